From an optimization exercise on the open Yosys and OpenROAD flow, aimed at small area, a short achievable clock period and few clock cycles per item; shortcuts taken in it are not production practice. RTL that was checked went through simulation tests only; none was proved equivalent to the original. Runs are listed by start time; runs that overlapped did not see each other's results, and the first one shown may already differ from the original design. Some runs may be left out. An edit can pass the tests and still lose a function that they never use. The RTL of runs 2 to 9, 12, 14 to 20, 23, 26, 31, 32 and 36 was laid out without a check of its function. Power figures rest on the tool's default switching activity, not on a simulated workload.

File: design/flow/config.mk
export PLATFORM = sky130hd
export DESIGN_NAME = ex_mem_top
export DESIGN_NICKNAME = ex_mem_top
export VERILOG_FILES = /design/flow/design.v
export SDC_FILE = /design/flow/constraint.sdc
export NUM_CORES = 4
export LEC_CHECK = 0
export CAP_MARGIN = 20
export CORE_MARGIN = 2
export CORE_UTILIZATION = 40
export SLEW_MARGIN = 20
File: design/flow/constraint.sdc
create_clock -name core_clock -period 5.0 [get_ports {clk_in}]
set_input_delay 1.0000 -clock core_clock [delete_from_list [all_inputs] [get_ports {clk_in}]]
set_output_delay 1.0000 -clock core_clock [all_outputs]
set_load 0.01 [all_outputs]
File: design/flow/design.v
`default_nettype none
package pipe_pkg;
    typedef logic [4:0] reg_addr_t;
    typedef logic [31:0] word_t;
    typedef logic [31:0] inst_addr_t;
    typedef logic [31:0] data_addr_t;
    typedef enum logic [3:0] {
        ADD = 4'd0,
        SUB = 4'd1,
        AND = 4'd2,
        OR  = 4'd3,
        XOR = 4'd4,
        SLT = 4'd5,
        SLL = 4'd6,
        SRL = 4'd7,
        BEQ = 4'd8,
        BNE = 4'd9,
        LW  = 4'd10,
        SW  = 4'd11,
        NOP = 4'd12
    } cmd_t;
    typedef struct packed {
        cmd_t       cmd;
        inst_addr_t pc;
        word_t      rs1;
        word_t      rs2;
        word_t      imm;
        reg_addr_t  rd;
    } issue_t;
    typedef struct packed {
        cmd_t       cmdtype;
        reg_addr_t  rsd_addr;
        word_t      rsd_data;
        logic       write_rsd;
        logic       branch;
        inst_addr_t branch_address;
        data_addr_t mem_addr;
        logic       mem_read;
    } ex_mem_t;
    typedef struct packed {
        reg_addr_t rd;
        word_t     data;
    } wb_t;
    typedef logic [5:0] stall_t;
    localparam int STALL_EX  = 3;
    localparam int STALL_MEM = 4;
endpackage
`default_nettype wire
`timescale 1ns/1ps
`default_nettype none
module ex_stage (
    input  logic    clk_in,
    input  logic    reset,
    input  pipe_pkg::stall_t  stall,
    input  pipe_pkg::issue_t  issue,
    input  logic    issue_strobe,
    output pipe_pkg::ex_mem_t ex_out,
    output logic    ex_stall_req
);
    logic       valid;
    logic       shifting;
    logic [4:0] count;
    pipe_pkg::cmd_t       cmd;
    pipe_pkg::inst_addr_t pc;
    pipe_pkg::word_t      op_a;
    pipe_pkg::word_t      op_b;
    pipe_pkg::word_t      imm;
    pipe_pkg::reg_addr_t  rd;
    pipe_pkg::word_t      result;
    logic       take;
    logic       step;
    logic       frozen;
    logic       taken;
    assign frozen = &stall;
    assign take   = issue_strobe && !stall[pipe_pkg::STALL_EX];
    assign step   = shifting && !frozen && (count != '0);
    assign ex_stall_req = shifting;
    always_ff @(posedge clk_in) begin
        if (reset) begin
            valid    <= 1'b0;
            shifting <= 1'b0;
            count    <= '0;
        end else begin
            if (shifting && !frozen && count == '0) begin
                shifting <= 1'b0;
            end
            if (step) begin
                count <= count - 1'b1;
            end
            if (!stall[pipe_pkg::STALL_EX]) begin
                valid <= issue_strobe;
                if (issue_strobe) begin
                    shifting <= (issue.cmd == pipe_pkg::SLL) || (issue.cmd == pipe_pkg::SRL);
                    count    <= issue.rs2[4:0];
                end
            end
        end
    end
    always_ff @(posedge clk_in) begin
        if (take) begin
            cmd  <= issue.cmd;
            pc   <= issue.pc;
            op_a <= issue.rs1;
            op_b <= issue.rs2;
            imm  <= issue.imm;
            rd   <= issue.rd;
        end else if (step) begin
            op_a <= (cmd == pipe_pkg::SLL) ? (op_a << 1) : (op_a >> 1);
        end
    end
    always_comb begin
        case (cmd)
            pipe_pkg::ADD: result = op_a + op_b;
            pipe_pkg::SUB: result = op_a - op_b;
            pipe_pkg::AND: result = op_a & op_b;
            pipe_pkg::OR: result = op_a | op_b;
            pipe_pkg::XOR: result = op_a ^ op_b;
            pipe_pkg::SLT: result = pipe_pkg::word_t'($signed(op_a) < $signed(op_b));
            pipe_pkg::SLL, pipe_pkg::SRL: result = op_a;
            pipe_pkg::SW: result = op_b;
            default: result = '0;
        endcase
    end
    assign taken = (cmd == pipe_pkg::BEQ && op_a == op_b) || (cmd == pipe_pkg::BNE && op_a != op_b);
    always_comb begin
        ex_out.cmdtype        = valid ? cmd : pipe_pkg::NOP;
        ex_out.rsd_addr       = rd;
        ex_out.rsd_data       = result;
        ex_out.write_rsd      = valid && (cmd == pipe_pkg::ADD || cmd == pipe_pkg::SUB ||
                                          cmd == pipe_pkg::AND || cmd == pipe_pkg::OR  ||
                                          cmd == pipe_pkg::XOR || cmd == pipe_pkg::SLT ||
                                          cmd == pipe_pkg::SLL || cmd == pipe_pkg::SRL ||
                                          cmd == pipe_pkg::LW);
        ex_out.branch         = valid && taken;
        ex_out.branch_address = pc + imm;
        ex_out.mem_addr       = op_a + imm;
        ex_out.mem_read       = valid && (cmd == pipe_pkg::LW);
    end
endmodule
`default_nettype wire
`timescale 1ns/1ps
`default_nettype none
module ex_mem_reg (
    input  logic              clk_in,
    input  logic              reset,
    input  logic              rdy_in,
    input  pipe_pkg::stall_t  stall,
    input  pipe_pkg::ex_mem_t ex_out,
    output pipe_pkg::ex_mem_t mem_in
);
    always_ff @(posedge clk_in) begin
        if (reset) begin
            mem_in         <= '0;
            mem_in.cmdtype <= pipe_pkg::NOP;
        end else if (stall[pipe_pkg::STALL_EX] && !stall[pipe_pkg::STALL_MEM]) begin
            mem_in         <= '0;
            mem_in.cmdtype <= pipe_pkg::NOP;
        end else if (!stall[pipe_pkg::STALL_EX] && rdy_in) begin
            mem_in <= ex_out;
        end
    end
endmodule
`default_nettype wire
`timescale 1ns/1ps
`default_nettype none
module mem_stage #(
    parameter int DMEM_WORDS = 16
) (
    input  logic       clk_in,
    input  logic       reset,
    input  pipe_pkg::stall_t     stall,
    input  pipe_pkg::ex_mem_t    mem_in,
    output logic       mem_stall_req,
    output pipe_pkg::wb_t        wb,
    output logic       wb_strobe,
    output logic       branch_taken,
    output pipe_pkg::inst_addr_t branch_target
);
    localparam int IDX_W = $clog2(DMEM_WORDS);
    typedef enum logic {
        IDLE,
        LOAD_WAIT
    } state_t;
    state_t           state;
    pipe_pkg::word_t            dmem [DMEM_WORDS];
    pipe_pkg::word_t            load_data;
    logic [IDX_W-1:0] idx;
    logic             frozen;
    logic             retire;
    assign frozen = &stall;
    assign idx    = mem_in.mem_addr[IDX_W+1:2];
    assign mem_stall_req = (state == IDLE) && mem_in.mem_read;
    assign retire        = !frozen && ((state == IDLE && !mem_in.mem_read) ||
                                       state == LOAD_WAIT);
    always_ff @(posedge clk_in) begin
        if (reset) begin
            state <= IDLE;
        end else if (!frozen) begin
            case (state)
                IDLE: begin
                    if (mem_in.mem_read) begin
                        state <= LOAD_WAIT;
                    end
                end
                LOAD_WAIT: state <= IDLE;
                default:   state <= IDLE;
            endcase
        end
    end
    always_ff @(posedge clk_in) begin
        if (retire && mem_in.cmdtype == pipe_pkg::SW) begin
            dmem[idx] <= mem_in.rsd_data;
        end
        if (!frozen && state == IDLE && mem_in.mem_read) begin
            load_data <= dmem[idx];
        end
    end
    always_ff @(posedge clk_in) begin
        if (reset) begin
            wb_strobe    <= 1'b0;
            branch_taken <= 1'b0;
        end else begin
            wb_strobe    <= retire && mem_in.write_rsd;
            branch_taken <= retire && mem_in.branch;
        end
    end
    always_ff @(posedge clk_in) begin
        if (retire) begin
            wb.rd         <= mem_in.rsd_addr;
            wb.data       <= mem_in.mem_read ? load_data : mem_in.rsd_data;
            branch_target <= mem_in.branch_address;
        end
    end
endmodule
`default_nettype wire
`timescale 1ns/1ps
`default_nettype none
module stall_ctrl (
    input  logic   rdy_in,
    input  logic   ex_stall_req,
    input  logic   mem_stall_req,
    output pipe_pkg::stall_t stall
);
    always_comb begin
        stall = '0;
        for (int i = 0; i < 6; i++) begin
            if (!rdy_in) begin
                stall[i] = 1'b1;
            end else if (mem_stall_req && i <= pipe_pkg::STALL_MEM) begin
                stall[i] = 1'b1;
            end else if (ex_stall_req && i <= pipe_pkg::STALL_EX) begin
                stall[i] = 1'b1;
            end
        end
    end
endmodule
`default_nettype wire
`timescale 1ns/1ps
`default_nettype none
module ex_mem_top #(
    parameter int DMEM_WORDS = 16
) (
    input  logic        clk_in,
    input  logic        reset,
    input  logic        rdy_in,
    input  logic [3:0]  issue_cmd,
    input  logic [31:0] issue_pc,
    input  logic [31:0] issue_rs1,
    input  logic [31:0] issue_rs2,
    input  logic [31:0] issue_imm,
    input  logic [4:0]  issue_rd,
    input  logic        issue_strobe,
    output logic        ex_busy,
    output logic [4:0]  wb_rd,
    output logic [31:0] wb_data,
    output logic        wb_strobe,
    output logic        branch_taken,
    output logic [31:0] branch_target
);
    pipe_pkg::issue_t  issue;
    pipe_pkg::wb_t     wb;
    pipe_pkg::ex_mem_t ex_out;
    pipe_pkg::ex_mem_t mem_in;
    pipe_pkg::stall_t  stall;
    logic              ex_stall_req;
    logic              mem_stall_req;
    assign issue.cmd = pipe_pkg::cmd_t'(issue_cmd);
    assign issue.pc  = issue_pc;
    assign issue.rs1 = issue_rs1;
    assign issue.rs2 = issue_rs2;
    assign issue.imm = issue_imm;
    assign issue.rd  = issue_rd;
    assign wb_rd   = wb.rd;
    assign wb_data = wb.data;
    assign ex_busy = stall[pipe_pkg::STALL_EX];
    ex_stage ex_stage_i (
        .clk_in       (clk_in),
        .reset        (reset),
        .stall        (stall),
        .issue        (issue),
        .issue_strobe (issue_strobe),
        .ex_out       (ex_out),
        .ex_stall_req (ex_stall_req)
    );
    ex_mem_reg ex_mem_reg_i (
        .clk_in (clk_in),
        .reset  (reset),
        .rdy_in (rdy_in),
        .stall  (stall),
        .ex_out (ex_out),
        .mem_in (mem_in)
    );
    mem_stage #(
        .DMEM_WORDS (DMEM_WORDS)
    ) mem_stage_i (
        .clk_in        (clk_in),
        .reset         (reset),
        .stall         (stall),
        .mem_in        (mem_in),
        .mem_stall_req (mem_stall_req),
        .wb            (wb),
        .wb_strobe     (wb_strobe),
        .branch_taken  (branch_taken),
        .branch_target (branch_target)
    );
    stall_ctrl stall_ctrl_i (
        .rdy_in        (rdy_in),
        .ex_stall_req  (ex_stall_req),
        .mem_stall_req (mem_stall_req),
        .stall         (stall)
    );
endmodule
`default_nettype wire
File: design/flow/run.sh
#!/bin/bash
# synth_recipe.tcl (not shown) runs the flow's synth.tcl, then flattens the netlist and writes it again
# the make line also repeats each setting of config.mk as NAME=value (left out here)
make -C /OpenROAD-flow-scripts/flow DESIGN_CONFIG=/design/flow/config.mk WORK_HOME=/design/flow/orfs CLKGATE_MAP_FILE= SYNTH_SCRIPT=/design/flow/synth_recipe.tcl finish
==> results of run 1 <==
[metal layers]
layer	wire length, µm	part of all wire, %
met5	0	0
met4	2600	2.7
met1	42460	44
met3	5869	6.0
met2	46600	48
[logic make-up after synthesis]
| family | share of synthesized area (%) |
|---|---|
| and+or+nand+nor | 5.408 |
| xor gates and xnor gates | 1.043 |
| DFF | 64.38 |
| buffers and inverters | 2.451 |
| adders and majority gates | 5.127 |
| muxes | 11.50 |
| AOI/OAI and AO/OA | 10.08 |
[area by class of cell]
| type | count | area (µm²) |
|---|---|---|
| antenna | 5 | 12.51 |
| clock inverter | 52 | 445.4 |
| clock buffer | 116 | 2454 |
| fill | 8037 | 49030 |
| sequential | 840 | 24330 |
| timing repair buffer | 261 | 2522 |
| inverter | 111 | 424.2 |
| tap | 1254 | 1569 |
| multi-input combinational | 1424 | 12680 |
[registers in the layout, summed over array words and instances (netlist names)]
| register | cells |
|---|---|
| ex_mem_reg_i.mem_in | 80 |
| ex_stage_i.cmd | 4 |
| ex_stage_i.count | 5 |
| ex_stage_i.imm | 32 |
| ex_stage_i.op_a | 32 |
| ex_stage_i.op_b | 32 |
| ex_stage_i.pc | 32 |
| ex_stage_i.rd | 5 |
| ex_stage_i.shifting | 1 |
| ex_stage_i.valid | 1 |
| mem_stage_i.branch_taken | 1 |
| mem_stage_i.branch_target | 32 |
| mem_stage_i.dmem | 512 |
| mem_stage_i.load_data | 32 |
| mem_stage_i.state | 1 |
| mem_stage_i.wb | 37 |
| mem_stage_i.wb_strobe | 1 |
[power groups by stage]
stage	registers, mW	clock network [mW]	logic, mW
after floorplan	8.03	0	0.927
after CTS	7.99	6.62	1.42
after detailed placement	8.14	0	1.42
after global routing	8.01	6.91	1.54
after global placement	8.13	0	1.40
final	7.98	6.47	1.42
[per-stage QoR]
step                utilization (%)  cell area (µm²)  total power [mW]
floorplan                         -            37780             8.959
global placement              44.43            41530             9.531
detailed placement            44.43            41530             9.554
CTS                           47.53            44430             16.03
global route                  47.55            44440             16.45
finish                        47.55            44440             15.88
[cells in the final DEF (no fill, tap or decap), types with 8 or more instances in the layout]
cell type / count
clkinv_2: 21
mux2_2: 33
mux4_2: 160
a22o_1: 18
nand3b_1: 9
clkbuf_16: 93
ha_1: 150
buf_4: 46
edfxtp_1: 750
nand3_1: 16
a21oi_1: 150
o31ai_1: 12
dfxtp_1: 85
xnor2_1: 32
a221o_1: 8
xor2_1: 13
nand4_1: 8
a211oi_1: 21
nor2_1: 139
a22oi_1: 37
o21ai_0: 99
nand2b_1: 23
mux2i_1: 37
o21bai_1: 22
clkbuf_1: 19
o211ai_1: 17
and2_1: 8
inv_1: 108
nor4_1: 14
o221ai_1: 8
a21o_1: 34
nor2_4: 14
clkdlybuf4s50_1: 211
nor3_1: 26
nor2b_1: 17
clkinv_1: 11
nand2_1: 125
a221oi_1: 24
o22ai_1: 15
[worst max-delay path: stages]
cell and delay (ps):
clkdlybuf4s50_1 580, nand2_1 160, buf_4 250, nor2_2 120, clkinv_1 260, clkdlybuf4s50_1 570
[synth_stat cells, types with 9 or more instances]
library cell	instances	area share, %
o21ai_0	99	1.3
o211ai_1	17	0.34
nor3_1	32	0.42
edfxtp_1	750	60
nand3_1	17	0.23
a22oi_1	37	0.74
a21oi_1	150	2.0
nor2b_1	17	0.28
mux2_2	33	0.98
inv_1	110	1.1
o22ai_1	15	0.25
mux4_2	160	9.5
a211oi_1	21	0.42
ha_1	150	5.0
nand2_1	125	1.2
nor4_1	15	0.25
a22o_1	18	0.42
o31ai_1	12	0.24
clkbuf_1	103	1.0
a221oi_1	24	0.56
a21o_1	34	0.68
o21bai_1	22	0.44
dfxtp_1	90	4.8
nand2b_1	23	0.38
nand3b_1	9	0.18
buf_1	19	0.19
xnor2_1	32	0.74
mux2i_1	37	0.98
nor2_1	155	1.5
xor2_1	13	0.30
[path summary, 6_finish.rpt]
check	start	to	slack (ps)	cells after the start
max	rdy_in	ex_busy	1030	6
min	ex_mem_reg_i.mem_in[33]	mem_stage_i.branch_target[0]	430	0
max reg2reg	ex_stage_i.op_a[0]	ex_mem_reg_i.mem_in[91]	1120	12
min reg2reg	ex_mem_reg_i.mem_in[33]	mem_stage_i.branch_target[0]	430	0
==> flow_metrics.py, run 1 <==
metrics = {
    "sta": {
        "finalMaxSlewViolations": 0,
        "setup-tns-final_ps": 0,
        "fmax_mhz": 252.1,
        "finalSetupViolCount": 0,
        "worst_hold_slack_ps": 429.2,
        "fin_crit_ps": 3967,
        "worst_pin_slew_ps": 1035,
        "hold_violations": 0,
        "timing.final.crit_share_pct": 79.34,
        "rsz0062_at_grt": "no",
        "setup_ws_ps": 1033,
        "max-slew-margin-rel_pct": 30.83,
        "skew_ps": 23.05,
    },
    "detailed_routing": {
        "drt-pass1-iter-count": 6,
        "ant_nets": 0,
        "vias": 22910,
        "first_iter_violations": 2230,
        "drt-total-wl_mm": 97.53,
        "vias_per_cell": 5.639,
        "drt-wirelength-per-cell_um": 24.00,
        "drcViolationCount": 0,
    },
    "worst_setup_path": {
        "crit_fanout": 21,
        "worst-setup-path-type": "input port to output port",
        "required_ps": 4000,
        "cp-end-kind": "output port",
        "critPathLaunchType": "input port",
        "arrival_ps": 2970,
    },
    "power_and_ir_drop": {
        "switching_share_pct": 23.83,
        "pwr-share-clk_pct": 40.8,
        "seq_power_share_pct": 50.3,
        "internal_power_mw": 12.09,
        "irDropWorstVdd_uv": 253.0,
        "switchingPower_mw": 3.783,
        "power_leakage_nw": 14.22,
        "combPwrFrac_pct": 8.9,
        "p_per_area_mw_per_mm2": 357.2,
    },
    "synth": {
        "ys_seq_area_share_pct": 64.38,
        "avgSynthCellArea_um2": 15.08,
        "syn_nets": 2800,
        "synthCells": 2506,
        "yosys_warnings": 4,
        "async_flop_share_pct": 0,
        "ys_types": 87,
        "ys_ff_latch": 840,
        "synth_area_mm2": 0.03778,
        "synth_edf_count": 750,
        "synth_flop_cell": "edfxtp_1",
    },
    "floorplanning": {
        "die_x_um": 311.3,
        "io_pins": 213,
        "dieArea_mm2": 0.09692,
        "num_rows": 112,
        "dieHeight_um": 311.3,
        "initial_core_util_pct": 40.42,
        "coreArea_mm2": 0.09347,
    },
    "cts": {
        "h-tree-depth": 3,
        "cts_resized": 0,
        "post_cts.repair.setup_buffers": 0,
        "hold_buffers": 0,
        "cts_sinks": 840,
        "clkTransAtPathRegs_ps": 60,
        "root_buffer": "clkbuf_16",
        "cts_buffer_depth": 3,
        "clkLatencyLatePin_ps": 650,
        "numCtsBuffers": 90,
        "cts_tree": "built",
    },
    "global_route": {
        "grt_use_met2_pct": 32.25,
        "use_met1_pct": 27.77,
        "grt_start_max_net_pins": 69,
        "busiest_layer": "met2",
        "gr-usage-all-layers_pct": 19.90,
        "grt_pass1_vias": 23360,
        "grt_pass1_wl_mm": 147.1,
        "grt_overflow": 0,
        "met3_usage_pct": 2.888,
        "grt_antenna_before_repair": 4,
    },
    "cells_and_area": {
        "fin_cells": 4063,
        "drive_gt1_share_pct": 15.94,
        "area_delta_synth_final_pct": 17.64,
        "final_nets": 3022,
    },
    "run_status": {
        "status": "finished clean",
    },
    "place": {
        "dpl.hpwl_mm": 65.95,
        "place_ws_ps": 982.7,
        "port_buffers": 212,
        "dp.cells": 3890,
        "gp_congestion": 0.9138,
    },
    "job": {
        "drv_cap": 0,
    },
    "min_path": {
        "min_path_type": "flop to flop",
    },
}
Testbench counts, summed over its fixed seeds: cycles 54,483, ops 16,000.
==> inputs of run 2 (changes only) <==
==> design/flow/design.v (replaced) <==
`default_nettype none
package pipe_pkg;
    typedef logic [4:0] reg_addr_t;
    typedef logic [31:0] word_t;
    typedef logic [31:0] inst_addr_t;
    typedef logic [31:0] data_addr_t;
    typedef enum logic [3:0] {
        ADD = 4'd0,
        SUB = 4'd1,
        AND = 4'd2,
        OR  = 4'd3,
        XOR = 4'd4,
        SLT = 4'd5,
        SLL = 4'd6,
        SRL = 4'd7,
        BEQ = 4'd8,
        BNE = 4'd9,
        LW  = 4'd10,
        SW  = 4'd11,
        NOP = 4'd12
    } cmd_t;
    typedef struct packed {
        cmd_t       cmd;
        inst_addr_t pc;
        word_t      rs1;
        word_t      rs2;
        word_t      imm;
        reg_addr_t  rd;
    } issue_t;
    typedef struct packed {
        cmd_t       cmdtype;
        reg_addr_t  rsd_addr;
        word_t      rsd_data;
        logic       write_rsd;
        logic       branch;
        inst_addr_t branch_address;
        data_addr_t mem_addr;
        logic       mem_read;
    } ex_mem_t;
    typedef struct packed {
        reg_addr_t rd;
        word_t     data;
    } wb_t;
    typedef logic [5:0] stall_t;
    localparam int STALL_EX  = 3;
    localparam int STALL_MEM = 4;
endpackage
`default_nettype wire
`timescale 1ns/1ps
`default_nettype none
module ex_mem_top #(
    parameter int DMEM_WORDS = 16
) (
    input  logic        clk_in,
    input  logic        reset,
    input  logic        rdy_in,
    input  logic [3:0]  issue_cmd,
    input  logic [31:0] issue_pc,
    input  logic [31:0] issue_rs1,
    input  logic [31:0] issue_rs2,
    input  logic [31:0] issue_imm,
    input  logic [4:0]  issue_rd,
    input  logic        issue_strobe,
    output logic        ex_busy,
    output logic [4:0]  wb_rd,
    output logic [31:0] wb_data,
    output logic        wb_strobe,
    output logic        branch_taken,
    output logic [31:0] branch_target
);
    localparam logic [3:0] C_ADD = 4'd0;
    localparam logic [3:0] C_SUB = 4'd1;
    localparam logic [3:0] C_AND = 4'd2;
    localparam logic [3:0] C_OR  = 4'd3;
    localparam logic [3:0] C_XOR = 4'd4;
    localparam logic [3:0] C_SLT = 4'd5;
    localparam logic [3:0] C_SLL = 4'd6;
    localparam logic [3:0] C_SRL = 4'd7;
    localparam logic [3:0] C_BEQ = 4'd8;
    localparam logic [3:0] C_BNE = 4'd9;
    localparam logic [3:0] C_LW  = 4'd10;
    localparam logic [3:0] C_SW  = 4'd11;
    assign ex_busy = !rdy_in;
    logic accept;
    assign accept = issue_strobe && rdy_in;
    logic        d_br, d_sll, d_inv, d_wb, d_taken;
    logic [31:0] rs1_rev;
    logic [5:0]  d_addr;
    logic [3:0]  d_tt;
    always_comb begin
        for (int i = 0; i < 32; i++) rs1_rev[i] = issue_rs1[31-i];
        d_br    = (issue_cmd == C_BEQ) || (issue_cmd == C_BNE);
        d_sll   = (issue_cmd == C_SLL);
        d_inv   = (issue_cmd == C_SUB) || (issue_cmd == C_SLT);
        d_wb    = (issue_cmd <= C_SRL) || (issue_cmd == C_LW);
        d_taken = ((issue_rs1 == issue_rs2) == (issue_cmd == C_BEQ)) && d_br;
        d_addr  = issue_rs1[5:0] + issue_imm[5:0];
        case (issue_cmd)
            C_AND:   d_tt = 4'b1000;
            C_OR:    d_tt = 4'b1110;
            C_XOR:   d_tt = 4'b0110;
            default: d_tt = 4'b0000;
        endcase
    end
    logic        s_wb, s_br, s_sw;
    logic [31:0] s_a, s_b;
    logic        s_cin;
    logic [3:0]  s_tt;
    logic        s_sum, s_slt, s_srl, s_sll, s_mem;
    logic [3:0]  s_idx;
    logic [4:0]  s_rd;
    always_ff @(posedge clk_in) begin
        if (reset) begin
            s_wb <= 1'b0;
            s_br <= 1'b0;
            s_sw <= 1'b0;
        end else begin
            s_wb <= accept && d_wb;
            s_br <= accept && d_taken;
            s_sw <= accept && (issue_cmd == C_SW);
        end
    end
    always_ff @(posedge clk_in) begin
        s_a   <= d_br ? issue_pc : (d_sll ? rs1_rev : issue_rs1);
        s_b   <= d_br ? issue_imm : (d_inv ? ~issue_rs2 : issue_rs2);
        s_cin <= d_inv;
        s_tt  <= d_tt;
        s_sum <= (issue_cmd == C_ADD) || (issue_cmd == C_SUB) || d_br;
        s_slt <= (issue_cmd == C_SLT);
        s_srl <= (issue_cmd == C_SRL);
        s_sll <= d_sll;
        s_mem <= (issue_cmd == C_LW);
        s_idx <= d_addr[5:2];
        s_rd  <= issue_rd;
    end
    logic [31:0] dmem [DMEM_WORDS];
    logic [31:0] sum, lg, sh, sh_rev, rdata, result;
    logic        lt;
    always_comb begin
        sum = s_a + s_b + {31'd0, s_cin};
        for (int i = 0; i < 32; i++) lg[i] = s_tt[{s_a[i], s_b[i]}];
        lt  = (s_a[31] == s_b[31]) ? s_a[31] : sum[31];
        sh  = s_a >> s_b[4:0];
        for (int i = 0; i < 32; i++) sh_rev[i] = sh[31-i];
        rdata  = dmem[s_idx];
        result = ({32{s_sum}} & sum) | lg | {31'd0, s_slt & lt} |
                 ({32{s_srl}} & sh) | ({32{s_sll}} & sh_rev) |
                 ({32{s_mem}} & rdata);
    end
    always_ff @(posedge clk_in) begin
        if (s_sw) begin
            dmem[s_idx] <= s_b;
        end
    end
    logic        pend_wb, pend_br;
    logic [31:0] res;
    logic [4:0]  res_rd;
    always_ff @(posedge clk_in) begin
        if (reset) begin
            wb_strobe    <= 1'b0;
            branch_taken <= 1'b0;
            pend_wb      <= 1'b0;
            pend_br      <= 1'b0;
        end else begin
            wb_strobe    <= rdy_in && (s_wb || pend_wb);
            branch_taken <= rdy_in && (s_br || pend_br);
            pend_wb      <= !rdy_in && (s_wb || pend_wb);
            pend_br      <= !rdy_in && (s_br || pend_br);
        end
    end
    always_ff @(posedge clk_in) begin
        if (s_wb || s_br) begin
            res    <= result;
            res_rd <= s_rd;
        end
    end
    assign wb_data       = res;
    assign branch_target = res;
    assign wb_rd         = res_rd;
endmodule
`default_nettype wire
==> run 2 against run 1 <==
Compared with the run above: register-to-register slack got worse by 80 ps; first-iteration DRC count about the same; critical path type is now flop to flop; clock skew rose by 1.9 ps; largest power group unchanged; sequential cell count fell by 203; count of clock-buffer cells in the layout down 28; largest cell class unchanged; hold slack worse by 21 ps; maximum frequency up 0.16%.
==> flow_metrics.py, run 2 <==
metrics = {
    "global_route": {
        "grt_start_max_net_pins": 89,
        "gr-usage-all-layers_pct": 24.39,
        "grt_overflow": 0,
        "grt_antenna_before_repair": 3,
        "grt_pass1_vias": 18000,
        "grt_pass1_wl_mm": 130.8,
    },
    "worst_setup_path": {
        "arrival_ps": 4320,
        "cpPeakStageDelay_ps": 940,
        "cp-end-kind": "flop",
        "crit_chain": "buf_4 -> mux4_2 -> mux2i_1 -> o22ai_1 -> nor2_1 -> o221ai_1 -> a21o_1",
        "worst-setup-path-type": "flop to flop",
        "critPathLaunchType": "flop",
        "required_ps": 5360,
        "crit_fanout": 33,
        "crit_path_top_delay_cell": "dfxtp_2",
    },
    "cts": {
        "root_buffer": "clkbuf_16",
        "cts_sinks": 637,
        "cts_buffer_depth": 3,
        "clkTransAtPathRegs_ps": 60,
        "cts_tree": "built",
        "clkLatencyLatePin_ps": 610,
        "post_cts.repair.setup_buffers": 0,
        "cts_resized": 0,
        "hold_buffers": 0,
        "h-tree-depth": 3,
        "numCtsBuffers": 69,
    },
    "synth": {
        "ys_top_cells_by_area": "edfxtp_1 56%, mux4_2 14%, dfxtp_1 6.0%, mux2i_1 2.8%, xor2_1 2.1%",
        "synthCells": 1881,
        "ys_seq_area_share_pct": 62.08,
        "ys_types": 68,
        "yosysTopAreaCell": "edfxtp_1",
        "synth_commonest_cells": "549 x edfxtp_1, 187 x mux4_2, 140 x nand2_1",
        "synth_top_area_share_pct": 56.09,
        "synth_most_common_cell": "edfxtp_1",
        "syn_nets": 2058,
        "avgSynthCellArea_um2": 15.63,
        "synth_flop_cell": "edfxtp_1",
        "synth_area_mm2": 0.02939,
        "async_flop_share_pct": 0,
        "synth_edf_count": 549,
        "ys_ff_latch": 637,
        "yosys_warnings": 1,
    },
    "floorplanning": {
        "die_x_um": 275.1,
        "num_rows": 99,
        "dieArea_mm2": 0.07567,
        "initial_core_util_pct": 40.36,
        "dieHeight_um": 275.1,
        "io_pins": 213,
        "coreArea_mm2": 0.07283,
    },
    "run_status": {
        "status": "finished clean",
    },
    "sta": {
        "finalSetupViolCount": 0,
        "finalMaxSlewViolations": 0,
        "rsz0062_at_grt": "no",
        "fin_crit_ps": 3961,
        "worst_pin_slew_ps": 1116,
        "fmax_mhz": 252.5,
        "skew_ps": 25.00,
        "setup-tns-final_ps": 0,
        "hold_violations": 0,
        "max-slew-margin-rel_pct": 25.49,
        "timing.final.crit_share_pct": 79.21,
    },
    "power_and_ir_drop": {
        "irDropWorstVdd_uv": 224.5,
        "finalPower_mw": 13.77,
        "power_leakage_nw": 11.42,
        "p_per_area_mw_per_mm2": 394.4,
    },
    "detailed_routing": {
        "vias_per_cell": 5.986,
        "ant_nets": 0,
        "first_iter_violations": 2228,
        "drt-wirelength-per-cell_um": 30.06,
        "drcViolationCount": 0,
        "vias": 18520,
        "drt-total-wl_mm": 93.01,
        "drt-pass1-iter-count": 8,
    },
    "job": {
        "drv_cap": 0,
    },
    "cells_and_area": {
        "final_common_cell": "edfxtp_1",
        "fin_area_mm2": 0.03493,
        "largest_reg_flops": 512,
        "final_nets": 2254,
        "drive_gt1_share_pct": 17.78,
        "top_register": "dmem",
        "area_delta_synth_final_pct": 18.83,
        "mostFrequentLayoutCells": "549 x edfxtp_1, 212 x clkdlybuf4s50_1, 187 x mux4_2, 140 x nand2_1, 105 x o21ai_0",
    },
    "place": {
        "gp_congestion": 0.9500,
        "placed_area_mm2": 0.03262,
        "port_buffers": 212,
        "dpl.hpwl_mm": 63.28,
    },
    "min_path": {
        "min_path_type": "flop to flop",
    },
}
run 2: path summary, 6_finish.rpt:
path                 from         to  slack (ps)  cells after the start
setup reg to reg   s_b[0]    res[22]        1040                      7
hold / removal    s_rd[3]  res_rd[3]         410                      0
setup / recovery   s_b[0]    res[22]        1040                      7
hold reg to reg   s_rd[3]  res_rd[3]         410                      0
run 2: cell families after synthesis:
family                   after synthesis  share of synthesized area (%)
AO/OA/AOI/OAI                        304                          6.632
XOR/XNOR                             118                          3.516
adder cells (fa/ha/maj)               36                          1.584
buffers and inverters                155                          2.729
flip-flops                           637                          62.08
multiplexers                         280                          17.71
AND/OR/NAND/NOR                      351                          5.747
run 2: metal layers:
layer	GRT usage [%]	up-vias	part of all wire (%)
met5	0.8772	-	0.099
met1	36.18	9633	44
met4	6.088	2	1.9
met2	36.78	911	46
met3	4.870	110	8.8
li1	-	7864	-
run 2: layout make-up:
| type | count | area, µm² |
|---|---|---|
| fill | 6210 | 37910 |
| sequential | 637 | 18260 |
| multi-input combinational | 1089 | 10480 |
| timing repair buffer | 264 | 2638 |
| clock buffer | 88 | 1902 |
| tap | 959 | 1200 |
| clock inverter | 38 | 376.6 |
| inverter | 16 | 60.06 |
| antenna | 3 | 7.507 |
run 2: stage by stage:
step	hold WS (ps)	util (%)	cells	worst slack [ps]
5_1_grt	416.2	47.95	3093	847.3
6_report	408.0	47.95	3094	1039
4_1_cts	412.7	47.92	3090	944.2
2_1_floorplan	385.5	-	1881	666.4
3_5_place_dp	400.3	44.79	2964	960.3
3_3_place_gp	386.6	44.78	2964	981.2
run 2: worst max-delay path: cells and delay by family, from the launching register on:
family | cells | cell delay (ps)
multiplexers | 2 | 1130
AND/OR/NAND/NOR | 1 | 370
AO/OA/AOI/OAI | 3 | 720
buffers and inverters | 1 | 520
flip-flops | 1 | 940
run 2: power breakdown:
group	switching [mW]	internal (mW)	total (mW)
clock	2.12	2.98	5.10
combinational	1.27	1.08	2.35
sequential	0.384	5.94	6.33
==> inputs of run 3 (changes only) <==
--- a/design/flow/config.mk
+++ b/design/flow/config.mk
@@ -5,7 +5,10 @@
 export SDC_FILE = /design/flow/constraint.sdc
 export NUM_CORES = 4
 export LEC_CHECK = 0
+export ABC_CLOCK_PERIOD_IN_PS = 2400
 export CAP_MARGIN = 20
 export CORE_MARGIN = 2
 export CORE_UTILIZATION = 40
+export SETUP_SLACK_MARGIN = 2.6
 export SLEW_MARGIN = 20
+export TNS_END_PERCENT = 100
==> run 3 against run 2 <==
Compared with the run above: count of clock-buffer cells in the layout shrank 8; largest cell class unchanged; non-clock buffer count grew 117; still clean; register-to-register slack gained 1000 ps; setup slack gained 1000 ps; design area grew 6.5%; clock skew grew 8.6 ps.
==> flow_metrics.py, run 3 <==
metrics = {
    "run_status": {
        "status": "finished clean",
    },
    "synth": {
        "synth_commonest_cells": "549 x edfxtp_1, 187 x mux4_2, 140 x nand2_1",
        "ys_types": 68,
        "async_flop_share_pct": 0,
        "ys_top_cells_by_area": "edfxtp_1 56%, mux4_2 14%, dfxtp_1 6.0%, mux2i_1 2.8%, xor2_1 2.1%",
        "avgSynthCellArea_um2": 15.63,
        "synthCells": 1881,
        "synth_top_area_share_pct": 56.09,
        "yosys_warnings": 1,
        "ys_seq_area_share_pct": 62.08,
        "ys_ff_latch": 637,
        "syn_nets": 2058,
        "synth_flop_cell": "edfxtp_1",
        "synth_edf_count": 549,
        "synth_most_common_cell": "edfxtp_1",
        "synth_area_mm2": 0.02939,
        "yosysTopAreaCell": "edfxtp_1",
    },
    "worst_setup_path": {
        "r2r_cells": 9,
        "crit_chain": "fa_2 -> fa_2 -> a21oi_4 -> o211ai_1 -> nand4_1 -> nand2_2 -> a311oi_4 -> xor2_2 -> o21ai_1",
        "crit_buf_inv": 0,
        "cp-end-kind": "flop",
        "cp_top_family": "adder cells",
        "arrival_ps": 3260,
        "cpMostUsedCell": "fa_2",
        "crit_path_start": "s_a[0]",
        "cp.depth": 9,
        "required_ps": 5330,
        "worst-setup-path-type": "flop to flop",
        "reg2reg_slack_ps": 2070,
        "crit_fanout": 4,
        "rr_endpoint": "res[16]",
        "crit_path_top_delay_cell": "fa_2",
        "reg2reg_from": "s_a[0]",
        "critPathLaunchType": "flop",
        "cpPeakStageDelay_ps": 470,
    },
    "power_and_ir_drop": {
        "internal_power_mw": 10.15,
        "seq_power_share_pct": 43.9,
        "power_leakage_nw": 12.51,
        "pwr-share-clk_pct": 33.6,
        "finalPower_mw": 14.18,
        "switchingPower_mw": 4.034,
        "combPwrFrac_pct": 22.5,
        "irDropWorstVdd_uv": 287.1,
        "switching_share_pct": 28.45,
        "p_per_area_mw_per_mm2": 381.2,
    },
    "floorplanning": {
        "io_pins": 213,
        "num_rows": 99,
        "dieArea_mm2": 0.07567,
        "initial_core_util_pct": 40.36,
        "coreArea_mm2": 0.07283,
        "die_x_um": 275.1,
        "dieHeight_um": 275.1,
    },
    "job": {
        "drv_cap": 0,
    },
    "sta": {
        "setup_ws_ps": 2073,
        "worst_pin_slew_ps": 1087,
        "rsz0062_at_grt": "yes",
        "timing.final.crit_share_pct": 58.53,
        "finalMaxSlewViolations": 0,
        "finalSetupViolCount": 0,
        "skew_ps": 33.62,
        "setup-tns-final_ps": 0,
        "max-slew-margin-rel_pct": 27.52,
        "fin_crit_ps": 2927,
        "worst_hold_slack_ps": 398.4,
        "hold_violations": 0,
        "fmax_mhz": 341.7,
    },
    "detailed_routing": {
        "drt-total-wl_mm": 100.5,
        "ant_nets": 0,
        "vias": 19540,
        "first_iter_violations": 2569,
        "drcViolationCount": 0,
        "vias_per_cell": 6.102,
        "drt-wirelength-per-cell_um": 31.39,
        "drt-pass1-iter-count": 6,
    },
    "cts": {
        "cts_buffer_depth": 3,
        "h-tree-depth": 3,
        "clkLatencyLatePin_ps": 620,
        "cts_tree": "built",
        "root_buffer": "clkbuf_16",
        "clkTransAtPathRegs_ps": 70,
        "cts_sinks": 637,
        "numCtsBuffers": 67,
    },
    "cells_and_area": {
        "mostFrequentLayoutCells": "549 x edfxtp_1, 187 x mux4_2, 138 x clkdlybuf4s50_1, 131 x nand2_1, 86 x buf_4",
        "fin_util_pct": 51.08,
        "multi_input_area_mm2": 0.01129,
        "final_nets": 2371,
        "largest_reg_flops": 512,
        "final_common_cell": "edfxtp_1",
        "fin_area_mm2": 0.03721,
        "area_delta_synth_final_pct": 26.58,
        "fin_cells": 3203,
        "top_register": "dmem",
        "antenna_cells": 0,
        "ff_latch_area_mm2": 0.01839,
        "fillerInstances": 6057,
        "drive_gt1_share_pct": 29.28,
    },
    "global_route": {
        "grt_pass1_vias": 19210,
        "grt_overflow": 0,
        "grt_antenna_before_repair": 3,
        "grt_pass1_wl_mm": 140.7,
        "grt_start_max_net_pins": 47,
        "gr-usage-all-layers_pct": 26.35,
    },
    "place": {
        "dp.cells": 2960,
        "dpl.hpwl_mm": 63.13,
        "placed_area_mm2": 0.03270,
        "gp_congestion": 0.9947,
        "place_ws_ps": 1314,
        "port_buffers": 212,
    },
    "min_path": {
        "min_path_cells": 0,
        "min_path_type": "flop to flop",
        "hold_start": "s_rd[0]",
        "whs_endpoint": "res_rd[0]",
    },
}
run 3: cell counts after synthesis:
Identical to the previous run, type by type.
run 3: layout make-up:
class / count / area share [%]
multi-input cells: 1091 / 30.36
inverters: 16 / 0.1614
clock buffers: 80 / 4.782
well taps: 959 / 3.225
clock inverters: 39 / 0.7600
repair buffers: 381 / 11.28
flip-flops and latches: 637 / 49.43
run 3: how the worst max path moves through the flow:
stage and to:
4_1_cts res[13], 3_5_place_dp res[13], 6_report res[16], 3_3_place_gp res[13], 5_1_grt res[26], 2_1_floorplan res[29]
run 3: cells by family (layout without fill, tap and decap cells):
family	count (synthesis)	after routing	synth area share, %
multiplexers	280	280	17.71
AND/OR/NAND/NOR	351	353	5.747
adder cells (fa/ha/maj)	36	36	1.584
XOR/XNOR	118	118	3.516
AO/OA/AOI/OAI	304	304	6.632
buffers and inverters	155	516	2.729
flip-flops	637	637	62.08
run 3: timing repair:
action / CTS / global route
endpoints found under the setup margin: 431 / 96
hold buffers: 0 / 0
setup buffers: 88 / 20
pin swaps: 42 / 30
cloned: 15 / 1
gates resized for setup: 298 / 87
run 3: power by group through the flow:
stage	Combinational, mW	Sequential [mW]	Clock (mW)
after floorplan	1.70	6.19	0
after global placement	2.31	6.43	0
after detailed placement	2.33	6.44	0
after CTS	3.02	6.20	4.82
after global routing	3.33	6.22	5.03
final	3.19	6.22	4.77
run 3: per-layer routing:
metal / global-route usage [%] / part of all wire (%) / wire length [µm]
met3: 7.437 / 11 / 11050
met2: 39.67 / 45 / 45050
met1: 37.35 / 41 / 41180
met5: 0 / 0.026 / 26
met4: 7.653 / 3.2 / 3239
==> inputs of run 4 (changes only) <==
==> design/flow/config.mk (replaced) <==
export PLATFORM = sky130hd
export DESIGN_NAME = ex_mem_top
export DESIGN_NICKNAME = ex_mem_top
export VERILOG_FILES = /design/flow/design.v
export SDC_FILE = /design/flow/constraint.sdc
export NUM_CORES = 4
export LEC_CHECK = 0
export ABC_CLOCK_PERIOD_IN_PS = 3000
export CAP_MARGIN = 20
export CORE_MARGIN = 2
export CORE_UTILIZATION = 40
export SETUP_SLACK_MARGIN = 2.0
export SLEW_MARGIN = 20
export TNS_END_PERCENT = 100
==> run 4 against run 3 <==
Compared with the run above: still clean; synthesized area unchanged; count of clock-buffer cells in the layout increased by 12; first-iteration DRC count decreased by 17%; setup slack got worse by 82 ps; total power decreased by 2.3%; largest power group unchanged.
==> flow_metrics.py, run 4 <==
metrics = {
    "place": {
        "gp_congestion": 1.007,
        "port_buffers": 212,
        "dp.cells": 2971,
        "dpl.hpwl_mm": 64.31,
        "place_ws_ps": 1016,
    },
    "sta": {
        "skew_ps": 20.52,
        "rsz0062_at_grt": "yes",
        "hold_violations": 0,
        "worst_pin_slew_ps": 1097,
        "finalMaxSlewViolations": 0,
        "setup-tns-final_ps": 0,
        "setup_ws_ps": 1991,
        "worst_hold_slack_ps": 401.9,
        "fmax_mhz": 332.3,
        "max-slew-margin-rel_pct": 26.24,
        "finalSetupViolCount": 0,
        "fin_crit_ps": 3009,
        "timing.final.crit_share_pct": 60.18,
    },
    "detailed_routing": {
        "vias": 18730,
        "vias_per_cell": 6.000,
        "drt-total-wl_mm": 95.47,
        "drt-pass1-iter-count": 6,
        "drt-wirelength-per-cell_um": 30.59,
        "first_iter_violations": 2132,
        "ant_nets": 0,
        "drcViolationCount": 0,
    },
    "min_path": {
        "hold_start": "s_rd[2]",
        "min_path_cells": 0,
        "whs_endpoint": "res_rd[2]",
        "min_path_type": "flop to flop",
    },
    "cells_and_area": {
        "drive_gt1_share_pct": 21.74,
        "fillerInstances": 6154,
        "antenna_cells": 0,
        "largest_reg_flops": 512,
        "top_register": "dmem",
        "final_nets": 2285,
        "area_delta_synth_final_pct": 20.94,
        "final_common_cell": "edfxtp_1",
        "fin_cells": 3121,
        "fin_util_pct": 48.81,
        "mostFrequentLayoutCells": "549 x edfxtp_1, 211 x clkdlybuf4s50_1, 187 x mux4_2, 139 x nand2_1, 102 x o21ai_0",
    },
    "cts": {
        "cts_buffer_depth": 3,
        "clkTransAtPathRegs_ps": 60,
        "clkLatencyLatePin_ps": 610,
        "root_buffer": "clkbuf_16",
        "h-tree-depth": 3,
        "numCtsBuffers": 70,
        "cts_tree": "built",
        "cts_sinks": 637,
    },
    "worst_setup_path": {
        "r2r_cells": 7,
        "reg2reg_slack_ps": 1990,
        "cp-end-kind": "flop",
        "worst-setup-path-type": "flop to flop",
        "critPathLaunchType": "flop",
        "arrival_ps": 3340,
        "rr_endpoint": "res[20]",
        "required_ps": 5330,
        "crit_path_start": "s_idx[0]",
        "crit_fanout": 21,
        "reg2reg_from": "s_idx[0]",
    },
    "floorplanning": {
        "initial_core_util_pct": 40.36,
        "dieArea_mm2": 0.07567,
        "die_x_um": 275.1,
        "num_rows": 99,
        "coreArea_mm2": 0.07283,
        "dieHeight_um": 275.1,
        "io_pins": 213,
    },
    "power_and_ir_drop": {
        "irDropWorstVdd_uv": 205.8,
        "p_per_area_mw_per_mm2": 389.6,
        "power_leakage_nw": 11.67,
    },
    "synth": {
        "synth_flop_cell": "edfxtp_1",
        "synth_edf_count": 549,
        "syn_nets": 2058,
        "ys_types": 68,
        "synth_commonest_cells": "549 x edfxtp_1, 187 x mux4_2, 140 x nand2_1",
        "ys_ff_latch": 637,
        "synth_most_common_cell": "edfxtp_1",
        "synth_top_area_share_pct": 56.09,
        "synth_area_mm2": 0.02939,
        "yosysTopAreaCell": "edfxtp_1",
        "ys_seq_area_share_pct": 62.08,
        "ys_top_cells_by_area": "edfxtp_1 56%, mux4_2 14%, dfxtp_1 6.0%, mux2i_1 2.8%, xor2_1 2.1%",
        "avgSynthCellArea_um2": 15.63,
        "async_flop_share_pct": 0,
        "synthCells": 1881,
        "yosys_warnings": 1,
    },
    "global_route": {
        "grt_overflow": 0,
        "grt_pass1_wl_mm": 134.0,
        "grt_pass1_vias": 18160,
        "gr-usage-all-layers_pct": 25.04,
        "grt_start_max_net_pins": 75,
        "grt_antenna_before_repair": 3,
    },
    "job": {
        "drv_cap": 0,
    },
    "run_status": {
        "status": "finished clean",
    },
}
## run 4: cell counts after synthesis
Identical to the previous run, type by type.
## run 4: cell type report
class                           instances  area, µm²  share of cell area (%)
Clock buffer                           92       1928                   5.424
Multi-Input combinational cell       1089      10670                   30.01
Inverter                               16      60.06                  0.1689
Timing Repair Buffer                  294       3048                   8.574
Sequential cell                       637      18350                   51.62
Tap cell                              959       1200                   3.375
Clock inverter                         34      295.3                  0.8307
## run 4: worst max path at each step
stage                   to  slack [ps]  depth (start not counted)
3_3_place_gp       res[20]        1020                          7
3_5_place_dp       res[20]        1020                          7
2_1_floorplan  dmem[13][0]        1520                          5
5_1_grt            res[20]        1890                          7
6_report           res[20]        1990                          7
4_1_cts            res[20]        1800                          6
## run 4: repair_timing
item,in CTS,in global routing
hold buffers,0,0
resized for setup,57,51
pin swaps,2,7
setup endpoints to repair,258,60
setup buffers,14,7
gates cloned,2,1
## run 4: worst max-delay path, cell delays in order, from the launching register on
cell	delay (ps)
dfxtp_4	480
buf_16	260
mux4_2	520
mux4_2	500
a221oi_2	320
o21ai_0	170
a21oi_2	310
o21ai_0	150
## run 4: logic make-up after synthesis
| family | Yosys count | share of synthesized area [%] |
|---|---|---|
| adder cells (fa/ha/maj) | 36 | 1.584 |
| AO/OA/AOI/OAI | 304 | 6.632 |
| multiplexers | 280 | 17.71 |
| AND/OR/NAND/NOR | 351 | 5.747 |
| buffers and inverters | 155 | 2.729 |
| flip-flops | 637 | 62.08 |
| XOR/XNOR | 118 | 3.516 |
## run 4: routing by layer
| metal | vias up | part of all wire [%] | GRT usage, % |
|---|---|---|---|
| li1 | 7915 | - | - |
| met1 | 9699 | 43 | 36.75 |
| met4 | 2 | 3.1 | 7.312 |
| met2 | 944 | 45 | 37.41 |
| met3 | 167 | 8.5 | 5.534 |
| met5 | - | 0.013 | 0 |
## run 4: stage by stage
stage	cell area, µm²	power (mW)
final	35550	13.85
after global routing	35550	14.28
after CTS	35310	13.85
after detailed placement	32680	8.720
after global placement	32680	8.705
after floorplan	29420	7.772
## run 4: power breakdown
part	internal, mW	total [mW]	switching [mW]
logic	1.19	2.57	1.38
registers	5.94	6.26	0.314
clock network	2.93	5.02	2.09
total	10.1	13.9	3.79
==> inputs of run 5 (changes only) <==
--- a/design/flow/design.v
+++ b/design/flow/design.v
@@ -95,19 +95,17 @@
         d_wb    = (issue_cmd <= C_SRL) || (issue_cmd == C_LW);
         d_taken = ((issue_rs1 == issue_rs2) == (issue_cmd == C_BEQ)) && d_br;
         d_addr  = issue_rs1[5:0] + issue_imm[5:0];
-        case (issue_cmd)
-            C_AND:   d_tt = 4'b1000;
-            C_OR:    d_tt = 4'b1110;
-            C_XOR:   d_tt = 4'b0110;
-            default: d_tt = 4'b0000;
-        endcase
+        d_tt[0] = (issue_cmd == C_AND) || (issue_cmd == C_OR);
+        d_tt[1] = (issue_cmd == C_XOR) || (issue_cmd == C_OR);
+        d_tt[3:2] = 2'b00;
     end
     logic        s_wb, s_br, s_sw;
     logic [31:0] s_a, s_b;
     logic        s_cin;
     logic [3:0]  s_tt;
     logic        s_sum, s_slt, s_srl, s_sll, s_mem;
-    logic [3:0]  s_idx;
+    logic [15:0] s_sel;
+    logic [4:0]  s_sh;
     logic [4:0]  s_rd;
     always_ff @(posedge clk_in) begin
         if (reset) begin
@@ -130,26 +128,45 @@
         s_srl <= (issue_cmd == C_SRL);
         s_sll <= d_sll;
         s_mem <= (issue_cmd == C_LW);
-        s_idx <= d_addr[5:2];
+        for (int w = 0; w < 16; w++) s_sel[w] <= (d_addr[5:2] == 4'(w));
+        s_sh  <= issue_rs2[4:0];
         s_rd  <= issue_rd;
     end
     logic [31:0] dmem [DMEM_WORDS];
     logic [31:0] sum, lg, sh, sh_rev, rdata, result;
+    logic [31:0] pr, gn, pg, pp, ng, np;
+    int          j;
     logic        lt;
     always_comb begin
-        sum = s_a + s_b + {31'd0, s_cin};
-        for (int i = 0; i < 32; i++) lg[i] = s_tt[{s_a[i], s_b[i]}];
+        pr  = s_a ^ s_b;
+        gn  = s_a & s_b;
+        pg = gn; pp = pr;
+        pg[0] = gn[0] | (pr[0] & s_cin);
+        for (int l = 0; l < 5; l++) begin
+            ng = pg; np = pp;
+            for (int i = 0; i < 32; i++) begin
+                if ((i >> l) & 1) begin
+                    j = ((i >> l) << l) - 1;
+                    ng[i] = pg[i] | (pp[i] & pg[j]);
+                    np[i] = pp[i] & pp[j];
+                end
+            end
+            pg = ng; pp = np;
+        end
+        sum = pr ^ {pg[30:0], s_cin};
+        lg  = ({32{s_tt[0]}} & gn) | ({32{s_tt[1]}} & pr);
         lt  = (s_a[31] == s_b[31]) ? s_a[31] : sum[31];
-        sh  = s_a >> s_b[4:0];
+        sh  = s_a >> s_sh;
         for (int i = 0; i < 32; i++) sh_rev[i] = sh[31-i];
-        rdata  = dmem[s_idx];
+        rdata  = '0;
+        for (int w = 0; w < 16; w++) rdata = rdata | ({32{s_sel[w]}} & dmem[w]);
         result = ({32{s_sum}} & sum) | lg | {31'd0, s_slt & lt} |
                  ({32{s_srl}} & sh) | ({32{s_sll}} & sh_rev) |
                  ({32{s_mem}} & rdata);
     end
     always_ff @(posedge clk_in) begin
-        if (s_sw) begin
-            dmem[s_idx] <= s_b;
+        for (int w = 0; w < 16; w++) begin
+            if (s_sw && s_sel[w]) dmem[w] <= s_b;
         end
     end
     logic        pend_wb, pend_br;
==> design/flow/config.mk (replaced) <==
export PLATFORM = sky130hd
export DESIGN_NAME = ex_mem_top
export DESIGN_NICKNAME = ex_mem_top
export VERILOG_FILES = /design/flow/design.v
export SDC_FILE = /design/flow/constraint.sdc
export NUM_CORES = 4
export LEC_CHECK = 0
export ABC_CLOCK_PERIOD_IN_PS = 2500
export CAP_MARGIN = 20
export CORE_MARGIN = 2
export CORE_UTILIZATION = 40
export SETUP_SLACK_MARGIN = 2.7
export SLEW_MARGIN = 20
export TNS_END_PERCENT = 100
==> run 5 against run 4 <==
Compared with the run above: routed wire length up 6.7%; design area down 4.0%; register-to-register slack got worse by 270 ps; first-iteration DRC count up 21%; clock power hardly changed; combinational power fell by 19%; critical path type unchanged; critical endpoint is now res[22]; largest cell class unchanged.
==> flow_metrics.py, run 5 <==
metrics = {
    "global_route": {
        "grt_pass1_wl_mm": 139.7,
        "gr-usage-all-layers_pct": 27.86,
        "grt_antenna_before_repair": 4,
        "met3_usage_pct": 5.406,
        "grt_start_max_net_pins": 61,
        "grt_use_met2_pct": 43.70,
        "grt_pass1_vias": 18700,
        "grt_overflow": 0,
        "busiest_layer": "met2",
        "use_met1_pct": 39.36,
    },
    "cts": {
        "numCtsBuffers": 70,
        "clkTransAtPathRegs_ps": 60,
        "cts_tree": "built",
        "h-tree-depth": 3,
        "cts_buffer_depth": 3,
        "clkLatencyLatePin_ps": 620,
        "cts_sinks": 654,
        "hold_buffers": 0,
        "root_buffer": "clkbuf_16",
    },
    "synth": {
        "avgSynthCellArea_um2": 14.15,
        "syn_nets": 2129,
        "synth_flop_cell": "edfxtp_1",
        "ys_ff_latch": 654,
        "synth_edf_count": 549,
        "async_flop_share_pct": 0,
        "ys_seq_area_share_pct": 67.50,
        "synth_most_common_cell": "edfxtp_1",
        "synthCells": 1946,
        "yosysTopAreaCell": "edfxtp_1",
        "ys_top_cells_by_area": "edfxtp_1 60%, dfxtp_1 7.6%, a22oi_1 3.1%, a221oi_1 3.0%, a22o_1 2.9%",
        "ys_types": 69,
        "synth_commonest_cells": "549 x edfxtp_1, 189 x nand2_1, 114 x a22oi_1",
        "yosys_warnings": 2,
        "synth_area_mm2": 0.02754,
        "synth_top_area_share_pct": 59.87,
    },
    "sta": {
        "worst_pin_slew_ps": 1047,
        "finalMaxSlewViolations": 0,
        "finalSetupViolCount": 0,
        "fin_crit_ps": 3277,
        "fmax_mhz": 305.1,
        "max-slew-margin-rel_pct": 30.22,
        "skew_ps": 17.93,
        "hold_violations": 0,
        "timing.final.crit_share_pct": 65.55,
        "setup-tns-final_ps": 0,
        "rsz0062_at_grt": "yes",
    },
    "floorplanning": {
        "dieArea_mm2": 0.07096,
        "io_pins": 213,
        "num_rows": 96,
        "initial_core_util_pct": 40.29,
        "die_x_um": 266.4,
        "dieHeight_um": 266.4,
        "coreArea_mm2": 0.06835,
    },
    "detailed_routing": {
        "ant_nets": 0,
        "drt-total-wl_mm": 101.9,
        "drcViolationCount": 0,
        "drt-wirelength-per-cell_um": 32.30,
        "drt-pass1-iter-count": 6,
        "vias": 19640,
        "first_iter_violations": 2584,
        "vias_per_cell": 6.228,
    },
    "worst_setup_path": {
        "arrival_ps": 3640,
        "worst-setup-path-type": "flop to flop",
        "cp-end-kind": "flop",
        "reg2reg_from": "s_cin",
        "crit_path_start": "s_cin",
        "critPathLaunchType": "flop",
        "required_ps": 5360,
        "crit_fanout": 4,
        "reg2reg_slack_ps": 1720,
    },
    "power_and_ir_drop": {
        "p_per_area_mw_per_mm2": 395.2,
        "power_leakage_nw": 11.73,
        "irDropWorstVdd_uv": 205.9,
        "finalPower_mw": 13.49,
    },
    "cells_and_area": {
        "fillerInstances": 5749,
        "ff_latch_area_mm2": 0.01869,
        "fin_cells": 3154,
        "final_nets": 2396,
        "drive_gt1_share_pct": 20.33,
        "fin_util_pct": 49.95,
        "top_register": "dmem",
        "area_delta_synth_final_pct": 23.97,
        "mostFrequentLayoutCells": "549 x edfxtp_1, 185 x nand2_1, 128 x clkdlybuf4s50_1, 113 x a22oi_1, 92 x buf_4",
        "multi_input_area_mm2": 0.008722,
        "largest_reg_flops": 512,
        "final_common_cell": "edfxtp_1",
    },
    "place": {
        "dp.cells": 2947,
        "dpl.hpwl_mm": 63.46,
        "gp_congestion": 0.9627,
        "port_buffers": 212,
    },
    "min_path": {
        "hold_start": "s_rd[2]",
        "min_path_type": "flop to flop",
    },
    "run_status": {
        "status": "finished clean",
    },
    "job": {
        "drv_cap": 0,
    },
}
-- run 5: cell types whose count changed after synthesis, sizes merged, moves of 47 or more --
| cell | change |
|---|---|
| a221oi | +84 |
| a22o | +90 |
| a22oi | +112 |
| mux2i | -47 |
| mux4 | -170 |
| nand2 | +49 |
-- run 5: logic make-up after synthesis --
kind of cell    Yosys count  synth area share (%)
flops                   654                 67.50
compound gates          542                 15.02
simple gates            394                 6.666
buf+inv                 166                 2.785
xor+xnor                 83                 2.640
mux                      65                 3.321
fa+ha+maj                42                 2.072
-- run 5: area by class of cell --
type | instances | area share (%)
antenna | 4 | 0.02932
clock buffer | 91 | 5.512
tap | 882 | 3.233
timing repair buffer | 341 | 9.764
sequential | 654 | 54.75
clock inverter | 36 | 0.9529
inverter | 18 | 0.2089
multi-input combinational | 1128 | 25.55
-- run 5: power by group --
group	internal, mW	total (mW)	switching [mW]
combinational	0.882	2.09	1.21
clock	2.85	5.02	2.17
sequential	6.09	6.38	0.299
total	9.82	13.5	3.68
-- run 5: timing repair --
| action | in CTS | in global routing |
|---|---|---|
| cloned | 5 | 6 |
| resized for setup | 336 | 104 |
| pin swaps | 34 | 32 |
| setup buffers | 29 | 36 |
| setup endpoints to repair | 331 | 118 |
-- run 5: routing by layer --
metal  routed length, µm  vias to the layer above
met5                  13                        -
met4                3282                        2
met3               10990                      189
met2               47060                     1213
met1               40530                     9954
li1                    -                     8286
-- run 5: path summary, 6_finish.rpt --
| path | end | cells after the start |
|---|---|---|
| worst min-delay path | res_rd[2] | 0 |
| worst max-delay path | res[22] | 13 |
| worst max register to register | res[22] | 13 |
| worst min register to register | res_rd[2] | 0 |
-- run 5: metrics by stage --
step	setup slack [ps]	hold WS [ps]	instance area, µm²
floorplan	1960	385.5	27620
global placement	1430	385.9	30650
detailed placement	1415	388.7	30650
CTS	1662	401.7	33560
global route	1655	410.7	34140
finish	1723	401.0	34140
-- run 5: critical path, cell delays in order (launching register included) --
cell	delay [ps]
dfxtp_2	320
fa_2	390
fa_2	390
a211oi_4	240
o211ai_2	130
a22oi_2	290
o21ai_4	100
buf_4	160
buf_6	110
buf_4	140
a31oi_4	210
o21bai_1	130
mux2i_1	130
a211o_1	290
==> inputs of run 6 (changes only) <==
--- a/design/flow/config.mk
+++ b/design/flow/config.mk
@@ -5,7 +5,6 @@
 export SDC_FILE = /design/flow/constraint.sdc
 export NUM_CORES = 4
 export LEC_CHECK = 0
-export ABC_CLOCK_PERIOD_IN_PS = 2500
 export CAP_MARGIN = 20
 export CORE_MARGIN = 2
 export CORE_UTILIZATION = 40
==> run 6 against run 5 <==
Compared with the run above: routed wire length is the same; maximum frequency is the same; design area is the same; largest power group unchanged; highest routed layer unchanged; utilization is the same; combinational power is essentially flat; total power is the same; still clean; first-iteration DRC count is the same; synthesized area is the same; clock power is essentially flat; final cell count is the same; count of clock-buffer cells in the layout is the same.
==> flow_metrics.py, run 6 <==
metrics = {
    "synth": {
        "synth_flop_cell": "edfxtp_1",
        "async_flop_share_pct": 0,
        "ys_ff_latch": 654,
        "synth_edf_count": 549,
        "yosysTopAreaCell": "edfxtp_1",
        "synth_top_area_share_pct": 59.87,
        "syn_nets": 2129,
        "synth_area_mm2": 0.02754,
        "avgSynthCellArea_um2": 14.15,
        "synth_most_common_cell": "edfxtp_1",
        "ys_seq_area_share_pct": 67.50,
        "synthCells": 1946,
        "ys_top_cells_by_area": "edfxtp_1 60%, dfxtp_1 7.6%, a22oi_1 3.1%, a221oi_1 3.0%, a22o_1 2.9%",
        "yosys_warnings": 2,
        "ys_types": 69,
        "synth_commonest_cells": "549 x edfxtp_1, 189 x nand2_1, 114 x a22oi_1",
    },
    "worst_setup_path": {
        "crit_path_top_delay_cell": "fa_2",
        "reg2reg_from": "s_cin",
        "arrival_ps": 3640,
        "crit_buf_inv": 3,
        "worst-setup-path-type": "flop to flop",
        "cp-end-kind": "flop",
        "crit_chain": "fa_2 -> fa_2 -> a211oi_4 -> o211ai_2 -> a22oi_2 -> o21ai_4 -> buf_4 -> buf_6 -> buf_4 -> a31oi_4 -> o21bai_1 -> mux2i_1 -> a211o_1",
        "required_ps": 5360,
        "r2r_cells": 13,
        "cp_top_family": "compound AO/OA/AOI/OAI gates",
        "crit_fanout": 4,
        "critPathLaunchType": "flop",
        "reg2reg_slack_ps": 1720,
        "cpPeakStageDelay_ps": 390,
        "rr_endpoint": "res[22]",
    },
    "floorplanning": {
        "coreArea_mm2": 0.06835,
        "dieArea_mm2": 0.07096,
        "dieHeight_um": 266.4,
        "initial_core_util_pct": 40.29,
        "num_rows": 96,
        "io_pins": 213,
        "die_x_um": 266.4,
    },
    "cts": {
        "clkTransAtPathRegs_ps": 60,
        "hold_buffers": 0,
        "cts_sinks": 654,
        "clkLatencyLatePin_ps": 620,
        "cts_buffer_depth": 3,
        "root_buffer": "clkbuf_16",
        "cts_tree": "built",
        "h-tree-depth": 3,
        "numCtsBuffers": 70,
    },
    "place": {
        "gp_congestion": 0.9627,
        "port_buffers": 212,
        "place_ws_ps": 1415,
        "dpl.hpwl_mm": 63.46,
        "dp.cells": 2947,
    },
    "min_path": {
        "hold_start": "s_rd[2]",
        "min_path_cells": 0,
        "min_path_type": "flop to flop",
        "whs_endpoint": "res_rd[2]",
    },
    "global_route": {
        "grt_pass1_wl_mm": 139.7,
        "grt_overflow": 0,
        "grt_pass1_vias": 18700,
        "grt_antenna_before_repair": 4,
        "gr-usage-all-layers_pct": 27.86,
        "grt_start_max_net_pins": 61,
    },
    "job": {
        "drv_cap": 0,
    },
    "run_status": {
        "status": "finished clean",
    },
    "sta": {
        "worst_pin_slew_ps": 1047,
        "skew_ps": 17.93,
        "finalSetupViolCount": 0,
        "timing.final.crit_share_pct": 65.55,
        "setup-tns-final_ps": 0,
        "rsz0062_at_grt": "yes",
        "setup_ws_ps": 1723,
        "finalMaxSlewViolations": 0,
        "max-slew-margin-rel_pct": 30.22,
        "fmax_mhz": 305.1,
        "fin_crit_ps": 3277,
        "hold_violations": 0,
    },
    "detailed_routing": {
        "drt-wirelength-per-cell_um": 32.30,
        "drt-total-wl_mm": 101.9,
        "wl_met3_mm": 10.99,
        "wl_met2_mm": 47.06,
        "vias": 19640,
        "drcViolationCount": 0,
        "vias_per_cell": 6.228,
        "wl_met1_mm": 40.53,
        "first_iter_violations": 2584,
        "drt-pass1-iter-count": 6,
        "highest_layer": "met5",
        "ant_nets": 0,
    },
    "cells_and_area": {
        "top_register": "dmem",
        "final_common_cell": "edfxtp_1",
        "fin_util_pct": 49.95,
        "final_nets": 2396,
        "largest_reg_flops": 512,
        "drive_gt1_share_pct": 20.33,
        "mostFrequentLayoutCells": "549 x edfxtp_1, 185 x nand2_1, 128 x clkdlybuf4s50_1, 113 x a22oi_1, 92 x buf_4",
        "fin_cells": 3154,
        "area_delta_synth_final_pct": 23.97,
    },
    "power_and_ir_drop": {
        "finalPower_mw": 13.49,
        "p_per_area_mw_per_mm2": 395.2,
        "power_leakage_nw": 11.73,
        "irDropWorstVdd_uv": 205.9,
    },
}
[run 6: cell counts in the layout (fill, tap and decap cells not counted)]
Identical to the previous run, type by type.
[run 6: area by class of cell]
type                       count  area, µm²
antenna                        4      10.01
clock buffer                  91       1882
clock inverter                36      325.3
fill                        5749      34210
inverter                      18      71.32
multi-input combinational   1128       8722
sequential                   654      18690
tap                          882       1104
timing repair buffer         341       3333
[run 6: stage by stage]
step                hold WS [ps]  cell area (µm²)
floorplan                  385.5            27620
global placement           385.9            30650
detailed placement         388.7            30650
CTS                        401.7            33560
global route               410.7            34140
finish                     401.0            34140
[run 6: cell families after synthesis]
logic type      synth area share, %
fa+ha+maj                     2.072
buf+inv                       2.785
flops                         67.50
xor+xnor                      2.640
mux                           3.321
compound gates                15.02
simple gates                  6.666
[run 6: power by group]
part | total [mW] | switching (mW) | internal [mW] | leakage, nW
combinational | 2.09 | 1.21 | 0.882 | 4.87
clock | 5.02 | 2.17 | 2.85 | 1.09
sequential | 6.38 | 0.299 | 6.09 | 5.78
total | 13.5 | 3.68 | 9.82 | 11.7
[run 6: worst max path at each step]
stage,start,endpoint,slack (ps),depth (start not counted)
final,s_cin,res[22],1720,13
after global routing,s_cin,res[17],1650,11
after CTS,s_b[0],res[17],1660,11
after detailed placement,issue_cmd[3],s_b[12],1410,4
after global placement,issue_cmd[3],s_b[12],1430,4
after floorplan,s_b[0],res[17],1960,11
[run 6: repair_timing]
action                                  CTS  global route
resized for setup                       336           104
pin swaps                                34            32
gates cloned                              5             6
endpoints found under the setup margin  331           118
setup buffers                            29            36
[run 6: per-layer routing]
layer  GRT usage (%)  up-vias
met5               0        -
li1                -     8286
met1           39.36     9954
met4           8.275        2
met3           5.406      189
met2           43.70     1213
==> inputs of run 7 (changes only) <==
--- a/design/flow/design.v
+++ b/design/flow/design.v
@@ -83,29 +83,29 @@
     assign ex_busy = !rdy_in;
     logic accept;
     assign accept = issue_strobe && rdy_in;
-    logic        d_br, d_sll, d_inv, d_wb, d_taken;
-    logic [31:0] rs1_rev;
+    logic        d_br, d_sll, d_shift, d_inv, d_sw, d_wb, d_taken;
+    logic [31:0] d_rs1, d_a, d_b;
     logic [5:0]  d_addr;
-    logic [3:0]  d_tt;
     always_comb begin
-        for (int i = 0; i < 32; i++) rs1_rev[i] = issue_rs1[31-i];
         d_br    = (issue_cmd == C_BEQ) || (issue_cmd == C_BNE);
         d_sll   = (issue_cmd == C_SLL);
+        d_shift = (issue_cmd == C_SLL) || (issue_cmd == C_SRL);
         d_inv   = (issue_cmd == C_SUB) || (issue_cmd == C_SLT);
+        d_sw    = (issue_cmd == C_SW);
         d_wb    = (issue_cmd <= C_SRL) || (issue_cmd == C_LW);
         d_taken = ((issue_rs1 == issue_rs2) == (issue_cmd == C_BEQ)) && d_br;
         d_addr  = issue_rs1[5:0] + issue_imm[5:0];
-        d_tt[0] = (issue_cmd == C_AND) || (issue_cmd == C_OR);
-        d_tt[1] = (issue_cmd == C_XOR) || (issue_cmd == C_OR);
-        d_tt[3:2] = 2'b00;
+        for (int i = 0; i < 32; i++) d_rs1[i] = d_sll ? issue_rs1[31-i] : issue_rs1[i];
+        if (d_shift && issue_rs2[4]) d_rs1 = {16'd0, d_rs1[31:16]};
+        d_a = d_br ? issue_pc : (d_sw ? 32'd0 : d_rs1);
+        d_b = d_br ? issue_imm : (d_inv ? ~issue_rs2 : issue_rs2);
     end
     logic        s_wb, s_br, s_sw;
-    logic [31:0] s_a, s_b;
-    logic        s_cin;
-    logic [3:0]  s_tt;
+    logic [31:0] s_a, s_p;
+    logic        s_cin, s_and, s_xor;
     logic        s_sum, s_slt, s_srl, s_sll, s_mem;
     logic [15:0] s_sel;
-    logic [4:0]  s_sh;
+    logic [3:0]  s_sh;
     logic [4:0]  s_rd;
     always_ff @(posedge clk_in) begin
         if (reset) begin
@@ -115,35 +115,36 @@
         end else begin
             s_wb <= accept && d_wb;
             s_br <= accept && d_taken;
-            s_sw <= accept && (issue_cmd == C_SW);
-        end
-    end
-    always_ff @(posedge clk_in) begin
-        s_a   <= d_br ? issue_pc : (d_sll ? rs1_rev : issue_rs1);
-        s_b   <= d_br ? issue_imm : (d_inv ? ~issue_rs2 : issue_rs2);
+            s_sw <= accept && d_sw;
+        end
+    end
+    always_ff @(posedge clk_in) begin
+        s_a   <= d_a;
+        s_p   <= d_a ^ d_b;
         s_cin <= d_inv;
-        s_tt  <= d_tt;
+        s_and <= (issue_cmd == C_AND) || (issue_cmd == C_OR);
+        s_xor <= (issue_cmd == C_XOR) || (issue_cmd == C_OR);
         s_sum <= (issue_cmd == C_ADD) || (issue_cmd == C_SUB) || d_br;
         s_slt <= (issue_cmd == C_SLT);
         s_srl <= (issue_cmd == C_SRL);
         s_sll <= d_sll;
         s_mem <= (issue_cmd == C_LW);
         for (int w = 0; w < 16; w++) s_sel[w] <= (d_addr[5:2] == 4'(w));
-        s_sh  <= issue_rs2[4:0];
+        s_sh  <= issue_rs2[3:0];
         s_rd  <= issue_rd;
     end
     logic [31:0] dmem [DMEM_WORDS];
-    logic [31:0] sum, lg, sh, sh_rev, rdata, result;
-    logic [31:0] pr, gn, pg, pp, ng, np;
+    logic [31:0] gn, pg, pp, ng, np, sum, lg, sh, sh_rev, rdata, result;
+    logic        lt;
     int          j;
-    logic        lt;
     always_comb begin
-        pr  = s_a ^ s_b;
-        gn  = s_a & s_b;
-        pg = gn; pp = pr;
-        pg[0] = gn[0] | (pr[0] & s_cin);
+        gn = s_a & ~s_p;
+        pg = gn;
+        pp = s_p;
+        pg[0] = s_p[0] ? s_cin : s_a[0];
         for (int l = 0; l < 5; l++) begin
-            ng = pg; np = pp;
+            ng = pg;
+            np = pp;
             for (int i = 0; i < 32; i++) begin
                 if ((i >> l) & 1) begin
                     j = ((i >> l) << l) - 1;
@@ -151,14 +152,15 @@
                     np[i] = pp[i] & pp[j];
                 end
             end
-            pg = ng; pp = np;
-        end
-        sum = pr ^ {pg[30:0], s_cin};
-        lg  = ({32{s_tt[0]}} & gn) | ({32{s_tt[1]}} & pr);
-        lt  = (s_a[31] == s_b[31]) ? s_a[31] : sum[31];
+            pg = ng;
+            pp = np;
+        end
+        sum = s_p ^ {pg[30:0], s_cin};
+        lg  = ({32{s_and}} & gn) | ({32{s_xor}} & s_p);
+        lt  = s_p[31] ? !pg[30] : s_a[31];
         sh  = s_a >> s_sh;
         for (int i = 0; i < 32; i++) sh_rev[i] = sh[31-i];
-        rdata  = '0;
+        rdata = '0;
         for (int w = 0; w < 16; w++) rdata = rdata | ({32{s_sel[w]}} & dmem[w]);
         result = ({32{s_sum}} & sum) | lg | {31'd0, s_slt & lt} |
                  ({32{s_srl}} & sh) | ({32{s_sll}} & sh_rev) |
@@ -166,7 +168,7 @@
     end
     always_ff @(posedge clk_in) begin
         for (int w = 0; w < 16; w++) begin
-            if (s_sw && s_sel[w]) dmem[w] <= s_b;
+            if (s_sw && s_sel[w]) dmem[w] <= s_p;
         end
     end
     logic        pend_wb, pend_br;
==> run 7 against run 6 <==
Compared with the run above: clock power up 13%; still clean on timing, DRC and antenna; via count increased by 4.9%; largest power group unchanged; global-route usage increased by 1.3 points; non-clock buffer count rose by 87; critical path type unchanged.
==> flow_metrics.py, run 7 <==
metrics = {
    "run_status": {
        "status": "finished clean",
    },
    "sta": {
        "fin_crit_ps": 2685,
        "setup-tns-final_ps": 0,
        "worst_pin_slew_ps": 1010,
        "timing.final.crit_share_pct": 53.69,
        "finalSetupViolCount": 0,
        "fmax_mhz": 372.5,
        "max-slew-margin-rel_pct": 32.60,
        "setup_ws_ps": 2315,
        "finalMaxSlewViolations": 0,
        "hold_violations": 0,
        "skew_ps": 18.97,
        "worst_hold_slack_ps": 400.4,
        "rsz0062_at_grt": "yes",
    },
    "synth": {
        "synth_flop_cell": "edfxtp_1",
        "syn_nets": 2144,
        "ys_types": 80,
        "avgSynthCellArea_um2": 13.81,
        "ys_seq_area_share_pct": 67.24,
        "ys_top_cells_by_area": "edfxtp_1 60%, dfxtp_1 7.5%, a221oi_1 3.6%, a22o_1 3.1%, xnor2_1 2.7%",
        "ys_ff_latch": 653,
        "synth_top_area_share_pct": 59.70,
        "synthCells": 1999,
        "yosysTopAreaCell": "edfxtp_1",
        "synth_most_common_cell": "edfxtp_1",
        "synth_commonest_cells": "549 x edfxtp_1, 139 x nand2_1, 114 x a221oi_1",
        "synth_area_mm2": 0.02761,
        "async_flop_share_pct": 0,
        "synth_edf_count": 549,
        "yosys_warnings": 2,
    },
    "place": {
        "gp_congestion": 1.015,
        "dp.cells": 2992,
        "placed_area_mm2": 0.03056,
        "dpl.hpwl_mm": 64.36,
        "place_ws_ps": 1438,
        "port_buffers": 212,
    },
    "floorplanning": {
        "dieHeight_um": 266.7,
        "die_x_um": 266.7,
        "coreArea_mm2": 0.06847,
        "io_pins": 213,
        "initial_core_util_pct": 40.33,
        "num_rows": 96,
        "dieArea_mm2": 0.07115,
    },
    "power_and_ir_drop": {
        "irDropWorstVdd_uv": 261.0,
        "switching_share_pct": 28.13,
        "power_leakage_nw": 12.34,
        "pwr-share-clk_pct": 37.6,
        "finalPower_mw": 15.15,
        "p_per_area_mw_per_mm2": 419.8,
        "switchingPower_mw": 4.261,
        "seq_power_share_pct": 44.4,
        "internal_power_mw": 10.89,
        "combPwrFrac_pct": 18.1,
    },
    "cells_and_area": {
        "fin_area_mm2": 0.03609,
        "mostFrequentLayoutCells": "549 x edfxtp_1, 142 x buf_4, 135 x nand2_1, 121 x clkdlybuf4s50_1, 101 x nor2_1",
        "area_delta_synth_final_pct": 30.69,
        "drive_gt1_share_pct": 27.64,
        "fin_util_pct": 52.71,
        "final_common_cell": "edfxtp_1",
        "fin_cells": 3285,
        "top_register": "dmem",
        "largest_reg_flops": 512,
        "final_nets": 2492,
    },
    "global_route": {
        "gr-usage-all-layers_pct": 29.12,
        "grt_overflow": 0,
        "grt_start_max_net_pins": 71,
        "grt_pass1_wl_mm": 144.7,
        "grt_antenna_before_repair": 4,
        "grt_pass1_vias": 19100,
    },
    "worst_setup_path": {
        "rr_endpoint": "res[4]",
        "cp-end-kind": "flop",
        "worst-setup-path-type": "flop to flop",
        "crit_path_start": "s_sel[12]",
        "crit_fanout": 5,
        "reg2reg_slack_ps": 2320,
        "arrival_ps": 3050,
        "required_ps": 5360,
        "critPathLaunchType": "flop",
        "reg2reg_from": "s_sel[12]",
        "cp-endpoint": "res[4]",
        "r2r_cells": 6,
    },
    "cts": {
        "clkLatencyLatePin_ps": 640,
        "root_buffer": "clkbuf_16",
        "h-tree-depth": 3,
        "numCtsBuffers": 69,
        "cts_buffer_depth": 3,
        "cts_sinks": 653,
        "clkTransAtPathRegs_ps": 60,
        "cts_tree": "built",
    },
    "min_path": {
        "min_path_type": "flop to flop",
    },
    "detailed_routing": {
        "first_iter_violations": 2937,
        "ant_nets": 0,
        "drcViolationCount": 0,
        "drt-wirelength-per-cell_um": 32.87,
        "vias": 20600,
        "drt-pass1-iter-count": 6,
        "drt-total-wl_mm": 108.0,
        "vias_per_cell": 6.271,
    },
    "job": {
        "drv_cap": 0,
    },
}
[run 7: routing by layer]
| layer | GRT usage [%] | vias to the layer above | wire length [µm] |
|---|---|---|---|
| met5 | 0 | - | 14 |
| met4 | 11.13 | 2 | 4257 |
| met3 | 6.412 | 214 | 12580 |
| met2 | 43.81 | 1436 | 48500 |
| met1 | 41.19 | 10390 | 42610 |
| li1 | - | 8558 | - |
[run 7: cell type report]
cell class	instances	area, µm²
antenna	1	2.502
clock buffer	86	1873
clock inverter	40	656.9
fill	5638	32380
inverter	21	116.4
multi-input combinational	1170	9204
sequential	653	18750
tap	882	1104
timing repair buffer	428	4352
timing repair inverter	4	30.03
[run 7: worst max-delay path, cell delays in order, from the launching register on]
cell	delay (ps)
dfxtp_4	410
a22o_1	210
a221oi_1	280
nand4_1	380
a222oi_1	680
o21ai_1	140
a221o_1	320
[run 7: power groups by stage]
stage / Sequential [mW] / Clock, mW / Combinational [mW]
finish: 6.72 / 5.69 / 2.74
global route: 6.72 / 5.94 / 2.82
CTS: 6.72 / 5.73 / 2.38
detailed placement: 6.92 / 0 / 1.81
global placement: 6.90 / 0 / 1.81
floorplan: 6.58 / 0 / 1.16
[run 7: kinds of logic (layout without fill, tap and decap cells)]
kind of cell	count (synthesis)	count (layout)	synth area share [%]
adder cells (fa/ha/maj)	4	4	0.1812
AO/OA/AOI/OAI	567	567	15.03
buffers and inverters	177	579	3.335
AND/OR/NAND/NOR	393	394	6.647
flip-flops	653	653	67.24
multiplexers	78	78	3.534
other	0	1	0
XOR/XNOR	127	127	4.028
[run 7: repair_timing]
item,4_1_cts,5_1_grt
gates cloned,13,4
resized for setup,466,151
pin swaps,57,68
setup endpoints to repair,372,93
hold endpoints to repair,0,0
hold buffers,0,0
setup buffers,104,44
[run 7: worst min path at each step]
stage / startpoint / endpoint / slack (ps) / cells after the start
2_1_floorplan: s_rd[0] / res_rd[0] / 390 / 0
3_3_place_gp: s_rd[4] / res_rd[4] / 390 / 0
3_5_place_dp: s_rd[2] / res_rd[2] / 390 / 0
4_1_cts: s_rd[2] / res_rd[2] / 400 / 0
5_1_grt: s_rd[2] / res_rd[2] / 410 / 0
6_report: s_rd[2] / res_rd[2] / 400 / 0
==> inputs of run 8 (changes only) <==
--- a/design/flow/config.mk
+++ b/design/flow/config.mk
@@ -8,6 +8,7 @@
 export CAP_MARGIN = 20
 export CORE_MARGIN = 2
 export CORE_UTILIZATION = 40
+export CTS_BUF_LIST = sky130_fd_sc_hd__clkbuf_4 sky130_fd_sc_hd__clkbuf_8
 export SETUP_SLACK_MARGIN = 2.7
 export SLEW_MARGIN = 20
 export TNS_END_PERCENT = 100
==> run 8 against run 7 <==
Compared with the run above: still clean; synthesized cell count did not move; sequential share of layout area shrank 0.065 points; final cell count increased by 2.7%; design area rose by 0.12%; combinational power rose by 5%; largest power group unchanged; critical path depth is 1 higher; highest routed layer is now met4; clock power shrank 17%; count of clock-buffer cells in the layout increased by 64.
==> flow_metrics.py, run 8 <==
metrics = {
    "run_status": {
        "status": "finished clean",
    },
    "synth": {
        "synth_top_area_share_pct": 59.70,
        "synthSimpleGateAreaFrac_pct": 6.647,
        "synth_flop_cell": "edfxtp_1",
        "synth_most_common_cell": "edfxtp_1",
        "ys_ff_latch": 653,
        "synth_compound_area_share_pct": 15.03,
        "avgSynthCellArea_um2": 13.81,
        "ys_types": 80,
        "synthAdderAreaFrac_pct": 0.1812,
        "synthCells": 1999,
        "synth_mux_area_share_pct": 3.534,
        "synth_area_mm2": 0.02761,
        "yosys_warnings": 2,
        "synth-xor-area-share_pct": 4.028,
        "ys_top_cells_by_area": "edfxtp_1 60%, dfxtp_1 7.5%, a221oi_1 3.6%, a22o_1 3.1%, xnor2_1 2.7%",
        "ys_seq_area_share_pct": 67.24,
        "async_flop_share_pct": 0,
        "synth_comb_area_leader": "compound AO/OA/AOI/OAI gates",
        "syn_nets": 2144,
        "synth_edf_count": 549,
        "synth_commonest_cells": "549 x edfxtp_1, 139 x nand2_1, 114 x a221oi_1",
        "yosysTopAreaCell": "edfxtp_1",
    },
    "power_and_ir_drop": {
        "irDropWorstVdd_uv": 200.8,
        "finalPower_mw": 14.34,
        "seq_power_share_pct": 46.9,
        "switchingPower_mw": 4.238,
        "power_leakage_nw": 12.46,
        "switching_share_pct": 29.55,
        "pwr-share-clk_pct": 33.1,
        "combPwrFrac_pct": 20.0,
        "p_per_area_mw_per_mm2": 396.9,
        "internal_power_mw": 10.10,
    },
    "detailed_routing": {
        "drcViolationCount": 0,
        "drt-wirelength-per-cell_um": 32.46,
        "vias": 20830,
        "drt-total-wl_mm": 109.5,
        "vias_per_cell": 6.173,
        "first_iter_violations": 2893,
        "drt-pass1-iter-count": 6,
        "ant_nets": 0,
    },
    "cts": {
        "clkTransAtPathRegs_ps": 60,
        "clkLatencyLatePin_ps": 730,
        "cts_sinks": 653,
        "hold_buffers": 0,
        "cts_tree": "built",
        "root_buffer": "clkbuf_8",
        "h-tree-depth": 3,
        "numCtsBuffers": 101,
        "cts_buffer_depth": 3,
    },
    "floorplanning": {
        "initial_core_util_pct": 40.33,
        "io_pins": 213,
        "num_rows": 96,
        "dieHeight_um": 266.7,
        "dieArea_mm2": 0.07115,
        "die_x_um": 266.7,
        "coreArea_mm2": 0.06847,
    },
    "worst_setup_path": {
        "cp_top_family": "compound AO/OA/AOI/OAI gates",
        "worst-setup-path-type": "flop to flop",
        "crit_path_top_delay_cell": "a222oi_1",
        "cpPeakStageDelay_ps": 700,
        "cp-end-kind": "flop",
        "crit_buf_inv": 1,
        "crit_fanout": 4,
        "critPathLaunchType": "flop",
        "crit_chain": "buf_12 -> a22o_1 -> a221oi_2 -> nand4_1 -> a222oi_1 -> o21ai_1 -> a221o_1",
        "required_ps": 5450,
        "arrival_ps": 3100,
    },
    "sta": {
        "setup-tns-final_ps": 0,
        "hold_violations": 0,
        "fin_crit_ps": 2645,
        "max-slew-margin-rel_pct": 32.44,
        "timing.final.crit_share_pct": 52.90,
        "fmax_mhz": 378.1,
        "worst_pin_slew_ps": 1012,
        "skew_ps": 51.74,
        "rsz0062_at_grt": "yes",
        "finalSetupViolCount": 0,
        "finalMaxSlewViolations": 0,
    },
    "global_route": {
        "grt_start_max_net_pins": 71,
        "met3_usage_pct": 6.818,
        "grt_pass1_vias": 19590,
        "grt_pass1_wl_mm": 148.3,
        "grt_use_met2_pct": 43.92,
        "grt_antenna_before_repair": 4,
        "busiest_layer": "met2",
        "use_met1_pct": 41.99,
        "grt_overflow": 0,
        "gr-usage-all-layers_pct": 29.75,
    },
    "place": {
        "port_buffers": 212,
        "gp_congestion": 1.015,
        "dpl.hpwl_mm": 64.36,
    },
    "cells_and_area": {
        "final_nets": 2553,
        "fin_util_pct": 52.78,
        "largest_reg_flops": 512,
        "mostFrequentLayoutCells": "549 x edfxtp_1, 151 x buf_4, 133 x nand2_1, 128 x clkdlybuf4s50_1, 110 x clkbuf_8",
        "final_common_cell": "edfxtp_1",
        "top_register": "dmem",
        "drive_gt1_share_pct": 31.71,
        "fillerInstances": 5672,
        "area_delta_synth_final_pct": 30.85,
    },
    "min_path": {
        "min_path_type": "flop to flop",
    },
    "job": {
        "drv_cap": 0,
    },
}
run 8: cell counts after synthesis:
No cell type changed its count.
run 8: path summary, 6_finish.rpt:
check	startpoint	endpoint	slack, ps	depth (start not counted)
setup / recovery	s_sel[7]	res[4]	2350	7
hold / removal	s_rd[2]	res_rd[2]	400	0
setup reg to reg	s_sel[7]	res[4]	2350	7
hold reg to reg	s_rd[2]	res_rd[2]	400	0
run 8: what timing repair did:
action                                 4_1_cts  5_1_grt
endpoints found under the hold margin        0        0
setup buffers                              120       54
resized for setup                          592      134
gates cloned                                18        3
pin swaps                                   60       76
setup endpoints to repair                  368      138
run 8: cells by family (layout without fill, tap and decap cells):
logic type / after synthesis / in the layout
and+or+nand+nor: 393 / 394
muxes: 78 / 78
other: 0 / 1
buffers and inverters: 177 / 668
AOI/OAI and AO/OA: 567 / 567
adders and majority gates: 4 / 4
xor gates and xnor gates: 127 / 127
DFF: 653 / 653
run 8: power groups by stage:
stage	clock [mW]	sequential, mW	combinational, mW
after floorplan	0	6.58	1.16
after global placement	0	6.90	1.81
after detailed placement	0	6.92	1.81
after CTS	4.78	6.72	2.47
after global routing	5.02	6.72	2.95
final	4.75	6.72	2.87
run 8: area by class of cell:
cell class	instances	area, µm²	share of cell area (%)
Clock inverter	36	340.3	0.9419
Timing Repair Buffer	458	4672	12.93
Sequential cell	653	18750	51.89
Timing Repair inverter	3	25.02	0.06925
Clock buffer	150	1814	5.021
Antenna cell	1	2.502	0.006925
Tap cell	882	1104	3.054
Multi-Input combinational cell	1170	9306	25.76
Inverter	21	118.9	0.3290
run 8: metal layers:
layer  routed length, µm  part of all wire, %  vias up
met1               43220                   39    10440
li1                    -                    -     8692
met5                   0                    0        -
met3               12680                   12      235
met2               48850                   45     1457
met4                4774                  4.4        0
run 8: through the flow:
stage	instances	area [µm²]	worst slack (ps)	hold slack, ps
after floorplan	1999	27790	2504	385.5
after global placement	2992	30560	1498	386.2
after detailed placement	2992	30560	1438	388.7
after CTS	3316	35030	2379	402.1
after global routing	3374	36130	2363	407.6
final	3374	36130	2355	401.8
run 8: worst reg2reg max path, cell delays in order, from the launching register on:
cell and delay [ps]:
dfxtp_4 370, buf_12 140, a22o_1 230, a221oi_2 170, nand4_1 330, a222oi_1 700, o21ai_1 140, a221o_1 320
==> inputs of run 9 (changes only) <==
--- a/design/flow/design.v
+++ b/design/flow/design.v
@@ -103,7 +103,7 @@
     logic        s_wb, s_br, s_sw;
     logic [31:0] s_a, s_p;
     logic        s_cin, s_and, s_xor;
-    logic        s_sum, s_slt, s_srl, s_sll, s_mem;
+    logic        s_sum, s_slt, s_srl, s_sll;
     logic [15:0] s_sel;
     logic [3:0]  s_sh;
     logic [4:0]  s_rd;
@@ -128,8 +128,8 @@
         s_slt <= (issue_cmd == C_SLT);
         s_srl <= (issue_cmd == C_SRL);
         s_sll <= d_sll;
-        s_mem <= (issue_cmd == C_LW);
-        for (int w = 0; w < 16; w++) s_sel[w] <= (d_addr[5:2] == 4'(w));
+        for (int w = 0; w < 16; w++)
+            s_sel[w] <= (d_addr[5:2] == 4'(w)) && ((issue_cmd == C_LW) || d_sw);
         s_sh  <= issue_rs2[3:0];
         s_rd  <= issue_rd;
     end
@@ -164,7 +164,7 @@
         for (int w = 0; w < 16; w++) rdata = rdata | ({32{s_sel[w]}} & dmem[w]);
         result = ({32{s_sum}} & sum) | lg | {31'd0, s_slt & lt} |
                  ({32{s_srl}} & sh) | ({32{s_sll}} & sh_rev) |
-                 ({32{s_mem}} & rdata);
+                 rdata;
     end
     always_ff @(posedge clk_in) begin
         for (int w = 0; w < 16; w++) begin
--- a/design/flow/config.mk
+++ b/design/flow/config.mk
@@ -7,8 +7,8 @@
 export LEC_CHECK = 0
 export CAP_MARGIN = 20
 export CORE_MARGIN = 2
-export CORE_UTILIZATION = 40
+export CORE_UTILIZATION = 60
 export CTS_BUF_LIST = sky130_fd_sc_hd__clkbuf_4 sky130_fd_sc_hd__clkbuf_8
-export SETUP_SLACK_MARGIN = 2.7
+export SETUP_SLACK_MARGIN = 2.8
 export SLEW_MARGIN = 20
 export TNS_END_PERCENT = 100
==> run 9 against run 8 <==
Compared with the run above: still clean on timing, DRC and antenna; non-clock buffer count is 73 lower; global-route usage is 11 points higher; setup slack worse by 14 ps; critical path type unchanged; sequential share of layout area is 2.8 points higher; design area is 5.3% lower; highest routed layer is now met5; synthesized cell count is 3.6% lower; first-iteration DRC count is 10% higher; hold slack better by 3.2 ps; sequential power is 2% lower; maximum frequency is 0.51% lower.
==> flow_metrics.py, run 9 <==
metrics = {
    "floorplanning": {
        "coreArea_mm2": 0.04519,
        "io_pins": 213,
        "dieArea_mm2": 0.04726,
        "die_x_um": 217.4,
        "initial_core_util_pct": 60.46,
        "num_rows": 78,
        "dieHeight_um": 217.4,
    },
    "synth": {
        "synth_area_mm2": 0.02732,
        "ys_types": 72,
        "synth_commonest_cells": "549 x edfxtp_1, 126 x a22oi_1, 116 x nor2_1",
        "avgSynthCellArea_um2": 14.17,
        "yosys_warnings": 2,
        "synth_top_area_share_pct": 60.34,
        "synthCells": 1928,
        "synth_edf_count": 549,
        "syn_nets": 2073,
        "synth_flop_cell": "edfxtp_1",
        "ys_top_cells_by_area": "edfxtp_1 60%, dfxtp_1 7.5%, a22oi_1 3.5%, xnor2_1 2.7%, mux2i_1 2.2%",
        "ys_seq_area_share_pct": 67.89,
        "async_flop_share_pct": 0,
        "synth_most_common_cell": "edfxtp_1",
        "ys_ff_latch": 652,
        "yosysTopAreaCell": "edfxtp_1",
    },
    "sta": {
        "skew_ps": 34.03,
        "timing.final.crit_share_pct": 53.17,
        "worst_pin_slew_ps": 1156,
        "rsz0062_at_grt": "yes",
        "setup-tns-final_ps": 0,
        "hold_violations": 0,
        "finalMaxSlewViolations": 0,
        "fin_crit_ps": 2659,
        "finalSetupViolCount": 0,
        "max-slew-margin-rel_pct": 22.91,
        "fmax_mhz": 376.1,
    },
    "worst_setup_path": {
        "crit_path_start": "s_p[0]",
        "required_ps": 5420,
        "crit_buf_inv": 1,
        "reg2reg_from": "s_p[0]",
        "crit_chain": "mux2i_4 -> a41oi_4 -> a31oi_4 -> buf_6 -> o31a_4 -> o211ai_1 -> xor2_1 -> a221o_1",
        "arrival_ps": 3080,
        "cp_top_family": "compound AO/OA/AOI/OAI gates",
        "cp-end-kind": "flop",
        "critPathLaunchType": "flop",
        "crit_path_top_delay_cell": "a221o_1",
        "crit_fanout": 4,
        "worst-setup-path-type": "flop to flop",
        "cpPeakStageDelay_ps": 420,
    },
    "power_and_ir_drop": {
        "irDropWorstVdd_uv": 293.3,
        "pwr-share-clk_pct": 35.0,
        "seq_power_share_pct": 49.3,
        "internal_power_mw": 9.749,
        "switching_share_pct": 27.32,
        "switchingPower_mw": 3.665,
        "p_per_area_mw_per_mm2": 392.0,
        "power_leakage_nw": 11.80,
        "combPwrFrac_pct": 15.7,
    },
    "cells_and_area": {
        "fin_area_mm2": 0.03422,
        "largest_reg_flops": 512,
        "drive_gt1_share_pct": 28.80,
        "fillerInstances": 2758,
        "area_delta_synth_final_pct": 25.23,
        "top_register": "dmem",
        "mostFrequentLayoutCells": "549 x edfxtp_1, 126 x a22oi_1, 125 x clkdlybuf4s50_1, 125 x buf_4, 113 x clkbuf_8",
        "final_nets": 2414,
        "fin_cells": 2953,
        "final_common_cell": "edfxtp_1",
    },
    "global_route": {
        "grt_antenna_before_repair": 5,
        "grt_pass1_vias": 19810,
        "grt_pass1_wl_mm": 135.6,
        "grt_overflow": 0,
        "gr-usage-all-layers_pct": 40.61,
        "grt_start_max_net_pins": 42,
    },
    "detailed_routing": {
        "drcViolationCount": 0,
        "first_iter_violations": 3192,
        "drt-total-wl_mm": 97.46,
        "vias_per_cell": 6.964,
        "drt-wirelength-per-cell_um": 33.00,
        "drt-pass1-iter-count": 9,
        "vias": 20570,
        "ant_nets": 0,
    },
    "cts": {
        "numCtsBuffers": 98,
        "cts_buffer_depth": 3,
        "clkTransAtPathRegs_ps": 60,
        "cts_sinks": 652,
        "h-tree-depth": 3,
        "root_buffer": "clkbuf_8",
        "cts_tree": "built",
        "clkLatencyLatePin_ps": 730,
    },
    "place": {
        "dp.cells": 2643,
        "gp_congestion": 0.9666,
        "port_buffers": 212,
        "dpl.hpwl_mm": 58.77,
        "placed_area_mm2": 0.03005,
    },
    "min_path": {
        "min_path_type": "flop to flop",
        "hold_start": "s_rd[0]",
    },
    "job": {
        "drv_cap": 0,
    },
    "run_status": {
        "status": "finished clean",
    },
}
run 9: cell count changes in the layout (fill, tap and decap cells not counted), moves of 11 or more:
cell and delta:
a21oi_1 -25, o21ai_0 -24, a22oi_1 +63, clkbuf_4 -11
buf_4 -26, nand2_1 -59, a22o_1 -50, buf_12 -25
nor2b_1 +12, a222oi_1 +32, a221oi_2 -63
run 9: path summary, 6_finish.rpt:
kind,end,slack (ps),cells past startpoint
setup / recovery,res[18],2340,8
hold / removal,res_rd[0],410,0
setup reg to reg,res[18],2340,8
hold reg to reg,res_rd[0],410,0
run 9: power by group through the flow:
stage	clock, mW	sequential (mW)	combinational (mW)
2_1_floorplan	0	6.56	0.872
3_3_place_gp	0	6.79	1.33
3_5_place_dp	0	6.81	1.34
4_1_cts	4.69	6.63	1.74
5_1_grt	4.92	6.60	2.18
6_report	4.69	6.61	2.11
run 9: area by class of cell:
type,count,area [µm²],area share [%]
Clock inverter,40,376.6,1.101
Sequential cell,652,18700,54.66
Antenna cell,2,5.005,0.01463
Tap cell,600,750.7,2.194
Timing Repair Buffer,385,3427,10.02
Inverter,19,103.9,0.3035
Multi-Input combinational cell,1113,9085,26.55
Clock buffer,142,1767,5.163
run 9: repair_timing:
action	in CTS	in global routing
hold buffers	0	0
pin swaps	34	42
setup endpoints to repair	310	141
gates resized for setup	500	138
hold endpoints to repair	0	0
gates cloned	5	0
setup buffers	78	43
run 9: metal layers:
metal  up-vias  global-route usage (%)  part of all wire (%)
met1     10050                   54.04                    35
met5         -                       0                 0.026
li1       8336                       -                     -
met2      1789                   63.14                    46
met3       385                   9.378                    13
met4         4                   20.75                   6.5
run 9: logic make-up after synthesis:
| group | count (synthesis) | share of synthesized area [%] |
|---|---|---|
| xor+xnor | 132 | 4.232 |
| fa+ha+maj | 4 | 0.1832 |
| mux | 88 | 4.181 |
| simple gates | 373 | 6.718 |
| buf+inv | 165 | 2.771 |
| compound gates | 514 | 14.03 |
| flops | 652 | 67.89 |
run 9: through the flow:
stage | hold WS, ps | power, mW | util, % | setup WS (ps)
2_1_floorplan | 385.5 | 7.429 | - | 2527
3_3_place_gp | 386.2 | 8.120 | 66.51 | 1470
3_5_place_dp | 389.5 | 8.147 | 66.51 | 1405
4_1_cts | 403.8 | 13.06 | 73.73 | 2465
5_1_grt | 413.4 | 13.71 | 75.72 | 2353
6_report | 405.0 | 13.41 | 75.72 | 2341
==> inputs of run 10 (changes only) <==
--- a/design/flow/design.v
+++ b/design/flow/design.v
@@ -102,7 +102,7 @@
     end
     logic        s_wb, s_br, s_sw;
     logic [31:0] s_a, s_p;
-    logic        s_cin, s_and, s_xor;
+    logic        s_cin, s_g0, s_and, s_xor;
     logic        s_sum, s_slt, s_srl, s_sll;
     logic [15:0] s_sel;
     logic [3:0]  s_sh;
@@ -122,6 +122,7 @@
         s_a   <= d_a;
         s_p   <= d_a ^ d_b;
         s_cin <= d_inv;
+        s_g0  <= (d_a[0] ^ d_b[0]) ? d_inv : d_a[0];
         s_and <= (issue_cmd == C_AND) || (issue_cmd == C_OR);
         s_xor <= (issue_cmd == C_XOR) || (issue_cmd == C_OR);
         s_sum <= (issue_cmd == C_ADD) || (issue_cmd == C_SUB) || d_br;
@@ -141,7 +142,7 @@
         gn = s_a & ~s_p;
         pg = gn;
         pp = s_p;
-        pg[0] = s_p[0] ? s_cin : s_a[0];
+        pg[0] = s_g0;
         for (int l = 0; l < 5; l++) begin
             ng = pg;
             np = pp;
--- a/design/flow/config.mk
+++ b/design/flow/config.mk
@@ -7,8 +7,9 @@
 export LEC_CHECK = 0
 export CAP_MARGIN = 20
 export CORE_MARGIN = 2
-export CORE_UTILIZATION = 60
-export CTS_BUF_LIST = sky130_fd_sc_hd__clkbuf_4 sky130_fd_sc_hd__clkbuf_8
+export CORE_UTILIZATION = 65
+export CTS_CLUSTER_DIAMETER = 60
+export CTS_CLUSTER_SIZE = 20
 export SETUP_SLACK_MARGIN = 2.8
 export SLEW_MARGIN = 20
 export TNS_END_PERCENT = 100
==> run 10 against run 9 <==
Compared with the run above: critical path depth rose by 1; still clean; via count rose by 4.3%; combinational power rose by 9%; critical endpoint unchanged; synthesized cell count rose by 3.0%; sequential power fell by 0.9%; global-route usage rose by 3.9 points; largest cell class unchanged.
==> flow_metrics.py, run 10 <==
metrics = {
    "job": {
        "drv_cap": 0,
    },
    "cts": {
        "clkLatencyLatePin_ps": 630,
        "hold_buffers": 0,
        "h-tree-depth": 2,
        "cts_sinks": 653,
        "cts_buffer_depth": 3,
        "root_buffer": "clkbuf_16",
        "numCtsBuffers": 44,
        "clkTransAtPathRegs_ps": 80,
        "cts_tree": "built",
    },
    "synth": {
        "synth_compound_area_share_pct": 14.13,
        "async_flop_share_pct": 0,
        "avgSynthCellArea_um2": 13.97,
        "synth-xor-area-share_pct": 3.980,
        "syn_nets": 2130,
        "synthSimpleGateAreaFrac_pct": 7.157,
        "ys_top_cells_by_area": "edfxtp_1 59%, dfxtp_1 7.5%, a22oi_1 3.7%, xnor2_1 2.7%, mux2i_1 2.2%",
        "synth_flop_cell": "edfxtp_1",
        "synthCells": 1985,
        "yosysTopAreaCell": "edfxtp_1",
        "synth_mux_area_share_pct": 4.508,
        "synth_comb_area_leader": "compound AO/OA/AOI/OAI gates",
        "ys_ff_latch": 653,
        "synthAdderAreaFrac_pct": 0.1805,
        "synth_top_area_share_pct": 59.46,
        "synth_area_mm2": 0.02773,
        "ys_types": 89,
        "ys_seq_area_share_pct": 66.97,
        "synth_edf_count": 549,
        "synth_most_common_cell": "edfxtp_1",
        "synth_commonest_cells": "549 x edfxtp_1, 138 x a22oi_1, 114 x nor2_1",
        "yosys_warnings": 2,
    },
    "cells_and_area": {
        "top_register": "dmem",
        "drive_gt1_share_pct": 27.78,
        "area_delta_synth_final_pct": 23.97,
        "final_common_cell": "edfxtp_1",
        "final_nets": 2438,
        "fin_util_pct": 81.76,
        "largest_reg_flops": 512,
        "fillerInstances": 2248,
        "mostFrequentLayoutCells": "549 x edfxtp_1, 131 x a22oi_1, 127 x buf_4, 105 x clkdlybuf4s50_1, 102 x nor2_1",
    },
    "sta": {
        "timing.final.crit_share_pct": 49.51,
        "finalSetupViolCount": 0,
        "fin_crit_ps": 2476,
        "setup-tns-final_ps": 0,
        "setup_ws_ps": 2524,
        "rsz0062_at_grt": "yes",
        "worst_pin_slew_ps": 1192,
        "worst_hold_slack_ps": 411.0,
        "fmax_mhz": 404.0,
        "finalMaxSlewViolations": 0,
        "hold_violations": 0,
        "skew_ps": 32.25,
        "max-slew-margin-rel_pct": 20.50,
    },
    "worst_setup_path": {
        "crit_fanout": 6,
        "cp-end-kind": "flop",
        "cpMostUsedCell": "mux2i_1",
        "crit_buf_inv": 1,
        "cp_top_family": "multiplexers",
        "cpPeakStageDelay_ps": 590,
        "worst-setup-path-type": "flop to flop",
        "critPathLaunchType": "flop",
        "crit_path_top_delay_cell": "mux2i_1",
        "arrival_ps": 2840,
        "cp.depth": 9,
        "crit_chain": "buf_12 -> mux2i_1 -> nor3_1 -> a21oi_2 -> mux2i_1 -> nand2_1 -> o21ai_1 -> nor3_2 -> o221ai_2",
        "required_ps": 5360,
        "r2r_cells": 9,
    },
    "place": {
        "place_ws_ps": 1629,
        "dpl.hpwl_mm": 58.40,
        "gp_congestion": 1.020,
        "port_buffers": 212,
    },
    "detailed_routing": {
        "drt-pass1-iter-count": 10,
        "first_iter_violations": 3992,
        "vias_per_cell": 7.492,
        "drt-wirelength-per-cell_um": 35.62,
        "drt-total-wl_mm": 101.9,
        "ant_nets": 0,
        "vias": 21440,
        "drcViolationCount": 0,
    },
    "floorplanning": {
        "initial_core_util_pct": 65.95,
        "dieArea_mm2": 0.04432,
        "coreArea_mm2": 0.04204,
        "die_x_um": 210.5,
        "dieHeight_um": 210.5,
        "num_rows": 75,
        "io_pins": 213,
    },
    "power_and_ir_drop": {
        "irDropWorstVdd_uv": 357.5,
        "p_per_area_mw_per_mm2": 363.4,
        "power_leakage_nw": 11.79,
    },
    "global_route": {
        "grt_pass1_vias": 20170,
        "grt_antenna_before_repair": 3,
        "grt_overflow": 0,
        "grt_start_max_net_pins": 69,
        "gr-usage-all-layers_pct": 44.52,
        "grt_pass1_wl_mm": 138.7,
    },
    "run_status": {
        "status": "finished clean",
    },
    "min_path": {
        "min_path_type": "flop to flop",
        "min_path_cells": 0,
    },
}
run 10: cell count changes after synthesis, sizes merged, moves of 8 or more:
cell,before,now
o21ai,66,77
a22oi,126,138
xor2,49,41
nor3,14,22
buf,52,74
nand4,41,50
nand2,77,104
clkbuf,94,82
run 10: worst register-to-register path, cell delays in order, from the launching register on:
cell	delay, ps
dfxtp_4	400
buf_12	140
mux2i_1	600
nor3_1	130
a21oi_2	230
mux2i_1	170
nand2_1	90
o21ai_1	110
nor3_2	220
o221ai_2	140
run 10: layer usage:
metal | vias up | part of all wire (%) | GRT usage (%)
li1 | 8429 | - | -
met1 | 10250 | 32 | 58.44
met2 | 2259 | 44 | 67.27
met3 | 506 | 15 | 12.08
met4 | 4 | 8.2 | 26.37
met5 | - | 0.025 | 0
run 10: logic make-up (layout without fill, tap and decap cells):
family	count (synthesis)	after routing
buf+inv	176	512
simple gates	410	411
mux	93	93
other cells	0	1
fa+ha+maj	4	4
xor+xnor	126	126
flops	653	653
compound gates	523	523
run 10: layout make-up:
| class | instances | area [µm²] | area share, % |
|---|---|---|---|
| clock inverters | 18 | 198.9 | 0.5788 |
| repair buffers | 417 | 4075 | 11.86 |
| well taps | 539 | 674.4 | 1.962 |
| diodes | 1 | 2.502 | 0.007281 |
| inverters | 20 | 100.1 | 0.2912 |
| clock buffers | 57 | 1170 | 3.404 |
| flip-flops and latches | 653 | 18750 | 54.56 |
| multi-input cells | 1157 | 9398 | 27.34 |
run 10: report_power, final:
part | switching (mW) | internal (mW)
registers | 0.313 | 6.23
logic | 1.34 | 0.958
clock network | 1.93 | 1.72
run 10: final timing paths:
path | end | slack [ps] | start
min | res_rd[2] | 410 | s_rd[2]
min reg2reg | res_rd[2] | 410 | s_rd[2]
max reg2reg | res[18] | 2520 | s_sh[0]
max | res[18] | 2520 | s_sh[0]
run 10: through the flow:
step | area, µm² | power (mW) | std cells
6_report | 34370 | 12.49 | 2862
5_1_grt | 34370 | 12.69 | 2861
4_1_cts | 33380 | 12.09 | 2813
3_5_place_dp | 30190 | 8.209 | 2624
3_3_place_gp | 30190 | 8.173 | 2624
2_1_floorplan | 27840 | 7.480 | 1985
run 10: repair_timing:
item                       in CTS  in global routing
gates cloned                   10                  3
setup endpoints to repair     289                126
setup buffers                 104                 45
gates resized for setup       591                141
pin swaps                      51                 55
Testbench counts for the RTL of run 10, summed over its fixed seeds: cycles 16,016, ops 16,000.
==> inputs of run 11 (changes only) <==
--- a/design/flow/config.mk
+++ b/design/flow/config.mk
@@ -7,9 +7,10 @@
 export LEC_CHECK = 0
 export CAP_MARGIN = 20
 export CORE_MARGIN = 2
-export CORE_UTILIZATION = 65
-export CTS_CLUSTER_DIAMETER = 60
-export CTS_CLUSTER_SIZE = 20
+export CORE_UTILIZATION = 60
+export CTS_BUF_LIST = sky130_fd_sc_hd__clkbuf_8
+export CTS_CLUSTER_DIAMETER = 50
+export CTS_CLUSTER_SIZE = 16
 export SETUP_SLACK_MARGIN = 2.8
 export SLEW_MARGIN = 20
 export TNS_END_PERCENT = 100
==> run 11 against run 10 <==
Compared with the run above: clock power down 16%; non-clock buffer count down 40; final cell count up 1.2%; design area down 2.4%; critical path type unchanged; sequential cell count unchanged; sequential share of layout area up 1.2 points; highest routed layer unchanged; critical endpoint is now res[26]; die area up 8.2%; first-iteration DRC count down 18%; utilization down 8.0 points; total power down 6.3%; synthesized cell count unchanged.
==> flow_metrics.py, run 11 <==
metrics = {
    "run_status": {
        "status": "finished clean",
    },
    "synth": {
        "synth_edf_count": 549,
        "yosys_warnings": 2,
        "synth_top_area_share_pct": 59.46,
        "syn_nets": 2130,
        "ys_types": 89,
        "avgSynthCellArea_um2": 13.97,
        "synth_most_common_cell": "edfxtp_1",
        "ys_ff_latch": 653,
        "synth_area_mm2": 0.02773,
        "ys_seq_area_share_pct": 66.97,
        "synth_flop_cell": "edfxtp_1",
        "yosysTopAreaCell": "edfxtp_1",
        "synth_commonest_cells": "549 x edfxtp_1, 138 x a22oi_1, 114 x nor2_1",
        "synthCells": 1985,
        "async_flop_share_pct": 0,
        "ys_top_cells_by_area": "edfxtp_1 59%, dfxtp_1 7.5%, a22oi_1 3.7%, xnor2_1 2.7%, mux2i_1 2.2%",
    },
    "worst_setup_path": {
        "worst-setup-path-type": "flop to flop",
        "reg2reg_slack_ps": 2560,
        "critPathLaunchType": "flop",
        "required_ps": 5500,
        "rr_endpoint": "res[26]",
        "crit_fanout": 5,
        "cp-end-kind": "flop",
        "reg2reg_from": "s_p[1]",
        "arrival_ps": 2940,
        "r2r_cells": 8,
    },
    "place": {
        "placed_area_mm2": 0.03031,
        "port_buffers": 212,
        "gp_congestion": 1.022,
        "dpl.hpwl_mm": 59.73,
    },
    "detailed_routing": {
        "drcViolationCount": 0,
        "wl_met1_mm": 34.90,
        "vias_per_cell": 7.079,
        "ant_nets": 0,
        "highest_layer": "met5",
        "drt-wirelength-per-cell_um": 33.85,
        "wl_met3_mm": 12.43,
        "drt-total-wl_mm": 98.06,
        "wl_met2_mm": 44.67,
        "vias": 20510,
        "drt-pass1-iter-count": 6,
        "first_iter_violations": 3272,
    },
    "global_route": {
        "gr-usage-all-layers_pct": 40.88,
        "grt_pass1_wl_mm": 137.8,
        "grt_antenna_before_repair": 2,
        "grt_pass1_vias": 19640,
        "grt_overflow": 0,
        "grt_start_max_net_pins": 50,
    },
    "cts": {
        "clkTransAtPathRegs_ps": 100,
        "clkLatencyLatePin_ps": 710,
        "cts_buffer_depth": 3,
        "root_buffer": "clkbuf_8",
        "cts_tree": "built",
        "cts_sinks": 653,
        "numCtsBuffers": 52,
        "h-tree-depth": 2,
    },
    "min_path": {
        "hold_start": "s_rd[2]",
        "whs_endpoint": "res_rd[2]",
        "min_path_cells": 0,
        "min_path_type": "flop to flop",
    },
    "sta": {
        "max-slew-margin-rel_pct": 21.31,
        "skew_ps": 37.65,
        "rsz0062_at_grt": "yes",
        "finalSetupViolCount": 0,
        "fmax_mhz": 409.5,
        "hold_violations": 0,
        "finalMaxSlewViolations": 0,
        "timing.final.crit_share_pct": 48.84,
        "worst_pin_slew_ps": 1180,
        "setup-tns-final_ps": 0,
        "fin_crit_ps": 2442,
    },
    "floorplanning": {
        "dieHeight_um": 219.0,
        "die_x_um": 219.0,
        "dieArea_mm2": 0.04794,
        "initial_core_util_pct": 60.96,
        "num_rows": 78,
        "coreArea_mm2": 0.04548,
        "io_pins": 213,
    },
    "job": {
        "drv_cap": 0,
    },
    "cells_and_area": {
        "drive_gt1_share_pct": 25.11,
        "mostFrequentLayoutCells": "549 x edfxtp_1, 137 x a22oi_1, 124 x clkdlybuf4s50_1, 106 x nor2_1, 106 x buf_4",
        "fin_area_mm2": 0.03356,
        "final_nets": 2406,
        "final_common_cell": "edfxtp_1",
        "top_register": "dmem",
        "largest_reg_flops": 512,
        "area_delta_synth_final_pct": 21.05,
    },
    "power_and_ir_drop": {
        "power_leakage_nw": 11.44,
        "irDropWorstVdd_uv": 357.7,
        "p_per_area_mw_per_mm2": 348.7,
    },
}
-- run 11: cell types whose count changed in the layout (fill, tap and decap cells not counted), moves of 8 or more --
cell,delta
buf_12,-8
buf_4,-21
clkbuf_1,-11
clkbuf_16,-47
clkbuf_8,+54
clkdlybuf4s50_1,+19
dfxtp_1,+11
dfxtp_4,-13
dlygate4sd2_1,-23
inv_1,+16
-- run 11: logic make-up (layout without fill, tap and decap cells) --
| family | Yosys count | after routing | synth area share, % |
|---|---|---|---|
| flops | 653 | 653 | 66.97 |
| compound gates | 523 | 523 | 14.13 |
| simple gates | 410 | 411 | 7.157 |
| buf+inv | 176 | 484 | 3.069 |
| xor+xnor | 126 | 126 | 3.980 |
| mux | 93 | 93 | 4.508 |
| fa+ha+maj | 4 | 4 | 0.1805 |
| other cells | 0 | 3 | 0 |
-- run 11: worst max path at each step --
stage	slack, ps	to	depth (start not counted)	from
after floorplan	2530	s_sel[10]	9	issue_rs1[1]
after global placement	1620	s_g0	10	issue_cmd[1]
after detailed placement	1560	s_p[16]	7	issue_cmd[2]
after CTS	2580	res[14]	8	s_sh[0]
after global routing	2500	res[7]	8	s_sh[0]
final	2560	res[26]	8	s_p[1]
-- run 11: metrics by stage --
| stage | total power, mW | worst slack, ps | hold slack, ps | instances | utilization [%] |
|---|---|---|---|---|---|
| after CTS | 11.52 | 2581 | 417.0 | 2874 | 72.59 |
| after floorplan | 7.480 | 2527 | 385.5 | 1985 | - |
| after global placement | 8.200 | 1616 | 386.4 | 2692 | 66.64 |
| after global routing | 11.98 | 2498 | 426.3 | 2894 | 73.78 |
| final | 11.70 | 2558 | 415.6 | 2897 | 73.80 |
| after detailed placement | 8.232 | 1555 | 394.5 | 2692 | 66.65 |
-- run 11: critical path, stage by stage, from the launching register on --
cell	delay (ps)
dfxtp_4	400
mux2i_4	290
nor2_4	80
o2111ai_4	340
a21oi_4	120
o21ai_4	280
nand2_4	150
mux2_4	340
o221ai_4	240
-- run 11: cell type report --
class	instances	area (µm²)
Clock buffer	56	770.7
Sequential cell	653	18710
Multi-Input combinational cell	1157	9256
Timing Repair Buffer	377	3667
Tap cell	600	750.7
Fill cell	2946	11920
Clock inverter	31	302.8
Antenna cell	3	7.507
Inverter	20	101.3
-- run 11: timing repair --
item                                   4_1_cts  5_1_grt
setup buffers                               85       20
endpoints found under the hold margin        0        0
hold buffers                                 0        0
cloned                                      10        0
gates resized for setup                    573       95
setup endpoints to repair                  281      152
pin swaps                                   50       40
-- run 11: layer usage --
layer,GRT usage (%),up-vias
li1,-,8354
met4,20.72,2
met5,0,-
met3,9.647,325
met2,62.33,1729
met1,55.40,10100
-- run 11: power breakdown --
group,switching (mW),internal [mW],leakage [nW],total (mW)
clock network,1.79,1.28,0.607,3.07
registers,0.303,6.23,5.83,6.53
logic,1.24,0.862,5.00,2.10
==> inputs of run 12 (changes only) <==
--- a/design/flow/design.v
+++ b/design/flow/design.v
@@ -97,6 +97,8 @@
         d_addr  = issue_rs1[5:0] + issue_imm[5:0];
         for (int i = 0; i < 32; i++) d_rs1[i] = d_sll ? issue_rs1[31-i] : issue_rs1[i];
         if (d_shift && issue_rs2[4]) d_rs1 = {16'd0, d_rs1[31:16]};
+        if (d_shift && issue_rs2[3]) d_rs1 = {8'd0, d_rs1[31:8]};
+        if (d_shift && issue_rs2[2]) d_rs1 = {4'd0, d_rs1[31:4]};
         d_a = d_br ? issue_pc : (d_sw ? 32'd0 : d_rs1);
         d_b = d_br ? issue_imm : (d_inv ? ~issue_rs2 : issue_rs2);
     end
@@ -105,7 +107,7 @@
     logic        s_cin, s_g0, s_and, s_xor;
     logic        s_sum, s_slt, s_srl, s_sll;
     logic [15:0] s_sel;
-    logic [3:0]  s_sh;
+    logic [1:0]  s_sh;
     logic [4:0]  s_rd;
     always_ff @(posedge clk_in) begin
         if (reset) begin
@@ -131,7 +133,7 @@
         s_sll <= d_sll;
         for (int w = 0; w < 16; w++)
             s_sel[w] <= (d_addr[5:2] == 4'(w)) && ((issue_cmd == C_LW) || d_sw);
-        s_sh  <= issue_rs2[3:0];
+        s_sh  <= issue_rs2[1:0];
         s_rd  <= issue_rd;
     end
     logic [31:0] dmem [DMEM_WORDS];
==> run 12 against run 11 <==
Compared with the run above: still clean; critical path depth is the same; routed wire length grew 3.1%; total power is essentially flat; global-route usage grew 0.33 points; synthesized area grew 0.20%; combinational power is essentially flat; synthesized cell count shrank 0.15%; register-to-register slack lost 120 ps; hold slack gained 1.8 ps; critical path type unchanged; largest power group unchanged.
==> flow_metrics.py, run 12 <==
metrics = {
    "run_status": {
        "status": "finished clean",
    },
    "sta": {
        "max-slew-margin-rel_pct": 46.93,
        "worst_pin_slew_ps": 796.1,
        "finalSetupViolCount": 0,
        "skew_ps": 43.69,
        "finalMaxSlewViolations": 0,
        "fin_crit_ps": 2562,
        "rsz0062_at_grt": "yes",
        "setup_ws_ps": 2438,
        "timing.final.crit_share_pct": 51.23,
        "fmax_mhz": 390.4,
        "setup-tns-final_ps": 0,
        "hold_violations": 0,
    },
    "floorplanning": {
        "die_x_um": 219.2,
        "num_rows": 78,
        "initial_core_util_pct": 60.95,
        "dieArea_mm2": 0.04804,
        "coreArea_mm2": 0.04558,
        "dieHeight_um": 219.2,
        "io_pins": 213,
    },
    "detailed_routing": {
        "drt-wirelength-per-cell_um": 34.59,
        "wl_met3_mm": 15.08,
        "drt-total-wl_mm": 101.1,
        "ant_nets": 0,
        "drt-pass1-iter-count": 10,
        "wl_met1_mm": 34.48,
        "wl_met2_mm": 45.25,
        "drcViolationCount": 0,
        "first_iter_violations": 4067,
        "highest_layer": "met5",
        "vias_per_cell": 7.242,
        "vias": 21170,
    },
    "synth": {
        "synth_most_common_cell": "edfxtp_1",
        "syn_nets": 2127,
        "ys_ff_latch": 651,
        "synthCells": 1982,
        "synth_edf_count": 549,
        "ys_seq_area_share_pct": 66.69,
        "synth_commonest_cells": "549 x edfxtp_1, 152 x a22oi_1, 107 x nand2_1",
        "synth_area_mm2": 0.02778,
        "synth_top_area_share_pct": 59.34,
        "avgSynthCellArea_um2": 14.02,
        "yosysTopAreaCell": "edfxtp_1",
        "ys_types": 79,
        "async_flop_share_pct": 0,
        "ys_top_cells_by_area": "edfxtp_1 59%, dfxtp_1 7.4%, a22oi_1 4.1%, xnor2_1 2.6%, mux4_2 2.4%",
        "synth_flop_cell": "edfxtp_1",
        "yosys_warnings": 2,
    },
    "worst_setup_path": {
        "cp-end-kind": "flop",
        "critPathLaunchType": "flop",
        "crit_fanout": 4,
        "arrival_ps": 3050,
        "cpMostUsedCell": "o21ai_4",
        "cpPeakStageDelay_ps": 430,
        "crit_chain": "and2b_4 -> o32a_1 -> and2_4 -> or3_4 -> o21ai_4 -> buf_12 -> o21ai_4 -> o211ai_1",
        "required_ps": 5490,
        "worst-setup-path-type": "flop to flop",
        "crit_path_top_delay_cell": "dfxtp_4",
    },
    "global_route": {
        "grt_antenna_before_repair": 2,
        "grt_pass1_wl_mm": 138.9,
        "gr-usage-all-layers_pct": 41.21,
        "grt_start_max_net_pins": 53,
        "grt_overflow": 0,
        "grt_pass1_vias": 19910,
    },
    "cts": {
        "clkLatencyLatePin_ps": 710,
        "root_buffer": "clkbuf_8",
        "numCtsBuffers": 53,
        "cts_tree": "built",
        "clkTransAtPathRegs_ps": 100,
        "cts_buffer_depth": 3,
        "h-tree-depth": 2,
        "cts_sinks": 651,
    },
    "cells_and_area": {
        "final_nets": 2429,
        "mostFrequentLayoutCells": "549 x edfxtp_1, 152 x a22oi_1, 141 x buf_4, 110 x clkdlybuf4s50_1, 101 x nand2_1",
        "drive_gt1_share_pct": 26.97,
        "area_delta_synth_final_pct": 21.82,
        "top_register": "dmem",
        "largest_reg_flops": 512,
        "final_common_cell": "edfxtp_1",
        "fin_cells": 2923,
    },
    "min_path": {
        "min_path_type": "flop to flop",
    },
    "place": {
        "port_buffers": 212,
        "place_ws_ps": 1168,
        "dpl.hpwl_mm": 62.25,
        "gp_congestion": 0.9329,
        "dp.cells": 2698,
    },
    "power_and_ir_drop": {
        "p_per_area_mw_per_mm2": 345.9,
        "power_leakage_nw": 11.42,
        "irDropWorstVdd_uv": 284.4,
        "finalPower_mw": 11.70,
    },
    "job": {
        "drv_cap": 0,
    },
}
[run 12: cell types whose count changed in the layout (fill, tap and decap cells not counted), moves of 13 or more]
| cell | delta |
|---|---|
| nor2_1 | -15 |
| buf_4 | +35 |
| clkdlybuf4s50_1 | -14 |
| o21ai_1 | -28 |
| and2_1 | +13 |
| a221oi_2 | -16 |
| mux2i_1 | -40 |
| o221ai_2 | +17 |
| a22oi_1 | +15 |
[run 12: logic make-up (layout without fill, tap and decap cells)]
logic type	Yosys count	in the layout	synth area share [%]
AO/OA/AOI/OAI	532	532	14.88
XOR/XNOR	130	130	4.099
adder cells (fa/ha/maj)	4	4	0.1802
buffers and inverters	180	517	3.058
flip-flops	651	651	66.69
multiplexers	54	54	3.256
other	0	2	0
AND/OR/NAND/NOR	431	433	7.837
[run 12: repair_timing]
item / in CTS / in global routing
cloned: 6 / 5
setup buffers: 69 / 51
gates resized for setup: 534 / 142
hold buffers: 0 / 0
endpoints found under the setup margin: 445 / 287
pin swaps: 53 / 67
[run 12: metrics by stage]
step,utilization [%],hold WS [ps],instance area (µm²)
2_1_floorplan,-,385.5,27980
3_3_place_gp,67.06,385.7,30570
3_5_place_dp,67.06,390.2,30570
4_1_cts,71.78,411.6,32720
5_1_grt,74.24,422.4,33840
6_report,74.25,417.4,33840
[run 12: where the power goes]
group	internal (mW)	total [mW]	switching, mW
Clock	1.11	2.94	1.83
Combinational	0.897	2.10	1.20
Sequential	6.27	6.67	0.403
[run 12: final timing paths]
check             cells after the start  slack, ps    start   endpoint
setup / recovery                      8       2440   s_p[5]    res[28]
setup reg to reg                      8       2440   s_p[5]    res[28]
hold / removal                        0        420  s_rd[4]  res_rd[4]
hold reg to reg                       0        420  s_rd[4]  res_rd[4]
[run 12: area by class of cell]
class                   count  area (µm²)
inverters                  19       73.82
flip-flops and latches    651       18670
repair buffers            406        3831
multi-input cells        1153        9497
fillers                  2866       11740
clock buffers              54       743.2
well taps                 600       750.7
clock inverters            38       266.5
diodes                      2       5.005
[run 12: routing by layer]
layer  vias to the layer above  GRT usage, %
met3                       464         9.660
met4                         4         18.49
met5                         -             0
met2                      2029         63.46
li1                       8458             -
met1                     10210         56.34
[run 12: critical path: cells and delay by family (launching register included)]
| family | cells | cell delay (ps) |
|---|---|---|
| AOI/OAI and AO/OA | 4 | 1020 |
| and+or+nand+nor | 3 | 750 |
| DFF | 1 | 430 |
| buffers and inverters | 1 | 150 |
==> inputs of run 13 (changes only) <==
--- a/design/flow/design.v
+++ b/design/flow/design.v
@@ -97,8 +97,6 @@
         d_addr  = issue_rs1[5:0] + issue_imm[5:0];
         for (int i = 0; i < 32; i++) d_rs1[i] = d_sll ? issue_rs1[31-i] : issue_rs1[i];
         if (d_shift && issue_rs2[4]) d_rs1 = {16'd0, d_rs1[31:16]};
-        if (d_shift && issue_rs2[3]) d_rs1 = {8'd0, d_rs1[31:8]};
-        if (d_shift && issue_rs2[2]) d_rs1 = {4'd0, d_rs1[31:4]};
         d_a = d_br ? issue_pc : (d_sw ? 32'd0 : d_rs1);
         d_b = d_br ? issue_imm : (d_inv ? ~issue_rs2 : issue_rs2);
     end
@@ -107,7 +105,7 @@
     logic        s_cin, s_g0, s_and, s_xor;
     logic        s_sum, s_slt, s_srl, s_sll;
     logic [15:0] s_sel;
-    logic [1:0]  s_sh;
+    logic [3:0]  s_sh;
     logic [4:0]  s_rd;
     always_ff @(posedge clk_in) begin
         if (reset) begin
@@ -133,7 +131,7 @@
         s_sll <= d_sll;
         for (int w = 0; w < 16; w++)
             s_sel[w] <= (d_addr[5:2] == 4'(w)) && ((issue_cmd == C_LW) || d_sw);
-        s_sh  <= issue_rs2[1:0];
+        s_sh  <= issue_rs2[3:0];
         s_rd  <= issue_rd;
     end
     logic [31:0] dmem [DMEM_WORDS];
==> design/flow/flow/run.sh (new file) <==
#!/bin/bash
# Standard ORFS layout (standard.sh, unchanged synthesis), with two
# make settings: the port buffers start as buf_1 (the resizer may still
# upsize them), and clock tree synthesis inserts no dummy loads.
set -euo pipefail
bash standard.sh \
  BUFFER_PORTS_ARGS="-buffer_cell sky130_fd_sc_hd__buf_1" \
  CTS_ARGS="-sink_clustering_enable -repair_clock_nets -sink_clustering_size 16 -sink_clustering_max_diameter 50 -buf_list sky130_fd_sc_hd__clkbuf_8 -dont_use_dummy_load" \
  finish > standard_make.log 2>&1
==> design/flow/standard.sh (new file) <==
#!/bin/bash
# synth_recipe.tcl (not shown) runs the flow's synth.tcl, then flattens the netlist and writes it again
# the make line also repeats each setting of config.mk as NAME=value (left out here)
make -C /OpenROAD-flow-scripts/flow DESIGN_CONFIG=/design/flow/config.mk WORK_HOME=/design/flow/orfs CLKGATE_MAP_FILE= SYNTH_SCRIPT=/design/flow/synth_recipe.tcl "${@:-finish}"
removed: design/flow/run.sh
==> run 13 against run 12 <==
Compared with the run above: clock skew is 92 ps higher; largest power group unchanged; register-to-register slack improved by 110 ps; non-clock buffer count fell by 7; global-route usage decreased by 0.47 points; setup slack better by 110 ps; critical path depth is 1 lower; still clean; utilization decreased by 2.7 points; hold slack worse by 13 ps; largest cell class unchanged; clock power down 12%; die area fell by 0.20%.
==> flow_metrics.py, run 13 <==
metrics = {
    "run_status": {
        "status": "finished clean",
    },
    "power_and_ir_drop": {
        "pwr-share-clk_pct": 23.1,
        "finalPower_mw": 11.17,
        "combPwrFrac_pct": 18.1,
        "internal_power_mw": 7.971,
        "switchingPower_mw": 3.197,
        "irDropWorstVdd_uv": 293.8,
        "p_per_area_mw_per_mm2": 343.1,
        "power_leakage_nw": 10.86,
        "switching_share_pct": 28.62,
        "seq_power_share_pct": 58.8,
    },
    "synth": {
        "synth_commonest_cells": "549 x edfxtp_1, 138 x a22oi_1, 114 x nor2_1",
        "syn_nets": 2130,
        "ys_seq_area_share_pct": 66.97,
        "async_flop_share_pct": 0,
        "synth_area_mm2": 0.02773,
        "ys_top_cells_by_area": "edfxtp_1 59%, dfxtp_1 7.5%, a22oi_1 3.7%, xnor2_1 2.7%, mux2i_1 2.2%",
        "synth_flop_cell": "edfxtp_1",
        "avgSynthCellArea_um2": 13.97,
        "ys_types": 89,
        "ys_ff_latch": 653,
        "synth_edf_count": 549,
        "synth_most_common_cell": "edfxtp_1",
        "yosysTopAreaCell": "edfxtp_1",
        "yosys_warnings": 2,
        "synth_top_area_share_pct": 59.46,
        "synthCells": 1985,
    },
    "worst_setup_path": {
        "worst-setup-path-type": "flop to flop",
        "arrival_ps": 2780,
        "critPathLaunchType": "flop",
        "crit_fanout": 19,
        "required_ps": 5330,
        "cp-end-kind": "flop",
    },
    "sta": {
        "rsz0062_at_grt": "yes",
        "max-slew-margin-rel_pct": 26.59,
        "finalMaxSlewViolations": 0,
        "finalSetupViolCount": 0,
        "hold_violations": 0,
        "fmax_mhz": 408.4,
        "fin_crit_ps": 2448,
        "timing.final.crit_share_pct": 48.97,
        "worst_pin_slew_ps": 1101,
        "skew_ps": 135.8,
        "setup-tns-final_ps": 0,
    },
    "cts": {
        "clkTransAtPathRegs_ps": 100,
        "cts_sinks": 653,
        "cts_buffer_depth": 3,
        "numCtsBuffers": 53,
        "cts_tree": "built",
        "clkLatencyLatePin_ps": 720,
        "h-tree-depth": 2,
        "hold_buffers": 0,
        "root_buffer": "clkbuf_8",
    },
    "floorplanning": {
        "initial_core_util_pct": 60.96,
        "num_rows": 78,
        "die_x_um": 219.0,
        "coreArea_mm2": 0.04548,
        "dieHeight_um": 219.0,
        "io_pins": 213,
        "dieArea_mm2": 0.04794,
    },
    "global_route": {
        "gr-usage-all-layers_pct": 40.74,
        "grt_start_max_net_pins": 39,
        "grt_pass1_wl_mm": 136.9,
        "grt_overflow": 0,
        "grt_antenna_before_repair": 1,
        "grt_pass1_vias": 19450,
    },
    "detailed_routing": {
        "vias_per_cell": 7.098,
        "highest_layer": "met4",
        "drt-total-wl_mm": 98.59,
        "wl_met3_mm": 13.26,
        "drt-pass1-iter-count": 9,
        "drcViolationCount": 0,
        "wl_met1_mm": 34.84,
        "ant_nets": 0,
        "first_iter_violations": 3169,
        "wl_met2_mm": 44.15,
        "vias": 20490,
        "drt-wirelength-per-cell_um": 34.16,
    },
    "job": {
        "drv_cap": 0,
    },
    "cells_and_area": {
        "area_delta_synth_final_pct": 17.39,
        "final_common_cell": "edfxtp_1",
        "top_register": "dmem",
        "mostFrequentLayoutCells": "549 x edfxtp_1, 146 x buf_1, 130 x a22oi_1, 116 x buf_4, 102 x nor2_1",
        "drive_gt1_share_pct": 25.08,
        "fin_cells": 2886,
        "fin_util_pct": 71.57,
        "largest_reg_flops": 512,
        "final_nets": 2432,
    },
    "place": {
        "gp_congestion": 0.9844,
        "port_buffers": 212,
        "dp.cells": 2700,
        "dpl.hpwl_mm": 58.91,
    },
    "min_path": {
        "min_path_type": "flop to flop",
    },
}
## run 13: cell count changes after synthesis, moves of 11 or more
cell | previous run | this run
mux2i_1 | 24 | 62
nor2_1 | 95 | 114
o221ai_2 | 16 | 1
a222oi_1 | 50 | 39
and2_1 | 36 | 21
o211ai_1 | 16 | 4
a211oi_1 | 20 | 6
o21ai_0 | 24 | 61
a22oi_1 | 152 | 138
## run 13: critical path: stages (launching register included)
cell and delay, ps:
dfxtp_4 390, buf_4 170, buf_6 210, a22o_1 250
a221oi_1 280, nand4_1 240, nor3_1 220, o221ai_1 290
## run 13: kinds of logic (layout without fill, tap and decap cells)
family | Yosys count | in the layout | synth area share [%]
other | 0 | 1 | 0
DFF | 653 | 653 | 66.97
adders and majority gates | 4 | 4 | 0.1805
muxes | 93 | 93 | 4.508
and+or+nand+nor | 410 | 413 | 7.157
buffers and inverters | 176 | 472 | 3.069
xor gates and xnor gates | 126 | 126 | 3.980
AOI/OAI and AO/OA | 523 | 524 | 14.13
## run 13: layout make-up
| type | count | area, µm² |
|---|---|---|
| Timing Repair Buffer | 399 | 2919 |
| Inverter | 20 | 100.1 |
| Fill cell | 3099 | 12930 |
| Multi-Input combinational cell | 1160 | 9324 |
| Tap cell | 600 | 750.7 |
| Sequential cell | 653 | 18720 |
| Clock buffer | 53 | 729.5 |
| Antenna cell | 1 | 2.502 |
## run 13: through the flow
step | worst slack [ps] | hold WS (ps) | instance area, µm²
detailed placement | 1806 | 388.7 | 29040
floorplan | 2527 | 385.5 | 27840
global route | 2547 | 382.6 | 32550
finish | 2552 | 404.6 | 32550
CTS | 2532 | 375.0 | 31700
global placement | 1834 | 385.6 | 29040
## run 13: power groups by stage
| stage | Sequential [mW] | Clock, mW | Combinational [mW] |
|---|---|---|---|
| final | 6.57 | 2.58 | 2.02 |
| after global routing | 6.57 | 2.74 | 2.10 |
| after CTS | 6.55 | 2.57 | 1.79 |
| after detailed placement | 6.77 | 0 | 1.35 |
| after global placement | 6.76 | 0 | 1.34 |
| after floorplan | 6.55 | 0 | 0.932 |
## run 13: final timing paths
| check | end | cells past startpoint | from | slack, ps |
|---|---|---|---|---|
| min reg2reg | res_rd[1] | 0 | s_rd[1] | 400 |
| max | res[6] | 7 | s_sel[3] | 2550 |
| max reg2reg | res[6] | 7 | s_sel[3] | 2550 |
| min | res_rd[1] | 0 | s_rd[1] | 400 |
## run 13: what timing repair did
action | 4_1_cts | 5_1_grt
setup buffers | 87 | 35
pin swaps | 45 | 55
gates resized for setup | 263 | 169
cloned | 8 | 2
setup endpoints to repair | 347 | 145
endpoints found under the hold margin | 0 | 0
## run 13: layer usage
metal / vias to the layer above / global-route usage [%]
li1: 8374 / -
met5: - / 0
met4: 0 / 20.32
met3: 358 / 9.286
met2: 1725 / 62.01
met1: 10030 / 55.65
Testbench counts for the RTL of run 13, summed over its fixed seeds: cycles 16,016, ops 16,000.
==> inputs of run 14 (changes only) <==
--- a/design/flow/design.v
+++ b/design/flow/design.v
@@ -84,7 +84,7 @@
     logic accept;
     assign accept = issue_strobe && rdy_in;
     logic        d_br, d_sll, d_shift, d_inv, d_sw, d_wb, d_taken;
-    logic [31:0] d_rs1, d_a, d_b;
+    logic [31:0] d_rs1, d_a, d_b, d_g;
     logic [5:0]  d_addr;
     always_comb begin
         d_br    = (issue_cmd == C_BEQ) || (issue_cmd == C_BNE);
@@ -97,15 +97,18 @@
         d_addr  = issue_rs1[5:0] + issue_imm[5:0];
         for (int i = 0; i < 32; i++) d_rs1[i] = d_sll ? issue_rs1[31-i] : issue_rs1[i];
         if (d_shift && issue_rs2[4]) d_rs1 = {16'd0, d_rs1[31:16]};
-        d_a = d_br ? issue_pc : (d_sw ? 32'd0 : d_rs1);
+        if (d_shift && issue_rs2[3]) d_rs1 = {8'd0, d_rs1[31:8]};
+        if (d_shift && issue_rs2[2]) d_rs1 = {4'd0, d_rs1[31:4]};
+        d_a = d_br ? issue_pc : (d_sw ? 32'd0 : issue_rs1);
         d_b = d_br ? issue_imm : (d_inv ? ~issue_rs2 : issue_rs2);
+        d_g = d_shift ? d_rs1 : (d_a & d_b);
     end
     logic        s_wb, s_br, s_sw;
-    logic [31:0] s_a, s_p;
+    logic [31:0] s_g, s_p;
     logic        s_cin, s_g0, s_and, s_xor;
     logic        s_sum, s_slt, s_srl, s_sll;
     logic [15:0] s_sel;
-    logic [3:0]  s_sh;
+    logic [1:0]  s_sh;
     logic [4:0]  s_rd;
     always_ff @(posedge clk_in) begin
         if (reset) begin
@@ -119,7 +122,7 @@
         end
     end
     always_ff @(posedge clk_in) begin
-        s_a   <= d_a;
+        s_g   <= d_g;
         s_p   <= d_a ^ d_b;
         s_cin <= d_inv;
         s_g0  <= (d_a[0] ^ d_b[0]) ? d_inv : d_a[0];
@@ -131,7 +134,7 @@
         s_sll <= d_sll;
         for (int w = 0; w < 16; w++)
             s_sel[w] <= (d_addr[5:2] == 4'(w)) && ((issue_cmd == C_LW) || d_sw);
-        s_sh  <= issue_rs2[3:0];
+        s_sh  <= issue_rs2[1:0];
         s_rd  <= issue_rd;
     end
     logic [31:0] dmem [DMEM_WORDS];
@@ -139,7 +142,7 @@
     logic        lt;
     int          j;
     always_comb begin
-        gn = s_a & ~s_p;
+        gn = s_g;
         pg = gn;
         pp = s_p;
         pg[0] = s_g0;
@@ -147,8 +150,8 @@
             ng = pg;
             np = pp;
             for (int i = 0; i < 32; i++) begin
-                if ((i >> l) & 1) begin
-                    j = ((i >> l) << l) - 1;
+                if (i >= (1 << l)) begin
+                    j = i - (1 << l);
                     ng[i] = pg[i] | (pp[i] & pg[j]);
                     np[i] = pp[i] & pp[j];
                 end
@@ -158,8 +161,8 @@
         end
         sum = s_p ^ {pg[30:0], s_cin};
         lg  = ({32{s_and}} & gn) | ({32{s_xor}} & s_p);
-        lt  = s_p[31] ? !pg[30] : s_a[31];
-        sh  = s_a >> s_sh;
+        lt  = s_p[31] ? !pg[30] : s_g[31];
+        sh  = s_g >> s_sh;
         for (int i = 0; i < 32; i++) sh_rev[i] = sh[31-i];
         rdata = '0;
         for (int w = 0; w < 16; w++) rdata = rdata | ({32{s_sel[w]}} & dmem[w]);
==> run 14 against run 13 <==
Compared with the run above: still clean; count of clock-buffer cells in the layout grew 1; sequential cell count shrank 2; clock skew shrank 28 ps; combinational power shrank 12%; clock power is essentially flat; die area grew 2.4%; sequential share of layout area shrank 0.40 points; global-route usage grew 0.46 points; register-to-register slack lost 60 ps; critical endpoint is now res[0].
==> flow_metrics.py, run 14 <==
metrics = {
    "synth": {
        "ys_seq_area_share_pct": 65.26,
        "ys_ff_latch": 651,
        "synth_flop_cell": "edfxtp_1",
        "yosys_warnings": 2,
        "synth_most_common_cell": "edfxtp_1",
        "yosysTopAreaCell": "edfxtp_1",
        "synthCells": 2104,
        "async_flop_share_pct": 0,
        "synth_commonest_cells": "549 x edfxtp_1, 240 x a22oi_1, 166 x nand2_1",
        "ys_types": 76,
        "synth_top_area_share_pct": 58.06,
        "syn_nets": 2282,
        "ys_top_cells_by_area": "edfxtp_1 58%, dfxtp_1 7.2%, a22oi_1 6.3%, xnor2_1 2.6%, nand2_1 2.2%",
        "avgSynthCellArea_um2": 13.49,
        "synth_area_mm2": 0.02839,
        "synth_edf_count": 549,
    },
    "cells_and_area": {
        "fin_util_pct": 70.12,
        "mostFrequentLayoutCells": "549 x edfxtp_1, 238 x a22oi_1, 156 x nand2_1, 147 x buf_1, 112 x buf_4",
        "drive_gt1_share_pct": 22.44,
        "largest_reg_flops": 512,
        "final_common_cell": "edfxtp_1",
        "fin_area_mm2": 0.03271,
        "fillerInstances": 3277,
        "top_register": "dmem",
        "area_delta_synth_final_pct": 15.22,
        "final_nets": 2542,
    },
    "worst_setup_path": {
        "crit_fanout": 23,
        "cp_top_family": "compound AO/OA/AOI/OAI gates",
        "required_ps": 5380,
        "crit_buf_inv": 1,
        "cpMostUsedCell": "a21oi_2",
        "worst-setup-path-type": "flop to flop",
        "rr_endpoint": "res[0]",
        "critPathLaunchType": "flop",
        "reg2reg_slack_ps": 2500,
        "crit_chain": "buf_8 -> nand2_1 -> o21ai_1 -> nand2b_1 -> a21oi_2 -> o21ai_4 -> a311o_1 -> a21oi_2 -> a2111o_1",
        "cp-end-kind": "flop",
        "reg2reg_from": "s_p[10]",
        "cpPeakStageDelay_ps": 380,
        "r2r_cells": 9,
        "arrival_ps": 2880,
        "crit_path_top_delay_cell": "dfxtp_1",
    },
    "power_and_ir_drop": {
        "pwr-share-clk_pct": 23.8,
        "switchingPower_mw": 3.004,
        "seq_power_share_pct": 59.8,
        "power_leakage_nw": 11.07,
        "combPwrFrac_pct": 16.4,
        "irDropWorstVdd_uv": 244.4,
        "switching_share_pct": 27.59,
        "internal_power_mw": 7.882,
        "p_per_area_mw_per_mm2": 332.8,
    },
    "detailed_routing": {
        "drt-total-wl_mm": 102.9,
        "drcViolationCount": 0,
        "first_iter_violations": 3204,
        "vias_per_cell": 7.248,
        "drt-pass1-iter-count": 21,
        "ant_nets": 0,
        "vias": 21540,
        "drt-wirelength-per-cell_um": 34.63,
    },
    "global_route": {
        "grt_start_max_net_pins": 72,
        "grt_overflow": 0,
        "grt_antenna_before_repair": 0,
        "gr-usage-all-layers_pct": 41.21,
        "grt_pass1_wl_mm": 144.8,
        "grt_pass1_vias": 20870,
    },
    "min_path": {
        "min_path_type": "input port to flop",
        "min_path_cells": 1,
        "hold_start": "issue_rd[1]",
        "whs_endpoint": "s_rd[1]",
    },
    "place": {
        "place_ws_ps": 1332,
        "port_buffers": 212,
        "gp_congestion": 0.9723,
        "placed_area_mm2": 0.02965,
        "dpl.hpwl_mm": 61.68,
    },
    "sta": {
        "setup_ws_ps": 2496,
        "timing.final.crit_share_pct": 50.09,
        "rsz0062_at_grt": "yes",
        "skew_ps": 107.7,
        "hold_violations": 0,
        "finalMaxSlewViolations": 0,
        "setup-tns-final_ps": 0,
        "max-slew-margin-rel_pct": 35.81,
        "fmax_mhz": 399.3,
        "fin_crit_ps": 2504,
        "worst_pin_slew_ps": 961.5,
        "finalSetupViolCount": 0,
    },
    "cts": {
        "root_buffer": "clkbuf_8",
        "clkTransAtPathRegs_ps": 100,
        "numCtsBuffers": 54,
        "hold_buffers": 0,
        "h-tree-depth": 2,
        "clkLatencyLatePin_ps": 710,
        "cts_buffer_depth": 3,
        "cts_sinks": 651,
        "cts_tree": "built",
    },
    "run_status": {
        "status": "finished clean",
    },
    "floorplanning": {
        "die_x_um": 221.5,
        "dieArea_mm2": 0.04908,
        "io_pins": 213,
        "num_rows": 79,
        "dieHeight_um": 221.5,
        "coreArea_mm2": 0.04665,
        "initial_core_util_pct": 60.86,
    },
    "job": {
        "drv_cap": 0,
    },
}
-- run 14: worst register-to-register path, delay by kind of cell, from the launching register on --
kind | cells | cell delay (ps)
buffers and inverters | 1 | 210
DFF | 1 | 380
AOI/OAI and AO/OA | 6 | 1320
and+or+nand+nor | 2 | 260
-- run 14: kinds of logic after synthesis --
family,Yosys count,share of synthesized area [%]
mux,66,3.609
xor+xnor,96,2.961
flops,651,65.26
compound gates,628,16.12
buf+inv,192,3.217
simple gates,434,7.210
fa+ha+maj,37,1.631
-- run 14: layer usage --
metal  up-vias  track usage [%]  wire length [µm]
met5         -                0                 0
met4         0            21.32              6353
met3       426            9.568             13450
met2      1801            63.26             46150
met1     10570            55.52             36930
li1       8740                -                 -
-- run 14: per-stage QoR --
| stage | hold WS [ps] | cells | total power [mW] |
|---|---|---|---|
| floorplan | 385.5 | 2104 | 7.287 |
| global placement | 385.7 | 2799 | 7.872 |
| detailed placement | 394.7 | 2799 | 7.899 |
| CTS | 360.4 | 2938 | 10.72 |
| global route | 386.0 | 2969 | 11.13 |
| finish | 383.0 | 2971 | 10.89 |
-- run 14: cell type report --
type | instances | area [µm²] | area share, %
Tap cell | 607 | 759.5 | 2.322
Timing Repair Buffer | 379 | 2681 | 8.197
Clock buffer | 54 | 743.2 | 2.272
Antenna cell | 2 | 5.005 | 0.01530
Timing Repair inverter | 2 | 27.53 | 0.08415
Sequential cell | 651 | 18680 | 57.12
Inverter | 13 | 67.56 | 0.2065
Multi-Input combinational cell | 1263 | 9744 | 29.79
-- run 14: repair_timing --
| item | in CTS | in global routing |
|---|---|---|
| endpoints found under the setup margin | 399 | 145 |
| pin swaps | 51 | 53 |
| resized for setup | 258 | 125 |
| setup buffers | 74 | 30 |
| cloned | 11 | 1 |
-- run 14: how the worst max path moves through the flow --
stage                 start       to  depth (start not counted)
2_1_floorplan  issue_cmd[2]   s_g[1]                         12
3_3_place_gp   issue_cmd[2]   s_g[2]                         10
5_1_grt              s_p[1]  res[14]                          9
3_5_place_dp   issue_cmd[2]   s_g[2]                         10
6_report            s_p[10]   res[0]                          9
4_1_cts              s_p[1]  res[30]                          9
-- run 14: power groups by stage --
stage	clock network, mW	registers [mW]	logic (mW)
final	2.59	6.51	1.78
after floorplan	0	6.48	0.808
after CTS	2.59	6.49	1.64
after global placement	0	6.66	1.22
after detailed placement	0	6.67	1.23
after global routing	2.77	6.51	1.86
==> inputs of run 15 (changes only) <==
--- a/design/flow/design.v
+++ b/design/flow/design.v
@@ -150,8 +150,8 @@
             ng = pg;
             np = pp;
             for (int i = 0; i < 32; i++) begin
-                if (i >= (1 << l)) begin
-                    j = i - (1 << l);
+                if ((i >> l) & 1) begin
+                    j = ((i >> l) << l) - 1;
                     ng[i] = pg[i] | (pp[i] & pg[j]);
                     np[i] = pp[i] & pp[j];
                 end
==> run 15 against run 14 <==
Compared with the run above: still clean; first-iteration DRC count up 3.5%; global-route usage down 0.24 points; utilization down 0.69 points; via count down 4.5%; die area down 1.3%; setup slack better by 5.5 ps; largest cell class unchanged; largest power group unchanged.
==> flow_metrics.py, run 15 <==
metrics = {
    "place": {
        "port_buffers": 212,
        "gp_congestion": 0.9815,
        "dpl.hpwl_mm": 60.38,
    },
    "min_path": {
        "min_path_type": "input port to flop",
    },
    "cells_and_area": {
        "mostFrequentLayoutCells": "549 x edfxtp_1, 189 x a22oi_1, 134 x buf_1, 118 x nand2_1, 88 x a22o_1",
        "final_nets": 2425,
        "largest_reg_flops": 512,
        "top_register": "dmem",
        "area_delta_synth_final_pct": 14.89,
        "drive_gt1_share_pct": 23.78,
        "multi_input_area_mm2": 0.009587,
        "fin_util_pct": 69.43,
        "final_common_cell": "edfxtp_1",
        "ff_latch_area_mm2": 0.01866,
        "fillerInstances": 3188,
    },
    "worst_setup_path": {
        "crit_path_top_delay_cell": "dfxtp_2",
        "crit_fanout": 9,
        "worst-setup-path-type": "flop to flop",
        "cpMostUsedCell": "a21o_1",
        "crit_chain": "a21o_1 -> a21o_1 -> a21oi_4 -> a31oi_4 -> buf_12 -> a211oi_4 -> xnor2_2 -> o211ai_1",
        "cpPeakStageDelay_ps": 430,
        "required_ps": 5450,
        "cp_top_family": "compound AO/OA/AOI/OAI gates",
        "critPathLaunchType": "flop",
        "crit_buf_inv": 1,
        "reg2reg_slack_ps": 2500,
        "arrival_ps": 2940,
        "cp-end-kind": "flop",
    },
    "power_and_ir_drop": {
        "power_leakage_nw": 10.86,
        "p_per_area_mw_per_mm2": 334.5,
        "irDropWorstVdd_uv": 252.9,
    },
    "synth": {
        "ys_seq_area_share_pct": 66.13,
        "ys_ff_latch": 651,
        "syn_nets": 2173,
        "synth_commonest_cells": "549 x edfxtp_1, 193 x a22oi_1, 125 x nand2_1",
        "yosysTopAreaCell": "edfxtp_1",
        "avgSynthCellArea_um2": 14.07,
        "async_flop_share_pct": 0,
        "synth_flop_cell": "edfxtp_1",
        "synth_top_area_share_pct": 58.85,
        "synth_most_common_cell": "edfxtp_1",
        "synth_area_mm2": 0.02802,
        "synthCells": 1991,
        "synth_edf_count": 549,
        "ys_top_cells_by_area": "edfxtp_1 59%, dfxtp_1 7.3%, a22oi_1 5.2%, a22o_1 2.8%, xnor2_1 2.4%",
        "yosys_warnings": 2,
        "ys_types": 73,
    },
    "floorplanning": {
        "dieHeight_um": 220.1,
        "dieArea_mm2": 0.04844,
        "initial_core_util_pct": 60.43,
        "coreArea_mm2": 0.04636,
        "io_pins": 213,
        "num_rows": 79,
        "die_x_um": 220.1,
    },
    "job": {
        "drv_cap": 0,
    },
    "global_route": {
        "grt_pass1_vias": 19360,
        "grt_overflow": 0,
        "grt_start_max_net_pins": 53,
        "grt_antenna_before_repair": 4,
        "gr-usage-all-layers_pct": 40.97,
        "grt_pass1_wl_mm": 137.9,
    },
    "detailed_routing": {
        "wl_met2_mm": 45.12,
        "drt-pass1-iter-count": 8,
        "wl_met1_mm": 37.13,
        "vias": 20570,
        "drcViolationCount": 0,
        "first_iter_violations": 3315,
        "vias_per_cell": 7.218,
        "highest_layer": "met5",
        "ant_nets": 0,
        "wl_met3_mm": 12.28,
        "drt-wirelength-per-cell_um": 35.34,
        "drt-total-wl_mm": 100.7,
    },
    "cts": {
        "cts_tree": "built",
        "h-tree-depth": 2,
        "numCtsBuffers": 54,
        "hold_buffers": 0,
        "clkTransAtPathRegs_ps": 90,
        "root_buffer": "clkbuf_8",
        "cts_buffer_depth": 3,
        "cts_sinks": 651,
        "clkLatencyLatePin_ps": 700,
    },
    "sta": {
        "finalMaxSlewViolations": 0,
        "worst_pin_slew_ps": 783.3,
        "finalSetupViolCount": 0,
        "rsz0062_at_grt": "yes",
        "setup-tns-final_ps": 0,
        "max-slew-margin-rel_pct": 47.78,
        "hold_violations": 0,
        "skew_ps": 90.11,
        "timing.final.crit_share_pct": 49.98,
        "fin_crit_ps": 2499,
        "fmax_mhz": 400.2,
    },
    "run_status": {
        "status": "finished clean",
    },
}
## run 15: cell types whose count changed after synthesis, moves of 9 or more
cell,delta
o21ai_0,+13
mux2i_1,+17
o21a_1,-11
a221oi_1,+17
nand2_1,-41
o21ai_1,-17
nor3_1,-11
mux2_2,+9
a21o_1,-10
o211ai_1,-11
a22oi_1,-47
a22o_1,+19
## run 15: cell families after synthesis
family	after synthesis	share of synthesized area, %
DFF	651	66.13
AOI/OAI and AO/OA	568	14.97
and+or+nand+nor	384	6.748
buffers and inverters	169	2.970
muxes	93	4.689
xor gates and xnor gates	85	2.657
adders and majority gates	41	1.831
## run 15: metal layers
layer	vias to the layer above	GRT usage, %
met2	1670	62.59
met3	411	9.965
met1	10100	55.78
met5	-	0
li1	8382	-
met4	4	18.93
## run 15: final cells by class
class / instances / area share, %
Timing Repair Buffer: 349 / 7.156
Clock buffer: 54 / 2.309
Antenna cell: 2 / 0.01555
Sequential cell: 651 / 57.99
Tap cell: 607 / 2.360
Timing Repair inverter: 5 / 0.2060
Multi-Input combinational cell: 1173 / 29.78
Inverter: 9 / 0.1827
## run 15: report_power, final
part | switching (mW) | internal, mW | leakage (nW)
sequential | 0.346 | 6.19 | 5.81
combinational | 0.966 | 0.677 | 4.65
clock | 1.63 | 0.960 | 0.388
total | 2.94 | 7.82 | 10.9
## run 15: worst paths after layout
check | start | to | depth (start not counted)
hold / removal | issue_rd[4] | s_rd[4] | 1
hold reg to reg | s_rd[3] | res_rd[3] | 0
setup reg to reg | s_g[13] | res[30] | 8
setup / recovery | s_g[13] | res[30] | 8
## run 15: what timing repair did
item | CTS | global route
pin swaps | 38 | 59
gates resized for setup | 190 | 207
endpoints found under the setup margin | 283 | 170
gates cloned | 7 | 1
setup buffers | 50 | 26
## run 15: stage by stage
step | worst slack, ps | cells | hold slack (ps) | cell area, µm² | power, mW
after floorplan | 2339 | 1991 | 385.5 | 28280 | 7.228
after global placement | 1516 | 2710 | 385.6 | 29430 | 7.816
after detailed placement | 1444 | 2710 | 388.7 | 29430 | 7.840
after CTS | 2551 | 2821 | 358.8 | 31270 | 10.54
after global routing | 2423 | 2848 | 374.0 | 32180 | 11.03
final | 2501 | 2850 | 388.9 | 32190 | 10.77
==> inputs of run 16 (changes only) <==
--- a/design/flow/config.mk
+++ b/design/flow/config.mk
@@ -7,10 +7,11 @@
 export LEC_CHECK = 0
 export CAP_MARGIN = 20
 export CORE_MARGIN = 2
-export CORE_UTILIZATION = 60
+export CORE_UTILIZATION = 70
 export CTS_BUF_LIST = sky130_fd_sc_hd__clkbuf_8
 export CTS_CLUSTER_DIAMETER = 50
 export CTS_CLUSTER_SIZE = 16
+export PLACE_DENSITY = 0.72
 export SETUP_SLACK_MARGIN = 2.8
 export SLEW_MARGIN = 20
 export TNS_END_PERCENT = 100
==> run 16 against run 15 <==
Compared with the run above: critical path depth is 1 lower; utilization up 11 points; count of clock-buffer cells in the layout shrank 1; largest power group unchanged; clock skew down 7.9 ps; still clean; maximum frequency fell by 11%; final cell count fell by 3.6%; design area decreased by 1.5%; synthesized area is the same; highest routed layer unchanged.
==> flow_metrics.py, run 16 <==
metrics = {
    "cts": {
        "numCtsBuffers": 53,
        "cts_tree": "built",
        "cts_sinks": 651,
        "root_buffer": "clkbuf_8",
        "cts_buffer_depth": 3,
        "clkLatencyLatePin_ps": 700,
        "h-tree-depth": 2,
        "clkTransAtPathRegs_ps": 90,
        "hold_buffers": 0,
    },
    "sta": {
        "finalMaxSlewViolations": 0,
        "skew_ps": 82.17,
        "setup-tns-final_ps": 0,
        "fmax_mhz": 354.5,
        "hold_violations": 0,
        "max-slew-margin-rel_pct": 29.31,
        "finalSetupViolCount": 0,
        "timing.final.crit_share_pct": 56.42,
        "rsz0062_at_grt": "yes",
        "worst_pin_slew_ps": 1060,
        "fin_crit_ps": 2821,
    },
    "cells_and_area": {
        "drive_gt1_share_pct": 21.12,
        "final_common_cell": "edfxtp_1",
        "final_nets": 2405,
        "fin_area_mm2": 0.03170,
        "mostFrequentLayoutCells": "549 x edfxtp_1, 189 x a22oi_1, 141 x buf_1, 120 x nand2_1, 88 x a22o_1",
        "largest_reg_flops": 512,
        "top_register": "dmem",
        "area_delta_synth_final_pct": 13.15,
    },
    "place": {
        "dpl.hpwl_mm": 58.41,
        "gp_congestion": 0.9834,
        "placed_area_mm2": 0.02926,
        "port_buffers": 212,
    },
    "detailed_routing": {
        "first_iter_violations": 4146,
        "drt-total-wl_mm": 98.57,
        "vias_per_cell": 7.797,
        "drt-wirelength-per-cell_um": 35.87,
        "wl_met3_mm": 16.32,
        "drt-pass1-iter-count": 14,
        "wl_met1_mm": 31.33,
        "vias": 21430,
        "drcViolationCount": 0,
        "wl_met2_mm": 43.38,
        "highest_layer": "met5",
        "ant_nets": 0,
    },
    "synth": {
        "synth_most_common_cell": "edfxtp_1",
        "ys_top_cells_by_area": "edfxtp_1 59%, dfxtp_1 7.3%, a22oi_1 5.2%, a22o_1 2.8%, xnor2_1 2.4%",
        "ys_types": 73,
        "ys_seq_area_share_pct": 66.13,
        "synth_commonest_cells": "549 x edfxtp_1, 193 x a22oi_1, 125 x nand2_1",
        "ys_ff_latch": 651,
        "synth_area_mm2": 0.02802,
        "synth_edf_count": 549,
        "synth_flop_cell": "edfxtp_1",
        "yosysTopAreaCell": "edfxtp_1",
        "avgSynthCellArea_um2": 14.07,
        "synthCells": 1991,
        "yosys_warnings": 2,
        "syn_nets": 2173,
        "synth_top_area_share_pct": 58.85,
        "async_flop_share_pct": 0,
    },
    "worst_setup_path": {
        "critPathLaunchType": "flop",
        "worst-setup-path-type": "flop to flop",
        "required_ps": 5390,
        "crit_fanout": 7,
        "cp-end-kind": "flop",
        "arrival_ps": 3210,
    },
    "global_route": {
        "grt_overflow": 0,
        "grt_pass1_vias": 20300,
        "grt_antenna_before_repair": 1,
        "gr-usage-all-layers_pct": 46.74,
        "grt_start_max_net_pins": 53,
        "grt_pass1_wl_mm": 136.8,
    },
    "floorplanning": {
        "coreArea_mm2": 0.03964,
        "dieHeight_um": 204.1,
        "initial_core_util_pct": 70.67,
        "die_x_um": 204.1,
        "io_pins": 213,
        "num_rows": 73,
        "dieArea_mm2": 0.04164,
    },
    "job": {
        "drv_cap": 0,
    },
    "power_and_ir_drop": {
        "power_leakage_nw": 10.65,
        "p_per_area_mw_per_mm2": 337.0,
        "irDropWorstVdd_uv": 319.2,
    },
    "run_status": {
        "status": "finished clean",
    },
    "min_path": {
        "min_path_type": "input port to flop",
    },
}
==> run 16: area by class of cell <==
| type | instances | area [µm²] |
|---|---|---|
| flip-flops and latches | 651 | 18630 |
| clock buffers | 53 | 729.5 |
| inverters | 9 | 55.05 |
| diodes | 2 | 5.005 |
| well taps | 525 | 656.9 |
| multi-input cells | 1172 | 9414 |
| fillers | 2104 | 7940 |
| repair inverters | 1 | 16.27 |
| repair buffers | 335 | 2196 |
==> run 16: power by group <==
group	total (mW)	internal, mW	switching (mW)
logic	1.54	0.631	0.907
registers	6.57	6.18	0.388
clock network	2.57	0.942	1.63
total	10.7	7.76	2.93
==> run 16: cell families after synthesis <==
family	Yosys count	share of synthesized area [%]
flip-flops	651	66.13
AO/OA/AOI/OAI	568	14.97
buffers and inverters	169	2.970
AND/OR/NAND/NOR	384	6.748
XOR/XNOR	85	2.657
adder cells (fa/ha/maj)	41	1.831
multiplexers	93	4.689
==> run 16: timing repair <==
action | in CTS | in global routing
resized for setup | 183 | 138
setup endpoints to repair | 287 | 202
pin swaps | 30 | 40
setup buffers | 40 | 28
cloned | 3 | 2
==> run 16: metal layers <==
layer  track usage, %  vias up
met5                0        -
met4            26.63        2
met3            16.66      607
met2            68.83     2468
met1            60.80    10030
li1                 -     8323
==> run 16: final timing paths <==
kind               start        end  slack [ps]  depth (start not counted)
max               s_g[4]    res[30]        2180                          7
min          issue_rd[2]    s_rd[2]         390                          1
max reg2reg       s_g[4]    res[30]        2180                          7
min reg2reg      s_rd[3]  res_rd[3]         410                          0
==> run 16: worst max-delay path: stages, from the launching register on <==
cell,delay [ps]
dfxtp_1,640
a21o_1,250
nor3b_4,330
o21ai_4,130
a31oi_4,370
a211oi_4,140
xnor2_2,170
o211ai_1,540
==> run 16: metrics by stage <==
step	util [%]	worst slack [ps]	hold slack (ps)	instances	total power [mW]
after floorplan	-	2339	385.5	1991	7.228
after global placement	73.80	1550	385.6	2620	7.778
after detailed placement	73.81	1498	391.1	2620	7.821
after CTS	78.30	2544	401.5	2716	10.42
after global routing	79.96	2232	391.6	2746	10.88
final	79.97	2179	392.4	2748	10.68
==> inputs of run 17 (changes only) <==
--- a/design/flow/config.mk
+++ b/design/flow/config.mk
@@ -7,11 +7,10 @@
 export LEC_CHECK = 0
 export CAP_MARGIN = 20
 export CORE_MARGIN = 2
-export CORE_UTILIZATION = 70
+export CORE_UTILIZATION = 60
 export CTS_BUF_LIST = sky130_fd_sc_hd__clkbuf_8
 export CTS_CLUSTER_DIAMETER = 50
 export CTS_CLUSTER_SIZE = 16
-export PLACE_DENSITY = 0.72
-export SETUP_SLACK_MARGIN = 2.8
+export SETUP_SLACK_MARGIN = 2.65
 export SLEW_MARGIN = 20
 export TNS_END_PERCENT = 100
==> run 17 against run 16 <==
Compared with the run above: synthesized cell count unchanged; sequential share of layout area is 0.83 points higher; total power down 0.88%; global-route usage decreased by 6.9 points; still clean on timing, DRC and antenna; count of clock-buffer cells in the layout down 1; critical path depth rose by 3; combinational power barely moved; highest routed layer unchanged; largest power group unchanged.
==> flow_metrics.py, run 17 <==
metrics = {
    "synth": {
        "synth_edf_count": 549,
        "synth_flop_cell": "edfxtp_1",
        "synth_area_mm2": 0.02802,
        "ys_types": 73,
        "yosys_warnings": 2,
        "ys_ff_latch": 651,
        "ys_top_cells_by_area": "edfxtp_1 59%, dfxtp_1 7.3%, a22oi_1 5.2%, a22o_1 2.8%, xnor2_1 2.4%",
        "ys_seq_area_share_pct": 66.13,
        "synth_commonest_cells": "549 x edfxtp_1, 193 x a22oi_1, 125 x nand2_1",
        "avgSynthCellArea_um2": 14.07,
        "synth_most_common_cell": "edfxtp_1",
        "yosysTopAreaCell": "edfxtp_1",
        "synthCells": 1991,
        "syn_nets": 2173,
        "async_flop_share_pct": 0,
        "synth_top_area_share_pct": 58.85,
    },
    "floorplanning": {
        "io_pins": 213,
        "coreArea_mm2": 0.04636,
        "dieHeight_um": 220.1,
        "initial_core_util_pct": 60.43,
        "die_x_um": 220.1,
        "num_rows": 79,
        "dieArea_mm2": 0.04844,
    },
    "detailed_routing": {
        "first_iter_violations": 2903,
        "vias": 20140,
        "drt-pass1-iter-count": 8,
        "vias_per_cell": 7.138,
        "ant_nets": 0,
        "drt-total-wl_mm": 96.96,
        "drt-wirelength-per-cell_um": 34.36,
        "drcViolationCount": 0,
    },
    "cts": {
        "root_buffer": "clkbuf_8",
        "clkLatencyLatePin_ps": 710,
        "cts_buffer_depth": 3,
        "h-tree-depth": 2,
        "clkTransAtPathRegs_ps": 100,
        "hold_buffers": 0,
        "cts_tree": "built",
        "cts_sinks": 651,
        "numCtsBuffers": 52,
    },
    "min_path": {
        "min_path_type": "input port to flop",
        "min_path_cells": 1,
    },
    "sta": {
        "setup-tns-final_ps": 0,
        "max-slew-margin-rel_pct": 51.09,
        "fmax_mhz": 387.2,
        "hold_violations": 0,
        "finalMaxSlewViolations": 0,
        "rsz0062_at_grt": "yes",
        "setup_ws_ps": 2417,
        "fin_crit_ps": 2583,
        "timing.final.crit_share_pct": 51.65,
        "worst_hold_slack_ps": 379.0,
        "skew_ps": 75.50,
        "finalSetupViolCount": 0,
        "worst_pin_slew_ps": 733.7,
    },
    "worst_setup_path": {
        "crit_fanout": 6,
        "required_ps": 5380,
        "arrival_ps": 2970,
        "cp-end-kind": "flop",
        "critPathLaunchType": "flop",
        "worst-setup-path-type": "flop to flop",
        "r2r_cells": 10,
    },
    "power_and_ir_drop": {
        "finalPower_mw": 10.59,
        "p_per_area_mw_per_mm2": 338.6,
        "irDropWorstVdd_uv": 264.4,
        "power_leakage_nw": 10.30,
    },
    "cells_and_area": {
        "fin_area_mm2": 0.03128,
        "top_register": "dmem",
        "largest_reg_flops": 512,
        "final_nets": 2397,
        "area_delta_synth_final_pct": 11.64,
        "drive_gt1_share_pct": 17.26,
        "mostFrequentLayoutCells": "549 x edfxtp_1, 203 x buf_1, 189 x a22oi_1, 122 x nand2_1, 88 x a22o_1",
        "final_common_cell": "edfxtp_1",
    },
    "place": {
        "placed_area_mm2": 0.02942,
        "place_ws_ps": 1444,
        "dpl.hpwl_mm": 60.21,
        "port_buffers": 212,
        "gp_congestion": 0.9594,
    },
    "global_route": {
        "gr-usage-all-layers_pct": 39.87,
        "busiest_layer": "met2",
        "grt_start_max_net_pins": 53,
        "grt_overflow": 0,
        "grt_use_met2_pct": 60.56,
        "grt_pass1_wl_mm": 135.2,
        "use_met1_pct": 54.44,
        "grt_antenna_before_repair": 4,
        "met3_usage_pct": 9.648,
        "grt_pass1_vias": 19240,
    },
    "run_status": {
        "status": "finished clean",
    },
    "job": {
        "drv_cap": 0,
    },
}
[run 17: final timing paths]
kind,from,endpoint,slack [ps]
worst max-delay path,s_p[1],res[30],2420
worst min-delay path,issue_rd[0],s_rd[0],380
worst max register to register,s_p[1],res[30],2420
worst min register to register,s_rd[0],res_rd[0],420
[run 17: layout make-up]
cell class	instances	area, µm²
sequential	651	18640
inverter	9	50.05
antenna	2	5.005
tap	607	759.5
timing repair buffer	328	1848
multi-input combinational	1172	9250
timing repair inverter	1	8.758
clock buffer	52	715.7
fill	3370	15080
[run 17: kinds of logic after synthesis]
group	count (synthesis)	synth area share (%)
compound gates	568	14.97
xor+xnor	85	2.657
fa+ha+maj	41	1.831
buf+inv	169	2.970
flops	651	66.13
mux	93	4.689
simple gates	384	6.748
[run 17: where the power goes]
part	switching, mW	internal (mW)
registers	0.285	6.18
logic	0.951	0.620
clock network	1.63	0.926
total	2.86	7.73
[run 17: metal layers]
layer / vias up / wire length (µm)
met5: - / 11
met4: 2 / 5888
met3: 362 / 11970
met2: 1577 / 43230
met1: 9904 / 35860
li1: 8299 / -
[run 17: critical path: stages (launching register included)]
cell,delay (ps)
dfxtp_4,370
ha_4,160
o211ai_1,170
buf_4,170
a211oi_4,60
o21ai_2,200
a31oi_4,120
buf_12,160
a211oi_4,310
xnor2_2,130
o211ai_1,440
[run 17: repair_timing]
action                                  in CTS  in global routing
setup buffers                               29                 17
pin swaps                                   29                 33
cloned                                       3                  0
endpoints found under the setup margin     210                131
gates resized for setup                    145                 62
[run 17: through the flow]
| stage | util, % | cells |
|---|---|---|
| after global routing | 67.46 | 2820 |
| after global placement | 63.47 | 2719 |
| after floorplan | - | 1991 |
| after detailed placement | 63.47 | 2719 |
| final | 67.47 | 2822 |
| after CTS | 66.61 | 2803 |
==> inputs of run 18 (changes only) <==
--- a/design/flow/config.mk
+++ b/design/flow/config.mk
@@ -7,10 +7,10 @@
 export LEC_CHECK = 0
 export CAP_MARGIN = 20
 export CORE_MARGIN = 2
-export CORE_UTILIZATION = 60
+export CORE_UTILIZATION = 55
 export CTS_BUF_LIST = sky130_fd_sc_hd__clkbuf_8
 export CTS_CLUSTER_DIAMETER = 50
 export CTS_CLUSTER_SIZE = 16
-export SETUP_SLACK_MARGIN = 2.65
+export SETUP_SLACK_MARGIN = 2.8
 export SLEW_MARGIN = 20
 export TNS_END_PERCENT = 100
==> run 18 against run 17 <==
Compared with the run above: hold slack got worse by 16 ps; first-iteration DRC count increased by 11%; maximum frequency increased by 2.5%; non-clock buffer count increased by 7; critical path depth decreased by 3; global-route usage decreased by 2.1 points; largest power group unchanged.
==> flow_metrics.py, run 18 <==
metrics = {
    "power_and_ir_drop": {
        "irDropWorstVdd_uv": 256.3,
        "p_per_area_mw_per_mm2": 337.2,
        "power_leakage_nw": 10.68,
    },
    "detailed_routing": {
        "first_iter_violations": 3222,
        "drcViolationCount": 0,
        "ant_nets": 0,
        "drt-total-wl_mm": 101.4,
        "drt-wirelength-per-cell_um": 34.95,
        "vias_per_cell": 7.024,
        "vias": 20380,
        "drt-pass1-iter-count": 8,
    },
    "cells_and_area": {
        "area_delta_synth_final_pct": 14.03,
        "top_register": "dmem",
        "largest_reg_flops": 512,
        "fin_util_pct": 63.68,
        "final_nets": 2411,
        "multi_input_area_mm2": 0.009473,
        "mostFrequentLayoutCells": "549 x edfxtp_1, 189 x a22oi_1, 152 x buf_1, 121 x nand2_1, 87 x a22o_1",
        "final_common_cell": "edfxtp_1",
        "fillerInstances": 3805,
        "drive_gt1_share_pct": 21.69,
        "ff_latch_area_mm2": 0.01866,
    },
    "synth": {
        "synth_edf_count": 549,
        "avgSynthCellArea_um2": 14.07,
        "synth_commonest_cells": "549 x edfxtp_1, 193 x a22oi_1, 125 x nand2_1",
        "ys_seq_area_share_pct": 66.13,
        "async_flop_share_pct": 0,
        "synth_most_common_cell": "edfxtp_1",
        "synthCells": 1991,
        "syn_nets": 2173,
        "ys_ff_latch": 651,
        "yosysTopAreaCell": "edfxtp_1",
        "ys_types": 73,
        "synth_area_mm2": 0.02802,
        "synth_top_area_share_pct": 58.85,
        "synth_flop_cell": "edfxtp_1",
        "ys_top_cells_by_area": "edfxtp_1 59%, dfxtp_1 7.3%, a22oi_1 5.2%, a22o_1 2.8%, xnor2_1 2.4%",
        "yosys_warnings": 2,
    },
    "worst_setup_path": {
        "cpPeakStageDelay_ps": 460,
        "required_ps": 5320,
        "crit_chain": "a21o_1 -> a21o_1 -> a21oi_2 -> a31oi_4 -> a211oi_4 -> xnor2_1 -> o211ai_1",
        "cpMostUsedCell": "a21o_1",
        "cp-end-kind": "flop",
        "arrival_ps": 2840,
        "critPathLaunchType": "flop",
        "crit_buf_inv": 0,
        "crit_fanout": 9,
        "crit_path_top_delay_cell": "dfxtp_2",
        "worst-setup-path-type": "flop to flop",
        "cp_top_family": "compound AO/OA/AOI/OAI gates",
    },
    "floorplanning": {
        "coreArea_mm2": 0.05017,
        "num_rows": 82,
        "dieArea_mm2": 0.05276,
        "dieHeight_um": 229.7,
        "die_x_um": 229.7,
        "initial_core_util_pct": 55.84,
        "io_pins": 213,
    },
    "sta": {
        "timing.final.crit_share_pct": 50.38,
        "fin_crit_ps": 2519,
        "rsz0062_at_grt": "yes",
        "finalMaxSlewViolations": 0,
        "setup-tns-final_ps": 0,
        "worst_hold_slack_ps": 363.2,
        "skew_ps": 117.9,
        "finalSetupViolCount": 0,
        "max-slew-margin-rel_pct": 39.32,
        "hold_violations": 0,
        "fmax_mhz": 397.0,
        "setup_ws_ps": 2481,
        "worst_pin_slew_ps": 910.2,
    },
    "cts": {
        "cts_tree": "built",
        "cts_buffer_depth": 3,
        "cts_sinks": 651,
        "clkLatencyLatePin_ps": 730,
        "root_buffer": "clkbuf_8",
        "numCtsBuffers": 56,
        "clkTransAtPathRegs_ps": 100,
        "h-tree-depth": 2,
    },
    "global_route": {
        "grt_pass1_wl_mm": 140.7,
        "grt_antenna_before_repair": 5,
        "grt_overflow": 0,
        "grt_start_max_net_pins": 58,
        "gr-usage-all-layers_pct": 37.75,
        "grt_pass1_vias": 19420,
    },
    "min_path": {
        "min_path_type": "input port to flop",
    },
    "place": {
        "dpl.hpwl_mm": 61.94,
        "place_ws_ps": 1653,
        "gp_congestion": 0.9447,
        "port_buffers": 212,
    },
    "run_status": {
        "status": "finished clean",
    },
    "job": {
        "drv_cap": 0,
    },
}
==> run 18: final timing paths <==
kind,slack [ps],depth (start not counted),endpoint,from
setup / recovery,2480,7,res[30],s_g[12]
hold / removal,360,1,s_rd[2],issue_rd[2]
setup reg to reg,2480,7,res[30],s_g[12]
hold reg to reg,410,0,res_rd[0],s_rd[0]
==> run 18: power by group <==
group	switching [mW]	internal [mW]	leakage (nW)	total, mW
sequential	0.335	6.18	5.82	6.52
clock	1.67	0.993	0.403	2.67
combinational	0.940	0.649	4.46	1.59
total	2.95	7.82	10.7	10.8
==> run 18: through the flow <==
stage               power [mW]  cell area [µm²]  cells
global route             11.02            31940   2900
floorplan                7.228            28280   1991
global placement         7.842            29540   2777
CTS                      10.59            31290   2875
detailed placement       7.863            29540   2777
finish                   10.77            31950   2901
==> run 18: what timing repair did <==
item	in CTS	in global routing
setup buffers	38	21
resized for setup	182	151
hold endpoints to repair	0	0
cloned	4	3
endpoints found under the setup margin	449	143
hold buffers	0	0
pin swaps	31	37
==> run 18: cells by family after synthesis <==
family | Yosys count | share of synthesized area, %
compound gates | 568 | 14.97
fa+ha+maj | 41 | 1.831
flops | 651 | 66.13
buf+inv | 169 | 2.970
mux | 93 | 4.689
xor+xnor | 85 | 2.657
simple gates | 384 | 6.748
==> run 18: routing by layer <==
layer | routed length (µm) | GRT usage [%]
met5 | 13 | 0
met4 | 5066 | 15.87
met3 | 10920 | 6.585
met2 | 46370 | 58.93
met1 | 39010 | 52.78
==> run 18: final cells by class <==
| cell class | instances | area share [%] |
|---|---|---|
| Timing Repair Buffer | 335 | 6.529 |
| Clock buffer | 56 | 2.413 |
| Sequential cell | 651 | 58.40 |
| Tap cell | 672 | 2.632 |
| Inverter | 9 | 0.1684 |
| Antenna cell | 2 | 0.01567 |
| Timing Repair inverter | 5 | 0.1958 |
| Multi-Input combinational cell | 1171 | 29.65 |
==> inputs of run 19 (changes only) <==
--- a/design/flow/flow/run.sh
+++ b/design/flow/flow/run.sh
@@ -6,4 +6,5 @@
 bash standard.sh \
   BUFFER_PORTS_ARGS="-buffer_cell sky130_fd_sc_hd__buf_1" \
   CTS_ARGS="-sink_clustering_enable -repair_clock_nets -sink_clustering_size 16 -sink_clustering_max_diameter 50 -buf_list sky130_fd_sc_hd__clkbuf_8 -dont_use_dummy_load" \
+  MATCH_CELL_FOOTPRINT=0 \
   finish > standard_make.log 2>&1
--- a/design/flow/config.mk
+++ b/design/flow/config.mk
@@ -7,7 +7,7 @@
 export LEC_CHECK = 0
 export CAP_MARGIN = 20
 export CORE_MARGIN = 2
-export CORE_UTILIZATION = 55
+export CORE_UTILIZATION = 60
 export CTS_BUF_LIST = sky130_fd_sc_hd__clkbuf_8
 export CTS_CLUSTER_DIAMETER = 50
 export CTS_CLUSTER_SIZE = 16
==> run 19 against run 18 <==
Compared with the run above: design area is 0.53% higher; combinational power barely moved; still clean; critical endpoint unchanged; sequential share of layout area fell by 0.14 points; largest cell class unchanged; clock skew is 15 ps higher.
==> flow_metrics.py, run 19 <==
metrics = {
    "run_status": {
        "status": "finished clean",
    },
    "place": {
        "place_ws_ps": 1419,
        "dpl.hpwl_mm": 60.22,
        "dp.cells": 2709,
        "port_buffers": 212,
        "gp_congestion": 0.9458,
    },
    "global_route": {
        "grt_start_max_net_pins": 53,
        "grt_overflow": 0,
        "grt_pass1_vias": 19240,
        "grt_antenna_before_repair": 1,
        "grt_pass1_wl_mm": 137.5,
        "gr-usage-all-layers_pct": 40.78,
    },
    "sta": {
        "fmax_mhz": 410.8,
        "rsz0062_at_grt": "yes",
        "max-slew-margin-rel_pct": 49.90,
        "worst_pin_slew_ps": 750.5,
        "skew_ps": 133.0,
        "fin_crit_ps": 2434,
        "setup-tns-final_ps": 0,
        "hold_violations": 0,
        "setup_ws_ps": 2566,
        "timing.final.crit_share_pct": 48.68,
        "finalSetupViolCount": 0,
        "finalMaxSlewViolations": 0,
    },
    "floorplanning": {
        "num_rows": 79,
        "coreArea_mm2": 0.04636,
        "io_pins": 213,
        "die_x_um": 220.1,
        "dieHeight_um": 220.1,
        "initial_core_util_pct": 60.43,
        "dieArea_mm2": 0.04844,
    },
    "cts": {
        "numCtsBuffers": 54,
        "h-tree-depth": 2,
        "clkTransAtPathRegs_ps": 100,
        "root_buffer": "clkbuf_8",
        "cts_tree": "built",
        "cts_buffer_depth": 3,
        "clkLatencyLatePin_ps": 730,
        "cts_sinks": 651,
    },
    "worst_setup_path": {
        "critPathLaunchType": "flop",
        "cp-end-kind": "flop",
        "rr_endpoint": "res[30]",
        "required_ps": 5490,
        "worst-setup-path-type": "flop to flop",
        "crit_path_start": "s_g0",
        "reg2reg_from": "s_g0",
        "reg2reg_slack_ps": 2570,
        "r2r_cells": 9,
        "arrival_ps": 2930,
        "cp-endpoint": "res[30]",
        "crit_fanout": 6,
    },
    "detailed_routing": {
        "drt-wirelength-per-cell_um": 35.02,
        "drt-total-wl_mm": 99.80,
        "vias_per_cell": 7.197,
        "first_iter_violations": 3185,
        "ant_nets": 0,
        "wl_met1_mm": 36.41,
        "vias": 20510,
        "wl_met2_mm": 44.70,
        "highest_layer": "met5",
        "drcViolationCount": 0,
        "drt-pass1-iter-count": 6,
        "wl_met3_mm": 13.10,
    },
    "cells_and_area": {
        "largest_reg_flops": 512,
        "top_register": "dmem",
        "drive_gt1_share_pct": 23.46,
        "mostFrequentLayoutCells": "549 x edfxtp_1, 189 x a22oi_1, 136 x buf_1, 119 x nand2_1, 97 x buf_4",
        "final_common_cell": "edfxtp_1",
        "fin_cells": 2850,
        "final_nets": 2426,
        "area_delta_synth_final_pct": 14.64,
    },
    "job": {
        "drv_cap": 0,
    },
    "synth": {
        "synthSimpleGateAreaFrac_pct": 6.748,
        "ys_types": 73,
        "synth_commonest_cells": "549 x edfxtp_1, 193 x a22oi_1, 125 x nand2_1",
        "async_flop_share_pct": 0,
        "synthAdderAreaFrac_pct": 1.831,
        "synth_flop_cell": "edfxtp_1",
        "synthCells": 1991,
        "synth_edf_count": 549,
        "synth_top_area_share_pct": 58.85,
        "synth_compound_area_share_pct": 14.97,
        "synth_most_common_cell": "edfxtp_1",
        "yosys_warnings": 2,
        "synth-xor-area-share_pct": 2.657,
        "synth_mux_area_share_pct": 4.689,
        "ys_seq_area_share_pct": 66.13,
        "syn_nets": 2173,
        "ys_top_cells_by_area": "edfxtp_1 59%, dfxtp_1 7.3%, a22oi_1 5.2%, a22o_1 2.8%, xnor2_1 2.4%",
        "avgSynthCellArea_um2": 14.07,
        "ys_ff_latch": 651,
        "synth_area_mm2": 0.02802,
        "yosysTopAreaCell": "edfxtp_1",
        "synth_comb_area_leader": "compound AO/OA/AOI/OAI gates",
    },
    "power_and_ir_drop": {
        "p_per_area_mw_per_mm2": 335.3,
        "finalPower_mw": 10.77,
        "power_leakage_nw": 10.79,
        "irDropWorstVdd_uv": 287.4,
    },
    "min_path": {
        "min_path_type": "input port to flop",
    },
}
run 19: cell types whose count changed in the layout (fill, tap and decap cells not counted), sizes merged:
| cell | delta |
|---|---|
| clkbuf | +21 |
| buf | -5 |
| and2 | +2 |
| inv | -2 |
| bufbuf | -1 |
| clkinv | -1 |
| clkinvlp | +1 |
| diode | -1 |
run 19: cell families after synthesis:
kind of cell | Yosys count
mux | 93
compound gates | 568
fa+ha+maj | 41
simple gates | 384
flops | 651
buf+inv | 169
xor+xnor | 85
run 19: cell type report:
| cell class | instances | area [µm²] |
|---|---|---|
| fill | 3206 | 14240 |
| tap | 607 | 759.5 |
| inverter | 9 | 53.80 |
| multi-input combinational | 1173 | 9483 |
| antenna | 1 | 2.502 |
| timing repair inverter | 3 | 35.03 |
| sequential | 651 | 18710 |
| clock buffer | 54 | 743.2 |
| timing repair buffer | 352 | 2330 |
run 19: worst min-delay path by stage:
| stage | startpoint | endpoint | slack [ps] | depth (start not counted) |
|---|---|---|---|---|
| floorplan | s_rd[0] | res_rd[0] | 390 | 0 |
| global placement | s_rd[2] | res_rd[2] | 390 | 0 |
| detailed placement | s_rd[0] | res_rd[0] | 390 | 0 |
| CTS | issue_rd[2] | s_rd[2] | 340 | 1 |
| global route | issue_rd[2] | s_rd[2] | 340 | 1 |
| finish | issue_rd[0] | s_rd[0] | 360 | 1 |
run 19: layer usage:
metal  global-route usage, %  vias to the layer above
li1                        -                     8369
met1                   56.33                    10050
met2                   60.94                     1751
met3                   10.09                      340
met4                   19.66                        2
met5                       0                        -
run 19: through the flow:
stage	area (µm²)	hold WS [ps]	utilization, %
final	32120	358.7	69.28
after global routing	32110	344.7	69.27
after CTS	31330	337.1	67.58
after detailed placement	29410	388.7	63.44
after global placement	29410	385.7	63.44
after floorplan	28250	385.5	-
run 19: worst max-delay path: stages, from the launching register on:
cell	delay, ps
dfxtp_4	360
ha_4	150
o211ai_1	260
a211oi_2	150
o21ai_2	250
a31oi_4	140
buf_12	170
a211oi_4	340
xnor2_2	110
o211ai_1	360
run 19: power by group:
part	internal (mW)	switching [mW]
Clock	0.958	1.65
Combinational	0.673	0.952
Sequential	6.18	0.349
run 19: timing repair:
action / 4_1_cts / 5_1_grt
setup endpoints to repair: 375 / 182
resized for setup: 232 / 176
gates cloned: 8 / 1
setup buffers: 47 / 30
hold buffers: 0 / 0
pin swaps: 33 / 41
==> inputs of run 20 (changes only) <==
--- a/design/flow/design.v
+++ b/design/flow/design.v
@@ -84,7 +84,8 @@
     logic accept;
     assign accept = issue_strobe && rdy_in;
     logic        d_br, d_sll, d_shift, d_inv, d_sw, d_wb, d_taken;
-    logic [31:0] d_rs1, d_a, d_b, d_g;
+    logic        d_and, d_or, d_logic;
+    logic [31:0] d_rs1, d_a, d_b, d_g, d_p;
     logic [5:0]  d_addr;
     always_comb begin
         d_br    = (issue_cmd == C_BEQ) || (issue_cmd == C_BNE);
@@ -92,6 +93,9 @@
         d_shift = (issue_cmd == C_SLL) || (issue_cmd == C_SRL);
         d_inv   = (issue_cmd == C_SUB) || (issue_cmd == C_SLT);
         d_sw    = (issue_cmd == C_SW);
+        d_and   = (issue_cmd == C_AND);
+        d_or    = (issue_cmd == C_OR);
+        d_logic = d_and || d_or || (issue_cmd == C_XOR);
         d_wb    = (issue_cmd <= C_SRL) || (issue_cmd == C_LW);
         d_taken = ((issue_rs1 == issue_rs2) == (issue_cmd == C_BEQ)) && d_br;
         d_addr  = issue_rs1[5:0] + issue_imm[5:0];
@@ -101,11 +105,12 @@
         if (d_shift && issue_rs2[2]) d_rs1 = {4'd0, d_rs1[31:4]};
         d_a = d_br ? issue_pc : (d_sw ? 32'd0 : issue_rs1);
         d_b = d_br ? issue_imm : (d_inv ? ~issue_rs2 : issue_rs2);
-        d_g = d_shift ? d_rs1 : (d_a & d_b);
+        d_g = d_shift ? d_rs1 : (d_logic ? 32'd0 : (d_a & d_b));
+        d_p = d_and ? (d_a & d_b) : (d_or ? (d_a | d_b) : (d_a ^ d_b));
     end
     logic        s_wb, s_br, s_sw;
     logic [31:0] s_g, s_p;
-    logic        s_cin, s_g0, s_and, s_xor;
+    logic        s_cin, s_g0;
     logic        s_sum, s_slt, s_srl, s_sll;
     logic [15:0] s_sel;
     logic [1:0]  s_sh;
@@ -123,12 +128,10 @@
     end
     always_ff @(posedge clk_in) begin
         s_g   <= d_g;
-        s_p   <= d_a ^ d_b;
+        s_p   <= d_p;
         s_cin <= d_inv;
-        s_g0  <= (d_a[0] ^ d_b[0]) ? d_inv : d_a[0];
-        s_and <= (issue_cmd == C_AND) || (issue_cmd == C_OR);
-        s_xor <= (issue_cmd == C_XOR) || (issue_cmd == C_OR);
-        s_sum <= (issue_cmd == C_ADD) || (issue_cmd == C_SUB) || d_br;
+        s_g0  <= (d_a[0] ^ d_b[0]) ? d_inv : (d_a[0] && !d_logic);
+        s_sum <= (issue_cmd == C_ADD) || (issue_cmd == C_SUB) || d_br || d_logic;
         s_slt <= (issue_cmd == C_SLT);
         s_srl <= (issue_cmd == C_SRL);
         s_sll <= d_sll;
@@ -138,7 +141,7 @@
         s_rd  <= issue_rd;
     end
     logic [31:0] dmem [DMEM_WORDS];
-    logic [31:0] gn, pg, pp, ng, np, sum, lg, sh, sh_rev, rdata, result;
+    logic [31:0] gn, pg, pp, ng, np, sum, sh, sh_rev, rdata, result;
     logic        lt;
     int          j;
     always_comb begin
@@ -160,13 +163,12 @@
             pp = np;
         end
         sum = s_p ^ {pg[30:0], s_cin};
-        lg  = ({32{s_and}} & gn) | ({32{s_xor}} & s_p);
         lt  = s_p[31] ? !pg[30] : s_g[31];
         sh  = s_g >> s_sh;
         for (int i = 0; i < 32; i++) sh_rev[i] = sh[31-i];
         rdata = '0;
         for (int w = 0; w < 16; w++) rdata = rdata | ({32{s_sel[w]}} & dmem[w]);
-        result = ({32{s_sum}} & sum) | lg | {31'd0, s_slt & lt} |
+        result = ({32{s_sum}} & sum) | {31'd0, s_slt & lt} |
                  ({32{s_srl}} & sh) | ({32{s_sll}} & sh_rev) |
                  rdata;
     end
==> run 20 against run 19 <==
Compared with the run above: combinational power increased by 3%; via count increased by 2.4%; first-iteration DRC count decreased by 7.0%; synthesized area increased by 2.7%; total power increased by 0.43%; clock power about the same; register-to-register slack got worse by 300 ps; routed wire length decreased by 1.5%; critical endpoint is now res[8].
==> flow_metrics.py, run 20 <==
metrics = {
    "worst_setup_path": {
        "critPathLaunchType": "flop",
        "cpPeakStageDelay_ps": 360,
        "cp-end-kind": "flop",
        "required_ps": 5320,
        "crit_buf_inv": 0,
        "arrival_ps": 3050,
        "cp_top_family": "compound AO/OA/AOI/OAI gates",
        "worst-setup-path-type": "flop to flop",
        "crit_path_top_delay_cell": "dfxtp_2",
        "crit_fanout": 2,
        "crit_chain": "ha_4 -> o21ai_4 -> nand2b_1 -> nor3_2 -> o31ai_4 -> a21oi_2 -> o21bai_1 -> ha_2 -> a221oi_2 -> and3_1 -> nand4_1",
    },
    "detailed_routing": {
        "wl_met2_mm": 45.09,
        "vias_per_cell": 6.961,
        "drt-total-wl_mm": 98.33,
        "vias": 21000,
        "drt-wirelength-per-cell_um": 32.59,
        "first_iter_violations": 2962,
        "drcViolationCount": 0,
        "highest_layer": "met4",
        "ant_nets": 0,
        "wl_met3_mm": 11.51,
        "drt-pass1-iter-count": 6,
        "wl_met1_mm": 37.32,
    },
    "power_and_ir_drop": {
        "p_per_area_mw_per_mm2": 324.3,
        "power_leakage_nw": 11.85,
        "irDropWorstVdd_uv": 275.7,
    },
    "global_route": {
        "grt_pass1_wl_mm": 136.9,
        "grt_start_max_net_pins": 65,
        "grt_overflow": 0,
        "gr-usage-all-layers_pct": 38.48,
        "grt_pass1_vias": 19780,
        "grt_antenna_before_repair": 0,
    },
    "sta": {
        "finalSetupViolCount": 0,
        "skew_ps": 94.87,
        "worst_pin_slew_ps": 945.8,
        "worst_hold_slack_ps": 369.6,
        "rsz0062_at_grt": "yes",
        "setup-tns-final_ps": 0,
        "finalMaxSlewViolations": 0,
        "max-slew-margin-rel_pct": 36.86,
        "fin_crit_ps": 2730,
        "timing.final.crit_share_pct": 54.59,
        "hold_violations": 0,
        "fmax_mhz": 366.4,
    },
    "floorplanning": {
        "initial_core_util_pct": 60.51,
        "die_x_um": 223.0,
        "dieArea_mm2": 0.04972,
        "dieHeight_um": 223.0,
        "coreArea_mm2": 0.04755,
        "io_pins": 213,
        "num_rows": 80,
    },
    "synth": {
        "synth_edf_count": 549,
        "synth_top_area_share_pct": 57.30,
        "synth_commonest_cells": "549 x edfxtp_1, 182 x a22oi_1, 120 x nand2_1, 120 x nor2_1, 100 x dfxtp_1",
        "yosys_warnings": 2,
        "async_flop_share_pct": 0,
        "ys_types": 73,
        "synthCells": 2121,
        "syn_nets": 2335,
        "avgSynthCellArea_um2": 13.56,
        "yosysTopAreaCell": "edfxtp_1",
        "ys_top_cells_by_area": "edfxtp_1 57%, dfxtp_1 7.0%, a22oi_1 4.7%, ha_1 3.2%, a22o_1 2.1%",
        "synth_flop_cell": "edfxtp_1",
        "ys_seq_area_share_pct": 64.26,
        "synth_area_mm2": 0.02877,
        "synth_most_common_cell": "edfxtp_1",
        "ys_ff_latch": 649,
    },
    "cts": {
        "clkLatencyLatePin_ps": 690,
        "cts_buffer_depth": 3,
        "cts_tree": "built",
        "clkTransAtPathRegs_ps": 90,
        "cts_sinks": 649,
        "h-tree-depth": 2,
        "hold_buffers": 0,
        "root_buffer": "clkbuf_8",
        "numCtsBuffers": 55,
    },
    "run_status": {
        "status": "finished clean",
    },
    "place": {
        "gp_congestion": 0.9297,
        "port_buffers": 212,
        "dpl.hpwl_mm": 61.16,
    },
    "cells_and_area": {
        "mostFrequentLayoutCells": "549 x edfxtp_1, 161 x a22oi_1, 140 x buf_1, 117 x buf_4, 114 x nand2_1",
        "final_nets": 2618,
        "antenna_cells": 0,
        "largest_reg_flops": 512,
        "drive_gt1_share_pct": 23.44,
        "top_register": "dmem",
        "final_common_cell": "edfxtp_1",
        "area_delta_synth_final_pct": 15.93,
    },
    "min_path": {
        "min_path_type": "flop to flop",
    },
    "job": {
        "drv_cap": 0,
    },
}
==> run 20: timing repair <==
item / CTS / global route
gates resized for setup: 231 / 150
pin swaps: 43 / 54
endpoints found under the setup margin: 499 / 185
setup buffers: 57 / 40
cloned: 4 / 8
==> run 20: cells by family (layout without fill, tap and decap cells) <==
logic type	Yosys count	in the layout	share of synthesized area, %
DFF	649	649	64.26
AOI/OAI and AO/OA	600	600	15.49
and+or+nand+nor	412	414	6.954
buffers and inverters	234	513	3.788
xor gates and xnor gates	85	85	2.588
adders and majority gates	73	73	3.175
muxes	68	68	3.744
==> run 20: cell type report <==
type / count / area [µm²]
clock buffer: 55 / 757.0
sequential: 649 / 18630
multi-input combinational: 1240 / 10260
inverter: 74 / 280.3
timing repair buffer: 384 / 2664
tap: 615 / 769.5
fill: 3291 / 14190
==> run 20: report_power, final <==
group	total [mW]	internal (mW)	leakage, nW	switching, mW
sequential	6.54	6.19	5.72	0.352
clock	2.60	0.976	0.395	1.63
combinational	1.67	0.700	5.74	0.967
==> run 20: per-stage QoR <==
stage	total power, mW	instance area, µm²	std cells	util, %	worst slack, ps
after floorplan	7.331	29260	2121	-	2372
after global placement	7.912	30460	2853	64.07	1310
after detailed placement	7.946	30460	2853	64.07	1321
after CTS	10.63	32400	2969	68.15	2406
after global routing	11.10	33350	3017	70.15	2263
final	10.82	33350	3017	70.15	2270
==> run 20: worst paths after layout <==
check                           cells past startpoint   endpoint     from  slack [ps]
worst max register to register                     11     res[8]     s_g0        2270
worst min register to register                      0  res_rd[4]  s_rd[4]         370
worst min-delay path                                0  res_rd[4]  s_rd[4]         370
worst max-delay path                               11     res[8]     s_g0        2270
==> run 20: worst register-to-register path: cells and delay by family, from the launching register on <==
kind	cells	cell delay, ps
flip-flops	1	360
AO/OA/AOI/OAI	5	860
adder cells (fa/ha/maj)	2	500
AND/OR/NAND/NOR	4	690
==> run 20: layer usage <==
metal	vias to the layer above	track usage, %
met5	-	0
li1	8761	-
met2	1529	60.50
met4	0	13.66
met1	10440	54.33
met3	277	7.125
==> inputs of run 21 (changes only) <==
==> design/flow/design.v: back to that of run 10 <==
==> run 21 against run 20 <==
Compared with the run above: still clean on timing, DRC and antenna; sequential power is essentially flat; synthesized cell count shrank 6.4%; total power grew 4.0%; clock skew grew 37 ps; first-iteration DRC count grew 8.9%; hold slack gained 27 ps; global-route usage grew 3.1 points; sequential share of layout area grew 1.4 points; critical path type is now flop to output port; critical endpoint is now branch_target[24]; highest routed layer is now met5.
==> flow_metrics.py, run 21 <==
metrics = {
    "cts": {
        "hold_buffers": 0,
        "cts_sinks": 653,
        "cts_buffer_depth": 3,
        "root_buffer": "clkbuf_8",
        "h-tree-depth": 2,
        "cts_tree": "built",
        "numCtsBuffers": 53,
        "clkLatencyLatePin_ps": 730,
        "clkTransAtPathRegs_ps": 110,
    },
    "sta": {
        "worst_hold_slack_ps": 396.9,
        "timing.final.crit_share_pct": 47.45,
        "fin_crit_ps": 2372,
        "setup-tns-final_ps": 0,
        "worst_pin_slew_ps": 1171,
        "hold_violations": 0,
        "skew_ps": 131.6,
        "finalMaxSlewViolations": 0,
        "max-slew-margin-rel_pct": 21.95,
        "fmax_mhz": 421.5,
        "finalSetupViolCount": 0,
        "rsz0062_at_grt": "yes",
    },
    "synth": {
        "ys_top_cells_by_area": "edfxtp_1 59%, dfxtp_1 7.5%, a22oi_1 3.7%, xnor2_1 2.7%, mux2i_1 2.2%",
        "yosys_warnings": 2,
        "avgSynthCellArea_um2": 13.97,
        "synth_top_area_share_pct": 59.46,
        "synth_most_common_cell": "edfxtp_1",
        "async_flop_share_pct": 0,
        "ys_ff_latch": 653,
        "synth_commonest_cells": "549 x edfxtp_1, 138 x a22oi_1, 114 x nor2_1",
        "ys_types": 89,
        "synth_edf_count": 549,
        "synthCells": 1985,
        "ys_seq_area_share_pct": 66.97,
        "yosysTopAreaCell": "edfxtp_1",
        "synth_flop_cell": "edfxtp_1",
        "syn_nets": 2130,
        "synth_area_mm2": 0.02773,
    },
    "cells_and_area": {
        "area_delta_synth_final_pct": 18.11,
        "drive_gt1_share_pct": 26.50,
        "largest_reg_flops": 512,
        "fin_util_pct": 72.01,
        "mostFrequentLayoutCells": "549 x edfxtp_1, 150 x buf_1, 133 x a22oi_1, 132 x buf_4, 103 x nor2_1",
        "fin_area_mm2": 0.03275,
        "final_common_cell": "edfxtp_1",
        "final_nets": 2449,
        "fin_cells": 2903,
        "fillerInstances": 3074,
        "top_register": "dmem",
    },
    "detailed_routing": {
        "drt-total-wl_mm": 101.0,
        "first_iter_violations": 3225,
        "drt-wirelength-per-cell_um": 34.79,
        "drcViolationCount": 0,
        "ant_nets": 0,
        "vias_per_cell": 7.125,
        "vias": 20690,
        "drt-pass1-iter-count": 7,
    },
    "worst_setup_path": {
        "crit_fanout": 2,
        "rr_endpoint": "res[8]",
        "cp.depth": 1,
        "crit_path_top_delay_cell": "edfxtp_1",
        "cp_top_family": "flip-flops",
        "worst-setup-path-type": "flop to output port",
        "crit_path_start": "res[24]",
        "crit_buf_inv": 1,
        "reg2reg_slack_ps": 2640,
        "critPathLaunchType": "flop",
        "r2r_cells": 6,
        "reg2reg_from": "s_sel[13]",
        "cp-end-kind": "output port",
        "required_ps": 4000,
        "crit_chain": "buf_1",
        "cpPeakStageDelay_ps": 500,
        "arrival_ps": 1370,
        "cp-endpoint": "branch_target[24]",
    },
    "place": {
        "port_buffers": 212,
        "dpl.hpwl_mm": 59.94,
        "placed_area_mm2": 0.02901,
        "gp_congestion": 1.026,
        "dp.cells": 2692,
    },
    "job": {
        "drv_cap": 0,
    },
    "global_route": {
        "grt_antenna_before_repair": 2,
        "gr-usage-all-layers_pct": 41.55,
        "grt_overflow": 0,
        "grt_start_max_net_pins": 68,
        "grt_pass1_wl_mm": 139.0,
        "grt_pass1_vias": 19670,
    },
    "run_status": {
        "status": "finished clean",
    },
    "floorplanning": {
        "coreArea_mm2": 0.04548,
        "io_pins": 213,
        "dieHeight_um": 219.0,
        "initial_core_util_pct": 60.96,
        "die_x_um": 219.0,
        "dieArea_mm2": 0.04794,
        "num_rows": 78,
    },
    "min_path": {
        "min_path_type": "input port to flop",
    },
    "power_and_ir_drop": {
        "power_leakage_nw": 10.98,
        "irDropWorstVdd_uv": 280.6,
        "p_per_area_mw_per_mm2": 343.4,
    },
}
==> run 21: cell count changes after synthesis, sizes merged, moves of 34 or more <==
cell / delta
inv: -54
a21o: -35
a222oi: +34
ha: -69
a22oi: -44
xnor2: +39
==> run 21: worst register-to-register path: stages, from the launching register on <==
cell and delay (ps):
dfxtp_4 460, a22o_1 270, a221oi_2 220, nand4_1 370, a221oi_2 350, o21ai_1 110, a221o_1 300
==> run 21: worst min-delay path by stage <==
stage	startpoint	endpoint	slack (ps)	cells past startpoint
after floorplan	s_rd[0]	res_rd[0]	390	0
after global placement	s_rd[4]	res_rd[4]	390	0
after detailed placement	s_rd[4]	res_rd[4]	390	0
after CTS	issue_rd[1]	s_rd[1]	370	1
after global routing	issue_rd[1]	s_rd[1]	380	1
final	issue_rd[1]	s_rd[1]	400	1
==> run 21: logic make-up after synthesis <==
logic type / after synthesis / share of synthesized area, %
AND/OR/NAND/NOR: 410 / 7.157
flip-flops: 653 / 66.97
AO/OA/AOI/OAI: 523 / 14.13
XOR/XNOR: 126 / 3.980
buffers and inverters: 176 / 3.069
adder cells (fa/ha/maj): 4 / 0.1805
multiplexers: 93 / 4.508
==> run 21: metal layers <==
layer | up-vias | share of wire, % | global-route usage (%)
met5 | - | 0.030 | 0
met2 | 1820 | 46 | 64.84
met1 | 10090 | 35 | 56.30
li1 | 8427 | - | -
met4 | 4 | 5.7 | 19.30
met3 | 340 | 13 | 8.940
==> run 21: layout make-up <==
class	instances	area, µm²	area share [%]
flip-flops and latches	653	18760	57.28
multi-input cells	1157	9334	28.50
repair buffers	419	3078	9.399
well taps	600	750.7	2.292
clock buffers	53	729.5	2.227
inverters	20	96.34	0.2942
diodes	1	2.502	0.007641
==> run 21: what timing repair did <==
item / 4_1_cts / 5_1_grt
setup buffers: 120 / 26
gates cloned: 7 / 4
resized for setup: 310 / 149
setup endpoints to repair: 412 / 127
pin swaps: 54 / 52
endpoints found under the hold margin: 0 / 0
==> run 21: report_power, final <==
part,total (mW),switching (mW),internal (mW),leakage (nW)
logic,2.09,1.25,0.838,4.76
clock network,2.58,1.64,0.941,0.381
registers,6.57,0.338,6.24,5.84
total,11.2,3.23,8.01,11.0
==> run 21: per-stage QoR <==
step / power (mW) / setup slack (ps)
after floorplan: 7.480 / 2527
after global placement: 8.118 / 1709
after detailed placement: 8.144 / 1715
after CTS: 10.99 / 2631
after global routing: 11.49 / 2609
final: 11.25 / 2628
Testbench counts for the RTL of run 21, summed over its fixed seeds: cycles 16,016, ops 16,000.
==> inputs of run 22 (changes only) <==
--- a/design/flow/config.mk
+++ b/design/flow/config.mk
@@ -11,6 +11,6 @@
 export CTS_BUF_LIST = sky130_fd_sc_hd__clkbuf_8
 export CTS_CLUSTER_DIAMETER = 50
 export CTS_CLUSTER_SIZE = 16
-export SETUP_SLACK_MARGIN = 2.8
+export SETUP_SLACK_MARGIN = 2.7
 export SLEW_MARGIN = 20
 export TNS_END_PERCENT = 100
==> run 22 against run 21 <==
Compared with the run above: sequential power hardly changed; final cell count shrank 2.4%; global-route usage shrank 2.0 points; total power shrank 1.9%; design area shrank 3.2%; utilization is 2.3 points lower; routed wire length shrank 4.5%; largest cell class unchanged; highest routed layer unchanged.
==> flow_metrics.py, run 22 <==
metrics = {
    "run_status": {
        "status": "finished clean",
    },
    "synth": {
        "synth_edf_count": 549,
        "ys_top_cells_by_area": "edfxtp_1 59%, dfxtp_1 7.5%, a22oi_1 3.7%, xnor2_1 2.7%, mux2i_1 2.2%",
        "yosys_warnings": 2,
        "synth_top_area_share_pct": 59.46,
        "synth_flop_cell": "edfxtp_1",
        "ys_types": 89,
        "yosysTopAreaCell": "edfxtp_1",
        "synthCells": 1985,
        "syn_nets": 2130,
        "ys_ff_latch": 653,
        "synth_area_mm2": 0.02773,
        "async_flop_share_pct": 0,
        "avgSynthCellArea_um2": 13.97,
        "ys_seq_area_share_pct": 66.97,
        "synth_commonest_cells": "549 x edfxtp_1, 138 x a22oi_1, 114 x nor2_1",
        "synth_most_common_cell": "edfxtp_1",
    },
    "worst_setup_path": {
        "cpMostUsedCell": "a221oi_2",
        "crit_chain": "buf_12 -> a22o_1 -> a221oi_2 -> nand4_1 -> a221oi_2 -> o21ai_1 -> a221o_1",
        "required_ps": 5390,
        "crit_path_top_delay_cell": "dfxtp_2",
        "cp_top_family": "compound AO/OA/AOI/OAI gates",
        "cpPeakStageDelay_ps": 350,
        "crit_buf_inv": 1,
        "critPathLaunchType": "flop",
        "crit_fanout": 19,
        "worst-setup-path-type": "flop to flop",
        "arrival_ps": 2780,
        "cp-end-kind": "flop",
    },
    "cells_and_area": {
        "fin_util_pct": 69.74,
        "area_delta_synth_final_pct": 14.39,
        "ff_latch_area_mm2": 0.01870,
        "multi_input_area_mm2": 0.008936,
        "largest_reg_flops": 512,
        "mostFrequentLayoutCells": "549 x edfxtp_1, 179 x buf_1, 137 x a22oi_1, 108 x nor2_1, 98 x nand2_1",
        "top_register": "dmem",
        "final_common_cell": "edfxtp_1",
        "antenna_cells": 0,
        "drive_gt1_share_pct": 19.87,
        "fin_cells": 2834,
        "fillerInstances": 3144,
        "final_nets": 2381,
    },
    "sta": {
        "finalSetupViolCount": 0,
        "finalMaxSlewViolations": 0,
        "worst_pin_slew_ps": 942.3,
        "skew_ps": 114.2,
        "fmax_mhz": 419.2,
        "max-slew-margin-rel_pct": 37.09,
        "timing.final.crit_share_pct": 47.71,
        "hold_violations": 0,
        "setup_ws_ps": 2615,
        "fin_crit_ps": 2385,
        "setup-tns-final_ps": 0,
        "rsz0062_at_grt": "yes",
    },
    "power_and_ir_drop": {
        "power_leakage_nw": 10.44,
        "finalPower_mw": 11.03,
        "p_per_area_mw_per_mm2": 347.7,
        "irDropWorstVdd_uv": 294.9,
    },
    "floorplanning": {
        "dieHeight_um": 219.0,
        "io_pins": 213,
        "num_rows": 78,
        "die_x_um": 219.0,
        "dieArea_mm2": 0.04794,
        "coreArea_mm2": 0.04548,
        "initial_core_util_pct": 60.96,
    },
    "global_route": {
        "grt_pass1_wl_mm": 133.3,
        "gr-usage-all-layers_pct": 39.60,
        "grt_antenna_before_repair": 2,
        "grt_start_max_net_pins": 40,
        "grt_pass1_vias": 19220,
        "grt_overflow": 0,
    },
    "detailed_routing": {
        "drcViolationCount": 0,
        "drt-pass1-iter-count": 7,
        "drt-wirelength-per-cell_um": 34.03,
        "ant_nets": 0,
        "first_iter_violations": 3389,
        "vias_per_cell": 7.136,
        "vias": 20220,
        "drt-total-wl_mm": 96.45,
    },
    "cts": {
        "root_buffer": "clkbuf_8",
        "cts_tree": "built",
        "clkTransAtPathRegs_ps": 90,
        "hold_buffers": 0,
        "cts_sinks": 653,
        "h-tree-depth": 2,
        "cts_buffer_depth": 3,
        "numCtsBuffers": 53,
        "clkLatencyLatePin_ps": 700,
    },
    "place": {
        "dp.cells": 2700,
        "gp_congestion": 0.9948,
        "place_ws_ps": 1784,
        "dpl.hpwl_mm": 59.61,
        "port_buffers": 212,
    },
    "job": {
        "drv_cap": 0,
    },
    "min_path": {
        "min_path_type": "input port to flop",
    },
}
## run 22: cell counts after synthesis
No cell type changed its count.
## run 22: kinds of logic after synthesis
kind of cell | after synthesis | synth area share (%)
buffers and inverters | 176 | 3.069
flip-flops | 653 | 66.97
AND/OR/NAND/NOR | 410 | 7.157
AO/OA/AOI/OAI | 523 | 14.13
multiplexers | 93 | 4.508
adder cells (fa/ha/maj) | 4 | 0.1805
XOR/XNOR | 126 | 3.980
## run 22: report_power, final
part | internal (mW) | switching (mW)
registers | 6.24 | 0.347
clock network | 0.941 | 1.61
logic | 0.749 | 1.14
## run 22: what timing repair did
item	4_1_cts	5_1_grt
gates resized for setup	212	122
pin swaps	27	33
endpoints found under the setup margin	131	95
cloned	10	3
setup buffers	40	28
## run 22: layer usage
metal,part of all wire [%],up-vias,track usage (%)
met1,35,9923,53.28
met3,13,340,9.175
met5,0.025,-,0
li1,-,8254,-
met4,5.6,4,18.47
met2,46,1703,61.64
## run 22: final timing paths
check / endpoint / slack, ps / start / cells after the start
setup / recovery: res[8] / 2610 / s_sel[0] / 7
hold / removal: s_rd[3] / 380 / issue_rd[3] / 1
setup reg to reg: res[8] / 2610 / s_sel[0] / 7
hold reg to reg: res_rd[3] / 410 / s_rd[3] / 0
## run 22: per-stage QoR
stage	hold WS, ps	cell area [µm²]
2_1_floorplan	385.5	27810
3_3_place_gp	385.7	29040
3_5_place_dp	392.7	29040
4_1_cts	359.5	31020
5_1_grt	371.2	31720
6_report	381.5	31720
## run 22: final cells by class
cell class / instances / area share [%]
sequential: 653 / 58.96
multi-input combinational: 1158 / 28.18
timing repair buffer: 350 / 7.890
tap: 600 / 2.367
clock buffer: 53 / 2.300
inverter: 20 / 0.3117
==> inputs of run 23 (changes only) <==
--- a/design/flow/design.v
+++ b/design/flow/design.v
@@ -97,10 +97,10 @@
         d_addr  = issue_rs1[5:0] + issue_imm[5:0];
         for (int i = 0; i < 32; i++) d_rs1[i] = d_sll ? issue_rs1[31-i] : issue_rs1[i];
         if (d_shift && issue_rs2[4]) d_rs1 = {16'd0, d_rs1[31:16]};
-        d_a = d_br ? issue_pc : (d_sw ? 32'd0 : d_rs1);
+        d_a = d_br ? issue_pc : d_rs1;
         d_b = d_br ? issue_imm : (d_inv ? ~issue_rs2 : issue_rs2);
     end
-    logic        s_wb, s_br, s_sw;
+    logic        s_wb, s_br;
     logic [31:0] s_a, s_p;
     logic        s_cin, s_g0, s_and, s_xor;
     logic        s_sum, s_slt, s_srl, s_sll;
@@ -111,11 +111,9 @@
         if (reset) begin
             s_wb <= 1'b0;
             s_br <= 1'b0;
-            s_sw <= 1'b0;
         end else begin
             s_wb <= accept && d_wb;
             s_br <= accept && d_taken;
-            s_sw <= accept && d_sw;
         end
     end
     always_ff @(posedge clk_in) begin
@@ -130,7 +128,7 @@
         s_srl <= (issue_cmd == C_SRL);
         s_sll <= d_sll;
         for (int w = 0; w < 16; w++)
-            s_sel[w] <= (d_addr[5:2] == 4'(w)) && ((issue_cmd == C_LW) || d_sw);
+            s_sel[w] <= (d_addr[5:2] == 4'(w)) && (issue_cmd == C_LW);
         s_sh  <= issue_rs2[3:0];
         s_rd  <= issue_rd;
     end
@@ -169,7 +167,7 @@
     end
     always_ff @(posedge clk_in) begin
         for (int w = 0; w < 16; w++) begin
-            if (s_sw && s_sel[w]) dmem[w] <= s_p;
+            if (accept && !reset && d_sw && d_addr[5:2] == 4'(w)) dmem[w] <= issue_rs2;
         end
     end
     logic        pend_wb, pend_br;
--- a/design/flow/config.mk
+++ b/design/flow/config.mk
@@ -11,6 +11,6 @@
 export CTS_BUF_LIST = sky130_fd_sc_hd__clkbuf_8
 export CTS_CLUSTER_DIAMETER = 50
 export CTS_CLUSTER_SIZE = 16
-export SETUP_SLACK_MARGIN = 2.7
+export SETUP_SLACK_MARGIN = 2.8
 export SLEW_MARGIN = 20
 export TNS_END_PERCENT = 100
==> run 23 against run 22 <==
Compared with the run above: still clean on timing, DRC and antenna; routed wire length up 21%; maximum frequency down 16%; die area down 1.3%; setup slack worse by 440 ps; non-clock buffer count up 166; clock skew down 2.1 ps; largest cell class unchanged.
==> flow_metrics.py, run 23 <==
metrics = {
    "run_status": {
        "status": "finished clean",
    },
    "floorplanning": {
        "die_x_um": 217.5,
        "coreArea_mm2": 0.04519,
        "dieArea_mm2": 0.04730,
        "num_rows": 78,
        "dieHeight_um": 217.5,
        "io_pins": 213,
        "initial_core_util_pct": 60.51,
    },
    "synth": {
        "synth_flop_cell": "edfxtp_1",
        "avgSynthCellArea_um2": 13.94,
        "ys_ff_latch": 652,
        "ys_seq_area_share_pct": 67.83,
        "synthCells": 1962,
        "synth_commonest_cells": "549 x edfxtp_1, 147 x a22oi_1, 113 x nand2_1",
        "yosysTopAreaCell": "edfxtp_1",
        "synth_edf_count": 549,
        "ys_types": 72,
        "ys_top_cells_by_area": "edfxtp_1 60%, dfxtp_1 7.5%, a22oi_1 4.0%, xnor2_1 2.3%, mux2i_1 2.2%",
        "synth_top_area_share_pct": 60.29,
        "synth_area_mm2": 0.02734,
        "yosys_warnings": 2,
        "synth_most_common_cell": "edfxtp_1",
        "syn_nets": 2107,
        "async_flop_share_pct": 0,
    },
    "cts": {
        "hold_buffers": 0,
        "clkLatencyLatePin_ps": 740,
        "cts_buffer_depth": 3,
        "clkTransAtPathRegs_ps": 90,
        "cts_tree": "built",
        "root_buffer": "clkbuf_8",
        "h-tree-depth": 2,
        "numCtsBuffers": 52,
        "cts_sinks": 652,
    },
    "worst_setup_path": {
        "crit_path_start": "issue_imm[1]",
        "crit_path_top_delay_cell": "ha_4",
        "crit_fanout": 7,
        "cp_top_family": "compound AO/OA/AOI/OAI gates",
        "cp-end-kind": "flop",
        "arrival_ps": 3210,
        "reg2reg_slack_ps": 2340,
        "cpPeakStageDelay_ps": 230,
        "critPathLaunchType": "input port",
        "worst-setup-path-type": "input port to flop",
        "reg2reg_from": "s_g0",
        "cpMostUsedCell": "buf_12",
        "required_ps": 5380,
        "crit_chain": "buf_8 -> ha_4 -> a31oi_4 -> nor2b_2 -> o21a_1 -> o21a_1 -> nor2_4 -> buf_12 -> xor2_4 -> nand2_4 -> nor2_4 -> buf_12 -> buf_12",
        "crit_buf_inv": 4,
    },
    "sta": {
        "max-slew-margin-rel_pct": 31.95,
        "finalSetupViolCount": 0,
        "fmax_mhz": 353.5,
        "rsz0062_at_grt": "yes",
        "setup_ws_ps": 2171,
        "setup-tns-final_ps": 0,
        "fin_crit_ps": 2829,
        "finalMaxSlewViolations": 0,
        "skew_ps": 112.1,
        "worst_pin_slew_ps": 1021,
        "timing.final.crit_share_pct": 56.57,
        "hold_violations": 0,
        "worst_hold_slack_ps": 412.5,
    },
    "global_route": {
        "grt_start_max_net_pins": 56,
        "grt_pass1_wl_mm": 153.7,
        "grt_pass1_vias": 20040,
        "grt_antenna_before_repair": 3,
        "grt_overflow": 0,
        "gr-usage-all-layers_pct": 47.55,
    },
    "power_and_ir_drop": {
        "p_per_area_mw_per_mm2": 313.8,
        "power_leakage_nw": 11.52,
        "switching_share_pct": 28.94,
        "internal_power_mw": 7.749,
        "switchingPower_mw": 3.156,
        "irDropWorstVdd_uv": 302.0,
        "pwr-share-clk_pct": 23.9,
        "combPwrFrac_pct": 18.2,
        "seq_power_share_pct": 57.9,
    },
    "place": {
        "place_ws_ps": 944.3,
        "dp.cells": 2695,
        "dpl.hpwl_mm": 65.79,
        "port_buffers": 212,
        "gp_congestion": 1.040,
    },
    "cells_and_area": {
        "ff_latch_area_mm2": 0.01868,
        "drive_gt1_share_pct": 30.24,
        "final_nets": 2528,
        "multi_input_area_mm2": 0.009492,
        "mostFrequentLayoutCells": "549 x edfxtp_1, 154 x buf_1, 146 x a22oi_1, 146 x buf_4, 105 x nand2_1",
        "top_register": "dmem",
        "fillerInstances": 2662,
        "area_delta_synth_final_pct": 27.09,
        "largest_reg_flops": 512,
        "fin_cells": 2985,
        "final_common_cell": "edfxtp_1",
    },
    "detailed_routing": {
        "drcViolationCount": 0,
        "drt-wirelength-per-cell_um": 39.12,
        "vias": 22170,
        "drt-pass1-iter-count": 9,
        "first_iter_violations": 3944,
        "drt-total-wl_mm": 116.8,
        "ant_nets": 0,
        "vias_per_cell": 7.428,
    },
    "min_path": {
        "hold_start": "s_rd[0]",
        "min_path_type": "flop to flop",
    },
    "job": {
        "drv_cap": 0,
    },
}
==> run 23: cell types whose count changed in the layout (fill, tap and decap cells not counted), sizes merged, moves of 12 or more <==
| cell | before | now |
|---|---|---|
| a21oi | 84 | 65 |
| clkbuf | 95 | 147 |
| o22ai | 7 | 19 |
| buf | 308 | 421 |
| xor2 | 41 | 58 |
| and2 | 22 | 4 |
| xnor2 | 85 | 72 |
==> run 23: routing by layer <==
| layer | global-route usage (%) | part of all wire (%) | up-vias |
|---|---|---|---|
| li1 | - | - | 8527 |
| met1 | 62.88 | 32 | 10800 |
| met2 | 68.75 | 43 | 2299 |
| met3 | 15.01 | 17 | 538 |
| met4 | 29.41 | 8.3 | 6 |
| met5 | 1.042 | 0.069 | - |
==> run 23: final cells by class <==
| cell class | count | share of cell area [%] |
|---|---|---|
| Inverter | 19 | 0.2412 |
| Multi-Input combinational cell | 1141 | 27.31 |
| Tap cell | 600 | 2.160 |
| Timing Repair Buffer | 516 | 14.42 |
| Sequential cell | 652 | 53.77 |
| Antenna cell | 4 | 0.02880 |
| Timing Repair inverter | 1 | 0.01440 |
| Clock buffer | 52 | 2.059 |
==> run 23: cell families after synthesis <==
group                    Yosys count  share of synthesized area [%]
AND/OR/NAND/NOR                  393                          6.832
adder cells (fa/ha/maj)            4                         0.1830
flip-flops                       652                          67.83
multiplexers                      90                          4.077
AO/OA/AOI/OAI                    521                          14.01
buffers and inverters            172                          2.906
XOR/XNOR                         130                          4.164
==> run 23: path summary, 6_finish.rpt <==
| check | end | depth (start not counted) |
|---|---|---|
| max | dmem[10][11] | 13 |
| min | res_rd[0] | 0 |
| max reg2reg | res[29] | 8 |
| min reg2reg | res_rd[0] | 0 |
==> run 23: power by group through the flow <==
stage / Combinational, mW / Clock [mW] / Sequential [mW]
5_1_grt: 2.03 / 2.75 / 6.30
3_3_place_gp: 1.33 / 0 / 6.40
3_5_place_dp: 1.34 / 0 / 6.40
2_1_floorplan: 0.879 / 0 / 6.21
6_report: 1.98 / 2.61 / 6.31
4_1_cts: 1.69 / 2.55 / 6.27
==> run 23: through the flow <==
stage | total power, mW | instance area [µm²] | util (%)
2_1_floorplan | 7.087 | 27740 | -
3_3_place_gp | 7.731 | 29090 | 64.38
3_5_place_dp | 7.736 | 29090 | 64.38
4_1_cts | 10.52 | 33260 | 73.61
5_1_grt | 11.08 | 34740 | 76.88
6_report | 10.91 | 34750 | 76.91
==> run 23: what timing repair did <==
item	4_1_cts	5_1_grt
setup buffers	110	65
setup endpoints to repair	673	625
gates cloned	45	14
resized for setup	419	184
pin swaps	78	84
hold endpoints to repair	0	0
==> inputs of run 24 (changes only) <==
--- a/design/flow/design.v
+++ b/design/flow/design.v
@@ -97,10 +97,10 @@
         d_addr  = issue_rs1[5:0] + issue_imm[5:0];
         for (int i = 0; i < 32; i++) d_rs1[i] = d_sll ? issue_rs1[31-i] : issue_rs1[i];
         if (d_shift && issue_rs2[4]) d_rs1 = {16'd0, d_rs1[31:16]};
-        d_a = d_br ? issue_pc : d_rs1;
+        d_a = d_br ? issue_pc : (d_sw ? 32'd0 : d_rs1);
         d_b = d_br ? issue_imm : (d_inv ? ~issue_rs2 : issue_rs2);
     end
-    logic        s_wb, s_br;
+    logic        s_wb, s_br, s_sw;
     logic [31:0] s_a, s_p;
     logic        s_cin, s_g0, s_and, s_xor;
     logic        s_sum, s_slt, s_srl, s_sll;
@@ -111,9 +111,11 @@
         if (reset) begin
             s_wb <= 1'b0;
             s_br <= 1'b0;
+            s_sw <= 1'b0;
         end else begin
             s_wb <= accept && d_wb;
             s_br <= accept && d_taken;
+            s_sw <= accept && d_sw;
         end
     end
     always_ff @(posedge clk_in) begin
@@ -128,7 +130,7 @@
         s_srl <= (issue_cmd == C_SRL);
         s_sll <= d_sll;
         for (int w = 0; w < 16; w++)
-            s_sel[w] <= (d_addr[5:2] == 4'(w)) && (issue_cmd == C_LW);
+            s_sel[w] <= (d_addr[5:2] == 4'(w)) && ((issue_cmd == C_LW) || d_sw);
         s_sh  <= issue_rs2[3:0];
         s_rd  <= issue_rd;
     end
@@ -167,7 +169,7 @@
     end
     always_ff @(posedge clk_in) begin
         for (int w = 0; w < 16; w++) begin
-            if (accept && !reset && d_sw && d_addr[5:2] == 4'(w)) dmem[w] <= issue_rs2;
+            if (s_sw && s_sel[w]) dmem[w] <= s_p;
         end
     end
     logic        pend_wb, pend_br;
==> design/flow/flow/run.sh (replaced) <==
#!/bin/bash
# Standard ORFS layout (standard.sh, unchanged synthesis), with two
# make settings: the port buffers start as buf_1 (the resizer may still
# upsize them), and clock tree synthesis inserts no dummy loads.
set -euo pipefail
bash standard.sh \
  BUFFER_PORTS_ARGS="-buffer_cell sky130_fd_sc_hd__buf_1" \
  CTS_ARGS="-sink_clustering_enable -repair_clock_nets -sink_clustering_size 16 -sink_clustering_max_diameter 50 -buf_list sky130_fd_sc_hd__clkbuf_8 -dont_use_dummy_load -root_buf sky130_fd_sc_hd__clkbuf_16" \
  MATCH_CELL_FOOTPRINT=0 \
  finish > standard_make.log 2>&1
--- a/design/flow/config.mk
+++ b/design/flow/config.mk
@@ -11,6 +11,6 @@
 export CTS_BUF_LIST = sky130_fd_sc_hd__clkbuf_8
 export CTS_CLUSTER_DIAMETER = 50
 export CTS_CLUSTER_SIZE = 16
-export SETUP_SLACK_MARGIN = 2.8
+export SETUP_SLACK_MARGIN = 2.7
 export SLEW_MARGIN = 20
 export TNS_END_PERCENT = 100
==> run 24 against run 23 <==
Compared with the run above: largest power group unchanged; sequential share of layout area grew 4.6 points; hold slack gained 0.52 ps; design area shrank 7.8%; critical path depth shrank 6; still clean on timing, DRC and antenna; routed wire length shrank 17%; highest routed layer unchanged; largest cell class unchanged; synthesized area grew 1.4%.
==> flow_metrics.py, run 24 <==
metrics = {
    "run_status": {
        "status": "finished clean",
    },
    "cells_and_area": {
        "final_common_cell": "edfxtp_1",
        "largest_reg_flops": 512,
        "drive_gt1_share_pct": 20.03,
        "top_register": "dmem",
        "antenna_cells": 0,
        "fillerInstances": 3106,
        "multi_input_area_mm2": 0.009027,
        "mostFrequentLayoutCells": "549 x edfxtp_1, 205 x buf_1, 137 x a22oi_1, 105 x nor2_1, 97 x nand2_1",
        "final_nets": 2399,
        "area_delta_synth_final_pct": 15.53,
        "ff_latch_area_mm2": 0.01871,
    },
    "cts": {
        "cts_sinks": 653,
        "clkTransAtPathRegs_ps": 90,
        "clkLatencyLatePin_ps": 600,
        "hold_buffers": 0,
        "root_buffer": "clkbuf_16",
        "cts_buffer_depth": 3,
        "cts_tree": "built",
        "h-tree-depth": 2,
        "numCtsBuffers": 53,
    },
    "detailed_routing": {
        "first_iter_violations": 3440,
        "vias": 20330,
        "ant_nets": 0,
        "drt-wirelength-per-cell_um": 34.16,
        "vias_per_cell": 7.128,
        "drt-total-wl_mm": 97.41,
        "drcViolationCount": 0,
        "drt-pass1-iter-count": 8,
    },
    "power_and_ir_drop": {
        "power_leakage_nw": 10.51,
        "p_per_area_mw_per_mm2": 349.7,
        "irDropWorstVdd_uv": 313.3,
    },
    "synth": {
        "synth_edf_count": 549,
        "synth_top_area_share_pct": 59.46,
        "synth_commonest_cells": "549 x edfxtp_1, 138 x a22oi_1, 114 x nor2_1",
        "async_flop_share_pct": 0,
        "ys_seq_area_share_pct": 66.97,
        "synth_most_common_cell": "edfxtp_1",
        "ys_top_cells_by_area": "edfxtp_1 59%, dfxtp_1 7.5%, a22oi_1 3.7%, xnor2_1 2.7%, mux2i_1 2.2%",
        "synthCells": 1985,
        "yosysTopAreaCell": "edfxtp_1",
        "ys_ff_latch": 653,
        "synth_flop_cell": "edfxtp_1",
        "yosys_warnings": 2,
        "avgSynthCellArea_um2": 13.97,
        "syn_nets": 2130,
        "synth_area_mm2": 0.02773,
        "ys_types": 89,
    },
    "sta": {
        "worst_hold_slack_ps": 413.0,
        "rsz0062_at_grt": "yes",
        "setup-tns-final_ps": 0,
        "finalSetupViolCount": 0,
        "worst_pin_slew_ps": 970.4,
        "finalMaxSlewViolations": 0,
        "max-slew-margin-rel_pct": 35.22,
        "fmax_mhz": 409.9,
        "skew_ps": 89.48,
        "timing.final.crit_share_pct": 48.79,
        "fin_crit_ps": 2440,
        "hold_violations": 0,
    },
    "global_route": {
        "grt_pass1_vias": 19040,
        "grt_overflow": 0,
        "grt_start_max_net_pins": 40,
        "grt_antenna_before_repair": 1,
        "grt_pass1_wl_mm": 132.6,
        "gr-usage-all-layers_pct": 39.38,
    },
    "worst_setup_path": {
        "cp-end-kind": "flop",
        "cpMostUsedCell": "a221oi_2",
        "worst-setup-path-type": "flop to flop",
        "cp_top_family": "compound AO/OA/AOI/OAI gates",
        "crit_path_top_delay_cell": "dfxtp_4",
        "crit_fanout": 17,
        "arrival_ps": 2720,
        "required_ps": 5280,
        "critPathLaunchType": "flop",
        "crit_buf_inv": 1,
        "cpPeakStageDelay_ps": 360,
        "crit_chain": "buf_12 -> a22o_1 -> a221oi_2 -> nand4_1 -> a221oi_2 -> o21ai_1 -> a221o_1",
    },
    "place": {
        "gp_congestion": 0.9948,
        "dpl.hpwl_mm": 59.61,
        "port_buffers": 212,
    },
    "floorplanning": {
        "num_rows": 78,
        "dieArea_mm2": 0.04794,
        "dieHeight_um": 219.0,
        "die_x_um": 219.0,
        "io_pins": 213,
        "initial_core_util_pct": 60.96,
        "coreArea_mm2": 0.04548,
    },
    "min_path": {
        "min_path_type": "flop to flop",
    },
    "job": {
        "drv_cap": 0,
    },
}
[run 24: final timing paths]
path / startpoint / end / slack [ps] / depth (start not counted)
worst max-delay path: s_sel[3] / res[8] / 2560 / 7
worst min-delay path: s_rd[3] / res_rd[3] / 410 / 0
worst max register to register: s_sel[3] / res[8] / 2560 / 7
worst min register to register: s_rd[3] / res_rd[3] / 410 / 0
[run 24: report_power, final]
group | total [mW] | switching, mW | internal (mW)
clock | 2.67 | 1.63 | 1.04
combinational | 1.96 | 1.18 | 0.780
sequential | 6.57 | 0.337 | 6.24
total | 11.2 | 3.14 | 8.06
[run 24: logic make-up (layout without fill, tap and decap cells)]
kind of cell / count (synthesis) / after routing / synth area share (%)
DFF: 653 / 653 / 66.97
AOI/OAI and AO/OA: 523 / 523 / 14.13
and+or+nand+nor: 410 / 412 / 7.157
buffers and inverters: 176 / 441 / 3.069
xor gates and xnor gates: 126 / 126 / 3.980
muxes: 93 / 93 / 4.508
adders and majority gates: 4 / 4 / 0.1805
[run 24: layer usage]
metal,routed length [µm],vias up,share of wire (%),track usage [%]
li1,-,8309,-,-
met1,34920,10050,36,53.39
met2,45280,1637,46,61.65
met3,11920,335,12,8.427
met4,5271,2,5.4,17.84
met5,11,-,0.011,0
[run 24: stage by stage]
stage	util (%)	instances	power, mW	worst slack [ps]	cell area, µm²
detailed placement	63.86	2700	8.134	1784	29040
finish	70.43	2852	11.20	2560	32030
floorplan	-	1985	7.471	2527	27810
CTS	68.17	2800	10.85	2632	31000
global route	70.43	2852	11.47	2551	32030
global placement	63.86	2700	8.115	1786	29040
[run 24: layout make-up]
| cell class | count | area share, % |
|---|---|---|
| inverters | 20 | 0.3086 |
| well taps | 600 | 2.344 |
| flip-flops and latches | 653 | 58.40 |
| multi-input cells | 1158 | 28.18 |
| clock buffers | 53 | 2.453 |
| repair buffers | 368 | 8.312 |
[run 24: worst register-to-register path, cell delays in order (launching register included)]
cell and delay, ps:
dfxtp_4 360, buf_12 160, a22o_1 270, a221oi_2 190
nand4_1 360, a221oi_2 350, o21ai_1 110, a221o_1 330
[run 24: repair_timing]
action	in CTS	in global routing
endpoints found under the setup margin	132	68
gates resized for setup	199	133
pin swaps	27	37
cloned	8	7
setup buffers	39	44
Testbench counts for the RTL of run 24, summed over its fixed seeds: cycles 16,016, ops 16,000.
==> inputs of run 25 (changes only) <==
==> design/flow/flow/run.sh (replaced) <==
#!/bin/bash
# Standard ORFS layout (standard.sh, unchanged synthesis), with two
# make settings: the port buffers start as buf_1 (the resizer may still
# upsize them), and clock tree synthesis inserts no dummy loads.
set -euo pipefail
bash standard.sh \
  BUFFER_PORTS_ARGS="-buffer_cell sky130_fd_sc_hd__buf_1" \
  CTS_ARGS="-sink_clustering_enable -repair_clock_nets -sink_clustering_size 16 -sink_clustering_max_diameter 50 -buf_list sky130_fd_sc_hd__clkbuf_8 -dont_use_dummy_load" \
  MATCH_CELL_FOOTPRINT=0 \
  finish > standard_make.log 2>&1
--- a/design/flow/config.mk
+++ b/design/flow/config.mk
@@ -11,6 +11,6 @@
 export CTS_BUF_LIST = sky130_fd_sc_hd__clkbuf_8
 export CTS_CLUSTER_DIAMETER = 50
 export CTS_CLUSTER_SIZE = 16
-export SETUP_SLACK_MARGIN = 2.7
+export SETUP_SLACK_MARGIN = 2.6
 export SLEW_MARGIN = 20
 export TNS_END_PERCENT = 100
==> run 25 against run 24 <==
Compared with the run above: maximum frequency shrank 3.9%; utilization shrank 1.6 points; critical path depth is the same; clock power shrank 3%; non-clock buffer count shrank 32; via count shrank 0.87%; first-iteration DRC count grew 1.7%; synthesized area is the same; synthesized cell count is the same.
==> flow_metrics.py, run 25 <==
metrics = {
    "job": {
        "drv_cap": 0,
    },
    "synth": {
        "synth_flop_cell": "edfxtp_1",
        "synth_most_common_cell": "edfxtp_1",
        "synth_commonest_cells": "549 x edfxtp_1, 138 x a22oi_1, 114 x nor2_1",
        "synth_area_mm2": 0.02773,
        "yosysTopAreaCell": "edfxtp_1",
        "ys_types": 89,
        "avgSynthCellArea_um2": 13.97,
        "syn_nets": 2130,
        "synth_top_area_share_pct": 59.46,
        "ys_top_cells_by_area": "edfxtp_1 59%, dfxtp_1 7.5%, a22oi_1 3.7%, xnor2_1 2.7%, mux2i_1 2.2%",
        "synth_edf_count": 549,
        "ys_seq_area_share_pct": 66.97,
        "yosys_warnings": 2,
        "async_flop_share_pct": 0,
        "ys_ff_latch": 653,
        "synthCells": 1985,
    },
    "worst_setup_path": {
        "critPathLaunchType": "flop",
        "cp_top_family": "compound AO/OA/AOI/OAI gates",
        "crit_path_top_delay_cell": "a2111oi_1",
        "cpPeakStageDelay_ps": 490,
        "crit_buf_inv": 1,
        "cp-end-kind": "flop",
        "worst-setup-path-type": "flop to flop",
        "reg2reg_slack_ps": 2460,
        "crit_chain": "buf_6 -> a22oi_2 -> nand4_1 -> a2111oi_1 -> nand3_1 -> a221oi_1 -> o211ai_1",
        "crit_fanout": 32,
        "arrival_ps": 3020,
        "required_ps": 5480,
    },
    "detailed_routing": {
        "drt-wirelength-per-cell_um": 34.61,
        "first_iter_violations": 3498,
        "drt-total-wl_mm": 97.64,
        "drcViolationCount": 0,
        "drt-pass1-iter-count": 8,
        "vias_per_cell": 7.144,
        "ant_nets": 0,
        "vias": 20150,
    },
    "sta": {
        "max-slew-margin-rel_pct": 41.56,
        "rsz0062_at_grt": "yes",
        "hold_violations": 0,
        "fin_crit_ps": 2539,
        "skew_ps": 150.5,
        "fmax_mhz": 393.8,
        "timing.final.crit_share_pct": 50.79,
        "worst_hold_slack_ps": 397.6,
        "finalMaxSlewViolations": 0,
        "finalSetupViolCount": 0,
        "worst_pin_slew_ps": 875.5,
        "setup-tns-final_ps": 0,
    },
    "power_and_ir_drop": {
        "irDropWorstVdd_uv": 255.3,
        "switching_share_pct": 28.20,
        "internal_power_mw": 7.860,
        "seq_power_share_pct": 59.9,
        "p_per_area_mw_per_mm2": 349.6,
        "combPwrFrac_pct": 16.5,
        "switchingPower_mw": 3.087,
        "pwr-share-clk_pct": 23.6,
        "finalPower_mw": 10.95,
        "power_leakage_nw": 10.21,
    },
    "cells_and_area": {
        "final_nets": 2367,
        "largest_reg_flops": 512,
        "drive_gt1_share_pct": 16.76,
        "area_delta_synth_final_pct": 12.94,
        "final_common_cell": "edfxtp_1",
        "top_register": "dmem",
        "fin_cells": 2821,
        "fin_area_mm2": 0.03131,
        "mostFrequentLayoutCells": "549 x edfxtp_1, 208 x buf_1, 137 x a22oi_1, 108 x nor2_1, 102 x nand2_1",
    },
    "floorplanning": {
        "num_rows": 78,
        "dieArea_mm2": 0.04794,
        "die_x_um": 219.0,
        "coreArea_mm2": 0.04548,
        "io_pins": 213,
        "dieHeight_um": 219.0,
        "initial_core_util_pct": 60.96,
    },
    "run_status": {
        "status": "finished clean",
    },
    "cts": {
        "numCtsBuffers": 54,
        "root_buffer": "clkbuf_8",
        "clkTransAtPathRegs_ps": 100,
        "cts_tree": "built",
        "clkLatencyLatePin_ps": 740,
        "h-tree-depth": 2,
        "cts_buffer_depth": 3,
        "cts_sinks": 653,
        "hold_buffers": 0,
    },
    "place": {
        "dp.cells": 2702,
        "dpl.hpwl_mm": 59.90,
        "port_buffers": 212,
        "gp_congestion": 1.026,
        "placed_area_mm2": 0.02905,
    },
    "global_route": {
        "grt_antenna_before_repair": 3,
        "grt_start_max_net_pins": 64,
        "grt_pass1_wl_mm": 134.5,
        "grt_overflow": 0,
        "grt_pass1_vias": 18890,
        "gr-usage-all-layers_pct": 40.18,
    },
    "min_path": {
        "min_path_type": "input port to flop",
    },
}
-- run 25: changes by cell type in the layout (fill, tap and decap cells not counted), sizes merged --
cell    previous run  this run
clkinv             1         0
nand2            105       104
diode              0         1
clkbuf            72        69
inv               18        19
buf              349       321
-- run 25: layout make-up --
type | count | area, µm²
flip-flops and latches | 653 | 18660
diodes | 1 | 2.502
repair buffers | 336 | 2152
inverters | 20 | 88.84
well taps | 600 | 750.7
clock buffers | 54 | 743.2
multi-input cells | 1157 | 8914
fillers | 3219 | 14170
-- run 25: path summary, 6_finish.rpt --
kind                                  start  depth (start not counted)        end
worst min register to register      s_rd[4]                          0  res_rd[4]
worst min-delay path            issue_rd[3]                          1    s_rd[3]
worst max-delay path               s_sel[8]                          7    res[29]
worst max register to register     s_sel[8]                          7    res[29]
-- run 25: stage by stage --
stage | util, % | setup slack, ps
floorplan | - | 2527
global placement | 63.86 | 1763
detailed placement | 63.87 | 1750
CTS | 67.31 | 2534
global route | 68.85 | 2483
finish | 68.85 | 2461
-- run 25: routing by layer --
metal / wire length, µm / vias to the layer above / GRT usage (%)
li1: - / 8235 / -
met1: 34950 / 9867 / 54.85
met2: 44690 / 1720 / 62.26
met3: 12350 / 324 / 8.565
met4: 5604 / 6 / 18.78
met5: 46 / - / 0
-- run 25: kinds of logic after synthesis --
| logic type | Yosys count | share of synthesized area (%) |
|---|---|---|
| mux | 93 | 4.508 |
| buf+inv | 176 | 3.069 |
| simple gates | 410 | 7.157 |
| compound gates | 523 | 14.13 |
| flops | 653 | 66.97 |
| xor+xnor | 126 | 3.980 |
| fa+ha+maj | 4 | 0.1805 |
-- run 25: what timing repair did --
action / 4_1_cts / 5_1_grt
endpoints found under the setup margin: 40 / 58
setup buffers: 20 / 35
resized for setup: 141 / 91
gates cloned: 6 / 3
pin swaps: 16 / 19
-- run 25: power by group through the flow --
stage | Clock, mW | Sequential [mW] | Combinational (mW)
CTS | 2.58 | 6.55 | 1.61
detailed placement | 0 | 6.67 | 1.48
floorplan | 0 | 6.54 | 0.924
global placement | 0 | 6.66 | 1.47
finish | 2.58 | 6.56 | 1.81
global route | 2.76 | 6.56 | 1.89
-- run 25: worst register-to-register path: stages (launching register included) --
cell and delay, ps:
dfxtp_1 350, buf_6 250, a22oi_2 260, nand4_1 230, a2111oi_1 490, nand3_1 310, a221oi_1 280, o211ai_1 130
==> inputs of run 26 (changes only) <==
--- a/design/flow/design.v
+++ b/design/flow/design.v
@@ -97,6 +97,8 @@
         d_addr  = issue_rs1[5:0] + issue_imm[5:0];
         for (int i = 0; i < 32; i++) d_rs1[i] = d_sll ? issue_rs1[31-i] : issue_rs1[i];
         if (d_shift && issue_rs2[4]) d_rs1 = {16'd0, d_rs1[31:16]};
+        if (d_shift && issue_rs2[3]) d_rs1 = {8'd0, d_rs1[31:8]};
+        if (d_shift && issue_rs2[2]) d_rs1 = {4'd0, d_rs1[31:4]};
         d_a = d_br ? issue_pc : (d_sw ? 32'd0 : d_rs1);
         d_b = d_br ? issue_imm : (d_inv ? ~issue_rs2 : issue_rs2);
     end
@@ -105,7 +107,7 @@
     logic        s_cin, s_g0, s_and, s_xor;
     logic        s_sum, s_slt, s_srl, s_sll;
     logic [15:0] s_sel;
-    logic [3:0]  s_sh;
+    logic [1:0]  s_sh;
     logic [4:0]  s_rd;
     always_ff @(posedge clk_in) begin
         if (reset) begin
@@ -131,7 +133,7 @@
         s_sll <= d_sll;
         for (int w = 0; w < 16; w++)
             s_sel[w] <= (d_addr[5:2] == 4'(w)) && ((issue_cmd == C_LW) || d_sw);
-        s_sh  <= issue_rs2[3:0];
+        s_sh  <= issue_rs2[1:0];
         s_rd  <= issue_rd;
     end
     logic [31:0] dmem [DMEM_WORDS];
--- a/design/flow/config.mk
+++ b/design/flow/config.mk
@@ -11,6 +11,6 @@
 export CTS_BUF_LIST = sky130_fd_sc_hd__clkbuf_8
 export CTS_CLUSTER_DIAMETER = 50
 export CTS_CLUSTER_SIZE = 16
-export SETUP_SLACK_MARGIN = 2.6
+export SETUP_SLACK_MARGIN = 2.7
 export SLEW_MARGIN = 20
 export TNS_END_PERCENT = 100
==> run 26 against run 25 <==
Compared with the run above: final cell count increased by 0.39%; synthesized area increased by 0.20%; register-to-register slack improved by 100 ps; die area increased by 0.20%; total power increased by 1.3%; first-iteration DRC count increased by 4.6%; via count increased by 0.82%; sequential share of layout area decreased by 0.65 points; routed wire length increased by 0.26%; setup slack improved by 100 ps.
==> flow_metrics.py, run 26 <==
metrics = {
    "worst_setup_path": {
        "critPathLaunchType": "flop",
        "arrival_ps": 2910,
        "crit_path_start": "s_p[5]",
        "crit_path_top_delay_cell": "o32a_1",
        "cpMostUsedCell": "o21ai_4",
        "cp_top_family": "compound AO/OA/AOI/OAI gates",
        "crit_chain": "and3b_1 -> o32a_1 -> and2_4 -> or3_4 -> o21ai_4 -> buf_12 -> o21ai_4 -> o211ai_1",
        "reg2reg_slack_ps": 2560,
        "reg2reg_from": "s_p[5]",
        "worst-setup-path-type": "flop to flop",
        "required_ps": 5470,
        "cp-end-kind": "flop",
        "cpPeakStageDelay_ps": 400,
        "cp-endpoint": "res[28]",
        "cp.depth": 8,
        "rr_endpoint": "res[28]",
        "crit_fanout": 4,
        "crit_buf_inv": 1,
        "r2r_cells": 8,
    },
    "run_status": {
        "status": "finished clean",
    },
    "cts": {
        "cts_buffer_depth": 3,
        "h-tree-depth": 2,
        "hold_buffers": 0,
        "clkTransAtPathRegs_ps": 100,
        "cts_sinks": 651,
        "numCtsBuffers": 53,
        "cts_tree": "built",
        "clkLatencyLatePin_ps": 710,
        "root_buffer": "clkbuf_8",
    },
    "synth": {
        "ys_seq_area_share_pct": 66.69,
        "synth_edf_count": 549,
        "async_flop_share_pct": 0,
        "synth_most_common_cell": "edfxtp_1",
        "avgSynthCellArea_um2": 14.02,
        "synth_commonest_cells": "549 x edfxtp_1, 152 x a22oi_1, 107 x nand2_1",
        "ys_ff_latch": 651,
        "synth_area_mm2": 0.02778,
        "synthCells": 1982,
        "synth_top_area_share_pct": 59.34,
        "syn_nets": 2127,
        "yosys_warnings": 2,
        "synth_flop_cell": "edfxtp_1",
        "yosysTopAreaCell": "edfxtp_1",
        "ys_top_cells_by_area": "edfxtp_1 59%, dfxtp_1 7.4%, a22oi_1 4.1%, xnor2_1 2.6%, mux4_2 2.4%",
        "ys_types": 79,
    },
    "power_and_ir_drop": {
        "pwr-share-clk_pct": 23.2,
        "irDropWorstVdd_uv": 333.0,
        "seq_power_share_pct": 59.8,
        "p_per_area_mw_per_mm2": 350.3,
        "power_leakage_nw": 10.10,
        "switchingPower_mw": 3.140,
        "finalPower_mw": 11.09,
        "combPwrFrac_pct": 17.1,
        "switching_share_pct": 28.32,
        "internal_power_mw": 7.947,
    },
    "sta": {
        "finalSetupViolCount": 0,
        "worst_pin_slew_ps": 841.3,
        "rsz0062_at_grt": "yes",
        "timing.final.crit_share_pct": 48.79,
        "max-slew-margin-rel_pct": 43.84,
        "setup-tns-final_ps": 0,
        "fin_crit_ps": 2439,
        "skew_ps": 88.62,
        "hold_violations": 0,
        "finalMaxSlewViolations": 0,
        "fmax_mhz": 409.9,
    },
    "place": {
        "dpl.hpwl_mm": 60.58,
        "gp_congestion": 0.9764,
        "placed_area_mm2": 0.02919,
        "port_buffers": 212,
    },
    "floorplanning": {
        "die_x_um": 219.2,
        "dieHeight_um": 219.2,
        "coreArea_mm2": 0.04558,
        "num_rows": 78,
        "initial_core_util_pct": 60.95,
        "io_pins": 213,
        "dieArea_mm2": 0.04804,
    },
    "global_route": {
        "grt_overflow": 0,
        "grt_start_max_net_pins": 61,
        "grt_pass1_wl_mm": 137.5,
        "grt_pass1_vias": 19620,
        "grt_antenna_before_repair": 1,
        "gr-usage-all-layers_pct": 40.85,
    },
    "cells_and_area": {
        "area_delta_synth_final_pct": 13.94,
        "multi_input_area_mm2": 0.009131,
        "mostFrequentLayoutCells": "549 x edfxtp_1, 181 x buf_1, 149 x a22oi_1, 111 x buf_4, 105 x nand2_1",
        "final_nets": 2379,
        "largest_reg_flops": 512,
        "fin_area_mm2": 0.03165,
        "top_register": "dmem",
        "fillerInstances": 3100,
        "antenna_cells": 0,
        "ff_latch_area_mm2": 0.01866,
        "final_common_cell": "edfxtp_1",
        "drive_gt1_share_pct": 20.21,
    },
    "job": {
        "drv_cap": 0,
    },
    "detailed_routing": {
        "drt-wirelength-per-cell_um": 34.57,
        "drt-pass1-iter-count": 8,
        "drt-total-wl_mm": 97.90,
        "drcViolationCount": 0,
        "vias": 20320,
        "ant_nets": 0,
        "vias_per_cell": 7.174,
        "first_iter_violations": 3658,
    },
    "min_path": {
        "min_path_type": "input port to flop",
    },
}
## run 26: cell types whose count changed after synthesis, sizes merged, moves of 7 or more
cell    change
nor2       -21
a211oi     +13
and2       +15
a221oi      -8
a222oi     +11
o221ai     +12
o211ai     +13
a22oi      +14
nand3       +8
nand4       -7
mux2i      -40
o21ai      -32
a21oi      -11
a311oi      +8
## run 26: what timing repair did
action                     CTS  global route
setup buffers               45            33
gates cloned                 3             3
gates resized for setup    169           107
setup endpoints to repair  211           119
pin swaps                   31            34
## run 26: worst min-delay path by stage
| stage | end | start | cells past startpoint | slack, ps |
|---|---|---|---|---|
| after floorplan | res_rd[0] | s_rd[0] | 0 | 390 |
| after global placement | res_rd[1] | s_rd[1] | 0 | 390 |
| after detailed placement | res_rd[2] | s_rd[2] | 0 | 390 |
| after CTS | s_rd[4] | issue_rd[4] | 1 | 360 |
| after global routing | s_rd[4] | issue_rd[4] | 1 | 360 |
| final | s_rd[4] | issue_rd[4] | 1 | 380 |
## run 26: power by group through the flow
| stage | Sequential [mW] | Combinational (mW) | Clock [mW] |
|---|---|---|---|
| floorplan | 6.59 | 0.919 | 0 |
| global placement | 6.81 | 1.29 | 0 |
| detailed placement | 6.83 | 1.31 | 0 |
| CTS | 6.62 | 1.69 | 2.56 |
| global route | 6.63 | 1.98 | 2.76 |
| finish | 6.63 | 1.89 | 2.57 |
## run 26: metrics by stage
stage,utilization [%],std cells,hold slack [ps],worst slack (ps)
after floorplan,-,1982,385.5,2357
after global placement,64.05,2695,385.6,1387
after global routing,69.45,2832,363.6,2530
after detailed placement,64.05,2695,388.7,1310
final,69.45,2832,378.1,2561
after CTS,67.94,2796,360.9,2599
## run 26: metal layers
| metal | GRT usage [%] | vias to the layer above | routed length, µm |
|---|---|---|---|
| li1 | - | 8324 | - |
| met1 | 53.97 | 9959 | 34000 |
| met2 | 62.37 | 1688 | 45070 |
| met3 | 10.26 | 345 | 12960 |
| met4 | 22.68 | 2 | 5849 |
| met5 | 0 | - | 19 |
## run 26: cell families (layout without fill, tap and decap cells)
kind of cell,Yosys count,in the layout,share of synthesized area [%]
and+or+nand+nor,431,432,7.837
DFF,651,651,66.69
muxes,54,54,3.256
xor gates and xnor gates,130,130,4.099
buffers and inverters,180,429,3.058
adders and majority gates,4,4,0.1802
AOI/OAI and AO/OA,532,532,14.88
## run 26: area by class of cell
| type | instances | area share, % |
|---|---|---|
| Clock buffer | 53 | 2.304 |
| Inverter | 19 | 0.2332 |
| Multi-Input combinational cell | 1152 | 28.85 |
| Sequential cell | 651 | 58.95 |
| Tap cell | 600 | 2.372 |
| Timing Repair Buffer | 357 | 7.297 |
==> inputs of run 27 (changes only) <==
--- a/design/flow/design.v
+++ b/design/flow/design.v
@@ -97,8 +97,6 @@
         d_addr  = issue_rs1[5:0] + issue_imm[5:0];
         for (int i = 0; i < 32; i++) d_rs1[i] = d_sll ? issue_rs1[31-i] : issue_rs1[i];
         if (d_shift && issue_rs2[4]) d_rs1 = {16'd0, d_rs1[31:16]};
-        if (d_shift && issue_rs2[3]) d_rs1 = {8'd0, d_rs1[31:8]};
-        if (d_shift && issue_rs2[2]) d_rs1 = {4'd0, d_rs1[31:4]};
         d_a = d_br ? issue_pc : (d_sw ? 32'd0 : d_rs1);
         d_b = d_br ? issue_imm : (d_inv ? ~issue_rs2 : issue_rs2);
     end
@@ -107,7 +105,7 @@
     logic        s_cin, s_g0, s_and, s_xor;
     logic        s_sum, s_slt, s_srl, s_sll;
     logic [15:0] s_sel;
-    logic [1:0]  s_sh;
+    logic [3:0]  s_sh;
     logic [4:0]  s_rd;
     always_ff @(posedge clk_in) begin
         if (reset) begin
@@ -133,7 +131,7 @@
         s_sll <= d_sll;
         for (int w = 0; w < 16; w++)
             s_sel[w] <= (d_addr[5:2] == 4'(w)) && ((issue_cmd == C_LW) || d_sw);
-        s_sh  <= issue_rs2[1:0];
+        s_sh  <= issue_rs2[3:0];
         s_rd  <= issue_rd;
     end
     logic [31:0] dmem [DMEM_WORDS];
==> design/flow/flow/run.sh (replaced) <==
#!/bin/bash
set -euo pipefail
bash standard.sh \
  BUFFER_PORTS_ARGS="-buffer_cell sky130_fd_sc_hd__buf_1" \
  CTS_ARGS="-sink_clustering_enable -repair_clock_nets -sink_clustering_size 16 -sink_clustering_max_diameter 50 -buf_list sky130_fd_sc_hd__clkbuf_8 -dont_use_dummy_load" \
  MATCH_CELL_FOOTPRINT=0 \
  finish > standard_make.log 2>&1
==> run 27 against run 26 <==
Compared with the run above: still clean on timing, DRC and antenna; sequential cell count grew 2; synthesized area shrank 0.20%; clock power is essentially flat.
==> flow_metrics.py, run 27 <==
metrics = {
    "sta": {
        "rsz0062_at_grt": "yes",
        "fmax_mhz": 419.2,
        "hold_violations": 0,
        "finalSetupViolCount": 0,
        "finalMaxSlewViolations": 0,
        "timing.final.crit_share_pct": 47.71,
        "max-slew-margin-rel_pct": 37.09,
        "worst_pin_slew_ps": 942.3,
        "setup-tns-final_ps": 0,
        "setup_ws_ps": 2615,
        "skew_ps": 114.2,
        "fin_crit_ps": 2385,
        "worst_hold_slack_ps": 381.5,
    },
    "power_and_ir_drop": {
        "power_leakage_nw": 10.44,
        "irDropWorstVdd_uv": 294.9,
        "finalPower_mw": 11.03,
        "p_per_area_mw_per_mm2": 347.7,
    },
    "floorplanning": {
        "die_x_um": 219.0,
        "dieHeight_um": 219.0,
        "coreArea_mm2": 0.04548,
        "dieArea_mm2": 0.04794,
        "initial_core_util_pct": 60.96,
        "num_rows": 78,
        "io_pins": 213,
    },
    "worst_setup_path": {
        "cp-end-kind": "flop",
        "r2r_cells": 7,
        "reg2reg_slack_ps": 2610,
        "rr_endpoint": "res[8]",
        "reg2reg_from": "s_sel[0]",
        "critPathLaunchType": "flop",
        "worst-setup-path-type": "flop to flop",
        "crit_fanout": 19,
        "required_ps": 5390,
        "arrival_ps": 2780,
    },
    "cts": {
        "cts_buffer_depth": 3,
        "cts_tree": "built",
        "clkLatencyLatePin_ps": 700,
        "numCtsBuffers": 53,
        "clkTransAtPathRegs_ps": 90,
        "root_buffer": "clkbuf_8",
        "hold_buffers": 0,
        "cts_sinks": 653,
        "h-tree-depth": 2,
    },
    "cells_and_area": {
        "final_nets": 2381,
        "mostFrequentLayoutCells": "549 x edfxtp_1, 179 x buf_1, 137 x a22oi_1, 108 x nor2_1, 98 x nand2_1",
        "fin_cells": 2834,
        "area_delta_synth_final_pct": 14.39,
        "antenna_cells": 0,
        "final_common_cell": "edfxtp_1",
        "fillerInstances": 3144,
        "drive_gt1_share_pct": 19.87,
        "largest_reg_flops": 512,
        "fin_area_mm2": 0.03172,
        "top_register": "dmem",
        "fin_util_pct": 69.74,
    },
    "detailed_routing": {
        "first_iter_violations": 3389,
        "drcViolationCount": 0,
        "vias": 20220,
        "drt-wirelength-per-cell_um": 34.03,
        "drt-total-wl_mm": 96.45,
        "vias_per_cell": 7.136,
        "ant_nets": 0,
        "drt-pass1-iter-count": 7,
    },
    "global_route": {
        "grt_overflow": 0,
        "grt_antenna_before_repair": 2,
        "grt_pass1_vias": 19220,
        "grt_pass1_wl_mm": 133.3,
        "grt_start_max_net_pins": 40,
        "gr-usage-all-layers_pct": 39.60,
    },
    "place": {
        "dpl.hpwl_mm": 59.61,
        "dp.cells": 2700,
        "port_buffers": 212,
        "placed_area_mm2": 0.02904,
        "place_ws_ps": 1784,
        "gp_congestion": 0.9948,
    },
    "synth": {
        "synthSimpleGateAreaFrac_pct": 7.157,
        "ys_types": 89,
        "synth-xor-area-share_pct": 3.980,
        "synth_most_common_cell": "edfxtp_1",
        "synth_area_mm2": 0.02773,
        "synth_commonest_cells": "549 x edfxtp_1, 138 x a22oi_1, 114 x nor2_1",
        "synthCells": 1985,
        "yosys_warnings": 2,
        "synth_flop_cell": "edfxtp_1",
        "async_flop_share_pct": 0,
        "synthAdderAreaFrac_pct": 0.1805,
        "synth_comb_area_leader": "compound AO/OA/AOI/OAI gates",
        "ys_ff_latch": 653,
        "yosysTopAreaCell": "edfxtp_1",
        "synth_mux_area_share_pct": 4.508,
        "syn_nets": 2130,
        "ys_top_cells_by_area": "edfxtp_1 59%, dfxtp_1 7.5%, a22oi_1 3.7%, xnor2_1 2.7%, mux2i_1 2.2%",
        "synth_top_area_share_pct": 59.46,
        "avgSynthCellArea_um2": 13.97,
        "ys_seq_area_share_pct": 66.97,
        "synth_compound_area_share_pct": 14.13,
        "synth_edf_count": 549,
    },
    "min_path": {
        "whs_endpoint": "s_rd[3]",
        "min_path_type": "input port to flop",
        "hold_start": "issue_rd[3]",
        "min_path_cells": 1,
    },
    "job": {
        "drv_cap": 0,
    },
    "run_status": {
        "status": "finished clean",
    },
}
## run 27: cell count changes after synthesis, moves of 15 or more
cell | previous run | this run
mux2i_1 | 24 | 62
o221ai_2 | 16 | 1
nor2_1 | 95 | 114
o21ai_0 | 24 | 61
and2_1 | 36 | 21
## run 27: cells by family after synthesis
kind of cell | Yosys count
buffers and inverters | 176
flip-flops | 653
AO/OA/AOI/OAI | 523
XOR/XNOR | 126
AND/OR/NAND/NOR | 410
adder cells (fa/ha/maj) | 4
multiplexers | 93
## run 27: cell type report
cell class	count	area, µm²	area share (%)
well taps	600	750.7	2.367
multi-input cells	1158	8936	28.18
inverters	20	98.84	0.3117
repair buffers	350	2502	7.890
flip-flops and latches	653	18700	58.96
clock buffers	53	729.5	2.300
## run 27: worst max-delay path by stage
stage            startpoint           endpoint  slack, ps  depth (start not counted)
3_5_place_dp   issue_cmd[1]             s_p[8]       1780                          9
6_report           s_sel[0]             res[8]       2610                          7
5_1_grt             s_sh[3]             res[0]       2540                          9
2_1_floorplan  issue_rs1[1]          s_sel[10]       2530                          9
3_3_place_gp   issue_cmd[1]            s_p[16]       1790                          7
4_1_cts             res[14]  branch_target[14]       2620                          1
## run 27: where the power goes
group,switching (mW),leakage (nW),internal [mW]
Clock,1.61,0.381,0.941
Sequential,0.347,5.83,6.24
Combinational,1.14,4.23,0.749
Total,3.10,10.4,7.93
## run 27: per-layer routing
layer	global-route usage [%]	vias to the layer above	routed length, µm
li1	-	8254	-
met1	53.28	9923	34220
met2	61.64	1703	44360
met3	9.175	340	12410
met4	18.47	4	5447
met5	0	-	24
## run 27: timing repair
item,CTS,global route
pin swaps,27,33
endpoints found under the setup margin,131,95
endpoints found under the hold margin,0,0
cloned,10,3
gates resized for setup,212,122
setup buffers,40,28
## run 27: critical path, stage by stage (launching register included)
cell and delay [ps]:
dfxtp_2 350, buf_12 160, a22o_1 240, a221oi_2 180
nand4_1 340, a221oi_2 330, o21ai_1 100, a221o_1 340
Testbench counts for the RTL of run 27, summed over its fixed seeds: cycles 16,016, ops 16,000.
==> inputs of run 28 (changes only) <==
--- a/design/flow/config.mk
+++ b/design/flow/config.mk
@@ -5,12 +5,12 @@
 export SDC_FILE = /design/flow/constraint.sdc
 export NUM_CORES = 4
 export LEC_CHECK = 0
-export CAP_MARGIN = 20
+export CAP_MARGIN = 5
 export CORE_MARGIN = 2
 export CORE_UTILIZATION = 60
 export CTS_BUF_LIST = sky130_fd_sc_hd__clkbuf_8
 export CTS_CLUSTER_DIAMETER = 50
 export CTS_CLUSTER_SIZE = 16
 export SETUP_SLACK_MARGIN = 2.7
-export SLEW_MARGIN = 20
+export SLEW_MARGIN = 5
 export TNS_END_PERCENT = 100
==> run 28 against run 27 <==
Compared with the run above: sequential cell count stayed put; utilization grew 0.34 points; first-iteration DRC count shrank 6.0%; critical path type unchanged.
==> flow_metrics.py, run 28 <==
metrics = {
    "power_and_ir_drop": {
        "p_per_area_mw_per_mm2": 347.4,
        "pwr-share-clk_pct": 23.3,
        "irDropWorstVdd_uv": 292.6,
        "switching_share_pct": 28.16,
        "finalPower_mw": 11.07,
        "switchingPower_mw": 3.117,
        "seq_power_share_pct": 59.4,
        "power_leakage_nw": 10.53,
        "combPwrFrac_pct": 17.4,
        "internal_power_mw": 7.953,
    },
    "detailed_routing": {
        "vias_per_cell": 7.156,
        "first_iter_violations": 3184,
        "drt-total-wl_mm": 97.63,
        "drt-wirelength-per-cell_um": 34.30,
        "drt-pass1-iter-count": 9,
        "vias": 20370,
        "ant_nets": 0,
        "drcViolationCount": 0,
    },
    "sta": {
        "rsz0062_at_grt": "yes",
        "max-slew-margin-rel_pct": 16.11,
        "skew_ps": 104.0,
        "finalMaxSlewViolations": 0,
        "timing.final.crit_share_pct": 48.26,
        "finalSetupViolCount": 0,
        "fmax_mhz": 414.4,
        "worst_pin_slew_ps": 1258,
        "setup-tns-final_ps": 0,
        "worst_hold_slack_ps": 386.1,
        "fin_crit_ps": 2413,
        "setup_ws_ps": 2587,
        "hold_violations": 0,
    },
    "cells_and_area": {
        "fin_cells": 2846,
        "antenna_cells": 0,
        "fillerInstances": 3104,
        "mostFrequentLayoutCells": "549 x edfxtp_1, 172 x buf_1, 137 x a22oi_1, 107 x nor2_1, 99 x nand2_1",
        "area_delta_synth_final_pct": 14.95,
        "final_nets": 2393,
        "top_register": "dmem",
        "fin_area_mm2": 0.03187,
        "final_common_cell": "edfxtp_1",
        "fin_util_pct": 70.08,
        "drive_gt1_share_pct": 20.70,
        "largest_reg_flops": 512,
    },
    "synth": {
        "synth_most_common_cell": "edfxtp_1",
        "synth_top_area_share_pct": 59.46,
        "yosys_warnings": 2,
        "async_flop_share_pct": 0,
        "yosysTopAreaCell": "edfxtp_1",
        "ys_ff_latch": 653,
        "avgSynthCellArea_um2": 13.97,
        "ys_types": 89,
        "synth_edf_count": 549,
        "ys_seq_area_share_pct": 66.97,
        "synth_area_mm2": 0.02773,
        "ys_top_cells_by_area": "edfxtp_1 59%, dfxtp_1 7.5%, a22oi_1 3.7%, xnor2_1 2.7%, mux2i_1 2.2%",
        "synthCells": 1985,
        "synth_commonest_cells": "549 x edfxtp_1, 138 x a22oi_1, 114 x nor2_1",
        "synth_flop_cell": "edfxtp_1",
        "syn_nets": 2130,
    },
    "worst_setup_path": {
        "cpPeakStageDelay_ps": 400,
        "crit_chain": "buf_8 -> a221oi_2 -> nand4_1 -> a221oi_2 -> o21ai_1 -> a221o_1",
        "crit_buf_inv": 1,
        "reg2reg_from": "s_sel[8]",
        "rr_endpoint": "res[8]",
        "worst-setup-path-type": "flop to flop",
        "crit_fanout": 27,
        "crit_path_top_delay_cell": "dfxtp_2",
        "required_ps": 5390,
        "arrival_ps": 2800,
        "critPathLaunchType": "flop",
        "cp-end-kind": "flop",
        "reg2reg_slack_ps": 2590,
        "cpMostUsedCell": "a221oi_2",
        "cp_top_family": "compound AO/OA/AOI/OAI gates",
        "r2r_cells": 6,
    },
    "global_route": {
        "grt_antenna_before_repair": 1,
        "grt_pass1_vias": 18910,
        "grt_start_max_net_pins": 40,
        "grt_overflow": 0,
        "gr-usage-all-layers_pct": 39.65,
        "grt_pass1_wl_mm": 133.2,
    },
    "cts": {
        "clkTransAtPathRegs_ps": 90,
        "cts_sinks": 653,
        "clkLatencyLatePin_ps": 700,
        "numCtsBuffers": 54,
        "h-tree-depth": 2,
        "cts_tree": "built",
        "cts_buffer_depth": 3,
        "root_buffer": "clkbuf_8",
    },
    "floorplanning": {
        "initial_core_util_pct": 60.96,
        "io_pins": 213,
        "coreArea_mm2": 0.04548,
        "dieHeight_um": 219.0,
        "num_rows": 78,
        "dieArea_mm2": 0.04794,
        "die_x_um": 219.0,
    },
    "place": {
        "dp.cells": 2700,
        "place_ws_ps": 1770,
        "gp_congestion": 0.9948,
        "dpl.hpwl_mm": 59.70,
        "placed_area_mm2": 0.02904,
        "port_buffers": 212,
    },
    "job": {
        "drv_cap": 0,
    },
    "run_status": {
        "status": "finished clean",
    },
    "min_path": {
        "min_path_type": "input port to flop",
        "hold_start": "issue_rd[3]",
        "whs_endpoint": "s_rd[3]",
        "min_path_cells": 1,
    },
}
-- run 28: cells by family (layout without fill, tap and decap cells) --
group / after synthesis / count (layout) / share of synthesized area [%]
fa+ha+maj: 4 / 4 / 0.1805
compound gates: 523 / 523 / 14.13
flops: 653 / 653 / 66.97
mux: 93 / 93 / 4.508
xor+xnor: 126 / 126 / 3.980
buf+inv: 176 / 435 / 3.069
simple gates: 410 / 412 / 7.157
-- run 28: cell type report --
cell class | count | area [µm²] | area share (%)
clock buffer | 54 | 743.2 | 2.332
inverter | 20 | 98.84 | 0.3102
multi-input combinational | 1158 | 8967 | 28.14
sequential | 653 | 18700 | 58.69
tap | 600 | 750.7 | 2.356
timing repair buffer | 361 | 2606 | 8.178
-- run 28: power by group through the flow --
| stage | registers [mW] | logic, mW | clock network (mW) |
|---|---|---|---|
| after floorplan | 6.54 | 0.927 | 0 |
| after global placement | 6.69 | 1.43 | 0 |
| after detailed placement | 6.70 | 1.43 | 0 |
| after CTS | 6.57 | 1.66 | 2.57 |
| after global routing | 6.58 | 1.99 | 2.77 |
| final | 6.57 | 1.92 | 2.57 |
-- run 28: worst max path at each step --
stage | cells past startpoint | to | startpoint
floorplan | 9 | s_sel[10] | issue_rs1[1]
detailed placement | 7 | s_p[16] | issue_cmd[1]
global route | 9 | res[0] | s_sh[3]
global placement | 7 | s_p[16] | issue_cmd[1]
finish | 6 | res[8] | s_sel[8]
CTS | 5 | res[4] | s_a[28]
-- run 28: per-layer routing --
layer	wire, µm	global-route usage [%]
met1	34830	53.95
met2	44730	61.38
met3	12580	8.704
met4	5475	18.65
met5	13	0
-- run 28: timing repair --
action	CTS	global route
resized for setup	218	136
gates cloned	10	4
setup buffers	45	33
pin swaps	29	33
hold buffers	0	0
setup endpoints to repair	154	94
==> inputs of run 29 (changes only) <==
--- a/design/flow/config.mk
+++ b/design/flow/config.mk
@@ -5,12 +5,13 @@
 export SDC_FILE = /design/flow/constraint.sdc
 export NUM_CORES = 4
 export LEC_CHECK = 0
-export CAP_MARGIN = 5
+export CAP_MARGIN = 20
 export CORE_MARGIN = 2
 export CORE_UTILIZATION = 60
 export CTS_BUF_LIST = sky130_fd_sc_hd__clkbuf_8
 export CTS_CLUSTER_DIAMETER = 50
 export CTS_CLUSTER_SIZE = 16
+export PLACE_DENSITY = 0.66
 export SETUP_SLACK_MARGIN = 2.7
-export SLEW_MARGIN = 5
+export SLEW_MARGIN = 20
 export TNS_END_PERCENT = 100
==> run 29 against run 28 <==
Compared with the run above: highest routed layer unchanged; synthesized cell count did not move; first-iteration DRC count rose by 0.69%; still clean; die area did not move; via count rose by 0.85%; critical endpoint unchanged; hold slack improved by 24 ps; sequential share of layout area fell by 0.83 points.
==> flow_metrics.py, run 29 <==
metrics = {
    "sta": {
        "worst_pin_slew_ps": 1102,
        "fmax_mhz": 412.9,
        "hold_violations": 0,
        "skew_ps": 111.0,
        "finalMaxSlewViolations": 0,
        "max-slew-margin-rel_pct": 26.56,
        "rsz0062_at_grt": "yes",
        "fin_crit_ps": 2422,
        "finalSetupViolCount": 0,
        "timing.final.crit_share_pct": 48.44,
        "setup-tns-final_ps": 0,
    },
    "synth": {
        "synth_area_mm2": 0.02773,
        "synth_top_area_share_pct": 59.46,
        "syn_nets": 2130,
        "yosysTopAreaCell": "edfxtp_1",
        "synth_edf_count": 549,
        "avgSynthCellArea_um2": 13.97,
        "synth_most_common_cell": "edfxtp_1",
        "ys_ff_latch": 653,
        "synth_commonest_cells": "549 x edfxtp_1, 138 x a22oi_1, 114 x nor2_1",
        "ys_seq_area_share_pct": 66.97,
        "synth_flop_cell": "edfxtp_1",
        "ys_top_cells_by_area": "edfxtp_1 59%, dfxtp_1 7.5%, a22oi_1 3.7%, xnor2_1 2.7%, mux2i_1 2.2%",
        "ys_types": 89,
        "async_flop_share_pct": 0,
        "yosys_warnings": 2,
        "synthCells": 1985,
    },
    "place": {
        "dpl.hpwl_mm": 61.63,
        "placed_area_mm2": 0.02909,
        "gp_congestion": 0.9889,
        "port_buffers": 212,
    },
    "worst_setup_path": {
        "cp-end-kind": "flop",
        "arrival_ps": 2840,
        "required_ps": 5420,
        "critPathLaunchType": "flop",
        "crit_fanout": 9,
        "worst-setup-path-type": "flop to flop",
    },
    "cts": {
        "clkTransAtPathRegs_ps": 90,
        "hold_buffers": 0,
        "root_buffer": "clkbuf_8",
        "clkLatencyLatePin_ps": 730,
        "numCtsBuffers": 53,
        "cts_tree": "built",
        "cts_sinks": 653,
        "h-tree-depth": 2,
        "cts_buffer_depth": 3,
    },
    "power_and_ir_drop": {
        "seq_power_share_pct": 58.7,
        "finalPower_mw": 11.17,
        "combPwrFrac_pct": 18.1,
        "internal_power_mw": 7.986,
        "switchingPower_mw": 3.186,
        "irDropWorstVdd_uv": 318.5,
        "switching_share_pct": 28.52,
        "power_leakage_nw": 10.73,
        "p_per_area_mw_per_mm2": 345.2,
        "pwr-share-clk_pct": 23.2,
    },
    "floorplanning": {
        "die_x_um": 219.0,
        "initial_core_util_pct": 60.96,
        "dieHeight_um": 219.0,
        "coreArea_mm2": 0.04548,
        "io_pins": 213,
        "num_rows": 78,
        "dieArea_mm2": 0.04794,
    },
    "global_route": {
        "grt_start_max_net_pins": 75,
        "grt_antenna_before_repair": 5,
        "grt_overflow": 0,
        "gr-usage-all-layers_pct": 40.64,
        "grt_pass1_wl_mm": 136.3,
        "grt_pass1_vias": 19340,
    },
    "cells_and_area": {
        "top_register": "dmem",
        "drive_gt1_share_pct": 22.20,
        "final_common_cell": "edfxtp_1",
        "largest_reg_flops": 512,
        "antenna_cells": 0,
        "fillerInstances": 3139,
        "mostFrequentLayoutCells": "549 x edfxtp_1, 190 x buf_1, 137 x a22oi_1, 122 x buf_4, 106 x nor2_1",
        "final_nets": 2431,
        "fin_area_mm2": 0.03236,
        "area_delta_synth_final_pct": 16.72,
    },
    "run_status": {
        "status": "finished clean",
    },
    "detailed_routing": {
        "drcViolationCount": 0,
        "ant_nets": 0,
        "first_iter_violations": 3206,
        "vias": 20540,
        "drt-wirelength-per-cell_um": 34.64,
        "drt-pass1-iter-count": 6,
        "drt-total-wl_mm": 99.90,
        "vias_per_cell": 7.121,
    },
    "min_path": {
        "min_path_type": "flop to flop",
    },
    "job": {
        "drv_cap": 0,
    },
}
run 29: cell count changes in the layout (fill, tap and decap cells not counted), moves of 6 or more:
cell	change
a221oi_1	-6
clkbuf_2	-16
a21oi_2	+6
buf_12	+8
a221oi_2	+6
buf_4	+33
buf_1	+18
run 29: metal layers:
| metal | vias up | routed length [µm] | GRT usage (%) |
|---|---|---|---|
| met5 | - | 45 | 0 |
| met2 | 1714 | 44930 | 61.95 |
| met4 | 6 | 6290 | 20.81 |
| met1 | 10110 | 35750 | 55.06 |
| li1 | 8367 | - | - |
| met3 | 340 | 12890 | 9.480 |
run 29: logic make-up (layout without fill, tap and decap cells):
group,after synthesis,in the layout,synth area share (%)
AND/OR/NAND/NOR,410,412,7.157
multiplexers,93,93,4.508
XOR/XNOR,126,126,3.980
flip-flops,653,653,66.97
buffers and inverters,176,472,3.069
AO/OA/AOI/OAI,523,524,14.13
adder cells (fa/ha/maj),4,4,0.1805
run 29: through the flow:
| step | instances | setup WS, ps | utilization (%) | hold slack, ps |
|---|---|---|---|---|
| 4_1_cts | 2834 | 2592 | 69.24 | 400.8 |
| 2_1_floorplan | 1985 | 2527 | - | 385.5 |
| 3_5_place_dp | 2704 | 1591 | 63.95 | 388.7 |
| 3_3_place_gp | 2704 | 1598 | 63.95 | 385.7 |
| 5_1_grt | 2884 | 2551 | 71.15 | 409.6 |
| 6_report | 2884 | 2578 | 71.15 | 410.6 |
run 29: timing repair:
item	CTS	global route
pin swaps	33	45
setup endpoints to repair	207	96
endpoints found under the hold margin	0	0
cloned	11	8
setup buffers	66	42
resized for setup	248	105
run 29: layout make-up:
cell class | count | area, µm² | area share (%)
timing repair buffer | 399 | 2974 | 9.191
sequential | 653 | 18720 | 57.85
clock buffer | 53 | 729.5 | 2.254
multi-input combinational | 1159 | 9087 | 28.08
tap | 600 | 750.7 | 2.320
inverter | 20 | 96.34 | 0.2977
run 29: critical path: stages (launching register included):
cell,delay (ps)
dfxtp_4,390
buf_6,160
a22o_1,240
a221oi_2,180
nand4_1,410
a221oi_2,340
o21ai_1,110
a221o_1,290
run 29: final timing paths:
kind | start | to | slack (ps) | cells past startpoint
worst max-delay path | s_sel[7] | res[8] | 2580 | 7
worst min-delay path | s_rd[0] | res_rd[0] | 410 | 0
worst max register to register | s_sel[7] | res[8] | 2580 | 7
worst min register to register | s_rd[0] | res_rd[0] | 410 | 0
run 29: power groups by stage:
stage | registers [mW] | logic [mW] | clock network, mW
3_3_place_gp | 6.66 | 1.47 | 0
4_1_cts | 6.52 | 1.75 | 2.58
6_report | 6.55 | 2.03 | 2.59
3_5_place_dp | 6.66 | 1.48 | 0
2_1_floorplan | 6.54 | 0.927 | 0
5_1_grt | 6.56 | 2.11 | 2.75
==> inputs of run 30 (changes only) <==
--- a/design/flow/config.mk
+++ b/design/flow/config.mk
@@ -11,7 +11,7 @@
 export CTS_BUF_LIST = sky130_fd_sc_hd__clkbuf_8
 export CTS_CLUSTER_DIAMETER = 50
 export CTS_CLUSTER_SIZE = 16
-export PLACE_DENSITY = 0.66
+export GPL_ROUTABILITY_DRIVEN = 0
 export SETUP_SLACK_MARGIN = 2.7
 export SLEW_MARGIN = 20
 export TNS_END_PERCENT = 100
==> run 30 against run 29 <==
Compared with the run above: still clean; final cell count decreased by 0.52%; routed wire length down 4.9%; register-to-register slack lost 80 ps; maximum frequency shrank 3.3%; critical path depth stayed put; setup slack worse by 82 ps; total power fell by 0.42%; synthesized cell count is the same; hold slack better by 6.8 ps.
==> flow_metrics.py, run 30 <==
metrics = {
    "sta": {
        "timing.final.crit_share_pct": 50.08,
        "setup_ws_ps": 2496,
        "setup-tns-final_ps": 0,
        "fmax_mhz": 399.4,
        "max-slew-margin-rel_pct": 27.85,
        "fin_crit_ps": 2504,
        "worst_pin_slew_ps": 1082,
        "finalMaxSlewViolations": 0,
        "hold_violations": 0,
        "rsz0062_at_grt": "yes",
        "finalSetupViolCount": 0,
        "skew_ps": 95.01,
    },
    "global_route": {
        "grt_pass1_wl_mm": 129.8,
        "gr-usage-all-layers_pct": 38.35,
        "grt_antenna_before_repair": 1,
        "grt_pass1_vias": 18810,
        "grt_overflow": 0,
        "grt_start_max_net_pins": 39,
    },
    "synth": {
        "synthCells": 1985,
        "synth_edf_count": 549,
        "synth_flop_cell": "edfxtp_1",
        "synth_area_mm2": 0.02773,
        "synth_top_area_share_pct": 59.46,
        "yosys_warnings": 2,
        "async_flop_share_pct": 0,
        "ys_seq_area_share_pct": 66.97,
        "syn_nets": 2130,
        "synth_most_common_cell": "edfxtp_1",
        "ys_top_cells_by_area": "edfxtp_1 59%, dfxtp_1 7.5%, a22oi_1 3.7%, xnor2_1 2.7%, mux2i_1 2.2%",
        "yosysTopAreaCell": "edfxtp_1",
        "avgSynthCellArea_um2": 13.97,
        "synth_commonest_cells": "549 x edfxtp_1, 138 x a22oi_1, 114 x nor2_1",
        "ys_ff_latch": 653,
        "ys_types": 89,
    },
    "place": {
        "place_ws_ps": 1600,
        "port_buffers": 212,
        "dpl.hpwl_mm": 59.25,
    },
    "job": {
        "drv_cap": 0,
    },
    "detailed_routing": {
        "vias": 20260,
        "ant_nets": 0,
        "first_iter_violations": 3273,
        "drt-pass1-iter-count": 6,
        "drt-total-wl_mm": 94.96,
        "drt-wirelength-per-cell_um": 33.10,
        "drcViolationCount": 0,
        "vias_per_cell": 7.062,
    },
    "cells_and_area": {
        "multi_input_area_mm2": 0.009140,
        "largest_reg_flops": 512,
        "top_register": "dmem",
        "antenna_cells": 0,
        "fillerInstances": 3151,
        "final_common_cell": "edfxtp_1",
        "mostFrequentLayoutCells": "549 x edfxtp_1, 188 x buf_1, 136 x a22oi_1, 118 x buf_4, 107 x nor2_1",
        "drive_gt1_share_pct": 21.64,
        "final_nets": 2416,
        "fin_util_pct": 70.57,
        "area_delta_synth_final_pct": 15.75,
        "ff_latch_area_mm2": 0.01871,
    },
    "floorplanning": {
        "initial_core_util_pct": 60.96,
        "coreArea_mm2": 0.04548,
        "num_rows": 78,
        "dieHeight_um": 219.0,
        "io_pins": 213,
        "die_x_um": 219.0,
        "dieArea_mm2": 0.04794,
    },
    "worst_setup_path": {
        "arrival_ps": 2870,
        "critPathLaunchType": "flop",
        "crit_fanout": 5,
        "required_ps": 5370,
        "worst-setup-path-type": "flop to flop",
        "cp-end-kind": "flop",
    },
    "run_status": {
        "status": "finished clean",
    },
    "cts": {
        "numCtsBuffers": 53,
        "cts_tree": "built",
        "cts_sinks": 653,
        "clkLatencyLatePin_ps": 710,
        "cts_buffer_depth": 3,
        "h-tree-depth": 2,
        "clkTransAtPathRegs_ps": 90,
        "root_buffer": "clkbuf_8",
    },
    "min_path": {
        "min_path_type": "flop to flop",
    },
    "power_and_ir_drop": {
        "p_per_area_mw_per_mm2": 346.7,
        "irDropWorstVdd_uv": 275.0,
        "power_leakage_nw": 10.62,
    },
}
==> run 30: cell counts after synthesis <==
Identical to the previous run, type by type.
==> run 30: final cells by class <==
type | count | area share [%]
Sequential cell | 653 | 58.31
Timing Repair Buffer | 384 | 8.292
Clock buffer | 53 | 2.273
Tap cell | 600 | 2.339
Inverter | 20 | 0.3041
Multi-Input combinational cell | 1159 | 28.48
==> run 30: worst paths after layout <==
path,depth (start not counted),start,slack (ps),end
max,7,s_sel[3],2500,res[23]
min,0,s_rd[3],420,res_rd[3]
max reg2reg,7,s_sel[3],2500,res[23]
min reg2reg,0,s_rd[3],420,res_rd[3]
==> run 30: worst max-delay path, cell delays in order, from the launching register on <==
cell       delay, ps
dfxtp_4          370
buf_12           140
buf_6            110
a22o_1           230
a221oi_2         170
nand4_1          500
a2111oi_4        490
nand3_1          170
==> run 30: metal layers <==
layer	global-route usage (%)	part of all wire (%)
met5	0	0.014
met4	17.43	5.7
met3	8.150	13
met2	59.89	46
met1	52.13	36
==> run 30: cells by family after synthesis <==
group | share of synthesized area (%)
mux | 4.508
compound gates | 14.13
fa+ha+maj | 0.1805
xor+xnor | 3.980
flops | 66.97
buf+inv | 3.069
simple gates | 7.157
==> run 30: what timing repair did <==
action,in CTS,in global routing
endpoints found under the setup margin,136,100
gates cloned,4,7
setup buffers,37,62
gates resized for setup,202,155
pin swaps,26,43
hold buffers,0,0
==> run 30: report_power, final <==
part           total [mW]  switching [mW]  internal, mW  leakage, nW
clock                2.58            1.63         0.943        0.381
sequential           6.54           0.306          6.23         5.83
combinational        2.01            1.20         0.813         4.40
total                11.1            3.14          7.99         10.6
==> run 30: through the flow <==
stage               power [mW]  area (µm²)  cells  hold slack [ps]
finish                   11.13       32090   2869            417.3
detailed placement       8.115       29070   2706            397.8
global route             11.41       32090   2869            395.0
floorplan                7.471       27810   1985            385.5
CTS                      10.76       30850   2800            371.4
global placement         8.086       29070   2706            385.9
==> inputs of run 31 (changes only) <==
--- a/design/flow/design.v
+++ b/design/flow/design.v
@@ -104,7 +104,7 @@
     logic [31:0] s_a, s_p;
     logic        s_cin, s_g0, s_and, s_xor;
     logic        s_sum, s_slt, s_srl, s_sll;
-    logic [15:0] s_sel;
+    logic [15:0] s_sel, s_ldh;
     logic [3:0]  s_sh;
     logic [4:0]  s_rd;
     always_ff @(posedge clk_in) begin
@@ -129,8 +129,10 @@
         s_slt <= (issue_cmd == C_SLT);
         s_srl <= (issue_cmd == C_SRL);
         s_sll <= d_sll;
-        for (int w = 0; w < 16; w++)
+        for (int w = 0; w < 16; w++) begin
             s_sel[w] <= (d_addr[5:2] == 4'(w)) && ((issue_cmd == C_LW) || d_sw);
+            s_ldh[w] <= (d_addr[5:2] == 4'(w)) && (issue_cmd == C_LW);
+        end
         s_sh  <= issue_rs2[3:0];
         s_rd  <= issue_rd;
     end
@@ -162,7 +164,7 @@
         sh  = s_a >> s_sh;
         for (int i = 0; i < 32; i++) sh_rev[i] = sh[31-i];
         rdata = '0;
-        for (int w = 0; w < 16; w++) rdata = rdata | ({32{s_sel[w]}} & dmem[w]);
+        for (int w = 0; w < 16; w++) rdata = rdata | ({{16{s_ldh[w]}}, {16{s_sel[w]}}} & dmem[w]);
         result = ({32{s_sum}} & sum) | lg | {31'd0, s_slt & lt} |
                  ({32{s_srl}} & sh) | ({32{s_sll}} & sh_rev) |
                  rdata;
--- a/design/flow/config.mk
+++ b/design/flow/config.mk
@@ -11,7 +11,6 @@
 export CTS_BUF_LIST = sky130_fd_sc_hd__clkbuf_8
 export CTS_CLUSTER_DIAMETER = 50
 export CTS_CLUSTER_SIZE = 16
-export GPL_ROUTABILITY_DRIVEN = 0
 export SETUP_SLACK_MARGIN = 2.7
 export SLEW_MARGIN = 20
 export TNS_END_PERCENT = 100
==> run 31 against run 30 <==
Compared with the run above: still clean on timing, DRC and antenna; design area fell by 1.5%; clock skew grew 25 ps; sequential power grew 2%; total power shrank 0.62%; setup slack lost 340 ps; clock power hardly changed; combinational power is 12% lower; maximum frequency shrank 12%; non-clock buffer count down 15; sequential share of layout area grew 1.8 points; critical endpoint is now res[29]; largest cell class unchanged.
==> flow_metrics.py, run 31 <==
metrics = {
    "run_status": {
        "status": "finished clean",
    },
    "power_and_ir_drop": {
        "internal_power_mw": 8.022,
        "combPwrFrac_pct": 15.9,
        "switching_share_pct": 27.44,
        "finalPower_mw": 11.06,
        "switchingPower_mw": 3.033,
        "seq_power_share_pct": 60.6,
        "irDropWorstVdd_uv": 284.9,
        "p_per_area_mw_per_mm2": 349.8,
        "power_leakage_nw": 10.31,
        "pwr-share-clk_pct": 23.5,
    },
    "floorplanning": {
        "die_x_um": 218.9,
        "dieArea_mm2": 0.04793,
        "io_pins": 213,
        "num_rows": 78,
        "coreArea_mm2": 0.04548,
        "initial_core_util_pct": 60.95,
        "dieHeight_um": 218.9,
    },
    "worst_setup_path": {
        "crit_chain": "nor2_1 -> a31oi_4 -> o2111ai_4 -> a211oi_4 -> a31oi_4 -> o31a_1 -> buf_6 -> o31ai_4 -> a21oi_1 -> or3_1",
        "crit_path_top_delay_cell": "dfxtp_1",
        "r2r_cells": 10,
        "cpMostUsedCell": "a31oi_4",
        "crit_buf_inv": 1,
        "cpPeakStageDelay_ps": 470,
        "cp_top_family": "compound AO/OA/AOI/OAI gates",
        "crit_fanout": 5,
        "worst-setup-path-type": "flop to flop",
        "cp-end-kind": "flop",
        "critPathLaunchType": "flop",
        "required_ps": 5440,
        "arrival_ps": 3280,
        "cp.depth": 10,
    },
    "synth": {
        "synth_commonest_cells": "549 x edfxtp_1, 125 x clkbuf_1, 123 x nand2_1, 123 x nor2_1, 120 x dfxtp_1",
        "synth_edf_count": 549,
        "synth_compound_area_share_pct": 13.59,
        "yosysTopAreaCell": "edfxtp_1",
        "ys_seq_area_share_pct": 68.14,
        "synth_comb_area_leader": "compound AO/OA/AOI/OAI gates",
        "ys_top_cells_by_area": "edfxtp_1 59%, dfxtp_1 8.7%, a22oi_1 2.8%, mux2i_1 2.2%, xnor2_1 2.1%",
        "ys_types": 62,
        "synth_mux_area_share_pct": 3.787,
        "synthCells": 2003,
        "synth_area_mm2": 0.02772,
        "synthAdderAreaFrac_pct": 0.1806,
        "synth_flop_cell": "edfxtp_1",
        "synth-xor-area-share_pct": 4.202,
        "synthSimpleGateAreaFrac_pct": 7.200,
        "ys_ff_latch": 669,
        "avgSynthCellArea_um2": 13.84,
        "syn_nets": 2148,
        "synth_most_common_cell": "edfxtp_1",
        "yosys_warnings": 2,
        "async_flop_share_pct": 0,
        "synth_top_area_share_pct": 59.47,
    },
    "cells_and_area": {
        "final_common_cell": "edfxtp_1",
        "multi_input_area_mm2": 0.008742,
        "ff_latch_area_mm2": 0.01899,
        "top_register": "dmem",
        "fillerInstances": 3241,
        "final_nets": 2412,
        "area_delta_synth_final_pct": 14.01,
        "drive_gt1_share_pct": 18.90,
        "mostFrequentLayoutCells": "549 x edfxtp_1, 184 x buf_1, 119 x buf_4, 116 x nand2_1, 112 x nor2_1",
        "largest_reg_flops": 512,
    },
    "detailed_routing": {
        "first_iter_violations": 3308,
        "drcViolationCount": 0,
        "drt-wirelength-per-cell_um": 33.53,
        "drt-pass1-iter-count": 6,
        "vias": 20090,
        "ant_nets": 0,
        "drt-total-wl_mm": 96.22,
        "vias_per_cell": 7.001,
    },
    "cts": {
        "cts_buffer_depth": 3,
        "numCtsBuffers": 54,
        "hold_buffers": 0,
        "cts_tree": "built",
        "cts_sinks": 669,
        "h-tree-depth": 2,
        "root_buffer": "clkbuf_8",
        "clkTransAtPathRegs_ps": 90,
        "clkLatencyLatePin_ps": 700,
    },
    "sta": {
        "max-slew-margin-rel_pct": 24.15,
        "rsz0062_at_grt": "yes",
        "finalMaxSlewViolations": 0,
        "skew_ps": 120.0,
        "fmax_mhz": 351.9,
        "finalSetupViolCount": 0,
        "fin_crit_ps": 2842,
        "setup-tns-final_ps": 0,
        "worst_pin_slew_ps": 1138,
        "timing.final.crit_share_pct": 56.83,
        "hold_violations": 0,
    },
    "global_route": {
        "grt_pass1_vias": 18830,
        "grt_pass1_wl_mm": 131.9,
        "grt_overflow": 0,
        "grt_start_max_net_pins": 95,
        "gr-usage-all-layers_pct": 39.23,
        "grt_antenna_before_repair": 7,
    },
    "min_path": {
        "min_path_type": "input port to flop",
        "min_path_cells": 1,
    },
    "job": {
        "drv_cap": 0,
    },
    "place": {
        "dpl.hpwl_mm": 60.95,
        "gp_congestion": 0.9831,
        "port_buffers": 212,
    },
}
-- run 31: cell types whose count changed in the layout (fill, tap and decap cells not counted), sizes merged, moves of 9 or more --
cell	delta
nor3	-9
nand2	+18
xnor2	-18
o21ai	+9
a22oi	-36
a22o	+14
xor2	+25
nand4	-10
a211oi	+10
buf	-13
dfxtp	+16
a221oi	+15
a21oi	-11
-- run 31: logic make-up (layout without fill, tap and decap cells) --
family          Yosys count  count (layout)
other cells               0               5
fa+ha+maj                 4               4
compound gates          511             512
simple gates            421             422
flops                   669             669
buf+inv                 182             442
xor+xnor                133             133
mux                      83              83
-- run 31: metal layers --
metal / vias to the layer above / GRT usage (%) / share of wire, %
met3: 346 / 8.829 / 12
met2: 1537 / 61.68 / 46
met4: 4 / 16.62 / 5.6
met1: 9909 / 53.17 / 36
met5: - / 0 / 0.024
li1: 8297 / - / -
-- run 31: what timing repair did --
| action | 4_1_cts | 5_1_grt |
|---|---|---|
| setup buffers | 49 | 39 |
| resized for setup | 127 | 115 |
| gates cloned | 4 | 1 |
| setup endpoints to repair | 155 | 95 |
| pin swaps | 30 | 30 |
-- run 31: area by class of cell --
class,count,area share [%]
diodes,5,0.03959
inverters,19,0.2494
multi-input cells,1154,27.66
clock buffers,54,2.352
well taps,600,2.375
flip-flops and latches,669,60.10
repair buffers,369,7.225
-- run 31: worst paths after layout --
kind / to / slack (ps) / start
worst max-delay path: res[29] / 2160 / s_a[4]
worst min-delay path: s_rd[4] / 400 / issue_rd[4]
worst max register to register: res[29] / 2160 / s_a[4]
worst min register to register: res_rd[0] / 410 / s_rd[0]
-- run 31: stage by stage --
stage          hold WS, ps  worst slack (ps)  instance area [µm²]  util (%)  instances
2_1_floorplan        385.5              2247                27920         -       2003
3_3_place_gp         385.6              1597                29200     64.22       2718
3_5_place_dp         391.3              1572                29210     64.23       2718
4_1_cts              360.6              2119                30790     67.70       2825
5_1_grt              369.0              2145                31590     69.46       2865
6_report             398.4              2158                31600     69.49       2870
-- run 31: power groups by stage --
stage | clock network (mW) | logic, mW | registers (mW)
6_report | 2.60 | 1.76 | 6.70
3_5_place_dp | 0 | 1.20 | 6.88
3_3_place_gp | 0 | 1.19 | 6.87
2_1_floorplan | 0 | 0.815 | 6.68
4_1_cts | 2.59 | 1.42 | 6.72
5_1_grt | 2.79 | 1.84 | 6.71
==> inputs of run 32 (changes only) <==
--- a/design/flow/design.v
+++ b/design/flow/design.v
@@ -97,11 +97,11 @@
         d_addr  = issue_rs1[5:0] + issue_imm[5:0];
         for (int i = 0; i < 32; i++) d_rs1[i] = d_sll ? issue_rs1[31-i] : issue_rs1[i];
         if (d_shift && issue_rs2[4]) d_rs1 = {16'd0, d_rs1[31:16]};
-        d_a = d_br ? issue_pc : (d_sw ? 32'd0 : d_rs1);
+        d_a = d_br ? issue_pc : d_rs1;
         d_b = d_br ? issue_imm : (d_inv ? ~issue_rs2 : issue_rs2);
     end
     logic        s_wb, s_br, s_sw;
-    logic [31:0] s_a, s_p;
+    logic [31:0] s_a, s_p, s_wd;
     logic        s_cin, s_g0, s_and, s_xor;
     logic        s_sum, s_slt, s_srl, s_sll;
     logic [15:0] s_sel, s_ldh;
@@ -121,6 +121,7 @@
     always_ff @(posedge clk_in) begin
         s_a   <= d_a;
         s_p   <= d_a ^ d_b;
+        s_wd  <= issue_rs2;
         s_cin <= d_inv;
         s_g0  <= (d_a[0] ^ d_b[0]) ? d_inv : d_a[0];
         s_and <= (issue_cmd == C_AND) || (issue_cmd == C_OR);
@@ -171,7 +172,7 @@
     end
     always_ff @(posedge clk_in) begin
         for (int w = 0; w < 16; w++) begin
-            if (s_sw && s_sel[w]) dmem[w] <= s_p;
+            if (s_sw && s_sel[w]) dmem[w] <= s_wd;
         end
     end
     logic        pend_wb, pend_br;
==> run 32 against run 31 <==
Compared with the run above: count of clock-buffer cells in the layout is 1 lower; hold slack better by 12 ps; synthesized cell count is 4.2% higher; routed wire length is 8.4% higher; final cell count is 3.0% higher; maximum frequency is 15% higher; critical path type unchanged; clock power is 2% higher; global-route usage is 1.8 points higher; largest power group unchanged; sequential cell count is 28 higher; critical path depth is 4 lower; clock skew is 5.9 ps lower.
==> flow_metrics.py, run 32 <==
metrics = {
    "job": {
        "drv_cap": 0,
    },
    "cells_and_area": {
        "largest_reg_flops": 512,
        "final_nets": 2488,
        "fin_area_mm2": 0.03338,
        "drive_gt1_share_pct": 22.30,
        "mostFrequentLayoutCells": "549 x edfxtp_1, 192 x buf_1, 141 x nor2_1, 134 x a22oi_1, 119 x buf_4",
        "final_common_cell": "edfxtp_1",
        "fin_cells": 2956,
        "antenna_cells": 0,
        "top_register": "dmem",
        "area_delta_synth_final_pct": 15.09,
    },
    "floorplanning": {
        "dieArea_mm2": 0.05012,
        "io_pins": 213,
        "num_rows": 80,
        "initial_core_util_pct": 60.75,
        "die_x_um": 223.9,
        "coreArea_mm2": 0.04775,
        "dieHeight_um": 223.9,
    },
    "global_route": {
        "grt_overflow": 0,
        "grt_pass1_vias": 19970,
        "grt_antenna_before_repair": 3,
        "gr-usage-all-layers_pct": 41.06,
        "grt_pass1_wl_mm": 143.2,
        "grt_start_max_net_pins": 69,
    },
    "worst_setup_path": {
        "arrival_ps": 2820,
        "cp-end-kind": "flop",
        "worst-setup-path-type": "flop to flop",
        "required_ps": 5350,
        "reg2reg_slack_ps": 2530,
        "r2r_cells": 6,
        "cpPeakStageDelay_ps": 490,
        "critPathLaunchType": "flop",
        "crit_chain": "buf_8 -> a22o_1 -> a221oi_2 -> nand4_1 -> a2111oi_2 -> o31ai_1",
        "crit_path_top_delay_cell": "nand4_1",
        "cp-endpoint": "res[30]",
        "rr_endpoint": "res[30]",
        "crit_path_start": "s_ldh[4]",
        "reg2reg_from": "s_ldh[4]",
        "crit_fanout": 15,
    },
    "detailed_routing": {
        "drt-pass1-iter-count": 6,
        "vias_per_cell": 7.154,
        "drt-wirelength-per-cell_um": 35.29,
        "drcViolationCount": 0,
        "drt-total-wl_mm": 104.3,
        "vias": 21150,
        "first_iter_violations": 3218,
        "ant_nets": 0,
    },
    "synth": {
        "ys_ff_latch": 697,
        "async_flop_share_pct": 0,
        "synth_commonest_cells": "549 x edfxtp_1, 155 x nor2_1, 148 x dfxtp_1",
        "syn_nets": 2233,
        "yosys_warnings": 2,
        "synth_most_common_cell": "edfxtp_1",
        "synth_area_mm2": 0.02901,
        "ys_types": 89,
        "ys_top_cells_by_area": "edfxtp_1 57%, dfxtp_1 10%, a22oi_1 3.5%, mux2i_1 2.9%, xnor2_1 2.2%",
        "yosysTopAreaCell": "edfxtp_1",
        "synthCells": 2088,
        "synth_flop_cell": "edfxtp_1",
        "avgSynthCellArea_um2": 13.89,
        "synth_edf_count": 549,
        "ys_seq_area_share_pct": 67.05,
        "synth_top_area_share_pct": 56.84,
    },
    "sta": {
        "skew_ps": 114.2,
        "max-slew-margin-rel_pct": 36.02,
        "rsz0062_at_grt": "yes",
        "setup-tns-final_ps": 0,
        "finalMaxSlewViolations": 0,
        "finalSetupViolCount": 0,
        "timing.final.crit_share_pct": 49.40,
        "hold_violations": 0,
        "fin_crit_ps": 2470,
        "fmax_mhz": 404.9,
        "worst_pin_slew_ps": 956.5,
    },
    "place": {
        "dp.cells": 2805,
        "placed_area_mm2": 0.03049,
        "dpl.hpwl_mm": 68.64,
        "gp_congestion": 0.9941,
        "port_buffers": 212,
    },
    "cts": {
        "cts_tree": "built",
        "cts_buffer_depth": 3,
        "clkTransAtPathRegs_ps": 100,
        "root_buffer": "clkbuf_8",
        "clkLatencyLatePin_ps": 730,
        "numCtsBuffers": 53,
        "h-tree-depth": 2,
        "cts_sinks": 697,
    },
    "min_path": {
        "hold_start": "s_rd[4]",
        "min_path_type": "flop to flop",
    },
    "run_status": {
        "status": "finished clean",
    },
    "power_and_ir_drop": {
        "p_per_area_mw_per_mm2": 331.4,
        "power_leakage_nw": 10.88,
        "irDropWorstVdd_uv": 352.8,
    },
}
==> run 32: cell count changes after synthesis, sizes merged, moves of 10 or more <==
cell | previous run | this run
a22o | 55 | 44
a22oi | 102 | 134
buf | 38 | 70
clkbuf | 125 | 102
dfxtp | 120 | 148
mux2 | 5 | 20
mux2i | 61 | 85
nand2 | 123 | 81
nor2 | 123 | 158
nor3 | 13 | 23
o21ai | 85 | 45
xor2 | 66 | 48
==> run 32: worst min path at each step <==
stage / end / cells after the start
2_1_floorplan: res_rd[0] / 0
3_3_place_gp: res_rd[3] / 0
3_5_place_dp: res_rd[4] / 0
4_1_cts: s_rd[2] / 1
5_1_grt: res_rd[3] / 0
6_report: res_rd[4] / 0
==> run 32: layout make-up <==
type / instances / area, µm²
well taps: 615 / 769.5
fillers: 3309 / 14360
multi-input cells: 1202 / 9824
inverters: 17 / 78.83
clock buffers: 53 / 729.5
repair inverters: 1 / 7.507
repair buffers: 371 / 2396
flip-flops and latches: 697 / 19580
==> run 32: routing by layer <==
| metal | vias to the layer above | track usage [%] | wire [µm] |
|---|---|---|---|
| met4 | 6 | 22.84 | 7555 |
| li1 | 8622 | - | - |
| met2 | 1660 | 65.24 | 48050 |
| met3 | 422 | 8.827 | 12110 |
| met1 | 10440 | 53.02 | 36580 |
| met5 | - | 0 | 39 |
==> run 32: critical path: cells and delay by family, from the launching register on <==
kind	cells	cell delay, ps
DFF	1	370
buffers and inverters	1	190
and+or+nand+nor	1	490
AOI/OAI and AO/OA	4	1090
==> run 32: through the flow <==
stage,power [mW],setup slack [ps],utilization [%],hold WS (ps)
6_report,11.06,2530,69.92,410.2
5_1_grt,11.31,2516,69.92,418.0
4_1_cts,10.87,2519,68.69,403.0
3_5_place_dp,8.092,1669,63.85,388.7
3_3_place_gp,8.083,1753,63.85,386.5
2_1_floorplan,7.529,2429,-,385.5
==> run 32: repair_timing <==
item / CTS / global route
endpoints found under the setup margin: 260 / 119
setup buffers: 79 / 13
hold buffers: 0 / 0
gates resized for setup: 236 / 117
cloned: 5 / 1
pin swaps: 52 / 50
==> run 32: logic make-up after synthesis <==
family,share of synthesized area [%]
DFF,67.05
AOI/OAI and AO/OA,13.60
and+or+nand+nor,7.471
buffers and inverters,3.179
xor gates and xnor gates,3.654
muxes,4.874
adders and majority gates,0.1726
==> run 32: where the power goes <==
group / leakage (nW) / total (mW) / switching (mW) / internal [mW]
sequential: 6.20 / 6.70 / 0.319 / 6.38
clock: 0.381 / 2.65 / 1.70 / 0.947
combinational: 4.30 / 1.71 / 0.992 / 0.719
==> inputs of run 33 (changes only) <==
--- a/design/flow/design.v
+++ b/design/flow/design.v
@@ -97,14 +97,14 @@
         d_addr  = issue_rs1[5:0] + issue_imm[5:0];
         for (int i = 0; i < 32; i++) d_rs1[i] = d_sll ? issue_rs1[31-i] : issue_rs1[i];
         if (d_shift && issue_rs2[4]) d_rs1 = {16'd0, d_rs1[31:16]};
-        d_a = d_br ? issue_pc : d_rs1;
+        d_a = d_br ? issue_pc : (d_sw ? 32'd0 : d_rs1);
         d_b = d_br ? issue_imm : (d_inv ? ~issue_rs2 : issue_rs2);
     end
     logic        s_wb, s_br, s_sw;
-    logic [31:0] s_a, s_p, s_wd;
+    logic [31:0] s_a, s_p;
     logic        s_cin, s_g0, s_and, s_xor;
     logic        s_sum, s_slt, s_srl, s_sll;
-    logic [15:0] s_sel, s_ldh;
+    logic [15:0] s_sel;
     logic [3:0]  s_sh;
     logic [4:0]  s_rd;
     always_ff @(posedge clk_in) begin
@@ -121,7 +121,6 @@
     always_ff @(posedge clk_in) begin
         s_a   <= d_a;
         s_p   <= d_a ^ d_b;
-        s_wd  <= issue_rs2;
         s_cin <= d_inv;
         s_g0  <= (d_a[0] ^ d_b[0]) ? d_inv : d_a[0];
         s_and <= (issue_cmd == C_AND) || (issue_cmd == C_OR);
@@ -130,10 +129,8 @@
         s_slt <= (issue_cmd == C_SLT);
         s_srl <= (issue_cmd == C_SRL);
         s_sll <= d_sll;
-        for (int w = 0; w < 16; w++) begin
+        for (int w = 0; w < 16; w++)
             s_sel[w] <= (d_addr[5:2] == 4'(w)) && ((issue_cmd == C_LW) || d_sw);
-            s_ldh[w] <= (d_addr[5:2] == 4'(w)) && (issue_cmd == C_LW);
-        end
         s_sh  <= issue_rs2[3:0];
         s_rd  <= issue_rd;
     end
@@ -165,14 +162,14 @@
         sh  = s_a >> s_sh;
         for (int i = 0; i < 32; i++) sh_rev[i] = sh[31-i];
         rdata = '0;
-        for (int w = 0; w < 16; w++) rdata = rdata | ({{16{s_ldh[w]}}, {16{s_sel[w]}}} & dmem[w]);
+        for (int w = 0; w < 16; w++) rdata = rdata | ({32{s_sel[w]}} & dmem[w]);
         result = ({32{s_sum}} & sum) | lg | {31'd0, s_slt & lt} |
                  ({32{s_srl}} & sh) | ({32{s_sll}} & sh_rev) |
                  rdata;
     end
     always_ff @(posedge clk_in) begin
         for (int w = 0; w < 16; w++) begin
-            if (s_sw && s_sel[w]) dmem[w] <= s_wd;
+            if (s_sw && s_sel[w]) dmem[w] <= s_p;
         end
     end
     logic        pend_wb, pend_br;
==> design/flow/flow/run.sh (replaced) <==
#!/bin/bash
set -euo pipefail
bash standard.sh \
  BUFFER_PORTS_ARGS="-buffer_cell sky130_fd_sc_hd__buf_1" \
  CTS_ARGS="-sink_clustering_enable -repair_clock_nets -sink_clustering_size 28 -sink_clustering_max_diameter 60 -buf_list sky130_fd_sc_hd__clkbuf_16 -dont_use_dummy_load" \
  MATCH_CELL_FOOTPRINT=0 \
  finish > standard_make.log 2>&1
==> run 33 against run 32 <==
Compared with the run above: still clean on timing, DRC and antenna; combinational power grew 9%; critical path depth is the same; utilization grew 0.34 points; non-clock buffer count shrank 15; first-iteration DRC count grew 8.1%; synthesized area shrank 4.4%; die area shrank 4.3%; critical path type unchanged.
==> flow_metrics.py, run 33 <==
metrics = {
    "global_route": {
        "grt_start_max_net_pins": 40,
        "grt_pass1_wl_mm": 132.1,
        "grt_overflow": 0,
        "grt_pass1_vias": 18750,
        "gr-usage-all-layers_pct": 39.30,
        "grt_antenna_before_repair": 3,
    },
    "synth": {
        "synth_edf_count": 549,
        "async_flop_share_pct": 0,
        "ys_types": 89,
        "ys_top_cells_by_area": "edfxtp_1 59%, dfxtp_1 7.5%, a22oi_1 3.7%, xnor2_1 2.7%, mux2i_1 2.2%",
        "yosys_warnings": 2,
        "synth_comb_area_leader": "compound AO/OA/AOI/OAI gates",
        "synth-xor-area-share_pct": 3.980,
        "syn_nets": 2130,
        "synthCells": 1985,
        "synth_commonest_cells": "549 x edfxtp_1, 138 x a22oi_1, 114 x nor2_1",
        "synth_area_mm2": 0.02773,
        "yosysTopAreaCell": "edfxtp_1",
        "synth_top_area_share_pct": 59.46,
        "synth_compound_area_share_pct": 14.13,
        "synthAdderAreaFrac_pct": 0.1805,
        "synthSimpleGateAreaFrac_pct": 7.157,
        "synth_most_common_cell": "edfxtp_1",
        "ys_seq_area_share_pct": 66.97,
        "synth_mux_area_share_pct": 4.508,
        "synth_flop_cell": "edfxtp_1",
        "avgSynthCellArea_um2": 13.97,
        "ys_ff_latch": 653,
    },
    "floorplanning": {
        "dieHeight_um": 219.0,
        "num_rows": 78,
        "die_x_um": 219.0,
        "coreArea_mm2": 0.04548,
        "initial_core_util_pct": 60.96,
        "dieArea_mm2": 0.04794,
        "io_pins": 213,
    },
    "place": {
        "port_buffers": 212,
        "dp.cells": 2700,
        "place_ws_ps": 1784,
        "gp_congestion": 0.9948,
        "dpl.hpwl_mm": 59.61,
    },
    "cts": {
        "clkTransAtPathRegs_ps": 100,
        "numCtsBuffers": 41,
        "clkLatencyLatePin_ps": 600,
        "cts_tree": "built",
        "hold_buffers": 0,
        "cts_buffer_depth": 3,
        "h-tree-depth": 2,
        "root_buffer": "clkbuf_16",
        "cts_sinks": 653,
    },
    "worst_setup_path": {
        "reg2reg_slack_ps": 2570,
        "crit_fanout": 33,
        "cp_top_family": "compound AO/OA/AOI/OAI gates",
        "crit_buf_inv": 1,
        "required_ps": 5340,
        "cpPeakStageDelay_ps": 470,
        "critPathLaunchType": "flop",
        "cp-end-kind": "flop",
        "reg2reg_from": "s_sel[10]",
        "worst-setup-path-type": "flop to flop",
        "arrival_ps": 2770,
        "crit_path_top_delay_cell": "a2111oi_4",
        "crit_chain": "buf_8 -> a22o_1 -> a221oi_2 -> nand4_1 -> a2111oi_4 -> nand3_1",
        "rr_endpoint": "res[23]",
        "r2r_cells": 6,
    },
    "detailed_routing": {
        "drt-total-wl_mm": 96.65,
        "drt-wirelength-per-cell_um": 34.16,
        "ant_nets": 0,
        "vias": 20210,
        "drcViolationCount": 0,
        "vias_per_cell": 7.143,
        "first_iter_violations": 3480,
        "drt-pass1-iter-count": 6,
    },
    "sta": {
        "rsz0062_at_grt": "yes",
        "timing.final.crit_share_pct": 48.64,
        "hold_violations": 0,
        "finalMaxSlewViolations": 0,
        "finalSetupViolCount": 0,
        "setup-tns-final_ps": 0,
        "max-slew-margin-rel_pct": 35.20,
        "skew_ps": 83.16,
        "worst_pin_slew_ps": 972.0,
        "setup_ws_ps": 2568,
        "fin_crit_ps": 2432,
        "fmax_mhz": 411.2,
    },
    "power_and_ir_drop": {
        "switchingPower_mw": 3.148,
        "power_leakage_nw": 10.49,
        "pwr-share-clk_pct": 27.0,
        "combPwrFrac_pct": 16.2,
        "irDropWorstVdd_uv": 283.7,
        "switching_share_pct": 27.19,
        "seq_power_share_pct": 56.9,
        "internal_power_mw": 8.429,
        "p_per_area_mw_per_mm2": 362.3,
    },
    "cells_and_area": {
        "drive_gt1_share_pct": 18.31,
        "final_common_cell": "edfxtp_1",
        "final_nets": 2375,
        "mostFrequentLayoutCells": "549 x edfxtp_1, 204 x buf_1, 137 x a22oi_1, 107 x nor2_1, 99 x nand2_1",
        "largest_reg_flops": 512,
        "fin_cells": 2829,
        "top_register": "dmem",
        "fin_util_pct": 70.26,
        "area_delta_synth_final_pct": 15.25,
    },
    "run_status": {
        "status": "finished clean",
    },
    "min_path": {
        "min_path_type": "flop to flop",
        "hold_start": "s_rd[3]",
        "min_path_cells": 0,
        "whs_endpoint": "res_rd[3]",
    },
    "job": {
        "drv_cap": 0,
    },
}
run 33: cell count changes in the layout (fill, tap and decap cells not counted), moves of 28 or more:
| cell | delta |
|---|---|
| clkbuf_8 | -53 |
| clkbuf_16 | +46 |
| nor2_1 | -34 |
| dfxtp_1 | -39 |
| o21ai_0 | +29 |
| buf_4 | -28 |
run 33: cells by family (layout without fill, tap and decap cells):
family | after synthesis | after routing
adders and majority gates | 4 | 4
DFF | 653 | 653
muxes | 93 | 93
xor gates and xnor gates | 126 | 126
buffers and inverters | 176 | 417
AOI/OAI and AO/OA | 523 | 523
other | 0 | 1
and+or+nand+nor | 410 | 412
run 33: what timing repair did:
action,CTS,global route
endpoints found under the setup margin,132,59
gates resized for setup,186,116
pin swaps,23,37
gates cloned,7,5
setup buffers,35,40
run 33: worst max path at each step:
stage / startpoint / to / slack [ps] / cells after the start
CTS: s_p[17] / res[27] / 2680 / 9
global route: s_sh[3] / res[0] / 2580 / 9
floorplan: issue_rs1[1] / s_sel[10] / 2530 / 9
global placement: issue_cmd[1] / s_p[16] / 1790 / 7
finish: s_sel[10] / res[23] / 2570 / 6
detailed placement: issue_cmd[1] / s_p[8] / 1780 / 9
run 33: cell type report:
class | instances | area [µm²]
Antenna cell | 1 | 2.502
Clock buffer | 41 | 1026
Fill cell | 3085 | 13530
Inverter | 20 | 98.84
Multi-Input combinational cell | 1158 | 8904
Sequential cell | 653 | 18700
Tap cell | 600 | 750.7
Timing Repair Buffer | 356 | 2471
run 33: power by group through the flow:
| stage | Sequential, mW | Combinational, mW | Clock (mW) |
|---|---|---|---|
| floorplan | 6.54 | 0.927 | 0 |
| global placement | 6.69 | 1.43 | 0 |
| detailed placement | 6.70 | 1.43 | 0 |
| CTS | 6.57 | 1.58 | 3.10 |
| global route | 6.59 | 1.95 | 3.30 |
| finish | 6.58 | 1.87 | 3.12 |
run 33: routing by layer:
metal | vias to the layer above | share of wire [%] | wire [µm] | global-route usage [%]
met5 | - | 0.028 | 27 | 0
li1 | 8280 | - | - | -
met4 | 4 | 5.9 | 5661 | 18.15
met1 | 9960 | 36 | 34650 | 54.72
met2 | 1643 | 46 | 44620 | 61.03
met3 | 321 | 12 | 11690 | 6.736
run 33: stage by stage:
| step | hold WS, ps | power, mW | cell area [µm²] |
|---|---|---|---|
| floorplan | 385.5 | 7.471 | 27810 |
| global placement | 385.7 | 8.115 | 29040 |
| detailed placement | 392.7 | 8.134 | 29040 |
| CTS | 413.6 | 11.25 | 31090 |
| global route | 419.9 | 11.84 | 31950 |
| finish | 413.6 | 11.58 | 31950 |
Testbench counts for the RTL of run 33, summed over its fixed seeds: cycles 16,016, ops 16,000.
==> inputs of run 34 (changes only) <==
==> design/flow/flow/run.sh (replaced) <==
#!/bin/bash
set -euo pipefail
bash standard.sh \
  BUFFER_PORTS_ARGS="-buffer_cell sky130_fd_sc_hd__buf_1" \
  CTS_ARGS="-sink_clustering_enable -repair_clock_nets -sink_clustering_size 22 -sink_clustering_max_diameter 50 -buf_list sky130_fd_sc_hd__clkbuf_16 -dont_use_dummy_load" \
  MATCH_CELL_FOOTPRINT=0 \
  finish > standard_make.log 2>&1
==> run 34 against run 33 <==
Compared with the run above: maximum frequency rose by 1.8%; combinational power increased by 4%; setup slack gained 43 ps; sequential cell count stayed put; total power grew 2.2%; clock power rose by 6%; die area unchanged; critical path type unchanged; still clean on timing, DRC and antenna; largest power group unchanged; largest cell class unchanged; via count grew 0.41%; clock skew rose by 1.7 ps.
==> flow_metrics.py, run 34 <==
metrics = {
    "cells_and_area": {
        "drive_gt1_share_pct": 19.27,
        "area_delta_synth_final_pct": 16.35,
        "fin_area_mm2": 0.03226,
        "largest_reg_flops": 512,
        "antenna_cells": 0,
        "final_common_cell": "edfxtp_1",
        "mostFrequentLayoutCells": "549 x edfxtp_1, 205 x buf_1, 137 x a22oi_1, 105 x nor2_1, 99 x nand2_1",
        "final_nets": 2384,
        "top_register": "dmem",
    },
    "synth": {
        "synth_flop_cell": "edfxtp_1",
        "ys_top_cells_by_area": "edfxtp_1 59%, dfxtp_1 7.5%, a22oi_1 3.7%, xnor2_1 2.7%, mux2i_1 2.2%",
        "synthCells": 1985,
        "synth_area_mm2": 0.02773,
        "yosys_warnings": 2,
        "ys_types": 89,
        "syn_nets": 2130,
        "avgSynthCellArea_um2": 13.97,
        "synth_edf_count": 549,
        "yosysTopAreaCell": "edfxtp_1",
        "synth_top_area_share_pct": 59.46,
        "ys_ff_latch": 653,
        "ys_seq_area_share_pct": 66.97,
        "async_flop_share_pct": 0,
        "synth_commonest_cells": "549 x edfxtp_1, 138 x a22oi_1, 114 x nor2_1",
        "synth_most_common_cell": "edfxtp_1",
    },
    "global_route": {
        "grt_start_max_net_pins": 40,
        "grt_pass1_wl_mm": 132.5,
        "met3_usage_pct": 9.106,
        "grt_pass1_vias": 18940,
        "use_met1_pct": 53.08,
        "grt_use_met2_pct": 61.59,
        "grt_overflow": 0,
        "grt_antenna_before_repair": 2,
        "busiest_layer": "met2",
        "gr-usage-all-layers_pct": 39.39,
    },
    "sta": {
        "finalMaxSlewViolations": 0,
        "rsz0062_at_grt": "yes",
        "fmax_mhz": 418.6,
        "finalSetupViolCount": 0,
        "setup-tns-final_ps": 0,
        "max-slew-margin-rel_pct": 36.57,
        "timing.final.crit_share_pct": 47.78,
        "hold_violations": 0,
        "worst_pin_slew_ps": 950.2,
        "fin_crit_ps": 2389,
        "worst_hold_slack_ps": 409.0,
        "skew_ps": 84.82,
    },
    "cts": {
        "cts_buffer_depth": 3,
        "clkTransAtPathRegs_ps": 80,
        "cts_sinks": 653,
        "cts_tree": "built",
        "clkLatencyLatePin_ps": 610,
        "root_buffer": "clkbuf_16",
        "h-tree-depth": 2,
        "numCtsBuffers": 46,
        "hold_buffers": 0,
    },
    "floorplanning": {
        "io_pins": 213,
        "die_x_um": 219.0,
        "dieHeight_um": 219.0,
        "coreArea_mm2": 0.04548,
        "num_rows": 78,
        "initial_core_util_pct": 60.96,
        "dieArea_mm2": 0.04794,
    },
    "detailed_routing": {
        "vias_per_cell": 7.152,
        "drt-pass1-iter-count": 9,
        "drt-total-wl_mm": 97.27,
        "first_iter_violations": 3316,
        "drcViolationCount": 0,
        "drt-wirelength-per-cell_um": 34.29,
        "vias": 20290,
        "ant_nets": 0,
    },
    "power_and_ir_drop": {
        "power_leakage_nw": 10.61,
        "irDropWorstVdd_uv": 368.7,
        "p_per_area_mw_per_mm2": 366.6,
    },
    "min_path": {
        "whs_endpoint": "res_rd[2]",
        "min_path_cells": 0,
        "min_path_type": "flop to flop",
        "hold_start": "s_rd[2]",
    },
    "worst_setup_path": {
        "reg2reg_from": "s_sel[10]",
        "cp_top_family": "compound AO/OA/AOI/OAI gates",
        "reg2reg_slack_ps": 2610,
        "critPathLaunchType": "flop",
        "required_ps": 5310,
        "cp-end-kind": "flop",
        "crit_buf_inv": 1,
        "rr_endpoint": "res[23]",
        "worst-setup-path-type": "flop to flop",
        "cpPeakStageDelay_ps": 480,
        "r2r_cells": 6,
        "crit_path_top_delay_cell": "a2111oi_4",
        "crit_fanout": 33,
        "crit_chain": "buf_8 -> a22o_1 -> a221oi_2 -> nand4_1 -> a2111oi_4 -> nand3_1",
        "arrival_ps": 2700,
    },
    "place": {
        "gp_congestion": 0.9948,
        "placed_area_mm2": 0.02904,
        "port_buffers": 212,
        "dpl.hpwl_mm": 59.61,
    },
    "run_status": {
        "status": "finished clean",
    },
    "job": {
        "drv_cap": 0,
    },
}
-- run 34: worst register-to-register path, cell delays in order, from the launching register on --
cell	delay (ps)
dfxtp_1	320
buf_8	200
a22o_1	340
a221oi_2	200
nand4_1	410
a2111oi_4	480
nand3_1	150
-- run 34: timing repair --
action / 4_1_cts / 5_1_grt
setup buffers: 35 / 41
gates resized for setup: 188 / 141
setup endpoints to repair: 129 / 80
cloned: 7 / 7
hold endpoints to repair: 0 / 0
pin swaps: 29 / 39
-- run 34: where the power goes --
group	switching, mW	leakage (nW)	internal [mW]	total (mW)
combinational	1.17	4.21	0.771	1.94
sequential	0.339	5.83	6.24	6.58
clock	1.69	0.567	1.62	3.31
-- run 34: kinds of logic after synthesis --
group,count (synthesis),synth area share [%]
compound gates,523,14.13
xor+xnor,126,3.980
flops,653,66.97
simple gates,410,7.157
mux,93,4.508
buf+inv,176,3.069
fa+ha+maj,4,0.1805
-- run 34: area by class of cell --
cell class,instances,area (µm²)
sequential,653,18700
fill,3065,13220
multi-input combinational,1159,9014
timing repair buffer,359,2542
clock buffer,46,1151
tap,600,750.7
inverter,20,98.84
-- run 34: routing by layer --
metal  vias to the layer above  share of wire, %
met5                         -             0.011
met4                         2               5.6
met3                       313                13
met2                      1684                46
met1                     10000                36
li1                       8289                 -
-- run 34: worst max path at each step --
stage	end	from	cells after the start
4_1_cts	res[27]	s_p[20]	9
3_5_place_dp	s_p[8]	issue_cmd[1]	9
6_report	res[23]	s_sel[10]	6
3_3_place_gp	s_p[16]	issue_cmd[1]	7
2_1_floorplan	s_sel[10]	issue_rs1[1]	9
5_1_grt	res[0]	s_sh[3]	9
-- run 34: metrics by stage --
stage / util (%) / setup WS [ps] / power [mW] / cells
2_1_floorplan: - / 2527 / 7.471 / 1985
3_3_place_gp: 63.86 / 1786 / 8.115 / 2700
3_5_place_dp: 63.86 / 1784 / 8.134 / 2700
4_1_cts: 68.77 / 2623 / 11.49 / 2788
5_1_grt: 70.93 / 2571 / 12.10 / 2837
6_report: 70.93 / 2611 / 11.83 / 2837
==> inputs of run 35 (changes only) <==
==> design/flow/flow/run.sh (replaced) <==
#!/bin/bash
set -euo pipefail
bash standard.sh \
  BUFFER_PORTS_ARGS="-buffer_cell sky130_fd_sc_hd__buf_1" \
  CTS_ARGS="-sink_clustering_enable -repair_clock_nets -sink_clustering_size 28 -sink_clustering_max_diameter 60 -buf_list sky130_fd_sc_hd__clkbuf_16 -dont_use_dummy_load" \
  MATCH_CELL_FOOTPRINT=0 \
  finish > standard_make.log 2>&1
--- a/design/flow/config.mk
+++ b/design/flow/config.mk
@@ -11,6 +11,6 @@
 export CTS_BUF_LIST = sky130_fd_sc_hd__clkbuf_8
 export CTS_CLUSTER_DIAMETER = 50
 export CTS_CLUSTER_SIZE = 16
-export SETUP_SLACK_MARGIN = 2.7
+export SETUP_SLACK_MARGIN = 2.8
 export SLEW_MARGIN = 20
 export TNS_END_PERCENT = 100
==> run 35 against run 34 <==
Compared with the run above: still clean on timing, DRC and antenna; final cell count is 1.6% higher; non-clock buffer count is 45 higher; combinational power is 8% higher; synthesized cell count stayed put; die area stayed put; clock power is 4% lower; hold slack better by 3.4 ps; routed wire length is 3.7% higher; highest routed layer unchanged.
==> flow_metrics.py, run 35 <==
metrics = {
    "floorplanning": {
        "io_pins": 213,
        "coreArea_mm2": 0.04548,
        "dieArea_mm2": 0.04794,
        "num_rows": 78,
        "initial_core_util_pct": 60.96,
        "dieHeight_um": 219.0,
        "die_x_um": 219.0,
    },
    "synth": {
        "synth_edf_count": 549,
        "yosysTopAreaCell": "edfxtp_1",
        "synth_area_mm2": 0.02773,
        "ys_top_cells_by_area": "edfxtp_1 59%, dfxtp_1 7.5%, a22oi_1 3.7%, xnor2_1 2.7%, mux2i_1 2.2%",
        "ys_types": 89,
        "async_flop_share_pct": 0,
        "avgSynthCellArea_um2": 13.97,
        "synth_flop_cell": "edfxtp_1",
        "ys_seq_area_share_pct": 66.97,
        "synth_most_common_cell": "edfxtp_1",
        "yosys_warnings": 2,
        "synth_commonest_cells": "549 x edfxtp_1, 138 x a22oi_1, 114 x nor2_1",
        "syn_nets": 2130,
        "synth_top_area_share_pct": 59.46,
        "synthCells": 1985,
        "ys_ff_latch": 653,
    },
    "min_path": {
        "min_path_type": "flop to flop",
    },
    "worst_setup_path": {
        "r2r_cells": 7,
        "cpPeakStageDelay_ps": 390,
        "critPathLaunchType": "flop",
        "worst-setup-path-type": "flop to flop",
        "crit_path_top_delay_cell": "dfxtp_4",
        "cp-endpoint": "res[15]",
        "cp-end-kind": "flop",
        "reg2reg_slack_ps": 2570,
        "crit_path_start": "s_sel[6]",
        "required_ps": 5330,
        "crit_chain": "buf_12 -> a22o_1 -> a221oi_2 -> nand4_1 -> a211oi_2 -> o221ai_1 -> a211o_1",
        "arrival_ps": 2760,
        "crit_fanout": 7,
        "reg2reg_from": "s_sel[6]",
        "rr_endpoint": "res[15]",
    },
    "cts": {
        "h-tree-depth": 2,
        "root_buffer": "clkbuf_16",
        "clkLatencyLatePin_ps": 630,
        "hold_buffers": 0,
        "cts_tree": "built",
        "clkTransAtPathRegs_ps": 100,
        "cts_buffer_depth": 3,
        "cts_sinks": 653,
        "numCtsBuffers": 42,
    },
    "cells_and_area": {
        "drive_gt1_share_pct": 24.33,
        "largest_reg_flops": 512,
        "area_delta_synth_final_pct": 19.22,
        "fillerInstances": 3024,
        "fin_cells": 2881,
        "final_common_cell": "edfxtp_1",
        "final_nets": 2424,
        "top_register": "dmem",
        "mostFrequentLayoutCells": "549 x edfxtp_1, 187 x buf_1, 132 x a22oi_1, 118 x buf_4, 103 x nor2_1",
    },
    "sta": {
        "max-slew-margin-rel_pct": 20.40,
        "finalSetupViolCount": 0,
        "rsz0062_at_grt": "yes",
        "timing.final.crit_share_pct": 48.59,
        "fin_crit_ps": 2429,
        "fmax_mhz": 411.7,
        "finalMaxSlewViolations": 0,
        "skew_ps": 112.1,
        "setup-tns-final_ps": 0,
        "worst_pin_slew_ps": 1194,
        "hold_violations": 0,
    },
    "global_route": {
        "busiest_layer": "met2",
        "met3_usage_pct": 9.356,
        "use_met1_pct": 55.75,
        "grt_antenna_before_repair": 1,
        "grt_pass1_vias": 19570,
        "grt_start_max_net_pins": 68,
        "grt_pass1_wl_mm": 138.2,
        "grt_use_met2_pct": 63.89,
        "gr-usage-all-layers_pct": 41.22,
        "grt_overflow": 0,
    },
    "detailed_routing": {
        "ant_nets": 0,
        "drt-pass1-iter-count": 9,
        "drt-wirelength-per-cell_um": 35.02,
        "drt-total-wl_mm": 100.9,
        "vias_per_cell": 7.174,
        "drcViolationCount": 0,
        "vias": 20670,
        "first_iter_violations": 3271,
    },
    "power_and_ir_drop": {
        "power_leakage_nw": 10.97,
        "p_per_area_mw_per_mm2": 358.6,
        "irDropWorstVdd_uv": 289.7,
    },
    "place": {
        "gp_congestion": 1.026,
        "dp.cells": 2692,
        "port_buffers": 212,
        "dpl.hpwl_mm": 59.94,
    },
    "job": {
        "drv_cap": 0,
    },
    "run_status": {
        "status": "finished clean",
    },
}
## run 35: cell counts after synthesis
No cell type changed its count.
## run 35: layer usage
layer / up-vias / share of wire [%]
li1: 8385 / -
met1: 10170 / 35
met2: 1752 / 45
met3: 361 / 14
met4: 2 / 6.1
met5: - / 0.018
## run 35: critical path: cells and delay by family, from the launching register on
family,cells,cell delay (ps)
buf+inv,1,160
compound gates,5,1330
simple gates,1,270
flops,1,390
## run 35: where the power goes
group / internal (mW) / switching [mW] / total (mW)
combinational: 0.846 / 1.25 / 2.09
sequential: 6.24 / 0.354 / 6.59
clock: 1.49 / 1.68 / 3.17
## run 35: layout make-up
type	count	area [µm²]	share of cell area (%)
diodes	4	10.01	0.03028
clock buffers	42	1051	3.180
inverters	20	98.84	0.2990
multi-input cells	1158	9423	28.51
flip-flops and latches	653	18750	56.71
well taps	600	750.7	2.271
repair buffers	404	2974	8.998
## run 35: cell families after synthesis
family,count (synthesis),synth area share (%)
DFF,653,66.97
AOI/OAI and AO/OA,523,14.13
and+or+nand+nor,410,7.157
buffers and inverters,176,3.069
xor gates and xnor gates,126,3.980
muxes,93,4.508
adders and majority gates,4,0.1805
## run 35: through the flow
| stage | area [µm²] | hold slack, ps | setup WS [ps] | utilization (%) | power, mW |
|---|---|---|---|---|---|
| CTS | 31990 | 412.3 | 2614 | 70.34 | 11.56 |
| detailed placement | 29010 | 388.7 | 1715 | 63.79 | 8.144 |
| global placement | 28990 | 385.3 | 1709 | 63.74 | 8.118 |
| floorplan | 27840 | 385.5 | 2527 | - | 7.480 |
| finish | 33050 | 412.4 | 2571 | 72.68 | 11.85 |
| global route | 33040 | 419.9 | 2578 | 72.66 | 12.11 |
## run 35: what timing repair did
| item | 4_1_cts | 5_1_grt |
|---|---|---|
| resized for setup | 276 | 156 |
| setup buffers | 100 | 31 |
| hold endpoints to repair | 0 | 0 |
| endpoints found under the setup margin | 405 | 92 |
| pin swaps | 50 | 57 |
| gates cloned | 7 | 5 |
## run 35: worst min-delay path by stage
stage,startpoint,endpoint,slack (ps),cells past startpoint
2_1_floorplan,s_rd[0],res_rd[0],390,0
3_3_place_gp,s_rd[4],res_rd[4],390,0
3_5_place_dp,s_rd[4],res_rd[4],390,0
4_1_cts,s_rd[4],res_rd[4],410,0
5_1_grt,s_rd[1],res_rd[1],420,0
6_report,s_rd[4],res_rd[4],410,0
==> inputs of run 36 (changes only) <==
--- a/design/flow/design.v
+++ b/design/flow/design.v
@@ -104,7 +104,7 @@
     logic [31:0] s_a, s_p;
     logic        s_cin, s_g0, s_and, s_xor;
     logic        s_sum, s_slt, s_srl, s_sll;
-    logic [15:0] s_sel;
+    logic [15:0] s_sel, s_ldh;
     logic [3:0]  s_sh;
     logic [4:0]  s_rd;
     always_ff @(posedge clk_in) begin
@@ -129,8 +129,10 @@
         s_slt <= (issue_cmd == C_SLT);
         s_srl <= (issue_cmd == C_SRL);
         s_sll <= d_sll;
-        for (int w = 0; w < 16; w++)
+        for (int w = 0; w < 16; w++) begin
             s_sel[w] <= (d_addr[5:2] == 4'(w)) && ((issue_cmd == C_LW) || d_sw);
+            s_ldh[w] <= (d_addr[5:2] == 4'(w)) && (issue_cmd == C_LW);
+        end
         s_sh  <= issue_rs2[3:0];
         s_rd  <= issue_rd;
     end
@@ -162,7 +164,7 @@
         sh  = s_a >> s_sh;
         for (int i = 0; i < 32; i++) sh_rev[i] = sh[31-i];
         rdata = '0;
-        for (int w = 0; w < 16; w++) rdata = rdata | ({32{s_sel[w]}} & dmem[w]);
+        for (int w = 0; w < 16; w++) rdata = rdata | ({{16{s_ldh[w]}}, {16{s_sel[w]}}} & dmem[w]);
         result = ({32{s_sum}} & sum) | lg | {31'd0, s_slt & lt} |
                  ({32{s_srl}} & sh) | ({32{s_sll}} & sh_rev) |
                  rdata;
--- a/design/flow/config.mk
+++ b/design/flow/config.mk
@@ -11,6 +11,6 @@
 export CTS_BUF_LIST = sky130_fd_sc_hd__clkbuf_8
 export CTS_CLUSTER_DIAMETER = 50
 export CTS_CLUSTER_SIZE = 16
-export SETUP_SLACK_MARGIN = 2.8
+export SETUP_SLACK_MARGIN = 2.7
 export SLEW_MARGIN = 20
 export TNS_END_PERCENT = 100
==> run 36 against run 35 <==
Compared with the run above: combinational power shrank 16%; clock power decreased by 2%; die area hardly changed; global-route usage is 1.9 points lower; register-to-register slack worse by 460 ps; sequential cell count rose by 16; via count down 3.3%; non-clock buffer count down 46; largest power group unchanged; utilization decreased by 2.8 points; setup slack lost 460 ps; critical endpoint is now res[0]; total power decreased by 2.4%; design area is 3.9% lower.
==> flow_metrics.py, run 36 <==
metrics = {
    "run_status": {
        "status": "finished clean",
    },
    "cells_and_area": {
        "fin_area_mm2": 0.03177,
        "final_common_cell": "edfxtp_1",
        "mostFrequentLayoutCells": "549 x edfxtp_1, 203 x buf_1, 116 x nand2_1, 112 x nor2_1, 109 x buf_4",
        "top_register": "dmem",
        "drive_gt1_share_pct": 17.27,
        "fin_cells": 2842,
        "area_delta_synth_final_pct": 14.60,
        "fillerInstances": 3179,
        "fin_util_pct": 69.85,
        "largest_reg_flops": 512,
        "final_nets": 2388,
    },
    "cts": {
        "numCtsBuffers": 40,
        "cts_sinks": 669,
        "clkTransAtPathRegs_ps": 90,
        "root_buffer": "clkbuf_16",
        "cts_buffer_depth": 3,
        "clkLatencyLatePin_ps": 620,
        "h-tree-depth": 2,
        "cts_tree": "built",
        "hold_buffers": 0,
    },
    "worst_setup_path": {
        "required_ps": 5250,
        "reg2reg_slack_ps": 2110,
        "crit_path_top_delay_cell": "nor3_1",
        "crit_chain": "buf_4 -> inv_1 -> nand2_1 -> nor2_1 -> nand2_1 -> o211ai_1 -> nor3_1 -> o2111ai_1",
        "critPathLaunchType": "flop",
        "rr_endpoint": "res[0]",
        "crit_fanout": 33,
        "reg2reg_from": "s_sh[3]",
        "cp-end-kind": "flop",
        "cpPeakStageDelay_ps": 740,
        "worst-setup-path-type": "flop to flop",
        "cpMostUsedCell": "nand2_1",
        "arrival_ps": 3140,
        "r2r_cells": 8,
    },
    "synth": {
        "ys_types": 62,
        "synth_edf_count": 549,
        "async_flop_share_pct": 0,
        "ys_ff_latch": 669,
        "ys_top_cells_by_area": "edfxtp_1 59%, dfxtp_1 8.7%, a22oi_1 2.8%, mux2i_1 2.2%, xnor2_1 2.1%",
        "synth_flop_cell": "edfxtp_1",
        "avgSynthCellArea_um2": 13.84,
        "synth_area_mm2": 0.02772,
        "syn_nets": 2148,
        "synth_commonest_cells": "549 x edfxtp_1, 125 x clkbuf_1, 123 x nand2_1, 123 x nor2_1, 120 x dfxtp_1",
        "ys_seq_area_share_pct": 68.14,
        "synth_top_area_share_pct": 59.47,
        "yosys_warnings": 2,
        "synthCells": 2003,
        "synth_most_common_cell": "edfxtp_1",
        "yosysTopAreaCell": "edfxtp_1",
    },
    "global_route": {
        "grt_start_max_net_pins": 95,
        "grt_overflow": 0,
        "grt_pass1_wl_mm": 132.1,
        "grt_pass1_vias": 18750,
        "grt_antenna_before_repair": 2,
        "gr-usage-all-layers_pct": 39.32,
    },
    "sta": {
        "fin_crit_ps": 2889,
        "worst_pin_slew_ps": 1137,
        "fmax_mhz": 346.1,
        "timing.final.crit_share_pct": 57.79,
        "setup-tns-final_ps": 0,
        "finalMaxSlewViolations": 0,
        "rsz0062_at_grt": "yes",
        "max-slew-margin-rel_pct": 24.17,
        "skew_ps": 85.79,
        "hold_violations": 0,
        "finalSetupViolCount": 0,
    },
    "detailed_routing": {
        "vias": 19990,
        "drcViolationCount": 0,
        "drt-total-wl_mm": 96.21,
        "drt-pass1-iter-count": 10,
        "first_iter_violations": 3077,
        "drt-wirelength-per-cell_um": 33.85,
        "vias_per_cell": 7.034,
        "ant_nets": 0,
    },
    "floorplanning": {
        "dieHeight_um": 218.9,
        "num_rows": 78,
        "initial_core_util_pct": 60.95,
        "coreArea_mm2": 0.04548,
        "dieArea_mm2": 0.04793,
        "die_x_um": 218.9,
        "io_pins": 213,
    },
    "power_and_ir_drop": {
        "irDropWorstVdd_uv": 392.0,
        "p_per_area_mw_per_mm2": 364.1,
        "power_leakage_nw": 10.36,
        "finalPower_mw": 11.57,
    },
    "min_path": {
        "whs_endpoint": "res_rd[2]",
        "min_path_cells": 0,
        "min_path_type": "flop to flop",
        "hold_start": "s_rd[2]",
    },
    "place": {
        "gp_congestion": 0.9831,
        "port_buffers": 212,
        "placed_area_mm2": 0.02921,
        "dpl.hpwl_mm": 60.95,
        "dp.cells": 2718,
    },
    "job": {
        "drv_cap": 0,
    },
}
[run 36: cell count changes after synthesis, sizes merged, moves of 14 or more]
cell	change
a221oi	+15
xor2	+25
xnor2	-18
a22oi	-36
a22o	+14
dfxtp	+16
buf	-36
clkbuf	+43
nand2	+19
[run 36: power by group]
group	switching, mW	leakage (nW)	internal (mW)
combinational	1.06	3.91	0.692
sequential	0.343	5.96	6.37
clock	1.68	0.493	1.42
total	3.09	10.4	8.48
[run 36: critical path: cells and delay by family, from the launching register on]
kind	cells	cell delay, ps
AOI/OAI and AO/OA	2	340
buffers and inverters	2	700
DFF	1	300
and+or+nand+nor	4	1250
[run 36: how the worst max path moves through the flow]
stage	start	to	slack [ps]	depth (start not counted)
global route	s_p[11]	res[30]	2050	9
floorplan	s_p[2]	res[30]	2250	9
finish	s_sh[3]	res[0]	2110	8
detailed placement	issue_cmd[1]	s_p[7]	1570	9
global placement	s_sh[1]	res[23]	1600	7
CTS	s_p[2]	res[0]	2070	9
[run 36: stage by stage]
step | setup WS, ps | hold slack (ps)
floorplan | 2247 | 385.5
global placement | 1597 | 385.6
detailed placement | 1572 | 391.3
CTS | 2073 | 412.1
global route | 2054 | 428.3
finish | 2111 | 410.0
[run 36: cells by family (layout without fill, tap and decap cells)]
group                      count (synthesis)  count (layout)  synth area share, %
AOI/OAI and AO/OA                        511             513                13.59
xor gates and xnor gates                 133             133                4.202
adders and majority gates                  4               4               0.1806
buffers and inverters                    182             417                2.898
DFF                                      669             669                68.14
muxes                                     83              83                3.787
other                                      0               1                    0
and+or+nand+nor                          421             422                7.200
[run 36: layout make-up]
| cell class | instances | area [µm²] | area share, % |
|---|---|---|---|
| Timing Repair Buffer | 358 | 2150 | 6.767 |
| Sequential cell | 669 | 18990 | 59.78 |
| Antenna cell | 1 | 2.502 | 0.007877 |
| Tap cell | 600 | 750.7 | 2.363 |
| Clock buffer | 40 | 1001 | 3.151 |
| Multi-Input combinational cell | 1155 | 8797 | 27.69 |
| Inverter | 19 | 75.07 | 0.2363 |
[run 36: timing repair]
item                                   in CTS  in global routing
cloned                                      5                  0
gates resized for setup                   147                 89
endpoints found under the hold margin       0                  0
setup endpoints to repair                 139                 86
setup buffers                              48                 30
pin swaps                                  33                 32
[run 36: per-layer routing]
metal,GRT usage [%],vias to the layer above,routed length (µm)
li1,-,8253,-
met1,52.83,9824,34330
met2,62.14,1581,44950
met3,9.397,331,11760
met4,16.17,2,5165
met5,0,-,7

## re-timing with driven ports
In the flow no input, the clock included, has a driving cell. The finished layouts below were timed again as built, in two steps. Step 1 sets driving cells, clkbuf_16 on the clock port and buf_2 on the other inputs (assumed; they add their load-dependent delay and slew). Step 2 moves the port delays by t, midway between the first and last clock arrival at a register: inputs arrive t later, outputs are due t later. That takes back most of the time a late clock gives input paths. Three values: no drivers, after step 1, after step 2; two values: the first two.
run	t, ns	setup slack, ns	hold slack, ns	worst setup path after step 2	slew at the worst register clock pin (ns)
run 1	0.712	1.033 / 0.959 / 0.956	0.429 / 0.429 / 0.429	input to register	0.07 / 0.07
run 2	0.660	1.039 / 1.039 / 1.039	0.408 / 0.408 / 0.408	register to register	0.07 / 0.07
run 3	0.662	2.073 / 2.073 / 1.940	0.398 / 0.398 / 0.398	input to register	0.07 / 0.07
run 4	0.659	1.991 / 1.991 / 1.436	0.402 / 0.402 / 0.402	input to register	0.06 / 0.06
run 5	0.678	1.723 / 1.723 / 1.723	0.401 / 0.401 / 0.401	register to register	0.07 / 0.07
run 6	0.678	1.723 / 1.723 / 1.723	0.401 / 0.401 / 0.401	register to register	0.07 / 0.07
run 7	0.681	2.315 / 2.315 / 2.026	0.400 / 0.400 / 0.400	input to register	0.07 / 0.07
run 8	0.764	2.355 / 2.355 / 1.991	0.402 / 0.402 / 0.402	input to register	0.07 / 0.07
run 9	0.766	2.341 / 2.341 / 2.072	0.405 / 0.405 / 0.405	input to register	0.08 / 0.08
run 10	0.668	2.524 / 2.524 / 2.152	0.411 / 0.411 / 0.411	input to register	0.09 / 0.09
run 11	0.748	2.558 / 2.558 / 2.147	0.416 / 0.416 / 0.416	input to register	0.11 / 0.11
run 12	0.742	2.438 / 2.438 / 1.939	0.417 / 0.417 / 0.417	input to register	0.11 / 0.11
run 13	0.709	2.552 / 2.552 / 2.164	0.405 / 0.378 / 0.405	input to register	0.10 / 0.10
run 14	0.722	2.496 / 2.496 / 1.895	0.383 / 0.344 / 0.403	input to register	0.10 / 0.10
run 15	0.717	2.501 / 2.501 / 2.008	0.389 / 0.352 / 0.415	input to register	0.10 / 0.10
run 16	0.714	2.179 / 2.179 / 2.044	0.392 / 0.367 / 0.408	input to register	0.10 / 0.10
run 17	0.732	2.417 / 2.417 / 1.959	0.379 / 0.344 / 0.415	input to register	0.10 / 0.10
run 18	0.728	2.481 / 2.481 / 2.044	0.363 / 0.328 / 0.407	input to register	0.11 / 0.11
run 19	0.722	2.566 / 2.566 / 2.043	0.359 / 0.324 / 0.413	input to register	0.10 / 0.10
run 20	0.705	2.270 / 2.270 / 1.973	0.370 / 0.370 / 0.370	input to register	0.10 / 0.10
run 21	0.719	2.628 / 2.570 / 2.155	0.397 / 0.366 / 0.412	input to register	0.11 / 0.11
run 22	0.710	2.615 / 2.573 / 2.093	0.381 / 0.349 / 0.414	input to register	0.10 / 0.10
run 23	0.740	2.171 / 2.171 / 1.431	0.412 / 0.402 / 0.412	input to register	0.12 / 0.12
run 24	0.617	2.560 / 2.560 / 2.130	0.413 / 0.413 / 0.413	input to register	0.10 / 0.10
run 25	0.722	2.461 / 2.461 / 1.948	0.398 / 0.365 / 0.417	input to register	0.10 / 0.10
run 26	0.729	2.561 / 2.561 / 1.969	0.378 / 0.349 / 0.379	input to register	0.11 / 0.11
run 27	0.710	2.615 / 2.573 / 2.093	0.381 / 0.349 / 0.414	input to register	0.10 / 0.10
run 28	0.711	2.587 / 2.576 / 2.109	0.386 / 0.350 / 0.414	input to register	0.10 / 0.10
run 29	0.730	2.578 / 2.578 / 1.984	0.411 / 0.386 / 0.411	input to register	0.10 / 0.10
run 30	0.721	2.496 / 2.496 / 2.049	0.417 / 0.382 / 0.417	input to register	0.11 / 0.11
run 31	0.697	2.158 / 2.158 / 2.041	0.398 / 0.365 / 0.411	input to register	0.10 / 0.10
run 32	0.731	2.530 / 2.530 / 1.989	0.410 / 0.405 / 0.410	input to register	0.10 / 0.10
run 33	0.627	2.568 / 2.568 / 2.117	0.414 / 0.414 / 0.414	input to register	0.11 / 0.11
run 34	0.636	2.611 / 2.611 / 2.074	0.409 / 0.409 / 0.409	input to register	0.09 / 0.09
run 35	0.633	2.571 / 2.571 / 2.221	0.412 / 0.412 / 0.412	input to register	0.10 / 0.10
run 36	0.634	2.111 / 2.111 / 2.061	0.410 / 0.410 / 0.410	input to register	0.10 / 0.10
After both steps every run listed still meets setup and hold. The setup slack of run 23, which loses most, moves by 0.000 ns with the drivers and by -0.740 ns with both steps.
